Source: an optimization exercise on an open RTL-to-GDS flow (aim: small area, a short achievable clock period and few clock cycles). Production flows keep margins and buffers that such runs may drop.
Where RTL was checked, it was by simulation tests only, not by an equivalence proof against the original.
Order is by start time. A run may have started before the one above it ended, and the first run may already hold edits.
Not every run is shown, and edits may drop behaviour that the tests do not exercise.
Only the layout flow was run in runs 3 to 11, 13, 16, 26, 27 and 31 to 33; the RTL was not checked for function there.

==> design.v <==
module wn_dot #(
   parameter int unsigned NCH  = 16,
   parameter int unsigned DW   = 8,
   parameter int unsigned AW   = 4,
   parameter int unsigned ACCW = 2*DW+AW,
   parameter int unsigned OW   = DW
) (
   input  logic                     clk,
   input  logic                     xrst,
   input  logic                     start,
   input  logic [AW-1:0]            len,
   input  logic                     relu,
   output logic [AW-1:0]            x_raddr,
   input  logic signed [DW-1:0]     x_rdata,
   output logic [NCH*AW-1:0]        w_raddr,
   input  logic signed [NCH*DW-1:0] w_rdata,
   output logic [NCH*OW-1:0]        y,
   output logic                     busy,
   output logic                     finish
);
   localparam int unsigned PW = 2*DW;
   localparam logic signed [ACCW-1:0] LP_MAX = {{(ACCW-OW+1){1'b0}}, {(OW-1){1'b1}}};
   localparam logic signed [ACCW-1:0] LP_MIN = {{(ACCW-OW+1){1'b1}}, {(OW-1){1'b0}}};
   typedef enum logic [1:0] {ST_IDLE, ST_RUN, ST_DRAIN, ST_DONE} state_t;
   state_t                  r_state;
   state_t                  w_state_nxt;
   logic [AW-1:0]           r_addr;
   logic [AW-1:0]           r_len_m1;
   logic                    r_relu;
   logic                    r_dv;
   logic                    r_busy;
   logic                    r_finish;
   logic [NCH*OW-1:0]       r_y;
   logic signed [ACCW-1:0]  r_acc     [NCH];
   logic signed [PW-1:0]    w_prod    [NCH];
   logic signed [ACCW-1:0]  w_acc_nxt [NCH];
   logic [NCH*OW-1:0]       w_y_nxt;
   function automatic logic [OW-1:0] f_sat(input logic signed [ACCW-1:0] a, input logic rl);
      if (rl && a[ACCW-1]) f_sat = {OW{1'b0}};
      else if (a > LP_MAX) f_sat = LP_MAX[OW-1:0];
      else if (a < LP_MIN) f_sat = LP_MIN[OW-1:0];
      else                 f_sat = a[OW-1:0];
   endfunction
   always_ff @(posedge clk or negedge xrst) begin
      if (!xrst) r_state <= ST_IDLE;
      else       r_state <= w_state_nxt;
   end
   always_comb begin
      w_state_nxt = r_state;
      case (r_state)
         ST_IDLE:  if (start) w_state_nxt = ST_RUN;
         ST_RUN:   if (r_addr == r_len_m1) w_state_nxt = ST_DRAIN;
         ST_DRAIN: w_state_nxt = ST_DONE;
         ST_DONE:  w_state_nxt = ST_IDLE;
         default:  w_state_nxt = ST_IDLE;
      endcase
   end
   always_comb begin
      w_y_nxt   = '0;
      for (int c = 0; c < NCH; c++) begin
         w_prod[c]    = PW'($signed(w_rdata[c*DW +: DW])) * PW'(x_rdata);
         w_acc_nxt[c] = r_acc[c] + ACCW'(w_prod[c]);
         w_y_nxt[c*OW +: OW] = f_sat(w_acc_nxt[c], r_relu);
      end
   end
   always_ff @(posedge clk or negedge xrst) begin
      if (!xrst) begin
         r_addr   <= '0;
         r_len_m1 <= '0;
         r_relu   <= 1'b0;
         r_dv     <= 1'b0;
         r_busy   <= 1'b0;
         r_finish <= 1'b0;
         r_y      <= '0;
         for (int c = 0; c < NCH; c++) r_acc[c] <= '0;
      end else begin
         r_busy   <= (w_state_nxt != ST_IDLE);
         r_finish <= (r_state == ST_DRAIN);
         r_dv     <= (r_state == ST_RUN);
         if (r_state == ST_IDLE && start) begin
            r_len_m1 <= AW'(len - AW'(1));
            r_relu   <= relu;
            r_addr   <= '0;
            for (int c = 0; c < NCH; c++) r_acc[c] <= '0;
         end
         if (r_state == ST_RUN && r_addr != r_len_m1) r_addr <= r_addr + AW'(1);
         if (r_dv) begin
            for (int c = 0; c < NCH; c++) r_acc[c] <= w_acc_nxt[c];
         end
         if (r_state == ST_DRAIN) r_y <= w_y_nxt;
      end
   end
   assign x_raddr = r_addr;
   assign w_raddr = {NCH{r_addr}};
   assign y       = r_y;
   assign busy    = r_busy;
   assign finish  = r_finish;
endmodule
==> run.sh <==
#!/bin/bash
# synth_recipe.tcl (not shown) runs the flow's synth.tcl, then flattens the netlist and writes it again
# the make line also repeats each setting of config.mk as NAME=value (left out here)
make -C /OpenROAD-flow-scripts/flow DESIGN_CONFIG=/design/flow/config.mk WORK_HOME=/design/flow/orfs CLKGATE_MAP_FILE= SYNTH_SCRIPT=/design/flow/synth_recipe.tcl finish
==> config.mk <==
export PLATFORM = sky130hd
export DESIGN_NAME = wn_dot
export DESIGN_NICKNAME = wn_dot
export VERILOG_FILES = /design/flow/design.v
export SDC_FILE = /design/flow/constraint.sdc
export NUM_CORES = 4
export LEC_CHECK = 0
export CAP_MARGIN = 20
export CORE_MARGIN = 2
export CORE_UTILIZATION = 40
export SLEW_MARGIN = 20
==> constraint.sdc <==
create_clock -name core_clock -period 8.0 [get_ports {clk}]
set_input_delay 1.6000 -clock core_clock [delete_from_list [all_inputs] [get_ports {clk}]]
set_output_delay 1.6000 -clock core_clock [all_outputs]
set_load 0.01 [all_outputs]
==> impl_metrics.yaml, run 1 <==
timing:
  fin_crit_sh_pct: 92.2
  finalCriticalPeriod_ns: 7.37
  drv_slew: 0
  setup_viol: 0
  finalSetupTns_ns: 0
  final_hold_viol_count: 0
  fin_ws_ns: 0.626
  worst_slew_margin_rel_pct: 30.0
  fmax_mhz: 136
  grt_setup_unrepaired: "no"
  worstMarginPinSlew_ns: 1.05
  worst_clock_skew_ns: 0.0314
die:
  rows: 160
  pin_count: 342
  die_h_um: 440
  core_um2: 190000
  die_area_um2: 194000
  start_util_pct: 40.2
  die_w_um: 440
route:
  drc: 0
  avgViaCountPerCell: 5.18
  avgRoutedWirePerCell_um: 19.3
  ant_nets: 0
  wirelength_um: 209000
  via_count: 56100
  drt-initial-drc-count: 3200
  first_pass_iters: 6
critical_path:
  crit_type: "primary input to flop"
  start_kind: "primary input"
  endpoint_kind: "flop"
  cp_max_fo: 7
  cp.required_ns: 8.56
  arrival_ns: 7.94
placed_design:
  dp_slack_ns: -0.0570
  gp_congestion: 0.883
  numPortBuffers: 341
  placed_area_um2: 84000
  dpl.cell_count: 10700
  hpwl_um: 164000
clock_tree:
  cts_tree: "built"
  root_buffer: "clkbuf_16"
  path_clk_slew_ns: 0.06
  hold_buffers: 0
  clk_path_buf_depth: 3
  post-cts-setup-buffers: 0
  htreeDepth: 3
  cts.sinks: 462
  cts_made_buffers: 72
  clock_latency_ns: 0.70
  cts_resized: 0
finish:
  final_area_um2: 86500
  layout-drive-gt1-share_pct: 6.04
  area_delta_synth_final_pct: 13.7
  instances_no_fill: 10800
  final_nets: 10600
synthesis:
  ys_seq_elements: 462
  synth_top_area_cell: "fa_1"
  syn-num-nets: 10100
  syn_area_um2: 76100
  ys_seq_area_share_pct: 15.2
  synth_top_area_share_pct: 37.0
  synth_edf_count: 0
  post-synth-top-count-cell: "fa_1"
  ys.flop_type: "dfrtp_1"
  synth_cells: 7848
  synthTopCellsByArea: "fa_1 (37%), dfrtp_1 (15%), ha_1 (12%)"
  ys_types: 93
  yosysWarnings: 4
  async_flop_share_pct: 100
  yosys-top-cells-count: "fa_1 (1408), inv_1 (1395), nand2_1 (975)"
  syn_area_per_cell_um2: 9.70
min_path:
  min_path_type: "flop to flop"
global_routing:
  grt_start_max_net_pins: 148
  grt_use_total_pct: 22.5
  grt_overflow: 0
  grt_pass1_vias: 61600
  antenna_found_initial: 23
  grt_pass1_wl_um: 344000
run_status:
  status: "no timing/DRC/antenna violations"
run:
  max-cap-violations: 0
==> state kept, by name, summed over array words and instances, names as in the netlist <==
signal	count
r_state	2
r_relu	1
r_addr	4
r_busy	1
r_y	128
r_dv	1
r_len_m1	4
r_acc	320
r_finish	1
==> path summary, 6_finish.rpt <==
path	from	depth (start not counted)	to	slack (ns)
worst min-delay path	r_y[127]	2	r_y[127]	0.47
max in group asynchronous	xrst	2	r_acc[8][4]	5.55
worst max-delay path	w_rdata[7]	19	r_y[6]	0.63
min in group asynchronous	xrst	1	r_dv	0.95
worst max register to register	r_acc[0][6]	16	r_y[6]	2.03
worst min register to register	r_y[127]	2	r_y[127]	0.47
==> cells by family after synthesis <==
group | synth area share [%]
fa+ha+maj | 49.2
simple gates | 13.0
xor+xnor | 3.64
flops | 15.2
compound gates | 10.3
mux | 0.0394
buf+inv | 8.75
==> through the flow <==
| step | hold WS [ns] | util, % |
|---|---|---|
| after floorplan | 0.470 | - |
| after global placement | 0.457 | 44.3 |
| after detailed placement | 0.460 | 44.3 |
| after CTS | 0.475 | 45.6 |
| after global routing | 0.498 | 45.6 |
| final | 0.470 | 45.6 |
==> cell usage in the layout (no fill, tap or decap), types with 29 or more instances in the layout <==
cell,netlist,layout
clkdlybuf4s50_1,0,332
nand4_1,32,32
a21o_1,67,67
o21bai_1,38,38
fa_1,1408,1408
buf_4,64,285
nand2b_1,43,42
o22ai_1,48,48
a211oi_1,36,36
ha_1,738,738
a221o_1,39,39
clkbuf_16,0,76
nor2_1,270,268
a21oi_1,172,172
a22o_1,66,66
xor2_1,87,87
o21a_1,46,46
nand3_1,83,83
dfrtp_1,462,461
nor3_1,53,53
and2_1,442,441
o21ai_0,292,292
o31ai_1,116,116
nand2_1,975,973
inv_1,1395,1393
xnor2_1,222,222
a31oi_1,29,29
==> worst max-delay path, stage by stage <==
cell             delay, ns
clkdlybuf4s50_1       0.55
buf_4                 0.17
nand2_1               0.15
fa_1                  0.78
fa_1                  0.48
inv_1                 0.08
fa_1                  0.42
fa_1                  0.45
ha_1                  0.30
ha_1                  0.37
a21oi_1               0.15
o21ai_0               0.15
or3_1                 0.34
o221a_2               0.29
o31a_1                0.27
a31o_2                0.24
o21ai_0               0.38
nand2_1               0.33
a221o_1               0.42
==> routing by layer <==
metal  wire (µm)  vias to the layer above  share of wire (%)  track usage (%)
met3        8830                      283                4.2             2.80
met1       91400                    28800                 44             30.1
met2      102000                     1131                 49             38.2
li1            -                    25900                  -                -
met4        6680                        6                3.2             6.82
met5          34                        -              0.016                0
==> area by class of cell <==
class / instances / area [µm²]
antenna: 14 / 35.0
clock buffer: 94 / 2040
clock inverter: 36 / 489
fill: 18000 / 103000
inverter: 1396 / 5250
multi-input combinational: 5678 / 57900
sequential: 462 / 11600
tap: 2511 / 3140
timing repair buffer: 651 / 6080
Testbench counts, summed over its fixed seeds: cycles 18,718.
Power of run 1 is left out: the tool's default activity adds up to more than one toggle a clock period on the data nets, which glitch-free logic cannot reach.
==> inputs of run 2 (changes only) <==
==> design.v (replaced) <==
module wn_dot #(
   parameter int unsigned NCH  = 16,
   parameter int unsigned DW   = 8,
   parameter int unsigned AW   = 4,
   parameter int unsigned ACCW = 2*DW+AW,
   parameter int unsigned OW   = DW
) (
   input  logic                     clk,
   input  logic                     xrst,
   input  logic                     start,
   input  logic [AW-1:0]            len,
   input  logic                     relu,
   output logic [AW-1:0]            x_raddr,
   input  logic signed [DW-1:0]     x_rdata,
   output logic [NCH*AW-1:0]        w_raddr,
   input  logic signed [NCH*DW-1:0] w_rdata,
   output logic [NCH*OW-1:0]        y,
   output logic                     busy,
   output logic                     finish
);
   logic          r_busy;
   logic          r_run;       
   logic [AW-1:0] r_addr;
   logic [AW-1:0] r_len_m1;
   logic          r_relu;
   logic          r_first1, r_first2;
   logic          r_last1, r_last2;
   logic          r_finish;
   logic w_accept, w_fetch, w_last;
   assign w_accept = start & ~r_busy;
   assign w_fetch  = w_accept | r_run;
   assign w_last   = w_accept ? (len == AW'(1)) : (r_run & (r_addr == r_len_m1));
   always_ff @(posedge clk or negedge xrst) begin
      if (!xrst) begin
         r_busy   <= 1'b0;
         r_run    <= 1'b0;
         r_addr   <= '0;
         r_len_m1 <= '0;
         r_relu   <= 1'b0;
         r_first1 <= 1'b0;
         r_first2 <= 1'b0;
         r_last1  <= 1'b0;
         r_last2  <= 1'b0;
         r_finish <= 1'b0;
      end else begin
         r_busy   <= w_accept | (r_busy & ~r_last2);
         r_run    <= w_fetch & ~w_last;
         r_addr   <= (w_fetch & ~w_last) ? r_addr + AW'(1) : '0;
         if (w_accept) begin
            r_len_m1 <= len - AW'(1);
            r_relu   <= relu;
         end
         r_first1 <= w_accept;
         r_first2 <= r_first1;
         r_last1  <= w_last;
         r_last2  <= r_last1;
         r_finish <= r_last2;
      end
   end
   logic signed [DW-1:0]   r_x;
   logic signed [DW-1:0]   r_w   [NCH];
   logic signed [ACCW-1:0] r_acc [NCH];
   always_ff @(posedge clk) begin
      r_x <= x_rdata;
      for (int c = 0; c < NCH; c++) begin
         r_w[c]   <= w_rdata[c*DW +: DW];
         r_acc[c] <= (r_first2 ? ACCW'(0) : r_acc[c]) + ACCW'(r_x * r_w[c]);
      end
   end
   always_comb begin
      for (int c = 0; c < NCH; c++) begin
         logic signed [ACCW-1:0] a;
         a = r_acc[c];
         if (r_relu && a[ACCW-1])                      y[c*OW +: OW] = '0;
         else if (a[ACCW-1:OW-1] == '0 || a[ACCW-1:OW-1] == '1) y[c*OW +: OW] = a[OW-1:0];
         else if (a[ACCW-1])                            y[c*OW +: OW] = {1'b1, {(OW-1){1'b0}}};
         else                                           y[c*OW +: OW] = {1'b0, {(OW-1){1'b1}}};
      end
   end
   assign x_raddr = r_addr;
   assign w_raddr = {NCH{r_addr}};
   assign busy    = r_busy;
   assign finish  = r_finish;
endmodule
==> run 2 against run 1 <==
Critical endpoint is now r_acc[6][19]. Clock skew up 0.00093 ns. Register-to-register slack lost 0.51 ns. First-iteration DRC count shrank 45%. Synthesized cell count decreased by 9.5%. Sequential cell count up 10. Setup slack improved by 0.90 ns. Wire length shrank 23%. Die area shrank 7.4%. Highest routed layer unchanged. Cell area shrank 9.3%. Hold slack lost 0.12 ns. Synthesized area down 7.5%. Non-clock buffer count decreased by 270.
==> impl_metrics.yaml, run 2 <==
synthesis:
  synth_cells: 7102
  ys_seq_elements: 472
  yosysWarnings: 3
  synth_edf_count: 0
  synth_top_area_cell: "fa_1"
  syn_area_per_cell_um2: 9.92
  ys.flop_type: "dfxtp_1"
  async_flop_share_pct: 3.39
  ys_seq_area_share_pct: 13.5
  yosys-top-cells-count: "fa_1 (1408), inv_1 (1381), ha_1 (739)"
  synthTopCellsByArea: "fa_1 (40%), ha_1 (13%), dfxtp_1 (13%)"
  syn-num-nets: 9393
  synth_top_area_share_pct: 40.0
  post-synth-top-count-cell: "fa_1"
  ys_types: 73
  syn_area_um2: 70500
route:
  avgRoutedWirePerCell_um: 16.6
  first_pass_iters: 5
  drc: 0
  drt-initial-drc-count: 1765
  via_count: 47000
  avgViaCountPerCell: 4.83
  ant_nets: 0
  wirelength_um: 162000
timing:
  drv_slew: 0
  grt_setup_unrepaired: "no"
  final_hold_viol_count: 0
  worst_slew_margin_rel_pct: 41.1
  finalCriticalPeriod_ns: 6.48
  finalSetupTns_ns: 0
  setup_viol: 0
  worstMarginPinSlew_ns: 0.884
  fin_crit_sh_pct: 81.0
  worst_clock_skew_ns: 0.0324
  fmax_mhz: 154
global_routing:
  grt_use_total_pct: 18.9
  grt_pass1_vias: 52700
  antenna_found_initial: 11
  grt_start_max_net_pins: 65
  grt_pass1_wl_um: 275000
  grt_overflow: 0
placed_design:
  gp_congestion: 0.856
  hpwl_um: 133000
  numPortBuffers: 341
min_path:
  hp-start: "r_first1"
  min_path_type: "flop to flop"
finish:
  largest_register: "r_acc"
  nFillCells: 16600
  layout-drive-gt1-share_pct: 2.89
  mostFrequentLayoutCells: "fa_1 (1408), inv_1 (1381), ha_1 (739), nand2_1 (512), and2_1 (497)"
  largest_register_ffs: 320
  area_delta_synth_final_pct: 11.4
  layout_commonest_cell: "fa_1"
  reg_top3: "r_acc (320), r_w (128), r_x (8)"
  final_nets: 9612
clock_tree:
  cts.sinks: 472
  root_buffer: "clkbuf_16"
  cts_made_buffers: 70
  path_clk_slew_ns: 0.06
  clk_path_buf_depth: 3
  cts_tree: "built"
  htreeDepth: 3
  clock_latency_ns: 0.71
  cts_resized: 0
  post-cts-setup-buffers: 0
  hold_buffers: 0
critical_path:
  r2r_cells: 17
  startpoint: "r_x[7]"
  max_stage_delay_ns: 0.83
  endpoint_kind: "flop"
  r2r-start: "r_x[7]"
  critical_path.cell_chain: "buf_4 -> and2_1 -> inv_1 -> fa_1 -> inv_1 -> fa_1 -> fa_1 -> fa_1 -> fa_1 -> ha_1 -> a2111oi_2 -> nor3_1 -> a21oi_2 -> a21oi_2 -> a311o_1 -> a21oi_2 -> xnor2_1"
  worstSetupEndpoint: "r_acc[6][19]"
  path_common_cell: "fa_1"
  crit_type: "flop to flop"
  arrival_ns: 7.11
  r2r_end: "r_acc[6][19]"
  start_kind: "flop"
  rrSetupSlack_ns: 1.52
  cpMaxStageDelayCell: "dfxtp_4"
  cp.required_ns: 8.63
  cp_max_fo: 45
die:
  die_w_um: 424
  rows: 154
  die_area_um2: 180000
  core_um2: 176000
  die_h_um: 424
  start_util_pct: 40.1
  pin_count: 342
run_status:
  status: "no timing/DRC/antenna violations"
run:
  max-cap-violations: 0
-- run 2: cell types whose count changed in the layout (fill, tap and decap cells not counted), moves of 90 or more --
cell,previous run,this run
dfrtp_1,461,14
o31ai_1,116,11
nand2b_1,42,142
nand2_1,973,512
o21ai_0,292,63
dfxtp_1,0,448
a21o_1,67,157
nor2b_1,15,269
buf_4,285,29
-- run 2: layout make-up --
cell class	count	area [µm²]	share of cell area (%)
Inverter	1393	5230	6.66
Clock inverter	37	433	0.551
Sequential cell	472	9570	12.2
Timing Repair Buffer	381	3850	4.91
Antenna cell	2	5.00	0.00637
Multi-Input combinational cell	5003	54600	69.5
Clock buffer	90	1930	2.46
Tap cell	2340	2930	3.73
-- run 2: worst min path at each step --
stage,endpoint,slack [ns],depth (start not counted)
2_1_floorplan,r_first2,0.33,0
3_3_place_gp,r_first2,0.34,0
3_5_place_dp,r_first2,0.34,0
4_1_cts,r_first2,0.35,0
5_1_grt,r_last2,0.37,0
6_report,r_first2,0.35,0
-- run 2: metal layers --
metal / vias to the layer above / wire [µm] / GRT usage (%) / part of all wire (%)
met5: - / 13 / 0 / 0.0080
met4: 2 / 4280 / 5.69 / 2.6
met3: 200 / 4790 / 2.19 / 3.0
met2: 611 / 84400 / 34.3 / 52
met1: 24000 / 68100 / 23.4 / 42
li1: 22100 / - / - / -
-- run 2: critical path, delay by kind of cell (launching register included) --
kind	cells	cell delay [ns]
buffers and inverters	3	0.58
flip-flops	1	0.83
adder cells (fa/ha/maj)	6	2.76
AND/OR/NAND/NOR	2	0.84
XOR/XNOR	1	0.12
AO/OA/AOI/OAI	5	1.22
-- run 2: kinds of logic after synthesis --
family | share of synthesized area [%]
adder cells (fa/ha/maj) | 53.1
XOR/XNOR | 4.19
buffers and inverters | 9.01
AND/OR/NAND/NOR | 14.2
flip-flops | 13.5
AO/OA/AOI/OAI | 5.99
-- run 2: through the flow --
stage	setup WS, ns	area [µm²]	hold slack [ns]	utilization, %	std cells
after floorplan	2.36	70500	0.331	-	7102
after global placement	1.60	76100	0.336	43.4	9589
after detailed placement	1.49	76100	0.337	43.4	9589
after CTS	1.45	78500	0.350	44.7	9716
after global routing	1.08	78500	0.365	44.7	9718
final	1.52	78500	0.349	44.7	9718
Testbench counts for the RTL of run 2, summed over its fixed seeds: cycles 17,126.
Power of run 2 is left out for the same reason.
==> inputs of run 3 (changes only) <==
--- a/design.v
+++ b/design.v
@@ -18,6 +18,8 @@
    output logic                     busy,
    output logic                     finish
 );
+   localparam bit    PRELOAD = 1;
+   localparam logic [ACCW-1:0] K_TERM = 20'hfab00;
    logic          r_busy;
    logic          r_run;       
    logic [AW-1:0] r_addr;
@@ -26,6 +28,7 @@
    logic          r_first1, r_first2;
    logic          r_last1, r_last2;
    logic          r_finish;
+   logic [ACCW-1:0] r_pre;     
    logic w_accept, w_fetch, w_last;
    assign w_accept = start & ~r_busy;
    assign w_fetch  = w_accept | r_run;
@@ -57,24 +60,44 @@
          r_finish <= r_last2;
       end
    end
-   logic signed [DW-1:0]   r_x;
-   logic signed [DW-1:0]   r_w   [NCH];
-   logic signed [ACCW-1:0] r_acc [NCH];
+   always_ff @(posedge clk) begin
+      if (w_accept) r_pre <= PRELOAD ? ACCW'({len == '0, len}) * K_TERM : '0;
+   end
+   logic [DW-1:0] r_x;
+   logic [3:0]    r_one, r_two, r_neg;
    always_ff @(posedge clk) begin
       r_x <= x_rdata;
-      for (int c = 0; c < NCH; c++) begin
+      for (int k = 0; k < 4; k++) begin
+         logic b2, b1, b0;
+         b2 = x_rdata[2*k+1];
+         b1 = x_rdata[2*k];
+         b0 = (k == 0) ? 1'b0 : x_rdata[2*k-1];
+         r_one[k] <= b1 ^ b0;
+         r_two[k] <= (b2 & ~b1 & ~b0) | (~b2 & b1 & b0);
+         r_neg[k] <= b2;
+      end
+   end
+   logic [DW-1:0]   r_w   [NCH];
+   logic [ACCW-1:0] r_acc [NCH];
+   logic [ACCW-1:0] w_sum [NCH];
+   for (genvar c = 0; c < NCH; c++) begin : g_ch
+      logic [ACCW-1:0] w_ain;
+      assign w_ain = r_first2 ? r_pre : r_acc[c];
+      wn_dot_mac u_mac (.i_one(r_one), .i_two(r_two), .i_neg(r_neg), .i_w(r_w[c]),
+                        .a_in(w_ain), .o_sum(w_sum[c]));
+      always_ff @(posedge clk) begin
          r_w[c]   <= w_rdata[c*DW +: DW];
-         r_acc[c] <= (r_first2 ? ACCW'(0) : r_acc[c]) + ACCW'(r_x * r_w[c]);
+         r_acc[c] <= w_sum[c];
       end
    end
    always_comb begin
       for (int c = 0; c < NCH; c++) begin
-         logic signed [ACCW-1:0] a;
+         logic [ACCW-1:0] a;
          a = r_acc[c];
-         if (r_relu && a[ACCW-1])                      y[c*OW +: OW] = '0;
+         if (r_relu && a[ACCW-1])                                y[c*OW +: OW] = '0;
          else if (a[ACCW-1:OW-1] == '0 || a[ACCW-1:OW-1] == '1) y[c*OW +: OW] = a[OW-1:0];
-         else if (a[ACCW-1])                            y[c*OW +: OW] = {1'b1, {(OW-1){1'b0}}};
-         else                                           y[c*OW +: OW] = {1'b0, {(OW-1){1'b1}}};
+         else if (a[ACCW-1])                                     y[c*OW +: OW] = {1'b1, {(OW-1){1'b0}}};
+         else                                                    y[c*OW +: OW] = {1'b0, {(OW-1){1'b1}}};
       end
    end
    assign x_raddr = r_addr;
@@ -82,3 +105,160 @@
    assign busy    = r_busy;
    assign finish  = r_finish;
 endmodule
+module wn_dot_mac (
+   input  logic [3:0]  i_one,
+   input  logic [3:0]  i_two,
+   input  logic [3:0]  i_neg,
+   input  logic [7:0]  i_w,
+   input  logic [19:0] a_in,
+   output logic [19:0] o_sum
+);
+   logic c2;
+   logic c4;
+   logic c6;
+   logic c8;
+   logic c10;
+   logic c12;
+   logic c14;
+   logic c16;
+   logic c18;
+   logic c20;
+   logic c22;
+   logic c24;
+   logic c26;
+   logic c28;
+   logic c30;
+   logic c32;
+   logic c34;
+   logic c36;
+   logic c38;
+   logic c40;
+   logic c42;
+   logic c44;
+   logic c46;
+   logic c48;
+   logic c50;
+   logic c52;
+   logic c54;
+   logic c56;
+   logic c58;
+   logic c60;
+   logic c62;
+   logic c64;
+   logic c66;
+   logic c68;
+   logic c70;
+   logic c72;
+   logic s1;
+   logic s3;
+   logic s5;
+   logic s7;
+   logic s9;
+   logic s11;
+   logic s13;
+   logic s15;
+   logic s17;
+   logic s19;
+   logic s21;
+   logic s23;
+   logic s25;
+   logic s27;
+   logic s29;
+   logic s31;
+   logic s33;
+   logic s35;
+   logic s37;
+   logic s39;
+   logic s41;
+   logic s43;
+   logic s45;
+   logic s47;
+   logic s49;
+   logic s51;
+   logic s53;
+   logic s55;
+   logic s57;
+   logic s59;
+   logic s61;
+   logic s63;
+   logic s65;
+   logic s67;
+   logic s69;
+   logic s71;
+   assign s1 = (i_neg[0] ^ ((i_one[0] & i_w[4]) | (i_two[0] & i_w[3]))) ^ (i_neg[1] ^ ((i_one[1] & i_w[2]) | (i_two[1] & i_w[1])));
+   assign c2 = (i_neg[0] ^ ((i_one[0] & i_w[4]) | (i_two[0] & i_w[3]))) & (i_neg[1] ^ ((i_one[1] & i_w[2]) | (i_two[1] & i_w[1])));
+   assign s3 = (i_neg[0] ^ ((i_one[0] & i_w[5]) | (i_two[0] & i_w[4]))) ^ (i_neg[1] ^ ((i_one[1] & i_w[3]) | (i_two[1] & i_w[2])));
+   assign c4 = (i_neg[0] ^ ((i_one[0] & i_w[5]) | (i_two[0] & i_w[4]))) & (i_neg[1] ^ ((i_one[1] & i_w[3]) | (i_two[1] & i_w[2])));
+   assign s5 = (i_neg[0] ^ ((i_one[0] & i_w[6]) | (i_two[0] & i_w[5]))) ^ (i_neg[1] ^ ((i_one[1] & i_w[4]) | (i_two[1] & i_w[3]))) ^ (i_neg[2] ^ ((i_one[2] & i_w[2]) | (i_two[2] & i_w[1])));
+   assign c6 = ((i_neg[0] ^ ((i_one[0] & i_w[6]) | (i_two[0] & i_w[5]))) & (i_neg[1] ^ ((i_one[1] & i_w[4]) | (i_two[1] & i_w[3])))) | ((i_neg[0] ^ ((i_one[0] & i_w[6]) | (i_two[0] & i_w[5]))) & (i_neg[2] ^ ((i_one[2] & i_w[2]) | (i_two[2] & i_w[1])))) | ((i_neg[1] ^ ((i_one[1] & i_w[4]) | (i_two[1] & i_w[3]))) & (i_neg[2] ^ ((i_one[2] & i_w[2]) | (i_two[2] & i_w[1]))));
+   assign s7 = (i_neg[3] ^ ((i_one[3] & i_w[0]) | (i_two[3] & 1'b0))) ^ i_neg[3];
+   assign c8 = (i_neg[3] ^ ((i_one[3] & i_w[0]) | (i_two[3] & 1'b0))) & i_neg[3];
+   assign s9 = (i_neg[0] ^ ((i_one[0] & i_w[7]) | (i_two[0] & i_w[6]))) ^ (i_neg[1] ^ ((i_one[1] & i_w[5]) | (i_two[1] & i_w[4]))) ^ (i_neg[2] ^ ((i_one[2] & i_w[3]) | (i_two[2] & i_w[2])));
+   assign c10 = ((i_neg[0] ^ ((i_one[0] & i_w[7]) | (i_two[0] & i_w[6]))) & (i_neg[1] ^ ((i_one[1] & i_w[5]) | (i_two[1] & i_w[4])))) | ((i_neg[0] ^ ((i_one[0] & i_w[7]) | (i_two[0] & i_w[6]))) & (i_neg[2] ^ ((i_one[2] & i_w[3]) | (i_two[2] & i_w[2])))) | ((i_neg[1] ^ ((i_one[1] & i_w[5]) | (i_two[1] & i_w[4]))) & (i_neg[2] ^ ((i_one[2] & i_w[3]) | (i_two[2] & i_w[2]))));
+   assign s11 = (i_neg[3] ^ ((i_one[3] & i_w[1]) | (i_two[3] & i_w[0]))) ^ a_in[7];
+   assign c12 = (i_neg[3] ^ ((i_one[3] & i_w[1]) | (i_two[3] & i_w[0]))) & a_in[7];
+   assign s13 = ~(i_neg[0] ^ ((i_one[0] & i_w[7]) | (i_two[0] & i_w[7]))) ^ (i_neg[1] ^ ((i_one[1] & i_w[6]) | (i_two[1] & i_w[5]))) ^ (i_neg[2] ^ ((i_one[2] & i_w[4]) | (i_two[2] & i_w[3])));
+   assign c14 = (~(i_neg[0] ^ ((i_one[0] & i_w[7]) | (i_two[0] & i_w[7]))) & (i_neg[1] ^ ((i_one[1] & i_w[6]) | (i_two[1] & i_w[5])))) | (~(i_neg[0] ^ ((i_one[0] & i_w[7]) | (i_two[0] & i_w[7]))) & (i_neg[2] ^ ((i_one[2] & i_w[4]) | (i_two[2] & i_w[3])))) | ((i_neg[1] ^ ((i_one[1] & i_w[6]) | (i_two[1] & i_w[5]))) & (i_neg[2] ^ ((i_one[2] & i_w[4]) | (i_two[2] & i_w[3]))));
+   assign s15 = (i_neg[3] ^ ((i_one[3] & i_w[2]) | (i_two[3] & i_w[1]))) ^ a_in[8];
+   assign c16 = (i_neg[3] ^ ((i_one[3] & i_w[2]) | (i_two[3] & i_w[1]))) & a_in[8];
+   assign s17 = (i_neg[1] ^ ((i_one[1] & i_w[7]) | (i_two[1] & i_w[6]))) ^ (i_neg[2] ^ ((i_one[2] & i_w[5]) | (i_two[2] & i_w[4]))) ^ (i_neg[3] ^ ((i_one[3] & i_w[3]) | (i_two[3] & i_w[2])));
+   assign c18 = ((i_neg[1] ^ ((i_one[1] & i_w[7]) | (i_two[1] & i_w[6]))) & (i_neg[2] ^ ((i_one[2] & i_w[5]) | (i_two[2] & i_w[4])))) | ((i_neg[1] ^ ((i_one[1] & i_w[7]) | (i_two[1] & i_w[6]))) & (i_neg[3] ^ ((i_one[3] & i_w[3]) | (i_two[3] & i_w[2])))) | ((i_neg[2] ^ ((i_one[2] & i_w[5]) | (i_two[2] & i_w[4]))) & (i_neg[3] ^ ((i_one[3] & i_w[3]) | (i_two[3] & i_w[2]))));
+   assign s19 = ~(i_neg[1] ^ ((i_one[1] & i_w[7]) | (i_two[1] & i_w[7]))) ^ (i_neg[2] ^ ((i_one[2] & i_w[6]) | (i_two[2] & i_w[5])));
+   assign c20 = ~(i_neg[1] ^ ((i_one[1] & i_w[7]) | (i_two[1] & i_w[7]))) & (i_neg[2] ^ ((i_one[2] & i_w[6]) | (i_two[2] & i_w[5])));
+   assign s21 = (i_neg[0] ^ ((i_one[0] & i_w[2]) | (i_two[0] & i_w[1]))) ^ (i_neg[1] ^ ((i_one[1] & i_w[0]) | (i_two[1] & 1'b0)));
+   assign c22 = (i_neg[0] ^ ((i_one[0] & i_w[2]) | (i_two[0] & i_w[1]))) & (i_neg[1] ^ ((i_one[1] & i_w[0]) | (i_two[1] & 1'b0)));
+   assign s23 = (i_neg[0] ^ ((i_one[0] & i_w[3]) | (i_two[0] & i_w[2]))) ^ (i_neg[1] ^ ((i_one[1] & i_w[1]) | (i_two[1] & i_w[0])));
+   assign c24 = (i_neg[0] ^ ((i_one[0] & i_w[3]) | (i_two[0] & i_w[2]))) & (i_neg[1] ^ ((i_one[1] & i_w[1]) | (i_two[1] & i_w[0])));
+   assign s25 = s1 ^ (i_neg[2] ^ ((i_one[2] & i_w[0]) | (i_two[2] & 1'b0))) ^ i_neg[2];
+   assign c26 = (s1 & (i_neg[2] ^ ((i_one[2] & i_w[0]) | (i_two[2] & 1'b0)))) | (s1 & i_neg[2]) | ((i_neg[2] ^ ((i_one[2] & i_w[0]) | (i_two[2] & 1'b0))) & i_neg[2]);
+   assign s27 = s3 ^ (i_neg[2] ^ ((i_one[2] & i_w[1]) | (i_two[2] & i_w[0]))) ^ a_in[5];
+   assign c28 = (s3 & (i_neg[2] ^ ((i_one[2] & i_w[1]) | (i_two[2] & i_w[0])))) | (s3 & a_in[5]) | ((i_neg[2] ^ ((i_one[2] & i_w[1]) | (i_two[2] & i_w[0]))) & a_in[5]);
+   assign s29 = s5 ^ s7 ^ a_in[6];
+   assign c30 = (s5 & s7) | (s5 & a_in[6]) | (s7 & a_in[6]);
+   assign s31 = s9 ^ s11 ^ c6;
+   assign c32 = (s9 & s11) | (s9 & c6) | (s11 & c6);
+   assign s33 = s13 ^ s15 ^ c10;
+   assign c34 = (s13 & s15) | (s13 & c10) | (s15 & c10);
+   assign s35 = s17 ^ a_in[9] ^ c14;
+   assign c36 = (s17 & a_in[9]) | (s17 & c14) | (a_in[9] & c14);
+   assign s37 = s19 ^ (i_neg[3] ^ ((i_one[3] & i_w[4]) | (i_two[3] & i_w[3]))) ^ a_in[10];
+   assign c38 = (s19 & (i_neg[3] ^ ((i_one[3] & i_w[4]) | (i_two[3] & i_w[3])))) | (s19 & a_in[10]) | ((i_neg[3] ^ ((i_one[3] & i_w[4]) | (i_two[3] & i_w[3]))) & a_in[10]);
+   assign s39 = (i_neg[2] ^ ((i_one[2] & i_w[7]) | (i_two[2] & i_w[6]))) ^ (i_neg[3] ^ ((i_one[3] & i_w[5]) | (i_two[3] & i_w[4]))) ^ a_in[11];
+   assign c40 = ((i_neg[2] ^ ((i_one[2] & i_w[7]) | (i_two[2] & i_w[6]))) & (i_neg[3] ^ ((i_one[3] & i_w[5]) | (i_two[3] & i_w[4])))) | ((i_neg[2] ^ ((i_one[2] & i_w[7]) | (i_two[2] & i_w[6]))) & a_in[11]) | ((i_neg[3] ^ ((i_one[3] & i_w[5]) | (i_two[3] & i_w[4]))) & a_in[11]);
+   assign s41 = ~(i_neg[2] ^ ((i_one[2] & i_w[7]) | (i_two[2] & i_w[7]))) ^ (i_neg[3] ^ ((i_one[3] & i_w[6]) | (i_two[3] & i_w[5])));
+   assign c42 = ~(i_neg[2] ^ ((i_one[2] & i_w[7]) | (i_two[2] & i_w[7]))) & (i_neg[3] ^ ((i_one[3] & i_w[6]) | (i_two[3] & i_w[5])));
+   assign s43 = (i_neg[0] ^ ((i_one[0] & i_w[0]) | (i_two[0] & 1'b0))) ^ i_neg[0];
+   assign c44 = (i_neg[0] ^ ((i_one[0] & i_w[0]) | (i_two[0] & 1'b0))) & i_neg[0];
+   assign s45 = (i_neg[0] ^ ((i_one[0] & i_w[1]) | (i_two[0] & i_w[0]))) ^ a_in[1];
+   assign c46 = (i_neg[0] ^ ((i_one[0] & i_w[1]) | (i_two[0] & i_w[0]))) & a_in[1];
+   assign s47 = s21 ^ i_neg[1] ^ a_in[2];
+   assign c48 = (s21 & i_neg[1]) | (s21 & a_in[2]) | (i_neg[1] & a_in[2]);
+   assign s49 = s23 ^ a_in[3] ^ c22;
+   assign c50 = (s23 & a_in[3]) | (s23 & c22) | (a_in[3] & c22);
+   assign s51 = s25 ^ a_in[4] ^ c24;
+   assign c52 = (s25 & a_in[4]) | (s25 & c24) | (a_in[4] & c24);
+   assign s53 = s27 ^ c2 ^ c26;
+   assign c54 = (s27 & c2) | (s27 & c26) | (c2 & c26);
+   assign s55 = s29 ^ c4 ^ c28;
+   assign c56 = (s29 & c4) | (s29 & c28) | (c4 & c28);
+   assign s57 = s31 ^ c8 ^ c30;
+   assign c58 = (s31 & c8) | (s31 & c30) | (c8 & c30);
+   assign s59 = s33 ^ c12 ^ c32;
+   assign c60 = (s33 & c12) | (s33 & c32) | (c12 & c32);
+   assign s61 = s35 ^ c16 ^ c34;
+   assign c62 = (s35 & c16) | (s35 & c34) | (c16 & c34);
+   assign s63 = s37 ^ c18 ^ c36;
+   assign c64 = (s37 & c18) | (s37 & c36) | (c18 & c36);
+   assign s65 = s39 ^ c20 ^ c38;
+   assign c66 = (s39 & c20) | (s39 & c38) | (c20 & c38);
+   assign s67 = s41 ^ a_in[12] ^ c40;
+   assign c68 = (s41 & a_in[12]) | (s41 & c40) | (a_in[12] & c40);
+   assign s69 = (i_neg[3] ^ ((i_one[3] & i_w[7]) | (i_two[3] & i_w[6]))) ^ a_in[13] ^ c42;
+   assign c70 = ((i_neg[3] ^ ((i_one[3] & i_w[7]) | (i_two[3] & i_w[6]))) & a_in[13]) | ((i_neg[3] ^ ((i_one[3] & i_w[7]) | (i_two[3] & i_w[6]))) & c42) | (a_in[13] & c42);
+   assign s71 = ~(i_neg[3] ^ ((i_one[3] & i_w[7]) | (i_two[3] & i_w[7]))) ^ a_in[14];
+   assign c72 = ~(i_neg[3] ^ ((i_one[3] & i_w[7]) | (i_two[3] & i_w[7]))) & a_in[14];
+   logic [19:0] w_ra, w_rb;
+   assign w_ra = {a_in[19], a_in[18], a_in[17], a_in[16], a_in[15], s71, s69, s67, s65, s63, s61, s59, s57, s55, s53, s51, s49, s47, s45, s43};
+   assign w_rb = {1'b0, 1'b0, 1'b0, 1'b0, c72, c70, c68, c66, c64, c62, c60, c58, c56, c54, c52, c50, c48, c46, c44, a_in[0]};
+   assign o_sum = w_ra + w_rb;
+endmodule
==> run 3 against run 2 <==
First-iteration DRC count is 61% higher. Synthesized area down 31%. Still clean on timing, DRC and antenna. Clock skew is 0.0017 ns lower. Sequential share of layout area grew 5.9 points. Clock-buffer cell count increased by 8. Wire length is 7.4% lower. Core utilization increased by 0.81 points. Critical path type unchanged. Critical endpoint is now r_acc[10][18]. Critical path depth shrank 2. Register-to-register slack gained 0.67 ns. Cell area shrank 29%.
==> impl_metrics.yaml, run 3 <==
run_status:
  status: "no timing/DRC/antenna violations"
critical_path:
  max_stage_delay_ns: 0.86
  cp_max_fo: 57
  endpoint_kind: "flop"
  path_common_cell: "fa_1"
  critical_path.cell_chain: "or2_2 -> nand2_1 -> xor2_1 -> fa_1 -> fa_1 -> fa_1 -> ha_1 -> and2_1 -> o21ai_0 -> o31ai_1 -> o41ai_1 -> o21bai_1 -> o21a_1 -> o21ai_0 -> xor2_1"
  cpMaxStageDelayCell: "dfxtp_4"
  crit_type: "flop to flop"
  start_kind: "flop"
  cp.required_ns: 8.57
  arrival_ns: 6.38
synthesis:
  synth_top_area_cell: "dfxtp_1"
  syn-num-nets: 6500
  synthSimpleGateAreaFrac_pct: 10.9
  ys_seq_area_share_pct: 20.4
  post-synth-top-count-cell: "xnor2_1"
  synth_adder_area_share_pct: 28.0
  syn_area_per_cell_um2: 8.91
  yosys-top-cells-count: "xnor2_1 (669), ha_1 (472), dfxtp_1 (460)"
  yosysWarnings: 6
  synth_top_area_share_pct: 18.8
  synth_comb_area_leader: "adder cells"
  syn_area_um2: 49000
  synth_edf_count: 12
  muxShareOfSynthArea_pct: 0.511
  ys_types: 73
  synth_cells: 5495
  synthTopCellsByArea: "dfxtp_1 (19%), fa_1 (16%), ha_1 (12%)"
  ys_seq_elements: 488
  synth_compound_area_share_pct: 17.7
  ys.flop_type: "dfxtp_1"
  async_flop_share_pct: 3.28
  synthXorXnorAreaFrac_pct: 15.5
clock_tree:
  clock_latency_ns: 0.64
  hold_buffers: 0
  path_clk_slew_ns: 0.06
  root_buffer: "clkbuf_16"
  cts.sinks: 488
  post-cts-setup-buffers: 0
  cts_made_buffers: 69
  cts_tree: "built"
  clk_path_buf_depth: 3
  cts_resized: 0
  htreeDepth: 3
die:
  start_util_pct: 40.3
  die_area_um2: 125000
  die_h_um: 354
  rows: 128
  pin_count: 342
  die_w_um: 354
  core_um2: 122000
finish:
  largest_register: "r_acc"
  area_delta_synth_final_pct: 13.1
  largest_register_ffs: 320
  reg_top3: "r_acc (320), r_w (128), r_pre (12)"
  layout_commonest_cell: "xnor2_1"
  mostFrequentLayoutCells: "xnor2_1 (669), ha_1 (472), a22oi_1 (449), dfxtp_1 (448), fa_1 (389)"
  final_nets: 6530
  final_area_um2: 55400
  layout-drive-gt1-share_pct: 4.12
timing:
  grt_setup_unrepaired: "no"
  final_hold_viol_count: 0
  worstMarginPinSlew_ns: 1.04
  holdWs_ns: 0.340
  worst_clock_skew_ns: 0.0307
  fmax_mhz: 172
  worst_slew_margin_rel_pct: 30.4
  finalCriticalPeriod_ns: 5.81
  setup_viol: 0
  drv_slew: 0
  finalSetupTns_ns: 0
  fin_crit_sh_pct: 72.6
route:
  drt-initial-drc-count: 2845
  wirelength_um: 150000
  ant_nets: 0
  via_count: 40000
  drc: 0
  avgViaCountPerCell: 5.56
  avgRoutedWirePerCell_um: 20.8
  first_pass_iters: 6
global_routing:
  grt_pass1_vias: 41100
  grt_pass1_wl_um: 234000
  antenna_found_initial: 15
  grt_overflow: 0
  grt_start_max_net_pins: 112
  grt_use_total_pct: 23.6
min_path:
  min_path_type: "flop to flop"
placed_design:
  hpwl_um: 106000
  gp_congestion: 0.875
  numPortBuffers: 341
  placed_area_um2: 53000
run:
  max-cap-violations: 0
-- run 3: per-layer routing --
metal | up-vias | track usage [%] | part of all wire [%]
li1 | 18800 | - | -
met1 | 19700 | 31.2 | 44
met2 | 1269 | 38.9 | 46
met3 | 251 | 4.13 | 6.9
met4 | 10 | 7.63 | 3.1
met5 | - | 0 | 0.046
-- run 3: worst paths after layout --
check	start	to	slack [ns]	cells past startpoint
max	r_one[0]	r_acc[10][18]	2.19	15
min	r_first1	r_first2	0.34	0
max reg2reg	r_one[0]	r_acc[10][18]	2.19	15
min reg2reg	r_first1	r_first2	0.34	0
max in group asynchronous	xrst	r_first2	6.04	1
min in group asynchronous	xrst	r_len_m1[2]	1.41	1
-- run 3: layout make-up --
type	instances	area, µm²
Tap cell	1625	2030
Multi-Input combinational cell	4185	35500
Timing Repair Buffer	399	4010
Antenna cell	4	10.0
Clock inverter	24	299
Sequential cell	488	10000
Inverter	382	1440
Fill cell	11600	66200
Clock buffer	98	2020
-- run 3: metrics by stage --
stage          instances  setup slack (ns)  util (%)
6_report            7205              2.19      45.5
5_1_grt             7201              1.84      45.5
4_1_cts             7201              2.13      45.5
3_5_place_dp        7079              1.92      43.6
3_3_place_gp        7079              1.92      43.6
2_1_floorplan       5495              2.58         -
-- run 3: critical path, delay by kind of cell (launching register included) --
family / cells / cell delay [ns]
adders and majority gates: 4 / 1.77
and+or+nand+nor: 3 / 0.97
DFF: 1 / 0.86
xor gates and xnor gates: 2 / 0.33
AOI/OAI and AO/OA: 6 / 1.77
-- run 3: logic make-up (layout without fill, tap and decap cells) --
| kind of cell | Yosys count | count (layout) |
|---|---|---|
| and+or+nand+nor | 1119 | 1119 |
| AOI/OAI and AO/OA | 1317 | 1317 |
| buffers and inverters | 822 | 903 |
| muxes | 23 | 23 |
| other | 0 | 4 |
| xor gates and xnor gates | 865 | 865 |
| adders and majority gates | 861 | 861 |
| DFF | 488 | 488 |
Power of run 3 is not shown: the default activity estimate is doubtful for this run.
==> inputs of run 4 (changes only) <==
--- a/config.mk
+++ b/config.mk
@@ -5,7 +5,9 @@
 export SDC_FILE = /design/flow/constraint.sdc
 export NUM_CORES = 4
 export LEC_CHECK = 0
+export ABC_CLOCK_PERIOD_IN_PS = 4000
 export CAP_MARGIN = 20
 export CORE_MARGIN = 2
 export CORE_UTILIZATION = 40
+export SETUP_SLACK_MARGIN = 3.5
 export SLEW_MARGIN = 20
==> run 4 against run 3 <==
Still clean on timing, DRC and antenna. Wire length up 19%. Hold slack improved by 0.0068 ns. Synthesized cell count did not move. Register-to-register slack improved by 1.2 ns.
==> impl_metrics.yaml, run 4 <==
run_status:
  status: "no timing/DRC/antenna violations"
critical_path:
  cp.required_ns: 8.56
  crit_type: "flop to flop"
  r2r_cells: 18
  r2r-start: "r_two[1]"
  rrSetupSlack_ns: 3.40
  start_kind: "flop"
  arrival_ns: 5.16
  cp_max_fo: 13
  cp.buffers_inverters: 4
  critical-path-top-delay-family: "adder cells"
  path_common_cell: "fa_1"
  max_stage_delay_ns: 0.50
  cpMaxStageDelayCell: "fa_1"
  endpoint_kind: "flop"
  r2r_end: "r_acc[9][17]"
  critical_path.cell_chain: "buf_4 -> buf_6 -> buf_16 -> buf_16 -> a22oi_2 -> xnor2_1 -> fa_1 -> fa_1 -> fa_1 -> ha_1 -> or2_2 -> o31a_1 -> o41a_1 -> a41o_1 -> o21a_1 -> o21ai_2 -> nor2_1 -> a311oi_1"
route:
  drc: 0
  avgViaCountPerCell: 5.71
  first_pass_iters: 6
  via_count: 42700
  wirelength_um: 178000
  drt-initial-drc-count: 4030
  ant_nets: 0
  avgRoutedWirePerCell_um: 23.8
synthesis:
  synth_cells: 5495
  syn-num-nets: 6500
  synth_edf_count: 12
  syn_area_per_cell_um2: 8.91
  post-synth-top-count-cell: "xnor2_1"
  ys.flop_type: "dfxtp_1"
  async_flop_share_pct: 3.28
  synthTopCellsByArea: "dfxtp_1 (19%), fa_1 (16%), ha_1 (12%)"
  synth_top_area_cell: "dfxtp_1"
  yosysWarnings: 6
  syn_area_um2: 49000
  synth_top_area_share_pct: 18.8
  yosys-top-cells-count: "xnor2_1 (669), ha_1 (472), dfxtp_1 (460)"
  ys_types: 73
  ys_seq_area_share_pct: 20.4
  ys_seq_elements: 488
clock_tree:
  hold_buffers: 0
  htreeDepth: 3
  cts.sinks: 488
  clock_latency_ns: 0.66
  cts_made_buffers: 66
  clk_path_buf_depth: 3
  path_clk_slew_ns: 0.06
  cts_tree: "built"
  root_buffer: "clkbuf_16"
global_routing:
  grt_pass1_vias: 42200
  grt_start_max_net_pins: 61
  grt_use_total_pct: 26.7
  grt_overflow: 0
  antenna_found_initial: 13
  grt_pass1_wl_um: 258000
min_path:
  min_path_type: "flop to flop"
  hold_depth: 0
  hold_end: "r_first2"
  hp-start: "r_first1"
placed_design:
  gp_congestion: 0.879
  hpwl_um: 105000
  numPortBuffers: 341
finish:
  mostFrequentLayoutCells: "xnor2_1 (657), dfxtp_1 (434), a22oi_1 (412), ha_1 (407), fa_1 (380)"
  final_nets: 6810
  layout-drive-gt1-share_pct: 14.7
  layout_commonest_cell: "xnor2_1"
  largest_register_ffs: 320
  largest_register: "r_acc"
  reg_top3: "r_acc (320), r_w (128), r_pre (12)"
  area_delta_synth_final_pct: 25.6
timing:
  final_hold_viol_count: 0
  fmax_mhz: 217
  fin_crit_sh_pct: 57.5
  finalSetupTns_ns: 0
  worst_slew_margin_rel_pct: 28.7
  setup_viol: 0
  finalCriticalPeriod_ns: 4.60
  worstMarginPinSlew_ns: 1.07
  worst_clock_skew_ns: 0.0397
  grt_setup_unrepaired: "yes"
  drv_slew: 0
die:
  pin_count: 342
  core_um2: 122000
  die_w_um: 354
  start_util_pct: 40.3
  die_area_um2: 125000
  rows: 128
  die_h_um: 354
run:
  max-cap-violations: 0
run 4: cell types whose count changed in the layout (fill, tap and decap cells not counted), sizes merged, moves of 2 or more:
cell           before  now
dlymetal6s2s        0   18
buf                58  325
dlygate4sd2         0   43
bufbuf              0    6
clkbuf             98  110
bufinv              5    7
clkinv             11   13
clkdlybuf4s50     341  271
run 4: area by class of cell:
cell class	count	area, µm²
Timing Repair Buffer	682	7810
Clock buffer	92	1900
Fill cell	10900	60000
Multi-Input combinational cell	4185	37900
Clock inverter	27	362
Inverter	382	1470
Tap cell	1625	2030
Antenna cell	5	12.5
Sequential cell	488	10000
run 4: worst max-delay path by stage:
stage,startpoint,cells past startpoint,to,slack [ns]
3_5_place_dp,len[0],18,r_pre[19],2.18
2_1_floorplan,r_neg[2],16,r_acc[1][18],3.47
5_1_grt,r_one[0],18,r_acc[13][15],3.23
3_3_place_gp,len[0],18,r_pre[19],2.20
6_report,r_two[1],18,r_acc[9][17],3.40
4_1_cts,r_acc[2][16],6,y[21],3.39
run 4: cells by family after synthesis:
| group | Yosys count | synth area share [%] |
|---|---|---|
| compound gates | 1317 | 17.7 |
| flops | 488 | 20.4 |
| xor+xnor | 865 | 15.5 |
| buf+inv | 822 | 7.10 |
| mux | 23 | 0.511 |
| fa+ha+maj | 861 | 28.0 |
| simple gates | 1119 | 10.9 |
run 4: layer usage:
metal | GRT usage, % | up-vias | wire length [µm]
met5 | 0 | - | 41
met1 | 35.5 | 21000 | 73600
met3 | 4.74 | 411 | 16600
li1 | - | 19400 | -
met2 | 43.1 | 1965 | 79600
met4 | 10.3 | 6 | 8520
run 4: stage by stage:
step | utilization (%) | instance area, µm² | hold WS, ns | std cells | worst slack (ns)
floorplan | - | 49200 | 0.331 | 5495 | 3.47
global placement | 43.7 | 53200 | 0.333 | 7080 | 2.20
detailed placement | 43.7 | 53200 | 0.336 | 7080 | 2.18
CTS | 48.5 | 58900 | 0.349 | 7375 | 3.39
global route | 50.6 | 61500 | 0.350 | 7481 | 3.23
finish | 50.6 | 61500 | 0.346 | 7486 | 3.40
run 4: timing repair:
item / in CTS / in global routing
endpoints found under the setup margin: 270 / 154
setup buffers: 153 / 94
hold endpoints to repair: 0 / 0
resized for setup: 319 / 319
pin swaps: 104 / 211
cloned: 23 / 12
Power of run 4 is not shown: the default activity estimate is doubtful for this run.
==> inputs of run 5 (changes only) <==
--- a/config.mk
+++ b/config.mk
@@ -5,7 +5,7 @@
 export SDC_FILE = /design/flow/constraint.sdc
 export NUM_CORES = 4
 export LEC_CHECK = 0
-export ABC_CLOCK_PERIOD_IN_PS = 4000
+export ABC_AREA = 1
 export CAP_MARGIN = 20
 export CORE_MARGIN = 2
 export CORE_UTILIZATION = 40
==> run 5 against run 4 <==
Register-to-register slack better by 0.26 ns. Synthesized cell count rose by 38%. Clock skew shrank 0.0077 ns. Still clean. First-iteration DRC count grew 4.5%. Highest routed layer unchanged.
==> impl_metrics.yaml, run 5 <==
global_routing:
  grt_use_total_pct: 26.1
  grt_start_max_net_pins: 108
  grt_overflow: 0
  use_met1_pct: 36.1
  top_usage_layer: "met2"
  use_met3_pct: 4.89
  antenna_found_initial: 7
  grt_pass1_wl_um: 282000
  met2_usage_pct: 40.7
  grt_pass1_vias: 49100
route:
  wirelength_um: 186000
  ant_nets: 0
  first_pass_iters: 6
  via_count: 50400
  drc: 0
  avgRoutedWirePerCell_um: 19.4
  avgViaCountPerCell: 5.26
  drt-initial-drc-count: 4210
synthesis:
  synth_compound_area_share_pct: 9.68
  synth_top_area_cell: "dfxtp_1"
  synthTopCellsByArea: "dfxtp_1 (17%), fa_1 (14%), nand2_1 (12%)"
  synth_comb_area_leader: "adder cells"
  synth_cells: 7577
  synth_adder_area_share_pct: 25.3
  ys_seq_area_share_pct: 18.4
  ys_seq_elements: 488
  yosysWarnings: 6
  muxShareOfSynthArea_pct: 0.0624
  ys.flop_type: "dfxtp_1"
  syn-num-nets: 8582
  synthSimpleGateAreaFrac_pct: 23.6
  synth_edf_count: 12
  post-synth-top-count-cell: "nand2_1"
  syn_area_per_cell_um2: 7.14
  async_flop_share_pct: 3.28
  synthXorXnorAreaFrac_pct: 11.9
  yosys-top-cells-count: "nand2_1 (1778), inv_1 (1169), nor2_1 (671)"
  syn_area_um2: 54100
  ys_types: 44
  synth_top_area_share_pct: 17.0
timing:
  grt_setup_unrepaired: "yes"
  worst_clock_skew_ns: 0.0319
  fmax_mhz: 226
  fin_ws_ns: 3.58
  worst_slew_margin_rel_pct: 27.0
  holdWs_ns: 0.348
  drv_slew: 0
  fin_crit_sh_pct: 55.3
  setup_viol: 0
  worstMarginPinSlew_ns: 1.09
  final_hold_viol_count: 0
  finalSetupTns_ns: 0
  finalCriticalPeriod_ns: 4.42
min_path:
  min_path_type: "flop to flop"
finish:
  reg_top3: "r_acc (320), r_w (128), r_pre (12)"
  largest_register: "r_acc"
  layout-drive-gt1-share_pct: 3.54
  area_delta_synth_final_pct: 14.0
  final_nets: 8774
  layout_commonest_cell: "nand2_1"
  mostFrequentLayoutCells: "nand2_1 (1777), inv_1 (1159), nor2_1 (664), xor2_1 (663), ha_1 (472)"
  final_area_um2: 61700
  largest_register_ffs: 320
critical_path:
  cp_max_fo: 7
  start_kind: "flop"
  cp.required_ns: 6.40
  crit_type: "flop to primary output"
  endpoint_kind: "primary output"
  path_common_cell: "nand2_1"
  max_stage_delay_ns: 0.60
  critical_path.cell_chain: "inv_1 -> nor3_1 -> nand3_1 -> nand2_1 -> nand2_1 -> nand2_1 -> clkdlybuf4s50_1"
  cpMaxStageDelayCell: "clkdlybuf4s50_1"
  arrival_ns: 2.82
die:
  pin_count: 342
  die_area_um2: 138000
  rows: 134
  die_h_um: 372
  core_um2: 134000
  die_w_um: 372
  start_util_pct: 40.4
clock_tree:
  hold_buffers: 0
  path_clk_slew_ns: 0.06
  cts_made_buffers: 68
  clk_path_buf_depth: 3
  htreeDepth: 3
  cts.sinks: 488
  root_buffer: "clkbuf_16"
  cts_tree: "built"
  clock_latency_ns: 0.68
run:
  max-cap-violations: 0
placed_design:
  gp_congestion: 0.927
  numPortBuffers: 341
  dp_slack_ns: 2.30
  placed_area_um2: 58700
  hpwl_um: 129000
run_status:
  status: "no timing/DRC/antenna violations"
==> run 5: layer usage <==
layer	vias to the layer above	wire [µm]
li1	24500	-
met1	23900	83500
met2	1760	81400
met3	275	14900
met4	2	5850
met5	-	12
==> run 5: final cells by class <==
| cell class | count | area, µm² |
|---|---|---|
| Antenna cell | 1 | 2.50 |
| Clock inverter | 33 | 409 |
| Tap cell | 1768 | 2210 |
| Clock buffer | 87 | 1900 |
| Inverter | 1174 | 4530 |
| Timing Repair inverter | 3 | 33.8 |
| Fill cell | 13500 | 72100 |
| Sequential cell | 488 | 10000 |
| Timing Repair Buffer | 406 | 4280 |
| Multi-Input combinational cell | 5628 | 38300 |
==> run 5: kinds of logic (layout without fill, tap and decap cells) <==
family                   after synthesis  after routing
AND/OR/NAND/NOR                     3114           3114
buffers and inverters               1461           1703
AO/OA/AOI/OAI                        913            913
adder cells (fa/ha/maj)              861            861
XOR/XNOR                             737            737
flip-flops                           488            488
multiplexers                           3              3
other                                  0              1
==> run 5: path summary, 6_finish.rpt <==
kind,slack [ns],to,cells after the start,from
max,3.58,y[68],7,r_acc[8][9]
min,0.35,r_first2,0,r_first1
max reg2reg,3.66,r_acc[8][18],13,r_neg[2]
min reg2reg,0.35,r_first2,0,r_first1
max in group asynchronous,6.14,r_relu,1,xrst
min in group asynchronous,1.34,r_busy,1,xrst
==> run 5: through the flow <==
step	utilization [%]	std cells
final	46.1	9588
after detailed placement	43.9	9445
after CTS	45.8	9569
after global routing	46.1	9587
after floorplan	-	7577
after global placement	43.9	9444
==> run 5: what timing repair did <==
action                                 CTS  global route
cloned                                   0             5
setup endpoints to repair              295           166
setup buffers                            4            13
pin swaps                                0             1
endpoints found under the hold margin    0             0
resized for setup                       38            61
==> run 5: critical path: cells and delay by family, from the launching register on <==
kind | cells | cell delay, ns
AND/OR/NAND/NOR | 5 | 1.12
flip-flops | 1 | 0.34
buffers and inverters | 2 | 0.66
Power of run 5 is not shown: the default activity estimate is doubtful for this run.
==> inputs of run 6 (changes only) <==
--- a/config.mk
+++ b/config.mk
@@ -5,9 +5,8 @@
 export SDC_FILE = /design/flow/constraint.sdc
 export NUM_CORES = 4
 export LEC_CHECK = 0
-export ABC_AREA = 1
 export CAP_MARGIN = 20
 export CORE_MARGIN = 2
 export CORE_UTILIZATION = 40
-export SETUP_SLACK_MARGIN = 3.5
+export SETUP_SLACK_MARGIN = 4.5
 export SLEW_MARGIN = 20
==> run 6 against run 5 <==
Critical endpoint is now r_acc[8][19]. Via count shrank 9.7%. Largest cell class unchanged. Critical path type is now flop to flop. Wire length rose by 7.1%. First-iteration DRC count is 2.1% lower.
==> impl_metrics.yaml, run 6 <==
timing:
  finalSetupTns_ns: 0
  final_hold_viol_count: 0
  finalCriticalPeriod_ns: 4.64
  fmax_mhz: 216
  setup_viol: 0
  grt_setup_unrepaired: "yes"
  fin_crit_sh_pct: 58.0
  worst_slew_margin_rel_pct: 39.7
  drv_slew: 0
  worst_clock_skew_ns: 0.0307
  worstMarginPinSlew_ns: 0.904
  fin_ws_ns: 3.36
die:
  die_w_um: 354
  start_util_pct: 40.3
  pin_count: 342
  die_h_um: 354
  die_area_um2: 125000
  rows: 128
  core_um2: 122000
clock_tree:
  cts_made_buffers: 68
  clock_latency_ns: 0.66
  root_buffer: "clkbuf_16"
  cts_tree: "built"
  path_clk_slew_ns: 0.07
  htreeDepth: 3
  hold_buffers: 0
  clk_path_buf_depth: 3
  cts.sinks: 488
synthesis:
  yosysWarnings: 6
  yosys-top-cells-count: "xnor2_1 (669), ha_1 (472), dfxtp_1 (460)"
  ys_seq_area_share_pct: 20.4
  ys.flop_type: "dfxtp_1"
  synth_top_area_share_pct: 18.8
  synth_edf_count: 12
  synth_top_area_cell: "dfxtp_1"
  ys_types: 73
  syn_area_um2: 49000
  post-synth-top-count-cell: "xnor2_1"
  syn-num-nets: 6500
  syn_area_per_cell_um2: 8.91
  synth_cells: 5495
  synthTopCellsByArea: "dfxtp_1 (19%), fa_1 (16%), ha_1 (12%)"
  async_flop_share_pct: 3.28
  ys_seq_elements: 488
global_routing:
  antenna_found_initial: 10
  grt_use_total_pct: 30.0
  grt_pass1_vias: 45100
  grt_start_max_net_pins: 58
  grt_pass1_wl_um: 286000
  grt_overflow: 0
finish:
  largest_register: "r_acc"
  layout-drive-gt1-share_pct: 32.2
  mostFrequentLayoutCells: "xnor2_1 (602), dfxtp_1 (425), inv_1 (360), ha_1 (346), fa_1 (344)"
  instances_no_fill: 7827
  reg_top3: "r_acc (320), r_w (128), r_pre (12)"
  area_delta_synth_final_pct: 41.6
  nFillCells: 10100
  layout_commonest_cell: "xnor2_1"
  final_nets: 7151
  largest_register_ffs: 320
placed_design:
  dpl.cell_count: 7074
  numPortBuffers: 341
  dp_slack_ns: 2.18
  gp_congestion: 0.866
  hpwl_um: 106000
critical_path:
  cp.required_ns: 8.54
  critical_path.cell_chain: "buf_6 -> or2_4 -> buf_12 -> buf_12 -> nand2_2 -> xor2_2 -> fa_1 -> fa_1 -> fa_1 -> ha_4 -> a21oi_4 -> o211ai_1 -> a41o_1 -> nand2b_1 -> a311o_1 -> nor3_2 -> xnor2_1 -> a21oi_1"
  path_common_cell: "fa_1"
  critical-path-top-delay-family: "adder cells"
  arrival_ns: 5.18
  max_stage_delay_ns: 0.51
  crit_type: "flop to flop"
  cp.buffers_inverters: 3
  cp_max_fo: 7
  rrSetupSlack_ns: 3.36
  start_kind: "flop"
  cpMaxStageDelayCell: "fa_1"
  endpoint_kind: "flop"
run:
  max-cap-violations: 0
route:
  avgViaCountPerCell: 5.82
  avgRoutedWirePerCell_um: 25.4
  first_pass_iters: 6
  drt-initial-drc-count: 4121
  wirelength_um: 199000
  drc: 0
  ant_nets: 0
  via_count: 45500
run_status:
  status: "no timing/DRC/antenna violations"
min_path:
  min_path_type: "flop to flop"
[run 6: cell types whose count changed after synthesis, sizes merged, moves of 88 or more]
| cell | before | now |
|---|---|---|
| clkbuf | 69 | 310 |
| xor2 | 663 | 196 |
| inv | 1173 | 381 |
| buf | 218 | 130 |
| nor2 | 679 | 263 |
| a22oi | 0 | 449 |
| nand3 | 458 | 71 |
| nand2 | 1796 | 354 |
| o21ai | 106 | 211 |
| nor2b | 0 | 149 |
| o22ai | 448 | 2 |
| xnor2 | 74 | 669 |
[run 6: metal layers]
| layer | track usage (%) | vias up | part of all wire [%] |
|---|---|---|---|
| met5 | 0.604 | - | 0.042 |
| met4 | 13.4 | 12 | 5.7 |
| met3 | 6.80 | 595 | 9.7 |
| met2 | 46.2 | 2195 | 44 |
| li1 | - | 20100 | - |
| met1 | 40.1 | 22700 | 41 |
[run 6: metrics by stage]
| step | hold WS, ns | utilization, % | area [µm²] |
|---|---|---|---|
| 2_1_floorplan | 0.331 | - | 51800 |
| 3_3_place_gp | 0.335 | 45.1 | 54900 |
| 3_5_place_dp | 0.335 | 45.1 | 54900 |
| 4_1_cts | 0.348 | 53.9 | 65500 |
| 5_1_grt | 0.368 | 57.0 | 69300 |
| 6_report | 0.347 | 57.0 | 69300 |
[run 6: repair_timing]
| item | in CTS | in global routing |
|---|---|---|
| setup endpoints to repair | 471 | 372 |
| gates resized for setup | 1330 | 504 |
| cloned | 49 | 3 |
| setup buffers | 405 | 170 |
| pin swaps | 453 | 378 |
[run 6: kinds of logic after synthesis]
| group | share of synthesized area [%] |
|---|---|
| AO/OA/AOI/OAI | 17.7 |
| AND/OR/NAND/NOR | 10.9 |
| XOR/XNOR | 15.5 |
| adder cells (fa/ha/maj) | 28.0 |
| buffers and inverters | 7.10 |
| flip-flops | 20.4 |
| multiplexers | 0.511 |
[run 6: final cells by class]
type | count | area [µm²] | area share [%]
Antenna cell | 1 | 2.50 | 0.00361
Clock buffer | 89 | 1890 | 2.73
Clock inverter | 36 | 419 | 0.604
Inverter | 382 | 1490 | 2.15
Multi-Input combinational cell | 4185 | 41900 | 60.4
Sequential cell | 488 | 10100 | 14.5
Tap cell | 1625 | 2030 | 2.93
Timing Repair Buffer | 1019 | 11500 | 16.6
Timing Repair inverter | 2 | 25.0 | 0.0361
[run 6: worst paths after layout]
kind	startpoint	to	depth (start not counted)
max	r_two[0]	r_acc[8][19]	18
max reg2reg	r_two[0]	r_acc[8][19]	18
min in group asynchronous	xrst	r_len_m1[0]	1
max in group asynchronous	xrst	r_first2	1
min	r_first1	r_first2	0
min reg2reg	r_first1	r_first2	0
Power of run 6 is not shown: the default activity estimate is doubtful for this run.
==> inputs of run 7 (changes only) <==
==> design.v (replaced) <==
module wn_dot #(
   parameter int unsigned NCH  = 16,
   parameter int unsigned DW   = 8,
   parameter int unsigned AW   = 4,
   parameter int unsigned ACCW = 2*DW+AW,
   parameter int unsigned OW   = DW
) (
   input  logic                     clk,
   input  logic                     xrst,
   input  logic                     start,
   input  logic [AW-1:0]            len,
   input  logic                     relu,
   output logic [AW-1:0]            x_raddr,
   input  logic signed [DW-1:0]     x_rdata,
   output logic [NCH*AW-1:0]        w_raddr,
   input  logic signed [NCH*DW-1:0] w_rdata,
   output logic [NCH*OW-1:0]        y,
   output logic                     busy,
   output logic                     finish
);
   localparam logic [ACCW-1:0] K_TERM = 20'hfab00;
   localparam int unsigned NCOPY = 4;
   localparam int unsigned SPLIT = 12;
   logic          r_busy;
   logic          r_run;       
   logic [AW-1:0] r_addr;
   logic [AW-1:0] r_len_m1;
   logic          r_relu;
   logic          r_first1, r_first2;
   logic          r_last1, r_last2;
   logic          r_finish;
   logic [ACCW-1:0] r_pre;     
   logic w_accept, w_fetch, w_last;
   assign w_accept = start & ~r_busy;
   assign w_fetch  = w_accept | r_run;
   assign w_last   = w_accept ? (len == AW'(1)) : (r_run & (r_addr == r_len_m1));
   always_ff @(posedge clk or negedge xrst) begin
      if (!xrst) begin
         r_busy   <= 1'b0;
         r_run    <= 1'b0;
         r_addr   <= '0;
         r_len_m1 <= '0;
         r_relu   <= 1'b0;
         r_first1 <= 1'b0;
         r_first2 <= 1'b0;
         r_last1  <= 1'b0;
         r_last2  <= 1'b0;
         r_finish <= 1'b0;
      end else begin
         r_busy   <= w_accept | (r_busy & ~r_last2);
         r_run    <= w_fetch & ~w_last;
         r_addr   <= (w_fetch & ~w_last) ? r_addr + AW'(1) : '0;
         if (w_accept) begin
            r_len_m1 <= len - AW'(1);
            r_relu   <= relu;
         end
         r_first1 <= w_accept;
         r_first2 <= r_first1;
         r_last1  <= w_last;
         r_last2  <= r_last1;
         r_finish <= r_last2;
      end
   end
   always_ff @(posedge clk) begin
      if (w_accept) r_pre <= ACCW'({len == '0, len}) * K_TERM;
   end
   logic [3:0] w_one, w_two, w_neg;
   always_comb begin
      for (int k = 0; k < 4; k++) begin
         logic b2, b1, b0;
         b2 = x_rdata[2*k+1];
         b1 = x_rdata[2*k];
         b0 = (k == 0) ? 1'b0 : x_rdata[2*k-1];
         w_one[k] = b1 ^ b0;
         w_two[k] = (b2 & ~b1 & ~b0) | (~b2 & b1 & b0);
         w_neg[k] = b2;
      end
   end
   logic [3:0] r_one0, r_two0, r_neg0;
   always_ff @(posedge clk) begin
      r_one0 <= w_one;
      r_two0 <= w_two;
      r_neg0 <= w_neg;
   end
   logic [3:0] r_one1, r_two1, r_neg1;
   always_ff @(posedge clk) begin
      r_one1 <= w_one;
      r_two1 <= w_two;
      r_neg1 <= ~w_neg;
   end
   logic [3:0] r_one2, r_two2, r_neg2;
   always_ff @(posedge clk) begin
      r_one2 <= w_one;
      r_two2 <= ~w_two;
      r_neg2 <= w_neg;
   end
   logic [3:0] r_one3, r_two3, r_neg3;
   always_ff @(posedge clk) begin
      r_one3 <= w_one;
      r_two3 <= ~w_two;
      r_neg3 <= ~w_neg;
   end
   logic [DW-1:0]   r_w   [NCH];
   logic [ACCW-1:0] r_acc [NCH];    
   logic [ACCW-1:0] w_sum [NCH];
   logic            r_cs  [NCH];    
   logic            w_cs  [NCH];
   for (genvar c = 0; c < NCH; c++) begin : g_ch
      logic [ACCW-1:0] w_ain;
      logic [3:0]      w_c_one, w_c_two, w_c_neg;
      assign w_ain = r_first2 ? r_pre : r_acc[c];
      always_comb begin
         if (c / (NCH / NCOPY) == 0) begin
            w_c_one = r_one0;
            w_c_two = r_two0;
            w_c_neg = r_neg0;
         end
         else if (c / (NCH / NCOPY) == 1) begin
            w_c_one = r_one1;
            w_c_two = r_two1;
            w_c_neg = ~r_neg1;
         end
         else if (c / (NCH / NCOPY) == 2) begin
            w_c_one = r_one2;
            w_c_two = ~r_two2;
            w_c_neg = r_neg2;
         end
         else if (c / (NCH / NCOPY) == 3) begin
            w_c_one = r_one3;
            w_c_two = ~r_two3;
            w_c_neg = ~r_neg3;
         end
         else begin
            w_c_one = r_one0;
            w_c_two = r_two0;
            w_c_neg = r_neg0;
         end
      end
      wn_dot_mac u_mac (.i_one(w_c_one), .i_two(w_c_two), .i_neg(w_c_neg), .i_w(r_w[c]),
                        .i_acc(w_ain), .i_cs(r_cs[c] & ~r_first2), .o_cs(w_cs[c]),
                        .o_sum(w_sum[c]));
      always_ff @(posedge clk) begin
         r_w[c]   <= w_rdata[c*DW +: DW];
         r_acc[c] <= w_sum[c];
         r_cs[c]  <= w_cs[c];
      end
   end
   always_comb begin
      for (int c = 0; c < NCH; c++) begin
         logic [ACCW-1:0] a;
         a = {r_acc[c][ACCW-1:SPLIT] + (ACCW-SPLIT)'(r_cs[c]), r_acc[c][SPLIT-1:0]};
         if (r_relu && a[ACCW-1])                                y[c*OW +: OW] = '0;
         else if (a[ACCW-1:OW-1] == '0 || a[ACCW-1:OW-1] == '1) y[c*OW +: OW] = a[OW-1:0];
         else if (a[ACCW-1])                                     y[c*OW +: OW] = {1'b1, {(OW-1){1'b0}}};
         else                                                    y[c*OW +: OW] = {1'b0, {(OW-1){1'b1}}};
      end
   end
   assign x_raddr = r_addr;
   assign w_raddr = {NCH{r_addr}};
   assign busy    = r_busy;
   assign finish  = r_finish;
endmodule
module wn_dot_mac (
   input  logic [3:0]  i_one,    
   input  logic [3:0]  i_two,    
   input  logic [3:0]  i_neg,    
   input  logic [7:0]  i_w,
   input  logic [19:0] i_acc,
   input  logic        i_cs,     
   output logic        o_cs,
   output logic [19:0] o_sum
);
   logic s1, c1;
   logic s2, c2;
   logic s3, c3;
   logic s4, c4;
   logic s5, c5;
   logic s6, c6;
   logic s7, c7;
   logic s8, c8;
   logic s9, c9;
   logic s10, c10;
   logic s11, c11;
   logic s12, c12;
   logic s13, c13;
   logic s14, c14;
   logic s15, c15;
   logic s16, c16;
   logic s17, c17;
   logic s18, c18;
   logic s19, c19;
   logic s20, c20;
   logic s21, c21;
   logic s22, c22;
   logic s23, c23;
   logic s24, c24;
   logic s25, c25;
   logic s26, c26;
   logic s27, c27;
   logic s28, c28;
   logic s29, c29;
   logic s30, c30;
   logic s31, c31;
   logic s32, c32;
   logic s33, c33;
   logic s34, c34;
   logic s35, c35;
   logic s36, c36;
   assign s1 = i_acc[0] ^ i_neg[0];
   assign c1 = i_acc[0] & i_neg[0];
   assign s2 = i_acc[1] ^ c1;
   assign c2 = i_acc[1] & c1;
   assign s3 = i_acc[2] ^ i_neg[1] ^ (i_neg[0] ^ ((i_one[0] & i_w[2]) | (i_two[0] & i_w[1])));
   assign c3 = (i_acc[2] & i_neg[1]) | (i_acc[2] & (i_neg[0] ^ ((i_one[0] & i_w[2]) | (i_two[0] & i_w[1])))) | (i_neg[1] & (i_neg[0] ^ ((i_one[0] & i_w[2]) | (i_two[0] & i_w[1]))));
   assign s4 = (i_neg[1] ^ (i_one[1] & i_w[0])) ^ c2;
   assign c4 = (i_neg[1] ^ (i_one[1] & i_w[0])) & c2;
   assign s5 = i_acc[3] ^ (i_neg[0] ^ ((i_one[0] & i_w[3]) | (i_two[0] & i_w[2]))) ^ (i_neg[1] ^ ((i_one[1] & i_w[1]) | (i_two[1] & i_w[0])));
   assign c5 = (i_acc[3] & (i_neg[0] ^ ((i_one[0] & i_w[3]) | (i_two[0] & i_w[2])))) | (i_acc[3] & (i_neg[1] ^ ((i_one[1] & i_w[1]) | (i_two[1] & i_w[0])))) | ((i_neg[0] ^ ((i_one[0] & i_w[3]) | (i_two[0] & i_w[2]))) & (i_neg[1] ^ ((i_one[1] & i_w[1]) | (i_two[1] & i_w[0]))));
   assign s6 = c3 ^ c4;
   assign c6 = c3 & c4;
   assign s7 = i_acc[4] ^ i_neg[2] ^ (i_neg[0] ^ ((i_one[0] & i_w[4]) | (i_two[0] & i_w[3])));
   assign c7 = (i_acc[4] & i_neg[2]) | (i_acc[4] & (i_neg[0] ^ ((i_one[0] & i_w[4]) | (i_two[0] & i_w[3])))) | (i_neg[2] & (i_neg[0] ^ ((i_one[0] & i_w[4]) | (i_two[0] & i_w[3]))));
   assign s8 = (i_neg[1] ^ ((i_one[1] & i_w[2]) | (i_two[1] & i_w[1]))) ^ (i_neg[2] ^ (i_one[2] & i_w[0])) ^ c5;
   assign c8 = ((i_neg[1] ^ ((i_one[1] & i_w[2]) | (i_two[1] & i_w[1]))) & (i_neg[2] ^ (i_one[2] & i_w[0]))) | ((i_neg[1] ^ ((i_one[1] & i_w[2]) | (i_two[1] & i_w[1]))) & c5) | ((i_neg[2] ^ (i_one[2] & i_w[0])) & c5);
   assign s9 = s7 ^ c6;
   assign c9 = s7 & c6;
   assign s10 = i_acc[5] ^ (i_neg[0] ^ ((i_one[0] & i_w[5]) | (i_two[0] & i_w[4]))) ^ (i_neg[1] ^ ((i_one[1] & i_w[3]) | (i_two[1] & i_w[2])));
   assign c10 = (i_acc[5] & (i_neg[0] ^ ((i_one[0] & i_w[5]) | (i_two[0] & i_w[4])))) | (i_acc[5] & (i_neg[1] ^ ((i_one[1] & i_w[3]) | (i_two[1] & i_w[2])))) | ((i_neg[0] ^ ((i_one[0] & i_w[5]) | (i_two[0] & i_w[4]))) & (i_neg[1] ^ ((i_one[1] & i_w[3]) | (i_two[1] & i_w[2]))));
   assign s11 = (i_neg[2] ^ ((i_one[2] & i_w[1]) | (i_two[2] & i_w[0]))) ^ c7 ^ s10;
   assign c11 = ((i_neg[2] ^ ((i_one[2] & i_w[1]) | (i_two[2] & i_w[0]))) & c7) | ((i_neg[2] ^ ((i_one[2] & i_w[1]) | (i_two[2] & i_w[0]))) & s10) | (c7 & s10);
   assign s12 = c8 ^ c9;
   assign c12 = c8 & c9;
   assign s13 = i_acc[6] ^ i_neg[3] ^ (i_neg[0] ^ ((i_one[0] & i_w[6]) | (i_two[0] & i_w[5])));
   assign c13 = (i_acc[6] & i_neg[3]) | (i_acc[6] & (i_neg[0] ^ ((i_one[0] & i_w[6]) | (i_two[0] & i_w[5])))) | (i_neg[3] & (i_neg[0] ^ ((i_one[0] & i_w[6]) | (i_two[0] & i_w[5]))));
   assign s14 = (i_neg[1] ^ ((i_one[1] & i_w[4]) | (i_two[1] & i_w[3]))) ^ (i_neg[2] ^ ((i_one[2] & i_w[2]) | (i_two[2] & i_w[1]))) ^ (i_neg[3] ^ (i_one[3] & i_w[0]));
   assign c14 = ((i_neg[1] ^ ((i_one[1] & i_w[4]) | (i_two[1] & i_w[3]))) & (i_neg[2] ^ ((i_one[2] & i_w[2]) | (i_two[2] & i_w[1])))) | ((i_neg[1] ^ ((i_one[1] & i_w[4]) | (i_two[1] & i_w[3]))) & (i_neg[3] ^ (i_one[3] & i_w[0]))) | ((i_neg[2] ^ ((i_one[2] & i_w[2]) | (i_two[2] & i_w[1]))) & (i_neg[3] ^ (i_one[3] & i_w[0])));
   assign s15 = c10 ^ s13 ^ s14;
   assign c15 = (c10 & s13) | (c10 & s14) | (s13 & s14);
   assign s16 = c11 ^ s15;
   assign c16 = c11 & s15;
   assign s17 = i_acc[7] ^ (i_neg[0] ^ ((i_one[0] & i_w[7]) | (i_two[0] & i_w[6]))) ^ (i_neg[1] ^ ((i_one[1] & i_w[5]) | (i_two[1] & i_w[4])));
   assign c17 = (i_acc[7] & (i_neg[0] ^ ((i_one[0] & i_w[7]) | (i_two[0] & i_w[6])))) | (i_acc[7] & (i_neg[1] ^ ((i_one[1] & i_w[5]) | (i_two[1] & i_w[4])))) | ((i_neg[0] ^ ((i_one[0] & i_w[7]) | (i_two[0] & i_w[6]))) & (i_neg[1] ^ ((i_one[1] & i_w[5]) | (i_two[1] & i_w[4]))));
   assign s18 = (i_neg[2] ^ ((i_one[2] & i_w[3]) | (i_two[2] & i_w[2]))) ^ (i_neg[3] ^ ((i_one[3] & i_w[1]) | (i_two[3] & i_w[0]))) ^ c13;
   assign c18 = ((i_neg[2] ^ ((i_one[2] & i_w[3]) | (i_two[2] & i_w[2]))) & (i_neg[3] ^ ((i_one[3] & i_w[1]) | (i_two[3] & i_w[0])))) | ((i_neg[2] ^ ((i_one[2] & i_w[3]) | (i_two[2] & i_w[2]))) & c13) | ((i_neg[3] ^ ((i_one[3] & i_w[1]) | (i_two[3] & i_w[0]))) & c13);
   assign s19 = c14 ^ s17 ^ c15;
   assign c19 = (c14 & s17) | (c14 & c15) | (s17 & c15);
   assign s20 = s18 ^ c16;
   assign c20 = s18 & c16;
   assign s21 = i_acc[8] ^ ~(i_neg[0] ^ ((i_one[0] & i_w[7]) | (i_two[0] & i_w[7]))) ^ (i_neg[1] ^ ((i_one[1] & i_w[6]) | (i_two[1] & i_w[5])));
   assign c21 = (i_acc[8] & ~(i_neg[0] ^ ((i_one[0] & i_w[7]) | (i_two[0] & i_w[7])))) | (i_acc[8] & (i_neg[1] ^ ((i_one[1] & i_w[6]) | (i_two[1] & i_w[5])))) | (~(i_neg[0] ^ ((i_one[0] & i_w[7]) | (i_two[0] & i_w[7]))) & (i_neg[1] ^ ((i_one[1] & i_w[6]) | (i_two[1] & i_w[5]))));
   assign s22 = (i_neg[2] ^ ((i_one[2] & i_w[4]) | (i_two[2] & i_w[3]))) ^ (i_neg[3] ^ ((i_one[3] & i_w[2]) | (i_two[3] & i_w[1]))) ^ c17;
   assign c22 = ((i_neg[2] ^ ((i_one[2] & i_w[4]) | (i_two[2] & i_w[3]))) & (i_neg[3] ^ ((i_one[3] & i_w[2]) | (i_two[3] & i_w[1])))) | ((i_neg[2] ^ ((i_one[2] & i_w[4]) | (i_two[2] & i_w[3]))) & c17) | ((i_neg[3] ^ ((i_one[3] & i_w[2]) | (i_two[3] & i_w[1]))) & c17);
   assign s23 = s21 ^ c18 ^ s22;
   assign c23 = (s21 & c18) | (s21 & s22) | (c18 & s22);
   assign s24 = c19 ^ s23;
   assign c24 = c19 & s23;
   assign s25 = i_acc[9] ^ (i_neg[1] ^ ((i_one[1] & i_w[7]) | (i_two[1] & i_w[6]))) ^ (i_neg[2] ^ ((i_one[2] & i_w[5]) | (i_two[2] & i_w[4])));
   assign c25 = (i_acc[9] & (i_neg[1] ^ ((i_one[1] & i_w[7]) | (i_two[1] & i_w[6])))) | (i_acc[9] & (i_neg[2] ^ ((i_one[2] & i_w[5]) | (i_two[2] & i_w[4])))) | ((i_neg[1] ^ ((i_one[1] & i_w[7]) | (i_two[1] & i_w[6]))) & (i_neg[2] ^ ((i_one[2] & i_w[5]) | (i_two[2] & i_w[4]))));
   assign s26 = (i_neg[3] ^ ((i_one[3] & i_w[3]) | (i_two[3] & i_w[2]))) ^ c21 ^ s25;
   assign c26 = ((i_neg[3] ^ ((i_one[3] & i_w[3]) | (i_two[3] & i_w[2]))) & c21) | ((i_neg[3] ^ ((i_one[3] & i_w[3]) | (i_two[3] & i_w[2]))) & s25) | (c21 & s25);
   assign s27 = c22 ^ s26 ^ c23;
   assign c27 = (c22 & s26) | (c22 & c23) | (s26 & c23);
   assign s28 = i_acc[10] ^ ~(i_neg[1] ^ ((i_one[1] & i_w[7]) | (i_two[1] & i_w[7]))) ^ (i_neg[2] ^ ((i_one[2] & i_w[6]) | (i_two[2] & i_w[5])));
   assign c28 = (i_acc[10] & ~(i_neg[1] ^ ((i_one[1] & i_w[7]) | (i_two[1] & i_w[7])))) | (i_acc[10] & (i_neg[2] ^ ((i_one[2] & i_w[6]) | (i_two[2] & i_w[5])))) | (~(i_neg[1] ^ ((i_one[1] & i_w[7]) | (i_two[1] & i_w[7]))) & (i_neg[2] ^ ((i_one[2] & i_w[6]) | (i_two[2] & i_w[5]))));
   assign s29 = (i_neg[3] ^ ((i_one[3] & i_w[4]) | (i_two[3] & i_w[3]))) ^ c25 ^ s28;
   assign c29 = ((i_neg[3] ^ ((i_one[3] & i_w[4]) | (i_two[3] & i_w[3]))) & c25) | ((i_neg[3] ^ ((i_one[3] & i_w[4]) | (i_two[3] & i_w[3]))) & s28) | (c25 & s28);
   assign s30 = c26 ^ s29;
   assign c30 = c26 & s29;
   assign s31 = i_acc[11] ^ (i_neg[2] ^ ((i_one[2] & i_w[7]) | (i_two[2] & i_w[6]))) ^ (i_neg[3] ^ ((i_one[3] & i_w[5]) | (i_two[3] & i_w[4])));
   assign c31 = (i_acc[11] & (i_neg[2] ^ ((i_one[2] & i_w[7]) | (i_two[2] & i_w[6])))) | (i_acc[11] & (i_neg[3] ^ ((i_one[3] & i_w[5]) | (i_two[3] & i_w[4])))) | ((i_neg[2] ^ ((i_one[2] & i_w[7]) | (i_two[2] & i_w[6]))) & (i_neg[3] ^ ((i_one[3] & i_w[5]) | (i_two[3] & i_w[4]))));
   assign s32 = c28 ^ s31 ^ c29;
   assign c32 = (c28 & s31) | (c28 & c29) | (s31 & c29);
   assign s33 = i_acc[12] ^ i_cs ^ ~(i_neg[2] ^ ((i_one[2] & i_w[7]) | (i_two[2] & i_w[7])));
   assign c33 = (i_acc[12] & i_cs) | (i_acc[12] & ~(i_neg[2] ^ ((i_one[2] & i_w[7]) | (i_two[2] & i_w[7])))) | (i_cs & ~(i_neg[2] ^ ((i_one[2] & i_w[7]) | (i_two[2] & i_w[7]))));
   assign s34 = (i_neg[3] ^ ((i_one[3] & i_w[6]) | (i_two[3] & i_w[5]))) ^ c31 ^ s33;
   assign c34 = ((i_neg[3] ^ ((i_one[3] & i_w[6]) | (i_two[3] & i_w[5]))) & c31) | ((i_neg[3] ^ ((i_one[3] & i_w[6]) | (i_two[3] & i_w[5]))) & s33) | (c31 & s33);
   assign s35 = i_acc[13] ^ (i_neg[3] ^ ((i_one[3] & i_w[7]) | (i_two[3] & i_w[6]))) ^ c33;
   assign c35 = (i_acc[13] & (i_neg[3] ^ ((i_one[3] & i_w[7]) | (i_two[3] & i_w[6])))) | (i_acc[13] & c33) | ((i_neg[3] ^ ((i_one[3] & i_w[7]) | (i_two[3] & i_w[6]))) & c33);
   assign s36 = i_acc[14] ^ ~(i_neg[3] ^ ((i_one[3] & i_w[7]) | (i_two[3] & i_w[7])));
   assign c36 = i_acc[14] & ~(i_neg[3] ^ ((i_one[3] & i_w[7]) | (i_two[3] & i_w[7])));
   logic [19:0] w_ra, w_rb;
   assign w_ra = {i_acc[19], i_acc[18], i_acc[17], i_acc[16], i_acc[15], s36, c34, s34, c30, s30, c24, c20, s19, c12, s11, s8, s5, s3, (i_neg[0] ^ ((i_one[0] & i_w[1]) | (i_two[0] & i_w[0]))), (i_neg[0] ^ (i_one[0] & i_w[0]))};
   assign w_rb = {1'b0, 1'b0, 1'b0, 1'b0, c36, c35, s35, c32, s32, c27, s27, s24, s20, s16, s12, s9, s6, s4, s2, s1};
   assign {o_cs, o_sum[11:0]} = 13'(w_ra[11:0]) + 13'(w_rb[11:0]);
   assign o_sum[19:12] = w_ra[19:12] + w_rb[19:12];
endmodule
--- a/config.mk
+++ b/config.mk
@@ -5,8 +5,9 @@
 export SDC_FILE = /design/flow/constraint.sdc
 export NUM_CORES = 4
 export LEC_CHECK = 0
+export ABC_AREA = 1
 export CAP_MARGIN = 20
 export CORE_MARGIN = 2
 export CORE_UTILIZATION = 40
-export SETUP_SLACK_MARGIN = 4.5
+export SETUP_SLACK_MARGIN = 3.5
 export SLEW_MARGIN = 20
==> run 7 against run 6 <==
Non-clock buffer count shrank 568. Register-to-register slack gained 0.27 ns. Setup slack gained 0.11 ns. Maximum frequency grew 2.4%. Critical endpoint is now y[78].
==> impl_metrics.yaml, run 7 <==
run_status:
  status: "no timing/DRC/antenna violations"
timing:
  worst_clock_skew_ns: 0.0586
  final_hold_viol_count: 0
  finalCriticalPeriod_ns: 4.53
  fin_crit_sh_pct: 56.6
  worstMarginPinSlew_ns: 1.11
  drv_slew: 0
  fmax_mhz: 221
  finalSetupTns_ns: 0
  worst_slew_margin_rel_pct: 26.1
  fin_ws_ns: 3.47
  grt_setup_unrepaired: "yes"
  setup_viol: 0
critical_path:
  cpMaxStageDelayCell: "clkdlybuf4s50_1"
  path_common_cell: "nand2_1"
  cp.buffers_inverters: 1
  max_stage_delay_ns: 0.53
  endpoint_kind: "primary output"
  start_kind: "flop"
  cp.required_ns: 6.40
  crit_type: "flop to primary output"
  cp_max_fo: 3
  critical_path.cell_chain: "ha_1 -> ha_2 -> nand4_1 -> nor3_2 -> nand3_2 -> o21ai_4 -> nand2_1 -> nand2_1 -> clkdlybuf4s50_1"
  critical-path-top-delay-family: "simple AND/OR/NAND/NOR gates"
  arrival_ns: 2.93
finish:
  largest_register_ffs: 320
  mostFrequentLayoutCells: "inv_1 (1050), nand2_1 (961), xor2_1 (808), ha_1 (466), dfxtp_1 (462)"
  area_delta_synth_final_pct: 15.7
  final_area_um2: 60400
  final_nets: 7844
  instances_no_fill: 8568
  largest_register: "r_acc"
  layout-drive-gt1-share_pct: 7.18
  diodes: 0
  reg_top3: "r_acc (320), r_w (128), r_cs (16)"
  layout_commonest_cell: "inv_1"
synthesis:
  syn_area_um2: 52300
  synth_cells: 6531
  synth_top_area_cell: "dfxtp_1"
  ys_seq_elements: 512
  syn-num-nets: 7603
  ys_seq_area_share_pct: 20.0
  synthTopCellsByArea: "dfxtp_1 (19%), fa_1 (17%), xor2_1 (14%)"
  ys.flop_type: "dfxtp_1"
  syn_area_per_cell_um2: 8.00
  ys_types: 47
  synth_top_area_share_pct: 18.5
  yosys-top-cells-count: "inv_1 (1058), nand2_1 (999), xor2_1 (811)"
  async_flop_share_pct: 3.13
  post-synth-top-count-cell: "inv_1"
  synth_edf_count: 12
  yosysWarnings: 9
die:
  rows: 132
  pin_count: 342
  core_um2: 130000
  die_h_um: 365
  start_util_pct: 40.3
  die_w_um: 365
  die_area_um2: 134000
clock_tree:
  clock_latency_ns: 0.69
  cts_tree: "built"
  clk_path_buf_depth: 3
  htreeDepth: 3
  cts.sinks: 512
  cts_made_buffers: 69
  root_buffer: "clkbuf_16"
  hold_buffers: 0
  path_clk_slew_ns: 0.06
placed_design:
  placed_area_um2: 56800
  dp_slack_ns: 2.33
  hpwl_um: 119000
  numPortBuffers: 341
  gp_congestion: 0.879
  dpl.cell_count: 8380
min_path:
  min_path_type: "flop to flop"
route:
  avgViaCountPerCell: 5.24
  avgRoutedWirePerCell_um: 20.0
  first_pass_iters: 6
  ant_nets: 0
  wirelength_um: 172000
  drc: 0
  via_count: 44900
  drt-initial-drc-count: 3510
global_routing:
  grt_pass1_vias: 45100
  grt_pass1_wl_um: 257000
  grt_use_total_pct: 24.9
  grt_overflow: 0
  antenna_found_initial: 4
  grt_start_max_net_pins: 104
run:
  max-cap-violations: 0
run 7: per-stage QoR:
step                      hold slack (ns)  util [%]
final                               0.355      46.6
after global placement              0.334      43.8
after global routing                0.366      46.6
after CTS                           0.347      46.1
after detailed placement            0.337      43.8
after floorplan                     0.331         -
run 7: layer usage:
metal	vias up	track usage, %	share of wire, %
li1	21300	-	-
met1	21700	32.0	43
met2	1595	41.0	46
met3	341	3.66	6.9
met4	0	11.7	4.7
met5	-	0	0
run 7: cells by family after synthesis:
family	synth area share, %
and+or+nand+nor	14.5
AOI/OAI and AO/OA	11.4
adders and majority gates	28.5
buffers and inverters	10.6
DFF	20.0
xor gates and xnor gates	14.9
run 7: path summary, 6_finish.rpt:
path	slack, ns	cells past startpoint	from	to
max in group asynchronous	6.10	1	xrst	r_first2
min in group asynchronous	1.38	1	xrst	r_first2
min	0.36	0	r_first1	r_first2
max	3.47	9	r_acc[9][12]	y[78]
max reg2reg	3.63	11	r_first2	r_cs[5]
min reg2reg	0.36	0	r_first1	r_first2
run 7: cell type report:
type                            instances  area [µm²]
Fill cell                           12700       69200
Multi-Input combinational cell       4654       36800
Sequential cell                       512       10500
Timing Repair Buffer                  451        4510
Inverter                             1079        4150
Tap cell                             1742        2180
Clock buffer                           95        1980
Clock inverter                         30         342
Timing Repair inverter                  5        36.3
run 7: what timing repair did:
action                     in CTS  in global routing
pin swaps                      23                 28
setup buffers                  32                 20
resized for setup             229                201
setup endpoints to repair     239                152
cloned                          2                  9
Power of run 7 is not shown: the default activity estimate is doubtful for this run.
==> inputs of run 8 (changes only) <==
--- a/design.v
+++ b/design.v
@@ -20,7 +20,7 @@
 );
    localparam logic [ACCW-1:0] K_TERM = 20'hfab00;
    localparam int unsigned NCOPY = 4;
-   localparam int unsigned SPLIT = 12;
+   localparam int unsigned SPLIT = 0;
    logic          r_busy;
    logic          r_run;       
    logic [AW-1:0] r_addr;
@@ -103,8 +103,6 @@
    logic [DW-1:0]   r_w   [NCH];
    logic [ACCW-1:0] r_acc [NCH];    
    logic [ACCW-1:0] w_sum [NCH];
-   logic            r_cs  [NCH];    
-   logic            w_cs  [NCH];
    for (genvar c = 0; c < NCH; c++) begin : g_ch
       logic [ACCW-1:0] w_ain;
       logic [3:0]      w_c_one, w_c_two, w_c_neg;
@@ -137,18 +135,16 @@
          end
       end
       wn_dot_mac u_mac (.i_one(w_c_one), .i_two(w_c_two), .i_neg(w_c_neg), .i_w(r_w[c]),
-                        .i_acc(w_ain), .i_cs(r_cs[c] & ~r_first2), .o_cs(w_cs[c]),
-                        .o_sum(w_sum[c]));
+                        .i_acc(w_ain), .o_sum(w_sum[c]));
       always_ff @(posedge clk) begin
          r_w[c]   <= w_rdata[c*DW +: DW];
          r_acc[c] <= w_sum[c];
-         r_cs[c]  <= w_cs[c];
       end
    end
    always_comb begin
       for (int c = 0; c < NCH; c++) begin
          logic [ACCW-1:0] a;
-         a = {r_acc[c][ACCW-1:SPLIT] + (ACCW-SPLIT)'(r_cs[c]), r_acc[c][SPLIT-1:0]};
+         a = r_acc[c];
          if (r_relu && a[ACCW-1])                                y[c*OW +: OW] = '0;
          else if (a[ACCW-1:OW-1] == '0 || a[ACCW-1:OW-1] == '1) y[c*OW +: OW] = a[OW-1:0];
          else if (a[ACCW-1])                                     y[c*OW +: OW] = {1'b1, {(OW-1){1'b0}}};
@@ -166,8 +162,6 @@
    input  logic [3:0]  i_neg,    
    input  logic [7:0]  i_w,
    input  logic [19:0] i_acc,
-   input  logic        i_cs,     
-   output logic        o_cs,
    output logic [19:0] o_sum
 );
    logic s1, c1;
@@ -270,10 +264,10 @@
    assign c31 = (i_acc[11] & (i_neg[2] ^ ((i_one[2] & i_w[7]) | (i_two[2] & i_w[6])))) | (i_acc[11] & (i_neg[3] ^ ((i_one[3] & i_w[5]) | (i_two[3] & i_w[4])))) | ((i_neg[2] ^ ((i_one[2] & i_w[7]) | (i_two[2] & i_w[6]))) & (i_neg[3] ^ ((i_one[3] & i_w[5]) | (i_two[3] & i_w[4]))));
    assign s32 = c28 ^ s31 ^ c29;
    assign c32 = (c28 & s31) | (c28 & c29) | (s31 & c29);
-   assign s33 = i_acc[12] ^ i_cs ^ ~(i_neg[2] ^ ((i_one[2] & i_w[7]) | (i_two[2] & i_w[7])));
-   assign c33 = (i_acc[12] & i_cs) | (i_acc[12] & ~(i_neg[2] ^ ((i_one[2] & i_w[7]) | (i_two[2] & i_w[7])))) | (i_cs & ~(i_neg[2] ^ ((i_one[2] & i_w[7]) | (i_two[2] & i_w[7]))));
-   assign s34 = (i_neg[3] ^ ((i_one[3] & i_w[6]) | (i_two[3] & i_w[5]))) ^ c31 ^ s33;
-   assign c34 = ((i_neg[3] ^ ((i_one[3] & i_w[6]) | (i_two[3] & i_w[5]))) & c31) | ((i_neg[3] ^ ((i_one[3] & i_w[6]) | (i_two[3] & i_w[5]))) & s33) | (c31 & s33);
+   assign s33 = i_acc[12] ^ ~(i_neg[2] ^ ((i_one[2] & i_w[7]) | (i_two[2] & i_w[7]))) ^ (i_neg[3] ^ ((i_one[3] & i_w[6]) | (i_two[3] & i_w[5])));
+   assign c33 = (i_acc[12] & ~(i_neg[2] ^ ((i_one[2] & i_w[7]) | (i_two[2] & i_w[7])))) | (i_acc[12] & (i_neg[3] ^ ((i_one[3] & i_w[6]) | (i_two[3] & i_w[5])))) | (~(i_neg[2] ^ ((i_one[2] & i_w[7]) | (i_two[2] & i_w[7]))) & (i_neg[3] ^ ((i_one[3] & i_w[6]) | (i_two[3] & i_w[5]))));
+   assign s34 = c31 ^ s33;
+   assign c34 = c31 & s33;
    assign s35 = i_acc[13] ^ (i_neg[3] ^ ((i_one[3] & i_w[7]) | (i_two[3] & i_w[6]))) ^ c33;
    assign c35 = (i_acc[13] & (i_neg[3] ^ ((i_one[3] & i_w[7]) | (i_two[3] & i_w[6])))) | (i_acc[13] & c33) | ((i_neg[3] ^ ((i_one[3] & i_w[7]) | (i_two[3] & i_w[6]))) & c33);
    assign s36 = i_acc[14] ^ ~(i_neg[3] ^ ((i_one[3] & i_w[7]) | (i_two[3] & i_w[7])));
@@ -281,6 +275,5 @@
    logic [19:0] w_ra, w_rb;
    assign w_ra = {i_acc[19], i_acc[18], i_acc[17], i_acc[16], i_acc[15], s36, c34, s34, c30, s30, c24, c20, s19, c12, s11, s8, s5, s3, (i_neg[0] ^ ((i_one[0] & i_w[1]) | (i_two[0] & i_w[0]))), (i_neg[0] ^ (i_one[0] & i_w[0]))};
    assign w_rb = {1'b0, 1'b0, 1'b0, 1'b0, c36, c35, s35, c32, s32, c27, s27, s24, s20, s16, s12, s9, s6, s4, s2, s1};
-   assign {o_cs, o_sum[11:0]} = 13'(w_ra[11:0]) + 13'(w_rb[11:0]);
-   assign o_sum[19:12] = w_ra[19:12] + w_rb[19:12];
+   assign o_sum = w_ra + w_rb;
 endmodule
==> run 8 against run 7 <==
Largest cell class unchanged. Hold slack lost 0.0017 ns. Global-route usage grew 2.3 points. Via count grew 15%. Clock-buffer cell count grew 2. Die area grew 5.1%. Critical endpoint is now y[26]. Synthesized area grew 5.1%. Still clean. Critical path type unchanged. Maximum frequency grew 3.0%. Wire length grew 17%. Synthesized cell count grew 17%.
==> impl_metrics.yaml, run 8 <==
run_status:
  status: "no timing/DRC/antenna violations"
min_path:
  min_path_type: "flop to flop"
die:
  rows: 135
  start_util_pct: 40.4
  die_h_um: 375
  core_um2: 136000
  die_area_um2: 140000
  pin_count: 342
  die_w_um: 375
finish:
  final_nets: 8931
  mostFrequentLayoutCells: "nand2_1 (1827), inv_1 (1302), xor2_1 (697), nor2_1 (565), ha_1 (474)"
  layout_commonest_cell: "nand2_1"
  largest_register: "r_acc"
  reg_top3: "r_acc (320), r_w (128), r_pre (12)"
  nFillCells: 13800
  largest_register_ffs: 320
  layout-drive-gt1-share_pct: 4.43
  area_delta_synth_final_pct: 15.1
route:
  ant_nets: 0
  first_pass_iters: 6
  drc: 0
  avgViaCountPerCell: 5.32
  avgRoutedWirePerCell_um: 20.6
  drt-initial-drc-count: 4765
  via_count: 51900
  wirelength_um: 201000
global_routing:
  grt_use_total_pct: 27.2
  grt_pass1_vias: 50600
  grt_overflow: 0
  antenna_found_initial: 9
  grt_pass1_wl_um: 296000
  grt_start_max_net_pins: 65
critical_path:
  r2r-start: "r_first2"
  r2r_end: "r_acc[8][18]"
  crit_type: "flop to primary output"
  r2r_cells: 14
  startpoint: "r_acc[3][19]"
  rrSetupSlack_ns: 3.62
  start_kind: "flop"
  cp_max_fo: 7
  cp.required_ns: 6.40
  endpoint_kind: "primary output"
  worstSetupEndpoint: "y[26]"
  arrival_ns: 2.80
timing:
  worstMarginPinSlew_ns: 1.16
  fin_ws_ns: 3.60
  finalSetupTns_ns: 0
  drv_slew: 0
  setup_viol: 0
  final_hold_viol_count: 0
  finalCriticalPeriod_ns: 4.40
  holdWs_ns: 0.354
  grt_setup_unrepaired: "no"
  worst_slew_margin_rel_pct: 22.3
  fin_crit_sh_pct: 55.0
  worst_clock_skew_ns: 0.0419
  fmax_mhz: 227
synthesis:
  synth_edf_count: 12
  synthTopCellsByArea: "dfxtp_1 (17%), fa_1 (15%), nand2_1 (13%)"
  ys_types: 43
  ys_seq_area_share_pct: 18.4
  syn_area_um2: 54900
  synth_top_area_cell: "dfxtp_1"
  syn-num-nets: 8684
  async_flop_share_pct: 3.23
  yosys-top-cells-count: "nand2_1 (1836), inv_1 (1311), xor2_1 (697)"
  yosysWarnings: 6
  syn_area_per_cell_um2: 7.17
  post-synth-top-count-cell: "nand2_1"
  synth_top_area_share_pct: 17.1
  synth_cells: 7661
  ys_seq_elements: 496
  ys.flop_type: "dfxtp_1"
placed_design:
  hpwl_um: 140000
  numPortBuffers: 341
  gp_congestion: 0.931
  dp_slack_ns: 2.37
run:
  max-cap-violations: 0
clock_tree:
  clk_path_buf_depth: 3
  clock_latency_ns: 0.70
  hold_buffers: 0
  cts_tree: "built"
  path_clk_slew_ns: 0.06
  cts_made_buffers: 70
  cts.sinks: 496
  htreeDepth: 3
  root_buffer: "clkbuf_16"
==> run 8: changes by cell type in the layout (fill, tap and decap cells not counted), moves of 34 or more <==
cell	change
nor2_1	+158
nand3_1	+186
nand2_1	+866
clkdlybuf4s50_1	+113
nor4_1	+40
xor2_1	-111
fa_1	-34
inv_1	+252
dlygate4sd2_1	-63
o21ai_0	-58
==> run 8: kinds of logic (layout without fill, tap and decap cells) <==
group	Yosys count	count (layout)	synth area share [%]
DFF	496	496	18.4
xor gates and xnor gates	758	758	12.1
adders and majority gates	879	879	25.6
AOI/OAI and AO/OA	878	878	9.27
other	0	1	0
and+or+nand+nor	3046	3046	22.8
buffers and inverters	1604	1904	11.8
==> run 8: routing by layer <==
metal  wire [µm]  track usage (%)  up-vias
met4        9890             11.2        2
li1            -                -    24700
met1       85200             36.1    24600
met5          13                0        -
met2       86900             42.7     2177
met3       18600             5.79      480
==> run 8: critical path, stage by stage, from the launching register on <==
cell and delay, ns:
dfxtp_1 0.37, inv_1 0.15, nor4_2 0.34, nand3_1 0.19
nand2_2 0.21, nand2_1 0.07, nand2_1 0.18, clkdlybuf4s50_1 0.59
==> run 8: what timing repair did <==
action | 4_1_cts | 5_1_grt
pin swaps | 0 | 3
hold endpoints to repair | 0 | 0
gates cloned | 5 | 15
resized for setup | 75 | 120
setup buffers | 8 | 23
setup endpoints to repair | 281 | 163
==> run 8: through the flow <==
stage	area, µm²	utilization, %	cells
floorplan	54900	-	7661
global placement	59600	43.9	9566
detailed placement	59600	43.9	9566
CTS	62300	45.8	9704
global route	63200	46.5	9742
finish	63200	46.5	9743
==> run 8: how the worst min path moves through the flow <==
stage	start	endpoint	slack (ns)	cells past startpoint
2_1_floorplan	r_first1	r_first2	0.33	0
3_3_place_gp	r_first1	r_first2	0.34	0
4_1_cts	r_last1	r_last2	0.35	0
6_report	r_last1	r_last2	0.35	0
3_5_place_dp	r_last1	r_last2	0.34	0
5_1_grt	r_first1	r_first2	0.36	0
==> run 8: cell type report <==
type / instances / area, µm² / share of cell area (%)
Inverter: 1324 / 5130 / 8.11
Antenna cell: 1 / 2.50 / 0.00396
Tap cell: 1781 / 2230 / 3.52
Sequential cell: 496 / 10200 / 16.1
Clock inverter: 28 / 278 / 0.439
Multi-Input combinational cell: 5561 / 38500 / 60.9
Timing Repair Buffer: 447 / 4880 / 7.71
Timing Repair inverter: 8 / 77.6 / 0.123
Clock buffer: 97 / 1980 / 3.14
Power of run 8 is not shown: the default activity estimate is doubtful for this run.
==> inputs of run 9 (changes only) <==
--- a/design.v
+++ b/design.v
@@ -20,13 +20,13 @@
 );
    localparam logic [ACCW-1:0] K_TERM = 20'hfab00;
    localparam int unsigned NCOPY = 4;
-   localparam int unsigned SPLIT = 0;
+   localparam int unsigned SPLIT = 12;
    logic          r_busy;
    logic          r_run;       
    logic [AW-1:0] r_addr;
    logic [AW-1:0] r_len_m1;
    logic          r_relu;
-   logic          r_first1, r_first2;
+   logic          r_first1;    
    logic          r_last1, r_last2;
    logic          r_finish;
    logic [ACCW-1:0] r_pre;     
@@ -42,7 +42,6 @@
          r_len_m1 <= '0;
          r_relu   <= 1'b0;
          r_first1 <= 1'b0;
-         r_first2 <= 1'b0;
          r_last1  <= 1'b0;
          r_last2  <= 1'b0;
          r_finish <= 1'b0;
@@ -55,7 +54,6 @@
             r_relu   <= relu;
          end
          r_first1 <= w_accept;
-         r_first2 <= r_first1;
          r_last1  <= w_last;
          r_last2  <= r_last1;
          r_finish <= r_last2;
@@ -103,10 +101,12 @@
    logic [DW-1:0]   r_w   [NCH];
    logic [ACCW-1:0] r_acc [NCH];    
    logic [ACCW-1:0] w_sum [NCH];
+   logic            r_cs  [NCH];    
+   logic            w_cs  [NCH];
    for (genvar c = 0; c < NCH; c++) begin : g_ch
       logic [ACCW-1:0] w_ain;
       logic [3:0]      w_c_one, w_c_two, w_c_neg;
-      assign w_ain = r_first2 ? r_pre : r_acc[c];
+      assign w_ain = r_acc[c];
       always_comb begin
          if (c / (NCH / NCOPY) == 0) begin
             w_c_one = r_one0;
@@ -135,16 +135,18 @@
          end
       end
       wn_dot_mac u_mac (.i_one(w_c_one), .i_two(w_c_two), .i_neg(w_c_neg), .i_w(r_w[c]),
-                        .i_acc(w_ain), .o_sum(w_sum[c]));
+                        .i_acc(w_ain), .i_cs(r_cs[c]), .o_cs(w_cs[c]),
+                        .o_sum(w_sum[c]));
       always_ff @(posedge clk) begin
          r_w[c]   <= w_rdata[c*DW +: DW];
-         r_acc[c] <= w_sum[c];
+         r_acc[c] <= r_first1 ? r_pre : w_sum[c];
+         r_cs[c]  <= w_cs[c] & ~r_first1;
       end
    end
    always_comb begin
       for (int c = 0; c < NCH; c++) begin
          logic [ACCW-1:0] a;
-         a = r_acc[c];
+         a = {r_acc[c][ACCW-1:SPLIT] + (ACCW-SPLIT)'(r_cs[c]), r_acc[c][SPLIT-1:0]};
          if (r_relu && a[ACCW-1])                                y[c*OW +: OW] = '0;
          else if (a[ACCW-1:OW-1] == '0 || a[ACCW-1:OW-1] == '1) y[c*OW +: OW] = a[OW-1:0];
          else if (a[ACCW-1])                                     y[c*OW +: OW] = {1'b1, {(OW-1){1'b0}}};
@@ -162,6 +164,8 @@
    input  logic [3:0]  i_neg,    
    input  logic [7:0]  i_w,
    input  logic [19:0] i_acc,
+   input  logic        i_cs,     
+   output logic        o_cs,
    output logic [19:0] o_sum
 );
    logic s1, c1;
@@ -264,10 +268,10 @@
    assign c31 = (i_acc[11] & (i_neg[2] ^ ((i_one[2] & i_w[7]) | (i_two[2] & i_w[6])))) | (i_acc[11] & (i_neg[3] ^ ((i_one[3] & i_w[5]) | (i_two[3] & i_w[4])))) | ((i_neg[2] ^ ((i_one[2] & i_w[7]) | (i_two[2] & i_w[6]))) & (i_neg[3] ^ ((i_one[3] & i_w[5]) | (i_two[3] & i_w[4]))));
    assign s32 = c28 ^ s31 ^ c29;
    assign c32 = (c28 & s31) | (c28 & c29) | (s31 & c29);
-   assign s33 = i_acc[12] ^ ~(i_neg[2] ^ ((i_one[2] & i_w[7]) | (i_two[2] & i_w[7]))) ^ (i_neg[3] ^ ((i_one[3] & i_w[6]) | (i_two[3] & i_w[5])));
-   assign c33 = (i_acc[12] & ~(i_neg[2] ^ ((i_one[2] & i_w[7]) | (i_two[2] & i_w[7])))) | (i_acc[12] & (i_neg[3] ^ ((i_one[3] & i_w[6]) | (i_two[3] & i_w[5])))) | (~(i_neg[2] ^ ((i_one[2] & i_w[7]) | (i_two[2] & i_w[7]))) & (i_neg[3] ^ ((i_one[3] & i_w[6]) | (i_two[3] & i_w[5]))));
-   assign s34 = c31 ^ s33;
-   assign c34 = c31 & s33;
+   assign s33 = i_acc[12] ^ i_cs ^ ~(i_neg[2] ^ ((i_one[2] & i_w[7]) | (i_two[2] & i_w[7])));
+   assign c33 = (i_acc[12] & i_cs) | (i_acc[12] & ~(i_neg[2] ^ ((i_one[2] & i_w[7]) | (i_two[2] & i_w[7])))) | (i_cs & ~(i_neg[2] ^ ((i_one[2] & i_w[7]) | (i_two[2] & i_w[7]))));
+   assign s34 = (i_neg[3] ^ ((i_one[3] & i_w[6]) | (i_two[3] & i_w[5]))) ^ c31 ^ s33;
+   assign c34 = ((i_neg[3] ^ ((i_one[3] & i_w[6]) | (i_two[3] & i_w[5]))) & c31) | ((i_neg[3] ^ ((i_one[3] & i_w[6]) | (i_two[3] & i_w[5]))) & s33) | (c31 & s33);
    assign s35 = i_acc[13] ^ (i_neg[3] ^ ((i_one[3] & i_w[7]) | (i_two[3] & i_w[6]))) ^ c33;
    assign c35 = (i_acc[13] & (i_neg[3] ^ ((i_one[3] & i_w[7]) | (i_two[3] & i_w[6])))) | (i_acc[13] & c33) | ((i_neg[3] ^ ((i_one[3] & i_w[7]) | (i_two[3] & i_w[6]))) & c33);
    assign s36 = i_acc[14] ^ ~(i_neg[3] ^ ((i_one[3] & i_w[7]) | (i_two[3] & i_w[7])));
@@ -275,5 +279,6 @@
    logic [19:0] w_ra, w_rb;
    assign w_ra = {i_acc[19], i_acc[18], i_acc[17], i_acc[16], i_acc[15], s36, c34, s34, c30, s30, c24, c20, s19, c12, s11, s8, s5, s3, (i_neg[0] ^ ((i_one[0] & i_w[1]) | (i_two[0] & i_w[0]))), (i_neg[0] ^ (i_one[0] & i_w[0]))};
    assign w_rb = {1'b0, 1'b0, 1'b0, 1'b0, c36, c35, s35, c32, s32, c27, s27, s24, s20, s16, s12, s9, s6, s4, s2, s1};
-   assign o_sum = w_ra + w_rb;
+   assign {o_cs, o_sum[11:0]} = 13'(w_ra[11:0]) + 13'(w_rb[11:0]);
+   assign o_sum[19:12] = w_ra[19:12] + w_rb[19:12];
 endmodule
==> run 9 against run 8 <==
Non-clock buffer count grew 15. Clock-buffer cell count unchanged. Sequential share of layout area rose by 0.98 points. Still clean on timing, DRC and antenna.
==> impl_metrics.yaml, run 9 <==
route:
  avgRoutedWirePerCell_um: 20.1
  wirelength_um: 180000
  ant_nets: 0
  via_count: 47600
  drc: 0
  first_pass_iters: 6
  avgViaCountPerCell: 5.32
  drt-initial-drc-count: 3678
clock_tree:
  root_buffer: "clkbuf_16"
  hold_buffers: 0
  clock_latency_ns: 0.70
  cts_made_buffers: 72
  cts.sinks: 511
  htreeDepth: 3
  cts_tree: "built"
  path_clk_slew_ns: 0.06
  clk_path_buf_depth: 3
timing:
  worst_clock_skew_ns: 0.0518
  worstMarginPinSlew_ns: 1.03
  fin_crit_sh_pct: 55.0
  fmax_mhz: 227
  finalCriticalPeriod_ns: 4.40
  drv_slew: 0
  setup_viol: 0
  finalSetupTns_ns: 0
  final_hold_viol_count: 0
  worst_slew_margin_rel_pct: 31.4
  fin_ws_ns: 3.60
  grt_setup_unrepaired: "yes"
placed_design:
  hpwl_um: 124000
  dp_slack_ns: 2.34
  gp_congestion: 0.905
  dpl.cell_count: 8750
  numPortBuffers: 341
synthesis:
  ys.flop_type: "dfxtp_1"
  yosysWarnings: 9
  synth_top_area_cell: "dfxtp_1"
  synthTopCellsByArea: "dfxtp_1 (18%), fa_1 (17%), ha_1 (12%)"
  post-synth-top-count-cell: "nand2_1"
  syn_area_per_cell_um2: 7.66
  ys_seq_elements: 511
  ys_types: 48
  synth_edf_count: 12
  yosys-top-cells-count: "nand2_1 (1139), inv_1 (1085), xor2_1 (642)"
  ys_seq_area_share_pct: 19.8
  syn_area_um2: 52700
  synth_top_area_share_pct: 18.4
  syn-num-nets: 7961
  synth_cells: 6890
  async_flop_share_pct: 2.94
die:
  core_um2: 131000
  die_h_um: 367
  die_area_um2: 135000
  rows: 133
  start_util_pct: 40.2
  pin_count: 342
  die_w_um: 367
finish:
  area_delta_synth_final_pct: 16.7
  largest_register: "r_acc"
  largest_register_ffs: 320
  layout_commonest_cell: "nand2_1"
  reg_top3: "r_acc (320), r_w (128), r_cs (16)"
  instances_no_fill: 8954
  layout-drive-gt1-share_pct: 8.10
  final_nets: 8210
  mostFrequentLayoutCells: "nand2_1 (1114), inv_1 (1073), xor2_1 (633), nor2_1 (508), ha_1 (461)"
critical_path:
  start_kind: "flop"
  critical_path.cell_chain: "ha_2 -> ha_2 -> nand3_2 -> nor2_4 -> xor2_2 -> nor2_1 -> nand4_1 -> nand2_4 -> a21oi_4 -> buf_2"
  endpoint_kind: "primary output"
  crit_type: "flop to primary output"
  cp.required_ns: 6.40
  cp_max_fo: 4
  path_common_cell: "ha_2"
  cpMaxStageDelayCell: "dfxtp_2"
  max_stage_delay_ns: 0.35
  arrival_ns: 2.80
global_routing:
  grt_pass1_wl_um: 272000
  grt_pass1_vias: 47600
  met2_usage_pct: 42.1
  grt_use_total_pct: 25.7
  antenna_found_initial: 6
  use_met3_pct: 5.18
  grt_overflow: 0
  grt_start_max_net_pins: 103
  use_met1_pct: 33.7
  top_usage_layer: "met2"
run_status:
  status: "no timing/DRC/antenna violations"
run:
  max-cap-violations: 0
min_path:
  min_path_type: "flop to flop"
==> run 9: cell types whose count changed after synthesis, moves of 33 or more <==
cell / change
fa_1: +33
nand3_1: -130
xor2_1: -55
o31ai_1: +34
clkbuf_1: +35
a21oi_1: +57
nor2_1: -34
o21ai_0: +236
inv_1: -226
xnor2_1: -46
nor4_1: -41
nand2_1: -697
==> run 9: through the flow <==
| step | area, µm² | hold WS (ns) | util (%) |
|---|---|---|---|
| after floorplan | 52700 | 0.331 | - |
| after global placement | 57400 | 0.333 | 43.8 |
| after detailed placement | 57400 | 0.336 | 43.8 |
| after CTS | 60700 | 0.348 | 46.3 |
| after global routing | 61500 | 0.360 | 46.9 |
| final | 61500 | 0.349 | 46.9 |
==> run 9: layer usage <==
metal	routed length [µm]	part of all wire [%]
met1	77600	43
met2	81400	45
met3	15200	8.4
met4	5990	3.3
met5	9	0.0050
==> run 9: path summary, 6_finish.rpt <==
kind,depth (start not counted),to,slack [ns],from
max,10,y[54],3.60,r_acc[6][12]
min,0,r_last2,0.35,r_last1
max reg2reg,18,r_acc[1][9],3.66,r_one0[2]
min reg2reg,0,r_last2,0.35,r_last1
max in group asynchronous,1,r_relu,6.17,xrst
min in group asynchronous,1,r_len_m1[2],1.35,xrst
==> run 9: cell type report <==
class                      instances  area (µm²)
multi-input combinational       4988       37500
sequential                       511       10500
timing repair inverter             4        42.5
tap                             1755        2200
inverter                        1100        4270
antenna                            4        10.0
clock buffer                      97        2100
timing repair buffer             462        4440
fill                           13100       69600
clock inverter                    33         410
==> run 9: worst max-delay path, delay by kind of cell, from the launching register on <==
family,cells,cell delay [ns]
AOI/OAI and AO/OA,1,0.31
xor gates and xnor gates,1,0.18
adders and majority gates,2,0.40
buffers and inverters,1,0.19
DFF,1,0.35
and+or+nand+nor,5,0.72
==> run 9: kinds of logic after synthesis <==
logic type,share of synthesized area (%)
buffers and inverters,10.6
and+or+nand+nor,17.4
xor gates and xnor gates,10.9
DFF,19.8
AOI/OAI and AO/OA,13.0
adders and majority gates,28.2
==> run 9: what timing repair did <==
item / CTS / global route
setup endpoints to repair: 268 / 197
gates resized for setup: 313 / 247
setup buffers: 31 / 31
cloned: 0 / 8
pin swaps: 43 / 53
Power of run 9 is not shown: the default activity estimate is doubtful for this run.
==> inputs of run 10 (changes only) <==
--- a/design.v
+++ b/design.v
@@ -19,7 +19,7 @@
    output logic                     finish
 );
    localparam logic [ACCW-1:0] K_TERM = 20'hfab00;
-   localparam int unsigned NCOPY = 4;
+   localparam int unsigned NCOPY = 8;
    localparam int unsigned SPLIT = 12;
    logic          r_busy;
    logic          r_run;       
@@ -98,6 +98,30 @@
       r_two3 <= ~w_two;
       r_neg3 <= ~w_neg;
    end
+   logic [3:0] r_one4, r_two4, r_neg4;
+   always_ff @(posedge clk) begin
+      r_one4 <= ~w_one;
+      r_two4 <= w_two;
+      r_neg4 <= w_neg;
+   end
+   logic [3:0] r_one5, r_two5, r_neg5;
+   always_ff @(posedge clk) begin
+      r_one5 <= ~w_one;
+      r_two5 <= w_two;
+      r_neg5 <= ~w_neg;
+   end
+   logic [3:0] r_one6, r_two6, r_neg6;
+   always_ff @(posedge clk) begin
+      r_one6 <= ~w_one;
+      r_two6 <= ~w_two;
+      r_neg6 <= w_neg;
+   end
+   logic [3:0] r_one7, r_two7, r_neg7;
+   always_ff @(posedge clk) begin
+      r_one7 <= ~w_one;
+      r_two7 <= ~w_two;
+      r_neg7 <= ~w_neg;
+   end
    logic [DW-1:0]   r_w   [NCH];
    logic [ACCW-1:0] r_acc [NCH];    
    logic [ACCW-1:0] w_sum [NCH];
@@ -128,6 +152,26 @@
             w_c_two = ~r_two3;
             w_c_neg = ~r_neg3;
          end
+         else if (c / (NCH / NCOPY) == 4) begin
+            w_c_one = ~r_one4;
+            w_c_two = r_two4;
+            w_c_neg = r_neg4;
+         end
+         else if (c / (NCH / NCOPY) == 5) begin
+            w_c_one = ~r_one5;
+            w_c_two = r_two5;
+            w_c_neg = ~r_neg5;
+         end
+         else if (c / (NCH / NCOPY) == 6) begin
+            w_c_one = ~r_one6;
+            w_c_two = ~r_two6;
+            w_c_neg = r_neg6;
+         end
+         else if (c / (NCH / NCOPY) == 7) begin
+            w_c_one = ~r_one7;
+            w_c_two = ~r_two7;
+            w_c_neg = ~r_neg7;
+         end
          else begin
             w_c_one = r_one0;
             w_c_two = r_two0;
==> run 10 against run 9 <==
Clock-buffer cell count grew 1. Die area shrank 0.48%. Final cell count shrank 1.3%. Synthesized area shrank 0.48%. Register-to-register slack gained 0.03 ns. Hold slack gained 0.0030 ns. Synthesized cell count shrank 1.3%. Sequential share of layout area grew 0.31 points. Via count shrank 0.76%. Clock skew shrank 0.015 ns. Sequential cell count grew 4. Critical path depth grew 1.
==> impl_metrics.yaml, run 10 <==
timing:
  finalSetupTns_ns: 0
  setup_viol: 0
  worst_clock_skew_ns: 0.0372
  fin_crit_sh_pct: 58.0
  drv_slew: 0
  worstMarginPinSlew_ns: 1.02
  fmax_mhz: 216
  final_hold_viol_count: 0
  worst_slew_margin_rel_pct: 31.6
  fin_ws_ns: 3.36
  finalCriticalPeriod_ns: 4.64
  grt_setup_unrepaired: "yes"
placed_design:
  gp_congestion: 0.912
  hpwl_um: 126000
  dpl.cell_count: 8656
  numPortBuffers: 341
  dp_slack_ns: 2.33
die:
  die_h_um: 366
  pin_count: 342
  core_um2: 130000
  die_area_um2: 134000
  start_util_pct: 40.4
  rows: 132
  die_w_um: 366
run:
  max-cap-violations: 0
finish:
  layout-drive-gt1-share_pct: 7.38
  area_delta_synth_final_pct: 16.0
  largest_register: "r_acc"
  instances_no_fill: 8835
  seqCellArea_um2: 10600
  multi_input_area_um2: 36900
  largest_register_ffs: 320
  layout_commonest_cell: "inv_1"
  reg_top3: "r_acc (320), r_w (128), r_cs (16)"
  mostFrequentLayoutCells: "inv_1 (1090), nand2_1 (1069), xor2_1 (628), ha_1 (469), dfxtp_1 (449)"
  final_nets: 8110
  nFillCells: 12900
critical_path:
  startpoint: "r_cs[7]"
  crit_type: "flop to primary output"
  r2r_end: "r_acc[12][11]"
  r2r-start: "r_two2[3]"
  worstSetupEndpoint: "y[58]"
  cp.buffers_inverters: 2
  critical-path-top-delay-family: "simple AND/OR/NAND/NOR gates"
  endpoint_kind: "primary output"
  cpMaxStageDelayCell: "clkdlybuf4s50_1"
  critical_path.cell_chain: "ha_1 -> ha_1 -> nand3_1 -> nor2_1 -> nand2_1 -> nor2_1 -> nand3_2 -> o21ai_4 -> nand2_1 -> inv_1 -> clkdlybuf4s50_1"
  cp.depth: 11
  cp_max_fo: 7
  start_kind: "flop"
  max_stage_delay_ns: 0.55
  arrival_ns: 3.04
  r2r_cells: 15
  rrSetupSlack_ns: 3.69
  cp.required_ns: 6.40
synthesis:
  synth_compound_area_share_pct: 13.8
  muxShareOfSynthArea_pct: 0
  syn_area_per_cell_um2: 7.72
  synth_top_area_share_pct: 18.6
  ys_seq_elements: 515
  synth_edf_count: 12
  ys_seq_area_share_pct: 20.0
  synthSimpleGateAreaFrac_pct: 16.3
  syn-num-nets: 7874
  post-synth-top-count-cell: "inv_1"
  synthTopCellsByArea: "dfxtp_1 (19%), fa_1 (17%), ha_1 (12%)"
  ys_types: 46
  synth_adder_area_share_pct: 28.4
  synth_cells: 6802
  synth_top_area_cell: "dfxtp_1"
  yosysWarnings: 9
  synth_comb_area_leader: "adder cells"
  yosys-top-cells-count: "inv_1 (1103), nand2_1 (1092), xor2_1 (631)"
  ys.flop_type: "dfxtp_1"
  syn_area_um2: 52500
  synthXorXnorAreaFrac_pct: 10.8
  async_flop_share_pct: 2.91
clock_tree:
  clk_path_buf_depth: 3
  path_clk_slew_ns: 0.06
  cts.sinks: 515
  htreeDepth: 3
  root_buffer: "clkbuf_16"
  cts_made_buffers: 69
  cts_tree: "built"
  clock_latency_ns: 0.69
global_routing:
  grt_use_total_pct: 26.1
  antenna_found_initial: 10
  grt_pass1_vias: 47500
  grt_start_max_net_pins: 185
  grt_pass1_wl_um: 274000
  grt_overflow: 0
route:
  via_count: 47200
  wirelength_um: 180000
  avgRoutedWirePerCell_um: 20.4
  first_pass_iters: 6
  ant_nets: 0
  avgViaCountPerCell: 5.35
  drt-initial-drc-count: 3601
  drc: 0
min_path:
  min_path_type: "flop to flop"
run_status:
  status: "no timing/DRC/antenna violations"
run 10: cell count changes after synthesis, sizes merged, moves of 16 or more:
cell,delta
nor2,-83
nand2,-52
nor3,+36
nand3,-27
inv,+21
nand4,-16
o21a,+16
run 10: per-stage QoR:
step | area [µm²] | util, % | hold WS [ns]
finish | 60900 | 46.9 | 0.352
global placement | 57100 | 44.0 | 0.337
floorplan | 52500 | - | 0.331
CTS | 60100 | 46.3 | 0.359
detailed placement | 57100 | 44.0 | 0.343
global route | 60900 | 46.9 | 0.365
run 10: kinds of logic (layout without fill, tap and decap cells):
group,Yosys count,in the layout
adder cells (fa/ha/maj),928,928
other,0,2
buffers and inverters,1399,1688
AND/OR/NAND/NOR,2046,2046
XOR/XNOR,647,647
AO/OA/AOI/OAI,1267,1267
flip-flops,515,515
run 10: worst reg2reg max path, stage by stage (launching register included):
cell and delay, ns:
dfxtp_4 0.72, buf_4 0.47, o22ai_1 0.20, xor2_1 0.18
fa_1 0.51, inv_1 0.05, fa_1 0.37, fa_1 0.44
ha_1 0.37, inv_1 0.10, nor3_1 0.22, nand3_1 0.12
nand3_1 0.15, nand2_1 0.07, nand2_1 0.05, o21ai_0 0.10
run 10: per-layer routing:
metal	track usage, %	part of all wire [%]	up-vias	routed length, µm
li1	-	-	22500	-
met1	34.4	43	22500	77500
met2	42.2	45	1771	80800
met3	5.50	8.2	383	14800
met4	9.14	4.1	4	7360
met5	0	0.013	-	24
run 10: what timing repair did:
item                                    CTS  global route
pin swaps                                25            34
setup buffers                            21            26
endpoints found under the setup margin  224           182
cloned                                    0             6
resized for setup                       264           281
hold buffers                              0             0
run 10: how the worst min path moves through the flow:
stage / startpoint / endpoint / slack [ns] / cells after the start
after floorplan: r_last1 / r_last2 / 0.33 / 0
after global placement: r_last1 / r_last2 / 0.34 / 0
after detailed placement: r_last1 / r_last2 / 0.34 / 0
after CTS: r_last1 / r_last2 / 0.36 / 0
after global routing: r_last1 / r_last2 / 0.36 / 0
final: r_last1 / r_last2 / 0.35 / 0
run 10: final cells by class:
| class | instances | area share (%) |
|---|---|---|
| multi-input cells | 4888 | 60.7 |
| flip-flops and latches | 515 | 17.4 |
| repair buffers | 446 | 7.24 |
| inverters | 1117 | 7.14 |
| well taps | 1742 | 3.58 |
| clock buffers | 98 | 3.41 |
| clock inverters | 26 | 0.540 |
| repair inverters | 1 | 0.0185 |
| diodes | 2 | 0.00822 |
Power of run 10 is not shown: the default activity estimate is doubtful for this run.
==> inputs of run 11 (changes only) <==
--- a/design.v
+++ b/design.v
@@ -29,7 +29,7 @@
    logic          r_first1;    
    logic          r_last1, r_last2;
    logic          r_finish;
-   logic [ACCW-1:0] r_pre;     
+   logic [ACCW-1:0] w_pre;     
    logic w_accept, w_fetch, w_last;
    assign w_accept = start & ~r_busy;
    assign w_fetch  = w_accept | r_run;
@@ -59,9 +59,7 @@
          r_finish <= r_last2;
       end
    end
-   always_ff @(posedge clk) begin
-      if (w_accept) r_pre <= ACCW'({len == '0, len}) * K_TERM;
-   end
+   assign w_pre = ACCW'({r_len_m1 + AW'(1) == '0, AW'(r_len_m1 + AW'(1))}) * K_TERM;
    logic [3:0] w_one, w_two, w_neg;
    always_comb begin
       for (int k = 0; k < 4; k++) begin
@@ -183,18 +181,24 @@
                         .o_sum(w_sum[c]));
       always_ff @(posedge clk) begin
          r_w[c]   <= w_rdata[c*DW +: DW];
-         r_acc[c] <= r_first1 ? r_pre : w_sum[c];
+         r_acc[c] <= r_first1 ? w_pre : w_sum[c];
          r_cs[c]  <= w_cs[c] & ~r_first1;
       end
    end
    always_comb begin
       for (int c = 0; c < NCH; c++) begin
-         logic [ACCW-1:0] a;
-         a = {r_acc[c][ACCW-1:SPLIT] + (ACCW-SPLIT)'(r_cs[c]), r_acc[c][SPLIT-1:0]};
-         if (r_relu && a[ACCW-1])                                y[c*OW +: OW] = '0;
-         else if (a[ACCW-1:OW-1] == '0 || a[ACCW-1:OW-1] == '1) y[c*OW +: OW] = a[OW-1:0];
-         else if (a[ACCW-1])                                     y[c*OW +: OW] = {1'b1, {(OW-1){1'b0}}};
-         else                                                    y[c*OW +: OW] = {1'b0, {(OW-1){1'b1}}};
+         logic [ACCW-1:SPLIT] hi;
+         logic                cs, neg, top1, top0, in_range;
+         hi   = r_acc[c][ACCW-1:SPLIT];
+         cs   = r_cs[c];
+         top1 = cs ? (hi == {{(ACCW-SPLIT-1){1'b1}}, 1'b0}) : (hi == '1);    
+         top0 = cs ? (hi == '1) : (hi == '0);                               
+         neg  = hi[ACCW-1] ^ (cs & (hi[ACCW-2:SPLIT] == '1));
+         in_range = (top1 & (r_acc[c][SPLIT-1:OW-1] == '1)) | (top0 & (r_acc[c][SPLIT-1:OW-1] == '0));
+         if (r_relu && neg) y[c*OW +: OW] = '0;
+         else if (in_range) y[c*OW +: OW] = r_acc[c][OW-1:0];
+         else if (neg)      y[c*OW +: OW] = {1'b1, {(OW-1){1'b0}}};
+         else               y[c*OW +: OW] = {1'b0, {(OW-1){1'b1}}};
       end
    end
    assign x_raddr = r_addr;
==> run 11 against run 10 <==
Global-route usage about the same. Clock skew decreased by 0.0022 ns. Register-to-register slack about the same. Die area decreased by 2.6%. Critical path depth decreased by 4. Setup slack improved by 0.25 ns. First-iteration DRC count increased by 9.2%. Synthesized cell count decreased by 2.8%.
==> impl_metrics.yaml, run 11 <==
run_status:
  status: "no timing/DRC/antenna violations"
placed_design:
  numPortBuffers: 341
  dp_slack_ns: 2.95
  hpwl_um: 125000
  dpl.cell_count: 8380
  gp_congestion: 0.939
clock_tree:
  cts_tree: "built"
  cts.sinks: 503
  htreeDepth: 3
  hold_buffers: 0
  cts_made_buffers: 68
  clk_path_buf_depth: 3
  clock_latency_ns: 0.67
  root_buffer: "clkbuf_16"
  path_clk_slew_ns: 0.06
synthesis:
  async_flop_share_pct: 2.98
  ys_seq_elements: 503
  synth_top_area_share_pct: 19.1
  yosys-top-cells-count: "inv_1 (1044), nand2_1 (977), xor2_1 (621)"
  yosysWarnings: 9
  synth_top_area_cell: "dfxtp_1"
  synth_edf_count: 0
  ys_types: 42
  synthTopCellsByArea: "dfxtp_1 (19%), fa_1 (17%), ha_1 (11%)"
  post-synth-top-count-cell: "inv_1"
  ys.flop_type: "dfxtp_1"
  syn-num-nets: 7650
  ys_seq_area_share_pct: 19.8
  syn_area_per_cell_um2: 7.73
  synth_cells: 6612
  syn_area_um2: 51100
critical_path:
  path_common_cell: "nand2_1"
  critical-path-top-delay-family: "simple AND/OR/NAND/NOR gates"
  cp.buffers_inverters: 1
  crit_type: "flop to primary output"
  endpoint_kind: "primary output"
  arrival_ns: 2.79
  cp_max_fo: 8
  start_kind: "flop"
  max_stage_delay_ns: 0.55
  cpMaxStageDelayCell: "clkdlybuf4s50_1"
  rrSetupSlack_ns: 3.68
  cp.required_ns: 6.40
  critical_path.cell_chain: "nand2_1 -> nor4_1 -> nand2_1 -> nand3_2 -> nand2_4 -> nor2_2 -> clkdlybuf4s50_1"
route:
  wl_met1_um: 76400
  drc: 0
  avgViaCountPerCell: 5.41
  drt-initial-drc-count: 3933
  via_count: 46200
  avgRoutedWirePerCell_um: 20.4
  wl_met2_um: 77100
  wl_met3_um: 14100
  first_pass_iters: 5
  top_layer: "met4"
  wirelength_um: 174000
  ant_nets: 0
die:
  pin_count: 342
  die_w_um: 362
  core_um2: 127000
  rows: 131
  die_h_um: 362
  start_util_pct: 40.2
  die_area_um2: 131000
finish:
  layout_commonest_cell: "inv_1"
  mostFrequentLayoutCells: "inv_1 (1033), nand2_1 (955), xor2_1 (620), nor2_1 (477)"
  area_delta_synth_final_pct: 15.8
  multi_input_area_um2: 35900
  largest_register_ffs: 320
  reg_top3: "r_acc (320), r_w (128), r_cs (16)"
  layout-drive-gt1-share_pct: 5.34
  final_util_pct: 46.5
  final_nets: 7857
  seqCellArea_um2: 10200
  nFillCells: 12600
  largest_register: "r_acc"
  instances_no_fill: 8537
timing:
  worstMarginPinSlew_ns: 1.05
  worst_slew_margin_rel_pct: 29.7
  setup_viol: 0
  drv_slew: 0
  worst_clock_skew_ns: 0.0350
  final_hold_viol_count: 0
  fin_ws_ns: 3.61
  fin_crit_sh_pct: 54.9
  finalSetupTns_ns: 0
  fmax_mhz: 228
  grt_setup_unrepaired: "no"
  finalCriticalPeriod_ns: 4.39
global_routing:
  grt_overflow: 0
  grt_pass1_vias: 46300
  antenna_found_initial: 3
  grt_start_max_net_pins: 80
  grt_use_total_pct: 26.1
  grt_pass1_wl_um: 267000
run:
  max-cap-violations: 0
min_path:
  min_path_type: "flop to flop"
## run 11: cell count changes after synthesis, moves of 22 or more
cell,change
ha_1,-33
xnor2_1,+24
nor3_1,-38
nand3_1,+25
a21oi_1,+58
inv_1,-59
o21ai_0,-37
nand2_1,-115
o31ai_1,-34
clkbuf_1,-22
nor4_1,+23
nor2_1,+48
## run 11: worst paths after layout
kind                              start  endpoint  cells after the start
max in group asynchronous          xrst  r_first1                      1
hold / removal                  r_last1   r_last2                      0
min in group asynchronous          xrst    r_busy                      1
setup reg to reg              r_neg0[0]  r_cs[12]                     13
hold reg to reg                 r_last1   r_last2                      0
setup / recovery           r_acc[4][10]     y[37]                      7
## run 11: metrics by stage
step           hold WS, ns  area [µm²]
2_1_floorplan        0.331       51100
3_3_place_gp         0.334       55600
3_5_place_dp         0.339       55600
4_1_cts              0.352       58500
5_1_grt              0.379       59200
6_report             0.348       59200
## run 11: cell type report
class	count	share of cell area (%)
Inverter	1058	6.87
Clock inverter	32	1.00
Clock buffer	91	3.39
Tap cell	1662	3.51
Antenna cell	3	0.0127
Sequential cell	503	17.3
Multi-Input combinational cell	4770	60.6
Timing Repair Buffer	418	7.37
## run 11: per-layer routing
layer  global-route usage, %  up-vias
met5                       0        -
met4                    9.14        0
met3                    5.02      333
met2                    41.5     1850
met1                    35.2    22100
li1                        -    21900
## run 11: logic make-up after synthesis
family | Yosys count | synth area share (%)
xor+xnor | 660 | 11.3
compound gates | 1232 | 13.5
buf+inv | 1339 | 10.6
flops | 503 | 19.8
simple gates | 1984 | 16.4
fa+ha+maj | 894 | 28.3
## run 11: repair_timing
action,4_1_cts,5_1_grt
pin swaps,1,16
cloned,0,2
resized for setup,68,142
setup buffers,5,24
endpoints found under the setup margin,175,274
Power of run 11 is left out: the tool's default activity adds up to more than one toggle a clock period on the data nets, which glitch-free logic cannot reach.
==> inputs of run 12 (changes only) <==
==> design.v (replaced) <==
module wn_dot #(
   parameter int unsigned NCH  = 16,
   parameter int unsigned DW   = 8,
   parameter int unsigned AW   = 4,
   parameter int unsigned ACCW = 2*DW+AW,
   parameter int unsigned OW   = DW
) (
   input  logic                     clk,
   input  logic                     xrst,
   input  logic                     start,
   input  logic [AW-1:0]            len,
   input  logic                     relu,
   output logic [AW-1:0]            x_raddr,
   input  logic signed [DW-1:0]     x_rdata,
   output logic [NCH*AW-1:0]        w_raddr,
   input  logic signed [NCH*DW-1:0] w_rdata,
   output logic [NCH*OW-1:0]        y,
   output logic                     busy,
   output logic                     finish
);
   localparam logic [ACCW-1:0] K_TERM = 20'hfab00;
   localparam int unsigned NCOPY = 8;
   localparam int unsigned SPLIT = 12;
   logic          r_busy;
   logic          r_run;       
   logic [AW-1:0] r_addr;
   logic [AW-1:0] r_len_m1;
   logic          r_relu;
   logic          r_first1;    
   logic          r_last1, r_last2;
   logic          r_finish;
   logic [ACCW-1:0] w_pre;     
   logic w_accept, w_fetch, w_last;
   assign w_accept = start & ~r_busy;
   assign w_fetch  = w_accept | r_run;
   assign w_last   = w_accept ? (len == AW'(1)) : (r_run & (r_addr == r_len_m1));
   always_ff @(posedge clk or negedge xrst) begin
      if (!xrst) begin
         r_busy   <= 1'b0;
         r_run    <= 1'b0;
         r_addr   <= '0;
         r_len_m1 <= '0;
         r_relu   <= 1'b0;
         r_first1 <= 1'b0;
         r_last1  <= 1'b0;
         r_last2  <= 1'b0;
         r_finish <= 1'b0;
      end else begin
         r_busy   <= w_accept | (r_busy & ~r_last2);
         r_run    <= w_fetch & ~w_last;
         r_addr   <= (w_fetch & ~w_last) ? r_addr + AW'(1) : '0;
         if (w_accept) begin
            r_len_m1 <= len - AW'(1);
            r_relu   <= relu;
         end
         r_first1 <= w_accept;
         r_last1  <= w_last;
         r_last2  <= r_last1;
         r_finish <= r_last2;
      end
   end
   assign w_pre = ACCW'({r_len_m1 + AW'(1) == '0, AW'(r_len_m1 + AW'(1))}) * K_TERM;
   logic [3:0] w_one, w_two, w_neg;
   always_comb begin
      for (int k = 0; k < 4; k++) begin
         logic b2, b1, b0;
         b2 = x_rdata[2*k+1];
         b1 = x_rdata[2*k];
         b0 = (k == 0) ? 1'b0 : x_rdata[2*k-1];
         w_one[k] = b1 ^ b0;
         w_two[k] = (b2 & ~b1 & ~b0) | (~b2 & b1 & b0);
         w_neg[k] = b2;
      end
   end
   logic [3:0] r_one0, r_two0, r_neg0;
   always_ff @(posedge clk) begin
      r_one0 <= w_one;
      r_two0 <= w_two;
      r_neg0 <= w_neg;
   end
   logic [3:0] r_one1, r_two1, r_neg1;
   always_ff @(posedge clk) begin
      r_one1 <= w_one;
      r_two1 <= w_two;
      r_neg1 <= ~w_neg;
   end
   logic [3:0] r_one2, r_two2, r_neg2;
   always_ff @(posedge clk) begin
      r_one2 <= w_one;
      r_two2 <= ~w_two;
      r_neg2 <= w_neg;
   end
   logic [3:0] r_one3, r_two3, r_neg3;
   always_ff @(posedge clk) begin
      r_one3 <= w_one;
      r_two3 <= ~w_two;
      r_neg3 <= ~w_neg;
   end
   logic [3:0] r_one4, r_two4, r_neg4;
   always_ff @(posedge clk) begin
      r_one4 <= ~w_one;
      r_two4 <= w_two;
      r_neg4 <= w_neg;
   end
   logic [3:0] r_one5, r_two5, r_neg5;
   always_ff @(posedge clk) begin
      r_one5 <= ~w_one;
      r_two5 <= w_two;
      r_neg5 <= ~w_neg;
   end
   logic [3:0] r_one6, r_two6, r_neg6;
   always_ff @(posedge clk) begin
      r_one6 <= ~w_one;
      r_two6 <= ~w_two;
      r_neg6 <= w_neg;
   end
   logic [3:0] r_one7, r_two7, r_neg7;
   always_ff @(posedge clk) begin
      r_one7 <= ~w_one;
      r_two7 <= ~w_two;
      r_neg7 <= ~w_neg;
   end
   logic [DW-1:0]   r_w   [NCH];
   logic [ACCW-1:0] r_acc [NCH];    
   logic [ACCW-1:0] w_sum [NCH];
   logic            r_cs  [NCH];    
   logic            w_cs  [NCH];
   for (genvar c = 0; c < NCH; c++) begin : g_ch
      logic [ACCW-1:0] w_ain;
      logic [3:0]      w_c_one, w_c_two, w_c_neg;
      assign w_ain = r_acc[c];
      always_comb begin
         if (c / (NCH / NCOPY) == 0) begin
            w_c_one = r_one0;
            w_c_two = r_two0;
            w_c_neg = r_neg0;
         end
         else if (c / (NCH / NCOPY) == 1) begin
            w_c_one = r_one1;
            w_c_two = r_two1;
            w_c_neg = ~r_neg1;
         end
         else if (c / (NCH / NCOPY) == 2) begin
            w_c_one = r_one2;
            w_c_two = ~r_two2;
            w_c_neg = r_neg2;
         end
         else if (c / (NCH / NCOPY) == 3) begin
            w_c_one = r_one3;
            w_c_two = ~r_two3;
            w_c_neg = ~r_neg3;
         end
         else if (c / (NCH / NCOPY) == 4) begin
            w_c_one = ~r_one4;
            w_c_two = r_two4;
            w_c_neg = r_neg4;
         end
         else if (c / (NCH / NCOPY) == 5) begin
            w_c_one = ~r_one5;
            w_c_two = r_two5;
            w_c_neg = ~r_neg5;
         end
         else if (c / (NCH / NCOPY) == 6) begin
            w_c_one = ~r_one6;
            w_c_two = ~r_two6;
            w_c_neg = r_neg6;
         end
         else if (c / (NCH / NCOPY) == 7) begin
            w_c_one = ~r_one7;
            w_c_two = ~r_two7;
            w_c_neg = ~r_neg7;
         end
         else begin
            w_c_one = r_one0;
            w_c_two = r_two0;
            w_c_neg = r_neg0;
         end
      end
      wn_dot_mac u_mac (.i_one(w_c_one), .i_two(w_c_two), .i_neg(w_c_neg), .i_w(r_w[c]),
                        .i_acc(w_ain), .i_cs(r_cs[c]), .o_cs(w_cs[c]),
                        .o_sum(w_sum[c]));
      always_ff @(posedge clk) begin
         r_w[c]   <= w_rdata[c*DW +: DW];
         r_acc[c] <= r_first1 ? w_pre : w_sum[c];
         r_cs[c]  <= w_cs[c] & ~r_first1;
      end
   end
   always_comb begin
      for (int c = 0; c < NCH; c++) begin
         logic [ACCW-1:SPLIT] hi;
         logic                cs, neg, top1, top0, in_range;
         hi   = r_acc[c][ACCW-1:SPLIT];
         cs   = r_cs[c];
         top1 = cs ? (hi == {{(ACCW-SPLIT-1){1'b1}}, 1'b0}) : (hi == '1);    
         top0 = cs ? (hi == '1) : (hi == '0);                               
         neg  = hi[ACCW-1] ^ (cs & (hi[ACCW-2:SPLIT] == '1));
         in_range = (top1 & (r_acc[c][SPLIT-1:OW-1] == '1)) | (top0 & (r_acc[c][SPLIT-1:OW-1] == '0));
         if (r_relu && neg) y[c*OW +: OW] = '0;
         else if (in_range) y[c*OW +: OW] = r_acc[c][OW-1:0];
         else if (neg)      y[c*OW +: OW] = {1'b1, {(OW-1){1'b0}}};
         else               y[c*OW +: OW] = {1'b0, {(OW-1){1'b1}}};
      end
   end
   assign x_raddr = r_addr;
   assign w_raddr = {NCH{r_addr}};
   assign busy    = r_busy;
   assign finish  = r_finish;
endmodule
module wn_dot_mac (
   input  logic [3:0]  i_one,    
   input  logic [3:0]  i_two,    
   input  logic [3:0]  i_neg,    
   input  logic [7:0]  i_w,
   input  logic [19:0] i_acc,
   input  logic        i_cs,     
   output logic        o_cs,
   output logic [19:0] o_sum
);
   logic s1, c1;
   logic s2, c2;
   logic s3, c3;
   logic s4, c4;
   logic s5, c5;
   logic s6, c6;
   logic s7, c7;
   logic s8, c8;
   logic s9, c9;
   logic s10, c10;
   logic s11, c11;
   logic s12, c12;
   logic s13, c13;
   logic s14, c14;
   logic s15, c15;
   logic s16, c16;
   logic s17, c17;
   logic s18, c18;
   logic s19, c19;
   logic s20, c20;
   logic s21, c21;
   logic s22, c22;
   logic s23, c23;
   logic s24, c24;
   logic s25, c25;
   logic s26, c26;
   logic s27, c27;
   logic s28, c28;
   logic s29, c29;
   logic s30, c30;
   logic s31, c31;
   logic s32, c32;
   logic s33, c33;
   logic s34, c34;
   logic s35, c35;
   logic s36, c36;
   assign s1 = i_acc[4] ^ i_neg[2];
   assign c1 = i_acc[4] & i_neg[2];
   assign s2 = i_acc[5] ^ (i_neg[0] ^ ((i_one[0] & i_w[5]) | (i_two[0] & i_w[4])));
   assign c2 = i_acc[5] & (i_neg[0] ^ ((i_one[0] & i_w[5]) | (i_two[0] & i_w[4])));
   assign s3 = i_acc[6] ^ i_neg[3] ^ (i_neg[0] ^ ((i_one[0] & i_w[6]) | (i_two[0] & i_w[5])));
   assign c3 = (i_acc[6] & i_neg[3]) | (i_acc[6] & (i_neg[0] ^ ((i_one[0] & i_w[6]) | (i_two[0] & i_w[5])))) | (i_neg[3] & (i_neg[0] ^ ((i_one[0] & i_w[6]) | (i_two[0] & i_w[5]))));
   assign s4 = (i_neg[1] ^ ((i_one[1] & i_w[4]) | (i_two[1] & i_w[3]))) ^ (i_neg[2] ^ ((i_one[2] & i_w[2]) | (i_two[2] & i_w[1])));
   assign c4 = (i_neg[1] ^ ((i_one[1] & i_w[4]) | (i_two[1] & i_w[3]))) & (i_neg[2] ^ ((i_one[2] & i_w[2]) | (i_two[2] & i_w[1])));
   assign s5 = i_acc[7] ^ (i_neg[0] ^ ((i_one[0] & i_w[7]) | (i_two[0] & i_w[6]))) ^ (i_neg[1] ^ ((i_one[1] & i_w[5]) | (i_two[1] & i_w[4])));
   assign c5 = (i_acc[7] & (i_neg[0] ^ ((i_one[0] & i_w[7]) | (i_two[0] & i_w[6])))) | (i_acc[7] & (i_neg[1] ^ ((i_one[1] & i_w[5]) | (i_two[1] & i_w[4])))) | ((i_neg[0] ^ ((i_one[0] & i_w[7]) | (i_two[0] & i_w[6]))) & (i_neg[1] ^ ((i_one[1] & i_w[5]) | (i_two[1] & i_w[4]))));
   assign s6 = (i_neg[2] ^ ((i_one[2] & i_w[3]) | (i_two[2] & i_w[2]))) ^ (i_neg[3] ^ ((i_one[3] & i_w[1]) | (i_two[3] & i_w[0])));
   assign c6 = (i_neg[2] ^ ((i_one[2] & i_w[3]) | (i_two[2] & i_w[2]))) & (i_neg[3] ^ ((i_one[3] & i_w[1]) | (i_two[3] & i_w[0])));
   assign s7 = i_acc[8] ^ (i_neg[1] ^ ((i_one[1] & i_w[6]) | (i_two[1] & i_w[5]))) ^ (i_neg[2] ^ ((i_one[2] & i_w[4]) | (i_two[2] & i_w[3])));
   assign c7 = (i_acc[8] & (i_neg[1] ^ ((i_one[1] & i_w[6]) | (i_two[1] & i_w[5])))) | (i_acc[8] & (i_neg[2] ^ ((i_one[2] & i_w[4]) | (i_two[2] & i_w[3])))) | ((i_neg[1] ^ ((i_one[1] & i_w[6]) | (i_two[1] & i_w[5]))) & (i_neg[2] ^ ((i_one[2] & i_w[4]) | (i_two[2] & i_w[3]))));
   assign s8 = (i_neg[3] ^ ((i_one[3] & i_w[2]) | (i_two[3] & i_w[1]))) ^ ~(i_neg[0] ^ ((i_one[0] & i_w[7]) | (i_two[0] & i_w[7])));
   assign c8 = (i_neg[3] ^ ((i_one[3] & i_w[2]) | (i_two[3] & i_w[1]))) & ~(i_neg[0] ^ ((i_one[0] & i_w[7]) | (i_two[0] & i_w[7])));
   assign s9 = i_acc[9] ^ (i_neg[1] ^ ((i_one[1] & i_w[7]) | (i_two[1] & i_w[6]))) ^ (i_neg[2] ^ ((i_one[2] & i_w[5]) | (i_two[2] & i_w[4])));
   assign c9 = (i_acc[9] & (i_neg[1] ^ ((i_one[1] & i_w[7]) | (i_two[1] & i_w[6])))) | (i_acc[9] & (i_neg[2] ^ ((i_one[2] & i_w[5]) | (i_two[2] & i_w[4])))) | ((i_neg[1] ^ ((i_one[1] & i_w[7]) | (i_two[1] & i_w[6]))) & (i_neg[2] ^ ((i_one[2] & i_w[5]) | (i_two[2] & i_w[4]))));
   assign s10 = i_acc[10] ^ (i_neg[2] ^ ((i_one[2] & i_w[6]) | (i_two[2] & i_w[5])));
   assign c10 = i_acc[10] & (i_neg[2] ^ ((i_one[2] & i_w[6]) | (i_two[2] & i_w[5])));
   assign s11 = i_acc[2] ^ i_neg[1];
   assign c11 = i_acc[2] & i_neg[1];
   assign s12 = i_acc[3] ^ (i_neg[0] ^ ((i_one[0] & i_w[3]) | (i_two[0] & i_w[2])));
   assign c12 = i_acc[3] & (i_neg[0] ^ ((i_one[0] & i_w[3]) | (i_two[0] & i_w[2])));
   assign s13 = (i_neg[0] ^ ((i_one[0] & i_w[4]) | (i_two[0] & i_w[3]))) ^ (i_neg[1] ^ ((i_one[1] & i_w[2]) | (i_two[1] & i_w[1]))) ^ (i_neg[2] ^ (i_one[2] & i_w[0]));
   assign c13 = ((i_neg[0] ^ ((i_one[0] & i_w[4]) | (i_two[0] & i_w[3]))) & (i_neg[1] ^ ((i_one[1] & i_w[2]) | (i_two[1] & i_w[1])))) | ((i_neg[0] ^ ((i_one[0] & i_w[4]) | (i_two[0] & i_w[3]))) & (i_neg[2] ^ (i_one[2] & i_w[0]))) | ((i_neg[1] ^ ((i_one[1] & i_w[2]) | (i_two[1] & i_w[1]))) & (i_neg[2] ^ (i_one[2] & i_w[0])));
   assign s14 = c1 ^ (i_neg[1] ^ ((i_one[1] & i_w[3]) | (i_two[1] & i_w[2]))) ^ (i_neg[2] ^ ((i_one[2] & i_w[1]) | (i_two[2] & i_w[0])));
   assign c14 = (c1 & (i_neg[1] ^ ((i_one[1] & i_w[3]) | (i_two[1] & i_w[2])))) | (c1 & (i_neg[2] ^ ((i_one[2] & i_w[1]) | (i_two[2] & i_w[0])))) | ((i_neg[1] ^ ((i_one[1] & i_w[3]) | (i_two[1] & i_w[2]))) & (i_neg[2] ^ ((i_one[2] & i_w[1]) | (i_two[2] & i_w[0]))));
   assign s15 = (i_neg[3] ^ (i_one[3] & i_w[0])) ^ c2 ^ s4;
   assign c15 = ((i_neg[3] ^ (i_one[3] & i_w[0])) & c2) | ((i_neg[3] ^ (i_one[3] & i_w[0])) & s4) | (c2 & s4);
   assign s16 = c4 ^ s6 ^ c3;
   assign c16 = (c4 & s6) | (c4 & c3) | (s6 & c3);
   assign s17 = c6 ^ s8 ^ c5;
   assign c17 = (c6 & s8) | (c6 & c5) | (s8 & c5);
   assign s18 = (i_neg[3] ^ ((i_one[3] & i_w[3]) | (i_two[3] & i_w[2]))) ^ c8 ^ c7;
   assign c18 = ((i_neg[3] ^ ((i_one[3] & i_w[3]) | (i_two[3] & i_w[2]))) & c8) | ((i_neg[3] ^ ((i_one[3] & i_w[3]) | (i_two[3] & i_w[2]))) & c7) | (c8 & c7);
   assign s19 = (i_neg[3] ^ ((i_one[3] & i_w[4]) | (i_two[3] & i_w[3]))) ^ ~(i_neg[1] ^ ((i_one[1] & i_w[7]) | (i_two[1] & i_w[7]))) ^ s10;
   assign c19 = ((i_neg[3] ^ ((i_one[3] & i_w[4]) | (i_two[3] & i_w[3]))) & ~(i_neg[1] ^ ((i_one[1] & i_w[7]) | (i_two[1] & i_w[7])))) | ((i_neg[3] ^ ((i_one[3] & i_w[4]) | (i_two[3] & i_w[3]))) & s10) | (~(i_neg[1] ^ ((i_one[1] & i_w[7]) | (i_two[1] & i_w[7]))) & s10);
   assign s20 = i_acc[11] ^ (i_neg[2] ^ ((i_one[2] & i_w[7]) | (i_two[2] & i_w[6]))) ^ (i_neg[3] ^ ((i_one[3] & i_w[5]) | (i_two[3] & i_w[4])));
   assign c20 = (i_acc[11] & (i_neg[2] ^ ((i_one[2] & i_w[7]) | (i_two[2] & i_w[6])))) | (i_acc[11] & (i_neg[3] ^ ((i_one[3] & i_w[5]) | (i_two[3] & i_w[4])))) | ((i_neg[2] ^ ((i_one[2] & i_w[7]) | (i_two[2] & i_w[6]))) & (i_neg[3] ^ ((i_one[3] & i_w[5]) | (i_two[3] & i_w[4]))));
   assign s21 = i_acc[12] ^ i_cs ^ (i_neg[3] ^ ((i_one[3] & i_w[6]) | (i_two[3] & i_w[5])));
   assign c21 = (i_acc[12] & i_cs) | (i_acc[12] & (i_neg[3] ^ ((i_one[3] & i_w[6]) | (i_two[3] & i_w[5])))) | (i_cs & (i_neg[3] ^ ((i_one[3] & i_w[6]) | (i_two[3] & i_w[5]))));
   assign s22 = i_acc[0] ^ i_neg[0];
   assign c22 = i_acc[0] & i_neg[0];
   assign s23 = i_acc[1] ^ (i_neg[0] ^ ((i_one[0] & i_w[1]) | (i_two[0] & i_w[0])));
   assign c23 = i_acc[1] & (i_neg[0] ^ ((i_one[0] & i_w[1]) | (i_two[0] & i_w[0])));
   assign s24 = (i_neg[0] ^ ((i_one[0] & i_w[2]) | (i_two[0] & i_w[1]))) ^ (i_neg[1] ^ (i_one[1] & i_w[0])) ^ s11;
   assign c24 = ((i_neg[0] ^ ((i_one[0] & i_w[2]) | (i_two[0] & i_w[1]))) & (i_neg[1] ^ (i_one[1] & i_w[0]))) | ((i_neg[0] ^ ((i_one[0] & i_w[2]) | (i_two[0] & i_w[1]))) & s11) | ((i_neg[1] ^ (i_one[1] & i_w[0])) & s11);
   assign s25 = c11 ^ (i_neg[1] ^ ((i_one[1] & i_w[1]) | (i_two[1] & i_w[0]))) ^ s12;
   assign c25 = (c11 & (i_neg[1] ^ ((i_one[1] & i_w[1]) | (i_two[1] & i_w[0])))) | (c11 & s12) | ((i_neg[1] ^ ((i_one[1] & i_w[1]) | (i_two[1] & i_w[0]))) & s12);
   assign s26 = s1 ^ c12 ^ s13;
   assign c26 = (s1 & c12) | (s1 & s13) | (c12 & s13);
   assign s27 = s2 ^ c13 ^ s14;
   assign c27 = (s2 & c13) | (s2 & s14) | (c13 & s14);
   assign s28 = c14 ^ s3 ^ s15;
   assign c28 = (c14 & s3) | (c14 & s15) | (s3 & s15);
   assign s29 = s5 ^ c15 ^ s16;
   assign c29 = (s5 & c15) | (s5 & s16) | (c15 & s16);
   assign s30 = s7 ^ c16 ^ s17;
   assign c30 = (s7 & c16) | (s7 & s17) | (c16 & s17);
   assign s31 = s9 ^ c17 ^ s18;
   assign c31 = (s9 & c17) | (s9 & s18) | (c17 & s18);
   assign s32 = c9 ^ s19 ^ c18;
   assign c32 = (c9 & s19) | (c9 & c18) | (s19 & c18);
   assign s33 = c10 ^ s20 ^ c19;
   assign c33 = (c10 & s20) | (c10 & c19) | (s20 & c19);
   assign s34 = ~(i_neg[2] ^ ((i_one[2] & i_w[7]) | (i_two[2] & i_w[7]))) ^ c20 ^ s21;
   assign c34 = (~(i_neg[2] ^ ((i_one[2] & i_w[7]) | (i_two[2] & i_w[7]))) & c20) | (~(i_neg[2] ^ ((i_one[2] & i_w[7]) | (i_two[2] & i_w[7]))) & s21) | (c20 & s21);
   assign s35 = i_acc[13] ^ (i_neg[3] ^ ((i_one[3] & i_w[7]) | (i_two[3] & i_w[6]))) ^ c21;
   assign c35 = (i_acc[13] & (i_neg[3] ^ ((i_one[3] & i_w[7]) | (i_two[3] & i_w[6])))) | (i_acc[13] & c21) | ((i_neg[3] ^ ((i_one[3] & i_w[7]) | (i_two[3] & i_w[6]))) & c21);
   assign s36 = i_acc[14] ^ ~(i_neg[3] ^ ((i_one[3] & i_w[7]) | (i_two[3] & i_w[7])));
   assign c36 = i_acc[14] & ~(i_neg[3] ^ ((i_one[3] & i_w[7]) | (i_two[3] & i_w[7])));
   logic [19:0] w_ra, w_rb;
   assign w_ra = {i_acc[19], i_acc[18], i_acc[17], i_acc[16], i_acc[15], s36, c34, s34, s33, s32, c30, c29, c28, c27, c26, c25, c24, c23, c22, (i_neg[0] ^ (i_one[0] & i_w[0]))};
   assign w_rb = {1'b0, 1'b0, 1'b0, 1'b0, c36, c35, s35, c33, c32, c31, s31, s30, s29, s28, s27, s26, s25, s24, s23, s22};
   assign {o_cs, o_sum[11:0]} = 13'(w_ra[11:0]) + 13'(w_rb[11:0]);
   assign o_sum[19:12] = w_ra[19:12] + w_rb[19:12];
endmodule
==> flow/run.sh (new file) <==
#!/bin/bash
# The standard layout (standard.sh, synthesis included, unchanged), except that
# the port buffers are plain buffers instead of the default delay cells. Its make output
# goes to standard.log here; ORFS's own per-step logs stay under orfs/logs.
set -euo pipefail
bash standard.sh BUFFER_PORTS_ARGS="-buffer_cell sky130_fd_sc_hd__buf_2" finish > standard.log 2>&1
==> standard.sh (new file) <==
#!/bin/bash
# synth_recipe.tcl (not shown) runs the flow's synth.tcl, then flattens the netlist and writes it again
# the make line also repeats each setting of config.mk as NAME=value (left out here)
make -C /OpenROAD-flow-scripts/flow DESIGN_CONFIG=/design/flow/config.mk WORK_HOME=/design/flow/orfs CLKGATE_MAP_FILE= SYNTH_SCRIPT=/design/flow/synth_recipe.tcl "${@:-finish}"
removed: run.sh
==> run 12 against run 11 <==
Still clean. Largest cell class unchanged. Setup slack about the same. Maximum frequency about the same. Clock-buffer cell count down 1. Critical endpoint is now y[30]. Cell area down 3.2%.
==> impl_metrics.yaml, run 12 <==
synthesis:
  synth_cells: 6781
  synthTopCellsByArea: "dfxtp_1 (19%), fa_1 (17%), ha_1 (11%)"
  syn-num-nets: 7819
  ys_types: 39
  post-synth-top-count-cell: "nand2_1"
  ys_seq_elements: 503
  yosys-top-cells-count: "nand2_1 (1178), inv_1 (1142), xor2_1 (621)"
  syn_area_per_cell_um2: 7.61
  yosysWarnings: 9
  synth_edf_count: 0
  async_flop_share_pct: 2.98
  ys.flop_type: "dfxtp_1"
  ys_seq_area_share_pct: 19.7
  synth_top_area_cell: "dfxtp_1"
  synth_top_area_share_pct: 18.9
  syn_area_um2: 51600
critical_path:
  r2r_end: "r_cs[5]"
  r2r_cells: 13
  endpoint_kind: "primary output"
  max_stage_delay_ns: 0.55
  critical_path.cell_chain: "nand3_1 -> inv_1 -> nand4_1 -> nand2_1 -> nand3_1 -> a21oi_1 -> buf_2"
  start_kind: "flop"
  arrival_ns: 2.79
  rrSetupSlack_ns: 3.65
  r2r-start: "r_neg0[0]"
  cp_max_fo: 7
  crit_type: "flop to primary output"
  cp.required_ns: 6.40
  path_common_cell: "nand3_1"
  cpMaxStageDelayCell: "a21oi_1"
global_routing:
  grt_overflow: 0
  grt_start_max_net_pins: 169
  grt_pass1_vias: 45900
  antenna_found_initial: 14
  grt_use_total_pct: 25.3
  grt_pass1_wl_um: 260000
route:
  drc: 0
  first_pass_iters: 8
  avgRoutedWirePerCell_um: 19.5
  ant_nets: 0
  wirelength_um: 170000
  avgViaCountPerCell: 5.31
  drt-initial-drc-count: 3802
  via_count: 46100
finish:
  final_area_um2: 57300
  nFillCells: 13000
  mostFrequentLayoutCells: "nand2_1 (1174), inv_1 (1131), xor2_1 (620), dfxtp_1 (474), ha_1 (455)"
  largest_register_ffs: 320
  seqCellArea_um2: 10200
  multi_input_area_um2: 35700
  reg_top3: "r_acc (320), r_w (128), r_cs (16)"
  final_nets: 8009
  layout-drive-gt1-share_pct: 8.33
  area_delta_synth_final_pct: 11.0
  layout_commonest_cell: "nand2_1"
  largest_register: "r_acc"
clock_tree:
  clock_latency_ns: 0.68
  path_clk_slew_ns: 0.06
  cts_made_buffers: 69
  clk_path_buf_depth: 3
  hold_buffers: 0
  htreeDepth: 3
  cts.sinks: 503
  cts_tree: "built"
  root_buffer: "clkbuf_16"
die:
  pin_count: 342
  die_w_um: 363
  rows: 131
  start_util_pct: 40.4
  core_um2: 128000
  die_area_um2: 132000
  die_h_um: 363
run_status:
  status: "no timing/DRC/antenna violations"
timing:
  finalCriticalPeriod_ns: 4.39
  drv_slew: 0
  grt_setup_unrepaired: "yes"
  fin_crit_sh_pct: 54.9
  worstMarginPinSlew_ns: 1.15
  worst_slew_margin_rel_pct: 23.4
  fmax_mhz: 228
  final_hold_viol_count: 0
  finalSetupTns_ns: 0
  worst_clock_skew_ns: 0.0251
  setup_viol: 0
min_path:
  hold_depth: 0
  min_path_type: "flop to flop"
  hp-start: "r_last1"
  hold_end: "r_last2"
placed_design:
  numPortBuffers: 341
  gp_congestion: 0.913
  hpwl_um: 123000
  placed_area_um2: 54400
run:
  max-cap-violations: 0
==> run 12: cell count changes after synthesis, moves of 17 or more <==
cell / delta
nor3_1: +27
o21bai_1: +33
o211ai_1: -17
a21oi_1: -41
nand2_1: +201
a31oi_1: +50
nand3_1: -23
xnor2_1: -22
o21ai_0: -17
nor2_1: -72
inv_1: +98
==> run 12: kinds of logic after synthesis <==
family | after synthesis | share of synthesized area (%)
buf+inv | 1436 | 11.2
compound gates | 1259 | 13.9
simple gates | 2051 | 16.3
fa+ha+maj | 894 | 28.0
xor+xnor | 638 | 10.8
flops | 503 | 19.7
==> run 12: routing by layer <==
layer | global-route usage [%] | part of all wire (%) | vias up
li1 | - | - | 22300
met1 | 33.6 | 44 | 22000
met3 | 4.49 | 7.4 | 293
met5 | 0 | 0 | -
met2 | 40.9 | 45 | 1578
met4 | 9.95 | 4.3 | 0
==> run 12: cell type report <==
cell class,instances,share of cell area [%]
multi-input cells,4842,62.4
flip-flops and latches,503,17.8
repair buffers,403,4.22
clock inverters,37,0.859
diodes,4,0.0175
clock buffers,90,3.38
well taps,1662,3.63
inverters,1152,7.67
==> run 12: critical path: cells and delay by family (launching register included) <==
kind,cells,cell delay (ns)
AOI/OAI and AO/OA,1,0.55
buffers and inverters,2,0.33
DFF,1,0.42
and+or+nand+nor,4,0.81
==> run 12: metrics by stage <==
| step | cells | worst slack, ns | utilization, % | hold WS [ns] |
|---|---|---|---|---|
| 6_report | 8693 | 3.61 | 44.8 | 0.365 |
| 5_1_grt | 8689 | 3.48 | 44.8 | 0.367 |
| 4_1_cts | 8677 | 3.51 | 44.5 | 0.365 |
| 3_5_place_dp | 8547 | 2.94 | 42.5 | 0.343 |
| 3_3_place_gp | 8547 | 3.03 | 42.5 | 0.343 |
| 2_1_floorplan | 6781 | 4.00 | - | 0.331 |
==> run 12: worst max-delay path by stage <==
stage / startpoint / end / slack (ns) / cells past startpoint
5_1_grt: r_acc[3][16] / y[28] / 3.48 / 7
3_5_place_dp: r_len_m1[0] / r_acc[7][15] / 2.94 / 21
2_1_floorplan: r_len_m1[0] / r_acc[10][16] / 4.00 / 24
4_1_cts: r_one0[1] / r_cs[5] / 3.51 / 17
3_3_place_gp: r_len_m1[0] / r_acc[1][17] / 3.03 / 21
6_report: r_acc[3][16] / y[30] / 3.61 / 7
==> run 12: what timing repair did <==
item | CTS | global route
endpoints found under the setup margin | 123 | 203
gates resized for setup | 16 | 51
pin swaps | 2 | 2
cloned | 0 | 1
setup buffers | 3 | 11
Testbench counts for the RTL of run 12, summed over its fixed seeds: cycles 17,126.
Power of run 12 is not shown: the default activity estimate is doubtful for this run.
==> inputs of run 13 (changes only) <==
--- a/design.v
+++ b/design.v
@@ -20,7 +20,7 @@
 );
    localparam logic [ACCW-1:0] K_TERM = 20'hfab00;
    localparam int unsigned NCOPY = 8;
-   localparam int unsigned SPLIT = 12;
+   localparam int unsigned SPLIT = 10;
    logic          r_busy;
    logic          r_run;       
    logic [AW-1:0] r_addr;
@@ -270,8 +270,8 @@
    assign c8 = (i_neg[3] ^ ((i_one[3] & i_w[2]) | (i_two[3] & i_w[1]))) & ~(i_neg[0] ^ ((i_one[0] & i_w[7]) | (i_two[0] & i_w[7])));
    assign s9 = i_acc[9] ^ (i_neg[1] ^ ((i_one[1] & i_w[7]) | (i_two[1] & i_w[6]))) ^ (i_neg[2] ^ ((i_one[2] & i_w[5]) | (i_two[2] & i_w[4])));
    assign c9 = (i_acc[9] & (i_neg[1] ^ ((i_one[1] & i_w[7]) | (i_two[1] & i_w[6])))) | (i_acc[9] & (i_neg[2] ^ ((i_one[2] & i_w[5]) | (i_two[2] & i_w[4])))) | ((i_neg[1] ^ ((i_one[1] & i_w[7]) | (i_two[1] & i_w[6]))) & (i_neg[2] ^ ((i_one[2] & i_w[5]) | (i_two[2] & i_w[4]))));
-   assign s10 = i_acc[10] ^ (i_neg[2] ^ ((i_one[2] & i_w[6]) | (i_two[2] & i_w[5])));
-   assign c10 = i_acc[10] & (i_neg[2] ^ ((i_one[2] & i_w[6]) | (i_two[2] & i_w[5])));
+   assign s10 = i_acc[10] ^ i_cs ^ (i_neg[2] ^ ((i_one[2] & i_w[6]) | (i_two[2] & i_w[5])));
+   assign c10 = (i_acc[10] & i_cs) | (i_acc[10] & (i_neg[2] ^ ((i_one[2] & i_w[6]) | (i_two[2] & i_w[5])))) | (i_cs & (i_neg[2] ^ ((i_one[2] & i_w[6]) | (i_two[2] & i_w[5]))));
    assign s11 = i_acc[2] ^ i_neg[1];
    assign c11 = i_acc[2] & i_neg[1];
    assign s12 = i_acc[3] ^ (i_neg[0] ^ ((i_one[0] & i_w[3]) | (i_two[0] & i_w[2])));
@@ -288,12 +288,12 @@
    assign c17 = (c6 & s8) | (c6 & c5) | (s8 & c5);
    assign s18 = (i_neg[3] ^ ((i_one[3] & i_w[3]) | (i_two[3] & i_w[2]))) ^ c8 ^ c7;
    assign c18 = ((i_neg[3] ^ ((i_one[3] & i_w[3]) | (i_two[3] & i_w[2]))) & c8) | ((i_neg[3] ^ ((i_one[3] & i_w[3]) | (i_two[3] & i_w[2]))) & c7) | (c8 & c7);
-   assign s19 = (i_neg[3] ^ ((i_one[3] & i_w[4]) | (i_two[3] & i_w[3]))) ^ ~(i_neg[1] ^ ((i_one[1] & i_w[7]) | (i_two[1] & i_w[7]))) ^ s10;
-   assign c19 = ((i_neg[3] ^ ((i_one[3] & i_w[4]) | (i_two[3] & i_w[3]))) & ~(i_neg[1] ^ ((i_one[1] & i_w[7]) | (i_two[1] & i_w[7])))) | ((i_neg[3] ^ ((i_one[3] & i_w[4]) | (i_two[3] & i_w[3]))) & s10) | (~(i_neg[1] ^ ((i_one[1] & i_w[7]) | (i_two[1] & i_w[7]))) & s10);
+   assign s19 = (i_neg[3] ^ ((i_one[3] & i_w[4]) | (i_two[3] & i_w[3]))) ^ ~(i_neg[1] ^ ((i_one[1] & i_w[7]) | (i_two[1] & i_w[7]))) ^ c9;
+   assign c19 = ((i_neg[3] ^ ((i_one[3] & i_w[4]) | (i_two[3] & i_w[3]))) & ~(i_neg[1] ^ ((i_one[1] & i_w[7]) | (i_two[1] & i_w[7])))) | ((i_neg[3] ^ ((i_one[3] & i_w[4]) | (i_two[3] & i_w[3]))) & c9) | (~(i_neg[1] ^ ((i_one[1] & i_w[7]) | (i_two[1] & i_w[7]))) & c9);
    assign s20 = i_acc[11] ^ (i_neg[2] ^ ((i_one[2] & i_w[7]) | (i_two[2] & i_w[6]))) ^ (i_neg[3] ^ ((i_one[3] & i_w[5]) | (i_two[3] & i_w[4])));
    assign c20 = (i_acc[11] & (i_neg[2] ^ ((i_one[2] & i_w[7]) | (i_two[2] & i_w[6])))) | (i_acc[11] & (i_neg[3] ^ ((i_one[3] & i_w[5]) | (i_two[3] & i_w[4])))) | ((i_neg[2] ^ ((i_one[2] & i_w[7]) | (i_two[2] & i_w[6]))) & (i_neg[3] ^ ((i_one[3] & i_w[5]) | (i_two[3] & i_w[4]))));
-   assign s21 = i_acc[12] ^ i_cs ^ (i_neg[3] ^ ((i_one[3] & i_w[6]) | (i_two[3] & i_w[5])));
-   assign c21 = (i_acc[12] & i_cs) | (i_acc[12] & (i_neg[3] ^ ((i_one[3] & i_w[6]) | (i_two[3] & i_w[5])))) | (i_cs & (i_neg[3] ^ ((i_one[3] & i_w[6]) | (i_two[3] & i_w[5]))));
+   assign s21 = i_acc[12] ^ (i_neg[3] ^ ((i_one[3] & i_w[6]) | (i_two[3] & i_w[5])));
+   assign c21 = i_acc[12] & (i_neg[3] ^ ((i_one[3] & i_w[6]) | (i_two[3] & i_w[5])));
    assign s22 = i_acc[0] ^ i_neg[0];
    assign c22 = i_acc[0] & i_neg[0];
    assign s23 = i_acc[1] ^ (i_neg[0] ^ ((i_one[0] & i_w[1]) | (i_two[0] & i_w[0])));
@@ -314,19 +314,19 @@
    assign c30 = (s7 & c16) | (s7 & s17) | (c16 & s17);
    assign s31 = s9 ^ c17 ^ s18;
    assign c31 = (s9 & c17) | (s9 & s18) | (c17 & s18);
-   assign s32 = c9 ^ s19 ^ c18;
-   assign c32 = (c9 & s19) | (c9 & c18) | (s19 & c18);
+   assign s32 = s10 ^ c18 ^ s19;
+   assign c32 = (s10 & c18) | (s10 & s19) | (c18 & s19);
    assign s33 = c10 ^ s20 ^ c19;
    assign c33 = (c10 & s20) | (c10 & c19) | (s20 & c19);
-   assign s34 = ~(i_neg[2] ^ ((i_one[2] & i_w[7]) | (i_two[2] & i_w[7]))) ^ c20 ^ s21;
-   assign c34 = (~(i_neg[2] ^ ((i_one[2] & i_w[7]) | (i_two[2] & i_w[7]))) & c20) | (~(i_neg[2] ^ ((i_one[2] & i_w[7]) | (i_two[2] & i_w[7]))) & s21) | (c20 & s21);
+   assign s34 = ~(i_neg[2] ^ ((i_one[2] & i_w[7]) | (i_two[2] & i_w[7]))) ^ s21 ^ c20;
+   assign c34 = (~(i_neg[2] ^ ((i_one[2] & i_w[7]) | (i_two[2] & i_w[7]))) & s21) | (~(i_neg[2] ^ ((i_one[2] & i_w[7]) | (i_two[2] & i_w[7]))) & c20) | (s21 & c20);
    assign s35 = i_acc[13] ^ (i_neg[3] ^ ((i_one[3] & i_w[7]) | (i_two[3] & i_w[6]))) ^ c21;
    assign c35 = (i_acc[13] & (i_neg[3] ^ ((i_one[3] & i_w[7]) | (i_two[3] & i_w[6])))) | (i_acc[13] & c21) | ((i_neg[3] ^ ((i_one[3] & i_w[7]) | (i_two[3] & i_w[6]))) & c21);
    assign s36 = i_acc[14] ^ ~(i_neg[3] ^ ((i_one[3] & i_w[7]) | (i_two[3] & i_w[7])));
    assign c36 = i_acc[14] & ~(i_neg[3] ^ ((i_one[3] & i_w[7]) | (i_two[3] & i_w[7])));
    logic [19:0] w_ra, w_rb;
-   assign w_ra = {i_acc[19], i_acc[18], i_acc[17], i_acc[16], i_acc[15], s36, c34, s34, s33, s32, c30, c29, c28, c27, c26, c25, c24, c23, c22, (i_neg[0] ^ (i_one[0] & i_w[0]))};
-   assign w_rb = {1'b0, 1'b0, 1'b0, 1'b0, c36, c35, s35, c33, c32, c31, s31, s30, s29, s28, s27, s26, s25, s24, s23, s22};
-   assign {o_cs, o_sum[11:0]} = 13'(w_ra[11:0]) + 13'(w_rb[11:0]);
-   assign o_sum[19:12] = w_ra[19:12] + w_rb[19:12];
+   assign w_ra = {i_acc[19], i_acc[18], i_acc[17], i_acc[16], i_acc[15], s36, s35, s34, s33, c31, c30, c29, c28, c27, c26, c25, c24, c23, c22, (i_neg[0] ^ (i_one[0] & i_w[0]))};
+   assign w_rb = {1'b0, 1'b0, 1'b0, 1'b0, c36, c35, c34, c33, c32, s32, s31, s30, s29, s28, s27, s26, s25, s24, s23, s22};
+   assign {o_cs, o_sum[9:0]} = 11'(w_ra[9:0]) + 11'(w_rb[9:0]);
+   assign o_sum[19:10] = w_ra[19:10] + w_rb[19:10];
 endmodule
==> run 13 against run 12 <==
Still clean. Synthesized cell count is 0.38% higher. Clock-buffer cell count unchanged. Maximum frequency decreased by 2.4%. Core utilization fell by 0.24 points. First-iteration DRC count is 12% lower. Critical endpoint is now y[67]. Highest routed layer is now met5.
==> impl_metrics.yaml, run 13 <==
synthesis:
  async_flop_share_pct: 2.98
  synthTopCellsByArea: "dfxtp_1 (19%), fa_1 (17%), ha_1 (11%)"
  synth_top_area_share_pct: 18.7
  post-synth-top-count-cell: "nand2_1"
  ys.flop_type: "dfxtp_1"
  synth_cells: 6807
  syn-num-nets: 7844
  yosys-top-cells-count: "nand2_1 (1205), inv_1 (1052), xor2_1 (595)"
  ys_seq_elements: 503
  syn_area_per_cell_um2: 7.66
  synth_top_area_cell: "dfxtp_1"
  synth_edf_count: 0
  syn_area_um2: 52100
  ys_types: 44
  ys_seq_area_share_pct: 19.5
  yosysWarnings: 9
global_routing:
  met2_usage_pct: 39.5
  top_usage_layer: "met2"
  use_met3_pct: 4.41
  use_met1_pct: 33.7
  antenna_found_initial: 8
  grt_use_total_pct: 24.9
  grt_overflow: 0
  grt_pass1_vias: 46200
  grt_start_max_net_pins: 112
  grt_pass1_wl_um: 259000
die:
  die_h_um: 365
  die_area_um2: 133000
  rows: 132
  die_w_um: 365
  core_um2: 129000
  start_util_pct: 40.2
  pin_count: 342
timing:
  final_hold_viol_count: 0
  drv_slew: 0
  fin_crit_sh_pct: 56.3
  grt_setup_unrepaired: "yes"
  setup_viol: 0
  worst_clock_skew_ns: 0.0249
  worst_slew_margin_rel_pct: 24.1
  finalCriticalPeriod_ns: 4.50
  fmax_mhz: 222
  fin_ws_ns: 3.50
  finalSetupTns_ns: 0
  worstMarginPinSlew_ns: 1.13
critical_path:
  cp_max_fo: 7
  endpoint_kind: "primary output"
  max_stage_delay_ns: 0.66
  critical_path.cell_chain: "nand2_1 -> nor2_1 -> nand4_1 -> nand2_1 -> nand3_2 -> a21oi_1 -> buf_2"
  start_kind: "flop"
  r2r-start: "r_one4[2]"
  cpMaxStageDelayCell: "a21oi_1"
  path_common_cell: "nand2_1"
  r2r_cells: 14
  arrival_ns: 2.90
  cp.required_ns: 6.40
  rrSetupSlack_ns: 3.59
  r2r_end: "r_acc[11][16]"
  crit_type: "flop to primary output"
route:
  avgViaCountPerCell: 5.30
  first_pass_iters: 6
  avgRoutedWirePerCell_um: 19.1
  drc: 0
  drt-initial-drc-count: 3358
  ant_nets: 0
  via_count: 46700
  wirelength_um: 168000
min_path:
  min_path_type: "flop to flop"
  hold_depth: 0
  hold_end: "r_last2"
  hp-start: "r_last1"
run:
  max-cap-violations: 0
finish:
  final_nets: 8035
  largest_register_ffs: 320
  layout-drive-gt1-share_pct: 9.47
  largest_register: "r_acc"
  mostFrequentLayoutCells: "nand2_1 (1203), inv_1 (1042), xor2_1 (594), dfxtp_1 (472), ha_1 (456)"
  reg_top3: "r_acc (320), r_w (128), r_cs (16)"
  area_delta_synth_final_pct: 10.7
  layout_commonest_cell: "nand2_1"
  final_util_pct: 44.6
placed_design:
  numPortBuffers: 341
  dp_slack_ns: 3.18
  gp_congestion: 0.928
  hpwl_um: 122000
clock_tree:
  clk_path_buf_depth: 3
  cts_tree: "built"
  root_buffer: "clkbuf_16"
  htreeDepth: 3
  cts.sinks: 503
  path_clk_slew_ns: 0.05
  cts_made_buffers: 70
  clock_latency_ns: 0.68
  hold_buffers: 0
run_status:
  status: "no timing/DRC/antenna violations"
-- run 13: cell types whose count changed in the layout (fill, tap and decap cells not counted), sizes merged, moves of 23 or more --
cell	previous run	this run
a21o	36	13
xor2	621	595
a31oi	57	0
inv	1153	1065
o31ai	0	48
nand4	51	82
o211ai	0	32
nand2	1179	1245
nor2	428	475
o21ai	287	246
a21boi	10	33
-- run 13: per-layer routing --
| layer | wire length, µm | vias to the layer above |
|---|---|---|
| li1 | - | 22500 |
| met1 | 74800 | 22300 |
| met2 | 74400 | 1578 |
| met3 | 13000 | 272 |
| met4 | 5440 | 2 |
| met5 | 13 | - |
-- run 13: worst max-delay path by stage --
stage	startpoint	to
floorplan	r_neg0[1]	r_acc[13][14]
global placement	r_neg1[2]	r_acc[11][16]
detailed placement	r_neg1[3]	r_acc[11][16]
CTS	r_neg1[2]	r_acc[11][16]
global route	r_acc[8][17]	y[65]
finish	r_acc[8][13]	y[67]
-- run 13: stage by stage --
stage                     area (µm²)  cells  hold WS (ns)
after detailed placement       54900   8653         0.346
after floorplan                52100   6807         0.331
after global placement         54900   8653         0.335
after global routing           57700   8794         0.360
after CTS                      57400   8784         0.350
final                          57700   8796         0.348
-- run 13: layout make-up --
class / count / area [µm²]
Antenna cell: 2 / 5.00
Clock inverter: 36 / 418
Multi-Input combinational cell: 4957 / 36500
Inverter: 1063 / 4050
Fill cell: 13200 / 71800
Tap cell: 1742 / 2180
Sequential cell: 503 / 10200
Timing Repair Buffer: 403 / 2400
Clock buffer: 90 / 1930
-- run 13: timing repair --
action                                  in CTS  in global routing
setup buffers                                5                  9
endpoints found under the setup margin     100                136
pin swaps                                    2                  1
hold endpoints to repair                     0                  0
resized for setup                           18                 51
-- run 13: cells by family (layout without fill, tap and decap cells) --
| kind of cell | Yosys count | after routing | share of synthesized area (%) |
|---|---|---|---|
| buf+inv | 1347 | 1592 | 10.6 |
| compound gates | 1231 | 1231 | 13.7 |
| xor+xnor | 619 | 619 | 10.4 |
| fa+ha+maj | 893 | 893 | 27.7 |
| simple gates | 2214 | 2214 | 18.1 |
| flops | 503 | 503 | 19.5 |
| other cells | 0 | 2 | 0 |
-- run 13: critical path: cells and delay by family, from the launching register on --
family / cells / cell delay, ns
AO/OA/AOI/OAI: 1 / 0.66
buffers and inverters: 1 / 0.26
flip-flops: 1 / 0.41
AND/OR/NAND/NOR: 5 / 0.90
Power of run 13 is not shown: the default activity estimate is doubtful for this run.
==> inputs of run 14 (changes only) <==
==> design.v: back to that of run 12 <==
--- a/config.mk
+++ b/config.mk
@@ -8,6 +8,7 @@
 export ABC_AREA = 1
 export CAP_MARGIN = 20
 export CORE_MARGIN = 2
-export CORE_UTILIZATION = 40
+export CORE_UTILIZATION = 70
+export PLACE_DENSITY = 0.75
 export SETUP_SLACK_MARGIN = 3.5
 export SLEW_MARGIN = 20
==> run 14 against run 13 <==
Clock-buffer cell count is 12 lower. Clock skew fell by 0.0060 ns. Synthesized cell count down 0.38%. Global-route usage grew 16 points. Non-clock buffer count fell by 5. Critical path depth grew 17. Synthesized area is 0.97% lower. Via count rose by 2.1%. First-iteration DRC count grew 37%. Still clean. Hold slack better by 0.012 ns. Die area is 43% lower. Sequential cell count unchanged.
==> impl_metrics.yaml, run 14 <==
critical_path:
  arrival_ns: 4.93
  crit_type: "flop to flop"
  cp_max_fo: 8
  start_kind: "flop"
  cp.required_ns: 8.59
  endpoint_kind: "flop"
synthesis:
  synthTopCellsByArea: "dfxtp_1 (19%), fa_1 (17%), ha_1 (11%)"
  syn-num-nets: 7819
  yosysWarnings: 9
  syn_area_per_cell_um2: 7.61
  post-synth-top-count-cell: "nand2_1"
  ys_types: 39
  ys_seq_area_share_pct: 19.7
  syn_area_um2: 51600
  yosys-top-cells-count: "nand2_1 (1178), inv_1 (1142), xor2_1 (621)"
  ys.flop_type: "dfxtp_1"
  synth_edf_count: 0
  ys_seq_elements: 503
  synth_cells: 6781
  synth_top_area_cell: "dfxtp_1"
  synth_top_area_share_pct: 18.9
  async_flop_share_pct: 2.98
route:
  ant_nets: 0
  first_pass_iters: 7
  via_count: 47700
  drt-initial-drc-count: 4610
  avgRoutedWirePerCell_um: 20.0
  avgViaCountPerCell: 5.98
  wirelength_um: 159000
  drc: 0
finish:
  seqCellArea_um2: 10200
  largest_register: "r_acc"
  multi_input_area_um2: 35700
  layout_commonest_cell: "nand2_1"
  nFillCells: 5521
  largest_register_ffs: 320
  mostFrequentLayoutCells: "nand2_1 (1175), inv_1 (1132), xor2_1 (620), dfxtp_1 (474), ha_1 (456)"
  area_delta_synth_final_pct: 8.53
  layout-drive-gt1-share_pct: 8.05
  final_nets: 7994
  reg_top3: "r_acc (320), r_w (128), r_cs (16)"
die:
  die_w_um: 276
  die_h_um: 276
  rows: 99
  core_um2: 73000
  start_util_pct: 70.7
  die_area_um2: 75900
  pin_count: 342
run:
  max-cap-violations: 0
timing:
  worst_clock_skew_ns: 0.0189
  drv_slew: 0
  fin_crit_sh_pct: 54.3
  final_hold_viol_count: 0
  grt_setup_unrepaired: "no"
  fmax_mhz: 230
  setup_viol: 0
  holdWs_ns: 0.359
  finalCriticalPeriod_ns: 4.34
  fin_ws_ns: 3.66
  worstMarginPinSlew_ns: 1.06
  worst_slew_margin_rel_pct: 29.4
  finalSetupTns_ns: 0
global_routing:
  antenna_found_initial: 12
  grt_overflow: 0
  grt_use_total_pct: 41.1
  grt_pass1_wl_um: 245000
  grt_start_max_net_pins: 87
  grt_pass1_vias: 46300
run_status:
  status: "no timing/DRC/antenna violations"
clock_tree:
  cts.sinks: 503
  clock_latency_ns: 0.66
  htreeDepth: 2
  clk_path_buf_depth: 3
  cts_tree: "built"
  path_clk_slew_ns: 0.06
  root_buffer: "clkbuf_16"
  hold_buffers: 0
  cts_made_buffers: 59
placed_design:
  dp_slack_ns: 3.19
  hpwl_um: 113000
  gp_congestion: 0.960
  numPortBuffers: 341
min_path:
  min_path_type: "flop to flop"
## run 14: changes by cell type in the layout (fill, tap and decap cells not counted), moves of 26 or more
cell / before / now
inv_1: 1042 / 1132
o211ai_1: 32 / 0
o21ai_0: 226 / 279
o31ai_1: 48 / 0
xor2_1: 594 / 620
a31oi_1: 0 / 57
nand4_1: 82 / 51
nand2_1: 1203 / 1175
nand2_2: 42 / 4
## run 14: repair_timing
item	CTS	global route
gates resized for setup	15	52
endpoints found under the setup margin	170	220
cloned	0	1
setup buffers	1	4
## run 14: kinds of logic (layout without fill, tap and decap cells)
logic type	Yosys count	after routing	share of synthesized area (%)
and+or+nand+nor	2051	2051	16.3
buffers and inverters	1436	1660	11.2
AOI/OAI and AO/OA	1259	1259	13.9
adders and majority gates	894	894	28.0
xor gates and xnor gates	638	638	10.8
DFF	503	503	19.7
other	0	6	0
## run 14: cell type report
class / instances / share of cell area, %
multi-input combinational: 4842 / 63.8
sequential: 503 / 18.2
inverter: 1152 / 7.77
timing repair buffer: 398 / 4.16
clock buffer: 78 / 3.02
tap: 959 / 2.14
clock inverter: 32 / 0.896
antenna: 6 / 0.0268
## run 14: worst max-delay path, cell delays in order (launching register included)
cell and delay, ns:
dfrtp_2 0.45, ha_1 0.25, inv_1 0.08, nand2_1 0.09, nand2_2 0.15, inv_1 0.07, ha_1 0.20, nand2_1 0.07
inv_1 0.06, ha_1 0.32, xnor2_2 0.15, inv_1 0.07, ha_1 0.18, or2_2 0.30, fa_1 0.44, ha_4 0.28
nand2_2 0.08, inv_1 0.06, nand2_1 0.06, nand2_1 0.04, a21oi_1 0.16, xnor2_1 0.15, nand2_2 0.19, clkbuf_16 0.29
nand2_1 0.06
## run 14: worst paths after layout
kind | start | to | slack, ns | cells after the start
max in group asynchronous | xrst | r_first1 | 6.86 | 1
worst min-delay path | r_last1 | r_last2 | 0.36 | 0
min in group asynchronous | xrst | r_addr[3] | 0.86 | 1
worst max-delay path | r_len_m1[0] | r_acc[3][16] | 3.66 | 24
worst min register to register | r_last1 | r_last2 | 0.36 | 0
worst max register to register | r_len_m1[0] | r_acc[3][16] | 3.66 | 24
## run 14: per-layer routing
metal / vias up / wire length [µm] / GRT usage [%]
met3: 604 / 16900 / 9.32
met5: - / 76 / 0
met2: 2435 / 70600 / 65.5
met1: 22400 / 61500 / 51.9
met4: 12 / 10100 / 22.3
li1: 22300 / - / -
## run 14: metrics by stage
step,util (%),instances,instance area [µm²]
floorplan,-,6781,51600
global placement,73.3,7848,53500
detailed placement,73.3,7848,53500
CTS,76.4,7959,55700
global route,76.7,7964,56000
finish,76.8,7970,56000
Testbench counts for the RTL of run 14, summed over its fixed seeds: cycles 17,126.
Power of run 14 is not shown: the default activity estimate is doubtful for this run.
==> inputs of run 15 (changes only) <==
--- a/config.mk
+++ b/config.mk
@@ -8,7 +8,7 @@
 export ABC_AREA = 1
 export CAP_MARGIN = 20
 export CORE_MARGIN = 2
-export CORE_UTILIZATION = 70
-export PLACE_DENSITY = 0.75
+export CORE_UTILIZATION = 55
+export PLACE_DENSITY = 0.65
 export SETUP_SLACK_MARGIN = 3.5
 export SLEW_MARGIN = 20
==> run 15 against run 14 <==
Setup slack worse by 0.082 ns. Register-to-register slack worse by 0.02 ns. Clock skew rose by 0.012 ns.
==> impl_metrics.yaml, run 15 <==
clock_tree:
  cts_tree: "built"
  clock_latency_ns: 0.65
  path_clk_slew_ns: 0.06
  cts.sinks: 503
  hold_buffers: 0
  htreeDepth: 3
  clk_path_buf_depth: 3
  cts_made_buffers: 66
  root_buffer: "clkbuf_16"
min_path:
  hold_end: "r_last2"
  hold_depth: 0
  min_path_type: "flop to flop"
  hp-start: "r_last1"
route:
  ant_nets: 0
  drt-initial-drc-count: 3870
  wirelength_um: 163000
  via_count: 46400
  first_pass_iters: 6
  avgViaCountPerCell: 5.61
  avgRoutedWirePerCell_um: 19.6
  drc: 0
critical_path:
  r2r-start: "r_one0[2]"
  cpMaxStageDelayCell: "dfrtp_4"
  cp.required_ns: 6.40
  cp.buffers_inverters: 2
  r2r_cells: 17
  r2r_end: "r_cs[1]"
  arrival_ns: 2.82
  crit_type: "flop to primary output"
  cp_max_fo: 17
  start_kind: "flop"
  critical_path.cell_chain: "inv_4 -> nor2_1 -> a21oi_1 -> buf_2"
  critical-path-top-delay-family: "buffers and inverters"
  endpoint_kind: "primary output"
  max_stage_delay_ns: 0.71
  rrSetupSlack_ns: 3.64
synthesis:
  synth_adder_area_share_pct: 28.0
  ys.flop_type: "dfxtp_1"
  synth_top_area_cell: "dfxtp_1"
  post-synth-top-count-cell: "nand2_1"
  synth_cells: 6781
  muxShareOfSynthArea_pct: 0
  synth_top_area_share_pct: 18.9
  synthSimpleGateAreaFrac_pct: 16.3
  syn_area_per_cell_um2: 7.61
  yosys-top-cells-count: "nand2_1 (1178), inv_1 (1142), xor2_1 (621)"
  ys_seq_area_share_pct: 19.7
  synth_edf_count: 0
  synth_compound_area_share_pct: 13.9
  yosysWarnings: 9
  ys_types: 39
  synth_comb_area_leader: "adder cells"
  syn_area_um2: 51600
  synthTopCellsByArea: "dfxtp_1 (19%), fa_1 (17%), ha_1 (11%)"
  syn-num-nets: 7819
  async_flop_share_pct: 2.98
  ys_seq_elements: 503
  synthXorXnorAreaFrac_pct: 10.8
global_routing:
  met2_usage_pct: 53.2
  grt_overflow: 0
  antenna_found_initial: 8
  use_met3_pct: 5.08
  grt_use_total_pct: 33.6
  grt_pass1_wl_um: 251000
  use_met1_pct: 45.4
  grt_pass1_vias: 45100
  grt_start_max_net_pins: 115
  top_usage_layer: "met2"
die:
  die_w_um: 310
  start_util_pct: 55.4
  core_um2: 93200
  die_h_um: 310
  die_area_um2: 96300
  pin_count: 342
  rows: 112
finish:
  final_nets: 8006
  instances_no_fill: 8275
  largest_register_ffs: 320
  mostFrequentLayoutCells: "nand2_1 (1173), inv_1 (1131), xor2_1 (620), dfxtp_1 (474), ha_1 (456)"
  largest_register: "r_acc"
  layout-drive-gt1-share_pct: 8.28
  layout_commonest_cell: "nand2_1"
  area_delta_synth_final_pct: 9.54
  reg_top3: "r_acc (320), r_w (128), r_cs (16)"
placed_design:
  numPortBuffers: 341
  gp_congestion: 0.926
  hpwl_um: 116000
  dpl.cell_count: 8140
timing:
  grt_setup_unrepaired: "no"
  finalSetupTns_ns: 0
  worst_slew_margin_rel_pct: 28.7
  fmax_mhz: 226
  setup_viol: 0
  final_hold_viol_count: 0
  drv_slew: 0
  finalCriticalPeriod_ns: 4.42
  fin_crit_sh_pct: 55.3
  worst_clock_skew_ns: 0.0308
  worstMarginPinSlew_ns: 1.07
run_status:
  status: "no timing/DRC/antenna violations"
run:
  max-cap-violations: 0
run 15: cell count changes in the layout (fill, tap and decap cells not counted), moves of 3 or more:
cell and change:
buf_4 +11, buf_6 -3, bufinv_16 -4, clkbuf_16 +7
clkbuf_8 +5, clkinv_2 -3
run 15: metrics by stage:
stage	worst slack, ns	hold WS (ns)	instance area, µm²	util (%)
after floorplan	4.00	0.331	51600	-
after global placement	3.08	0.340	53800	57.8
after detailed placement	2.96	0.346	53800	57.8
after CTS	3.51	0.353	56200	60.3
after global routing	3.49	0.355	56500	60.6
final	3.58	0.349	56500	60.7
run 15: cell type report:
class,instances,area (µm²)
Sequential cell,503,10200
Fill cell,8818,36700
Multi-Input combinational cell,4842,35700
Tap cell,1254,1570
Antenna cell,6,15.0
Clock buffer,90,1960
Inverter,1152,4370
Timing Repair Buffer,403,2320
Clock inverter,25,362
run 15: cells by family (layout without fill, tap and decap cells):
group / count (synthesis) / count (layout)
flops: 503 / 503
xor+xnor: 638 / 638
compound gates: 1259 / 1259
simple gates: 2051 / 2051
other cells: 0 / 6
buf+inv: 1436 / 1670
fa+ha+maj: 894 / 894
run 15: worst max path at each step:
stage / start / to / depth (start not counted)
3_5_place_dp: r_len_m1[0] / r_acc[4][15] / 21
4_1_cts: r_two0[0] / r_acc[11][10] / 18
2_1_floorplan: r_len_m1[0] / r_acc[10][16] / 24
6_report: r_relu / y[28] / 4
5_1_grt: r_len_m1[2] / r_acc[2][19] / 23
3_3_place_gp: r_len_m1[0] / r_acc[11][15] / 21
run 15: layer usage:
metal	up-vias	share of wire [%]
met2	1779	44
li1	22300	-
met1	22000	43
met4	4	4.6
met5	-	0.022
met3	364	7.8
run 15: timing repair:
item,in CTS,in global routing
setup endpoints to repair,210,190
gates cloned,0,1
resized for setup,15,44
setup buffers,2,11
pin swaps,1,1
Power of run 15 is not shown: the default activity estimate is doubtful for this run.
==> inputs of run 16 (changes only) <==
--- a/design.v
+++ b/design.v
@@ -19,8 +19,7 @@
    output logic                     finish
 );
    localparam logic [ACCW-1:0] K_TERM = 20'hfab00;
-   localparam int unsigned NCOPY = 8;
-   localparam int unsigned SPLIT = 12;
+   localparam int unsigned NCOPY = 2;
    logic          r_busy;
    logic          r_run;       
    logic [AW-1:0] r_addr;
@@ -84,47 +83,11 @@
       r_two1 <= w_two;
       r_neg1 <= ~w_neg;
    end
-   logic [3:0] r_one2, r_two2, r_neg2;
-   always_ff @(posedge clk) begin
-      r_one2 <= w_one;
-      r_two2 <= ~w_two;
-      r_neg2 <= w_neg;
-   end
-   logic [3:0] r_one3, r_two3, r_neg3;
-   always_ff @(posedge clk) begin
-      r_one3 <= w_one;
-      r_two3 <= ~w_two;
-      r_neg3 <= ~w_neg;
-   end
-   logic [3:0] r_one4, r_two4, r_neg4;
-   always_ff @(posedge clk) begin
-      r_one4 <= ~w_one;
-      r_two4 <= w_two;
-      r_neg4 <= w_neg;
-   end
-   logic [3:0] r_one5, r_two5, r_neg5;
-   always_ff @(posedge clk) begin
-      r_one5 <= ~w_one;
-      r_two5 <= w_two;
-      r_neg5 <= ~w_neg;
-   end
-   logic [3:0] r_one6, r_two6, r_neg6;
-   always_ff @(posedge clk) begin
-      r_one6 <= ~w_one;
-      r_two6 <= ~w_two;
-      r_neg6 <= w_neg;
-   end
-   logic [3:0] r_one7, r_two7, r_neg7;
-   always_ff @(posedge clk) begin
-      r_one7 <= ~w_one;
-      r_two7 <= ~w_two;
-      r_neg7 <= ~w_neg;
-   end
    logic [DW-1:0]   r_w   [NCH];
    logic [ACCW-1:0] r_acc [NCH];    
    logic [ACCW-1:0] w_sum [NCH];
-   logic            r_cs  [NCH];    
-   logic            w_cs  [NCH];
+   logic [1:0]      r_cs  [NCH];    
+   logic [1:0]      w_cs  [NCH];
    for (genvar c = 0; c < NCH; c++) begin : g_ch
       logic [ACCW-1:0] w_ain;
       logic [3:0]      w_c_one, w_c_two, w_c_neg;
@@ -140,36 +103,6 @@
             w_c_two = r_two1;
             w_c_neg = ~r_neg1;
          end
-         else if (c / (NCH / NCOPY) == 2) begin
-            w_c_one = r_one2;
-            w_c_two = ~r_two2;
-            w_c_neg = r_neg2;
-         end
-         else if (c / (NCH / NCOPY) == 3) begin
-            w_c_one = r_one3;
-            w_c_two = ~r_two3;
-            w_c_neg = ~r_neg3;
-         end
-         else if (c / (NCH / NCOPY) == 4) begin
-            w_c_one = ~r_one4;
-            w_c_two = r_two4;
-            w_c_neg = r_neg4;
-         end
-         else if (c / (NCH / NCOPY) == 5) begin
-            w_c_one = ~r_one5;
-            w_c_two = r_two5;
-            w_c_neg = ~r_neg5;
-         end
-         else if (c / (NCH / NCOPY) == 6) begin
-            w_c_one = ~r_one6;
-            w_c_two = ~r_two6;
-            w_c_neg = r_neg6;
-         end
-         else if (c / (NCH / NCOPY) == 7) begin
-            w_c_one = ~r_one7;
-            w_c_two = ~r_two7;
-            w_c_neg = ~r_neg7;
-         end
          else begin
             w_c_one = r_one0;
             w_c_two = r_two0;
@@ -182,19 +115,30 @@
       always_ff @(posedge clk) begin
          r_w[c]   <= w_rdata[c*DW +: DW];
          r_acc[c] <= r_first1 ? w_pre : w_sum[c];
-         r_cs[c]  <= w_cs[c] & ~r_first1;
+         r_cs[c]  <= r_first1 ? '0 : w_cs[c];
       end
    end
    always_comb begin
       for (int c = 0; c < NCH; c++) begin
-         logic [ACCW-1:SPLIT] hi;
-         logic                cs, neg, top1, top0, in_range;
-         hi   = r_acc[c][ACCW-1:SPLIT];
-         cs   = r_cs[c];
-         top1 = cs ? (hi == {{(ACCW-SPLIT-1){1'b1}}, 1'b0}) : (hi == '1);    
-         top0 = cs ? (hi == '1) : (hi == '0);                               
-         neg  = hi[ACCW-1] ^ (cs & (hi[ACCW-2:SPLIT] == '1));
-         in_range = (top1 & (r_acc[c][SPLIT-1:OW-1] == '1)) | (top0 & (r_acc[c][SPLIT-1:OW-1] == '0));
+         logic [3:0] mid;
+         logic [7:0] hi;
+         logic       cs1, cs2, cmid, add1, add2, neg, top1, top0, in_range;
+         logic       hi_m0, hi_m1;           
+         mid  = r_acc[c][11:8];
+         hi   = r_acc[c][19:12];
+         cs1  = r_cs[c][0];
+         cs2  = r_cs[c][1];
+         cmid = cs1 & (mid == '1);
+         add1 = cs2 | cmid;                  
+         add2 = cs2 & cmid;                  
+         hi_m0 = hi == '1;
+         hi_m1 = hi == {{(7){1'b1}}, 1'b0};
+         top1 = ((mid == '1) & ~cs1 | (mid == {{(3){1'b1}}, 1'b0}) & cs1)
+                & (hi_m0 & ~cs2 | hi_m1 & cs2);
+         top0 = (mid == '0) & ~cs1 & ((hi == '0) & ~cs2 | hi_m0 & cs2)
+              | (mid == '1) & cs1 & (hi_m0 & ~cs2 | hi_m1 & cs2);
+         neg  = hi[7] ^ (add1 & (hi[6:0] == '1) | add2 & (hi[6:0] == {{(6){1'b1}}, 1'b0}));
+         in_range = (top1 & (r_acc[c][7:OW-1] == '1)) | (top0 & (r_acc[c][7:OW-1] == '0));
          if (r_relu && neg) y[c*OW +: OW] = '0;
          else if (in_range) y[c*OW +: OW] = r_acc[c][OW-1:0];
          else if (neg)      y[c*OW +: OW] = {1'b1, {(OW-1){1'b0}}};
@@ -212,8 +156,8 @@
    input  logic [3:0]  i_neg,    
    input  logic [7:0]  i_w,
    input  logic [19:0] i_acc,
-   input  logic        i_cs,     
-   output logic        o_cs,
+   input  logic [1:0]  i_cs,     
+   output logic [1:0]  o_cs,
    output logic [19:0] o_sum
 );
    logic s1, c1;
@@ -264,10 +208,10 @@
    assign c5 = (i_acc[7] & (i_neg[0] ^ ((i_one[0] & i_w[7]) | (i_two[0] & i_w[6])))) | (i_acc[7] & (i_neg[1] ^ ((i_one[1] & i_w[5]) | (i_two[1] & i_w[4])))) | ((i_neg[0] ^ ((i_one[0] & i_w[7]) | (i_two[0] & i_w[6]))) & (i_neg[1] ^ ((i_one[1] & i_w[5]) | (i_two[1] & i_w[4]))));
    assign s6 = (i_neg[2] ^ ((i_one[2] & i_w[3]) | (i_two[2] & i_w[2]))) ^ (i_neg[3] ^ ((i_one[3] & i_w[1]) | (i_two[3] & i_w[0])));
    assign c6 = (i_neg[2] ^ ((i_one[2] & i_w[3]) | (i_two[2] & i_w[2]))) & (i_neg[3] ^ ((i_one[3] & i_w[1]) | (i_two[3] & i_w[0])));
-   assign s7 = i_acc[8] ^ (i_neg[1] ^ ((i_one[1] & i_w[6]) | (i_two[1] & i_w[5]))) ^ (i_neg[2] ^ ((i_one[2] & i_w[4]) | (i_two[2] & i_w[3])));
-   assign c7 = (i_acc[8] & (i_neg[1] ^ ((i_one[1] & i_w[6]) | (i_two[1] & i_w[5])))) | (i_acc[8] & (i_neg[2] ^ ((i_one[2] & i_w[4]) | (i_two[2] & i_w[3])))) | ((i_neg[1] ^ ((i_one[1] & i_w[6]) | (i_two[1] & i_w[5]))) & (i_neg[2] ^ ((i_one[2] & i_w[4]) | (i_two[2] & i_w[3]))));
-   assign s8 = (i_neg[3] ^ ((i_one[3] & i_w[2]) | (i_two[3] & i_w[1]))) ^ ~(i_neg[0] ^ ((i_one[0] & i_w[7]) | (i_two[0] & i_w[7])));
-   assign c8 = (i_neg[3] ^ ((i_one[3] & i_w[2]) | (i_two[3] & i_w[1]))) & ~(i_neg[0] ^ ((i_one[0] & i_w[7]) | (i_two[0] & i_w[7])));
+   assign s7 = i_acc[8] ^ i_cs[0] ^ (i_neg[1] ^ ((i_one[1] & i_w[6]) | (i_two[1] & i_w[5])));
+   assign c7 = (i_acc[8] & i_cs[0]) | (i_acc[8] & (i_neg[1] ^ ((i_one[1] & i_w[6]) | (i_two[1] & i_w[5])))) | (i_cs[0] & (i_neg[1] ^ ((i_one[1] & i_w[6]) | (i_two[1] & i_w[5]))));
+   assign s8 = (i_neg[2] ^ ((i_one[2] & i_w[4]) | (i_two[2] & i_w[3]))) ^ (i_neg[3] ^ ((i_one[3] & i_w[2]) | (i_two[3] & i_w[1]))) ^ ~(i_neg[0] ^ ((i_one[0] & i_w[7]) | (i_two[0] & i_w[7])));
+   assign c8 = ((i_neg[2] ^ ((i_one[2] & i_w[4]) | (i_two[2] & i_w[3]))) & (i_neg[3] ^ ((i_one[3] & i_w[2]) | (i_two[3] & i_w[1])))) | ((i_neg[2] ^ ((i_one[2] & i_w[4]) | (i_two[2] & i_w[3]))) & ~(i_neg[0] ^ ((i_one[0] & i_w[7]) | (i_two[0] & i_w[7])))) | ((i_neg[3] ^ ((i_one[3] & i_w[2]) | (i_two[3] & i_w[1]))) & ~(i_neg[0] ^ ((i_one[0] & i_w[7]) | (i_two[0] & i_w[7]))));
    assign s9 = i_acc[9] ^ (i_neg[1] ^ ((i_one[1] & i_w[7]) | (i_two[1] & i_w[6]))) ^ (i_neg[2] ^ ((i_one[2] & i_w[5]) | (i_two[2] & i_w[4])));
    assign c9 = (i_acc[9] & (i_neg[1] ^ ((i_one[1] & i_w[7]) | (i_two[1] & i_w[6])))) | (i_acc[9] & (i_neg[2] ^ ((i_one[2] & i_w[5]) | (i_two[2] & i_w[4])))) | ((i_neg[1] ^ ((i_one[1] & i_w[7]) | (i_two[1] & i_w[6]))) & (i_neg[2] ^ ((i_one[2] & i_w[5]) | (i_two[2] & i_w[4]))));
    assign s10 = i_acc[10] ^ (i_neg[2] ^ ((i_one[2] & i_w[6]) | (i_two[2] & i_w[5])));
@@ -284,16 +228,16 @@
    assign c15 = ((i_neg[3] ^ (i_one[3] & i_w[0])) & c2) | ((i_neg[3] ^ (i_one[3] & i_w[0])) & s4) | (c2 & s4);
    assign s16 = c4 ^ s6 ^ c3;
    assign c16 = (c4 & s6) | (c4 & c3) | (s6 & c3);
-   assign s17 = c6 ^ s8 ^ c5;
-   assign c17 = (c6 & s8) | (c6 & c5) | (s8 & c5);
-   assign s18 = (i_neg[3] ^ ((i_one[3] & i_w[3]) | (i_two[3] & i_w[2]))) ^ c8 ^ c7;
-   assign c18 = ((i_neg[3] ^ ((i_one[3] & i_w[3]) | (i_two[3] & i_w[2]))) & c8) | ((i_neg[3] ^ ((i_one[3] & i_w[3]) | (i_two[3] & i_w[2]))) & c7) | (c8 & c7);
+   assign s17 = c6 ^ c5 ^ s7;
+   assign c17 = (c6 & c5) | (c6 & s7) | (c5 & s7);
+   assign s18 = (i_neg[3] ^ ((i_one[3] & i_w[3]) | (i_two[3] & i_w[2]))) ^ c7 ^ c8;
+   assign c18 = ((i_neg[3] ^ ((i_one[3] & i_w[3]) | (i_two[3] & i_w[2]))) & c7) | ((i_neg[3] ^ ((i_one[3] & i_w[3]) | (i_two[3] & i_w[2]))) & c8) | (c7 & c8);
    assign s19 = (i_neg[3] ^ ((i_one[3] & i_w[4]) | (i_two[3] & i_w[3]))) ^ ~(i_neg[1] ^ ((i_one[1] & i_w[7]) | (i_two[1] & i_w[7]))) ^ s10;
    assign c19 = ((i_neg[3] ^ ((i_one[3] & i_w[4]) | (i_two[3] & i_w[3]))) & ~(i_neg[1] ^ ((i_one[1] & i_w[7]) | (i_two[1] & i_w[7])))) | ((i_neg[3] ^ ((i_one[3] & i_w[4]) | (i_two[3] & i_w[3]))) & s10) | (~(i_neg[1] ^ ((i_one[1] & i_w[7]) | (i_two[1] & i_w[7]))) & s10);
    assign s20 = i_acc[11] ^ (i_neg[2] ^ ((i_one[2] & i_w[7]) | (i_two[2] & i_w[6]))) ^ (i_neg[3] ^ ((i_one[3] & i_w[5]) | (i_two[3] & i_w[4])));
    assign c20 = (i_acc[11] & (i_neg[2] ^ ((i_one[2] & i_w[7]) | (i_two[2] & i_w[6])))) | (i_acc[11] & (i_neg[3] ^ ((i_one[3] & i_w[5]) | (i_two[3] & i_w[4])))) | ((i_neg[2] ^ ((i_one[2] & i_w[7]) | (i_two[2] & i_w[6]))) & (i_neg[3] ^ ((i_one[3] & i_w[5]) | (i_two[3] & i_w[4]))));
-   assign s21 = i_acc[12] ^ i_cs ^ (i_neg[3] ^ ((i_one[3] & i_w[6]) | (i_two[3] & i_w[5])));
-   assign c21 = (i_acc[12] & i_cs) | (i_acc[12] & (i_neg[3] ^ ((i_one[3] & i_w[6]) | (i_two[3] & i_w[5])))) | (i_cs & (i_neg[3] ^ ((i_one[3] & i_w[6]) | (i_two[3] & i_w[5]))));
+   assign s21 = i_acc[12] ^ i_cs[1] ^ (i_neg[3] ^ ((i_one[3] & i_w[6]) | (i_two[3] & i_w[5])));
+   assign c21 = (i_acc[12] & i_cs[1]) | (i_acc[12] & (i_neg[3] ^ ((i_one[3] & i_w[6]) | (i_two[3] & i_w[5])))) | (i_cs[1] & (i_neg[3] ^ ((i_one[3] & i_w[6]) | (i_two[3] & i_w[5]))));
    assign s22 = i_acc[0] ^ i_neg[0];
    assign c22 = i_acc[0] & i_neg[0];
    assign s23 = i_acc[1] ^ (i_neg[0] ^ ((i_one[0] & i_w[1]) | (i_two[0] & i_w[0])));
@@ -310,8 +254,8 @@
    assign c28 = (c14 & s3) | (c14 & s15) | (s3 & s15);
    assign s29 = s5 ^ c15 ^ s16;
    assign c29 = (s5 & c15) | (s5 & s16) | (c15 & s16);
-   assign s30 = s7 ^ c16 ^ s17;
-   assign c30 = (s7 & c16) | (s7 & s17) | (c16 & s17);
+   assign s30 = s8 ^ c16 ^ s17;
+   assign c30 = (s8 & c16) | (s8 & s17) | (c16 & s17);
    assign s31 = s9 ^ c17 ^ s18;
    assign c31 = (s9 & c17) | (s9 & s18) | (c17 & s18);
    assign s32 = c9 ^ s19 ^ c18;
@@ -327,6 +271,7 @@
    logic [19:0] w_ra, w_rb;
    assign w_ra = {i_acc[19], i_acc[18], i_acc[17], i_acc[16], i_acc[15], s36, c34, s34, s33, s32, c30, c29, c28, c27, c26, c25, c24, c23, c22, (i_neg[0] ^ (i_one[0] & i_w[0]))};
    assign w_rb = {1'b0, 1'b0, 1'b0, 1'b0, c36, c35, s35, c33, c32, c31, s31, s30, s29, s28, s27, s26, s25, s24, s23, s22};
-   assign {o_cs, o_sum[11:0]} = 13'(w_ra[11:0]) + 13'(w_rb[11:0]);
+   assign {o_cs[0], o_sum[7:0]} = 9'(w_ra[7:0]) + 9'(w_rb[7:0]);
+   assign {o_cs[1], o_sum[11:8]} = 5'(w_ra[11:8]) + 5'(w_rb[11:8]);
    assign o_sum[19:12] = w_ra[19:12] + w_rb[19:12];
 endmodule
==> run 16 against run 15 <==
Still clean. Hold slack better by 0.00059 ns. Synthesized area is 2.6% lower. Wire length is 2.7% lower. Setup slack worse by 0.045 ns. Register-to-register slack better by 0.06 ns. Maximum frequency is 1.0% lower. Global-route usage is 0.077 points higher. Final cell count is 5.9% lower. Non-clock buffer count is 11 lower. Via count is 4.8% lower. Largest cell class unchanged. Critical path depth is 4 higher.
==> impl_metrics.yaml, run 16 <==
run_status:
  status: "no timing/DRC/antenna violations"
critical_path:
  cp_max_fo: 17
  path_common_cell: "buf_4"
  endpoint_kind: "primary output"
  cp.required_ns: 6.40
  arrival_ns: 2.87
  cpMaxStageDelayCell: "nor2_1"
  crit_type: "flop to primary output"
  critical_path.cell_chain: "buf_4 -> clkinv_1 -> buf_4 -> nor2_1 -> inv_1 -> nand3_1 -> nand2_1 -> buf_2"
  start_kind: "flop"
  max_stage_delay_ns: 0.38
synthesis:
  muxShareOfSynthArea_pct: 0
  synth_edf_count: 0
  synthXorXnorAreaFrac_pct: 10.6
  syn-num-nets: 7441
  synthTopCellsByArea: "dfxtp_1 (20%), fa_1 (19%), ha_1 (11%)"
  synth_top_area_share_pct: 19.7
  synth_compound_area_share_pct: 14.1
  async_flop_share_pct: 2.94
  ys_types: 41
  synth_adder_area_share_pct: 29.6
  post-synth-top-count-cell: "inv_1"
  synth_top_area_cell: "dfxtp_1"
  ys_seq_elements: 511
  yosysWarnings: 9
  ys_seq_area_share_pct: 20.5
  syn_area_um2: 50300
  synth_comb_area_leader: "adder cells"
  ys.flop_type: "dfxtp_1"
  yosys-top-cells-count: "inv_1 (1093), nand2_1 (958), xor2_1 (600)"
  synthSimpleGateAreaFrac_pct: 14.0
  syn_area_per_cell_um2: 7.87
  synth_cells: 6387
clock_tree:
  cts_tree: "built"
  hold_buffers: 0
  clk_path_buf_depth: 3
  root_buffer: "clkbuf_16"
  cts_made_buffers: 68
  path_clk_slew_ns: 0.05
  clock_latency_ns: 0.65
  htreeDepth: 3
  cts.sinks: 511
placed_design:
  numPortBuffers: 341
  gp_congestion: 0.902
  hpwl_um: 111000
  dpl.cell_count: 7661
route:
  avgViaCountPerCell: 5.67
  avgRoutedWirePerCell_um: 20.3
  ant_nets: 0
  wirelength_um: 158000
  via_count: 44200
  drc: 0
  first_pass_iters: 6
  drt-initial-drc-count: 4263
timing:
  final_hold_viol_count: 0
  fin_crit_sh_pct: 55.9
  worstMarginPinSlew_ns: 1.15
  finalCriticalPeriod_ns: 4.47
  worst_clock_skew_ns: 0.0294
  finalSetupTns_ns: 0
  setup_viol: 0
  grt_setup_unrepaired: "yes"
  fmax_mhz: 224
  worst_slew_margin_rel_pct: 23.2
  holdWs_ns: 0.350
  drv_slew: 0
run:
  max-cap-violations: 0
global_routing:
  antenna_found_initial: 8
  grt_overflow: 0
  grt_pass1_vias: 42300
  grt_pass1_wl_um: 246000
  grt_use_total_pct: 33.7
  grt_start_max_net_pins: 118
finish:
  mostFrequentLayoutCells: "inv_1 (1084), nand2_1 (946), xor2_1 (599), dfxtp_1 (490), fa_1 (469)"
  nFillCells: 8256
  largest_register_ffs: 320
  final_nets: 7614
  instances_no_fill: 7790
  layout_commonest_cell: "inv_1"
  area_delta_synth_final_pct: 9.33
  reg_top3: "r_acc (320), r_w (128), r_cs (32)"
  largest_register: "r_acc"
  layout-drive-gt1-share_pct: 8.67
  final_util_pct: 60.9
die:
  die_w_um: 306
  pin_count: 342
  start_util_pct: 55.7
  core_um2: 90300
  die_area_um2: 93900
  die_h_um: 306
  rows: 110
min_path:
  min_path_type: "flop to flop"
==> run 16: cell types whose count changed in the layout (fill, tap and decap cells not counted), sizes merged, moves of 20 or more <==
| cell | before | now |
|---|---|---|
| nand4 | 51 | 16 |
| a21oi | 369 | 389 |
| fa | 437 | 469 |
| nor4 | 21 | 0 |
| nand2 | 1179 | 961 |
| nand3 | 296 | 255 |
| o31ai | 0 | 32 |
| o21ai | 287 | 255 |
| a21o | 36 | 7 |
| xor2 | 621 | 601 |
| a31oi | 57 | 0 |
| a211oi | 0 | 32 |
| inv | 1153 | 1099 |
==> run 16: critical path, delay by kind of cell, from the launching register on <==
kind,cells,cell delay (ns)
flops,1,0.33
simple gates,3,0.66
buf+inv,5,1.20
==> run 16: what timing repair did <==
action                     in CTS  in global routing
setup endpoints to repair     144                169
pin swaps                       0                  1
setup buffers                   0                  4
gates cloned                    0                  1
resized for setup              19                 48
==> run 16: path summary, 6_finish.rpt <==
kind                       slack (ns)      start           to  cells after the start
max                              3.53     r_relu       y[123]                      8
min                              0.35    r_last1      r_last2                      0
max reg2reg                      3.70  r_one1[2]  r_acc[7][7]                     17
min reg2reg                      0.35    r_last1      r_last2                      0
max in group asynchronous        6.87       xrst     r_first1                      1
min in group asynchronous        0.85       xrst        r_run                      1
==> run 16: metal layers <==
layer  vias up  part of all wire (%)  GRT usage, %
li1      20900                     -             -
met1     21100                    46          49.8
met2      1896                    41          48.7
met3       255                    11          8.43
met4         6                   2.6          9.07
met5         -                 0.025             0
==> run 16: logic make-up after synthesis <==
| kind of cell | Yosys count |
|---|---|
| AO/OA/AOI/OAI | 1224 |
| XOR/XNOR | 608 |
| adder cells (fa/ha/maj) | 910 |
| buffers and inverters | 1392 |
| flip-flops | 511 |
| AND/OR/NAND/NOR | 1742 |
==> run 16: cell type report <==
class                   count  area [µm²]  share of cell area (%)
repair inverters            1        8.76                  0.0159
clock buffers              93        1970                    3.58
repair buffers            392        2190                    3.99
flip-flops and latches    511       10300                    18.8
multi-input cells        4484       34500                    62.7
inverters                1102        4270                    7.76
well taps                1176        1470                    2.68
diodes                      4        10.0                  0.0182
clock inverters            27         258                   0.469
==> run 16: metrics by stage <==
stage | worst slack [ns] | area [µm²]
floorplan | 4.15 | 50300
global placement | 3.10 | 52400
finish | 3.53 | 55000
CTS | 3.52 | 54800
global route | 3.37 | 55000
detailed placement | 3.08 | 52500
Power of run 16 is not shown: the default activity estimate is doubtful for this run.
==> inputs of run 17 (changes only) <==
==> design.v: back to that of run 12 <==
--- a/config.mk
+++ b/config.mk
@@ -10,5 +10,5 @@
 export CORE_MARGIN = 2
 export CORE_UTILIZATION = 55
 export PLACE_DENSITY = 0.65
-export SETUP_SLACK_MARGIN = 3.5
+export SETUP_SLACK_MARGIN = 4.5
 export SLEW_MARGIN = 20
==> run 17 against run 16 <==
Register-to-register slack improved by 0.36 ns. Synthesized area rose by 2.6%. Synthesized cell count rose by 6.2%. Die area rose by 2.6%. Global-route usage rose by 6.1 points. Via count rose by 20%. Core utilization rose by 17 points. Maximum frequency rose by 13%. First-iteration DRC count rose by 14%. Cell area rose by 32%. Largest cell class unchanged.
==> impl_metrics.yaml, run 17 <==
clock_tree:
  cts_tree: "built"
  path_clk_slew_ns: 0.06
  clk_path_buf_depth: 3
  htreeDepth: 3
  root_buffer: "clkbuf_16"
  cts.sinks: 503
  cts_made_buffers: 66
  clock_latency_ns: 0.67
finish:
  mostFrequentLayoutCells: "inv_1 (1001), nand2_1 (838), xor2_1 (573), fa_1 (368), ha_1 (317)"
  layout_commonest_cell: "inv_1"
  multi_input_area_um2: 44800
  final_nets: 8462
  largest_register: "r_acc"
  layout-drive-gt1-share_pct: 36.5
  reg_top3: "r_acc (320), r_w (128), r_cs (16)"
  area_delta_synth_final_pct: 40.4
  seqCellArea_um2: 10600
  largest_register_ffs: 320
  nFillCells: 6058
synthesis:
  synthTopCellsByArea: "dfxtp_1 (19%), fa_1 (17%), ha_1 (11%)"
  syn_area_per_cell_um2: 7.61
  ys_types: 39
  ys_seq_area_share_pct: 19.7
  syn-num-nets: 7819
  ys_seq_elements: 503
  synth_top_area_share_pct: 18.9
  async_flop_share_pct: 2.98
  ys.flop_type: "dfxtp_1"
  synth_top_area_cell: "dfxtp_1"
  synth_edf_count: 0
  synth_cells: 6781
  yosys-top-cells-count: "nand2_1 (1178), inv_1 (1142), xor2_1 (621)"
  post-synth-top-count-cell: "nand2_1"
  syn_area_um2: 51600
  yosysWarnings: 9
die:
  pin_count: 342
  start_util_pct: 55.4
  die_h_um: 310
  die_area_um2: 96300
  rows: 112
  core_um2: 93200
  die_w_um: 310
global_routing:
  antenna_found_initial: 4
  grt_use_total_pct: 39.8
  grt_pass1_wl_um: 291000
  grt_overflow: 0
  grt_start_max_net_pins: 134
  grt_pass1_vias: 49900
timing:
  final_hold_viol_count: 0
  worst_slew_margin_rel_pct: 33.1
  finalCriticalPeriod_ns: 3.94
  worst_clock_skew_ns: 0.0237
  fmax_mhz: 254
  drv_slew: 0
  grt_setup_unrepaired: "yes"
  fin_crit_sh_pct: 49.3
  setup_viol: 0
  finalSetupTns_ns: 0
  worstMarginPinSlew_ns: 1.00
critical_path:
  endpoint_kind: "flop"
  crit_type: "flop to flop"
  critical-path-top-delay-family: "adder cells"
  cp.buffers_inverters: 4
  critical_path.cell_chain: "inv_1 -> o22ai_1 -> xor2_1 -> fa_2 -> inv_2 -> fa_1 -> fa_1 -> ha_4 -> buf_4 -> nand2_4 -> inv_4 -> a21oi_2 -> nand3_2 -> nand2_1 -> nand2_1 -> o21ai_1"
  cp_max_fo: 8
  start_kind: "flop"
  max_stage_delay_ns: 0.63
  arrival_ns: 4.53
  cpMaxStageDelayCell: "fa_1"
  cp.required_ns: 8.59
placed_design:
  numPortBuffers: 341
  hpwl_um: 115000
  gp_congestion: 0.918
route:
  wirelength_um: 212000
  drc: 0
  avgViaCountPerCell: 6.06
  drt-initial-drc-count: 4843
  ant_nets: 0
  first_pass_iters: 6
  avgRoutedWirePerCell_um: 24.3
  via_count: 52900
run:
  max-cap-violations: 0
run_status:
  status: "no timing/DRC/antenna violations"
min_path:
  min_path_type: "flop to flop"
## run 17: worst paths after layout
check | start | to | slack (ns) | cells after the start
setup / recovery | r_w[3][7] | r_acc[3][10] | 4.06 | 16
hold / removal | r_last1 | r_last2 | 0.35 | 0
setup reg to reg | r_w[3][7] | r_acc[3][10] | 4.06 | 16
hold reg to reg | r_last1 | r_last2 | 0.35 | 0
max in group asynchronous | xrst | r_first1 | 6.87 | 1
min in group asynchronous | xrst | r_finish | 0.84 | 1
## run 17: layout make-up
cell class | instances | share of cell area [%]
inverters | 1152 | 6.38
repair buffers | 847 | 11.5
repair inverters | 12 | 0.169
diodes | 3 | 0.0104
clock inverters | 32 | 0.596
multi-input cells | 4842 | 61.9
clock buffers | 86 | 2.67
well taps | 1254 | 2.17
flip-flops and latches | 503 | 14.6
## run 17: kinds of logic after synthesis
group | synth area share (%)
xor gates and xnor gates | 10.8
adders and majority gates | 28.0
buffers and inverters | 11.2
AOI/OAI and AO/OA | 13.9
and+or+nand+nor | 16.3
DFF | 19.7
## run 17: routing by layer
layer,up-vias,track usage [%],share of wire [%]
li1,23200,-,-
met1,25400,49.2,35
met2,3115,62.4,43
met3,1182,9.33,11
met4,6,25.8,9.7
met5,-,0,0.016
## run 17: worst register-to-register path: cells and delay by family, from the launching register on
family | cells | cell delay [ns]
fa+ha+maj | 4 | 1.66
compound gates | 3 | 0.65
buf+inv | 4 | 0.46
flops | 1 | 0.43
simple gates | 4 | 0.40
xor+xnor | 1 | 0.28
## run 17: repair_timing
item,4_1_cts,5_1_grt
endpoints found under the setup margin,403,368
pin swaps,394,726
setup buffers,216,183
resized for setup,1348,1366
endpoints found under the hold margin,0,0
hold buffers,0,0
cloned,56,18
## run 17: stage by stage
step	setup slack, ns	utilization, %	hold WS, ns	area, µm²	cells
after global routing	4.00	77.7	0.356	72400	8728
after CTS	4.20	69.7	0.353	64900	8527
after floorplan	4.49	-	0.331	51900	6781
after global placement	3.16	57.9	0.333	54000	8137
final	4.06	77.8	0.352	72500	8731
after detailed placement	3.13	57.9	0.341	54000	8137
Testbench counts for the RTL of run 17, summed over its fixed seeds: cycles 17,126.
Power of run 17 is not shown: default switching activity piles up to over one toggle a cycle in this logic, so the estimate is an artifact.
==> inputs of run 18 (changes only) <==
--- a/design.v
+++ b/design.v
@@ -19,8 +19,7 @@
    output logic                     finish
 );
    localparam logic [ACCW-1:0] K_TERM = 20'hfab00;
-   localparam int unsigned NCOPY = 8;
-   localparam int unsigned SPLIT = 12;
+   localparam int unsigned NCOPY = 2;
    logic          r_busy;
    logic          r_run;       
    logic [AW-1:0] r_addr;
@@ -84,47 +83,11 @@
       r_two1 <= w_two;
       r_neg1 <= ~w_neg;
    end
-   logic [3:0] r_one2, r_two2, r_neg2;
-   always_ff @(posedge clk) begin
-      r_one2 <= w_one;
-      r_two2 <= ~w_two;
-      r_neg2 <= w_neg;
-   end
-   logic [3:0] r_one3, r_two3, r_neg3;
-   always_ff @(posedge clk) begin
-      r_one3 <= w_one;
-      r_two3 <= ~w_two;
-      r_neg3 <= ~w_neg;
-   end
-   logic [3:0] r_one4, r_two4, r_neg4;
-   always_ff @(posedge clk) begin
-      r_one4 <= ~w_one;
-      r_two4 <= w_two;
-      r_neg4 <= w_neg;
-   end
-   logic [3:0] r_one5, r_two5, r_neg5;
-   always_ff @(posedge clk) begin
-      r_one5 <= ~w_one;
-      r_two5 <= w_two;
-      r_neg5 <= ~w_neg;
-   end
-   logic [3:0] r_one6, r_two6, r_neg6;
-   always_ff @(posedge clk) begin
-      r_one6 <= ~w_one;
-      r_two6 <= ~w_two;
-      r_neg6 <= w_neg;
-   end
-   logic [3:0] r_one7, r_two7, r_neg7;
-   always_ff @(posedge clk) begin
-      r_one7 <= ~w_one;
-      r_two7 <= ~w_two;
-      r_neg7 <= ~w_neg;
-   end
    logic [DW-1:0]   r_w   [NCH];
    logic [ACCW-1:0] r_acc [NCH];    
    logic [ACCW-1:0] w_sum [NCH];
-   logic            r_cs  [NCH];    
-   logic            w_cs  [NCH];
+   logic [1:0]      r_cs  [NCH];    
+   logic [1:0]      w_cs  [NCH];
    for (genvar c = 0; c < NCH; c++) begin : g_ch
       logic [ACCW-1:0] w_ain;
       logic [3:0]      w_c_one, w_c_two, w_c_neg;
@@ -140,36 +103,6 @@
             w_c_two = r_two1;
             w_c_neg = ~r_neg1;
          end
-         else if (c / (NCH / NCOPY) == 2) begin
-            w_c_one = r_one2;
-            w_c_two = ~r_two2;
-            w_c_neg = r_neg2;
-         end
-         else if (c / (NCH / NCOPY) == 3) begin
-            w_c_one = r_one3;
-            w_c_two = ~r_two3;
-            w_c_neg = ~r_neg3;
-         end
-         else if (c / (NCH / NCOPY) == 4) begin
-            w_c_one = ~r_one4;
-            w_c_two = r_two4;
-            w_c_neg = r_neg4;
-         end
-         else if (c / (NCH / NCOPY) == 5) begin
-            w_c_one = ~r_one5;
-            w_c_two = r_two5;
-            w_c_neg = ~r_neg5;
-         end
-         else if (c / (NCH / NCOPY) == 6) begin
-            w_c_one = ~r_one6;
-            w_c_two = ~r_two6;
-            w_c_neg = r_neg6;
-         end
-         else if (c / (NCH / NCOPY) == 7) begin
-            w_c_one = ~r_one7;
-            w_c_two = ~r_two7;
-            w_c_neg = ~r_neg7;
-         end
          else begin
             w_c_one = r_one0;
             w_c_two = r_two0;
@@ -182,23 +115,32 @@
       always_ff @(posedge clk) begin
          r_w[c]   <= w_rdata[c*DW +: DW];
          r_acc[c] <= r_first1 ? w_pre : w_sum[c];
-         r_cs[c]  <= w_cs[c] & ~r_first1;
+         r_cs[c]  <= r_first1 ? '0 : w_cs[c];
       end
    end
    always_comb begin
       for (int c = 0; c < NCH; c++) begin
-         logic [ACCW-1:SPLIT] hi;
-         logic                cs, neg, top1, top0, in_range;
-         hi   = r_acc[c][ACCW-1:SPLIT];
-         cs   = r_cs[c];
-         top1 = cs ? (hi == {{(ACCW-SPLIT-1){1'b1}}, 1'b0}) : (hi == '1);    
-         top0 = cs ? (hi == '1) : (hi == '0);                               
-         neg  = hi[ACCW-1] ^ (cs & (hi[ACCW-2:SPLIT] == '1));
-         in_range = (top1 & (r_acc[c][SPLIT-1:OW-1] == '1)) | (top0 & (r_acc[c][SPLIT-1:OW-1] == '0));
-         if (r_relu && neg) y[c*OW +: OW] = '0;
-         else if (in_range) y[c*OW +: OW] = r_acc[c][OW-1:0];
-         else if (neg)      y[c*OW +: OW] = {1'b1, {(OW-1){1'b0}}};
-         else               y[c*OW +: OW] = {1'b0, {(OW-1){1'b1}}};
+         logic [3:0] mid;
+         logic [7:0] hi;
+         logic       cs1, cs2, cmid, add1, add2, neg, top1, top0, in_range;
+         logic       hi_m0, hi_m1;           
+         mid  = r_acc[c][11:8];
+         hi   = r_acc[c][19:12];
+         cs1  = r_cs[c][0];
+         cs2  = r_cs[c][1];
+         cmid = cs1 & (mid == '1);
+         add1 = cs2 | cmid;                  
+         add2 = cs2 & cmid;                  
+         hi_m0 = hi == '1;
+         hi_m1 = hi == {{(7){1'b1}}, 1'b0};
+         top1 = ((mid == '1) & ~cs1 | (mid == {{(3){1'b1}}, 1'b0}) & cs1)
+                & (hi_m0 & ~cs2 | hi_m1 & cs2);
+         top0 = (mid == '0) & ~cs1 & ((hi == '0) & ~cs2 | hi_m0 & cs2)
+              | (mid == '1) & cs1 & (hi_m0 & ~cs2 | hi_m1 & cs2);
+         neg  = hi[7] ^ (add1 & (hi[6:0] == '1) | add2 & (hi[6:0] == {{(6){1'b1}}, 1'b0}));
+         in_range = (top1 & (r_acc[c][7:OW-1] == '1)) | (top0 & (r_acc[c][7:OW-1] == '0));
+         y[c*OW +: OW] = {~(r_relu & neg) & (in_range ? r_acc[c][OW-1] : neg),
+                          {(OW-1){~(r_relu & neg)}} & (in_range ? r_acc[c][OW-2:0] : {(OW-1){~neg}})};
       end
    end
    assign x_raddr = r_addr;
@@ -212,8 +154,8 @@
    input  logic [3:0]  i_neg,    
    input  logic [7:0]  i_w,
    input  logic [19:0] i_acc,
-   input  logic        i_cs,     
-   output logic        o_cs,
+   input  logic [1:0]  i_cs,     
+   output logic [1:0]  o_cs,
    output logic [19:0] o_sum
 );
    logic s1, c1;
@@ -264,10 +206,10 @@
    assign c5 = (i_acc[7] & (i_neg[0] ^ ((i_one[0] & i_w[7]) | (i_two[0] & i_w[6])))) | (i_acc[7] & (i_neg[1] ^ ((i_one[1] & i_w[5]) | (i_two[1] & i_w[4])))) | ((i_neg[0] ^ ((i_one[0] & i_w[7]) | (i_two[0] & i_w[6]))) & (i_neg[1] ^ ((i_one[1] & i_w[5]) | (i_two[1] & i_w[4]))));
    assign s6 = (i_neg[2] ^ ((i_one[2] & i_w[3]) | (i_two[2] & i_w[2]))) ^ (i_neg[3] ^ ((i_one[3] & i_w[1]) | (i_two[3] & i_w[0])));
    assign c6 = (i_neg[2] ^ ((i_one[2] & i_w[3]) | (i_two[2] & i_w[2]))) & (i_neg[3] ^ ((i_one[3] & i_w[1]) | (i_two[3] & i_w[0])));
-   assign s7 = i_acc[8] ^ (i_neg[1] ^ ((i_one[1] & i_w[6]) | (i_two[1] & i_w[5]))) ^ (i_neg[2] ^ ((i_one[2] & i_w[4]) | (i_two[2] & i_w[3])));
-   assign c7 = (i_acc[8] & (i_neg[1] ^ ((i_one[1] & i_w[6]) | (i_two[1] & i_w[5])))) | (i_acc[8] & (i_neg[2] ^ ((i_one[2] & i_w[4]) | (i_two[2] & i_w[3])))) | ((i_neg[1] ^ ((i_one[1] & i_w[6]) | (i_two[1] & i_w[5]))) & (i_neg[2] ^ ((i_one[2] & i_w[4]) | (i_two[2] & i_w[3]))));
-   assign s8 = (i_neg[3] ^ ((i_one[3] & i_w[2]) | (i_two[3] & i_w[1]))) ^ ~(i_neg[0] ^ ((i_one[0] & i_w[7]) | (i_two[0] & i_w[7])));
-   assign c8 = (i_neg[3] ^ ((i_one[3] & i_w[2]) | (i_two[3] & i_w[1]))) & ~(i_neg[0] ^ ((i_one[0] & i_w[7]) | (i_two[0] & i_w[7])));
+   assign s7 = i_acc[8] ^ i_cs[0] ^ (i_neg[1] ^ ((i_one[1] & i_w[6]) | (i_two[1] & i_w[5])));
+   assign c7 = (i_acc[8] & i_cs[0]) | (i_acc[8] & (i_neg[1] ^ ((i_one[1] & i_w[6]) | (i_two[1] & i_w[5])))) | (i_cs[0] & (i_neg[1] ^ ((i_one[1] & i_w[6]) | (i_two[1] & i_w[5]))));
+   assign s8 = (i_neg[2] ^ ((i_one[2] & i_w[4]) | (i_two[2] & i_w[3]))) ^ (i_neg[3] ^ ((i_one[3] & i_w[2]) | (i_two[3] & i_w[1]))) ^ ~(i_neg[0] ^ ((i_one[0] & i_w[7]) | (i_two[0] & i_w[7])));
+   assign c8 = ((i_neg[2] ^ ((i_one[2] & i_w[4]) | (i_two[2] & i_w[3]))) & (i_neg[3] ^ ((i_one[3] & i_w[2]) | (i_two[3] & i_w[1])))) | ((i_neg[2] ^ ((i_one[2] & i_w[4]) | (i_two[2] & i_w[3]))) & ~(i_neg[0] ^ ((i_one[0] & i_w[7]) | (i_two[0] & i_w[7])))) | ((i_neg[3] ^ ((i_one[3] & i_w[2]) | (i_two[3] & i_w[1]))) & ~(i_neg[0] ^ ((i_one[0] & i_w[7]) | (i_two[0] & i_w[7]))));
    assign s9 = i_acc[9] ^ (i_neg[1] ^ ((i_one[1] & i_w[7]) | (i_two[1] & i_w[6]))) ^ (i_neg[2] ^ ((i_one[2] & i_w[5]) | (i_two[2] & i_w[4])));
    assign c9 = (i_acc[9] & (i_neg[1] ^ ((i_one[1] & i_w[7]) | (i_two[1] & i_w[6])))) | (i_acc[9] & (i_neg[2] ^ ((i_one[2] & i_w[5]) | (i_two[2] & i_w[4])))) | ((i_neg[1] ^ ((i_one[1] & i_w[7]) | (i_two[1] & i_w[6]))) & (i_neg[2] ^ ((i_one[2] & i_w[5]) | (i_two[2] & i_w[4]))));
    assign s10 = i_acc[10] ^ (i_neg[2] ^ ((i_one[2] & i_w[6]) | (i_two[2] & i_w[5])));
@@ -284,16 +226,16 @@
    assign c15 = ((i_neg[3] ^ (i_one[3] & i_w[0])) & c2) | ((i_neg[3] ^ (i_one[3] & i_w[0])) & s4) | (c2 & s4);
    assign s16 = c4 ^ s6 ^ c3;
    assign c16 = (c4 & s6) | (c4 & c3) | (s6 & c3);
-   assign s17 = c6 ^ s8 ^ c5;
-   assign c17 = (c6 & s8) | (c6 & c5) | (s8 & c5);
-   assign s18 = (i_neg[3] ^ ((i_one[3] & i_w[3]) | (i_two[3] & i_w[2]))) ^ c8 ^ c7;
-   assign c18 = ((i_neg[3] ^ ((i_one[3] & i_w[3]) | (i_two[3] & i_w[2]))) & c8) | ((i_neg[3] ^ ((i_one[3] & i_w[3]) | (i_two[3] & i_w[2]))) & c7) | (c8 & c7);
+   assign s17 = c6 ^ c5 ^ s7;
+   assign c17 = (c6 & c5) | (c6 & s7) | (c5 & s7);
+   assign s18 = (i_neg[3] ^ ((i_one[3] & i_w[3]) | (i_two[3] & i_w[2]))) ^ c7 ^ c8;
+   assign c18 = ((i_neg[3] ^ ((i_one[3] & i_w[3]) | (i_two[3] & i_w[2]))) & c7) | ((i_neg[3] ^ ((i_one[3] & i_w[3]) | (i_two[3] & i_w[2]))) & c8) | (c7 & c8);
    assign s19 = (i_neg[3] ^ ((i_one[3] & i_w[4]) | (i_two[3] & i_w[3]))) ^ ~(i_neg[1] ^ ((i_one[1] & i_w[7]) | (i_two[1] & i_w[7]))) ^ s10;
    assign c19 = ((i_neg[3] ^ ((i_one[3] & i_w[4]) | (i_two[3] & i_w[3]))) & ~(i_neg[1] ^ ((i_one[1] & i_w[7]) | (i_two[1] & i_w[7])))) | ((i_neg[3] ^ ((i_one[3] & i_w[4]) | (i_two[3] & i_w[3]))) & s10) | (~(i_neg[1] ^ ((i_one[1] & i_w[7]) | (i_two[1] & i_w[7]))) & s10);
    assign s20 = i_acc[11] ^ (i_neg[2] ^ ((i_one[2] & i_w[7]) | (i_two[2] & i_w[6]))) ^ (i_neg[3] ^ ((i_one[3] & i_w[5]) | (i_two[3] & i_w[4])));
    assign c20 = (i_acc[11] & (i_neg[2] ^ ((i_one[2] & i_w[7]) | (i_two[2] & i_w[6])))) | (i_acc[11] & (i_neg[3] ^ ((i_one[3] & i_w[5]) | (i_two[3] & i_w[4])))) | ((i_neg[2] ^ ((i_one[2] & i_w[7]) | (i_two[2] & i_w[6]))) & (i_neg[3] ^ ((i_one[3] & i_w[5]) | (i_two[3] & i_w[4]))));
-   assign s21 = i_acc[12] ^ i_cs ^ (i_neg[3] ^ ((i_one[3] & i_w[6]) | (i_two[3] & i_w[5])));
-   assign c21 = (i_acc[12] & i_cs) | (i_acc[12] & (i_neg[3] ^ ((i_one[3] & i_w[6]) | (i_two[3] & i_w[5])))) | (i_cs & (i_neg[3] ^ ((i_one[3] & i_w[6]) | (i_two[3] & i_w[5]))));
+   assign s21 = i_acc[12] ^ i_cs[1] ^ (i_neg[3] ^ ((i_one[3] & i_w[6]) | (i_two[3] & i_w[5])));
+   assign c21 = (i_acc[12] & i_cs[1]) | (i_acc[12] & (i_neg[3] ^ ((i_one[3] & i_w[6]) | (i_two[3] & i_w[5])))) | (i_cs[1] & (i_neg[3] ^ ((i_one[3] & i_w[6]) | (i_two[3] & i_w[5]))));
    assign s22 = i_acc[0] ^ i_neg[0];
    assign c22 = i_acc[0] & i_neg[0];
    assign s23 = i_acc[1] ^ (i_neg[0] ^ ((i_one[0] & i_w[1]) | (i_two[0] & i_w[0])));
@@ -310,8 +252,8 @@
    assign c28 = (c14 & s3) | (c14 & s15) | (s3 & s15);
    assign s29 = s5 ^ c15 ^ s16;
    assign c29 = (s5 & c15) | (s5 & s16) | (c15 & s16);
-   assign s30 = s7 ^ c16 ^ s17;
-   assign c30 = (s7 & c16) | (s7 & s17) | (c16 & s17);
+   assign s30 = s8 ^ c16 ^ s17;
+   assign c30 = (s8 & c16) | (s8 & s17) | (c16 & s17);
    assign s31 = s9 ^ c17 ^ s18;
    assign c31 = (s9 & c17) | (s9 & s18) | (c17 & s18);
    assign s32 = c9 ^ s19 ^ c18;
@@ -327,6 +269,7 @@
    logic [19:0] w_ra, w_rb;
    assign w_ra = {i_acc[19], i_acc[18], i_acc[17], i_acc[16], i_acc[15], s36, c34, s34, s33, s32, c30, c29, c28, c27, c26, c25, c24, c23, c22, (i_neg[0] ^ (i_one[0] & i_w[0]))};
    assign w_rb = {1'b0, 1'b0, 1'b0, 1'b0, c36, c35, s35, c33, c32, c31, s31, s30, s29, s28, s27, s26, s25, s24, s23, s22};
-   assign {o_cs, o_sum[11:0]} = 13'(w_ra[11:0]) + 13'(w_rb[11:0]);
+   assign {o_cs[0], o_sum[7:0]} = 9'(w_ra[7:0]) + 9'(w_rb[7:0]);
+   assign {o_cs[1], o_sum[11:8]} = 5'(w_ra[11:8]) + 5'(w_rb[11:8]);
    assign o_sum[19:12] = w_ra[19:12] + w_rb[19:12];
 endmodule
--- a/config.mk
+++ b/config.mk
@@ -10,5 +10,5 @@
 export CORE_MARGIN = 2
 export CORE_UTILIZATION = 55
 export PLACE_DENSITY = 0.65
-export SETUP_SLACK_MARGIN = 4.5
+export SETUP_SLACK_MARGIN = 4.0
 export SLEW_MARGIN = 20
==> run 18 against run 17 <==
Synthesized area down 2.3%. Critical path depth decreased by 7. First-iteration DRC count decreased by 9.8%. Register-to-register slack better by 0.06 ns. Synthesized cell count down 5.4%. Largest cell class unchanged. Non-clock buffer count is 364 lower. Setup slack got worse by 0.047 ns. Die area is 2.2% lower. Clock-buffer cell count grew 10.
==> impl_metrics.yaml, run 18 <==
die:
  die_h_um: 307
  die_area_um2: 94100
  die_w_um: 307
  pin_count: 342
  start_util_pct: 55.3
  rows: 111
  core_um2: 91200
placed_design:
  numPortBuffers: 341
  gp_congestion: 0.874
  placed_area_um2: 52600
  hpwl_um: 109000
synthesis:
  post-synth-top-count-cell: "inv_1"
  yosysWarnings: 9
  ys_seq_area_share_pct: 20.4
  ys_seq_elements: 511
  synthTopCellsByArea: "dfxtp_1 (20%), fa_1 (19%), ha_1 (11%)"
  async_flop_share_pct: 2.94
  muxShareOfSynthArea_pct: 0
  synth_top_area_share_pct: 19.7
  syn_area_per_cell_um2: 7.86
  ys_types: 44
  syn-num-nets: 7469
  yosys-top-cells-count: "inv_1 (1130), nand2_1 (959), xor2_1 (598)"
  synth_compound_area_share_pct: 13.6
  synth_cells: 6415
  ys.flop_type: "dfxtp_1"
  synth_edf_count: 0
  synth_top_area_cell: "dfxtp_1"
  synthXorXnorAreaFrac_pct: 10.6
  syn_area_um2: 50400
  synth_adder_area_share_pct: 29.6
  synthSimpleGateAreaFrac_pct: 14.3
  synth_comb_area_leader: "adder cells"
timing:
  fmax_mhz: 251
  final_hold_viol_count: 0
  holdWs_ns: 0.352
  worstMarginPinSlew_ns: 1.06
  worst_clock_skew_ns: 0.0323
  worst_slew_margin_rel_pct: 28.8
  grt_setup_unrepaired: "yes"
  finalCriticalPeriod_ns: 3.99
  drv_slew: 0
  finalSetupTns_ns: 0
  setup_viol: 0
  fin_crit_sh_pct: 49.9
route:
  drc: 0
  via_count: 45000
  ant_nets: 0
  avgRoutedWirePerCell_um: 20.8
  wirelength_um: 165000
  first_pass_iters: 8
  avgViaCountPerCell: 5.68
  drt-initial-drc-count: 4367
global_routing:
  grt_start_max_net_pins: 80
  use_met1_pct: 48.8
  grt_pass1_vias: 42800
  top_usage_layer: "met2"
  grt_overflow: 0
  antenna_found_initial: 6
  use_met3_pct: 7.04
  met2_usage_pct: 50.2
  grt_pass1_wl_um: 247000
  grt_use_total_pct: 33.5
critical_path:
  r2r_cells: 10
  endpoint_kind: "primary output"
  cpMaxStageDelayCell: "dfxtp_1"
  r2r-start: "r_neg0[3]"
  cp.buffers_inverters: 1
  max_stage_delay_ns: 0.44
  critical_path.cell_chain: "nand2_1 -> nor2_2 -> nand2_1 -> nand2_1 -> nand2_1 -> nand2_4 -> nand3_4 -> a21oi_1 -> buf_2"
  r2r_end: "r_acc[6][11]"
  cp.required_ns: 6.40
  start_kind: "flop"
  critical-path-top-delay-family: "simple AND/OR/NAND/NOR gates"
  cp_max_fo: 7
  crit_type: "flop to primary output"
  rrSetupSlack_ns: 4.12
  path_common_cell: "nand2_1"
  arrival_ns: 2.39
finish:
  final_util_pct: 63.8
  reg_top3: "r_acc (320), r_w (128), r_cs (32)"
  mostFrequentLayoutCells: "inv_1 (1118), nand2_1 (868), xor2_1 (596), fa_1 (467), o22ai_1 (441)"
  layout-drive-gt1-share_pct: 14.5
  final_nets: 7741
  final_area_um2: 58200
  layout_commonest_cell: "inv_1"
  area_delta_synth_final_pct: 15.3
  largest_register: "r_acc"
  diodes: 0
  largest_register_ffs: 320
min_path:
  hold_depth: 0
  min_path_type: "flop to flop"
  hp-start: "r_last1"
  hold_end: "r_last2"
clock_tree:
  cts_tree: "built"
  cts.sinks: 511
  cts_made_buffers: 67
  clock_latency_ns: 0.64
  clk_path_buf_depth: 3
  path_clk_slew_ns: 0.06
  htreeDepth: 3
  root_buffer: "clkbuf_16"
run_status:
  status: "no timing/DRC/antenna violations"
run:
  max-cap-violations: 0
[run 18: worst max-delay path by stage]
stage / end / start / cells past startpoint / slack [ns]
after floorplan: r_acc[0][19] / r_len_m1[0] / 20 / 4.08
after global placement: r_acc[10][7] / r_neg1[2] / 16 / 2.96
after detailed placement: r_acc[10][7] / r_neg1[2] / 16 / 2.91
after CTS: r_acc[10][7] / r_neg1[2] / 16 / 3.98
after global routing: r_acc[8][7] / r_one1[2] / 17 / 3.95
final: y[53] / r_cs[6][0] / 9 / 4.01
[run 18: what timing repair did]
action | in CTS | in global routing
gates resized for setup | 259 | 302
pin swaps | 32 | 62
endpoints found under the setup margin | 376 | 276
gates cloned | 7 | 15
setup buffers | 28 | 62
hold buffers | 0 | 0
[run 18: through the flow]
stage / setup slack (ns) / std cells
2_1_floorplan: 4.08 / 6415
3_3_place_gp: 2.96 / 7692
3_5_place_dp: 2.91 / 7692
4_1_cts: 3.98 / 7843
5_1_grt: 3.95 / 7920
6_report: 4.01 / 7920
[run 18: layout make-up]
class                   instances  area (µm²)
repair inverters               11         104
multi-input cells            4459       35800
clock inverters                20         310
fillers                      8070       33100
repair buffers                483        3550
well taps                    1186        1480
inverters                    1154        4570
clock buffers                  96        1970
flip-flops and latches        511       10400
[run 18: worst register-to-register path: cells and delay by family (launching register included)]
family,cells,cell delay [ns]
AO/OA/AOI/OAI,3,0.50
XOR/XNOR,2,0.38
adder cells (fa/ha/maj),4,1.80
buffers and inverters,1,0.50
flip-flops,1,0.53
[run 18: per-layer routing]
layer	vias to the layer above	routed length [µm]
li1	21100	-
met1	21500	72600
met2	2114	69400
met3	295	18000
met4	6	4690
met5	-	48
[run 18: cells by family (layout without fill, tap and decap cells)]
| family | count (synthesis) | in the layout |
|---|---|---|
| and+or+nand+nor | 1760 | 1760 |
| buffers and inverters | 1445 | 1764 |
| AOI/OAI and AO/OA | 1182 | 1182 |
| adders and majority gates | 910 | 910 |
| xor gates and xnor gates | 607 | 607 |
| DFF | 511 | 511 |
Testbench counts for the RTL of run 18, summed over its fixed seeds: cycles 17,126.
Power of run 18 is not shown: the default activity estimate is doubtful for this run.
==> inputs of run 19 (changes only) <==
--- a/config.mk
+++ b/config.mk
@@ -5,7 +5,7 @@
 export SDC_FILE = /design/flow/constraint.sdc
 export NUM_CORES = 4
 export LEC_CHECK = 0
-export ABC_AREA = 1
+export ABC_AREA = 0
 export CAP_MARGIN = 20
 export CORE_MARGIN = 2
 export CORE_UTILIZATION = 55
==> run 19 against run 18 <==
Clock skew hardly changed. Clock-buffer cell count is 1 higher. Die area is 2.7% lower. Synthesized cell count is 17% lower.
==> impl_metrics.yaml, run 19 <==
clock_tree:
  hold_buffers: 0
  clk_path_buf_depth: 3
  cts_made_buffers: 67
  cts.sinks: 511
  root_buffer: "clkbuf_16"
  cts_tree: "built"
  htreeDepth: 3
  path_clk_slew_ns: 0.06
  clock_latency_ns: 0.66
finish:
  area_delta_synth_final_pct: 17.4
  largest_register: "r_acc"
  reg_top3: "r_acc (320), r_w (128), r_cs (32)"
  largest_register_ffs: 320
  instances_no_fill: 6734
  nFillCells: 7200
  layout-drive-gt1-share_pct: 21.2
  layout_commonest_cell: "inv_1"
  mostFrequentLayoutCells: "inv_1 (654), xnor2_1 (652), fa_1 (468), a22oi_1 (448), ha_1 (433)"
  final_nets: 6572
timing:
  fmax_mhz: 245
  setup_viol: 0
  final_hold_viol_count: 0
  finalCriticalPeriod_ns: 4.09
  worst_slew_margin_rel_pct: 24.4
  finalSetupTns_ns: 0
  worst_clock_skew_ns: 0.0327
  drv_slew: 0
  worstMarginPinSlew_ns: 1.13
  grt_setup_unrepaired: "yes"
  fin_crit_sh_pct: 51.1
die:
  die_w_um: 303
  rows: 109
  start_util_pct: 55.5
  die_h_um: 303
  core_um2: 88400
  die_area_um2: 91600
  pin_count: 342
synthesis:
  synthXorXnorAreaFrac_pct: 15.0
  syn_area_um2: 49100
  yosys-top-cells-count: "inv_1 (687), xnor2_1 (652), dfxtp_1 (496)"
  synth_comb_area_leader: "adder cells"
  ys.flop_type: "dfxtp_1"
  synth_top_area_cell: "dfxtp_1"
  ys_seq_area_share_pct: 21.0
  synth_cells: 5317
  synthTopCellsByArea: "dfxtp_1 (20%), fa_1 (19%), xnor2_1 (12%)"
  async_flop_share_pct: 2.94
  synth_adder_area_share_pct: 30.7
  synthSimpleGateAreaFrac_pct: 7.05
  ys_seq_elements: 511
  synth_compound_area_share_pct: 16.4
  ys_types: 53
  post-synth-top-count-cell: "inv_1"
  syn-num-nets: 6371
  muxShareOfSynthArea_pct: 0.390
  synth_edf_count: 0
  syn_area_per_cell_um2: 9.23
  synth_top_area_share_pct: 20.2
  yosysWarnings: 9
placed_design:
  numPortBuffers: 341
  hpwl_um: 102000
  gp_congestion: 0.881
  dpl.cell_count: 6439
route:
  avgRoutedWirePerCell_um: 24.2
  ant_nets: 0
  wirelength_um: 163000
  first_pass_iters: 8
  drt-initial-drc-count: 4366
  drc: 0
  via_count: 39900
  avgViaCountPerCell: 5.93
global_routing:
  grt_pass1_vias: 38600
  grt_start_max_net_pins: 100
  antenna_found_initial: 4
  grt_pass1_wl_um: 241000
  grt_use_total_pct: 34.8
  grt_overflow: 0
critical_path:
  cpMaxStageDelayCell: "dfxtp_4"
  arrival_ns: 2.49
  endpoint_kind: "primary output"
  crit_type: "flop to primary output"
  cp.required_ns: 6.40
  r2r_cells: 20
  critical_path.cell_chain: "nor4_4 -> nand4_1 -> o31ai_4 -> a31oi_1 -> buf_4 -> o22ai_4 -> buf_12 -> buf_12 -> o21a_1 -> buf_2"
  max_stage_delay_ns: 0.36
  cp_max_fo: 5
  path_common_cell: "buf_12"
  start_kind: "flop"
run_status:
  status: "no timing/DRC/antenna violations"
min_path:
  hold_depth: 0
  min_path_type: "flop to flop"
run:
  max-cap-violations: 0
==> run 19: cell types whose count changed in the layout (fill, tap and decap cells not counted), moves of 188 or more <==
cell and change:
inv_1 -464, nand2_1 -726, xnor2_1 +646, a22oi_1 +448
o22ai_1 -440, nand3_1 -188, xor2_1 -414
==> run 19: path summary, 6_finish.rpt <==
| check | from | end | slack, ns |
|---|---|---|---|
| setup / recovery | r_acc[5][13] | y[44] | 3.91 |
| hold / removal | r_last1 | r_last2 | 0.35 |
| setup reg to reg | r_len_m1[1] | r_acc[15][19] | 4.08 |
| hold reg to reg | r_last1 | r_last2 | 0.35 |
| max in group asynchronous | xrst | r_len_m1[0] | 6.87 |
| min in group asynchronous | xrst | r_addr[3] | 0.84 |
==> run 19: logic make-up (layout without fill, tap and decap cells) <==
kind of cell,count (synthesis),after routing
multiplexers,17,17
AO/OA/AOI/OAI,1208,1208
other,0,1
AND/OR/NAND/NOR,695,695
XOR/XNOR,839,839
flip-flops,511,511
buffers and inverters,1121,1372
adder cells (fa/ha/maj),926,926
==> run 19: area by class of cell <==
cell class / instances / area (µm²) / area share [%]
Sequential cell: 511 / 10600 / 18.4
Inverter: 692 / 2650 / 4.60
Clock buffer: 97 / 1940 / 3.37
Multi-Input combinational cell: 3685 / 36000 / 62.4
Clock inverter: 22 / 357 / 0.619
Tap cell: 1165 / 1460 / 2.53
Timing Repair Buffer: 561 / 4610 / 8.00
Antenna cell: 1 / 2.50 / 0.00434
==> run 19: layer usage <==
layer | track usage, % | share of wire, % | wire (µm)
met1 | 52.8 | 44 | 72100
met2 | 47.9 | 40 | 64700
met3 | 9.49 | 13 | 21500
met5 | 0.776 | 0.0074 | 12
met4 | 9.44 | 2.9 | 4730
==> run 19: what timing repair did <==
item / CTS / global route
setup endpoints to repair: 343 / 238
pin swaps: 72 / 64
resized for setup: 436 / 231
cloned: 4 / 7
setup buffers: 108 / 56
==> run 19: critical path, delay by kind of cell, from the launching register on <==
family / cells / cell delay [ns]
DFF: 1 / 0.36
AOI/OAI and AO/OA: 4 / 0.43
buffers and inverters: 4 / 0.57
and+or+nand+nor: 2 / 0.45
==> run 19: per-stage QoR <==
| stage | util (%) | setup slack, ns | hold WS [ns] | cell area [µm²] |
|---|---|---|---|---|
| after global placement | 57.4 | 3.12 | 0.337 | 50700 |
| after floorplan | - | 4.02 | 0.331 | 49100 |
| after global routing | 65.2 | 3.82 | 0.380 | 57600 |
| final | 65.2 | 3.91 | 0.350 | 57600 |
| after CTS | 63.4 | 3.93 | 0.350 | 56100 |
| after detailed placement | 57.4 | 3.06 | 0.347 | 50700 |
Power of run 19 is not shown: the default activity estimate is doubtful for this run.
==> inputs of run 20 (changes only) <==
==> design.v: back to that of run 12 <==
--- a/config.mk
+++ b/config.mk
@@ -5,7 +5,7 @@
 export SDC_FILE = /design/flow/constraint.sdc
 export NUM_CORES = 4
 export LEC_CHECK = 0
-export ABC_AREA = 0
+export ABC_AREA = 1
 export CAP_MARGIN = 20
 export CORE_MARGIN = 2
 export CORE_UTILIZATION = 55
==> run 20 against run 19 <==
Still clean on timing, DRC and antenna. Global-route usage is 0.48 points lower. Clock-buffer cell count fell by 7. Sequential cell count decreased by 8. Critical path depth is 3 lower. Setup slack better by 0.16 ns. Clock skew shrank 0.0012 ns. Non-clock buffer count down 101. Critical path type unchanged. Largest cell class unchanged.
==> impl_metrics.yaml, run 20 <==
synthesis:
  synthSimpleGateAreaFrac_pct: 16.3
  syn-num-nets: 7819
  yosys-top-cells-count: "nand2_1 (1178), inv_1 (1142), xor2_1 (621)"
  post-synth-top-count-cell: "nand2_1"
  synth_edf_count: 0
  synth_cells: 6781
  synthXorXnorAreaFrac_pct: 10.8
  ys_seq_area_share_pct: 19.7
  synthTopCellsByArea: "dfxtp_1 (19%), fa_1 (17%), ha_1 (11%)"
  synth_compound_area_share_pct: 13.9
  muxShareOfSynthArea_pct: 0
  ys_seq_elements: 503
  yosysWarnings: 9
  synth_comb_area_leader: "adder cells"
  async_flop_share_pct: 2.98
  syn_area_um2: 51600
  ys.flop_type: "dfxtp_1"
  synth_adder_area_share_pct: 28.0
  synth_top_area_cell: "dfxtp_1"
  ys_types: 39
  synth_top_area_share_pct: 18.9
  syn_area_per_cell_um2: 7.61
critical_path:
  arrival_ns: 2.33
  crit_type: "flop to primary output"
  cp_max_fo: 7
  cp.required_ns: 6.40
  cpMaxStageDelayCell: "dfxtp_1"
  start_kind: "flop"
  max_stage_delay_ns: 0.38
  rrSetupSlack_ns: 4.13
  r2r_cells: 18
  critical_path.cell_chain: "nand3_1 -> inv_1 -> nand4_1 -> nand2_2 -> nand3_4 -> a21oi_2 -> buf_2"
  endpoint_kind: "primary output"
clock_tree:
  path_clk_slew_ns: 0.06
  clock_latency_ns: 0.65
  clk_path_buf_depth: 3
  htreeDepth: 3
  hold_buffers: 0
  cts_made_buffers: 66
  root_buffer: "clkbuf_16"
  cts_tree: "built"
  cts.sinks: 503
global_routing:
  antenna_found_initial: 8
  grt_pass1_wl_um: 255000
  grt_pass1_vias: 45400
  grt_use_total_pct: 34.3
  grt_start_max_net_pins: 115
  grt_overflow: 0
placed_design:
  placed_area_um2: 53800
  numPortBuffers: 341
  hpwl_um: 116000
  gp_congestion: 0.926
route:
  avgRoutedWirePerCell_um: 20.8
  drc: 0
  avgViaCountPerCell: 5.69
  via_count: 47500
  wirelength_um: 173000
  first_pass_iters: 6
  drt-initial-drc-count: 4094
  ant_nets: 0
timing:
  finalCriticalPeriod_ns: 3.93
  grt_setup_unrepaired: "yes"
  worstMarginPinSlew_ns: 1.10
  worst_slew_margin_rel_pct: 26.6
  fin_crit_sh_pct: 49.1
  fmax_mhz: 255
  setup_viol: 0
  finalSetupTns_ns: 0
  final_hold_viol_count: 0
  drv_slew: 0
  worst_clock_skew_ns: 0.0314
  holdWs_ns: 0.349
die:
  die_h_um: 310
  rows: 112
  core_um2: 93200
  pin_count: 342
  die_w_um: 310
  die_area_um2: 96300
  start_util_pct: 55.4
run:
  max-cap-violations: 0
min_path:
  hold_depth: 0
  min_path_type: "flop to flop"
finish:
  reg_top3: "r_acc (320), r_w (128), r_cs (16)"
  layout-drive-gt1-share_pct: 10.9
  final_nets: 8069
  largest_register_ffs: 320
  mostFrequentLayoutCells: "nand2_1 (1144), inv_1 (1129), xor2_1 (620), dfxtp_1 (463), o22ai_1 (447)"
  area_delta_synth_final_pct: 13.2
  final_area_um2: 58400
  layout_commonest_cell: "nand2_1"
  final_util_pct: 62.7
  largest_register: "r_acc"
run_status:
  status: "no timing/DRC/antenna violations"
==> run 20: changes by cell type in the layout (fill, tap and decap cells not counted), moves of 141 or more <==
cell / change
nand3_1: +268
xnor2_1: -636
a21oi_1: +155
nor2_1: +201
xor2_1: +438
nand2_1: +1002
a22oi_1: -448
dfxtp_2: -141
inv_1: +475
o22ai_1: +446
dfxtp_1: +147
==> run 20: worst max-delay path: cells and delay by family, from the launching register on <==
kind,cells,cell delay (ns)
simple gates,4,0.69
flops,1,0.38
buf+inv,2,0.28
compound gates,1,0.33
==> run 20: path summary, 6_finish.rpt <==
kind	startpoint	to
max reg2reg	r_one0[1]	r_acc[4][10]
min reg2reg	r_last1	r_last2
max in group asynchronous	xrst	r_first1
min	r_last1	r_last2
min in group asynchronous	xrst	r_finish
max	r_acc[3][17]	y[29]
==> run 20: what timing repair did <==
| item | CTS | global route |
|---|---|---|
| pin swaps | 2 | 16 |
| resized for setup | 146 | 189 |
| setup buffers | 22 | 35 |
| gates cloned | 3 | 17 |
| setup endpoints to repair | 341 | 304 |
==> run 20: cell type report <==
| cell class | instances | area [µm²] |
|---|---|---|
| repair buffers | 460 | 3410 |
| multi-input cells | 4842 | 36300 |
| repair inverters | 6 | 55.1 |
| diodes | 4 | 10.0 |
| clock inverters | 25 | 362 |
| flip-flops and latches | 503 | 10200 |
| well taps | 1254 | 1570 |
| clock buffers | 90 | 1960 |
| fillers | 8605 | 34800 |
| inverters | 1152 | 4500 |
==> run 20: logic make-up after synthesis <==
logic type               after synthesis
adder cells (fa/ha/maj)              894
buffers and inverters               1436
AND/OR/NAND/NOR                     2051
XOR/XNOR                             638
AO/OA/AOI/OAI                       1259
flip-flops                           503
==> run 20: metal layers <==
layer | global-route usage [%] | vias to the layer above | wire length (µm)
met5 | 0 | - | 15
met4 | 16.6 | 2 | 9440
met3 | 5.26 | 454 | 16000
met2 | 54.2 | 2049 | 76400
met1 | 46.0 | 22600 | 71500
li1 | - | 22400 | -
==> run 20: through the flow <==
| step | worst slack (ns) | cells |
|---|---|---|
| 2_1_floorplan | 4.00 | 6781 |
| 3_3_place_gp | 3.08 | 8140 |
| 3_5_place_dp | 2.96 | 8140 |
| 4_1_cts | 4.00 | 8280 |
| 5_1_grt | 3.96 | 8332 |
| 6_report | 4.07 | 8336 |
Testbench counts for the RTL of run 20, summed over its fixed seeds: cycles 17,126.
Power of run 20 is not shown: the default activity estimate is doubtful for this run.
==> inputs of run 21 (changes only) <==
==> design.v: back to that of run 18 <==
==> flow/run.sh (replaced) <==
#!/bin/bash
# The standard layout (standard.sh), with two changes:
#  - after the standard synthesis, flow/fa_polarity.py flips the polarity of full adders
#    (FA(~a,~b,~c) = ~FA(a,b,c)) to drop inverters around them; registers are untouched
#  - the port buffers are plain buffers instead of the default delay cells
# Each tool's output goes to a log here: synth.log, fa_polarity.log, layout.log
# (ORFS's own per-step logs stay under orfs/logs).
set -euo pipefail
ARGS=(BUFFER_PORTS_ARGS="-buffer_cell sky130_fd_sc_hd__buf_2")
RES=$PWD/orfs/results/$FLOW_PLATFORM/wn_dot/base
bash standard.sh "${ARGS[@]}" "$RES/1_2_yosys.v" > synth.log 2>&1
python3 flow/fa_polarity.py "$RES/1_2_yosys.v" "$RES/1_2_yosys.fapol.v" > fa_polarity.log 2>&1
cp "$RES/1_2_yosys.v" "$RES/1_2_yosys.orig.v"
mv "$RES/1_2_yosys.fapol.v" "$RES/1_2_yosys.v"
bash standard.sh "${ARGS[@]}" finish > layout.log 2>&1
==> flow/fa_polarity.py (new file) <==
#!/usr/bin/env python3
"""Remove inverters around full-adder cells in a Yosys gate netlist.

A full adder is self-dual: FA(~a, ~b, ~c) gives ~SUM and ~COUT. So a full adder whose
inputs mostly arrive through inverters can take the true signals instead and deliver
inverted outputs, which then cancel inverters at its loads. This script picks, for each
sky130 full adder, the polarity that needs the fewest inverters (greedy passes until no
change), and rewrites the netlist with the inverters that are still needed. The
function of every net that is a port or a register pin is unchanged, and no register
is touched.

usage: fa_polarity.py IN.v OUT.v
"""
import re
import sys
from collections import defaultdict

FA = 'sky130_fd_sc_hd__fa_1'
INV_CELLS = {'sky130_fd_sc_hd__inv_1', 'sky130_fd_sc_hd__inv_2', 'sky130_fd_sc_hd__clkinv_1'}
OUT_PINS = {'X', 'Y', 'Q', 'Q_N', 'SUM', 'COUT', 'HI', 'LO'}

src = open(sys.argv[1]).read()
m = re.search(r'\n(\s*\w+\s+[\\\w$.\[\]]+\s*\()', src)
# split header (declarations) and cell instances
inst_re = re.compile(r'^  (sky130_fd_sc_hd__\w+) (\S+)\s+\(\n(.*?)\n  \);\n', re.S | re.M)
cells = []
for mm in inst_re.finditer(src):
    typ, name, body = mm.group(1), mm.group(2), mm.group(3)
    pins = []
    for pm in re.finditer(r'\.(\w+)\((.*?)\)(?:,|$)', body, re.M):
        pins.append((pm.group(1), pm.group(2).strip()))
    cells.append([typ, name, pins, mm.start(), mm.end()])
ncell = len(re.findall(r'^  sky130_fd_sc_hd__', src, re.M))
assert ncell == len(cells), (ncell, len(cells))
first = cells[0][3]
last = cells[-1][4]
header, footer = src[:first], src[last:]
assert 'assign' not in src, 'netlist has assigns'

# inverters: out -> in
inv_in = {}
for typ, name, pins, _, _ in cells:
    if typ in INV_CELLS:
        d = dict(pins)
        inv_in[d['Y']] = d['A']

def root(net):
    pol = 0
    seen = 0
    while net in inv_in:
        net = inv_in[net]
        pol ^= 1
        seen += 1
        assert seen < 100
    return net, pol

port_nets = set()
for d in re.finditer(r'^\s*(input|output)\s+(\[\d+:\d+\]\s+)?(\S+);', header, re.M):
    rng, nm = d.group(2), d.group(3)
    if rng:
        hi, lo = map(int, re.findall(r'\d+', rng))
        for i in range(min(hi, lo), max(hi, lo) + 1):
            port_nets.add(f'{nm}[{i}]')
    else:
        port_nets.add(nm)

XSWAP = {'sky130_fd_sc_hd__xor2_1': 'sky130_fd_sc_hd__xnor2_1',
         'sky130_fd_sc_hd__xnor2_1': 'sky130_fd_sc_hd__xor2_1'}
fa_cells = [c for c in cells if c[0] == FA]
x_cells = [c for c in cells if c[0] in XSWAP]
flip = {c[1]: 0 for c in fa_cells}
xflip = {c[1]: 0 for c in x_cells}
drv_fa = {}          # root net -> (fa name) for FA outputs
for c in fa_cells:
    d = dict(c[2])
    drv_fa[d['SUM']] = c[1]
    drv_fa[d['COUT']] = c[1]
drv_x = {}
for c in x_cells:
    d = dict(c[2])
    drv_x[d['Y'] if 'Y' in d else d['X']] = c[1]

# loads: list of (cell name, pin, root, pol); inverter cells are dropped as loads,
# except inverters that drive ports (kept as plain loads to preserve the port net)
loads = defaultdict(list)     # root -> list of [cellname, pin, pol]
keep_inv = set()
for typ, name, pins, _, _ in cells:
    if typ in INV_CELLS:
        d = dict(pins)
        if d['Y'] in port_nets:
            keep_inv.add(name)
        else:
            continue
    for p, n in pins:
        if p in OUT_PINS:
            continue
        if n.startswith("1'b"):
            continue
        r, pol = root(n)
        loads[r].append([name, p, pol])
fa_inputs = {c[1]: [] for c in fa_cells}
for r, ls in loads.items():
    for l in ls:
        if l[0] in fa_inputs:
            fa_inputs[l[0]].append((r, l))

def phys(r):
    f = drv_fa.get(r)
    if f:
        return flip[f]
    x = drv_x.get(r)
    return xflip[x] if x else 0

def need_inv(r):
    p = phys(r)
    return any((l[2] ^ (flip[l[0]] if l[0] in flip else 0)) != p for l in loads.get(r, []))

def cost_around(fname):
    rs = set(r for r, _ in fa_inputs[fname])
    c = [x for x in fa_cells_by_name[fname][2] if x[0] in ('SUM', 'COUT')]
    rs.update(n for _, n in c)
    return rs

fa_cells_by_name = {c[1]: c for c in fa_cells}
fixed = set()
for c in fa_cells:
    for p, n in c[2]:
        if n.startswith("1'b") or (p in ('SUM', 'COUT') and n in port_nets):
            fixed.add(c[1])
total0 = sum(1 for r in loads if need_inv(r))

def greedy(order):
    for it in range(30):
        changed = 0
        for c in order:
            f = c[1]
            if f in fixed:
                continue
            rs = cost_around(f)
            before = sum(need_inv(r) for r in rs)
            flip[f] ^= 1
            after = sum(need_inv(r) for r in rs)
            if after < before:
                changed += 1
            else:
                flip[f] ^= 1
        for r, xn in drv_x.items():
            before = need_inv(r)
            xflip[xn] ^= 1
            after = need_inv(r)
            if after < before:
                changed += 1
            else:
                xflip[xn] ^= 1
        if not changed:
            break
    return sum(1 for r in loads if need_inv(r))

# a few greedy descents from shuffled orders; keep the best (deterministic seed)
import random
rng = random.Random(1)
best = None
for trial in range(8):
    for f in flip:
        flip[f] = 0
    for x in xflip:
        xflip[x] = 0
    order = list(fa_cells)
    if trial:
        rng.shuffle(order)
    cost = greedy(order)
    if best is None or cost < best[0]:
        best = (cost, dict(flip), dict(xflip))
flip.update(best[1])
xflip.update(best[2])
total1 = sum(1 for r in loads if need_inv(r))
sys.stderr.write(f'inverted roots: {total0} -> {total1}; flipped {sum(flip.values())} of {len(fa_cells)} adders, {sum(xflip.values())} xor/xnor; '
                 f'inverters in netlist before: {sum(1 for c in cells if c[0] in INV_CELLS)}\n')

# rewrite: each root that needs its opposite physical polarity gets one inverter
out_cells = []
newinv = {}
k = 0
def inv_of(r):
    global k
    if r not in newinv:
        k += 1
        newinv[r] = (f'fapol_inv{k}', f'fapol_n{k}')
    return newinv[r][1]

for typ, name, pins, _, _ in cells:
    if typ in INV_CELLS and name not in keep_inv:
        continue
    newpins = []
    for p, n in pins:
        if p in OUT_PINS or n.startswith("1'b"):
            newpins.append((p, n))
            continue
        r, pol = root(n)
        want = pol ^ (flip[name] if name in flip else 0)
        if typ in INV_CELLS:
            # kept inverter driving a port: feed it the polarity it needs
            want = pol
        if want == phys(r):
            newpins.append((p, r))
        else:
            newpins.append((p, inv_of(r)))
    if name in xflip and xflip[name]:
        typ = XSWAP[typ]
        outpin = 'Y' if typ.endswith('xnor2_1') else 'X'
        newpins = [(outpin if p in ('X', 'Y') else p, n) for p, n in newpins]
    out_cells.append((typ, name, newpins))

# physical outputs of flipped adders carry the complement of the original net; the
# original net name keeps its logical meaning only where it is used through root(),
# so the flipped adder keeps its output net names (now holding the complement).
def esc(n):
    # escaped identifiers end at whitespace
    return n + ' ' if n.startswith('\\') else n
lines = []
for typ, name, pins in out_cells:
    lines.append(f'  {typ} {esc(name)} (\n' + ',\n'.join(f'    .{p}({esc(n)})' for p, n in pins) + '\n  );\n')
for r, (iname, onet) in newinv.items():
    lines.append(f'  sky130_fd_sc_hd__inv_1 {iname} (\n    .A({esc(r)}),\n    .Y({onet})\n  );\n')
decl = ''.join(f'  wire {onet};\n' for _, onet in newinv.values())
# declarations go before the first cell
hdr = header
open(sys.argv[2], 'w').write(hdr + decl + ''.join(lines) + footer)
sys.stderr.write(f'new inverters: {len(newinv)}\n')
--- a/config.mk
+++ b/config.mk
@@ -10,5 +10,5 @@
 export CORE_MARGIN = 2
 export CORE_UTILIZATION = 55
 export PLACE_DENSITY = 0.65
-export SETUP_SLACK_MARGIN = 4.0
+export SETUP_SLACK_MARGIN = 4.2
 export SLEW_MARGIN = 20
==> run 21 against run 20 <==
Sequential share of layout area grew 0.30 points. Core utilization grew 6.5 points. Die area shrank 6.2%. Non-clock buffer count grew 156. Clock skew grew 0.0055 ns. Synthesized area shrank 6.3%. Largest cell class unchanged.
==> impl_metrics.yaml, run 21 <==
synthesis:
  syn_area_per_cell_um2: 8.25
  syn-num-nets: 6916
  yosysWarnings: 9
  syn_area_um2: 48400
  synth_cells: 5862
global_routing:
  use_met3_pct: 14.4
  antenna_found_initial: 4
  met2_usage_pct: 50.8
  use_met1_pct: 53.9
  grt_overflow: 0
  grt_pass1_vias: 42300
  grt_start_max_net_pins: 83
  top_usage_layer: "met1"
  grt_use_total_pct: 37.4
  grt_pass1_wl_um: 259000
critical_path:
  r2r_cells: 14
  r2r_end: "r_cs[0][1]"
  start_kind: "flop"
  worstSetupEndpoint: "y[33]"
  arrival_ns: 2.35
  crit_type: "flop to primary output"
  cp.required_ns: 6.40
  r2r-start: "r_one1[1]"
  endpoint_kind: "primary output"
  path_common_cell: "nand2_4"
  cpMaxStageDelayCell: "dfxtp_4"
  cp_max_fo: 7
  startpoint: "r_cs[4][0]"
  critical_path.cell_chain: "nand2_4 -> nor2_4 -> nand4_1 -> nand2_4 -> nand2_4 -> nand2_8 -> nand2_4 -> a21oi_2 -> buf_2"
  max_stage_delay_ns: 0.39
  rrSetupSlack_ns: 4.23
min_path:
  min_path_type: "flop to flop"
die:
  start_util_pct: 55.6
  pin_count: 342
  die_h_um: 301
  die_area_um2: 90300
  die_w_um: 301
  rows: 108
  core_um2: 87000
placed_design:
  numPortBuffers: 341
  gp_congestion: 0.935
  hpwl_um: 112000
finish:
  reg_top3: "r_acc (320), r_w (128), r_cs (32)"
  layout_commonest_cell: "nand2_1"
  layout-drive-gt1-share_pct: 26.6
  largest_register: "r_acc"
  mostFrequentLayoutCells: "nand2_1 (723), inv_1 (561), xor2_1 (469), fa_1 (439), ha_1 (412)"
  final_nets: 7326
  largest_register_ffs: 320
  area_delta_synth_final_pct: 24.6
timing:
  worst_clock_skew_ns: 0.0370
  grt_setup_unrepaired: "yes"
  final_hold_viol_count: 0
  finalSetupTns_ns: 0
  fin_crit_sh_pct: 49.4
  worstMarginPinSlew_ns: 1.19
  fmax_mhz: 253
  worst_slew_margin_rel_pct: 20.9
  finalCriticalPeriod_ns: 3.95
  setup_viol: 0
  drv_slew: 0
clock_tree:
  htreeDepth: 3
  path_clk_slew_ns: 0.06
  cts_tree: "built"
  cts.sinks: 511
  cts_made_buffers: 67
  clock_latency_ns: 0.66
  clk_path_buf_depth: 3
  root_buffer: "clkbuf_16"
route:
  first_pass_iters: 8
  avgViaCountPerCell: 6.01
  drc: 0
  ant_nets: 0
  wirelength_um: 178000
  avgRoutedWirePerCell_um: 23.8
  via_count: 44900
  drt-initial-drc-count: 5080
run:
  max-cap-violations: 0
run_status:
  status: "no timing/DRC/antenna violations"
run 21: worst min-delay path by stage:
stage	from	depth (start not counted)	endpoint	slack (ns)
floorplan	r_last1	0	r_last2	0.33
global placement	r_last1	0	r_last2	0.34
detailed placement	r_last1	0	r_last2	0.34
CTS	r_last1	0	r_last2	0.36
global route	r_last1	0	r_last2	0.38
finish	r_last1	0	r_last2	0.36
run 21: final cells by class:
cell class              count  area [µm²]
clock buffers             101        2030
diodes                      2        5.00
repair inverters           16         165
fillers                  6893       26800
multi-input cells        4459       38100
flip-flops and latches    511       10700
inverters                 601        2550
well taps                1155        1450
clock inverters            21         254
repair buffers            616        5010
run 21: what timing repair did:
| action | in CTS | in global routing |
|---|---|---|
| gates resized for setup | 776 | 652 |
| hold buffers | 0 | 0 |
| pin swaps | 173 | 258 |
| cloned | 21 | 18 |
| setup buffers | 116 | 87 |
| endpoints found under the setup margin | 402 | 293 |
run 21: through the flow:
| stage | hold slack (ns) | utilization [%] | cell area (µm²) | worst slack [ns] | instances |
|---|---|---|---|---|---|
| after floorplan | 0.331 | - | 48400 | 4.21 | 5862 |
| after global placement | 0.341 | 58.0 | 50500 | 3.26 | 7116 |
| after detailed placement | 0.338 | 58.0 | 50500 | 3.15 | 7116 |
| after CTS | 0.362 | 65.3 | 56800 | 4.09 | 7375 |
| after global routing | 0.384 | 69.2 | 60300 | 3.96 | 7480 |
| final | 0.359 | 69.2 | 60300 | 4.05 | 7482 |
run 21: metal layers:
metal	vias up	routed length (µm)
met3	513	25500
met1	21300	74600
met5	-	0
li1	20300	-
met4	0	7720
met2	2788	69900
run 21: critical path: cells and delay by family (launching register included):
family                 cells  cell delay, ns
AOI/OAI and AO/OA          1            0.12
and+or+nand+nor            7            1.04
buffers and inverters      1            0.14
DFF                        1            0.39
Testbench counts for the RTL of run 21, summed over its fixed seeds: cycles 17,126.
Power of run 21 is not shown: the default activity estimate is doubtful for this run.
==> inputs of run 22 (changes only) <==
--- a/flow/fa_polarity.py
+++ b/flow/fa_polarity.py
@@ -128,51 +128,30 @@
         if n.startswith("1'b") or (p in ('SUM', 'COUT') and n in port_nets):
             fixed.add(c[1])
 total0 = sum(1 for r in loads if need_inv(r))
-
-def greedy(order):
-    for it in range(30):
-        changed = 0
-        for c in order:
-            f = c[1]
-            if f in fixed:
-                continue
-            rs = cost_around(f)
-            before = sum(need_inv(r) for r in rs)
+for it in range(20):
+    changed = 0
+    for c in fa_cells:
+        f = c[1]
+        if f in fixed:
+            continue
+        rs = cost_around(f)
+        before = sum(need_inv(r) for r in rs)
+        flip[f] ^= 1
+        after = sum(need_inv(r) for r in rs)
+        if after < before:
+            changed += 1
+        else:
             flip[f] ^= 1
-            after = sum(need_inv(r) for r in rs)
-            if after < before:
-                changed += 1
-            else:
-                flip[f] ^= 1
-        for r, xn in drv_x.items():
-            before = need_inv(r)
+    for r, xn in drv_x.items():
+        before = need_inv(r)
+        xflip[xn] ^= 1
+        after = need_inv(r)
+        if after < before:
+            changed += 1
+        else:
             xflip[xn] ^= 1
-            after = need_inv(r)
-            if after < before:
-                changed += 1
-            else:
-                xflip[xn] ^= 1
-        if not changed:
-            break
-    return sum(1 for r in loads if need_inv(r))
-
-# a few greedy descents from shuffled orders; keep the best (deterministic seed)
-import random
-rng = random.Random(1)
-best = None
-for trial in range(8):
-    for f in flip:
-        flip[f] = 0
-    for x in xflip:
-        xflip[x] = 0
-    order = list(fa_cells)
-    if trial:
-        rng.shuffle(order)
-    cost = greedy(order)
-    if best is None or cost < best[0]:
-        best = (cost, dict(flip), dict(xflip))
-flip.update(best[1])
-xflip.update(best[2])
+    if not changed:
+        break
 total1 = sum(1 for r in loads if need_inv(r))
 sys.stderr.write(f'inverted roots: {total0} -> {total1}; flipped {sum(flip.values())} of {len(fa_cells)} adders, {sum(xflip.values())} xor/xnor; '
                  f'inverters in netlist before: {sum(1 for c in cells if c[0] in INV_CELLS)}\n')
--- a/config.mk
+++ b/config.mk
@@ -10,5 +10,5 @@
 export CORE_MARGIN = 2
 export CORE_UTILIZATION = 55
 export PLACE_DENSITY = 0.65
-export SETUP_SLACK_MARGIN = 4.2
+export SETUP_SLACK_MARGIN = 4.0
 export SLEW_MARGIN = 20
==> run 22 against run 21 <==
Sequential share of layout area up 0.78 points. Synthesized cell count unchanged. Final cell count fell by 1.9%. Largest cell class unchanged. Sequential cell count unchanged. Die area unchanged. Cell area shrank 6.4%. Synthesized area unchanged. Via count is 2.9% lower. Non-clock buffer count shrank 137. Wire length shrank 5.8%. Clock-buffer cell count shrank 12.
==> impl_metrics.yaml, run 22 <==
run_status:
  status: "no timing/DRC/antenna violations"
timing:
  fin_ws_ns: 4.00
  fmax_mhz: 250
  grt_setup_unrepaired: "yes"
  worst_slew_margin_rel_pct: 19.9
  finalCriticalPeriod_ns: 4.00
  finalSetupTns_ns: 0
  fin_crit_sh_pct: 50.1
  worst_clock_skew_ns: 0.0232
  final_hold_viol_count: 0
  setup_viol: 0
  worstMarginPinSlew_ns: 1.20
  drv_slew: 0
clock_tree:
  cts.sinks: 511
  root_buffer: "clkbuf_16"
  clock_latency_ns: 0.66
  path_clk_slew_ns: 0.06
  cts_made_buffers: 67
  clk_path_buf_depth: 3
  hold_buffers: 0
  cts_tree: "built"
  htreeDepth: 3
die:
  rows: 108
  pin_count: 342
  core_um2: 87000
  start_util_pct: 55.6
  die_w_um: 301
  die_area_um2: 90300
  die_h_um: 301
synthesis:
  yosysWarnings: 9
  syn_area_um2: 48400
  syn-num-nets: 6916
  synth_cells: 5862
  syn_area_per_cell_um2: 8.25
finish:
  reg_top3: "r_acc (320), r_w (128), r_cs (32)"
  layout-drive-gt1-share_pct: 16.8
  layout_commonest_cell: "nand2_1"
  largest_register: "r_acc"
  multi_input_area_um2: 36000
  nFillCells: 7444
  final_area_um2: 56400
  final_nets: 7185
  largest_register_ffs: 320
  area_delta_synth_final_pct: 16.6
  seqCellArea_um2: 10500
  mostFrequentLayoutCells: "nand2_1 (861), inv_1 (571), xor2_1 (470), fa_1 (465), o22ai_1 (438)"
route:
  avgRoutedWirePerCell_um: 22.8
  drt-initial-drc-count: 5062
  drc: 0
  avgViaCountPerCell: 5.95
  wirelength_um: 167000
  first_pass_iters: 6
  ant_nets: 0
  via_count: 43600
run:
  max-cap-violations: 0
min_path:
  min_path_type: "flop to flop"
global_routing:
  grt_pass1_vias: 40500
  grt_overflow: 0
  antenna_found_initial: 3
  grt_start_max_net_pins: 78
  grt_pass1_wl_um: 245000
  grt_use_total_pct: 35.2
placed_design:
  placed_area_um2: 50500
  hpwl_um: 111000
  dp_slack_ns: 2.89
  numPortBuffers: 341
  gp_congestion: 0.913
critical_path:
  cpMaxStageDelayCell: "nor3_4"
  arrival_ns: 2.40
  start_kind: "flop"
  max_stage_delay_ns: 0.38
  cp_max_fo: 7
  cp.required_ns: 6.40
  crit_type: "flop to primary output"
  endpoint_kind: "primary output"
  critical_path.cell_chain: "nand2_4 -> nand2_4 -> nor3_4 -> nand4_1 -> buf_6 -> buf_6 -> nand3_4 -> a21oi_2 -> buf_2"
run 22: timing repair:
action / CTS / global route
pin swaps: 47 / 99
setup buffers: 25 / 51
resized for setup: 325 / 349
gates cloned: 6 / 19
setup endpoints to repair: 373 / 248
run 22: path summary, 6_finish.rpt:
kind,from,to,slack [ns],depth (start not counted)
min,r_last1,r_last2,0.35,0
min reg2reg,r_last1,r_last2,0.35,0
min in group asynchronous,xrst,r_addr[2],0.84,1
max,r_cs[4][0],y[34],4.00,9
max reg2reg,r_one1[1],r_cs[2][1],4.12,14
max in group asynchronous,xrst,r_first1,6.88,1
run 22: critical path: cells and delay by family (launching register included):
family / cells / cell delay [ns]
DFF: 1 / 0.37
and+or+nand+nor: 5 / 0.84
AOI/OAI and AO/OA: 1 / 0.07
buffers and inverters: 3 / 0.46
run 22: cell type report:
cell class,count,share of cell area [%]
Antenna cell,2,0.00887
Clock buffer,89,3.37
Clock inverter,32,0.788
Inverter,601,4.46
Multi-Input combinational cell,4460,63.8
Sequential cell,511,18.6
Tap cell,1155,2.56
Timing Repair Buffer,479,6.23
Timing Repair inverter,11,0.189
run 22: metrics by stage:
stage / util, % / hold slack, ns / instances
after floorplan: - / 0.331 / 5862
after global placement: 58.0 / 0.335 / 7116
after detailed placement: 58.0 / 0.346 / 7116
after CTS: 62.6 / 0.348 / 7268
after global routing: 64.8 / 0.357 / 7338
final: 64.8 / 0.352 / 7340
run 22: metal layers:
layer,GRT usage (%),share of wire (%)
met5,1.69,0.0066
met4,10.8,3.3
met3,11.9,14
met2,46.6,39
met1,53.0,44
Power of run 22 is not shown: the default activity estimate is doubtful for this run.
==> inputs of run 23 (changes only) <==
--- a/design.v
+++ b/design.v
@@ -79,8 +79,8 @@
    end
    logic [3:0] r_one1, r_two1, r_neg1;
    always_ff @(posedge clk) begin
-      r_one1 <= w_one;
-      r_two1 <= w_two;
+      r_one1 <= ~w_one;
+      r_two1 <= ~w_two;
       r_neg1 <= ~w_neg;
    end
    logic [DW-1:0]   r_w   [NCH];
@@ -99,8 +99,8 @@
             w_c_neg = r_neg0;
          end
          else if (c / (NCH / NCOPY) == 1) begin
-            w_c_one = r_one1;
-            w_c_two = r_two1;
+            w_c_one = ~r_one1;
+            w_c_two = ~r_two1;
             w_c_neg = ~r_neg1;
          end
          else begin
--- a/flow/fa_polarity.py
+++ b/flow/fa_polarity.py
@@ -128,30 +128,51 @@
         if n.startswith("1'b") or (p in ('SUM', 'COUT') and n in port_nets):
             fixed.add(c[1])
 total0 = sum(1 for r in loads if need_inv(r))
-for it in range(20):
-    changed = 0
-    for c in fa_cells:
-        f = c[1]
-        if f in fixed:
-            continue
-        rs = cost_around(f)
-        before = sum(need_inv(r) for r in rs)
-        flip[f] ^= 1
-        after = sum(need_inv(r) for r in rs)
-        if after < before:
-            changed += 1
-        else:
+
+def greedy(order):
+    for it in range(30):
+        changed = 0
+        for c in order:
+            f = c[1]
+            if f in fixed:
+                continue
+            rs = cost_around(f)
+            before = sum(need_inv(r) for r in rs)
             flip[f] ^= 1
-    for r, xn in drv_x.items():
-        before = need_inv(r)
-        xflip[xn] ^= 1
-        after = need_inv(r)
-        if after < before:
-            changed += 1
-        else:
+            after = sum(need_inv(r) for r in rs)
+            if after < before:
+                changed += 1
+            else:
+                flip[f] ^= 1
+        for r, xn in drv_x.items():
+            before = need_inv(r)
             xflip[xn] ^= 1
-    if not changed:
-        break
+            after = need_inv(r)
+            if after < before:
+                changed += 1
+            else:
+                xflip[xn] ^= 1
+        if not changed:
+            break
+    return sum(1 for r in loads if need_inv(r))
+
+# a few greedy descents from shuffled orders; keep the best (deterministic seed)
+import random
+rng = random.Random(1)
+best = None
+for trial in range(8):
+    for f in flip:
+        flip[f] = 0
+    for x in xflip:
+        xflip[x] = 0
+    order = list(fa_cells)
+    if trial:
+        rng.shuffle(order)
+    cost = greedy(order)
+    if best is None or cost < best[0]:
+        best = (cost, dict(flip), dict(xflip))
+flip.update(best[1])
+xflip.update(best[2])
 total1 = sum(1 for r in loads if need_inv(r))
 sys.stderr.write(f'inverted roots: {total0} -> {total1}; flipped {sum(flip.values())} of {len(fa_cells)} adders, {sum(xflip.values())} xor/xnor; '
                  f'inverters in netlist before: {sum(1 for c in cells if c[0] in INV_CELLS)}\n')
--- a/config.mk
+++ b/config.mk
@@ -9,6 +9,7 @@
 export CAP_MARGIN = 20
 export CORE_MARGIN = 2
 export CORE_UTILIZATION = 55
+export CTS_BUF_LIST = sky130_fd_sc_hd__clkbuf_8
 export PLACE_DENSITY = 0.65
 export SETUP_SLACK_MARGIN = 4.0
 export SLEW_MARGIN = 20
==> run 23 against run 22 <==
Sequential share of layout area increased by 0.34 points. Synthesized cell count decreased by 0.24%. Sequential cell count increased by 8. Critical endpoint is now y[3].
==> impl_metrics.yaml, run 23 <==
timing:
  finalSetupTns_ns: 0
  finalCriticalPeriod_ns: 4.04
  worst_slew_margin_rel_pct: 22.2
  setup_viol: 0
  final_hold_viol_count: 0
  worstMarginPinSlew_ns: 1.16
  fin_crit_sh_pct: 50.5
  worst_clock_skew_ns: 0.0466
  grt_setup_unrepaired: "yes"
  drv_slew: 0
  fmax_mhz: 247
critical_path:
  arrival_ns: 2.44
  crit_type: "flop to primary output"
  r2r_cells: 14
  r2r-start: "r_one0[0]"
  cpMaxStageDelayCell: "dfxtp_4"
  start_kind: "flop"
  cp_max_fo: 7
  max_stage_delay_ns: 0.36
  critical_path.cell_chain: "nor2_2 -> and2_2 -> nand3_1 -> nand2_4 -> nand2_4 -> buf_6 -> nand3_4 -> a21oi_2 -> buf_2"
  cp.required_ns: 6.40
  path_common_cell: "nand2_4"
  endpoint_kind: "primary output"
  startpoint: "r_cs[0][0]"
placed_design:
  numPortBuffers: 341
  gp_congestion: 0.889
  hpwl_um: 104000
  placed_area_um2: 50600
finish:
  final_nets: 7243
  largest_register_ffs: 320
  final_area_um2: 56800
  mostFrequentLayoutCells: "nand2_1 (853), inv_1 (588), xor2_1 (474), fa_1 (469), o22ai_1 (446)"
  area_delta_synth_final_pct: 17.3
  largest_register: "r_acc"
  nFillCells: 7409
  layout_commonest_cell: "nand2_1"
  seqCellArea_um2: 10700
  reg_top3: "r_acc (320), r_w (128), r_cs (32)"
  multi_input_area_um2: 36000
  layout-drive-gt1-share_pct: 19.5
route:
  wirelength_um: 155000
  avgViaCountPerCell: 5.81
  drc: 0
  first_pass_iters: 9
  avgRoutedWirePerCell_um: 20.9
  via_count: 43200
  ant_nets: 0
  drt-initial-drc-count: 3674
min_path:
  min_path_type: "flop to flop"
  hp-start: "r_last1"
  hold_depth: 0
synthesis:
  syn-num-nets: 6902
  synth_cells: 5848
  syn_area_um2: 48400
  syn_area_per_cell_um2: 8.28
  yosysWarnings: 9
global_routing:
  grt_use_total_pct: 33.1
  grt_pass1_vias: 41100
  grt_pass1_wl_um: 233000
  grt_start_max_net_pins: 86
  antenna_found_initial: 5
  grt_overflow: 0
clock_tree:
  root_buffer: "clkbuf_8"
  path_clk_slew_ns: 0.06
  hold_buffers: 0
  clock_latency_ns: 0.79
  clk_path_buf_depth: 3
  cts_made_buffers: 97
  cts.sinks: 519
  cts_tree: "built"
  htreeDepth: 3
run:
  max-cap-violations: 0
die:
  rows: 108
  start_util_pct: 55.6
  core_um2: 87000
  die_w_um: 301
  pin_count: 342
  die_area_um2: 90400
  die_h_um: 301
run_status:
  status: "no timing/DRC/antenna violations"
-- run 23: cell count changes in the layout (fill, tap and decap cells not counted), sizes merged, moves of 22 or more --
cell    change
nor2       -52
buf        +47
clkbuf     +34
o21ai      +22
nor3       -30
nand4      +24
-- run 23: timing repair --
item,CTS,global route
setup endpoints to repair,334,268
pin swaps,69,116
gates cloned,2,10
setup buffers,45,79
gates resized for setup,369,401
-- run 23: final timing paths --
path	endpoint	slack [ns]
setup / recovery	y[3]	3.96
hold / removal	r_last2	0.37
hold reg to reg	r_last2	0.37
max in group asynchronous	r_len_m1[0]	6.99
min in group asynchronous	r_first1	0.73
setup reg to reg	r_cs[6][1]	4.17
-- run 23: layout make-up --
type,instances,area share (%)
Clock inverter,53,1.04
Clock buffer,125,3.03
Inverter,607,4.21
Antenna cell,1,0.00441
Sequential cell,519,18.9
Multi-Input combinational cell,4440,63.4
Tap cell,1155,2.54
Timing Repair Buffer,524,6.84
-- run 23: critical path: cells and delay by family, from the launching register on --
kind	cells	cell delay, ns
buffers and inverters	2	0.27
AND/OR/NAND/NOR	6	0.96
AO/OA/AOI/OAI	1	0.07
flip-flops	1	0.36
-- run 23: stage by stage --
stage	worst slack (ns)	hold slack (ns)	util, %	instances
finish	3.96	0.373	65.3	7424
global route	3.86	0.378	65.3	7424
CTS	3.96	0.371	62.8	7334
detailed placement	3.21	0.336	58.1	7109
global placement	3.29	0.335	58.1	7109
floorplan	4.16	0.331	-	5848
-- run 23: metal layers --
| metal | vias up | wire length (µm) | global-route usage (%) |
|---|---|---|---|
| met4 | 4 | 5830 | 12.4 |
| met1 | 20700 | 66100 | 45.1 |
| met3 | 350 | 17600 | 10.7 |
| li1 | 20100 | - | - |
| met2 | 2005 | 65900 | 48.8 |
| met5 | - | 23 | 0 |
Testbench counts for the RTL of run 23, summed over its fixed seeds: cycles 17,126.
Power of run 23 is not shown: the default activity estimate is doubtful for this run.
==> inputs of run 24 (changes only) <==
--- a/config.mk
+++ b/config.mk
@@ -9,7 +9,6 @@
 export CAP_MARGIN = 20
 export CORE_MARGIN = 2
 export CORE_UTILIZATION = 55
-export CTS_BUF_LIST = sky130_fd_sc_hd__clkbuf_8
 export PLACE_DENSITY = 0.65
-export SETUP_SLACK_MARGIN = 4.0
+export SETUP_SLACK_MARGIN = 3.8
 export SLEW_MARGIN = 20
==> run 24 against run 23 <==
Maximum frequency fell by 3.7%. Die area did not move. Sequential cell count did not move. Global-route usage fell by 0.62 points. Clock-buffer cell count fell by 31. Synthesized cell count did not move. Final cell count fell by 2.4%.
==> impl_metrics.yaml, run 24 <==
finish:
  layout_commonest_cell: "nand2_1"
  area_delta_synth_final_pct: 11.2
  nFillCells: 7722
  layout-drive-gt1-share_pct: 11.1
  diodes: 0
  largest_register: "r_acc"
  mostFrequentLayoutCells: "nand2_1 (943), inv_1 (589), dfxtp_1 (490), xor2_1 (475), fa_1 (469)"
  final_nets: 7096
  reg_top3: "r_acc (320), r_w (128), r_cs (32)"
  largest_register_ffs: 320
critical_path:
  critical-path-top-delay-family: "simple AND/OR/NAND/NOR gates"
  endpoint_kind: "primary output"
  max_stage_delay_ns: 0.45
  cpMaxStageDelayCell: "nor3_2"
  r2r-start: "r_two1[0]"
  cp.required_ns: 6.40
  r2r_end: "r_acc[14][11]"
  rrSetupSlack_ns: 3.96
  critical_path.cell_chain: "nand3_1 -> nor3_2 -> nand3_2 -> nand2_2 -> nand2_1 -> a21oi_1 -> buf_2"
  worstSetupEndpoint: "y[5]"
  r2r_cells: 12
  cp.buffers_inverters: 1
  startpoint: "r_acc[0][11]"
  arrival_ns: 2.60
  start_kind: "flop"
  cp_max_fo: 7
  cp.depth: 7
  crit_type: "flop to primary output"
die:
  rows: 108
  core_um2: 87000
  pin_count: 342
  start_util_pct: 55.6
  die_w_um: 301
  die_area_um2: 90400
  die_h_um: 301
route:
  wirelength_um: 149000
  ant_nets: 0
  via_count: 41800
  first_pass_iters: 6
  avgViaCountPerCell: 5.77
  avgRoutedWirePerCell_um: 20.5
  drt-initial-drc-count: 3526
  drc: 0
timing:
  grt_setup_unrepaired: "yes"
  fmax_mhz: 238
  fin_crit_sh_pct: 52.5
  worst_slew_margin_rel_pct: 24.7
  drv_slew: 0
  worst_clock_skew_ns: 0.0252
  finalSetupTns_ns: 0
  setup_viol: 0
  worstMarginPinSlew_ns: 1.13
  final_hold_viol_count: 0
  finalCriticalPeriod_ns: 4.20
clock_tree:
  clk_path_buf_depth: 3
  clock_latency_ns: 0.64
  root_buffer: "clkbuf_16"
  cts_tree: "built"
  cts.sinks: 519
  cts_made_buffers: 66
  htreeDepth: 3
  path_clk_slew_ns: 0.06
synthesis:
  syn_area_per_cell_um2: 8.28
  syn-num-nets: 6902
  syn_area_um2: 48400
  yosysWarnings: 9
  synth_cells: 5848
min_path:
  hold_depth: 0
  min_path_type: "flop to flop"
global_routing:
  grt_pass1_vias: 40500
  met2_usage_pct: 47.4
  top_usage_layer: "met2"
  grt_use_total_pct: 32.4
  grt_start_max_net_pins: 86
  grt_overflow: 0
  use_met1_pct: 45.3
  antenna_found_initial: 5
  grt_pass1_wl_um: 229000
  use_met3_pct: 9.41
placed_design:
  hpwl_um: 104000
  numPortBuffers: 341
  gp_congestion: 0.889
run:
  max-cap-violations: 0
run_status:
  status: "no timing/DRC/antenna violations"
[run 24: worst min-delay path by stage]
stage,startpoint,end,slack [ns]
4_1_cts,r_last1,r_last2,0.37
2_1_floorplan,r_last1,r_last2,0.33
6_report,r_last1,r_last2,0.37
3_5_place_dp,r_last1,r_last2,0.34
3_3_place_gp,r_last1,r_last2,0.34
5_1_grt,r_last1,r_last2,0.38
[run 24: area by class of cell]
class	instances	area (µm²)	area share, %
Multi-Input combinational cell	4439	34700	64.4
Sequential cell	519	10500	19.5
Timing Repair Buffer	409	2540	4.71
Inverter	607	2340	4.35
Clock buffer	94	2020	3.76
Tap cell	1155	1450	2.68
Clock inverter	25	320	0.595
[run 24: repair_timing]
| item | CTS | global route |
|---|---|---|
| pin swaps | 0 | 9 |
| hold buffers | 0 | 0 |
| gates resized for setup | 40 | 139 |
| setup endpoints to repair | 176 | 250 |
| setup buffers | 5 | 13 |
| gates cloned | 0 | 2 |
[run 24: metal layers]
metal | vias to the layer above | wire length (µm)
met4 | 6 | 5330
li1 | 19800 | -
met3 | 310 | 16800
met5 | - | 120
met1 | 19800 | 63900
met2 | 1905 | 62400
[run 24: stage by stage]
step	worst slack, ns	hold WS, ns	instances	cell area [µm²]	util, %
2_1_floorplan	4.16	0.331	5848	48400	-
3_3_place_gp	3.29	0.335	7109	50600	58.1
3_5_place_dp	3.21	0.336	7109	50600	58.1
4_1_cts	3.74	0.371	7233	53100	61.1
5_1_grt	3.69	0.378	7248	53800	61.9
6_report	3.80	0.369	7248	53800	61.9
[run 24: worst reg2reg max path, cell delays in order (launching register included)]
cell and delay, ns:
dfxtp_2 0.32, clkbuf_8 0.38, nand2_2 0.52, nand2_1 0.18, xor2_1 0.10, fa_1 0.49
fa_1 0.54, fa_1 0.60, ha_1 0.24, a21oi_1 0.16, o21ba_2 0.15, xor2_1 0.15
o21ai_0 0.08
Power of run 24 is not shown: the default activity estimate is doubtful for this run.
==> inputs of run 25 (changes only) <==
--- a/config.mk
+++ b/config.mk
@@ -8,7 +8,7 @@
 export ABC_AREA = 1
 export CAP_MARGIN = 20
 export CORE_MARGIN = 2
-export CORE_UTILIZATION = 55
-export PLACE_DENSITY = 0.65
-export SETUP_SLACK_MARGIN = 3.8
+export CORE_UTILIZATION = 65
+export PLACE_DENSITY = 0.75
+export SETUP_SLACK_MARGIN = 4.0
 export SLEW_MARGIN = 20
==> run 25 against run 24 <==
Critical path depth is 2 higher. Non-clock buffer count is 71 higher. Final cell count is 1.7% lower. Sequential share of layout area is 0.17 points lower. Register-to-register slack better by 0.16 ns. Clock skew is 0.0041 ns lower. Critical path type unchanged. Maximum frequency is 5.9% higher. Via count is 4.3% higher. Still clean. Core utilization is 12 points higher. Sequential cell count stayed put.
==> impl_metrics.yaml, run 25 <==
clock_tree:
  cts.sinks: 519
  cts_made_buffers: 61
  htreeDepth: 2
  root_buffer: "clkbuf_16"
  clk_path_buf_depth: 3
  clock_latency_ns: 0.66
  cts_tree: "built"
  path_clk_slew_ns: 0.07
route:
  drt-initial-drc-count: 4734
  ant_nets: 0
  via_count: 43600
  first_pass_iters: 6
  avgViaCountPerCell: 6.12
  wirelength_um: 151000
  avgRoutedWirePerCell_um: 21.2
  drc: 0
finish:
  largest_register_ffs: 320
  nFillCells: 5554
  layout-drive-gt1-share_pct: 15.1
  final_nets: 7163
  reg_top3: "r_acc (320), r_w (128), r_cs (32)"
  mostFrequentLayoutCells: "nand2_1 (902), inv_1 (575), xor2_1 (475), fa_1 (469), o22ai_1 (448)"
  layout_commonest_cell: "nand2_1"
  area_delta_synth_final_pct: 13.4
  largest_register: "r_acc"
die:
  start_util_pct: 65.4
  die_w_um: 277
  rows: 100
  die_area_um2: 76700
  pin_count: 342
  core_um2: 74100
  die_h_um: 277
run_status:
  status: "no timing/DRC/antenna violations"
timing:
  finalCriticalPeriod_ns: 3.97
  setup_viol: 0
  worst_slew_margin_rel_pct: 27.1
  worst_clock_skew_ns: 0.0211
  finalSetupTns_ns: 0
  final_hold_viol_count: 0
  fmax_mhz: 252
  grt_setup_unrepaired: "yes"
  fin_crit_sh_pct: 49.6
  worstMarginPinSlew_ns: 1.09
  drv_slew: 0
min_path:
  min_path_type: "flop to flop"
global_routing:
  grt_pass1_vias: 42200
  grt_use_total_pct: 37.8
  grt_overflow: 0
  grt_pass1_wl_um: 230000
  grt_start_max_net_pins: 134
  antenna_found_initial: 2
placed_design:
  gp_congestion: 0.962
  numPortBuffers: 341
  hpwl_um: 103000
critical_path:
  crit_type: "flop to primary output"
  arrival_ns: 2.37
  start_kind: "flop"
  endpoint_kind: "primary output"
  cp.required_ns: 6.40
  cp_max_fo: 7
  rrSetupSlack_ns: 4.12
synthesis:
  yosysWarnings: 9
  syn_area_um2: 48400
  synth_cells: 5848
  syn_area_per_cell_um2: 8.28
  syn-num-nets: 6902
run:
  max-cap-violations: 0
run 25: final cells by class:
cell class	count	area, µm²	share of cell area, %
inverters	607	2370	4.32
flip-flops and latches	519	10600	19.3
repair inverters	1	11.3	0.0205
well taps	969	1210	2.21
clock buffers	77	1710	3.11
clock inverters	34	355	0.647
multi-input cells	4439	35300	64.4
diodes	1	2.50	0.00456
repair buffers	480	3280	5.97
run 25: repair_timing:
item,4_1_cts,5_1_grt
setup buffers,24,66
endpoints found under the setup margin,346,253
resized for setup,206,258
gates cloned,0,6
pin swaps,26,51
hold buffers,0,0
run 25: critical path, stage by stage (launching register included):
cell and delay, ns:
dfxtp_2 0.36, nor3_1 0.22, and2_4 0.23, nand3_1 0.17, nand2_4 0.18, nand2_4 0.09, nand2_4 0.11, nand2_1 0.06
a21oi_1 0.14, buf_2 0.15
run 25: stage by stage:
stage          hold WS [ns]  std cells  area [µm²]  utilization (%)  setup slack, ns
2_1_floorplan         0.331       5848       48400                -             4.16
3_3_place_gp          0.332       6919       50300             67.9             3.00
3_5_place_dp          0.337       6919       50300             67.9             2.89
4_1_cts               0.366       7054       53400             72.1             3.99
5_1_grt               0.374       7126       54900             74.1             3.95
6_report              0.365       7127       54900             74.1             4.03
run 25: final timing paths:
check,start,end,cells after the start
max,r_acc[4][9],y[33],9
min,r_last1,r_last2,0
max reg2reg,r_neg1[3],r_acc[8][11],11
min reg2reg,r_last1,r_last2,0
max in group asynchronous,xrst,r_first1,1
min in group asynchronous,xrst,r_addr[3],1
run 25: routing by layer:
| layer | up-vias | part of all wire, % | wire length, µm | global-route usage (%) |
|---|---|---|---|---|
| met5 | - | 0.015 | 23 | 0 |
| met4 | 4 | 4.2 | 6410 | 15.3 |
| met3 | 400 | 13 | 19400 | 11.1 |
| met2 | 2547 | 43 | 64100 | 56.4 |
| met1 | 20700 | 40 | 60900 | 51.6 |
| li1 | 20000 | - | - | - |
Power of run 25 is not shown: the default activity estimate is doubtful for this run.
==> inputs of run 26 (changes only) <==
--- a/design.v
+++ b/design.v
@@ -83,6 +83,21 @@
       r_two1 <= ~w_two;
       r_neg1 <= ~w_neg;
    end
+   logic [3:0] w_negb, w_negc, r_negb, r_negc;
+   always_comb begin
+      for (int k = 0; k < 4; k++) begin
+         logic b2, b1, b0;
+         b2 = x_rdata[2*k+1];
+         b1 = x_rdata[2*k];
+         b0 = (k == 0) ? 1'b0 : x_rdata[2*k-1];
+         w_negb[k] = b2 & ~(b1 & b0);      
+         w_negc[k] = b2 | (~b1 & ~b0);     
+      end
+   end
+   always_ff @(posedge clk) begin
+      r_negb <= w_negb;
+      r_negc <= ~w_negc;
+   end
    logic [DW-1:0]   r_w   [NCH];
    logic [ACCW-1:0] r_acc [NCH];    
    logic [ACCW-1:0] w_sum [NCH];
@@ -108,6 +123,8 @@
             w_c_two = r_two0;
             w_c_neg = r_neg0;
          end
+         if (c / 4 == 1) w_c_neg = r_negb;
+         if (c / 4 == 3) w_c_neg = ~r_negc;
       end
       wn_dot_mac u_mac (.i_one(w_c_one), .i_two(w_c_two), .i_neg(w_c_neg), .i_w(r_w[c]),
                         .i_acc(w_ain), .i_cs(r_cs[c]), .o_cs(w_cs[c]),
--- a/config.mk
+++ b/config.mk
@@ -8,7 +8,7 @@
 export ABC_AREA = 1
 export CAP_MARGIN = 20
 export CORE_MARGIN = 2
-export CORE_UTILIZATION = 65
-export PLACE_DENSITY = 0.75
+export CORE_UTILIZATION = 55
+export PLACE_DENSITY = 0.65
 export SETUP_SLACK_MARGIN = 4.0
 export SLEW_MARGIN = 20
==> run 26 against run 25 <==
Core utilization fell by 11 points. Final cell count up 2.8%. Sequential cell count up 7. Cell area is 0.79% higher. Wire length shrank 3.5%. Maximum frequency about the same. Still clean. Synthesized cell count grew 0.27%. Via count down 3.4%. Global-route usage is 6.0 points lower. Largest cell class unchanged. First-iteration DRC count down 25%.
==> impl_metrics.yaml, run 26 <==
run_status:
  status: "no timing/DRC/antenna violations"
route:
  drt-initial-drc-count: 3547
  first_pass_iters: 6
  via_count: 42100
  avgRoutedWirePerCell_um: 19.9
  avgViaCountPerCell: 5.75
  wirelength_um: 146000
  drc: 0
  ant_nets: 0
clock_tree:
  cts_made_buffers: 68
  path_clk_slew_ns: 0.06
  cts_tree: "built"
  clk_path_buf_depth: 3
  htreeDepth: 3
  cts.sinks: 526
  clock_latency_ns: 0.65
  root_buffer: "clkbuf_16"
timing:
  final_hold_viol_count: 0
  worst_clock_skew_ns: 0.0378
  drv_slew: 0
  fmax_mhz: 252
  grt_setup_unrepaired: "yes"
  fin_crit_sh_pct: 49.5
  finalCriticalPeriod_ns: 3.96
  worst_slew_margin_rel_pct: 17.1
  worstMarginPinSlew_ns: 1.24
  setup_viol: 0
  finalSetupTns_ns: 0
critical_path:
  endpoint_kind: "primary output"
  cp.required_ns: 6.40
  cp.buffers_inverters: 2
  critical-path-top-delay-family: "simple AND/OR/NAND/NOR gates"
  critical_path.cell_chain: "nand2_2 -> inv_2 -> nand2_2 -> nor2_4 -> nand4_1 -> nand2_4 -> nand2_4 -> a21oi_4 -> buf_2"
  arrival_ns: 2.36
  cpMaxStageDelayCell: "dfxtp_2"
  cp.depth: 9
  crit_type: "flop to primary output"
  r2r_cells: 11
  max_stage_delay_ns: 0.36
  start_kind: "flop"
  cp_max_fo: 7
synthesis:
  syn_area_um2: 48600
  yosysWarnings: 9
  synth_cells: 5864
  syn-num-nets: 6924
  syn_area_per_cell_um2: 8.29
run:
  max-cap-violations: 0
min_path:
  min_path_type: "flop to flop"
  hold_depth: 0
die:
  start_util_pct: 55.3
  rows: 109
  die_w_um: 301
  core_um2: 88000
  die_h_um: 301
  die_area_um2: 90800
  pin_count: 342
global_routing:
  grt_pass1_wl_um: 227000
  grt_pass1_vias: 40800
  grt_overflow: 0
  grt_use_total_pct: 31.8
  grt_start_max_net_pins: 98
  antenna_found_initial: 8
finish:
  final_nets: 7163
  largest_register: "r_acc"
  area_delta_synth_final_pct: 13.8
  nFillCells: 7700
  layout-drive-gt1-share_pct: 14.0
  layout_commonest_cell: "nand2_1"
  reg_top3: "r_acc (320), r_w (128), r_cs (32)"
  largest_register_ffs: 320
  mostFrequentLayoutCells: "nand2_1 (906), inv_1 (580), xor2_1 (475), fa_1 (468), o22ai_1 (448)"
placed_design:
  hpwl_um: 102000
  numPortBuffers: 341
  gp_congestion: 0.914
==> run 26: layout make-up <==
class	instances	area, µm²	area share [%]
diodes	3	7.51	0.0136
clock buffers	92	1950	3.52
clock inverters	31	384	0.694
inverters	612	2380	4.31
multi-input cells	4448	35500	64.1
flip-flops and latches	526	10700	19.4
well taps	1165	1460	2.63
repair buffers	447	2950	5.34
==> run 26: layer usage <==
layer | vias to the layer above | global-route usage, % | wire length [µm]
met4 | 4 | 11.6 | 4920
met5 | - | 0 | 31
met1 | 20300 | 44.0 | 63300
met3 | 288 | 5.99 | 12200
met2 | 1546 | 49.6 | 65000
li1 | 20000 | - | -
==> run 26: metrics by stage <==
step / utilization [%] / cell area (µm²) / hold WS (ns) / instances / setup WS (ns)
floorplan: - / 48600 / 0.331 / 5864 / 4.24
global placement: 57.8 / 50800 / 0.336 / 7137 / 3.27
detailed placement: 57.8 / 50800 / 0.345 / 7137 / 3.26
CTS: 61.2 / 53900 / 0.348 / 7273 / 3.93
global route: 62.9 / 55300 / 0.353 / 7321 / 3.94
finish: 62.9 / 55300 / 0.354 / 7324 / 4.04
==> run 26: path summary, 6_finish.rpt <==
kind | start | to | slack, ns
min in group asynchronous | xrst | r_first1 | 0.88
min reg2reg | r_last1 | r_last2 | 0.35
max | r_acc[0][16] | y[6] | 4.04
max reg2reg | r_neg0[1] | r_cs[0][1] | 4.10
max in group asynchronous | xrst | r_first1 | 6.85
min | r_last1 | r_last2 | 0.35
==> run 26: repair_timing <==
action / 4_1_cts / 5_1_grt
pin swaps: 15 / 52
resized for setup: 159 / 271
setup endpoints to repair: 313 / 265
hold buffers: 0 / 0
setup buffers: 13 / 46
gates cloned: 0 / 2
Power of run 26 is not shown: the default activity estimate is doubtful for this run.
==> inputs of run 27 (changes only) <==
--- a/design.v
+++ b/design.v
@@ -101,8 +101,8 @@
    logic [DW-1:0]   r_w   [NCH];
    logic [ACCW-1:0] r_acc [NCH];    
    logic [ACCW-1:0] w_sum [NCH];
-   logic [1:0]      r_cs  [NCH];    
-   logic [1:0]      w_cs  [NCH];
+   logic [0:0]      r_cs  [NCH];    
+   logic [0:0]      w_cs  [NCH];
    for (genvar c = 0; c < NCH; c++) begin : g_ch
       logic [ACCW-1:0] w_ain;
       logic [3:0]      w_c_one, w_c_two, w_c_neg;
@@ -137,25 +137,14 @@
    end
    always_comb begin
       for (int c = 0; c < NCH; c++) begin
-         logic [3:0] mid;
-         logic [7:0] hi;
-         logic       cs1, cs2, cmid, add1, add2, neg, top1, top0, in_range;
-         logic       hi_m0, hi_m1;           
-         mid  = r_acc[c][11:8];
+         logic [19:12] hi;
+         logic        cs, neg, top1, top0, in_range;
          hi   = r_acc[c][19:12];
-         cs1  = r_cs[c][0];
-         cs2  = r_cs[c][1];
-         cmid = cs1 & (mid == '1);
-         add1 = cs2 | cmid;                  
-         add2 = cs2 & cmid;                  
-         hi_m0 = hi == '1;
-         hi_m1 = hi == {{(7){1'b1}}, 1'b0};
-         top1 = ((mid == '1) & ~cs1 | (mid == {{(3){1'b1}}, 1'b0}) & cs1)
-                & (hi_m0 & ~cs2 | hi_m1 & cs2);
-         top0 = (mid == '0) & ~cs1 & ((hi == '0) & ~cs2 | hi_m0 & cs2)
-              | (mid == '1) & cs1 & (hi_m0 & ~cs2 | hi_m1 & cs2);
-         neg  = hi[7] ^ (add1 & (hi[6:0] == '1) | add2 & (hi[6:0] == {{(6){1'b1}}, 1'b0}));
-         in_range = (top1 & (r_acc[c][7:OW-1] == '1)) | (top0 & (r_acc[c][7:OW-1] == '0));
+         cs   = r_cs[c][0];
+         top1 = (hi[19:13] == '1) & (cs ^ hi[12]);                   
+         top0 = cs ? (hi == '1) : (hi == '0);                               
+         neg  = hi[19] ^ (cs & (hi[18:12] == '1));
+         in_range = (top1 & (r_acc[c][11:OW-1] == '1)) | (top0 & (r_acc[c][11:OW-1] == '0));
          y[c*OW +: OW] = {~(r_relu & neg) & (in_range ? r_acc[c][OW-1] : neg),
                           {(OW-1){~(r_relu & neg)}} & (in_range ? r_acc[c][OW-2:0] : {(OW-1){~neg}})};
       end
@@ -171,8 +160,8 @@
    input  logic [3:0]  i_neg,    
    input  logic [7:0]  i_w,
    input  logic [19:0] i_acc,
-   input  logic [1:0]  i_cs,     
-   output logic [1:0]  o_cs,
+   input  logic [0:0]  i_cs,     
+   output logic [0:0]  o_cs,
    output logic [19:0] o_sum
 );
    logic s1, c1;
@@ -223,10 +212,10 @@
    assign c5 = (i_acc[7] & (i_neg[0] ^ ((i_one[0] & i_w[7]) | (i_two[0] & i_w[6])))) | (i_acc[7] & (i_neg[1] ^ ((i_one[1] & i_w[5]) | (i_two[1] & i_w[4])))) | ((i_neg[0] ^ ((i_one[0] & i_w[7]) | (i_two[0] & i_w[6]))) & (i_neg[1] ^ ((i_one[1] & i_w[5]) | (i_two[1] & i_w[4]))));
    assign s6 = (i_neg[2] ^ ((i_one[2] & i_w[3]) | (i_two[2] & i_w[2]))) ^ (i_neg[3] ^ ((i_one[3] & i_w[1]) | (i_two[3] & i_w[0])));
    assign c6 = (i_neg[2] ^ ((i_one[2] & i_w[3]) | (i_two[2] & i_w[2]))) & (i_neg[3] ^ ((i_one[3] & i_w[1]) | (i_two[3] & i_w[0])));
-   assign s7 = i_acc[8] ^ i_cs[0] ^ (i_neg[1] ^ ((i_one[1] & i_w[6]) | (i_two[1] & i_w[5])));
-   assign c7 = (i_acc[8] & i_cs[0]) | (i_acc[8] & (i_neg[1] ^ ((i_one[1] & i_w[6]) | (i_two[1] & i_w[5])))) | (i_cs[0] & (i_neg[1] ^ ((i_one[1] & i_w[6]) | (i_two[1] & i_w[5]))));
-   assign s8 = (i_neg[2] ^ ((i_one[2] & i_w[4]) | (i_two[2] & i_w[3]))) ^ (i_neg[3] ^ ((i_one[3] & i_w[2]) | (i_two[3] & i_w[1]))) ^ ~(i_neg[0] ^ ((i_one[0] & i_w[7]) | (i_two[0] & i_w[7])));
-   assign c8 = ((i_neg[2] ^ ((i_one[2] & i_w[4]) | (i_two[2] & i_w[3]))) & (i_neg[3] ^ ((i_one[3] & i_w[2]) | (i_two[3] & i_w[1])))) | ((i_neg[2] ^ ((i_one[2] & i_w[4]) | (i_two[2] & i_w[3]))) & ~(i_neg[0] ^ ((i_one[0] & i_w[7]) | (i_two[0] & i_w[7])))) | ((i_neg[3] ^ ((i_one[3] & i_w[2]) | (i_two[3] & i_w[1]))) & ~(i_neg[0] ^ ((i_one[0] & i_w[7]) | (i_two[0] & i_w[7]))));
+   assign s7 = i_acc[8] ^ (i_neg[1] ^ ((i_one[1] & i_w[6]) | (i_two[1] & i_w[5]))) ^ (i_neg[2] ^ ((i_one[2] & i_w[4]) | (i_two[2] & i_w[3])));
+   assign c7 = (i_acc[8] & (i_neg[1] ^ ((i_one[1] & i_w[6]) | (i_two[1] & i_w[5])))) | (i_acc[8] & (i_neg[2] ^ ((i_one[2] & i_w[4]) | (i_two[2] & i_w[3])))) | ((i_neg[1] ^ ((i_one[1] & i_w[6]) | (i_two[1] & i_w[5]))) & (i_neg[2] ^ ((i_one[2] & i_w[4]) | (i_two[2] & i_w[3]))));
+   assign s8 = (i_neg[3] ^ ((i_one[3] & i_w[2]) | (i_two[3] & i_w[1]))) ^ ~(i_neg[0] ^ ((i_one[0] & i_w[7]) | (i_two[0] & i_w[7])));
+   assign c8 = (i_neg[3] ^ ((i_one[3] & i_w[2]) | (i_two[3] & i_w[1]))) & ~(i_neg[0] ^ ((i_one[0] & i_w[7]) | (i_two[0] & i_w[7])));
    assign s9 = i_acc[9] ^ (i_neg[1] ^ ((i_one[1] & i_w[7]) | (i_two[1] & i_w[6]))) ^ (i_neg[2] ^ ((i_one[2] & i_w[5]) | (i_two[2] & i_w[4])));
    assign c9 = (i_acc[9] & (i_neg[1] ^ ((i_one[1] & i_w[7]) | (i_two[1] & i_w[6])))) | (i_acc[9] & (i_neg[2] ^ ((i_one[2] & i_w[5]) | (i_two[2] & i_w[4])))) | ((i_neg[1] ^ ((i_one[1] & i_w[7]) | (i_two[1] & i_w[6]))) & (i_neg[2] ^ ((i_one[2] & i_w[5]) | (i_two[2] & i_w[4]))));
    assign s10 = i_acc[10] ^ (i_neg[2] ^ ((i_one[2] & i_w[6]) | (i_two[2] & i_w[5])));
@@ -243,16 +232,16 @@
    assign c15 = ((i_neg[3] ^ (i_one[3] & i_w[0])) & c2) | ((i_neg[3] ^ (i_one[3] & i_w[0])) & s4) | (c2 & s4);
    assign s16 = c4 ^ s6 ^ c3;
    assign c16 = (c4 & s6) | (c4 & c3) | (s6 & c3);
-   assign s17 = c6 ^ c5 ^ s7;
-   assign c17 = (c6 & c5) | (c6 & s7) | (c5 & s7);
-   assign s18 = (i_neg[3] ^ ((i_one[3] & i_w[3]) | (i_two[3] & i_w[2]))) ^ c7 ^ c8;
-   assign c18 = ((i_neg[3] ^ ((i_one[3] & i_w[3]) | (i_two[3] & i_w[2]))) & c7) | ((i_neg[3] ^ ((i_one[3] & i_w[3]) | (i_two[3] & i_w[2]))) & c8) | (c7 & c8);
+   assign s17 = c6 ^ s8 ^ c5;
+   assign c17 = (c6 & s8) | (c6 & c5) | (s8 & c5);
+   assign s18 = (i_neg[3] ^ ((i_one[3] & i_w[3]) | (i_two[3] & i_w[2]))) ^ c8 ^ c7;
+   assign c18 = ((i_neg[3] ^ ((i_one[3] & i_w[3]) | (i_two[3] & i_w[2]))) & c8) | ((i_neg[3] ^ ((i_one[3] & i_w[3]) | (i_two[3] & i_w[2]))) & c7) | (c8 & c7);
    assign s19 = (i_neg[3] ^ ((i_one[3] & i_w[4]) | (i_two[3] & i_w[3]))) ^ ~(i_neg[1] ^ ((i_one[1] & i_w[7]) | (i_two[1] & i_w[7]))) ^ s10;
    assign c19 = ((i_neg[3] ^ ((i_one[3] & i_w[4]) | (i_two[3] & i_w[3]))) & ~(i_neg[1] ^ ((i_one[1] & i_w[7]) | (i_two[1] & i_w[7])))) | ((i_neg[3] ^ ((i_one[3] & i_w[4]) | (i_two[3] & i_w[3]))) & s10) | (~(i_neg[1] ^ ((i_one[1] & i_w[7]) | (i_two[1] & i_w[7]))) & s10);
    assign s20 = i_acc[11] ^ (i_neg[2] ^ ((i_one[2] & i_w[7]) | (i_two[2] & i_w[6]))) ^ (i_neg[3] ^ ((i_one[3] & i_w[5]) | (i_two[3] & i_w[4])));
    assign c20 = (i_acc[11] & (i_neg[2] ^ ((i_one[2] & i_w[7]) | (i_two[2] & i_w[6])))) | (i_acc[11] & (i_neg[3] ^ ((i_one[3] & i_w[5]) | (i_two[3] & i_w[4])))) | ((i_neg[2] ^ ((i_one[2] & i_w[7]) | (i_two[2] & i_w[6]))) & (i_neg[3] ^ ((i_one[3] & i_w[5]) | (i_two[3] & i_w[4]))));
-   assign s21 = i_acc[12] ^ i_cs[1] ^ (i_neg[3] ^ ((i_one[3] & i_w[6]) | (i_two[3] & i_w[5])));
-   assign c21 = (i_acc[12] & i_cs[1]) | (i_acc[12] & (i_neg[3] ^ ((i_one[3] & i_w[6]) | (i_two[3] & i_w[5])))) | (i_cs[1] & (i_neg[3] ^ ((i_one[3] & i_w[6]) | (i_two[3] & i_w[5]))));
+   assign s21 = i_acc[12] ^ i_cs[0] ^ (i_neg[3] ^ ((i_one[3] & i_w[6]) | (i_two[3] & i_w[5])));
+   assign c21 = (i_acc[12] & i_cs[0]) | (i_acc[12] & (i_neg[3] ^ ((i_one[3] & i_w[6]) | (i_two[3] & i_w[5])))) | (i_cs[0] & (i_neg[3] ^ ((i_one[3] & i_w[6]) | (i_two[3] & i_w[5]))));
    assign s22 = i_acc[0] ^ i_neg[0];
    assign c22 = i_acc[0] & i_neg[0];
    assign s23 = i_acc[1] ^ (i_neg[0] ^ ((i_one[0] & i_w[1]) | (i_two[0] & i_w[0])));
@@ -269,8 +258,8 @@
    assign c28 = (c14 & s3) | (c14 & s15) | (s3 & s15);
    assign s29 = s5 ^ c15 ^ s16;
    assign c29 = (s5 & c15) | (s5 & s16) | (c15 & s16);
-   assign s30 = s8 ^ c16 ^ s17;
-   assign c30 = (s8 & c16) | (s8 & s17) | (c16 & s17);
+   assign s30 = s7 ^ c16 ^ s17;
+   assign c30 = (s7 & c16) | (s7 & s17) | (c16 & s17);
    assign s31 = s9 ^ c17 ^ s18;
    assign c31 = (s9 & c17) | (s9 & s18) | (c17 & s18);
    assign s32 = c9 ^ s19 ^ c18;
@@ -286,7 +275,6 @@
    logic [19:0] w_ra, w_rb;
    assign w_ra = {i_acc[19], i_acc[18], i_acc[17], i_acc[16], i_acc[15], s36, c34, s34, s33, s32, c30, c29, c28, c27, c26, c25, c24, c23, c22, (i_neg[0] ^ (i_one[0] & i_w[0]))};
    assign w_rb = {1'b0, 1'b0, 1'b0, 1'b0, c36, c35, s35, c33, c32, c31, s31, s30, s29, s28, s27, s26, s25, s24, s23, s22};
-   assign {o_cs[0], o_sum[7:0]} = 9'(w_ra[7:0]) + 9'(w_rb[7:0]);
-   assign {o_cs[1], o_sum[11:8]} = 5'(w_ra[11:8]) + 5'(w_rb[11:8]);
+   assign {o_cs[0], o_sum[11:0]} = 13'(w_ra[11:0]) + 13'(w_rb[11:0]);
    assign o_sum[19:12] = w_ra[19:12] + w_rb[19:12];
 endmodule
==> run 27 against run 26 <==
Hold slack worse by 0.00063 ns. Core utilization down 0.77 points. Critical path type unchanged. Largest cell class unchanged. Clock-buffer cell count up 3. Still clean on timing, DRC and antenna.
==> impl_metrics.yaml, run 27 <==
global_routing:
  top_usage_layer: "met2"
  grt_pass1_vias: 44600
  grt_pass1_wl_um: 246000
  grt_overflow: 0
  use_met3_pct: 5.67
  grt_start_max_net_pins: 106
  use_met1_pct: 42.8
  met2_usage_pct: 54.3
  grt_use_total_pct: 32.9
  antenna_found_initial: 7
timing:
  worstMarginPinSlew_ns: 1.10
  finalCriticalPeriod_ns: 3.91
  final_hold_viol_count: 0
  setup_viol: 0
  fmax_mhz: 256
  finalSetupTns_ns: 0
  worst_slew_margin_rel_pct: 26.9
  worst_clock_skew_ns: 0.0231
  drv_slew: 0
  grt_setup_unrepaired: "yes"
  fin_crit_sh_pct: 48.9
synthesis:
  syn-num-nets: 7424
  synth_cells: 6364
  yosysWarnings: 9
  syn_area_um2: 50400
  syn_area_per_cell_um2: 7.93
critical_path:
  max_stage_delay_ns: 0.37
  endpoint_kind: "primary output"
  path_common_cell: "nand2_2"
  crit_type: "flop to primary output"
  cpMaxStageDelayCell: "dfxtp_1"
  cp.required_ns: 6.40
  critical-path-top-delay-family: "simple AND/OR/NAND/NOR gates"
  start_kind: "flop"
  cp.buffers_inverters: 2
  arrival_ns: 2.31
  cp_max_fo: 7
  critical_path.cell_chain: "inv_1 -> nor3_2 -> nand3_2 -> nand2_2 -> nand2_2 -> nand2_4 -> nand2_1 -> a21oi_4 -> buf_2"
route:
  avgViaCountPerCell: 5.83
  via_count: 45700
  ant_nets: 0
  first_pass_iters: 8
  wirelength_um: 160000
  drt-initial-drc-count: 3738
  drc: 0
  avgRoutedWirePerCell_um: 20.4
finish:
  layout_commonest_cell: "nand2_1"
  largest_register: "r_acc"
  final_nets: 7671
  mostFrequentLayoutCells: "nand2_1 (1114), inv_1 (644), xor2_1 (475), ha_1 (472), o22ai_1 (448)"
  largest_register_ffs: 320
  reg_top3: "r_acc (320), r_w (128), r_cs (16)"
  layout-drive-gt1-share_pct: 12.1
  area_delta_synth_final_pct: 12.4
clock_tree:
  clk_path_buf_depth: 3
  cts.sinks: 510
  cts_made_buffers: 68
  htreeDepth: 3
  cts_tree: "built"
  clock_latency_ns: 0.65
  hold_buffers: 0
  path_clk_slew_ns: 0.06
  root_buffer: "clkbuf_16"
run_status:
  status: "no timing/DRC/antenna violations"
die:
  core_um2: 91200
  die_area_um2: 94200
  start_util_pct: 55.3
  pin_count: 342
  die_w_um: 307
  rows: 111
  die_h_um: 307
placed_design:
  gp_congestion: 0.958
  numPortBuffers: 341
  hpwl_um: 111000
min_path:
  min_path_type: "flop to flop"
run:
  max-cap-violations: 0
## run 27: final timing paths
check                                  start           to  slack (ns)  cells after the start
worst min-delay path                 r_last1      r_last2        0.35                      0
worst max register to register     r_one0[0]  r_acc[2][8]        4.14                     14
min in group asynchronous               xrst       r_busy        0.86                      1
max in group asynchronous               xrst     r_first1        6.87                      1
worst min register to register       r_last1      r_last2        0.35                      0
worst max-delay path            r_acc[7][18]        y[56]        4.09                      9
## run 27: metal layers
| layer | wire, µm | vias to the layer above |
|---|---|---|
| li1 | - | 21700 |
| met4 | 6770 | 10 |
| met2 | 74000 | 1803 |
| met5 | 61 | - |
| met1 | 66800 | 21900 |
| met3 | 12200 | 342 |
## run 27: per-stage QoR
| stage | hold WS, ns | area, µm² | worst slack, ns | cells | util [%] |
|---|---|---|---|---|---|
| floorplan | 0.331 | 50400 | 4.16 | 6364 | - |
| global placement | 0.339 | 52500 | 3.15 | 7653 | 57.6 |
| finish | 0.354 | 56700 | 4.09 | 7851 | 62.1 |
| CTS | 0.357 | 55600 | 3.97 | 7809 | 60.9 |
| global route | 0.365 | 56700 | 3.92 | 7849 | 62.1 |
| detailed placement | 0.342 | 52500 | 3.11 | 7653 | 57.6 |
## run 27: layout make-up
class | count | area [µm²]
antenna | 2 | 5.00
clock buffer | 95 | 1990
clock inverter | 27 | 318
fill | 8219 | 34600
inverter | 674 | 2630
multi-input combinational | 4902 | 36800
sequential | 510 | 10400
tap | 1186 | 1480
timing repair buffer | 455 | 3080
## run 27: timing repair
action,in CTS,in global routing
resized for setup,121,183
setup endpoints to repair,299,329
pin swaps,9,27
cloned,2,5
setup buffers,32,35
Power of run 27 is not shown: the default activity estimate is doubtful for this run.
==> inputs of run 28 (changes only) <==
==> design.v: back to that of run 23 <==
==> run 28 against run 27 <==
Critical path depth is 1 higher. Cell area shrank 2.2%. Wire length decreased by 4.0%. Via count decreased by 6.8%. Core utilization up 1.6 points. Critical path type unchanged.
==> impl_metrics.yaml, run 28 <==
critical_path:
  startpoint: "r_acc[0][11]"
  arrival_ns: 2.37
  start_kind: "flop"
  rrSetupSlack_ns: 4.16
  r2r-start: "r_neg1[0]"
  endpoint_kind: "primary output"
  worstSetupEndpoint: "y[7]"
  cp.required_ns: 6.40
  crit_type: "flop to primary output"
  r2r_end: "r_cs[8][1]"
  cp_max_fo: 3
  r2r_cells: 13
timing:
  fin_ws_ns: 4.03
  drv_slew: 0
  worstMarginPinSlew_ns: 1.14
  worst_slew_margin_rel_pct: 23.5
  setup_viol: 0
  final_hold_viol_count: 0
  finalSetupTns_ns: 0
  grt_setup_unrepaired: "yes"
  worst_clock_skew_ns: 0.0229
  fmax_mhz: 252
  fin_crit_sh_pct: 49.6
  finalCriticalPeriod_ns: 3.97
route:
  drt-initial-drc-count: 3909
  first_pass_iters: 6
  wirelength_um: 154000
  drc: 0
  wl_met2_um: 64800
  wl_met3_um: 16500
  via_count: 42600
  avgRoutedWirePerCell_um: 21.0
  top_layer: "met5"
  ant_nets: 0
  wl_met1_um: 66700
  avgViaCountPerCell: 5.83
die:
  die_w_um: 301
  pin_count: 342
  core_um2: 87000
  rows: 108
  start_util_pct: 55.6
  die_h_um: 301
  die_area_um2: 90400
global_routing:
  grt_use_total_pct: 32.7
  grt_overflow: 0
  grt_pass1_wl_um: 230000
  antenna_found_initial: 4
  grt_pass1_vias: 40700
  grt_start_max_net_pins: 86
clock_tree:
  htreeDepth: 3
  clock_latency_ns: 0.64
  cts_made_buffers: 66
  root_buffer: "clkbuf_16"
  path_clk_slew_ns: 0.06
  clk_path_buf_depth: 3
  cts_tree: "built"
  cts.sinks: 519
finish:
  multi_input_area_um2: 35300
  mostFrequentLayoutCells: "nand2_1 (904), inv_1 (575), xor2_1 (474), fa_1 (469), dfxtp_1 (451)"
  final_util_pct: 63.7
  diodes: 0
  largest_register_ffs: 320
  layout-drive-gt1-share_pct: 14.3
  final_nets: 7164
  layout_commonest_cell: "nand2_1"
  nFillCells: 7534
  seqCellArea_um2: 10600
  reg_top3: "r_acc (320), r_w (128), r_cs (32)"
  area_delta_synth_final_pct: 14.5
  largest_register: "r_acc"
placed_design:
  gp_congestion: 0.889
  numPortBuffers: 341
  dp_slack_ns: 3.21
  hpwl_um: 104000
synthesis:
  yosysWarnings: 9
  synth_cells: 5848
  syn-num-nets: 6902
  syn_area_per_cell_um2: 8.28
  syn_area_um2: 48400
min_path:
  hp-start: "r_last1"
  min_path_type: "flop to flop"
run:
  max-cap-violations: 0
run_status:
  status: "no timing/DRC/antenna violations"
## run 28: critical path, cell delays in order, from the launching register on
cell	delay (ns)
dfxtp_1	0.42
nand3_2	0.18
nor2_4	0.24
nand2_1	0.07
nand2_1	0.09
nand2_1	0.05
nand2_1	0.10
nand2_4	0.14
buf_4	0.20
nor2_1	0.08
buf_2	0.14
## run 28: area by class of cell
class                      count  share of cell area, %
sequential                   519                   19.1
timing repair buffer         476                   6.07
clock inverter                25                  0.578
clock buffer                  94                   3.65
multi-input combinational   4440                   63.7
inverter                     607                   4.31
tap                         1155                   2.61
## run 28: metrics by stage
| step | instances | area (µm²) | hold slack, ns |
|---|---|---|---|
| after floorplan | 5848 | 48400 | 0.331 |
| after global placement | 7109 | 50600 | 0.335 |
| after detailed placement | 7109 | 50600 | 0.336 |
| after CTS | 7249 | 53900 | 0.371 |
| after global routing | 7316 | 55400 | 0.378 |
| final | 7316 | 55400 | 0.371 |
## run 28: worst min-delay path by stage
stage                          to  slack [ns]  cells after the start
after global routing      r_last2        0.38                      0
after global placement    r_last2        0.34                      0
after CTS                 r_last2        0.37                      0
after detailed placement  r_last2        0.34                      0
after floorplan           r_last2        0.33                      0
final                     r_last2        0.37                      0
## run 28: per-layer routing
| metal | vias up | global-route usage (%) |
|---|---|---|
| met5 | - | 0.741 |
| met4 | 6 | 11.9 |
| met3 | 303 | 9.83 |
| met2 | 1996 | 48.2 |
| met1 | 20400 | 45.3 |
| li1 | 20000 | - |
## run 28: timing repair
item	4_1_cts	5_1_grt
hold buffers	0	0
pin swaps	19	40
gates resized for setup	177	252
setup buffers	20	56
gates cloned	1	11
endpoints found under the setup margin	336	269
Testbench counts for the RTL of run 28, summed over its fixed seeds: cycles 17,126.
Power of run 28 is not shown: the default activity estimate is doubtful for this run.
==> inputs of run 29 (changes only) <==
--- a/config.mk
+++ b/config.mk
@@ -10,5 +10,5 @@
 export CORE_MARGIN = 2
 export CORE_UTILIZATION = 55
 export PLACE_DENSITY = 0.65
-export SETUP_SLACK_MARGIN = 4.0
+export SETUP_SLACK_MARGIN = 4.15
 export SLEW_MARGIN = 20
==> run 29 against run 28 <==
Synthesized area stayed put. Final cell count rose by 1.1%. Hold slack got worse by 0.00088 ns. Die area unchanged. Synthesized cell count stayed put. Sequential cell count did not move. Global-route usage grew 0.80 points. Largest cell class unchanged.
==> impl_metrics.yaml, run 29 <==
route:
  avgRoutedWirePerCell_um: 21.5
  first_pass_iters: 8
  wirelength_um: 159000
  avgViaCountPerCell: 5.88
  via_count: 43500
  drc: 0
  ant_nets: 0
  drt-initial-drc-count: 4051
synthesis:
  synth_cells: 5848
  syn_area_um2: 48400
  yosysWarnings: 9
  syn_area_per_cell_um2: 8.28
  syn-num-nets: 6902
die:
  die_w_um: 301
  die_h_um: 301
  pin_count: 342
  start_util_pct: 55.6
  rows: 108
  core_um2: 87000
  die_area_um2: 90400
min_path:
  min_path_type: "flop to flop"
  hold_end: "r_last2"
  hold_depth: 0
  hp-start: "r_last1"
finish:
  final_util_pct: 66.7
  diodes: 0
  largest_register_ffs: 320
  area_delta_synth_final_pct: 20.0
  mostFrequentLayoutCells: "nand2_1 (837), inv_1 (566), xor2_1 (474), fa_1 (460), o22ai_1 (442)"
  final_nets: 7247
  reg_top3: "r_acc (320), r_w (128), r_cs (32)"
  layout_commonest_cell: "nand2_1"
  layout-drive-gt1-share_pct: 21.3
  largest_register: "r_acc"
timing:
  worstMarginPinSlew_ns: 1.16
  worst_clock_skew_ns: 0.0256
  setup_viol: 0
  fmax_mhz: 255
  grt_setup_unrepaired: "yes"
  fin_crit_sh_pct: 49.0
  holdWs_ns: 0.370
  finalCriticalPeriod_ns: 3.92
  finalSetupTns_ns: 0
  worst_slew_margin_rel_pct: 22.4
  drv_slew: 0
  final_hold_viol_count: 0
critical_path:
  r2r_cells: 18
  rrSetupSlack_ns: 4.24
  crit_type: "flop to primary output"
  start_kind: "flop"
  arrival_ns: 2.32
  endpoint_kind: "primary output"
  r2r_end: "r_acc[15][19]"
  r2r-start: "r_len_m1[0]"
  cp_max_fo: 7
  cp.required_ns: 6.40
clock_tree:
  cts_tree: "built"
  clk_path_buf_depth: 3
  clock_latency_ns: 0.64
  htreeDepth: 3
  root_buffer: "clkbuf_16"
  cts.sinks: 519
  hold_buffers: 0
  path_clk_slew_ns: 0.06
  cts_made_buffers: 66
global_routing:
  antenna_found_initial: 3
  grt_pass1_vias: 41200
  grt_pass1_wl_um: 235000
  grt_use_total_pct: 33.5
  grt_overflow: 0
  grt_start_max_net_pins: 86
placed_design:
  numPortBuffers: 341
  gp_congestion: 0.889
  hpwl_um: 104000
run_status:
  status: "no timing/DRC/antenna violations"
run:
  max-cap-violations: 0
==> run 29: worst max-delay path, cell delays in order, from the launching register on <==
cell and delay [ns]:
dfxtp_4 0.36, nand2_4 0.10, nand2_4 0.06, nor3_4 0.34, nand3_4 0.29, nand2_8 0.21, nand2_2 0.07, a21oi_2 0.12
buf_2 0.14
==> run 29: how the worst max path moves through the flow <==
| stage | startpoint | endpoint | slack [ns] | depth (start not counted) |
|---|---|---|---|---|
| 2_1_floorplan | r_neg0[1] | r_cs[7][1] | 4.16 | 13 |
| 5_1_grt | r_acc[0][17] | y[1] | 4.03 | 10 |
| 4_1_cts | r_cs[10][0] | y[82] | 4.08 | 10 |
| 3_3_place_gp | r_neg1[1] | r_cs[12][1] | 3.29 | 13 |
| 3_5_place_dp | r_neg1[1] | r_cs[10][1] | 3.21 | 13 |
| 6_report | r_cs[0][0] | y[3] | 4.08 | 8 |
==> run 29: cell type report <==
type	instances	area (µm²)
fillers	7192	28900
multi-input cells	4440	36600
flip-flops and latches	519	10800
well taps	1155	1450
repair buffers	559	4440
inverters	607	2460
clock inverters	25	320
clock buffers	94	2020
==> run 29: repair_timing <==
action,CTS,global route
gates resized for setup,377,626
pin swaps,60,160
setup endpoints to repair,368,282
gates cloned,6,14
setup buffers,38,113
==> run 29: layer usage <==
metal | GRT usage, % | vias to the layer above | wire length [µm]
li1 | - | 20200 | -
met1 | 46.1 | 20800 | 67200
met2 | 49.2 | 2116 | 67400
met3 | 10.2 | 387 | 17900
met4 | 12.7 | 6 | 6380
met5 | 1.96 | - | 150
==> run 29: stage by stage <==
step	cells	worst slack, ns	cell area (µm²)
CTS	7272	4.08	54900
detailed placement	7109	3.21	50600
floorplan	5848	4.16	48400
global placement	7109	3.29	50600
global route	7399	4.03	58100
finish	7399	4.08	58100
Power of run 29 is not shown: the default activity estimate is doubtful for this run.
==> inputs of run 30 (changes only) <==
==> flow/run.sh (replaced) <==
#!/bin/bash
# The standard layout (standard.sh), with three changes:
#  - after the standard synthesis, flow/fa_polarity.py flips the polarity of full adders
#    (FA(~a,~b,~c) = ~FA(a,b,c)) to drop inverters around them; registers are untouched
#  - the port buffers are plain buffers instead of the default delay cells
#  - flow/io.tcl puts each channel's data pins on one side of the die (four channels a side)
# Each tool's output goes to a log here: synth.log, fa_polarity.log, layout.log
# (ORFS's own per-step logs stay under orfs/logs).
set -euo pipefail
ARGS=(BUFFER_PORTS_ARGS="-buffer_cell sky130_fd_sc_hd__buf_2" IO_CONSTRAINTS="$PWD/flow/io.tcl")
RES=$PWD/orfs/results/$FLOW_PLATFORM/wn_dot/base
bash standard.sh "${ARGS[@]}" "$RES/1_2_yosys.v" > synth.log 2>&1
python3 flow/fa_polarity.py "$RES/1_2_yosys.v" "$RES/1_2_yosys.fapol.v" > fa_polarity.log 2>&1
cp "$RES/1_2_yosys.v" "$RES/1_2_yosys.orig.v"
mv "$RES/1_2_yosys.fapol.v" "$RES/1_2_yosys.v"
bash standard.sh "${ARGS[@]}" finish > layout.log 2>&1
==> flow/io.tcl (new file) <==
# Pin regions: each side of the die takes four channels' weight, address and result pins,
# so each channel's logic can sit near its own pins.
set_io_pin_constraint -region left:* -pin_names {w_rdata[0] w_rdata[1] w_rdata[2] w_rdata[3] w_rdata[4] w_rdata[5] w_rdata[6] w_rdata[7] y[0] y[1] y[2] y[3] y[4] y[5] y[6] y[7] w_raddr[0] w_raddr[1] w_raddr[2] w_raddr[3] w_rdata[8] w_rdata[9] w_rdata[10] w_rdata[11] w_rdata[12] w_rdata[13] w_rdata[14] w_rdata[15] y[8] y[9] y[10] y[11] y[12] y[13] y[14] y[15] w_raddr[4] w_raddr[5] w_raddr[6] w_raddr[7] w_rdata[16] w_rdata[17] w_rdata[18] w_rdata[19] w_rdata[20] w_rdata[21] w_rdata[22] w_rdata[23] y[16] y[17] y[18] y[19] y[20] y[21] y[22] y[23] w_raddr[8] w_raddr[9] w_raddr[10] w_raddr[11] w_rdata[24] w_rdata[25] w_rdata[26] w_rdata[27] w_rdata[28] w_rdata[29] w_rdata[30] w_rdata[31] y[24] y[25] y[26] y[27] y[28] y[29] y[30] y[31] w_raddr[12] w_raddr[13] w_raddr[14] w_raddr[15]}
set_io_pin_constraint -region bottom:* -pin_names {w_rdata[32] w_rdata[33] w_rdata[34] w_rdata[35] w_rdata[36] w_rdata[37] w_rdata[38] w_rdata[39] y[32] y[33] y[34] y[35] y[36] y[37] y[38] y[39] w_raddr[16] w_raddr[17] w_raddr[18] w_raddr[19] w_rdata[40] w_rdata[41] w_rdata[42] w_rdata[43] w_rdata[44] w_rdata[45] w_rdata[46] w_rdata[47] y[40] y[41] y[42] y[43] y[44] y[45] y[46] y[47] w_raddr[20] w_raddr[21] w_raddr[22] w_raddr[23] w_rdata[48] w_rdata[49] w_rdata[50] w_rdata[51] w_rdata[52] w_rdata[53] w_rdata[54] w_rdata[55] y[48] y[49] y[50] y[51] y[52] y[53] y[54] y[55] w_raddr[24] w_raddr[25] w_raddr[26] w_raddr[27] w_rdata[56] w_rdata[57] w_rdata[58] w_rdata[59] w_rdata[60] w_rdata[61] w_rdata[62] w_rdata[63] y[56] y[57] y[58] y[59] y[60] y[61] y[62] y[63] w_raddr[28] w_raddr[29] w_raddr[30] w_raddr[31]}
set_io_pin_constraint -region right:* -pin_names {w_rdata[64] w_rdata[65] w_rdata[66] w_rdata[67] w_rdata[68] w_rdata[69] w_rdata[70] w_rdata[71] y[64] y[65] y[66] y[67] y[68] y[69] y[70] y[71] w_raddr[32] w_raddr[33] w_raddr[34] w_raddr[35] w_rdata[72] w_rdata[73] w_rdata[74] w_rdata[75] w_rdata[76] w_rdata[77] w_rdata[78] w_rdata[79] y[72] y[73] y[74] y[75] y[76] y[77] y[78] y[79] w_raddr[36] w_raddr[37] w_raddr[38] w_raddr[39] w_rdata[80] w_rdata[81] w_rdata[82] w_rdata[83] w_rdata[84] w_rdata[85] w_rdata[86] w_rdata[87] y[80] y[81] y[82] y[83] y[84] y[85] y[86] y[87] w_raddr[40] w_raddr[41] w_raddr[42] w_raddr[43] w_rdata[88] w_rdata[89] w_rdata[90] w_rdata[91] w_rdata[92] w_rdata[93] w_rdata[94] w_rdata[95] y[88] y[89] y[90] y[91] y[92] y[93] y[94] y[95] w_raddr[44] w_raddr[45] w_raddr[46] w_raddr[47]}
set_io_pin_constraint -region top:* -pin_names {w_rdata[96] w_rdata[97] w_rdata[98] w_rdata[99] w_rdata[100] w_rdata[101] w_rdata[102] w_rdata[103] y[96] y[97] y[98] y[99] y[100] y[101] y[102] y[103] w_raddr[48] w_raddr[49] w_raddr[50] w_raddr[51] w_rdata[104] w_rdata[105] w_rdata[106] w_rdata[107] w_rdata[108] w_rdata[109] w_rdata[110] w_rdata[111] y[104] y[105] y[106] y[107] y[108] y[109] y[110] y[111] w_raddr[52] w_raddr[53] w_raddr[54] w_raddr[55] w_rdata[112] w_rdata[113] w_rdata[114] w_rdata[115] w_rdata[116] w_rdata[117] w_rdata[118] w_rdata[119] y[112] y[113] y[114] y[115] y[116] y[117] y[118] y[119] w_raddr[56] w_raddr[57] w_raddr[58] w_raddr[59] w_rdata[120] w_rdata[121] w_rdata[122] w_rdata[123] w_rdata[124] w_rdata[125] w_rdata[126] w_rdata[127] y[120] y[121] y[122] y[123] y[124] y[125] y[126] y[127] w_raddr[60] w_raddr[61] w_raddr[62] w_raddr[63]}
--- a/config.mk
+++ b/config.mk
@@ -10,5 +10,5 @@
 export CORE_MARGIN = 2
 export CORE_UTILIZATION = 55
 export PLACE_DENSITY = 0.65
-export SETUP_SLACK_MARGIN = 4.15
+export SETUP_SLACK_MARGIN = 4.0
 export SLEW_MARGIN = 20
==> run 30 against run 29 <==
Still clean on timing, DRC and antenna. Synthesized area is the same. Core utilization shrank 3.2 points. Via count shrank 2.2%. Clock skew grew 0.0066 ns. Sequential cell count is the same. Critical path depth grew 3. Setup slack gained 0.0066 ns. Cell area shrank 4.8%. Wire length shrank 3.7%. Synthesized cell count is the same. First-iteration DRC count shrank 2.1%. Non-clock buffer count shrank 99. Critical path type unchanged.
==> impl_metrics.yaml, run 30 <==
die:
  die_w_um: 301
  core_um2: 87000
  rows: 108
  die_h_um: 301
  die_area_um2: 90400
  pin_count: 342
  start_util_pct: 55.6
synthesis:
  syn-num-nets: 6902
  yosysWarnings: 9
  syn_area_um2: 48400
  synth_cells: 5848
  syn_area_per_cell_um2: 8.28
timing:
  grt_setup_unrepaired: "yes"
  finalSetupTns_ns: 0
  fin_crit_sh_pct: 48.9
  finalCriticalPeriod_ns: 3.92
  setup_viol: 0
  fmax_mhz: 255
  worst_slew_margin_rel_pct: 28.9
  final_hold_viol_count: 0
  worst_clock_skew_ns: 0.0322
  drv_slew: 0
  worstMarginPinSlew_ns: 1.06
global_routing:
  grt_use_total_pct: 33.2
  grt_pass1_wl_um: 234000
  grt_start_max_net_pins: 86
  grt_overflow: 0
  antenna_found_initial: 4
  grt_pass1_vias: 40900
route:
  ant_nets: 0
  via_count: 42600
  avgViaCountPerCell: 5.83
  wirelength_um: 153000
  drt-initial-drc-count: 3966
  avgRoutedWirePerCell_um: 21.0
  drc: 0
  first_pass_iters: 6
critical_path:
  critical-path-top-delay-family: "simple AND/OR/NAND/NOR gates"
  cp.required_ns: 6.40
  path_common_cell: "nand2_1"
  cp_max_fo: 7
  arrival_ns: 2.32
  cp.buffers_inverters: 3
  cpMaxStageDelayCell: "dfxtp_2"
  crit_type: "flop to primary output"
  max_stage_delay_ns: 0.38
  critical_path.cell_chain: "nand2_1 -> nor3_1 -> nand2_1 -> nand2_1 -> nand2_1 -> nand2_4 -> buf_12 -> nor2_4 -> buf_12 -> a21oi_4 -> buf_2"
  endpoint_kind: "primary output"
  start_kind: "flop"
clock_tree:
  root_buffer: "clkbuf_16"
  htreeDepth: 3
  cts_tree: "built"
  path_clk_slew_ns: 0.06
  cts.sinks: 519
  cts_made_buffers: 67
  clock_latency_ns: 0.65
  clk_path_buf_depth: 3
finish:
  area_delta_synth_final_pct: 14.2
  reg_top3: "r_acc (320), r_w (128), r_cs (32)"
  layout-drive-gt1-share_pct: 14.7
  final_nets: 7149
  largest_register_ffs: 320
  mostFrequentLayoutCells: "nand2_1 (904), inv_1 (575), xor2_1 (474), fa_1 (467), o22ai_1 (445)"
  diodes: 0
  layout_commonest_cell: "nand2_1"
  largest_register: "r_acc"
run_status:
  status: "no timing/DRC/antenna violations"
placed_design:
  gp_congestion: 0.905
  hpwl_um: 106000
  numPortBuffers: 341
run:
  max-cap-violations: 0
min_path:
  min_path_type: "flop to flop"
-- run 30: cell count changes in the layout (fill, tap and decap cells not counted), moves of 20 or more --
cell,before,now
a21oi_1,275,319
a21oi_2,71,24
buf_4,140,75
dfxtp_1,306,432
dfxtp_2,147,50
dfxtp_4,51,22
nand2_1,837,904
nand2_4,79,33
nor2_1,316,345
o21ai_0,254,274
-- run 30: worst paths after layout --
path	end	startpoint	slack, ns	depth (start not counted)
worst max-delay path	y[46]	r_cs[5][0]	4.08	11
worst min-delay path	r_finish	r_last2	0.38	0
worst max register to register	r_cs[12][1]	r_two1[1]	4.10	12
worst min register to register	r_finish	r_last2	0.38	0
max in group asynchronous	r_first1	xrst	6.85	1
min in group asynchronous	r_addr[3]	xrst	0.86	1
-- run 30: through the flow --
step                      hold WS [ns]  worst slack, ns  cell area [µm²]  instances  utilization, %
after floorplan                  0.331             4.16            48400       5848               -
after global routing             0.391             3.94            55300       7300            63.5
final                            0.376             4.08            55300       7300            63.5
after global placement           0.361             3.35            50600       7112            58.1
after detailed placement         0.364             3.16            50600       7112            58.1
after CTS                        0.380             3.95            53900       7254            62.0
-- run 30: final cells by class --
cell class	count	area, µm²
multi-input combinational	4440	35400
tap	1155	1450
clock inverter	25	231
timing repair buffer	460	3170
inverter	607	2390
clock buffer	94	1980
sequential	519	10600
fill	7498	31700
-- run 30: metal layers --
layer  track usage (%)  part of all wire (%)  up-vias
met1              47.1                    44    20500
met2              51.0                    44     1856
met4              9.36                   2.8        4
li1                  -                     -    19900
met5                 0                 0.020        -
met3              7.30                   9.5      280
-- run 30: timing repair --
action                                  4_1_cts  5_1_grt
endpoints found under the setup margin      340      259
pin swaps                                    41       45
endpoints found under the hold margin         0        0
setup buffers                                22       39
cloned                                        1        7
hold buffers                                  0        0
resized for setup                           223      269
Power of run 30 is not shown: the default activity estimate is doubtful for this run.
==> inputs of run 31 (changes only) <==
--- a/design.v
+++ b/design.v
@@ -28,6 +28,7 @@
    logic          r_first1;    
    logic          r_last1, r_last2;
    logic          r_finish;
+   logic [AW-1:0] r_waddr;     
    logic [ACCW-1:0] w_pre;     
    logic w_accept, w_fetch, w_last;
    assign w_accept = start & ~r_busy;
@@ -44,6 +45,7 @@
          r_last1  <= 1'b0;
          r_last2  <= 1'b0;
          r_finish <= 1'b0;
+         r_waddr  <= '0;
       end else begin
          r_busy   <= w_accept | (r_busy & ~r_last2);
          r_run    <= w_fetch & ~w_last;
@@ -56,6 +58,7 @@
          r_last1  <= w_last;
          r_last2  <= r_last1;
          r_finish <= r_last2;
+         r_waddr  <= r_addr;
       end
    end
    assign w_pre = ACCW'({r_len_m1 + AW'(1) == '0, AW'(r_len_m1 + AW'(1))}) * K_TERM;
@@ -83,7 +86,7 @@
       r_two1 <= ~w_two;
       r_neg1 <= ~w_neg;
    end
-   logic [DW-1:0]   r_w   [NCH];
+   logic [DW-1:0]   w_wt   [NCH];    
    logic [ACCW-1:0] r_acc [NCH];    
    logic [ACCW-1:0] w_sum [NCH];
    logic [1:0]      r_cs  [NCH];    
@@ -109,11 +112,11 @@
             w_c_neg = r_neg0;
          end
       end
-      wn_dot_mac u_mac (.i_one(w_c_one), .i_two(w_c_two), .i_neg(w_c_neg), .i_w(r_w[c]),
+      assign w_wt[c] = w_rdata[c*DW +: DW];
+      wn_dot_mac u_mac (.i_one(w_c_one), .i_two(w_c_two), .i_neg(w_c_neg), .i_w(w_wt[c]),
                         .i_acc(w_ain), .i_cs(r_cs[c]), .o_cs(w_cs[c]),
                         .o_sum(w_sum[c]));
       always_ff @(posedge clk) begin
-         r_w[c]   <= w_rdata[c*DW +: DW];
          r_acc[c] <= r_first1 ? w_pre : w_sum[c];
          r_cs[c]  <= r_first1 ? '0 : w_cs[c];
       end
@@ -144,7 +147,7 @@
       end
    end
    assign x_raddr = r_addr;
-   assign w_raddr = {NCH{r_addr}};
+   assign w_raddr = {NCH{r_waddr}};
    assign busy    = r_busy;
    assign finish  = r_finish;
 endmodule
==> flow/run.sh (replaced) <==
#!/bin/bash
# The standard layout (standard.sh), with two changes:
#  - after the standard synthesis, flow/fa_polarity.py flips the polarity of full adders
#    (FA(~a,~b,~c) = ~FA(a,b,c)) to drop inverters around them; registers are untouched
#  - the port buffers are plain buffers instead of the default delay cells
# Each tool's output goes to a log here: synth.log, fa_polarity.log, layout.log
# (ORFS's own per-step logs stay under orfs/logs).
set -euo pipefail
ARGS=(BUFFER_PORTS_ARGS="-buffer_cell sky130_fd_sc_hd__buf_2")
RES=$PWD/orfs/results/$FLOW_PLATFORM/wn_dot/base
bash standard.sh "${ARGS[@]}" "$RES/1_2_yosys.v" > synth.log 2>&1
python3 flow/fa_polarity.py "$RES/1_2_yosys.v" "$RES/1_2_yosys.fapol.v" > fa_polarity.log 2>&1
cp "$RES/1_2_yosys.v" "$RES/1_2_yosys.orig.v"
mv "$RES/1_2_yosys.fapol.v" "$RES/1_2_yosys.v"
bash standard.sh "${ARGS[@]}" finish > layout.log 2>&1
removed: flow/io.tcl
==> run 31 against run 30 <==
Still clean on timing, DRC and antenna. Register-to-register slack got worse by 0.18 ns. Critical path depth grew 2. Cell area increased by 6.2%. Core utilization up 7.8 points. Setup slack lost 0.28 ns. Maximum frequency decreased by 6.6%. Synthesized area down 5.2%. Critical path type is now primary input to flop.
==> impl_metrics.yaml, run 31 <==
run_status:
  status: "no timing/DRC/antenna violations"
clock_tree:
  path_clk_slew_ns: 0.06
  clock_latency_ns: 0.63
  cts.sinks: 395
  hold_buffers: 0
  htreeDepth: 2
  root_buffer: "clkbuf_16"
  cts_tree: "built"
  clk_path_buf_depth: 3
  cts_made_buffers: 52
die:
  core_um2: 82400
  pin_count: 342
  die_area_um2: 85700
  rows: 105
  die_h_um: 293
  die_w_um: 293
  start_util_pct: 55.7
placed_design:
  gp_congestion: 0.955
  placed_area_um2: 49200
  hpwl_um: 107000
  numPortBuffers: 341
timing:
  worst_slew_margin_rel_pct: 18.0
  worst_clock_skew_ns: 0.0309
  fmax_mhz: 238
  worstMarginPinSlew_ns: 1.23
  finalCriticalPeriod_ns: 4.19
  drv_slew: 0
  setup_viol: 0
  holdWs_ns: 0.350
  fin_crit_sh_pct: 52.4
  finalSetupTns_ns: 0
  final_hold_viol_count: 0
  grt_setup_unrepaired: "yes"
finish:
  layout_commonest_cell: "nand2_1"
  area_delta_synth_final_pct: 28.0
  largest_register_ffs: 320
  final_area_um2: 58700
  reg_top3: "r_acc (320), r_cs (32)"
  mostFrequentLayoutCells: "nand2_1 (905), xor2_1 (450), inv_1 (416), ha_1 (349), nor2_1 (337)"
  largest_register: "r_acc"
  nFillCells: 6333
  layout-drive-gt1-share_pct: 30.1
  final_nets: 7298
synthesis:
  syn_area_per_cell_um2: 8.01
  yosysWarnings: 9
  syn-num-nets: 6784
  syn_area_um2: 45900
  synth_cells: 5730
route:
  wirelength_um: 158000
  drc: 0
  drt-initial-drc-count: 4075
  first_pass_iters: 6
  avgViaCountPerCell: 5.90
  via_count: 43400
  ant_nets: 0
  avgRoutedWirePerCell_um: 21.5
critical_path:
  arrival_ns: 4.63
  rrSetupSlack_ns: 3.92
  endpoint_kind: "flop"
  crit_type: "primary input to flop"
  cp_max_fo: 7
  cp.required_ns: 8.44
  start_kind: "primary input"
global_routing:
  grt_pass1_wl_um: 234000
  grt_pass1_vias: 40700
  grt_start_max_net_pins: 91
  grt_use_total_pct: 34.8
  antenna_found_initial: 4
  grt_overflow: 0
run:
  max-cap-violations: 0
min_path:
  min_path_type: "flop to flop"
==> run 31: changes by cell type in the layout (fill, tap and decap cells not counted), sizes merged, moves of 17 or more <==
| cell | previous run | this run |
|---|---|---|
| buf | 453 | 736 |
| dfxtp | 504 | 376 |
| inv | 602 | 502 |
| clkinvlp | 8 | 106 |
| clkbuf | 101 | 76 |
| nor3 | 47 | 64 |
==> run 31: final cells by class <==
| cell class | instances | area [µm²] | share of cell area, % |
|---|---|---|---|
| Clock buffer | 73 | 1510 | 2.57 |
| Sequential cell | 395 | 8110 | 13.8 |
| Inverter | 606 | 2740 | 4.66 |
| Timing Repair Buffer | 739 | 5670 | 9.65 |
| Antenna cell | 2 | 5.00 | 0.00852 |
| Clock inverter | 21 | 284 | 0.484 |
| Multi-Input combinational cell | 4450 | 39100 | 66.5 |
| Tap cell | 1070 | 1340 | 2.28 |
==> run 31: routing by layer <==
| layer | vias to the layer above | track usage (%) | part of all wire [%] |
|---|---|---|---|
| met2 | 2084 | 51.3 | 43 |
| li1 | 20100 | - | - |
| met3 | 354 | 8.01 | 9.8 |
| met1 | 20900 | 50.1 | 43 |
| met4 | 8 | 11.4 | 3.8 |
| met5 | - | 0 | 0.026 |
==> run 31: stage by stage <==
stage               util [%]  worst slack (ns)  std cells
finish                  71.3              3.81       7356
global route            71.3              3.72       7354
CTS                     65.0              3.91       7151
detailed placement      59.8              3.16       6911
global placement        59.8              3.22       6911
floorplan                  -              3.64       5730
==> run 31: timing repair <==
item | in CTS | in global routing
resized for setup | 340 | 881
setup buffers | 146 | 199
setup endpoints to repair | 300 | 297
gates cloned | 0 | 3
hold endpoints to repair | 0 | 0
pin swaps | 152 | 470
==> run 31: path summary, 6_finish.rpt <==
| path | cells past startpoint | to | start |
|---|---|---|---|
| worst min-delay path | 0 | r_last2 | r_last1 |
| min in group asynchronous | 1 | r_busy | xrst |
| worst max register to register | 13 | r_cs[13][1] | r_one1[1] |
| worst max-delay path | 13 | r_cs[9][1] | w_rdata[77] |
| max in group asynchronous | 1 | r_first1 | xrst |
| worst min register to register | 0 | r_last2 | r_last1 |
==> run 31: worst max-delay path, stage by stage <==
cell and delay, ns:
buf_8 0.09, clkinvlp_4 0.25, o22ai_4 0.22, xnor2_2 0.15, fa_2 0.47, fa_2 0.55
fa_2 0.45, ha_4 0.18, fa_2 0.36, nand2_2 0.09, inv_2 0.05, o21ai_2 0.10
a21oi_1 0.06
Power of run 31 is not shown: the default activity estimate is doubtful for this run.
==> inputs of run 32 (changes only) <==
==> flow/run.sh (replaced) <==
#!/bin/bash
# The standard layout (standard.sh), with three changes:
#  - after the standard synthesis, flow/fa_polarity.py flips the polarity of full adders
#    (FA(~a,~b,~c) = ~FA(a,b,c)) to drop inverters around them; registers are untouched
#  - the port buffers are plain buffers instead of the default delay cells
#  - flow/io.tcl puts each channel's data pins on one side of the die (four channels a side)
# Each tool's output goes to a log here: synth.log, fa_polarity.log, layout.log
# (ORFS's own per-step logs stay under orfs/logs).
set -euo pipefail
ARGS=(BUFFER_PORTS_ARGS="-buffer_cell sky130_fd_sc_hd__buf_2" IO_CONSTRAINTS="$PWD/flow/io.tcl")
RES=$PWD/orfs/results/$FLOW_PLATFORM/wn_dot/base
bash standard.sh "${ARGS[@]}" "$RES/1_2_yosys.v" > synth.log 2>&1
python3 flow/fa_polarity.py "$RES/1_2_yosys.v" "$RES/1_2_yosys.fapol.v" > fa_polarity.log 2>&1
cp "$RES/1_2_yosys.v" "$RES/1_2_yosys.orig.v"
mv "$RES/1_2_yosys.fapol.v" "$RES/1_2_yosys.v"
bash standard.sh "${ARGS[@]}" finish > layout.log 2>&1
==> flow/io.tcl: back to that of run 30 <==
==> run 32 against run 31 <==
Synthesized area is the same. Core utilization decreased by 1.4 points. Final cell count decreased by 0.92%. Cell area decreased by 1.9%. Setup slack better by 0.039 ns. Sequential cell count unchanged. Clock skew shrank 0.0017 ns. Wire length down 0.15%. Sequential share of layout area up 0.31 points. Register-to-register slack worse by 0.02 ns. First-iteration DRC count decreased by 10%. Via count is 0.70% lower. Critical path type unchanged. Largest cell class unchanged.
==> impl_metrics.yaml, run 32 <==
timing:
  worst_clock_skew_ns: 0.0292
  fin_crit_sh_pct: 51.9
  grt_setup_unrepaired: "yes"
  fmax_mhz: 241
  final_hold_viol_count: 0
  finalCriticalPeriod_ns: 4.15
  finalSetupTns_ns: 0
  holdWs_ns: 0.368
  drv_slew: 0
  setup_viol: 0
  worstMarginPinSlew_ns: 1.21
  worst_slew_margin_rel_pct: 19.2
die:
  die_h_um: 293
  core_um2: 82400
  die_area_um2: 85700
  rows: 105
  start_util_pct: 55.7
  pin_count: 342
  die_w_um: 293
route:
  first_pass_iters: 8
  wirelength_um: 158000
  drt-initial-drc-count: 3665
  avgViaCountPerCell: 5.91
  via_count: 43100
  ant_nets: 0
  avgRoutedWirePerCell_um: 21.6
  drc: 0
critical_path:
  crit_type: "primary input to flop"
  arrival_ns: 4.64
  r2r_end: "r_cs[3][1]"
  cp_max_fo: 3
  r2r_cells: 13
  cp.buffers_inverters: 3
  endpoint_kind: "flop"
  critical_path.cell_chain: "buf_6 -> clkinvlp_4 -> o22ai_4 -> xnor2_2 -> fa_1 -> fa_1 -> fa_2 -> ha_4 -> fa_2 -> inv_2 -> nor2_2 -> o21ai_1 -> a21oi_1"
  cp.required_ns: 8.48
  start_kind: "primary input"
  rrSetupSlack_ns: 3.90
  cpMaxStageDelayCell: "fa_1"
  max_stage_delay_ns: 0.52
  r2r-start: "r_two0[2]"
  critical-path-top-delay-family: "adder cells"
placed_design:
  numPortBuffers: 341
  placed_area_um2: 49200
  gp_congestion: 0.878
  hpwl_um: 105000
finish:
  largest_register: "r_acc"
  final_nets: 7229
  reg_top3: "r_acc (320), r_cs (32)"
  mostFrequentLayoutCells: "nand2_1 (896), xor2_1 (457), inv_1 (422), ha_1 (362), nor2_1 (341)"
  area_delta_synth_final_pct: 25.5
  largest_register_ffs: 320
  final_area_um2: 57600
  layout-drive-gt1-share_pct: 28.2
  nFillCells: 6576
  layout_commonest_cell: "nand2_1"
run:
  max-cap-violations: 0
min_path:
  hold_end: "r_last2"
  min_path_type: "flop to flop"
  hold_depth: 0
  hp-start: "r_last1"
clock_tree:
  root_buffer: "clkbuf_16"
  clock_latency_ns: 0.64
  htreeDepth: 2
  clk_path_buf_depth: 3
  cts_made_buffers: 52
  path_clk_slew_ns: 0.07
  cts_tree: "built"
  cts.sinks: 395
global_routing:
  grt_use_total_pct: 35.3
  grt_pass1_wl_um: 235000
  grt_pass1_vias: 41300
  antenna_found_initial: 4
  grt_overflow: 0
  grt_start_max_net_pins: 142
synthesis:
  syn_area_um2: 45900
  syn_area_per_cell_um2: 8.01
  synth_cells: 5730
  yosysWarnings: 9
  syn-num-nets: 6784
run_status:
  status: "no timing/DRC/antenna violations"
run 32: worst reg2reg max path, stage by stage, from the launching register on:
cell and delay, ns:
dfxtp_1 0.33, inv_2 0.04, buf_4 0.67, o22ai_2 0.36, xor2_1 0.21, fa_1 0.48
fa_1 0.58, fa_1 0.47, buf_4 0.16, fa_2 0.38, nand2_1 0.07, inv_1 0.04
o21ai_1 0.11, a21oi_1 0.07
run 32: per-stage QoR:
step	setup slack (ns)	util (%)	instances
floorplan	3.64	-	5730
global route	3.77	69.9	7282
global placement	3.20	59.7	6905
detailed placement	3.17	59.7	6905
CTS	3.91	64.6	7122
finish	3.85	69.9	7288
run 32: final cells by class:
type	instances	area, µm²	share of cell area, %
Timing Repair Buffer	670	5080	8.82
Tap cell	1070	1340	2.32
Clock inverter	21	205	0.356
Inverter	606	2730	4.74
Sequential cell	395	8130	14.1
Antenna cell	6	15.0	0.0261
Clock buffer	70	1440	2.50
Multi-Input combinational cell	4450	38600	67.1
run 32: worst max-delay path by stage:
| stage | startpoint | end | slack, ns | cells past startpoint |
|---|---|---|---|---|
| after floorplan | w_rdata[13] | r_cs[1][1] | 3.64 | 12 |
| after global placement | w_rdata[98] | r_acc[12][11] | 3.20 | 12 |
| after detailed placement | w_rdata[14] | r_acc[1][16] | 3.17 | 16 |
| after CTS | r_neg1[2] | r_acc[15][11] | 3.91 | 11 |
| after global routing | w_rdata[85] | r_acc[10][18] | 3.77 | 17 |
| final | w_rdata[118] | r_cs[14][1] | 3.85 | 13 |
run 32: per-layer routing:
metal	vias to the layer above	GRT usage, %	routed length, µm
met1	20800	48.3	67200
met5	-	0	13
met4	2	13.0	6220
met2	2010	52.7	68100
li1	19900	-	-
met3	370	10.3	16200
run 32: timing repair:
| item | in CTS | in global routing |
|---|---|---|
| endpoints found under the setup margin | 335 | 307 |
| hold buffers | 0 | 0 |
| cloned | 1 | 2 |
| resized for setup | 314 | 764 |
| setup buffers | 125 | 158 |
| pin swaps | 126 | 368 |
Power of run 32 is not shown: the default activity estimate is doubtful for this run.
==> inputs of run 33 (changes only) <==
--- a/design.v
+++ b/design.v
@@ -28,7 +28,6 @@
    logic          r_first1;    
    logic          r_last1, r_last2;
    logic          r_finish;
-   logic [AW-1:0] r_waddr;     
    logic [ACCW-1:0] w_pre;     
    logic w_accept, w_fetch, w_last;
    assign w_accept = start & ~r_busy;
@@ -45,7 +44,6 @@
          r_last1  <= 1'b0;
          r_last2  <= 1'b0;
          r_finish <= 1'b0;
-         r_waddr  <= '0;
       end else begin
          r_busy   <= w_accept | (r_busy & ~r_last2);
          r_run    <= w_fetch & ~w_last;
@@ -58,7 +56,6 @@
          r_last1  <= w_last;
          r_last2  <= r_last1;
          r_finish <= r_last2;
-         r_waddr  <= r_addr;
       end
    end
    assign w_pre = ACCW'({r_len_m1 + AW'(1) == '0, AW'(r_len_m1 + AW'(1))}) * K_TERM;
@@ -86,7 +83,22 @@
       r_two1 <= ~w_two;
       r_neg1 <= ~w_neg;
    end
-   logic [DW-1:0]   w_wt   [NCH];    
+   logic [3:0] w_negb, w_negc, r_negb, r_negc;
+   always_comb begin
+      for (int k = 0; k < 4; k++) begin
+         logic b2, b1, b0;
+         b2 = x_rdata[2*k+1];
+         b1 = x_rdata[2*k];
+         b0 = (k == 0) ? 1'b0 : x_rdata[2*k-1];
+         w_negb[k] = b2 & ~(b1 & b0);      
+         w_negc[k] = b2 | (~b1 & ~b0);     
+      end
+   end
+   always_ff @(posedge clk) begin
+      r_negb <= w_negb;
+      r_negc <= ~w_negc;
+   end
+   logic [DW-1:0]   r_w   [NCH];
    logic [ACCW-1:0] r_acc [NCH];    
    logic [ACCW-1:0] w_sum [NCH];
    logic [1:0]      r_cs  [NCH];    
@@ -111,12 +123,14 @@
             w_c_two = r_two0;
             w_c_neg = r_neg0;
          end
-      end
-      assign w_wt[c] = w_rdata[c*DW +: DW];
-      wn_dot_mac u_mac (.i_one(w_c_one), .i_two(w_c_two), .i_neg(w_c_neg), .i_w(w_wt[c]),
+         if (c / 4 == 1) w_c_neg = r_negb;
+         if (c / 4 == 3) w_c_neg = ~r_negc;
+      end
+      wn_dot_mac u_mac (.i_one(w_c_one), .i_two(w_c_two), .i_neg(w_c_neg), .i_w(r_w[c]),
                         .i_acc(w_ain), .i_cs(r_cs[c]), .o_cs(w_cs[c]),
                         .o_sum(w_sum[c]));
       always_ff @(posedge clk) begin
+         r_w[c]   <= w_rdata[c*DW +: DW];
          r_acc[c] <= r_first1 ? w_pre : w_sum[c];
          r_cs[c]  <= r_first1 ? '0 : w_cs[c];
       end
@@ -147,7 +161,7 @@
       end
    end
    assign x_raddr = r_addr;
-   assign w_raddr = {NCH{r_waddr}};
+   assign w_raddr = {NCH{r_addr}};
    assign busy    = r_busy;
    assign finish  = r_finish;
 endmodule
--- a/config.mk
+++ b/config.mk
@@ -8,7 +8,7 @@
 export ABC_AREA = 1
 export CAP_MARGIN = 20
 export CORE_MARGIN = 2
-export CORE_UTILIZATION = 55
-export PLACE_DENSITY = 0.65
+export CORE_UTILIZATION = 65
+export PLACE_DENSITY = 0.75
 export SETUP_SLACK_MARGIN = 4.0
 export SLEW_MARGIN = 20
==> run 33 against run 32 <==
Register-to-register slack better by 0.22 ns. Synthesized area is 6.0% higher. Clock skew is 0.0029 ns higher. Setup slack better by 0.21 ns. Non-clock buffer count is 209 lower. Via count hardly changed. Wire length is 7.3% lower. Die area is 10% lower. Critical path type is now flop to primary output. Critical endpoint is now y[20].
==> impl_metrics.yaml, run 33 <==
run_status:
  status: "no timing/DRC/antenna violations"
critical_path:
  rrSetupSlack_ns: 4.12
  path_common_cell: "nand2_1"
  r2r_end: "r_acc[5][11]"
  endpoint_kind: "primary output"
  cpMaxStageDelayCell: "dfxtp_1"
  r2r-start: "r_one0[0]"
  r2r_cells: 13
  cp.required_ns: 6.40
  critical_path.cell_chain: "nand2_1 -> nor2_1 -> nand2_1 -> nand2_1 -> nand3_1 -> nand2_1 -> nand2_1 -> nand2_2 -> nand2_1 -> a21oi_2 -> buf_2"
  max_stage_delay_ns: 0.40
  crit_type: "flop to primary output"
  arrival_ns: 2.34
  start_kind: "flop"
  cp_max_fo: 7
global_routing:
  antenna_found_initial: 9
  grt_pass1_wl_um: 226000
  grt_use_total_pct: 36.9
  grt_overflow: 0
  grt_start_max_net_pins: 78
  grt_pass1_vias: 42300
clock_tree:
  root_buffer: "clkbuf_16"
  hold_buffers: 0
  path_clk_slew_ns: 0.07
  cts_tree: "built"
  cts.sinks: 526
  clock_latency_ns: 0.67
  clk_path_buf_depth: 3
  cts_made_buffers: 61
  htreeDepth: 2
finish:
  mostFrequentLayoutCells: "nand2_1 (915), inv_1 (575), xor2_1 (474), fa_1 (468), o22ai_1 (447)"
  nFillCells: 5690
  largest_register_ffs: 320
  layout_commonest_cell: "nand2_1"
  largest_register: "r_acc"
  reg_top3: "r_acc (320), r_w (128), r_cs (32)"
  layout-drive-gt1-share_pct: 14.5
  area_delta_synth_final_pct: 13.0
  final_util_pct: 74.0
  final_nets: 7172
route:
  avgViaCountPerCell: 6.04
  via_count: 43100
  ant_nets: 0
  drt-initial-drc-count: 4216
  first_pass_iters: 6
  avgRoutedWirePerCell_um: 20.5
  top_layer: "met5"
  wirelength_um: 146000
  drc: 0
  wl_met2_um: 64400
  wl_met1_um: 60800
  wl_met3_um: 15500
placed_design:
  numPortBuffers: 341
  hpwl_um: 100000
  gp_congestion: 0.921
synthesis:
  yosysWarnings: 9
  syn_area_per_cell_um2: 8.29
  syn_area_um2: 48600
  synth_cells: 5864
  syn-num-nets: 6924
die:
  die_h_um: 278
  die_w_um: 278
  pin_count: 342
  core_um2: 74200
  start_util_pct: 65.5
  rows: 100
  die_area_um2: 77000
min_path:
  min_path_type: "flop to flop"
  hold_depth: 0
  hold_end: "r_last2"
  hp-start: "r_last1"
timing:
  final_hold_viol_count: 0
  worstMarginPinSlew_ns: 1.20
  holdWs_ns: 0.361
  finalCriticalPeriod_ns: 3.94
  fin_crit_sh_pct: 49.3
  finalSetupTns_ns: 0
  worst_slew_margin_rel_pct: 19.9
  worst_clock_skew_ns: 0.0321
  drv_slew: 0
  fmax_mhz: 254
  setup_viol: 0
  grt_setup_unrepaired: "yes"
run:
  max-cap-violations: 0
==> run 33: changes by cell type in the layout (fill, tap and decap cells not counted), sizes merged, moves of 8 or more <==
cell and delta:
clkbuf +10, inv +108, o21a +8, dfxtp +135
bufinv +9, nand4 +19, a211oi -8, a21oi +14
nand2 -18, nor3 -15, nand3 -13, clkinvlp -97
buf -209
==> run 33: worst max-delay path by stage <==
stage	start	to	slack [ns]	cells past startpoint
after global routing	r_two0[3]	r_acc[2][16]	3.89	15
after CTS	r_acc[15][9]	y[124]	4.00	10
after global placement	r_one0[1]	r_cs[6][1]	3.33	13
final	r_acc[2][15]	y[20]	4.06	11
after detailed placement	r_one0[1]	r_cs[5][1]	3.21	13
after floorplan	r_one0[1]	r_cs[5][1]	4.24	15
==> run 33: worst max-delay path: cells and delay by family (launching register included) <==
family                 cells  cell delay, ns
and+or+nand+nor            9            0.97
DFF                        1            0.40
AOI/OAI and AO/OA          1            0.16
buffers and inverters      1            0.15
==> run 33: final cells by class <==
cell class                 instances  area, µm²  area share, %
multi-input combinational       4449      35300           64.3
inverter                         612       2380           4.33
tap                              969       1210           2.21
clock inverter                    35        499          0.909
timing repair buffer             461       3050           5.55
timing repair inverter             1       8.76         0.0159
antenna                            1       2.50        0.00455
clock buffer                      80       1740           3.17
sequential                       526      10700           19.6
==> run 33: metal layers <==
metal,vias to the layer above,global-route usage [%]
met5,-,0
met4,6,13.4
met3,390,7.39
met2,2178,57.8
met1,20600,50.7
li1,20000,-
==> run 33: repair_timing <==
item / CTS / global route
setup buffers: 28 / 38
resized for setup: 135 / 287
endpoints found under the hold margin: 0 / 0
endpoints found under the setup margin: 328 / 241
cloned: 1 / 7
pin swaps: 18 / 34
==> run 33: metrics by stage <==
stage	cells	area (µm²)	worst slack (ns)
3_3_place_gp	6943	50600	3.33
3_5_place_dp	6944	50600	3.21
6_report	7134	54900	4.06
5_1_grt	7133	54900	3.89
2_1_floorplan	5864	48600	4.24
4_1_cts	7088	53600	4.00
Power of run 33 is not shown: the default activity estimate is doubtful for this run.
==> inputs of run 34 (changes only) <==
--- a/design.v
+++ b/design.v
@@ -83,21 +83,6 @@
       r_two1 <= ~w_two;
       r_neg1 <= ~w_neg;
    end
-   logic [3:0] w_negb, w_negc, r_negb, r_negc;
-   always_comb begin
-      for (int k = 0; k < 4; k++) begin
-         logic b2, b1, b0;
-         b2 = x_rdata[2*k+1];
-         b1 = x_rdata[2*k];
-         b0 = (k == 0) ? 1'b0 : x_rdata[2*k-1];
-         w_negb[k] = b2 & ~(b1 & b0);      
-         w_negc[k] = b2 | (~b1 & ~b0);     
-      end
-   end
-   always_ff @(posedge clk) begin
-      r_negb <= w_negb;
-      r_negc <= ~w_negc;
-   end
    logic [DW-1:0]   r_w   [NCH];
    logic [ACCW-1:0] r_acc [NCH];    
    logic [ACCW-1:0] w_sum [NCH];
@@ -123,8 +108,6 @@
             w_c_two = r_two0;
             w_c_neg = r_neg0;
          end
-         if (c / 4 == 1) w_c_neg = r_negb;
-         if (c / 4 == 3) w_c_neg = ~r_negc;
       end
       wn_dot_mac u_mac (.i_one(w_c_one), .i_two(w_c_two), .i_neg(w_c_neg), .i_w(r_w[c]),
                         .i_acc(w_ain), .i_cs(r_cs[c]), .o_cs(w_cs[c]),
==> flow/run.sh (replaced) <==
#!/bin/bash
# The standard layout (standard.sh), with two changes:
#  - after the standard synthesis, flow/fa_polarity.py flips the polarity of full adders
#    (FA(~a,~b,~c) = ~FA(a,b,c)) to drop inverters around them; registers are untouched
#  - the port buffers are plain buffers instead of the default delay cells
# Each tool's output goes to a log here: synth.log, fa_polarity.log, layout.log
# (ORFS's own per-step logs stay under orfs/logs).
set -euo pipefail
ARGS=(BUFFER_PORTS_ARGS="-buffer_cell sky130_fd_sc_hd__buf_2")
RES=$PWD/orfs/results/$FLOW_PLATFORM/wn_dot/base
bash standard.sh "${ARGS[@]}" "$RES/1_2_yosys.v" > synth.log 2>&1
python3 flow/fa_polarity.py "$RES/1_2_yosys.v" "$RES/1_2_yosys.fapol.v" > fa_polarity.log 2>&1
cp "$RES/1_2_yosys.v" "$RES/1_2_yosys.orig.v"
mv "$RES/1_2_yosys.fapol.v" "$RES/1_2_yosys.v"
bash standard.sh "${ARGS[@]}" finish > layout.log 2>&1
==> config.mk (replaced) <==
export PLATFORM = sky130hd
export DESIGN_NAME = wn_dot
export DESIGN_NICKNAME = wn_dot
export VERILOG_FILES = /design/flow/design.v
export SDC_FILE = /design/flow/constraint.sdc
export NUM_CORES = 4
export LEC_CHECK = 0
export ABC_AREA = 0
export CAP_MARGIN = 20
export CORE_MARGIN = 2
export CORE_UTILIZATION = 55
export PLACE_DENSITY = 0.65
export SETUP_SLACK_MARGIN = 4.0
export SLEW_MARGIN = 20
removed: flow/io.tcl
==> run 34 against run 33 <==
First-iteration DRC count shrank 42%. Core utilization shrank 9.5 points. Final cell count shrank 12%. Global-route usage shrank 6.3 points. Highest routed layer is now met4.
==> impl_metrics.yaml, run 34 <==
critical_path:
  crit_type: "flop to primary output"
  cp.required_ns: 6.40
  cpMaxStageDelayCell: "dfxtp_4"
  max_stage_delay_ns: 0.36
  critical-path-top-delay-family: "compound AO/OA/AOI/OAI gates"
  cp_max_fo: 7
  start_kind: "flop"
  cp.buffers_inverters: 1
  arrival_ns: 2.39
  critical_path.cell_chain: "and3_4 -> nand3_4 -> o31ai_4 -> a31oi_4 -> o22ai_4 -> o21a_1 -> buf_2"
  endpoint_kind: "primary output"
global_routing:
  grt_overflow: 0
  grt_pass1_vias: 37800
  grt_use_total_pct: 30.6
  use_met1_pct: 38.1
  met2_usage_pct: 52.3
  use_met3_pct: 3.68
  grt_pass1_wl_um: 214000
  grt_start_max_net_pins: 229
  antenna_found_initial: 2
  top_usage_layer: "met2"
die:
  die_area_um2: 88100
  start_util_pct: 55.4
  pin_count: 342
  rows: 107
  die_w_um: 297
  die_h_um: 297
  core_um2: 85100
clock_tree:
  path_clk_slew_ns: 0.06
  htreeDepth: 3
  cts_tree: "built"
  clk_path_buf_depth: 3
  cts_made_buffers: 66
  root_buffer: "clkbuf_16"
  cts.sinks: 519
  clock_latency_ns: 0.64
timing:
  final_hold_viol_count: 0
  worst_slew_margin_rel_pct: 23.2
  fmax_mhz: 250
  grt_setup_unrepaired: "yes"
  finalSetupTns_ns: 0
  fin_crit_sh_pct: 49.9
  worst_clock_skew_ns: 0.0250
  drv_slew: 0
  fin_ws_ns: 4.01
  finalCriticalPeriod_ns: 3.99
  setup_viol: 0
  worstMarginPinSlew_ns: 1.15
synthesis:
  yosysWarnings: 9
  synth_cells: 4888
  syn-num-nets: 5942
  syn_area_per_cell_um2: 9.65
  syn_area_um2: 47200
placed_design:
  numPortBuffers: 341
  hpwl_um: 92600
  gp_congestion: 0.899
  dp_slack_ns: 3.39
  dpl.cell_count: 6059
route:
  avgViaCountPerCell: 5.87
  via_count: 37000
  wirelength_um: 138000
  avgRoutedWirePerCell_um: 21.8
  ant_nets: 0
  drt-initial-drc-count: 2448
  drc: 0
  first_pass_iters: 6
finish:
  final_nets: 6152
  reg_top3: "r_acc (320), r_w (128), r_cs (32)"
  mostFrequentLayoutCells: "xnor2_1 (645), fa_1 (468), ha_1 (435), buf_2 (340), dfxtp_1 (322)"
  largest_register: "r_acc"
  largest_register_ffs: 320
  layout-drive-gt1-share_pct: 20.7
  area_delta_synth_final_pct: 16.5
  layout_commonest_cell: "xnor2_1"
  instances_no_fill: 6296
run:
  max-cap-violations: 0
min_path:
  min_path_type: "flop to flop"
run_status:
  status: "no timing/DRC/antenna violations"
-- run 34: cell type report --
class | count | area [µm²]
Sequential cell | 519 | 10800
Antenna cell | 3 | 7.51
Fill cell | 6984 | 30200
Tap cell | 1144 | 1430
Timing Repair Buffer | 498 | 3570
Clock inverter | 31 | 418
Clock buffer | 88 | 1940
Inverter | 322 | 1220
Multi-Input combinational cell | 3691 | 35600
-- run 34: what timing repair did --
action,4_1_cts,5_1_grt
hold buffers,0,0
pin swaps,55,62
setup buffers,57,53
setup endpoints to repair,287,260
gates cloned,3,2
gates resized for setup,313,265
-- run 34: routing by layer --
layer / vias to the layer above / wire (µm)
met4: 0 / 8050
met2: 1314 / 66700
met5: - / 0
met3: 411 / 7970
met1: 18100 / 54800
li1: 17100 / -
-- run 34: final timing paths --
check	end	slack, ns	cells after the start	from
max	y[107]	4.01	7	r_acc[13][16]
min in group asynchronous	r_finish	0.86	1	xrst
min reg2reg	r_last2	0.36	0	r_last1
max in group asynchronous	r_relu	6.86	1	xrst
min	r_last2	0.36	0	r_last1
max reg2reg	r_acc[10][18]	4.09	20	r_len_m1[0]
-- run 34: stage by stage --
step	area [µm²]	util, %	hold WS (ns)
final	55000	64.6	0.361
after global routing	55000	64.6	0.369
after CTS	53600	62.9	0.363
after detailed placement	49100	57.6	0.356
after global placement	49100	57.6	0.340
after floorplan	47200	-	0.331
Testbench counts for the RTL of run 34, summed over its fixed seeds: cycles 17,126.
Power of run 34 is not shown: the default activity estimate is doubtful for this run.

## port drivers added, routing unchanged
In the flow no input, the clock included, has a driving cell. The finished layouts below were timed again as built, in two steps.
Step 1, drivers: a clkbuf_16 drives clk and a buf_2 each remaining input, both assumed.
Step 2, shift: input delay + t, output delay - t, t = (earliest + latest rising clock arrival at the registers) / 2. This alone moves slack from input paths to output paths.
a / b / c = ideal / step 1 / step 2; a / b = the first two.
| run | t, ns | setup slack, ns | worst register clock-pin slew, ns |
|---|---|---|---|
| run 1 | 0.776 | 0.626 / 0.629 / -0.147 | 0.06 / 0.06 |
| run 2 | 0.782 | 1.522 / 1.522 / 1.522 | 0.06 / 0.06 |
| run 3 | 0.704 | 2.189 / 2.154 / 1.930 | 0.06 / 0.06 |
| run 4 | 0.722 | 3.401 / 3.401 / 3.005 | 0.07 / 0.07 |
| run 5 | 0.742 | 3.576 / 3.500 / 3.067 | 0.07 / 0.07 |
| run 6 | 0.720 | 3.364 / 3.364 / 3.364 | 0.07 / 0.07 |
| run 7 | 0.742 | 3.472 / 3.393 / 3.085 | 0.06 / 0.06 |
| run 8 | 0.754 | 3.604 / 3.525 / 3.063 | 0.07 / 0.07 |
| run 9 | 0.754 | 3.598 / 3.521 / 3.048 | 0.07 / 0.07 |
| run 10 | 0.744 | 3.363 / 3.288 / 3.125 | 0.07 / 0.07 |
| run 11 | 0.724 | 3.610 / 3.539 / 3.680 | 0.07 / 0.07 |
| run 12 | 0.742 | 3.610 / 3.534 / 3.646 | 0.07 / 0.07 |
| run 13 | 0.748 | 3.500 / 3.421 / 3.595 | 0.06 / 0.06 |
| run 14 | 0.718 | 3.659 / 3.659 / 3.659 | 0.07 / 0.07 |
| run 15 | 0.698 | 3.576 / 3.510 / 3.642 | 0.07 / 0.07 |
| run 16 | 0.706 | 3.531 / 3.457 / 3.700 | 0.07 / 0.07 |
| run 17 | 0.732 | 4.057 / 4.057 / 4.057 | 0.07 / 0.07 |
| run 18 | 0.702 | 4.011 / 3.935 / 4.116 | 0.06 / 0.06 |
| run 19 | 0.714 | 3.913 / 3.843 / 4.085 | 0.07 / 0.07 |
| run 20 | 0.703 | 4.075 / 4.005 / 4.133 | 0.07 / 0.07 |
| run 21 | 0.721 | 4.052 / 3.976 / 4.234 | 0.07 / 0.07 |
| run 22 | 0.716 | 3.996 / 3.922 / 4.119 | 0.07 / 0.07 |
| run 23 | 0.825 | 3.959 / 3.896 / 4.168 | 0.07 / 0.07 |
| run 24 | 0.693 | 3.802 / 3.736 / 3.964 | 0.07 / 0.07 |
| run 25 | 0.716 | 4.034 / 3.963 / 4.120 | 0.07 / 0.07 |
| run 26 | 0.697 | 4.038 / 3.972 / 4.099 | 0.06 / 0.06 |
| run 27 | 0.713 | 4.091 / 4.020 / 4.145 | 0.06 / 0.06 |
| run 28 | 0.696 | 4.034 / 3.968 / 4.162 | 0.07 / 0.07 |
| run 29 | 0.695 | 4.078 / 4.012 / 4.238 | 0.06 / 0.06 |
| run 30 | 0.698 | 4.085 / 4.019 / 4.100 | 0.06 / 0.06 |
| run 31 | 0.679 | 3.806 / 3.816 / 3.137 | 0.07 / 0.07 |
| run 32 | 0.689 | 3.846 / 3.869 / 3.180 | 0.07 / 0.07 |
| run 33 | 0.720 | 4.056 / 3.986 / 4.125 | 0.07 / 0.07 |
| run 34 | 0.702 | 4.005 / 3.934 / 4.094 | 0.07 / 0.07 |
With both steps, setup timing fails in run 1, where it was met with ideal ports. The setup slack of run 1, which loses most, moves by +0.003 ns with the drivers and by -0.773 ns with both steps.
